This design comes from an exercise in tuning for small area, a short achievable clock period and few clock cycles per item on the open sky130 flow, not from production work.
At most, simulation tests tie the RTL to the original design; equivalence was not proved.
The runs stand in the order in which they began. Some may have run side by side, so a run need not build on the results above it, and the first need not be the original design.
Not every run is shown, and edits may drop behaviour that the tests do not exercise.
No functional check of the RTL was part of runs 3 to 8 and 19.

==> flow/run.sh <==
#!/bin/bash
# synth_recipe.tcl (not shown) runs the flow's synth.tcl, then flattens the netlist and writes it again
# the make line also repeats each setting of config.mk as NAME=value (left out here)
make -C /OpenROAD-flow-scripts/flow DESIGN_CONFIG=/design/flow/config.mk WORK_HOME=/design/flow/orfs CLKGATE_MAP_FILE= SYNTH_SCRIPT=/design/flow/synth_recipe.tcl finish
==> flow/config.mk <==
export PLATFORM = sky130hd
export DESIGN_NAME = rgb_luma_range_compress_top
export DESIGN_NICKNAME = rgb_luma_range_compress_top
export VERILOG_FILES = /design/flow/design.v
export SDC_FILE = /design/flow/constraint.sdc
export NUM_CORES = 4
export LEC_CHECK = 0
export CAP_MARGIN = 20
export CORE_MARGIN = 2
export CORE_UTILIZATION = 40
export SLEW_MARGIN = 20
==> flow/constraint.sdc <==
create_clock -name core_clock -period 7.0 [get_ports {clk}]
set_input_delay 1.4000 -clock core_clock [delete_from_list [all_inputs] [get_ports {clk}]]
set_output_delay 1.4000 -clock core_clock [all_outputs]
set_load 0.01 [all_outputs]
==> flow/design.v <==
`default_nettype none
package rgbl_pkg;
  localparam int unsigned CHAN_W = 8;
  localparam int unsigned PIX_W  = 3 * CHAN_W;
  localparam logic signed [10:0] FWD_Y_R  = 11'sd66;
  localparam logic signed [10:0] FWD_Y_G  = 11'sd129;
  localparam logic signed [10:0] FWD_Y_B  = 11'sd25;
  localparam logic signed [17:0] FWD_Y_K  = 18'sd4096;
  localparam logic signed [10:0] FWD_CB_R = -11'sd38;
  localparam logic signed [10:0] FWD_CB_G = -11'sd74;
  localparam logic signed [10:0] FWD_CB_B = 11'sd112;
  localparam logic signed [17:0] FWD_CB_K = 18'sd32768;
  localparam logic signed [10:0] FWD_CR_R = 11'sd112;
  localparam logic signed [10:0] FWD_CR_G = -11'sd94;
  localparam logic signed [10:0] FWD_CR_B = -11'sd18;
  localparam logic signed [17:0] FWD_CR_K = 18'sd32768;
  localparam logic signed [10:0] INV_Y    = 11'sd298;
  localparam logic signed [10:0] INV_R_CR = 11'sd409;
  localparam logic signed [19:0] INV_R_K  = -20'sd57068;
  localparam logic signed [10:0] INV_G_CB = -11'sd100;
  localparam logic signed [10:0] INV_G_CR = -11'sd208;
  localparam logic signed [19:0] INV_G_K  = 20'sd34707;
  localparam logic signed [10:0] INV_B_CB = 11'sd516;
  localparam logic signed [19:0] INV_B_K  = -20'sd70870;
  localparam logic [7:0]  LUMA_MUL   = 8'd219;
  localparam logic [6:0]  LUMA_BIAS  = 7'd127;
  localparam logic [15:0] RECIP_255  = 16'd32897;   
  localparam int unsigned RECIP_SH   = 23;
  localparam logic [7:0]  LUMA_FLOOR = 8'd16;
  localparam logic [7:0]  BYTE_MAX   = 8'd255;
endpackage
`default_nettype wire
`default_nettype none
module rgb_luma_range_compress_top (
  input  wire logic        clk,
  input  wire logic        rst_n,
  input  wire logic        in_tvalid,
  output logic             in_tready,
  input  wire logic [23:0] in_tdata,    
  output logic             out_tvalid,
  input  wire logic        out_tready,
  output logic [23:0]      out_tdata    
);
  localparam int unsigned NSTG = 5;
  logic [NSTG-1:0] vld_r;
  logic [NSTG-1:0] rdy;
  always_comb begin
    rdy[NSTG-1] = !vld_r[NSTG-1] || out_tready;
    for (int k = NSTG - 2; k >= 0; k--) begin
      rdy[k] = !vld_r[k] || rdy[k+1];
    end
  end
  assign in_tready = rdy[0];
  always_ff @(posedge clk) begin
    if (!rst_n) begin
      vld_r <= '0;
    end else begin
      if (rdy[0]) begin
        vld_r[0] <= in_tvalid;
      end
      for (int k = 1; k < NSTG; k++) begin
        if (rdy[k]) begin
          vld_r[k] <= vld_r[k-1];
        end
      end
    end
  end
  logic [7:0] red_in, green_in, blue_in;
  logic signed [17:0] rs, gs, bs;
  logic signed [17:0] y_sum, cb_sum, cr_sum;
  assign red_in   = in_tdata[7:0];
  assign green_in = in_tdata[15:8];
  assign blue_in  = in_tdata[23:16];
  assign rs = $signed({10'd0, red_in});
  assign gs = $signed({10'd0, green_in});
  assign bs = $signed({10'd0, blue_in});
  assign y_sum  = rgbl_pkg::FWD_Y_R * rs + rgbl_pkg::FWD_Y_G * gs
                + rgbl_pkg::FWD_Y_B * bs + rgbl_pkg::FWD_Y_K;
  assign cb_sum = rgbl_pkg::FWD_CB_R * rs + rgbl_pkg::FWD_CB_G * gs
                + rgbl_pkg::FWD_CB_B * bs + rgbl_pkg::FWD_CB_K;
  assign cr_sum = rgbl_pkg::FWD_CR_R * rs + rgbl_pkg::FWD_CR_G * gs
                + rgbl_pkg::FWD_CR_B * bs + rgbl_pkg::FWD_CR_K;
  logic [7:0] s0_y_r, s0_cb_r, s0_cr_r;
  always_ff @(posedge clk) begin
    if (rdy[0] && in_tvalid) begin
      s0_y_r  <= y_sum[15:8];
      s0_cb_r <= cb_sum[15:8];
      s0_cr_r <= cr_sum[15:8];
    end
  end
  logic [15:0] luma_num;
  assign luma_num = 16'(rgbl_pkg::LUMA_MUL) * 16'(s0_y_r) + 16'(rgbl_pkg::LUMA_BIAS);
  logic [15:0] s1_t_r;
  logic [7:0]  s1_cb_r, s1_cr_r;
  always_ff @(posedge clk) begin
    if (rdy[1] && vld_r[0]) begin
      s1_t_r  <= luma_num;
      s1_cb_r <= s0_cb_r;
      s1_cr_r <= s0_cr_r;
    end
  end
  logic [31:0] recip_prod;
  logic [7:0]  luma_lim;
  assign recip_prod = 32'(s1_t_r) * 32'(rgbl_pkg::RECIP_255);
  assign luma_lim   = recip_prod[rgbl_pkg::RECIP_SH +: 8] + rgbl_pkg::LUMA_FLOOR;
  logic [7:0] s2_y_r, s2_cb_r, s2_cr_r;
  always_ff @(posedge clk) begin
    if (rdy[2] && vld_r[1]) begin
      s2_y_r  <= luma_lim;
      s2_cb_r <= s1_cb_r;
      s2_cr_r <= s1_cr_r;
    end
  end
  logic signed [19:0] ys, cbs, crs;
  logic signed [19:0] r_sum, g_sum, b_sum;
  assign ys  = $signed({12'd0, s2_y_r});
  assign cbs = $signed({12'd0, s2_cb_r});
  assign crs = $signed({12'd0, s2_cr_r});
  assign r_sum = rgbl_pkg::INV_Y * ys + rgbl_pkg::INV_R_CR * crs + rgbl_pkg::INV_R_K;
  assign g_sum = rgbl_pkg::INV_Y * ys + rgbl_pkg::INV_G_CB * cbs
               + rgbl_pkg::INV_G_CR * crs + rgbl_pkg::INV_G_K;
  assign b_sum = rgbl_pkg::INV_Y * ys + rgbl_pkg::INV_B_CB * cbs + rgbl_pkg::INV_B_K;
  logic signed [19:0] s3_r_r, s3_g_r, s3_b_r;
  always_ff @(posedge clk) begin
    if (rdy[3] && vld_r[2]) begin
      s3_r_r <= r_sum;
      s3_g_r <= g_sum;
      s3_b_r <= b_sum;
    end
  end
  function automatic logic [7:0] clamp_byte(input logic signed [19:0] sum);
    logic signed [11:0] sh;
    sh = 12'(sum >>> 8);   
    if (sh < 0) begin
      clamp_byte = 8'd0;
    end else if (sh > $signed({4'd0, rgbl_pkg::BYTE_MAX})) begin
      clamp_byte = rgbl_pkg::BYTE_MAX;
    end else begin
      clamp_byte = sh[7:0];
    end
  endfunction
  logic [23:0] s4_pix_r;
  always_ff @(posedge clk) begin
    if (rdy[4] && vld_r[3]) begin
      s4_pix_r <= {clamp_byte(s3_b_r), clamp_byte(s3_g_r), clamp_byte(s3_r_r)};
    end
  end
  assign out_tvalid = vld_r[NSTG-1];
  assign out_tdata  = s4_pix_r;
endmodule
`default_nettype wire
==> run notes, run 1 <==
status=timing/DRC/antenna clean; share of cells above drive strength 1=7.233%; CTS root buffer=clkbuf_16; antenna viol nets, final=0; Synth area leaders=ha_1 34%, edfxtp_1 20%, fa_1 17%, inv_1 6.9%, xnor2_1 5.1%; endpoint class of the critical path=flip-flop; CP max stage delay=0.55 ns; initial core utilization=40.52%; final hold vios=0; Die ar.=55100 µm²; CP max-delay cell=clkdlybuf4s50_1; vias in the first global route=15350; Yosys top cell by area=ha_1; CP cell instances=clkdlybuf4s50_1 > inv_1 > ha_1 > inv_1 > fa_1 > inv_1 > fa_1 > inv_1 > fa_1 > ha_1 > a21o_1 > a21o_1 > a21oi_1 > nor2b_1 > nor2_1 > xnor2_1 > fa_1 > ha_1 > o21ai_0 > o21ai_1 > or3_4 > a21oi_2 > xnor3_1; antenna cell count=0; Layout Skew=0.01353 ns; max_slew headroom=65.39%; H-tree depth=4; Inserted Clock Buffers=17; DRT iter0 DRCs=524; Final Cycle Share=95.63%; fillers=4855; die height=234.7 µm; sequential share of the synthesized area=20.21%; Worst Path Buf+Inv=5; Yosys warnings=1; Core Area=52550 µm²; Final Critical Period=6.694 ns; Max Slew Vio Count=0; Top delay family on crit path=adder cells; Post-synth EDFFs=140; Final setup viols=0; Port Buffers=53; highest net fanout along the worst path=3; Routed met3 length=882 µm; critical path class=in2reg; syn nets=2810; CP required=7.18 ns; largest net degree at the start of global routing=37; Clock transition at path regs=0.06 ns; M1 wire length=20000 µm; post-layout net count=2978; # clock sinks=145; grt ovf=0; DR vias/cell=4.903; clock buffer depth=2; die width=234.7 µm; P&R area growth vs syn=13.43%; Util after Layout=45.97%; routed wl met2=23750 µm; fin cells=2900; Total Routing Usage GR=17.15%; Mapped Cells=2031; DRC errors left=0; RSZ-0062 raised after global routing=false; top cell type's share of synthesized area=33.61%; Rows=84; synth cell count leaders=572 x ha_1, 390 x inv_1, 179 x fa_1; WL final=45520 µm; initial antenna violation count=0; worst skew pair latency=0.44 ns; Setup Buffers After CTS=0; gpl congestion=0.9024; Critical Path Source Type=input pin; HP Class=reg2reg; drt pass-1 iters=5; drt wl/cell=15.70 µm; Max Used Layer=met4; MaxCap Viol Count=0; Post-synth top flop=edfxtp_1; Yosys reg bits=145; DP Wirelength=40310 µm; Fmax achieved=149.4 MHz; count leader, synth=ha_1; CTS tree=built; WP data arrival=6.88 ns; dpl cells=2866; synthesized area=21300 µm²; Async S/R FF share, synth=0%; I/O pin cnt=54; Synth cell types=60; Syn Area/Cell=10.49 µm²; Worst-Margin Slew=0.5155 ns; setup tns final=0 ns; routed vias=14220; first-pass GRT wire length=76210 µm
[final timing paths]
check               start         end  slack (ns)  depth (start not counted)
max          in_tdata[12]  s0_cb_r[7]        0.31                         23
min            s1_cr_r[1]  s2_cr_r[1]        0.42                          0
max reg2reg    s2_cb_r[6]  s3_g_r[19]        0.44                         22
min reg2reg    s1_cr_r[1]  s2_cr_r[1]        0.42                          0
[worst register-to-register path: stages, from the launching register on]
cell	delay (ns)
edfxtp_1	0.56
fa_1	0.56
fa_1	0.44
fa_1	0.50
ha_1	0.31
ha_1	0.33
nor2b_1	0.15
o21ai_0	0.21
a21oi_1	0.11
o21ai_0	0.19
nand2b_1	0.11
a21o_1	0.19
a21o_1	0.20
a21oi_1	0.36
fa_1	0.47
ha_1	0.31
ha_1	0.35
and3_1	0.16
a211oi_1	0.34
nor2b_1	0.11
o21a_1	0.18
nor2_1	0.11
xnor2_1	0.08
[cell families (layout without fill, tap and decap cells)]
group	after synthesis	count (layout)	synth area share, %
adders and majority gates	751	751	50.43
buffers and inverters	397	578	6.998
and+or+nand+nor	277	277	6.175
AOI/OAI and AO/OA	292	292	9.154
DFF	145	145	20.21
muxes	1	1	0.05288
xor gates and xnor gates	168	168	6.974
[sequential cells by signal, summed over array words and instances (netlist names)]
name	count
s4_pix_r	24
s1_t_r	16
s3_b_r	12
s3_g_r	12
s3_r_r	12
s0_cb_r	8
s0_cr_r	8
s0_y_r	8
s1_cb_r	8
s1_cr_r	8
s2_cb_r	8
s2_cr_r	8
s2_y_r	8
vld_r	5
[layout by cell type, fill, tap and decap left out, types with 13 or more instances in the layout]
cell	count
inv_1	390
edfxtp_1	140
buf_4	101
a21oi_1	90
ha_1	570
clkbuf_16	17
nor3_1	24
nand3_1	20
clkdlybuf4s50_1	53
and3_1	13
o21a_1	20
o21bai_1	36
nand2b_1	13
nand2_1	31
xor2_1	43
a21o_1	40
nor2b_1	23
fa_1	179
nor2_1	118
o21ai_0	33
xnor2_1	124
[metal layers]
metal / GRT usage (%) / up-vias
li1: - / 7225
met1: 20.53 / 6802
met2: 32.25 / 151
met3: 1.821 / 42
met4: 4.795 / 0
met5: 0 / -
[timing repair]
action                                 CTS  global route
hold buffers                             0             0
resized for setup                        0             9
setup endpoints to repair                0             2
endpoints found under the hold margin    0             0
[per-stage QoR]
stage / area, µm² / hold slack (ns) / setup WS, ns
3_3_place_gp: 23450 / 0.4015 / -0.2106
3_5_place_dp: 23450 / 0.4052 / -0.3048
5_1_grt: 24160 / 0.4282 / 0.006969
2_1_floorplan: 21300 / 0.4003 / 0.5222
4_1_cts: 24060 / 0.4209 / 0.1215
6_report: 24160 / 0.4190 / 0.3060
[layout make-up]
| cell class | count | area, µm² | area share, % |
|---|---|---|---|
| clock buffer | 23 | 467.9 | 1.937 |
| tap | 688 | 860.8 | 3.564 |
| clock inverter | 9 | 135.1 | 0.5594 |
| timing repair buffer | 156 | 1344 | 5.563 |
| multi-input combinational | 1489 | 15580 | 64.50 |
| inverter | 390 | 1464 | 6.060 |
| sequential | 145 | 4304 | 17.82 |
Testbench counts, summed over its fixed seeds: cycles 16,040, items 16,000.
Power of run 1 is not shown: default switching activity piles up to over one toggle a cycle in this logic, so the estimate is an artifact.
==> run 2, diff against run 1 <==
==> flow/design.v (replaced) <==
`default_nettype none
package rgbl_pkg;
  localparam int unsigned CHAN_W = 8;
  localparam int unsigned PIX_W  = 3 * CHAN_W;
endpackage
`default_nettype wire
`default_nettype none
module rgb_luma_range_compress_top (
  input  wire logic        clk,
  input  wire logic        rst_n,
  input  wire logic        in_tvalid,
  output logic             in_tready,
  input  wire logic [23:0] in_tdata,
  output logic             out_tvalid,
  input  wire logic        out_tready,
  output logic [23:0]      out_tdata
);
  logic n1;
  logic n2;
  logic n3;
  logic n4;
  logic n5;
  logic n6;
  logic n7;
  logic n8;
  logic n9;
  logic n10;
  logic n11;
  logic n12;
  logic n13;
  logic n14;
  logic n15;
  logic n16;
  logic n17;
  logic n18;
  logic n19;
  logic n20;
  logic n21;
  logic n22;
  logic n23;
  logic n24;
  logic n25;
  logic n26;
  logic n27;
  logic n28;
  logic n29;
  logic n30;
  logic n31;
  logic n32;
  logic n33;
  logic n34;
  logic n35;
  logic n36;
  logic n37;
  logic n38;
  logic n39;
  logic n40;
  logic n41;
  logic n42;
  logic n43;
  logic n44;
  logic n45;
  logic n46;
  logic n47;
  logic n48;
  logic n49;
  logic n50;
  logic n51;
  logic n52;
  logic n53;
  logic n54;
  logic n55;
  logic n56;
  logic n57;
  logic n58;
  logic n59;
  logic n60;
  logic n61;
  logic n62;
  logic n63;
  logic n64;
  logic n65;
  logic n66;
  logic n67;
  logic n68;
  logic n69;
  logic n70;
  logic n71;
  logic n72;
  logic n73;
  logic n74;
  logic n75;
  logic n76;
  logic n77;
  logic n78;
  logic n79;
  logic n80;
  logic n81;
  logic n82;
  logic n83;
  logic n84;
  logic n85;
  logic n86;
  logic n87;
  logic n88;
  logic n89;
  logic n90;
  logic n91;
  logic n92;
  logic n93;
  logic n94;
  logic n95;
  logic n96;
  logic n97;
  logic n98;
  logic n99;
  logic n100;
  logic n101;
  logic n102;
  logic n103;
  logic n104;
  logic n105;
  logic n106;
  logic n107;
  logic n108;
  logic n109;
  logic n110;
  logic n111;
  logic n112;
  logic n113;
  logic n114;
  logic n115;
  logic n116;
  logic n117;
  logic n118;
  logic n119;
  logic n120;
  logic n121;
  logic n122;
  logic n123;
  logic n124;
  logic n125;
  logic n126;
  logic n127;
  logic n128;
  logic n129;
  logic n130;
  logic n131;
  logic n132;
  logic n133;
  logic n134;
  logic n135;
  logic n136;
  logic n137;
  logic n138;
  logic n139;
  logic n140;
  logic n141;
  logic n142;
  logic n143;
  logic n144;
  logic n145;
  logic n146;
  logic n147;
  logic n148;
  logic n149;
  logic n150;
  logic n151;
  logic n152;
  logic n153;
  logic n154;
  logic n155;
  logic n156;
  logic n157;
  logic n158;
  logic n159;
  logic n160;
  logic n161;
  logic n162;
  logic n163;
  logic n164;
  logic n165;
  logic n166;
  logic n167;
  logic n168;
  logic n169;
  logic n170;
  logic n171;
  logic n172;
  logic n173;
  logic n174;
  logic n175;
  logic n176;
  logic n177;
  logic n178;
  logic n179;
  logic n180;
  logic n181;
  logic n182;
  logic n183;
  logic n184;
  logic n185;
  logic n186;
  logic n187;
  logic n188;
  logic n189;
  logic n190;
  logic n191;
  logic n192;
  logic n193;
  logic n194;
  logic n195;
  logic n196;
  logic n197;
  logic n198;
  logic n199;
  logic n200;
  logic n201;
  logic n202;
  logic n203;
  logic n204;
  logic n205;
  logic n206;
  logic n207;
  logic n208;
  logic n209;
  logic n210;
  logic n211;
  logic n212;
  logic n213;
  logic n214;
  logic n215;
  logic n216;
  logic n217;
  logic n218;
  logic n219;
  logic n220;
  logic n221;
  logic n222;
  logic n223;
  logic n224;
  logic n225;
  logic n226;
  logic n227;
  logic n228;
  logic n229;
  logic n230;
  logic n231;
  logic n232;
  logic n233;
  logic n234;
  logic n235;
  logic n236;
  logic n237;
  logic n238;
  logic n239;
  logic n240;
  logic n241;
  logic n242;
  logic n243;
  logic n244;
  logic n245;
  logic n246;
  logic n247;
  logic n248;
  logic n249;
  logic n250;
  logic n251;
  logic n252;
  logic n253;
  logic n254;
  logic n255;
  logic n256;
  logic n257;
  logic n258;
  logic n259;
  logic n260;
  logic n261;
  logic n262;
  logic n263;
  logic n264;
  logic n265;
  logic n266;
  logic n267;
  logic n268;
  logic n269;
  logic n270;
  logic n271;
  logic n272;
  logic n273;
  logic n274;
  logic n275;
  logic n276;
  logic n277;
  logic n278;
  logic n279;
  logic n280;
  logic n281;
  logic n282;
  logic n283;
  logic n284;
  logic n285;
  logic n286;
  logic n287;
  logic n288;
  logic n289;
  logic n290;
  logic n291;
  logic n292;
  logic n293;
  logic n294;
  logic n295;
  logic n296;
  logic n297;
  logic n298;
  logic n299;
  logic n300;
  logic n301;
  logic n302;
  logic n303;
  logic n304;
  logic n305;
  logic n306;
  logic n307;
  logic n308;
  logic n309;
  logic n310;
  logic n311;
  logic n312;
  logic n313;
  logic n314;
  logic n315;
  logic n316;
  logic n317;
  logic n318;
  logic n319;
  logic n320;
  logic n321;
  logic n322;
  logic n323;
  logic n324;
  logic n325;
  logic n326;
  logic n327;
  logic n328;
  logic n329;
  logic n330;
  logic n331;
  logic n332;
  logic n333;
  logic n334;
  logic n335;
  logic n336;
  logic n337;
  logic n338;
  logic n339;
  logic n340;
  logic n341;
  logic n342;
  logic n343;
  logic n344;
  logic n345;
  logic n346;
  logic n347;
  logic n348;
  logic n349;
  logic n350;
  logic n351;
  logic n352;
  logic n353;
  logic n354;
  logic n355;
  logic n356;
  logic n357;
  logic n358;
  logic n359;
  logic n360;
  logic n361;
  logic n362;
  logic n363;
  logic n364;
  logic n365;
  logic n366;
  logic n367;
  logic n368;
  logic n369;
  logic n370;
  logic n371;
  logic n372;
  logic n373;
  logic n374;
  logic n375;
  logic n376;
  logic n377;
  logic n378;
  logic n379;
  logic n380;
  logic n381;
  logic n382;
  logic n383;
  logic n384;
  logic n385;
  logic n386;
  logic n387;
  logic n388;
  logic n389;
  logic n390;
  logic n391;
  logic n392;
  logic n393;
  logic n394;
  logic n395;
  logic n396;
  logic n397;
  logic n398;
  logic n399;
  logic n400;
  logic n401;
  logic n402;
  logic n403;
  logic n404;
  logic n405;
  logic n406;
  logic n407;
  logic n408;
  logic n409;
  logic n410;
  logic n411;
  logic n412;
  logic n413;
  logic n414;
  logic n415;
  logic n416;
  logic n417;
  logic n418;
  logic n419;
  logic n420;
  logic n421;
  logic n422;
  logic n423;
  logic n424;
  logic n425;
  logic n426;
  logic n427;
  logic n428;
  logic n429;
  logic n430;
  logic n431;
  logic n432;
  logic n433;
  logic n434;
  logic n435;
  logic n436;
  logic n437;
  logic n438;
  logic n439;
  logic n440;
  logic n441;
  logic n442;
  logic n443;
  logic n444;
  logic n445;
  logic n446;
  logic n447;
  logic n448;
  logic n449;
  logic n450;
  logic n451;
  logic n452;
  logic n453;
  logic n454;
  logic n455;
  logic n456;
  logic n457;
  logic n458;
  logic n459;
  logic n460;
  logic n461;
  logic n462;
  logic n463;
  logic n464;
  logic n465;
  logic n466;
  logic n467;
  logic n468;
  logic n469;
  logic n470;
  logic n471;
  logic n472;
  logic n473;
  logic n474;
  logic n475;
  logic n476;
  logic n477;
  logic n478;
  logic n479;
  logic n480;
  logic n481;
  logic n482;
  logic n483;
  logic n484;
  logic n485;
  logic n486;
  logic n487;
  logic n488;
  logic n489;
  logic n490;
  logic n491;
  logic n492;
  logic n493;
  logic n494;
  logic n495;
  logic n496;
  logic n497;
  logic n498;
  logic n499;
  logic n500;
  logic n501;
  logic n502;
  logic n503;
  logic n504;
  logic n505;
  logic n506;
  logic n507;
  logic n508;
  logic n509;
  logic n510;
  logic n511;
  logic n512;
  logic n513;
  logic n514;
  logic n515;
  logic n516;
  logic n517;
  logic n518;
  logic n519;
  logic n520;
  logic n521;
  logic n522;
  logic n523;
  logic n524;
  logic n525;
  logic n526;
  logic n527;
  logic n528;
  logic n529;
  logic n530;
  logic n531;
  logic n532;
  logic n533;
  logic n534;
  logic n535;
  logic n536;
  logic n537;
  logic n538;
  logic n539;
  logic n540;
  logic n541;
  logic n542;
  logic n543;
  logic n544;
  logic n545;
  logic n546;
  logic n547;
  logic n548;
  logic n549;
  logic n550;
  logic n551;
  logic n552;
  logic n553;
  logic n554;
  logic n555;
  logic n556;
  logic n557;
  logic n558;
  logic n559;
  logic n560;
  logic n561;
  logic n562;
  logic n563;
  logic n564;
  logic n565;
  logic n566;
  logic n567;
  logic n568;
  logic n569;
  logic n570;
  logic n571;
  logic n572;
  logic n573;
  logic n574;
  logic n575;
  logic n576;
  logic n577;
  logic n578;
  logic n579;
  logic n580;
  logic n581;
  logic n582;
  logic n583;
  logic n584;
  logic n585;
  logic n586;
  logic n587;
  logic n588;
  logic n589;
  logic n590;
  logic n591;
  logic n592;
  logic n593;
  logic n594;
  logic n595;
  logic n596;
  logic n597;
  logic n598;
  logic n599;
  logic n600;
  logic n601;
  logic n602;
  logic n603;
  logic n604;
  logic n605;
  logic n606;
  logic n607;
  logic n608;
  logic n609;
  logic n610;
  logic n611;
  logic n612;
  logic n613;
  logic n614;
  logic n615;
  logic n616;
  logic n617;
  logic n618;
  logic n619;
  logic n620;
  logic n621;
  logic n622;
  logic n623;
  logic n624;
  logic n625;
  logic n626;
  logic n627;
  logic n628;
  logic n629;
  logic n630;
  logic n631;
  logic n632;
  logic n633;
  logic n634;
  logic n635;
  logic n636;
  logic n637;
  logic n638;
  logic n639;
  logic n640;
  logic n641;
  logic n642;
  logic n643;
  logic n644;
  logic n645;
  logic n646;
  logic n647;
  logic n648;
  logic n649;
  logic n650;
  logic n651;
  logic n652;
  logic n653;
  logic n654;
  logic n655;
  logic n656;
  logic n657;
  logic n658;
  logic n659;
  logic n660;
  logic n661;
  logic n662;
  logic n663;
  logic n664;
  logic n665;
  logic n666;
  logic n667;
  logic n668;
  logic n669;
  logic n670;
  logic n671;
  logic n672;
  logic n673;
  logic n674;
  logic n675;
  logic n676;
  logic n677;
  logic n678;
  logic n679;
  logic n680;
  logic n681;
  logic n682;
  logic n683;
  logic n684;
  logic n685;
  logic n686;
  logic n687;
  logic n688;
  logic n689;
  logic n690;
  logic n691;
  logic n692;
  logic n693;
  logic n694;
  logic n695;
  logic n696;
  logic n697;
  logic n698;
  logic n699;
  logic n700;
  logic n701;
  logic n702;
  logic n703;
  logic n704;
  logic n705;
  logic n706;
  logic n707;
  logic n708;
  logic n709;
  logic n710;
  logic n711;
  logic n712;
  logic n713;
  logic n714;
  logic n715;
  logic n716;
  logic n717;
  logic n718;
  logic n719;
  logic n720;
  logic n721;
  logic n722;
  logic n723;
  logic n724;
  logic n725;
  logic n726;
  logic n727;
  logic n728;
  logic n729;
  logic n730;
  logic n731;
  logic n732;
  logic n733;
  logic n734;
  logic n735;
  logic n736;
  logic n737;
  logic n738;
  logic n739;
  logic n740;
  logic n741;
  logic n742;
  logic n743;
  logic n744;
  logic n745;
  logic n746;
  logic n747;
  logic n748;
  logic n749;
  logic n750;
  logic n751;
  logic n752;
  logic n753;
  logic n754;
  logic n755;
  logic n756;
  logic n757;
  logic n758;
  logic n759;
  logic n760;
  logic n761;
  logic n762;
  logic n763;
  logic n764;
  logic n765;
  logic n766;
  logic n767;
  logic n768;
  logic n769;
  logic n770;
  logic n771;
  logic n772;
  logic n773;
  logic n774;
  logic n775;
  logic n776;
  logic n777;
  logic n778;
  logic n779;
  logic n780;
  logic n781;
  logic n782;
  logic n783;
  logic n784;
  logic n785;
  logic n786;
  logic n787;
  logic n788;
  logic n789;
  logic n790;
  logic n791;
  logic n792;
  logic n793;
  logic n794;
  logic n795;
  logic n796;
  logic n797;
  logic n798;
  logic n799;
  logic n800;
  logic n801;
  logic n802;
  logic n803;
  logic n804;
  logic n805;
  logic n806;
  logic n807;
  logic n808;
  logic n809;
  logic n810;
  logic n811;
  logic n812;
  logic n813;
  logic n814;
  logic n815;
  logic n816;
  logic n817;
  logic n818;
  logic n819;
  logic n820;
  logic n821;
  logic n822;
  logic n823;
  logic n824;
  logic n825;
  logic n826;
  logic n827;
  logic n828;
  logic n829;
  logic n830;
  logic n831;
  logic n832;
  logic n833;
  logic n834;
  logic n835;
  logic n836;
  logic n837;
  logic n838;
  logic n839;
  logic n840;
  logic n841;
  logic n842;
  logic n843;
  logic n844;
  logic n845;
  logic n846;
  logic n847;
  logic n848;
  logic n849;
  logic n850;
  logic n851;
  logic n852;
  logic n853;
  logic n854;
  logic n855;
  logic n856;
  logic n857;
  logic n858;
  logic n859;
  logic n860;
  logic n861;
  logic n862;
  logic n863;
  logic n864;
  logic n865;
  logic n866;
  logic n867;
  logic n868;
  logic n869;
  logic n870;
  logic n871;
  logic n872;
  logic n873;
  logic n874;
  logic n875;
  logic n876;
  logic n877;
  logic n878;
  logic n879;
  logic n880;
  logic n881;
  logic n882;
  logic n883;
  logic n884;
  logic n885;
  logic n886;
  logic n887;
  logic n888;
  logic n889;
  logic n890;
  logic n891;
  logic n892;
  logic n893;
  logic n894;
  logic n895;
  logic n896;
  logic n897;
  logic n898;
  logic n899;
  logic n900;
  logic n901;
  logic n902;
  logic n903;
  logic n904;
  logic n905;
  logic n906;
  logic n907;
  logic n908;
  logic n909;
  logic n910;
  logic n911;
  logic n912;
  logic n913;
  logic n914;
  logic n915;
  logic n916;
  logic n917;
  logic n918;
  logic n919;
  logic n920;
  logic n921;
  logic n922;
  logic n923;
  logic n924;
  logic n925;
  logic n926;
  logic n927;
  logic n928;
  logic n929;
  logic n930;
  logic n931;
  logic n932;
  logic n933;
  logic n934;
  logic n935;
  logic n936;
  logic n937;
  logic n938;
  logic n939;
  logic n940;
  logic n941;
  logic n942;
  logic n943;
  logic n944;
  logic n945;
  logic n946;
  logic n947;
  logic n948;
  logic n949;
  logic n950;
  logic n951;
  logic n952;
  logic n953;
  logic n954;
  logic n955;
  logic n956;
  logic n957;
  logic n958;
  logic n959;
  logic n960;
  logic n961;
  logic n962;
  logic n963;
  logic n964;
  logic n965;
  logic n966;
  logic n967;
  logic n968;
  logic n969;
  logic n970;
  logic n971;
  logic n972;
  logic n973;
  logic n974;
  logic n975;
  logic n976;
  logic n977;
  logic n978;
  logic n979;
  logic n980;
  logic n981;
  logic n982;
  logic n983;
  logic n984;
  logic n985;
  logic n986;
  logic n987;
  logic n988;
  logic n989;
  logic n990;
  logic n991;
  logic n992;
  logic n993;
  logic n994;
  logic n995;
  logic n996;
  logic n997;
  logic n998;
  logic n999;
  logic n1000;
  logic n1001;
  logic n1002;
  logic n1003;
  logic n1004;
  logic n1005;
  logic n1006;
  logic n1007;
  logic n1008;
  logic n1009;
  logic n1010;
  logic n1011;
  logic n1012;
  logic n1013;
  logic n1014;
  logic n1015;
  logic n1016;
  logic n1017;
  logic n1018;
  logic n1019;
  logic n1020;
  logic n1021;
  logic n1022;
  logic n1023;
  logic n1024;
  logic n1025;
  logic n1026;
  logic n1027;
  logic n1028;
  logic n1029;
  logic n1030;
  logic n1031;
  logic n1032;
  logic n1033;
  logic n1034;
  logic n1035;
  logic n1036;
  logic n1037;
  logic n1038;
  logic n1039;
  logic n1040;
  logic n1041;
  logic n1042;
  logic n1043;
  logic n1044;
  logic n1045;
  logic n1046;
  logic n1047;
  logic n1048;
  logic n1049;
  logic n1050;
  logic n1051;
  logic n1052;
  logic n1053;
  logic n1054;
  logic n1055;
  logic n1056;
  logic n1057;
  logic n1058;
  logic n1059;
  logic n1060;
  logic n1061;
  logic n1062;
  logic n1063;
  logic n1064;
  logic n1065;
  logic n1066;
  logic n1067;
  logic n1068;
  logic n1069;
  logic n1070;
  logic n1071;
  logic n1072;
  logic n1073;
  logic n1074;
  logic n1075;
  logic n1076;
  logic n1077;
  logic n1078;
  logic n1079;
  logic n1080;
  logic n1081;
  logic n1082;
  logic n1083;
  logic n1084;
  logic n1085;
  logic n1086;
  logic n1087;
  logic n1088;
  logic n1089;
  logic n1090;
  logic n1091;
  logic n1092;
  logic n1093;
  logic n1094;
  logic n1095;
  logic n1096;
  logic n1097;
  logic n1098;
  logic n1099;
  logic n1100;
  logic n1101;
  logic n1102;
  logic n1103;
  logic n1104;
  logic n1105;
  logic n1106;
  logic n1107;
  logic n1108;
  logic n1109;
  logic n1110;
  logic n1111;
  logic n1112;
  logic n1113;
  logic n1114;
  logic n1115;
  logic n1116;
  logic n1117;
  logic n1118;
  logic n1119;
  logic n1120;
  logic n1121;
  logic n1122;
  logic n1123;
  logic n1124;
  logic n1125;
  logic n1126;
  logic n1127;
  logic n1128;
  logic n1129;
  logic n1130;
  logic n1131;
  logic n1132;
  logic n1133;
  logic n1134;
  logic n1135;
  logic n1136;
  logic n1137;
  logic n1138;
  logic n1139;
  logic n1140;
  logic n1141;
  logic n1142;
  logic n1143;
  logic n1144;
  logic n1145;
  logic n1146;
  logic n1147;
  logic n1148;
  logic n1149;
  logic n1150;
  logic n1151;
  logic n1152;
  logic n1153;
  logic n1154;
  logic n1155;
  logic n1156;
  logic n1157;
  logic n1158;
  logic n1159;
  logic n1160;
  logic n1161;
  logic n1162;
  logic n1163;
  logic n1164;
  logic n1165;
  logic n1166;
  logic n1167;
  logic n1168;
  logic n1169;
  logic n1170;
  logic n1171;
  logic n1172;
  logic n1173;
  logic n1174;
  logic n1175;
  logic n1176;
  logic n1177;
  logic n1178;
  logic n1179;
  logic n1180;
  logic n1181;
  logic n1182;
  logic n1183;
  logic n1184;
  logic n1185;
  logic n1186;
  logic n1187;
  logic n1188;
  logic n1189;
  logic n1190;
  logic n1191;
  logic n1192;
  logic n1193;
  logic n1194;
  logic n1195;
  logic n1196;
  logic n1197;
  logic n1198;
  logic n1199;
  logic n1200;
  logic n1201;
  logic n1202;
  logic n1203;
  logic n1204;
  logic n1205;
  logic n1206;
  logic n1207;
  logic n1208;
  logic n1209;
  logic n1210;
  logic n1211;
  logic n1212;
  logic n1213;
  logic n1214;
  logic n1215;
  logic n1216;
  logic n1217;
  logic n1218;
  logic n1219;
  logic n1220;
  logic n1221;
  logic n1222;
  logic n1223;
  logic n1224;
  logic n1225;
  logic n1226;
  logic n1227;
  logic n1228;
  logic n1229;
  logic n1230;
  logic n1231;
  logic n1232;
  logic n1233;
  logic n1234;
  logic n1235;
  logic n1236;
  logic n1237;
  logic n1238;
  logic n1239;
  logic n1240;
  logic n1241;
  logic n1242;
  logic n1243;
  logic n1244;
  logic n1245;
  logic n1246;
  logic n1247;
  logic n1248;
  logic n1249;
  logic n1250;
  logic n1251;
  logic n1252;
  logic n1253;
  logic n1254;
  logic n1255;
  logic n1256;
  logic n1257;
  logic n1258;
  logic n1259;
  logic n1260;
  logic n1261;
  logic n1262;
  logic n1263;
  logic n1264;
  logic n1265;
  logic n1266;
  logic n1267;
  logic n1268;
  logic n1269;
  logic n1270;
  logic n1271;
  logic n1272;
  logic n1273;
  logic n1274;
  logic n1275;
  logic n1276;
  logic n1277;
  logic n1278;
  logic n1279;
  logic n1280;
  logic n1281;
  logic n1282;
  logic n1283;
  logic n1284;
  logic n1285;
  logic n1286;
  logic n1287;
  logic n1288;
  logic n1289;
  logic n1290;
  logic n1291;
  logic n1292;
  logic n1293;
  logic n1294;
  logic n1295;
  logic n1296;
  logic n1297;
  logic n1298;
  logic n1299;
  logic n1300;
  logic n1301;
  logic n1302;
  logic n1303;
  logic n1304;
  logic n1305;
  logic n1306;
  logic n1307;
  logic n1308;
  logic n1309;
  logic n1310;
  logic n1311;
  logic n1312;
  logic n1313;
  logic n1314;
  logic n1315;
  logic n1316;
  logic n1317;
  logic n1318;
  logic n1319;
  logic n1320;
  logic n1321;
  logic n1322;
  logic n1323;
  logic n1324;
  logic n1325;
  logic n1326;
  logic n1327;
  logic n1328;
  logic n1329;
  logic n1330;
  logic n1331;
  logic n1332;
  logic n1333;
  logic [7:0] q_y;
  logic [7:0] q_cb;
  logic [7:0] q_cr;
  logic [7:0] q_yl;
  logic [7:0] q_cb2;
  logic [7:0] q_cr2;
  logic [9:0] q_s0;
  logic [9:0] q_s8;
  logic [9:0] q_s16;
  logic [2:0] vld_r;
  logic       en;
  assign en         = out_tready | ~vld_r[2];
  assign in_tready  = en;
  assign out_tvalid = vld_r[2];
  always_ff @(posedge clk) begin
    if (!rst_n)
      vld_r <= '0;
    else if (en)
      vld_r <= {vld_r[1:0], in_tvalid};
  end
  always_ff @(posedge clk) begin
    if (en) begin
      q_y <= {n170, n169, n168, n167, n166, n165, n164, n163};
      q_cb <= {n349, n348, n347, n346, n345, n344, n343, n342};
      q_cr <= {n531, n530, n529, n528, n527, n526, n525, n524};
      q_yl <= {n677, n676, n675, n674, n673, n672, n671, n632};
      q_cb2 <= {q_cb[7], q_cb[6], q_cb[5], q_cb[4], q_cb[3], q_cb[2], q_cb[1], q_cb[0]};
      q_cr2 <= {q_cr[7], q_cr[6], q_cr[5], q_cr[4], q_cr[3], q_cr[2], q_cr[1], q_cr[0]};
      q_s0 <= {n962, n961, n960, n959, n958, n957, n956, n955, n954, n953};
      q_s8 <= {n1194, n1193, n1192, n1191, n1190, n1189, n1188, n1187, n1186, n1185};
      q_s16 <= {n1325, n1324, n1323, n1322, n1321, n1320, n1319, n1318, n1317, n1316};
    end
  end
  assign n1 = in_tdata[1] ^ in_tdata[6];
  assign n2 = in_tdata[1] & in_tdata[6];
  assign n3 = in_tdata[3] ^ in_tdata[12];
  assign n4 = in_tdata[3] & in_tdata[12];
  assign n5 = in_tdata[4] ^ in_tdata[13] ^ in_tdata[17];
  assign n6 = (in_tdata[4] & in_tdata[13]) | (in_tdata[4] & in_tdata[17]) | (in_tdata[13] & in_tdata[17]);
  assign n7 = in_tdata[0] ^ in_tdata[5] ^ in_tdata[14];
  assign n8 = (in_tdata[0] & in_tdata[5]) | (in_tdata[0] & in_tdata[14]) | (in_tdata[5] & in_tdata[14]);
  assign n9 = in_tdata[18] ^ in_tdata[19];
  assign n10 = in_tdata[18] & in_tdata[19];
  assign n11 = n1 ^ in_tdata[8] ^ in_tdata[15];
  assign n12 = (n1 & in_tdata[8]) | (n1 & in_tdata[15]) | (in_tdata[8] & in_tdata[15]);
  assign n13 = in_tdata[19] ^ in_tdata[20] ^ in_tdata[23];
  assign n14 = (in_tdata[19] & in_tdata[20]) | (in_tdata[19] & in_tdata[23]) | (in_tdata[20] & in_tdata[23]);
  assign n15 = n2 ^ in_tdata[2] ^ in_tdata[7];
  assign n16 = (n2 & in_tdata[2]) | (n2 & in_tdata[7]) | (in_tdata[2] & in_tdata[7]);
  assign n17 = in_tdata[9] ^ in_tdata[20] ^ in_tdata[21];
  assign n18 = (in_tdata[9] & in_tdata[20]) | (in_tdata[9] & in_tdata[21]) | (in_tdata[20] & in_tdata[21]);
  assign n19 = in_tdata[3] ^ in_tdata[10] ^ in_tdata[21];
  assign n20 = (in_tdata[3] & in_tdata[10]) | (in_tdata[3] & in_tdata[21]) | (in_tdata[10] & in_tdata[21]);
  assign n21 = in_tdata[4] ^ in_tdata[11];
  assign n22 = in_tdata[4] & in_tdata[11];
  assign n23 = in_tdata[2] ^ in_tdata[11];
  assign n24 = in_tdata[2] & in_tdata[11];
  assign n25 = n3 ^ in_tdata[16] ^ in_tdata[17];
  assign n26 = (n3 & in_tdata[16]) | (n3 & in_tdata[17]) | (in_tdata[16] & in_tdata[17]);
  assign n27 = n4 ^ n5 ^ in_tdata[18];
  assign n28 = (n4 & n5) | (n4 & in_tdata[18]) | (n5 & in_tdata[18]);
  assign n29 = n6 ^ n7 ^ n9;
  assign n30 = (n6 & n7) | (n6 & n9) | (n7 & n9);
  assign n31 = n8 ^ n10 ^ n11;
  assign n32 = (n8 & n10) | (n8 & n11) | (n10 & n11);
  assign n33 = n12 ^ n14 ^ n15;
  assign n34 = (n12 & n14) | (n12 & n15) | (n14 & n15);
  assign n35 = n16 ^ n18 ^ n19;
  assign n36 = (n16 & n18) | (n16 & n19) | (n18 & n19);
  assign n37 = n20 ^ n21 ^ in_tdata[22];
  assign n38 = (n20 & n21) | (n20 & in_tdata[22]) | (n21 & in_tdata[22]);
  assign n39 = n22 ^ in_tdata[5] ^ in_tdata[12];
  assign n40 = (n22 & in_tdata[5]) | (n22 & in_tdata[12]) | (in_tdata[5] & in_tdata[12]);
  assign n41 = in_tdata[6] ^ in_tdata[13];
  assign n42 = in_tdata[6] & in_tdata[13];
  assign n43 = in_tdata[0] ^ in_tdata[9];
  assign n44 = in_tdata[0] & in_tdata[9];
  assign n45 = in_tdata[1] ^ in_tdata[10] ^ in_tdata[18];
  assign n46 = (in_tdata[1] & in_tdata[10]) | (in_tdata[1] & in_tdata[18]) | (in_tdata[10] & in_tdata[18]);
  assign n47 = n23 ^ in_tdata[16] ^ in_tdata[19];
  assign n48 = (n23 & in_tdata[16]) | (n23 & in_tdata[19]) | (in_tdata[16] & in_tdata[19]);
  assign n49 = n24 ^ n25 ^ in_tdata[20];
  assign n50 = (n24 & n25) | (n24 & in_tdata[20]) | (n25 & in_tdata[20]);
  assign n51 = n26 ^ n27 ^ in_tdata[21];
  assign n52 = (n26 & n27) | (n26 & in_tdata[21]) | (n27 & in_tdata[21]);
  assign n53 = n28 ^ n29 ^ in_tdata[22];
  assign n54 = (n28 & n29) | (n28 & in_tdata[22]) | (n29 & in_tdata[22]);
  assign n55 = n30 ^ n31 ^ n13;
  assign n56 = (n30 & n31) | (n30 & n13) | (n31 & n13);
  assign n57 = n32 ^ n33 ^ n17;
  assign n58 = (n32 & n33) | (n32 & n17) | (n33 & n17);
  assign n59 = n34 ^ n35 ^ in_tdata[22];
  assign n60 = (n34 & n35) | (n34 & in_tdata[22]) | (n35 & in_tdata[22]);
  assign n61 = n36 ^ n37 ^ in_tdata[23];
  assign n62 = (n36 & n37) | (n36 & in_tdata[23]) | (n37 & in_tdata[23]);
  assign n63 = n38 ^ n39 ^ in_tdata[23];
  assign n64 = (n38 & n39) | (n38 & in_tdata[23]) | (n39 & in_tdata[23]);
  assign n65 = n40 ^ n41;
  assign n66 = n40 | n41;
  assign n67 = n42 ^ in_tdata[7] ^ in_tdata[14];
  assign n68 = (n42 & in_tdata[7]) | (n42 & in_tdata[14]) | (in_tdata[7] & in_tdata[14]);
  assign n69 = in_tdata[8] & in_tdata[16];
  assign n70 = in_tdata[8] ^ in_tdata[16];
  assign n71 = n43 & in_tdata[17];
  assign n72 = n43 ^ in_tdata[17];
  assign n73 = n44 & n45;
  assign n74 = n44 ^ n45;
  assign n75 = n46 & n47;
  assign n76 = n46 ^ n47;
  assign n77 = n48 & n49;
  assign n78 = n48 ^ n49;
  assign n79 = n50 & n51;
  assign n80 = n50 ^ n51;
  assign n81 = n52 & n53;
  assign n82 = n52 ^ n53;
  assign n83 = n54 & n55;
  assign n84 = n54 ^ n55;
  assign n85 = n56 & n57;
  assign n86 = n56 ^ n57;
  assign n87 = n58 & n59;
  assign n88 = n58 ^ n59;
  assign n89 = n60 & n61;
  assign n90 = n60 ^ n61;
  assign n91 = n62 & n63;
  assign n92 = n62 ^ n63;
  assign n93 = n64 & ~n65;
  assign n94 = n64 ^ ~n65;
  assign n95 = n66 & n67;
  assign n96 = n66 ^ n67;
  assign n97 = n68 & in_tdata[15];
  assign n98 = n68 ^ in_tdata[15];
  assign n99 = n71 | (n72 & n69);
  assign n100 = n72 & n70;
  assign n101 = n75 | (n76 & n73);
  assign n102 = n76 & n74;
  assign n103 = n79 | (n80 & n77);
  assign n104 = n80 & n78;
  assign n105 = n83 | (n84 & n81);
  assign n106 = n84 & n82;
  assign n107 = n87 | (n88 & n85);
  assign n108 = n88 & n86;
  assign n109 = n91 | (n92 & n89);
  assign n110 = n92 & n90;
  assign n111 = n95 | (n96 & n93);
  assign n112 = n96 & n94;
  assign n113 = 1'b0 & n97;
  assign n114 = 1'b0 & n98;
  assign n115 = n73 | (n74 & n99);
  assign n116 = n74 & n100;
  assign n117 = n101 | (n102 & n99);
  assign n118 = n102 & n100;
  assign n119 = n81 | (n82 & n103);
  assign n120 = n82 & n104;
  assign n121 = n105 | (n106 & n103);
  assign n122 = n106 & n104;
  assign n123 = n89 | (n90 & n107);
  assign n124 = n90 & n108;
  assign n125 = n109 | (n110 & n107);
  assign n126 = n110 & n108;
  assign n127 = n97 | (n98 & n111);
  assign n128 = n98 & n112;
  assign n129 = n113 | (n114 & n111);
  assign n130 = n114 & n112;
  assign n131 = n77 | (n78 & n117);
  assign n132 = n78 & n118;
  assign n133 = n103 | (n104 & n117);
  assign n134 = n104 & n118;
  assign n135 = n119 | (n120 & n117);
  assign n136 = n120 & n118;
  assign n137 = n121 | (n122 & n117);
  assign n138 = n122 & n118;
  assign n139 = n93 | (n94 & n125);
  assign n140 = n94 & n126;
  assign n141 = n111 | (n112 & n125);
  assign n142 = n112 & n126;
  assign n143 = n127 | (n128 & n125);
  assign n144 = n128 & n126;
  assign n145 = n129 | (n130 & n125);
  assign n146 = n130 & n126;
  assign n147 = n85 | (n86 & n137);
  assign n148 = n86 & n138;
  assign n149 = n107 | (n108 & n137);
  assign n150 = n108 & n138;
  assign n151 = n123 | (n124 & n137);
  assign n152 = n124 & n138;
  assign n153 = n125 | (n126 & n137);
  assign n154 = n126 & n138;
  assign n155 = n139 | (n140 & n137);
  assign n156 = n140 & n138;
  assign n157 = n141 | (n142 & n137);
  assign n158 = n142 & n138;
  assign n159 = n143 | (n144 & n137);
  assign n160 = n144 & n138;
  assign n161 = n145 | (n146 & n137);
  assign n162 = n146 & n138;
  assign n163 = n86 ^ n137;
  assign n164 = n88 ^ n147;
  assign n165 = n90 ^ n149;
  assign n166 = n92 ^ n151;
  assign n167 = n94 ^ n153;
  assign n168 = n96 ^ n155;
  assign n169 = n98 ^ n157;
  assign n170 = 1'b0 ^ n159;
  assign n171 = in_tdata[18] ^ in_tdata[1];
  assign n172 = in_tdata[18] | in_tdata[1];
  assign n173 = in_tdata[19] ^ in_tdata[2] ^ in_tdata[5];
  assign n174 = (in_tdata[19] & in_tdata[2]) | (in_tdata[19] & in_tdata[5]) | (in_tdata[2] & in_tdata[5]);
  assign n175 = in_tdata[6] ^ in_tdata[9] ^ in_tdata[12];
  assign n176 = (in_tdata[6] & in_tdata[9]) | (in_tdata[6] & in_tdata[12]) | (in_tdata[9] & in_tdata[12]);
  assign n177 = in_tdata[20] ^ in_tdata[3] ^ in_tdata[6];
  assign n178 = (in_tdata[20] & in_tdata[3]) | (in_tdata[20] & in_tdata[6]) | (in_tdata[3] & in_tdata[6]);
  assign n179 = in_tdata[7] ^ in_tdata[10] ^ in_tdata[13];
  assign n180 = (in_tdata[7] & in_tdata[10]) | (in_tdata[7] & in_tdata[13]) | (in_tdata[10] & in_tdata[13]);
  assign n181 = in_tdata[21] ^ in_tdata[4] ^ in_tdata[7];
  assign n182 = (in_tdata[21] & in_tdata[4]) | (in_tdata[21] & in_tdata[7]) | (in_tdata[4] & in_tdata[7]);
  assign n183 = in_tdata[16] ^ in_tdata[2];
  assign n184 = in_tdata[16] | in_tdata[2];
  assign n185 = in_tdata[17] ^ in_tdata[0] ^ in_tdata[3];
  assign n186 = (in_tdata[17] & in_tdata[0]) | (in_tdata[17] & in_tdata[3]) | (in_tdata[0] & in_tdata[3]);
  assign n187 = in_tdata[4] ^ in_tdata[10];
  assign n188 = in_tdata[4] | in_tdata[10];
  assign n189 = in_tdata[4] ^ in_tdata[5] ^ in_tdata[8];
  assign n190 = (in_tdata[4] & in_tdata[5]) | (in_tdata[4] & in_tdata[8]) | (in_tdata[5] & in_tdata[8]);
  assign n191 = ~n171;
  assign n192 = in_tdata[11] ^ in_tdata[13] ^ n191;
  assign n193 = (in_tdata[11] & in_tdata[13]) | (in_tdata[11] & n191) | (in_tdata[13] & n191);
  assign n194 = n172 ^ n173 ^ n175;
  assign n195 = (n172 & n173) | (n172 & n175) | (n173 & n175);
  assign n196 = ~in_tdata[16];
  assign n197 = in_tdata[14] ^ n196;
  assign n198 = in_tdata[14] & n196;
  assign n199 = n174 ^ n176 ^ n177;
  assign n200 = (n174 & n176) | (n174 & n177) | (n176 & n177);
  assign n201 = ~in_tdata[17];
  assign n202 = n179 ^ in_tdata[15] ^ n201;
  assign n203 = (n179 & in_tdata[15]) | (n179 & n201) | (in_tdata[15] & n201);
  assign n204 = n178 ^ n180 ^ n181;
  assign n205 = (n178 & n180) | (n178 & n181) | (n180 & n181);
  assign n206 = ~in_tdata[18];
  assign n207 = in_tdata[11] ^ in_tdata[14] ^ n206;
  assign n208 = (in_tdata[11] & in_tdata[14]) | (in_tdata[11] & n206) | (in_tdata[14] & n206);
  assign n209 = n182 ^ in_tdata[22] ^ in_tdata[5];
  assign n210 = (n182 & in_tdata[22]) | (n182 & in_tdata[5]) | (in_tdata[22] & in_tdata[5]);
  assign n211 = ~in_tdata[19];
  assign n212 = in_tdata[12] ^ in_tdata[15] ^ n211;
  assign n213 = (in_tdata[12] & in_tdata[15]) | (in_tdata[12] & n211) | (in_tdata[15] & n211);
  assign n214 = in_tdata[23] ^ in_tdata[6] ^ in_tdata[13];
  assign n215 = (in_tdata[23] & in_tdata[6]) | (in_tdata[23] & in_tdata[13]) | (in_tdata[6] & in_tdata[13]);
  assign n216 = in_tdata[1] ^ in_tdata[2];
  assign n217 = in_tdata[1] | in_tdata[2];
  assign n218 = in_tdata[3] ^ in_tdata[9] ^ in_tdata[11];
  assign n219 = (in_tdata[3] & in_tdata[9]) | (in_tdata[3] & in_tdata[11]) | (in_tdata[9] & in_tdata[11]);
  assign n220 = n184 ^ n185 ^ in_tdata[12];
  assign n221 = (n184 & n185) | (n184 & in_tdata[12]) | (n185 & in_tdata[12]);
  assign n222 = n186 ^ n188 ^ n189;
  assign n223 = (n186 & n188) | (n186 & n189) | (n188 & n189);
  assign n224 = n190 ^ n193 ^ n194;
  assign n225 = (n190 & n193) | (n190 & n194) | (n193 & n194);
  assign n226 = n195 ^ n198 ^ n199;
  assign n227 = (n195 & n198) | (n195 & n199) | (n198 & n199);
  assign n228 = n200 ^ n203 ^ n204;
  assign n229 = (n200 & n203) | (n200 & n204) | (n203 & n204);
  assign n230 = n205 ^ n208 ^ n209;
  assign n231 = (n205 & n208) | (n205 & n209) | (n208 & n209);
  assign n232 = n210 ^ n213 ^ n214;
  assign n233 = (n210 & n213) | (n210 & n214) | (n213 & n214);
  assign n234 = n215 ^ in_tdata[7] ^ in_tdata[14];
  assign n235 = (n215 & in_tdata[7]) | (n215 & in_tdata[14]) | (in_tdata[7] & in_tdata[14]);
  assign n236 = in_tdata[0] ^ in_tdata[1];
  assign n237 = in_tdata[0] | in_tdata[1];
  assign n238 = ~n216;
  assign n239 = in_tdata[8] ^ in_tdata[10] ^ n238;
  assign n240 = (in_tdata[8] & in_tdata[10]) | (in_tdata[8] & n238) | (in_tdata[10] & n238);
  assign n241 = ~n183;
  assign n242 = n217 ^ n218 ^ n241;
  assign n243 = (n217 & n218) | (n217 & n241) | (n218 & n241);
  assign n244 = ~n187;
  assign n245 = n219 ^ n220 ^ n244;
  assign n246 = (n219 & n220) | (n219 & n244) | (n220 & n244);
  assign n247 = n221 ^ n222 ^ n192;
  assign n248 = (n221 & n222) | (n221 & n192) | (n222 & n192);
  assign n249 = n223 ^ n224 ^ n197;
  assign n250 = (n223 & n224) | (n223 & n197) | (n224 & n197);
  assign n251 = n225 ^ n226 ^ n202;
  assign n252 = (n225 & n226) | (n225 & n202) | (n226 & n202);
  assign n253 = n227 ^ n228 ^ n207;
  assign n254 = (n227 & n228) | (n227 & n207) | (n228 & n207);
  assign n255 = n229 ^ n230 ^ n212;
  assign n256 = (n229 & n230) | (n229 & n212) | (n230 & n212);
  assign n257 = ~in_tdata[20];
  assign n258 = n231 ^ n232 ^ n257;
  assign n259 = (n231 & n232) | (n231 & n257) | (n232 & n257);
  assign n260 = ~in_tdata[21];
  assign n261 = n233 ^ n234 ^ n260;
  assign n262 = (n233 & n234) | (n233 & n260) | (n234 & n260);
  assign n263 = ~in_tdata[22];
  assign n264 = n235 ^ in_tdata[15] ^ n263;
  assign n265 = (n235 & in_tdata[15]) | (n235 & n263) | (in_tdata[15] & n263);
  assign n266 = ~in_tdata[0] & ~in_tdata[8];
  assign n267 = ~in_tdata[0] ^ ~in_tdata[8];
  assign n268 = n236 & ~in_tdata[9];
  assign n269 = n236 ^ ~in_tdata[9];
  assign n270 = ~n237 & ~n239;
  assign n271 = ~n237 ^ ~n239;
  assign n272 = ~n240 & ~n242;
  assign n273 = ~n240 ^ ~n242;
  assign n274 = ~n243 & ~n245;
  assign n275 = ~n243 ^ ~n245;
  assign n276 = ~n246 & ~n247;
  assign n277 = ~n246 ^ ~n247;
  assign n278 = ~n248 & ~n249;
  assign n279 = ~n248 ^ ~n249;
  assign n280 = ~n250 & ~n251;
  assign n281 = ~n250 ^ ~n251;
  assign n282 = ~n252 & ~n253;
  assign n283 = ~n252 ^ ~n253;
  assign n284 = ~n254 & ~n255;
  assign n285 = ~n254 ^ ~n255;
  assign n286 = ~n256 & ~n258;
  assign n287 = ~n256 ^ ~n258;
  assign n288 = ~n259 & ~n261;
  assign n289 = ~n259 ^ ~n261;
  assign n290 = ~n262 & ~n264;
  assign n291 = ~n262 ^ ~n264;
  assign n292 = ~n265 & in_tdata[23];
  assign n293 = ~n265 ^ in_tdata[23];
  assign n294 = n270 | (n271 & n268);
  assign n295 = n271 & n269;
  assign n296 = n274 | (n275 & n272);
  assign n297 = n275 & n273;
  assign n298 = n278 | (n279 & n276);
  assign n299 = n279 & n277;
  assign n300 = n282 | (n283 & n280);
  assign n301 = n283 & n281;
  assign n302 = n286 | (n287 & n284);
  assign n303 = n287 & n285;
  assign n304 = n290 | (n291 & n288);
  assign n305 = n291 & n289;
  assign n306 = 1'b0 & n292;
  assign n307 = 1'b0 & n293;
  assign n308 = n268 | (n269 & n266);
  assign n309 = n294 | (n295 & n266);
  assign n310 = n276 | (n277 & n296);
  assign n311 = n277 & n297;
  assign n312 = n298 | (n299 & n296);
  assign n313 = n299 & n297;
  assign n314 = n284 | (n285 & n300);
  assign n315 = n285 & n301;
  assign n316 = n302 | (n303 & n300);
  assign n317 = n303 & n301;
  assign n318 = n292 | (n293 & n304);
  assign n319 = n293 & n305;
  assign n320 = n306 | (n307 & n304);
  assign n321 = n307 & n305;
  assign n322 = n272 | (n273 & n309);
  assign n323 = n296 | (n297 & n309);
  assign n324 = n310 | (n311 & n309);
  assign n325 = n312 | (n313 & n309);
  assign n326 = n288 | (n289 & n316);
  assign n327 = n289 & n317;
  assign n328 = n304 | (n305 & n316);
  assign n329 = n305 & n317;
  assign n330 = n318 | (n319 & n316);
  assign n331 = n319 & n317;
  assign n332 = n320 | (n321 & n316);
  assign n333 = n321 & n317;
  assign n334 = n280 | (n281 & n325);
  assign n335 = n300 | (n301 & n325);
  assign n336 = n314 | (n315 & n325);
  assign n337 = n316 | (n317 & n325);
  assign n338 = n326 | (n327 & n325);
  assign n339 = n328 | (n329 & n325);
  assign n340 = n330 | (n331 & n325);
  assign n341 = n332 | (n333 & n325);
  assign n342 = n281 ^ n325;
  assign n343 = n283 ^ n334;
  assign n344 = n285 ^ n335;
  assign n345 = n287 ^ n336;
  assign n346 = n289 ^ n337;
  assign n347 = n291 ^ n338;
  assign n348 = n293 ^ n339;
  assign n349 = 1'b0 ^ n340;
  assign n350 = in_tdata[3] ^ in_tdata[8] ^ in_tdata[19];
  assign n351 = (in_tdata[3] & in_tdata[8]) | (in_tdata[3] & in_tdata[19]) | (in_tdata[8] & in_tdata[19]);
  assign n352 = in_tdata[4] ^ in_tdata[9] ^ in_tdata[20];
  assign n353 = (in_tdata[4] & in_tdata[9]) | (in_tdata[4] & in_tdata[20]) | (in_tdata[9] & in_tdata[20]);
  assign n354 = in_tdata[2] ^ in_tdata[12];
  assign n355 = in_tdata[2] & in_tdata[12];
  assign n356 = in_tdata[3] ^ in_tdata[13];
  assign n357 = in_tdata[3] & in_tdata[13];
  assign n358 = in_tdata[4] ^ in_tdata[14];
  assign n359 = in_tdata[4] & in_tdata[14];
  assign n360 = in_tdata[1] ^ in_tdata[17] ^ in_tdata[20];
  assign n361 = (in_tdata[1] & in_tdata[17]) | (in_tdata[1] & in_tdata[20]) | (in_tdata[17] & in_tdata[20]);
  assign n362 = in_tdata[2] ^ in_tdata[18] ^ in_tdata[21];
  assign n363 = (in_tdata[2] & in_tdata[18]) | (in_tdata[2] & in_tdata[21]) | (in_tdata[18] & in_tdata[21]);
  assign n364 = in_tdata[0] ^ in_tdata[10] ^ in_tdata[14];
  assign n365 = (in_tdata[0] & in_tdata[10]) | (in_tdata[0] & in_tdata[14]) | (in_tdata[10] & in_tdata[14]);
  assign n366 = n350 ^ in_tdata[22];
  assign n367 = n350 | in_tdata[22];
  assign n368 = n351 ^ n352 ^ in_tdata[23];
  assign n369 = (n351 & n352) | (n351 & in_tdata[23]) | (n352 & in_tdata[23]);
  assign n370 = in_tdata[1] ^ in_tdata[11] ^ in_tdata[15];
  assign n371 = (in_tdata[1] & in_tdata[11]) | (in_tdata[1] & in_tdata[15]) | (in_tdata[11] & in_tdata[15]);
  assign n372 = n353 ^ in_tdata[5] ^ in_tdata[10];
  assign n373 = (n353 & in_tdata[5]) | (n353 & in_tdata[10]) | (in_tdata[5] & in_tdata[10]);
  assign n374 = ~n354;
  assign n375 = in_tdata[21] ^ n374;
  assign n376 = in_tdata[21] & n374;
  assign n377 = in_tdata[6] ^ in_tdata[11] ^ in_tdata[22];
  assign n378 = (in_tdata[6] & in_tdata[11]) | (in_tdata[6] & in_tdata[22]) | (in_tdata[11] & in_tdata[22]);
  assign n379 = n355 ^ n356;
  assign n380 = n355 | n356;
  assign n381 = in_tdata[7] ^ in_tdata[12] ^ in_tdata[23];
  assign n382 = (in_tdata[7] & in_tdata[12]) | (in_tdata[7] & in_tdata[23]) | (in_tdata[12] & in_tdata[23]);
  assign n383 = n357 ^ n358;
  assign n384 = n357 | n358;
  assign n385 = n359 ^ in_tdata[5] ^ in_tdata[15];
  assign n386 = (n359 & in_tdata[5]) | (n359 & in_tdata[15]) | (in_tdata[5] & in_tdata[15]);
  assign n387 = in_tdata[11] ^ in_tdata[0];
  assign n388 = in_tdata[11] & ~in_tdata[0];
  assign n389 = in_tdata[8] ^ in_tdata[12];
  assign n390 = in_tdata[8] | in_tdata[12];
  assign n391 = ~in_tdata[9];
  assign n392 = n361 ^ n362 ^ n391;
  assign n393 = (n361 & n362) | (n361 & n391) | (n362 & n391);
  assign n394 = n364 ^ n366;
  assign n395 = n364 | n366;
  assign n396 = ~n365;
  assign n397 = n367 ^ n368 ^ n396;
  assign n398 = (n367 & n368) | (n367 & n396) | (n368 & n396);
  assign n399 = n369 ^ n372 ^ n375;
  assign n400 = (n369 & n372) | (n369 & n375) | (n372 & n375);
  assign n401 = n373 ^ n376 ^ n377;
  assign n402 = (n373 & n376) | (n373 & n377) | (n376 & n377);
  assign n403 = n378 ^ n381 ^ n383;
  assign n404 = (n378 & n381) | (n378 & n383) | (n381 & n383);
  assign n405 = n384 ^ n385 ^ in_tdata[13];
  assign n406 = (n384 & n385) | (n384 & in_tdata[13]) | (n385 & in_tdata[13]);
  assign n407 = ~n386;
  assign n408 = in_tdata[13] ^ in_tdata[14] ^ n407;
  assign n409 = (in_tdata[13] & in_tdata[14]) | (in_tdata[13] & n407) | (in_tdata[14] & n407);
  assign n410 = in_tdata[7] ^ in_tdata[15];
  assign n411 = in_tdata[7] & ~in_tdata[15];
  assign n412 = in_tdata[8] ^ in_tdata[16];
  assign n413 = in_tdata[8] & ~in_tdata[16];
  assign n414 = in_tdata[9] ^ in_tdata[17];
  assign n415 = in_tdata[9] & ~in_tdata[17];
  assign n416 = in_tdata[10] ^ in_tdata[18];
  assign n417 = in_tdata[10] & ~in_tdata[18];
  assign n418 = n387 ^ in_tdata[16] ^ in_tdata[19];
  assign n419 = (n387 & in_tdata[16]) | (n387 & in_tdata[19]) | (in_tdata[16] & in_tdata[19]);
  assign n420 = ~n388;
  assign n421 = n389 ^ n360 ^ n420;
  assign n422 = (n389 & n360) | (n389 & n420) | (n360 & n420);
  assign n423 = ~n392;
  assign n424 = n423 ^ n390 ^ in_tdata[13];
  assign n425 = (n423 & n390) | (n423 & in_tdata[13]) | (n390 & in_tdata[13]);
  assign n426 = n393 ^ n394 ^ n363;
  assign n427 = (n393 & n394) | (n393 & n363) | (n394 & n363);
  assign n428 = ~n397;
  assign n429 = n428 ^ n395 ^ n370;
  assign n430 = (n428 & n395) | (n428 & n370) | (n395 & n370);
  assign n431 = ~n371;
  assign n432 = n398 ^ n399 ^ n431;
  assign n433 = (n398 & n399) | (n398 & n431) | (n399 & n431);
  assign n434 = n400 ^ n401 ^ n379;
  assign n435 = (n400 & n401) | (n400 & n379) | (n401 & n379);
  assign n436 = ~n380;
  assign n437 = n402 ^ n403 ^ n436;
  assign n438 = (n402 & n403) | (n402 & n436) | (n403 & n436);
  assign n439 = ~n405;
  assign n440 = n404 ^ n382 ^ n439;
  assign n441 = (n404 & n382) | (n404 & n439) | (n382 & n439);
  assign n442 = ~n408;
  assign n443 = n442 ^ n406 ^ in_tdata[6];
  assign n444 = (n442 & n406) | (n442 & in_tdata[6]) | (n406 & in_tdata[6]);
  assign n445 = n409 ^ n410;
  assign n446 = n409 & n410;
  assign n447 = ~(~n412);
  assign n448 = n413 & ~n414;
  assign n449 = n413 ^ ~n414;
  assign n450 = n415 & ~n416;
  assign n451 = n415 ^ ~n416;
  assign n452 = n417 & ~n418;
  assign n453 = n417 ^ ~n418;
  assign n454 = ~n419 & ~n421;
  assign n455 = ~n419 ^ ~n421;
  assign n456 = ~n422 & n424;
  assign n457 = ~n422 ^ n424;
  assign n458 = n425 & ~n426;
  assign n459 = n425 ^ ~n426;
  assign n460 = ~n427 & n429;
  assign n461 = ~n427 ^ n429;
  assign n462 = n430 & ~n432;
  assign n463 = n430 ^ ~n432;
  assign n464 = ~n433 & ~n434;
  assign n465 = ~n433 ^ ~n434;
  assign n466 = ~n435 & ~n437;
  assign n467 = ~n435 ^ ~n437;
  assign n468 = ~n438 & ~n440;
  assign n469 = ~n438 ^ ~n440;
  assign n470 = ~n441 & n443;
  assign n471 = ~n441 ^ n443;
  assign n472 = n444 & ~n445;
  assign n473 = n444 ^ ~n445;
  assign n474 = ~n446 & ~n411;
  assign n475 = ~n446 ^ ~n411;
  assign n476 = n450 | (n451 & n448);
  assign n477 = n451 & n449;
  assign n478 = n454 | (n455 & n452);
  assign n479 = n455 & n453;
  assign n480 = n458 | (n459 & n456);
  assign n481 = n459 & n457;
  assign n482 = n462 | (n463 & n460);
  assign n483 = n463 & n461;
  assign n484 = n466 | (n467 & n464);
  assign n485 = n467 & n465;
  assign n486 = n470 | (n471 & n468);
  assign n487 = n471 & n469;
  assign n488 = n474 | (n475 & n472);
  assign n489 = n475 & n473;
  assign n490 = n448 | (n449 & ~n412);
  assign n491 = n476 | (n477 & ~n412);
  assign n492 = n456 | (n457 & n478);
  assign n493 = n457 & n479;
  assign n494 = n480 | (n481 & n478);
  assign n495 = n481 & n479;
  assign n496 = n464 | (n465 & n482);
  assign n497 = n465 & n483;
  assign n498 = n484 | (n485 & n482);
  assign n499 = n485 & n483;
  assign n500 = n472 | (n473 & n486);
  assign n501 = n473 & n487;
  assign n502 = n488 | (n489 & n486);
  assign n503 = n489 & n487;
  assign n504 = n452 | (n453 & n491);
  assign n505 = n478 | (n479 & n491);
  assign n506 = n492 | (n493 & n491);
  assign n507 = n494 | (n495 & n491);
  assign n508 = n468 | (n469 & n498);
  assign n509 = n469 & n499;
  assign n510 = n486 | (n487 & n498);
  assign n511 = n487 & n499;
  assign n512 = n500 | (n501 & n498);
  assign n513 = n501 & n499;
  assign n514 = n502 | (n503 & n498);
  assign n515 = n503 & n499;
  assign n516 = n460 | (n461 & n507);
  assign n517 = n482 | (n483 & n507);
  assign n518 = n496 | (n497 & n507);
  assign n519 = n498 | (n499 & n507);
  assign n520 = n508 | (n509 & n507);
  assign n521 = n510 | (n511 & n507);
  assign n522 = n512 | (n513 & n507);
  assign n523 = n514 | (n515 & n507);
  assign n524 = n461 ^ n507;
  assign n525 = n463 ^ n516;
  assign n526 = n465 ^ n517;
  assign n527 = n467 ^ n518;
  assign n528 = n469 ^ n519;
  assign n529 = n471 ^ n520;
  assign n530 = n473 ^ n521;
  assign n531 = n475 ^ n522;
  assign n532 = q_y[2] ^ q_y[5];
  assign n533 = q_y[2] & q_y[5];
  assign n534 = q_y[3] ^ q_y[6];
  assign n535 = q_y[3] & q_y[6];
  assign n536 = q_y[4] ^ q_y[7];
  assign n537 = q_y[4] & q_y[7];
  assign n538 = ~(q_y[4]);
  assign n539 = q_y[0] & q_y[5];
  assign n540 = q_y[0] ^ q_y[5];
  assign n541 = q_y[1] & q_y[6];
  assign n542 = q_y[1] ^ q_y[6];
  assign n543 = q_y[2] & q_y[7];
  assign n544 = q_y[2] ^ q_y[7];
  assign n545 = q_y[0] & q_y[3];
  assign n546 = q_y[0] ^ q_y[3];
  assign n547 = q_y[1] & q_y[4];
  assign n548 = q_y[1] ^ q_y[4];
  assign n549 = ~(n532);
  assign n550 = n533 & n534;
  assign n551 = n533 ^ n534;
  assign n552 = n535 & n536;
  assign n553 = n535 ^ n536;
  assign n554 = n537 & q_y[5];
  assign n555 = n537 ^ q_y[5];
  assign n556 = q_y[1] & q_y[0];
  assign n557 = q_y[3] & q_y[2];
  assign n558 = n539 | (n540 & q_y[4]);
  assign n559 = n540 & n538;
  assign n560 = n543 | (n544 & n541);
  assign n561 = n544 & n542;
  assign n562 = n547 | (n548 & n545);
  assign n563 = n548 & n546;
  assign n564 = n550 | (n551 & n532);
  assign n565 = n551 & n549;
  assign n566 = n554 | (n555 & n552);
  assign n567 = n555 & n553;
  assign n568 = q_y[7] & q_y[6];
  assign n569 = q_y[2] & n556;
  assign n570 = n557 & n556;
  assign n571 = n541 | (n542 & n558);
  assign n572 = n542 & n559;
  assign n573 = n560 | (n561 & n558);
  assign n574 = n561 & n559;
  assign n575 = n532 | (n549 & n562);
  assign n576 = n549 & n563;
  assign n577 = n564 | (n565 & n562);
  assign n578 = n565 & n563;
  assign n579 = q_y[6] & n566;
  assign n580 = q_y[6] & n567;
  assign n581 = n568 & n566;
  assign n582 = n568 & n567;
  assign n583 = n538 & n570;
  assign n584 = n559 & n570;
  assign n585 = n572 & n570;
  assign n586 = n574 & n570;
  assign n587 = n552 | (n553 & n577);
  assign n588 = n553 & n578;
  assign n589 = n566 | (n567 & n577);
  assign n590 = n567 & n578;
  assign n591 = n579 | (n580 & n577);
  assign n592 = n580 & n578;
  assign n593 = n581 | (n582 & n577);
  assign n594 = n582 & n578;
  assign n595 = n545 | (n546 & n573);
  assign n596 = n546 & n586;
  assign n597 = n562 | (n563 & n573);
  assign n598 = n563 & n586;
  assign n599 = n575 | (n576 & n573);
  assign n600 = n576 & n586;
  assign n601 = n577 | (n578 & n573);
  assign n602 = n578 & n586;
  assign n603 = n587 | (n588 & n573);
  assign n604 = n588 & n586;
  assign n605 = n589 | (n590 & n573);
  assign n606 = n590 & n586;
  assign n607 = n591 | (n592 & n573);
  assign n608 = n592 & n586;
  assign n609 = n593 | (n594 & n573);
  assign n610 = n594 & n586;
  assign n611 = 1'b0 & n609;
  assign n612 = 1'b0 & n610;
  assign n613 = n551 ^ n599;
  assign n614 = n553 ^ n601;
  assign n615 = n555 ^ n603;
  assign n616 = q_y[6] ^ n605;
  assign n617 = q_y[7] ^ n607;
  assign n618 = 1'b0 ^ n609;
  assign n619 = q_y[0] ^ n613;
  assign n620 = q_y[0] & ~n613;
  assign n621 = q_y[1] ^ n614;
  assign n622 = q_y[1] & ~n614;
  assign n623 = q_y[2] ^ n615;
  assign n624 = q_y[2] & ~n615;
  assign n625 = q_y[3] ^ n616;
  assign n626 = q_y[3] & ~n616;
  assign n627 = ~q_y[4];
  assign n628 = n617 ^ n627;
  assign n629 = n617 & n627;
  assign n630 = q_y[5] ^ n618;
  assign n631 = q_y[5] & ~n618;
  assign n632 = ~(~n619);
  assign n633 = n620 & ~n621;
  assign n634 = n620 ^ ~n621;
  assign n635 = n622 & ~n623;
  assign n636 = n622 ^ ~n623;
  assign n637 = n624 & ~n625;
  assign n638 = n624 ^ ~n625;
  assign n639 = n626 & ~n628;
  assign n640 = n626 ^ ~n628;
  assign n641 = ~n629 & ~n630;
  assign n642 = ~n629 ^ ~n630;
  assign n643 = n631 & ~q_y[6];
  assign n644 = n631 ^ ~q_y[6];
  assign n645 = q_y[6] & ~q_y[7];
  assign n646 = q_y[6] ^ ~q_y[7];
  assign n647 = n633 | (n634 & ~n619);
  assign n648 = n634 & n632;
  assign n649 = n637 | (n638 & n635);
  assign n650 = n638 & n636;
  assign n651 = n641 | (n642 & n639);
  assign n652 = n642 & n640;
  assign n653 = n645 | (n646 & n643);
  assign n654 = n646 & n644;
  assign n655 = n635 | (n636 & n647);
  assign n656 = n636 & n648;
  assign n657 = n649 | (n650 & n647);
  assign n658 = n650 & n648;
  assign n659 = n643 | (n644 & n651);
  assign n660 = n644 & n652;
  assign n661 = n653 | (n654 & n651);
  assign n662 = n654 & n652;
  assign n663 = n639 | (n640 & n657);
  assign n664 = n640 & n658;
  assign n665 = n651 | (n652 & n657);
  assign n666 = n652 & n658;
  assign n667 = n659 | (n660 & n657);
  assign n668 = n660 & n658;
  assign n669 = n661 | (n662 & n657);
  assign n670 = n662 & n658;
  assign n671 = n634 ^ ~n619;
  assign n672 = n636 ^ n647;
  assign n673 = n638 ^ n655;
  assign n674 = n640 ^ n657;
  assign n675 = n642 ^ n663;
  assign n676 = n644 ^ n665;
  assign n677 = n646 ^ n667;
  assign n678 = q_yl[0] ^ q_yl[3];
  assign n679 = q_yl[0] & q_yl[3];
  assign n680 = q_yl[1] ^ q_yl[4];
  assign n681 = q_yl[1] & q_yl[4];
  assign n682 = q_yl[2] ^ q_yl[5];
  assign n683 = q_yl[2] & q_yl[5];
  assign n684 = q_yl[0] ^ q_yl[2];
  assign n685 = q_yl[0] & q_yl[2];
  assign n686 = q_yl[1] ^ q_yl[3] ^ q_yl[5];
  assign n687 = (q_yl[1] & q_yl[3]) | (q_yl[1] & q_yl[5]) | (q_yl[3] & q_yl[5]);
  assign n688 = q_yl[2] ^ q_yl[4] ^ q_yl[6];
  assign n689 = (q_yl[2] & q_yl[4]) | (q_yl[2] & q_yl[6]) | (q_yl[4] & q_yl[6]);
  assign n690 = n678 ^ q_yl[5] ^ q_yl[7];
  assign n691 = (n678 & q_yl[5]) | (n678 & q_yl[7]) | (q_yl[5] & q_yl[7]);
  assign n692 = n679 ^ n680 ^ q_yl[6];
  assign n693 = (n679 & n680) | (n679 & q_yl[6]) | (n680 & q_yl[6]);
  assign n694 = n681 ^ n682 ^ q_yl[7];
  assign n695 = (n681 & n682) | (n681 & q_yl[7]) | (n682 & q_yl[7]);
  assign n696 = n683 ^ q_yl[3] ^ q_yl[6];
  assign n697 = (n683 & q_yl[3]) | (n683 & q_yl[6]) | (q_yl[3] & q_yl[6]);
  assign n698 = q_yl[4] ^ q_yl[7];
  assign n699 = q_yl[4] & q_yl[7];
  assign n700 = q_yl[0] & q_yl[2];
  assign n701 = q_yl[0] ^ q_yl[2];
  assign n702 = q_yl[1] & q_yl[3];
  assign n703 = q_yl[1] ^ q_yl[3];
  assign n704 = n684 & q_yl[4];
  assign n705 = n684 ^ q_yl[4];
  assign n706 = n685 & n686;
  assign n707 = n685 ^ n686;
  assign n708 = n687 & n688;
  assign n709 = n687 ^ n688;
  assign n710 = n689 & n690;
  assign n711 = n689 ^ n690;
  assign n712 = n691 & n692;
  assign n713 = n691 ^ n692;
  assign n714 = n693 & n694;
  assign n715 = n693 ^ n694;
  assign n716 = n695 & n696;
  assign n717 = n695 ^ n696;
  assign n718 = n697 & n698;
  assign n719 = n697 ^ n698;
  assign n720 = n699 & q_yl[5];
  assign n721 = n699 ^ q_yl[5];
  assign n722 = n701 & q_yl[1];
  assign n723 = n704 | (n705 & n702);
  assign n724 = n705 & n703;
  assign n725 = n708 | (n709 & n706);
  assign n726 = n709 & n707;
  assign n727 = n712 | (n713 & n710);
  assign n728 = n713 & n711;
  assign n729 = n716 | (n717 & n714);
  assign n730 = n717 & n715;
  assign n731 = n720 | (n721 & n718);
  assign n732 = n721 & n719;
  assign n733 = q_yl[7] & q_yl[6];
  assign n734 = n706 | (n707 & n723);
  assign n735 = n707 & n724;
  assign n736 = n725 | (n726 & n723);
  assign n737 = n726 & n724;
  assign n738 = n714 | (n715 & n727);
  assign n739 = n715 & n728;
  assign n740 = n729 | (n730 & n727);
  assign n741 = n730 & n728;
  assign n742 = q_yl[6] & n731;
  assign n743 = q_yl[6] & n732;
  assign n744 = n733 & n731;
  assign n745 = n733 & n732;
  assign n746 = n702 | (n703 & n700);
  assign n747 = n723 | (n724 & n700);
  assign n748 = n734 | (n735 & n700);
  assign n749 = n736 | (n737 & n700);
  assign n750 = n718 | (n719 & n740);
  assign n751 = n719 & n741;
  assign n752 = n731 | (n732 & n740);
  assign n753 = n732 & n741;
  assign n754 = n742 | (n743 & n740);
  assign n755 = n743 & n741;
  assign n756 = n744 | (n745 & n740);
  assign n757 = n745 & n741;
  assign n758 = n710 | (n711 & n749);
  assign n759 = n727 | (n728 & n749);
  assign n760 = n738 | (n739 & n749);
  assign n761 = n740 | (n741 & n749);
  assign n762 = n750 | (n751 & n749);
  assign n763 = n752 | (n753 & n749);
  assign n764 = n754 | (n755 & n749);
  assign n765 = n756 | (n757 & n749);
  assign n766 = 1'b0 & n765;
  assign n767 = n703 ^ n700;
  assign n768 = n705 ^ n746;
  assign n769 = n707 ^ n747;
  assign n770 = n709 ^ n748;
  assign n771 = n711 ^ n749;
  assign n772 = n713 ^ n758;
  assign n773 = n715 ^ n759;
  assign n774 = n717 ^ n760;
  assign n775 = n719 ^ n761;
  assign n776 = n721 ^ n762;
  assign n777 = q_yl[6] ^ n763;
  assign n778 = q_yl[7] ^ n764;
  assign n779 = 1'b0 ^ n765;
  assign n780 = n767 ^ q_cr2[0];
  assign n781 = n767 & q_cr2[0];
  assign n782 = n768 ^ q_cr2[1];
  assign n783 = n768 & q_cr2[1];
  assign n784 = n769 ^ q_cr2[2];
  assign n785 = n769 & q_cr2[2];
  assign n786 = n770 ^ q_cr2[0] ^ q_cr2[3];
  assign n787 = (n770 & q_cr2[0]) | (n770 & q_cr2[3]) | (q_cr2[0] & q_cr2[3]);
  assign n788 = n771 ^ q_cr2[0] ^ q_cr2[1];
  assign n789 = (n771 & q_cr2[0]) | (n771 & q_cr2[1]) | (q_cr2[0] & q_cr2[1]);
  assign n790 = q_cr2[4] ^ q_cr2[5];
  assign n791 = q_cr2[4] & q_cr2[5];
  assign n792 = n772 ^ q_cr2[1] ^ q_cr2[2];
  assign n793 = (n772 & q_cr2[1]) | (n772 & q_cr2[2]) | (q_cr2[1] & q_cr2[2]);
  assign n794 = q_cr2[5] ^ q_cr2[6];
  assign n795 = q_cr2[5] & q_cr2[6];
  assign n796 = n773 ^ q_cr2[2] ^ q_cr2[3];
  assign n797 = (n773 & q_cr2[2]) | (n773 & q_cr2[3]) | (q_cr2[2] & q_cr2[3]);
  assign n798 = q_cr2[6] ^ q_cr2[7];
  assign n799 = q_cr2[6] & q_cr2[7];
  assign n800 = n774 ^ q_cr2[3] ^ q_cr2[4];
  assign n801 = (n774 & q_cr2[3]) | (n774 & q_cr2[4]) | (q_cr2[3] & q_cr2[4]);
  assign n802 = n780 ^ q_cr2[1];
  assign n803 = n780 & q_cr2[1];
  assign n804 = n781 ^ n782 ^ q_cr2[2];
  assign n805 = (n781 & n782) | (n781 & q_cr2[2]) | (n782 & q_cr2[2]);
  assign n806 = n783 ^ n784 ^ q_cr2[3];
  assign n807 = (n783 & n784) | (n783 & q_cr2[3]) | (n784 & q_cr2[3]);
  assign n808 = n785 ^ n786 ^ q_cr2[4];
  assign n809 = (n785 & n786) | (n785 & q_cr2[4]) | (n786 & q_cr2[4]);
  assign n810 = n787 ^ n788 ^ n790;
  assign n811 = (n787 & n788) | (n787 & n790) | (n788 & n790);
  assign n812 = n789 ^ n791 ^ n792;
  assign n813 = (n789 & n791) | (n789 & n792) | (n791 & n792);
  assign n814 = n793 ^ n795 ^ n796;
  assign n815 = (n793 & n795) | (n793 & n796) | (n795 & n796);
  assign n816 = n797 ^ n799 ^ n800;
  assign n817 = (n797 & n799) | (n797 & n800) | (n799 & n800);
  assign n818 = n801 ^ n775 ^ q_cr2[4];
  assign n819 = (n801 & n775) | (n801 & q_cr2[4]) | (n775 & q_cr2[4]);
  assign n820 = n776 ^ q_cr2[5] ^ q_cr2[6];
  assign n821 = (n776 & q_cr2[5]) | (n776 & q_cr2[6]) | (q_cr2[5] & q_cr2[6]);
  assign n822 = n777 ^ q_cr2[6];
  assign n823 = n777 & q_cr2[6];
  assign n824 = q_yl[1] ^ q_cr2[2];
  assign n825 = q_yl[1] & q_cr2[2];
  assign n826 = n701 ^ q_cr2[0] ^ q_cr2[3];
  assign n827 = (n701 & q_cr2[0]) | (n701 & q_cr2[3]) | (q_cr2[0] & q_cr2[3]);
  assign n828 = n802 ^ q_cr2[4];
  assign n829 = n802 | q_cr2[4];
  assign n830 = n803 ^ n804 ^ q_cr2[5];
  assign n831 = (n803 & n804) | (n803 & q_cr2[5]) | (n804 & q_cr2[5]);
  assign n832 = n805 ^ n806 ^ q_cr2[6];
  assign n833 = (n805 & n806) | (n805 & q_cr2[6]) | (n806 & q_cr2[6]);
  assign n834 = n807 ^ n808 ^ q_cr2[7];
  assign n835 = (n807 & n808) | (n807 & q_cr2[7]) | (n808 & q_cr2[7]);
  assign n836 = n809 ^ n810;
  assign n837 = n809 | n810;
  assign n838 = n811 ^ n812 ^ n794;
  assign n839 = (n811 & n812) | (n811 & n794) | (n812 & n794);
  assign n840 = n813 ^ n814 ^ n798;
  assign n841 = (n813 & n814) | (n813 & n798) | (n814 & n798);
  assign n842 = n815 ^ n816 ^ q_cr2[7];
  assign n843 = (n815 & n816) | (n815 & q_cr2[7]) | (n816 & q_cr2[7]);
  assign n844 = n817 ^ n818 ^ q_cr2[5];
  assign n845 = (n817 & n818) | (n817 & q_cr2[5]) | (n818 & q_cr2[5]);
  assign n846 = n819 ^ n820;
  assign n847 = n819 | n820;
  assign n848 = n821 ^ n822 ^ q_cr2[7];
  assign n849 = (n821 & n822) | (n821 & q_cr2[7]) | (n822 & q_cr2[7]);
  assign n850 = n823 ^ n778 ^ q_cr2[7];
  assign n851 = (n823 & n778) | (n823 & q_cr2[7]) | (n778 & q_cr2[7]);
  assign n852 = q_yl[0] & q_cr2[1];
  assign n853 = q_yl[0] ^ q_cr2[1];
  assign n854 = ~(n824);
  assign n855 = n825 & n826;
  assign n856 = n825 ^ n826;
  assign n857 = n827 & ~n828;
  assign n858 = n827 ^ ~n828;
  assign n859 = n829 & n830;
  assign n860 = n829 ^ n830;
  assign n861 = n831 & n832;
  assign n862 = n831 ^ n832;
  assign n863 = n833 & n834;
  assign n864 = n833 ^ n834;
  assign n865 = n835 & ~n836;
  assign n866 = n835 ^ ~n836;
  assign n867 = n837 & n838;
  assign n868 = n837 ^ n838;
  assign n869 = n839 & n840;
  assign n870 = n839 ^ n840;
  assign n871 = n841 & n842;
  assign n872 = n841 ^ n842;
  assign n873 = n843 & n844;
  assign n874 = n843 ^ n844;
  assign n875 = n845 & ~n846;
  assign n876 = n845 ^ ~n846;
  assign n877 = n847 & n848;
  assign n878 = n847 ^ n848;
  assign n879 = n849 & n850;
  assign n880 = n849 ^ n850;
  assign n881 = n851 & ~n779;
  assign n882 = n851 ^ ~n779;
  assign n883 = ~(n779);
  assign n884 = n853 & q_cr2[0];
  assign n885 = n855 | (n856 & n824);
  assign n886 = n856 & n854;
  assign n887 = n859 | (n860 & n857);
  assign n888 = n860 & n858;
  assign n889 = n863 | (n864 & n861);
  assign n890 = n864 & n862;
  assign n891 = n867 | (n868 & n865);
  assign n892 = n868 & n866;
  assign n893 = n871 | (n872 & n869);
  assign n894 = n872 & n870;
  assign n895 = n875 | (n876 & n873);
  assign n896 = n876 & n874;
  assign n897 = n879 | (n880 & n877);
  assign n898 = n880 & n878;
  assign n899 = n779 | (n883 & n881);
  assign n900 = n883 & n882;
  assign n901 = n824 | (n854 & n852);
  assign n902 = n854 & n884;
  assign n903 = n885 | (n886 & n852);
  assign n904 = n886 & n884;
  assign n905 = n861 | (n862 & n887);
  assign n906 = n862 & n888;
  assign n907 = n889 | (n890 & n887);
  assign n908 = n890 & n888;
  assign n909 = n869 | (n870 & n891);
  assign n910 = n870 & n892;
  assign n911 = n893 | (n894 & n891);
  assign n912 = n894 & n892;
  assign n913 = n877 | (n878 & n895);
  assign n914 = n878 & n896;
  assign n915 = n897 | (n898 & n895);
  assign n916 = n898 & n896;
  assign n917 = n857 | (n858 & n903);
  assign n918 = n858 & n904;
  assign n919 = n887 | (n888 & n903);
  assign n920 = n888 & n904;
  assign n921 = n905 | (n906 & n903);
  assign n922 = n906 & n904;
  assign n923 = n907 | (n908 & n903);
  assign n924 = n908 & n904;
  assign n925 = n873 | (n874 & n911);
  assign n926 = n874 & n912;
  assign n927 = n895 | (n896 & n911);
  assign n928 = n896 & n912;
  assign n929 = n913 | (n914 & n911);
  assign n930 = n914 & n912;
  assign n931 = n915 | (n916 & n911);
  assign n932 = n916 & n912;
  assign n933 = n865 | (n866 & n923);
  assign n934 = n866 & n924;
  assign n935 = n891 | (n892 & n923);
  assign n936 = n892 & n924;
  assign n937 = n909 | (n910 & n923);
  assign n938 = n910 & n924;
  assign n939 = n911 | (n912 & n923);
  assign n940 = n912 & n924;
  assign n941 = n925 | (n926 & n923);
  assign n942 = n926 & n924;
  assign n943 = n927 | (n928 & n923);
  assign n944 = n928 & n924;
  assign n945 = n929 | (n930 & n923);
  assign n946 = n930 & n924;
  assign n947 = n931 | (n932 & n923);
  assign n948 = n932 & n924;
  assign n949 = n881 | (n882 & n947);
  assign n950 = n882 & n948;
  assign n951 = n899 | (n900 & n947);
  assign n952 = n900 & n948;
  assign n953 = n866 ^ n923;
  assign n954 = n868 ^ n933;
  assign n955 = n870 ^ n935;
  assign n956 = n872 ^ n937;
  assign n957 = n874 ^ n939;
  assign n958 = n876 ^ n941;
  assign n959 = n878 ^ n943;
  assign n960 = n880 ^ n945;
  assign n961 = n882 ^ n947;
  assign n962 = n883 ^ n949;
  assign n963 = ~(q_s0[9]) & ((q_s0[8]) | (q_s0[0]));
  assign n964 = ~(q_s0[9]) & ((q_s0[8]) | (q_s0[1]));
  assign n965 = ~(q_s0[9]) & ((q_s0[8]) | (q_s0[2]));
  assign n966 = ~(q_s0[9]) & ((q_s0[8]) | (q_s0[3]));
  assign n967 = ~(q_s0[9]) & ((q_s0[8]) | (q_s0[4]));
  assign n968 = ~(q_s0[9]) & ((q_s0[8]) | (q_s0[5]));
  assign n969 = ~(q_s0[9]) & ((q_s0[8]) | (q_s0[6]));
  assign n970 = ~(q_s0[9]) & ((q_s0[8]) | (q_s0[7]));
  assign n971 = n769 ^ q_cb2[0];
  assign n972 = n769 & ~q_cb2[0];
  assign n973 = q_cb2[1] ^ q_cb2[2] ^ q_cb2[5];
  assign n974 = (q_cb2[1] & q_cb2[2]) | (q_cb2[1] & q_cb2[5]) | (q_cb2[2] & q_cb2[5]);
  assign n975 = n770 ^ q_cr2[0];
  assign n976 = n770 & ~q_cr2[0];
  assign n977 = q_cb2[2] ^ q_cb2[3] ^ q_cb2[6];
  assign n978 = (q_cb2[2] & q_cb2[3]) | (q_cb2[2] & q_cb2[6]) | (q_cb2[3] & q_cb2[6]);
  assign n979 = n771 ^ q_cr2[1];
  assign n980 = n771 & ~q_cr2[1];
  assign n981 = q_cb2[3] ^ q_cb2[4] ^ q_cb2[7];
  assign n982 = (q_cb2[3] & q_cb2[4]) | (q_cb2[3] & q_cb2[7]) | (q_cb2[4] & q_cb2[7]);
  assign n983 = n772 ^ q_cr2[2];
  assign n984 = n772 & ~q_cr2[2];
  assign n985 = q_cb2[4] ^ q_cb2[5] ^ q_cr2[3];
  assign n986 = (q_cb2[4] & q_cb2[5]) | (q_cb2[4] & q_cr2[3]) | (q_cb2[5] & q_cr2[3]);
  assign n987 = n773 ^ q_cr2[4];
  assign n988 = n773 & ~q_cr2[4];
  assign n989 = q_cb2[5] ^ q_cb2[6] ^ q_cr2[4];
  assign n990 = (q_cb2[5] & q_cb2[6]) | (q_cb2[5] & q_cr2[4]) | (q_cb2[6] & q_cr2[4]);
  assign n991 = n775 ^ q_cb2[6];
  assign n992 = n775 & ~q_cb2[6];
  assign n993 = n971 ^ q_cb2[1] ^ q_cb2[4];
  assign n994 = (n971 & q_cb2[1]) | (n971 & q_cb2[4]) | (q_cb2[1] & q_cb2[4]);
  assign n995 = n973 ^ n975 ^ q_cr2[1];
  assign n996 = (n973 & n975) | (n973 & q_cr2[1]) | (n975 & q_cr2[1]);
  assign n997 = n972 ^ q_cr2[3];
  assign n998 = n972 & ~q_cr2[3];
  assign n999 = n974 ^ n977 ^ n979;
  assign n1000 = (n974 & n977) | (n974 & n979) | (n977 & n979);
  assign n1001 = ~n976;
  assign n1002 = q_cr2[2] ^ q_cr2[4] ^ n1001;
  assign n1003 = (q_cr2[2] & q_cr2[4]) | (q_cr2[2] & n1001) | (q_cr2[4] & n1001);
  assign n1004 = n978 ^ n981 ^ n983;
  assign n1005 = (n978 & n981) | (n978 & n983) | (n981 & n983);
  assign n1006 = ~n980;
  assign n1007 = q_cr2[3] ^ q_cr2[5] ^ n1006;
  assign n1008 = (q_cr2[3] & q_cr2[5]) | (q_cr2[3] & n1006) | (q_cr2[5] & n1006);
  assign n1009 = n982 ^ n985 ^ n987;
  assign n1010 = (n982 & n985) | (n982 & n987) | (n985 & n987);
  assign n1011 = ~n984;
  assign n1012 = q_cr2[6] ^ n1011;
  assign n1013 = q_cr2[6] & n1011;
  assign n1014 = n986 ^ n989 ^ q_cr2[5];
  assign n1015 = (n986 & n989) | (n986 & q_cr2[5]) | (n989 & q_cr2[5]);
  assign n1016 = ~q_cr2[7];
  assign n1017 = n1016 ^ n988 ^ n774;
  assign n1018 = (n1016 & n988) | (n1016 & n774) | (n988 & n774);
  assign n1019 = n990 ^ n991 ^ q_cb2[7];
  assign n1020 = (n990 & n991) | (n990 & q_cb2[7]) | (n991 & q_cb2[7]);
  assign n1021 = q_cr2[5] ^ q_cr2[6];
  assign n1022 = q_cr2[5] & q_cr2[6];
  assign n1023 = q_cb2[7] ^ q_cr2[6] ^ q_cr2[7];
  assign n1024 = (q_cb2[7] & q_cr2[6]) | (q_cb2[7] & q_cr2[7]) | (q_cr2[6] & q_cr2[7]);
  assign n1025 = n992 ^ n776;
  assign n1026 = n992 & n776;
  assign n1027 = n777 ^ q_cr2[7];
  assign n1028 = n777 & ~q_cr2[7];
  assign n1029 = n768 ^ q_cb2[0];
  assign n1030 = n768 & ~q_cb2[0];
  assign n1031 = n993 ^ q_cr2[0] ^ q_cr2[2];
  assign n1032 = (n993 & q_cr2[0]) | (n993 & q_cr2[2]) | (q_cr2[0] & q_cr2[2]);
  assign n1033 = n994 ^ n995 ^ n997;
  assign n1034 = (n994 & n995) | (n994 & n997) | (n995 & n997);
  assign n1035 = n996 ^ n999 ^ n1002;
  assign n1036 = (n996 & n999) | (n996 & n1002) | (n999 & n1002);
  assign n1037 = n1000 ^ n1003 ^ n1004;
  assign n1038 = (n1000 & n1003) | (n1000 & n1004) | (n1003 & n1004);
  assign n1039 = n1005 ^ n1008 ^ n1009;
  assign n1040 = (n1005 & n1008) | (n1005 & n1009) | (n1008 & n1009);
  assign n1041 = n1010 ^ n1013 ^ n1014;
  assign n1042 = (n1010 & n1013) | (n1010 & n1014) | (n1013 & n1014);
  assign n1043 = n1015 ^ n1019 ^ n1021;
  assign n1044 = (n1015 & n1019) | (n1015 & n1021) | (n1019 & n1021);
  assign n1045 = n1020 ^ n1022 ^ n1023;
  assign n1046 = (n1020 & n1022) | (n1020 & n1023) | (n1022 & n1023);
  assign n1047 = n1024 ^ n1027;
  assign n1048 = n1024 & n1027;
  assign n1049 = q_yl[1] ^ q_cb2[0];
  assign n1050 = q_yl[1] & ~q_cb2[0];
  assign n1051 = n701 ^ q_cb2[1];
  assign n1052 = n701 & ~q_cb2[1];
  assign n1053 = ~n767;
  assign n1054 = q_cb2[2] ^ q_cr2[0] ^ n1053;
  assign n1055 = (q_cb2[2] & q_cr2[0]) | (q_cb2[2] & n1053) | (q_cr2[0] & n1053);
  assign n1056 = n1029 ^ q_cb2[3] ^ q_cr2[1];
  assign n1057 = (n1029 & q_cb2[3]) | (n1029 & q_cr2[1]) | (q_cb2[3] & q_cr2[1]);
  assign n1058 = ~n1030;
  assign n1059 = n1031 ^ n1058;
  assign n1060 = n1031 & n1058;
  assign n1061 = n1032 ^ n1033;
  assign n1062 = n1032 & n1033;
  assign n1063 = ~n998;
  assign n1064 = n1034 ^ n1035 ^ n1063;
  assign n1065 = (n1034 & n1035) | (n1034 & n1063) | (n1035 & n1063);
  assign n1066 = n1036 ^ n1037 ^ n1007;
  assign n1067 = (n1036 & n1037) | (n1036 & n1007) | (n1037 & n1007);
  assign n1068 = n1038 ^ n1039 ^ n1012;
  assign n1069 = (n1038 & n1039) | (n1038 & n1012) | (n1039 & n1012);
  assign n1070 = ~n1017;
  assign n1071 = n1040 ^ n1041 ^ n1070;
  assign n1072 = (n1040 & n1041) | (n1040 & n1070) | (n1041 & n1070);
  assign n1073 = ~n1018;
  assign n1074 = n1042 ^ n1043 ^ n1073;
  assign n1075 = (n1042 & n1043) | (n1042 & n1073) | (n1043 & n1073);
  assign n1076 = ~n1025;
  assign n1077 = n1044 ^ n1045 ^ n1076;
  assign n1078 = (n1044 & n1045) | (n1044 & n1076) | (n1045 & n1076);
  assign n1079 = ~n1026;
  assign n1080 = n1046 ^ n1047 ^ n1079;
  assign n1081 = (n1046 & n1047) | (n1046 & n1079) | (n1047 & n1079);
  assign n1082 = ~n1048;
  assign n1083 = n1082 ^ n1028 ^ n778;
  assign n1084 = (n1082 & n1028) | (n1082 & n778) | (n1028 & n778);
  assign n1085 = ~(q_yl[0]);
  assign n1086 = ~(~n1049);
  assign n1087 = n1050 & ~n1051;
  assign n1088 = n1050 ^ ~n1051;
  assign n1089 = n1052 & ~n1054;
  assign n1090 = n1052 ^ ~n1054;
  assign n1091 = ~n1055 & ~n1056;
  assign n1092 = ~n1055 ^ ~n1056;
  assign n1093 = ~n1057 & ~n1059;
  assign n1094 = ~n1057 ^ ~n1059;
  assign n1095 = ~n1060 & ~n1061;
  assign n1096 = ~n1060 ^ ~n1061;
  assign n1097 = ~n1062 & ~n1064;
  assign n1098 = ~n1062 ^ ~n1064;
  assign n1099 = ~n1065 & ~n1066;
  assign n1100 = ~n1065 ^ ~n1066;
  assign n1101 = ~n1067 & ~n1068;
  assign n1102 = ~n1067 ^ ~n1068;
  assign n1103 = ~n1069 & ~n1071;
  assign n1104 = ~n1069 ^ ~n1071;
  assign n1105 = ~n1072 & ~n1074;
  assign n1106 = ~n1072 ^ ~n1074;
  assign n1107 = ~n1075 & ~n1077;
  assign n1108 = ~n1075 ^ ~n1077;
  assign n1109 = ~n1078 & ~n1080;
  assign n1110 = ~n1078 ^ ~n1080;
  assign n1111 = ~n1081 & n1083;
  assign n1112 = ~n1081 ^ n1083;
  assign n1113 = n1084 & ~n779;
  assign n1114 = n1084 ^ ~n779;
  assign n1115 = ~(n779);
  assign n1116 = n1085 & 1'b1;
  assign n1117 = n1087 | (n1088 & ~n1049);
  assign n1118 = n1088 & n1086;
  assign n1119 = n1091 | (n1092 & n1089);
  assign n1120 = n1092 & n1090;
  assign n1121 = n1095 | (n1096 & n1093);
  assign n1122 = n1096 & n1094;
  assign n1123 = n1099 | (n1100 & n1097);
  assign n1124 = n1100 & n1098;
  assign n1125 = n1103 | (n1104 & n1101);
  assign n1126 = n1104 & n1102;
  assign n1127 = n1107 | (n1108 & n1105);
  assign n1128 = n1108 & n1106;
  assign n1129 = n1111 | (n1112 & n1109);
  assign n1130 = n1112 & n1110;
  assign n1131 = n779 | (n1115 & n1113);
  assign n1132 = n1115 & n1114;
  assign n1133 = ~n1049 | (n1086 & q_yl[0]);
  assign n1134 = n1086 & n1116;
  assign n1135 = n1117 | (n1118 & q_yl[0]);
  assign n1136 = n1118 & n1116;
  assign n1137 = n1093 | (n1094 & n1119);
  assign n1138 = n1094 & n1120;
  assign n1139 = n1121 | (n1122 & n1119);
  assign n1140 = n1122 & n1120;
  assign n1141 = n1101 | (n1102 & n1123);
  assign n1142 = n1102 & n1124;
  assign n1143 = n1125 | (n1126 & n1123);
  assign n1144 = n1126 & n1124;
  assign n1145 = n1109 | (n1110 & n1127);
  assign n1146 = n1110 & n1128;
  assign n1147 = n1129 | (n1130 & n1127);
  assign n1148 = n1130 & n1128;
  assign n1149 = n1089 | (n1090 & n1135);
  assign n1150 = n1090 & n1136;
  assign n1151 = n1119 | (n1120 & n1135);
  assign n1152 = n1120 & n1136;
  assign n1153 = n1137 | (n1138 & n1135);
  assign n1154 = n1138 & n1136;
  assign n1155 = n1139 | (n1140 & n1135);
  assign n1156 = n1140 & n1136;
  assign n1157 = n1105 | (n1106 & n1143);
  assign n1158 = n1106 & n1144;
  assign n1159 = n1127 | (n1128 & n1143);
  assign n1160 = n1128 & n1144;
  assign n1161 = n1145 | (n1146 & n1143);
  assign n1162 = n1146 & n1144;
  assign n1163 = n1147 | (n1148 & n1143);
  assign n1164 = n1148 & n1144;
  assign n1165 = n1097 | (n1098 & n1155);
  assign n1166 = n1098 & n1156;
  assign n1167 = n1123 | (n1124 & n1155);
  assign n1168 = n1124 & n1156;
  assign n1169 = n1141 | (n1142 & n1155);
  assign n1170 = n1142 & n1156;
  assign n1171 = n1143 | (n1144 & n1155);
  assign n1172 = n1144 & n1156;
  assign n1173 = n1157 | (n1158 & n1155);
  assign n1174 = n1158 & n1156;
  assign n1175 = n1159 | (n1160 & n1155);
  assign n1176 = n1160 & n1156;
  assign n1177 = n1161 | (n1162 & n1155);
  assign n1178 = n1162 & n1156;
  assign n1179 = n1163 | (n1164 & n1155);
  assign n1180 = n1164 & n1156;
  assign n1181 = n1113 | (n1114 & n1179);
  assign n1182 = n1114 & n1180;
  assign n1183 = n1131 | (n1132 & n1179);
  assign n1184 = n1132 & n1180;
  assign n1185 = n1098 ^ n1155;
  assign n1186 = n1100 ^ n1165;
  assign n1187 = n1102 ^ n1167;
  assign n1188 = n1104 ^ n1169;
  assign n1189 = n1106 ^ n1171;
  assign n1190 = n1108 ^ n1173;
  assign n1191 = n1110 ^ n1175;
  assign n1192 = n1112 ^ n1177;
  assign n1193 = n1114 ^ n1179;
  assign n1194 = n1115 ^ n1181;
  assign n1195 = ~(q_s8[9]) & ((q_s8[8]) | (q_s8[0]));
  assign n1196 = ~(q_s8[9]) & ((q_s8[8]) | (q_s8[1]));
  assign n1197 = ~(q_s8[9]) & ((q_s8[8]) | (q_s8[2]));
  assign n1198 = ~(q_s8[9]) & ((q_s8[8]) | (q_s8[3]));
  assign n1199 = ~(q_s8[9]) & ((q_s8[8]) | (q_s8[4]));
  assign n1200 = ~(q_s8[9]) & ((q_s8[8]) | (q_s8[5]));
  assign n1201 = ~(q_s8[9]) & ((q_s8[8]) | (q_s8[6]));
  assign n1202 = ~(q_s8[9]) & ((q_s8[8]) | (q_s8[7]));
  assign n1203 = n772 ^ q_cb2[0];
  assign n1204 = n772 & q_cb2[0];
  assign n1205 = n701 ^ q_cb2[1];
  assign n1206 = n701 & q_cb2[1];
  assign n1207 = n767 ^ q_cb2[2];
  assign n1208 = n767 & q_cb2[2];
  assign n1209 = n768 ^ q_cb2[3];
  assign n1210 = n768 | q_cb2[3];
  assign n1211 = n769 ^ q_cb2[4];
  assign n1212 = n769 & q_cb2[4];
  assign n1213 = n770 ^ q_cb2[5];
  assign n1214 = n770 & q_cb2[5];
  assign n1215 = n771 ^ q_cb2[6];
  assign n1216 = n771 | q_cb2[6];
  assign n1217 = n1203 ^ q_cb2[7];
  assign n1218 = n1203 | q_cb2[7];
  assign n1219 = n1204 ^ n773 ^ q_cb2[1];
  assign n1220 = (n1204 & n773) | (n1204 & q_cb2[1]) | (n773 & q_cb2[1]);
  assign n1221 = n774 ^ q_cb2[2];
  assign n1222 = n774 | q_cb2[2];
  assign n1223 = n775 ^ q_cb2[3];
  assign n1224 = n775 & q_cb2[3];
  assign n1225 = n776 ^ q_cb2[4];
  assign n1226 = n776 | q_cb2[4];
  assign n1227 = n777 ^ q_cb2[5];
  assign n1228 = n777 | q_cb2[5];
  assign n1229 = n778 ^ q_cb2[6];
  assign n1230 = n778 | q_cb2[6];
  assign n1231 = n779 ^ q_cb2[7];
  assign n1232 = n779 & q_cb2[7];
  assign n1233 = ~(q_yl[0]);
  assign n1234 = q_yl[1] & q_cb2[0];
  assign n1235 = q_yl[1] ^ q_cb2[0];
  assign n1236 = ~(n1205);
  assign n1237 = n1206 & n1207;
  assign n1238 = n1206 ^ n1207;
  assign n1239 = n1208 & ~n1209;
  assign n1240 = n1208 ^ ~n1209;
  assign n1241 = n1210 & n1211;
  assign n1242 = n1210 ^ n1211;
  assign n1243 = n1212 & n1213;
  assign n1244 = n1212 ^ n1213;
  assign n1245 = n1214 & ~n1215;
  assign n1246 = n1214 ^ ~n1215;
  assign n1247 = n1216 & ~n1217;
  assign n1248 = n1216 ^ ~n1217;
  assign n1249 = n1218 & n1219;
  assign n1250 = n1218 ^ n1219;
  assign n1251 = n1220 & ~n1221;
  assign n1252 = n1220 ^ ~n1221;
  assign n1253 = n1222 & n1223;
  assign n1254 = n1222 ^ n1223;
  assign n1255 = n1224 & ~n1225;
  assign n1256 = n1224 ^ ~n1225;
  assign n1257 = n1226 & ~n1227;
  assign n1258 = n1226 ^ ~n1227;
  assign n1259 = n1228 & ~n1229;
  assign n1260 = n1228 ^ ~n1229;
  assign n1261 = n1230 & n1231;
  assign n1262 = n1230 ^ n1231;
  assign n1263 = ~(n1232);
  assign n1264 = n1205 | (n1236 & n1234);
  assign n1265 = n1236 & n1235;
  assign n1266 = n1239 | (n1240 & n1237);
  assign n1267 = n1240 & n1238;
  assign n1268 = n1243 | (n1244 & n1241);
  assign n1269 = n1244 & n1242;
  assign n1270 = n1247 | (n1248 & n1245);
  assign n1271 = n1248 & n1246;
  assign n1272 = n1251 | (n1252 & n1249);
  assign n1273 = n1252 & n1250;
  assign n1274 = n1255 | (n1256 & n1253);
  assign n1275 = n1256 & n1254;
  assign n1276 = n1259 | (n1260 & n1257);
  assign n1277 = n1260 & n1258;
  assign n1278 = n1232 | (n1263 & n1261);
  assign n1279 = n1263 & n1262;
  assign n1280 = n1234 | (n1235 & q_yl[0]);
  assign n1281 = n1264 | (n1265 & q_yl[0]);
  assign n1282 = n1241 | (n1242 & n1266);
  assign n1283 = n1242 & n1267;
  assign n1284 = n1268 | (n1269 & n1266);
  assign n1285 = n1269 & n1267;
  assign n1286 = n1249 | (n1250 & n1270);
  assign n1287 = n1250 & n1271;
  assign n1288 = n1272 | (n1273 & n1270);
  assign n1289 = n1273 & n1271;
  assign n1290 = n1257 | (n1258 & n1274);
  assign n1291 = n1258 & n1275;
  assign n1292 = n1276 | (n1277 & n1274);
  assign n1293 = n1277 & n1275;
  assign n1294 = n1237 | (n1238 & n1281);
  assign n1295 = n1266 | (n1267 & n1281);
  assign n1296 = n1282 | (n1283 & n1281);
  assign n1297 = n1284 | (n1285 & n1281);
  assign n1298 = n1253 | (n1254 & n1288);
  assign n1299 = n1254 & n1289;
  assign n1300 = n1274 | (n1275 & n1288);
  assign n1301 = n1275 & n1289;
  assign n1302 = n1290 | (n1291 & n1288);
  assign n1303 = n1291 & n1289;
  assign n1304 = n1292 | (n1293 & n1288);
  assign n1305 = n1293 & n1289;
  assign n1306 = n1245 | (n1246 & n1297);
  assign n1307 = n1270 | (n1271 & n1297);
  assign n1308 = n1286 | (n1287 & n1297);
  assign n1309 = n1288 | (n1289 & n1297);
  assign n1310 = n1298 | (n1299 & n1297);
  assign n1311 = n1300 | (n1301 & n1297);
  assign n1312 = n1302 | (n1303 & n1297);
  assign n1313 = n1304 | (n1305 & n1297);
  assign n1314 = n1261 | (n1262 & n1313);
  assign n1315 = n1278 | (n1279 & n1313);
  assign n1316 = n1246 ^ n1297;
  assign n1317 = n1248 ^ n1306;
  assign n1318 = n1250 ^ n1307;
  assign n1319 = n1252 ^ n1308;
  assign n1320 = n1254 ^ n1309;
  assign n1321 = n1256 ^ n1310;
  assign n1322 = n1258 ^ n1311;
  assign n1323 = n1260 ^ n1312;
  assign n1324 = n1262 ^ n1313;
  assign n1325 = n1263 ^ n1314;
  assign n1326 = ~(q_s16[9]) & ((q_s16[8]) | (q_s16[0]));
  assign n1327 = ~(q_s16[9]) & ((q_s16[8]) | (q_s16[1]));
  assign n1328 = ~(q_s16[9]) & ((q_s16[8]) | (q_s16[2]));
  assign n1329 = ~(q_s16[9]) & ((q_s16[8]) | (q_s16[3]));
  assign n1330 = ~(q_s16[9]) & ((q_s16[8]) | (q_s16[4]));
  assign n1331 = ~(q_s16[9]) & ((q_s16[8]) | (q_s16[5]));
  assign n1332 = ~(q_s16[9]) & ((q_s16[8]) | (q_s16[6]));
  assign n1333 = ~(q_s16[9]) & ((q_s16[8]) | (q_s16[7]));
  assign out_tdata = {n1333, n1332, n1331, n1330, n1329, n1328, n1327, n1326, n1202, n1201, n1200, n1199, n1198, n1197, n1196, n1195, n970, n969, n968, n967, n966, n965, n964, n963};
endmodule
`default_nettype wire
==> run notes, run 2 <==
status=timing/DRC/antenna clean (unchanged); initial antenna violation count=0 (unchanged); CTS tree=built (unchanged); critical path class=reg2reg (was in2reg); Core Area=28630 µm² (was 52550 µm²); commonest non-fill, non-tap cells in the layout=308 x inv_1, 189 x ha_1, 169 x fa_1 (was 570 x ha_1, 390 x inv_1, 179 x fa_1); final hold vios=0 (unchanged); area of the multi-input gates=7854 µm² (was 15580 µm²); first-pass GRT wire length=38370 µm (was 76210 µm); WP data arrival=6.69 ns (was 6.88 ns); Final setup viols=0 (unchanged); Async S/R FF share, synth=0% (unchanged); Setup Buffers After CTS=0 (unchanged); antenna cell count=0 (unchanged); DR vias/cell=4.665 (was 4.903); synth cell count leaders=309 x inv_1, 189 x ha_1, 169 x fa_1 (was 572 x ha_1, 390 x inv_1, 179 x fa_1); Hold Startpoint=q_cb[3] (was s1_cr_r[1]); Max Slew Vio Count=0 (unchanged); die width=174.4 µm (was 234.7 µm); I/O pin cnt=54 (unchanged); routed vias=7263 (was 14220); Final Cycle Share=94.36% (was 95.63%); routed wl met2=11370 µm (was 23750 µm); Final Cell Area=12790 µm² (was 24160 µm²); share of cells above drive strength 1=3.325% (was 7.233%); hold path endpoint=q_cb2[3] (was s2_cr_r[1]); H-tree depth=3 (was 4); largest net degree at the start of global routing=53 (was 37); Synth cell types=51 (was 60); Inserted Clock Buffers=9 (was 17); antenna viol nets, final=0 (unchanged); FF-to-FF Start=q_yl[0] (was s2_cb_r[6]); Yosys warnings=1 (unchanged); WL final=22370 µm (was 45520 µm); CP cell instances=ha_1 > ha_1 > a21o_1 > a21oi_1 > nor2b_1 > nor2_1 > fa_1 > inv_1 > ha_1 > fa_1 > fa_1 > inv_1 > fa_1 > inv_1 > ha_1 > and3_1 > a31oi_1 > a311oi_2 > a31oi_1 > o21bai_1 > a21oi_1 > fa_1 > xor2_1 (was clkdlybuf4s50_1 > inv_1 > ha_1 > inv_1 > fa_1 > inv_1 > fa_1 > inv_1 > fa_1 > ha_1 > a21o_1 > a21o_1 > a21oi_1 > nor2b_1 > nor2_1 > xnor2_1 > fa_1 > ha_1 > o21ai_0 > o21ai_1 > or3_4 > a21oi_2 > xnor3_1); highest net fanout along the worst path=5 (was 3); MaxCap Viol Count=0 (unchanged); Min Hold Slack=0.4168 ns (was 0.4190 ns); Port Buffers=53 (unchanged); FF+latch area=2402 µm² (was 4304 µm²); Fmax achieved=151.4 MHz (was 149.4 MHz); Rows=62 (was 84); Critical R2R Capture=q_s8[9] (was s3_g_r[19]); grt ovf=0 (unchanged); sequential share of the synthesized area=20.69% (was 20.21%); gpl congestion=0.8795 (was 0.9024); DRC errors left=0 (unchanged); CP max-delay cell=fa_1 (was clkdlybuf4s50_1); max_slew headroom=56.63% (was 65.39%); WHS Path Cells=0 (unchanged); worst r2r path cells=23 (was 22); Worst-Margin Slew=0.6505 ns (was 0.5155 ns); DRT iter0 DRCs=280 (was 524); Most Frequent Cell on Critical Path=fa_1; HP Class=reg2reg (unchanged); Synth area leaders=fa_1 29%, ha_1 20%, edfxtp_1 20%, inv_1 10%, nor2_1 2.7% (was ha_1 34%, edfxtp_1 20%, fa_1 17%, inv_1 6.9%, xnor2_1 5.1%); count leader, synth=inv_1 (was ha_1); syn nets=1510 (was 2810); Top Registers=q_s0: 10 flops, q_s16: 10 flops, q_s8: 10 flops (was s4_pix_r: 24 flops, s1_t_r: 16 flops); CP max stage delay=0.51 ns (was 0.55 ns); area post-placement=12500 µm² (was 23450 µm²); synthesized area=11610 µm² (was 21300 µm²); DP Wirelength=19300 µm (was 40310 µm); Routed met3 length=601 µm (was 882 µm); leading cell type in the layout, fill and taps excluded=inv_1 (was ha_1); Die ar.=30410 µm² (was 55100 µm²); Layout Skew=0.009121 ns (was 0.01353 ns); clock buffer depth=2 (unchanged); Mapped Cells=1124 (was 2031); P&R area growth vs syn=10.16% (was 13.43%); M1 wire length=10120 µm (was 20000 µm); setup tns final=0 ns (unchanged); Yosys reg bits=81 (was 145); RSZ-0062 raised after global routing=false (unchanged); vias in the first global route=7721 (was 15350); reg-to-reg setup timing slack=0.39 ns (was 0.44 ns); Post-synth EDFFs=78 (was 140); Clock transition at path regs=0.06 ns (about the same); fillers=2715 (was 4855); CTS root buffer=clkbuf_16 (unchanged); CP required=7.08 ns (was 7.18 ns); Syn Area/Cell=10.33 µm² (was 10.49 µm²); # clock sinks=81 (was 145); post-layout net count=1554 (was 2978); die height=174.4 µm (was 234.7 µm); initial core utilization=40.57% (was 40.52%); Final Critical Period=6.605 ns (was 6.694 ns); worst skew pair latency=0.35 ns (was 0.44 ns); top cell type's share of synthesized area=29.13% (was 33.61%); Max Used Layer=met4 (unchanged); Yosys top cell by area=fa_1 (was ha_1); drt wl/cell=14.37 µm (was 15.70 µm); Post-synth top flop=edfxtp_1 (unchanged); Total Routing Usage GR=15.94% (was 17.15%); endpoint class of the critical path=flip-flop (unchanged); drt pass-1 iters=4 (was 5); Critical Path Source Type=flip-flop (was input pin)
-- run 2: worst max path at each step --
stage                       start  cells past startpoint  slack (ns)      end
after floorplan           q_yl[1]                     22        0.75  q_s8[9]
after global placement    q_yl[1]                     22        0.41  q_s8[9]
after detailed placement  q_yl[1]                     22        0.29  q_s8[9]
after CTS                 q_yl[1]                     22        0.28  q_s8[9]
after global routing      q_yl[0]                     23        0.03  q_s8[9]
final                     q_yl[0]                     23        0.39  q_s8[9]
-- run 2: metal layers --
metal  global-route usage, %  up-vias
met5                       0        -
met4                   3.431        0
met3                   2.450       15
met2                   28.34       95
met1                   20.49     3512
li1                        -     3641
-- run 2: logic make-up after synthesis --
| family | after synthesis | synth area share [%] |
|---|---|---|
| and+or+nand+nor | 162 | 6.389 |
| xor gates and xnor gates | 51 | 3.846 |
| adders and majority gates | 358 | 49.50 |
| buffers and inverters | 339 | 11.73 |
| AOI/OAI and AO/OA | 131 | 7.661 |
| muxes | 2 | 0.1832 |
| DFF | 81 | 20.69 |
-- run 2: through the flow --
stage                     utilization, %  cells  setup WS, ns
final                              44.69   1557        0.3948
after global routing               44.69   1557       0.03327
after CTS                          44.67   1557        0.2816
after detailed placement           43.66   1541        0.2888
after global placement             43.66   1541        0.4100
after floorplan                        -   1124        0.7531
-- run 2: final cells by class --
| class | instances | area share [%] |
|---|---|---|
| inverters | 309 | 9.077 |
| flip-flops and latches | 81 | 18.78 |
| well taps | 384 | 3.756 |
| clock inverters | 6 | 0.4695 |
| multi-input cells | 704 | 61.39 |
| clock buffers | 10 | 1.790 |
| repair buffers | 63 | 4.734 |
-- run 2: timing repair --
item / in CTS / in global routing
hold buffers: 0 / 0
resized for setup: 0 / 1
setup endpoints to repair: 0 / 2
-- run 2: critical path: cells and delay by family (launching register included) --
kind	cells	cell delay (ns)
DFF	1	0.46
and+or+nand+nor	3	0.40
buffers and inverters	3	0.23
adders and majority gates	9	3.59
AOI/OAI and AO/OA	7	1.51
xor gates and xnor gates	1	0.16
Testbench counts for the RTL of run 2, summed over its fixed seeds: cycles 16,024, items 16,000.
Power of run 2 is left out for the same reason.
## Run 3: large edit since run 2, in outline
flow/design.v: 2719 -> 2313 lines; modules unchanged: 0
  rgb_luma_range_compress_top: edited, 2711 -> 2305 lines, shown in part
==> module rgb_luma_range_compress_top as of run 3, first 122 of 2305 lines <==
module rgb_luma_range_compress_top (
  input  wire logic        clk,
  input  wire logic        rst_n,
  input  wire logic        in_tvalid,
  output logic             in_tready,
  input  wire logic [23:0] in_tdata,
  output logic             out_tvalid,
  input  wire logic        out_tready,
  output logic [23:0]      out_tdata
);
  logic n1;
  logic n2;
  logic n3;
  logic n4;
  logic n5;
  logic n6;
  logic n7;
  logic n8;
  logic n9;
  logic n10;
  logic n11;
  logic n12;
  logic n13;
  logic n14;
  logic n15;
  logic n16;
  logic n17;
  logic n18;
  logic n19;
  logic n20;
  logic n21;
  logic n22;
  logic n23;
  logic n24;
  logic n25;
  logic n26;
  logic n27;
  logic n28;
  logic n29;
  logic n30;
  logic n31;
  logic n32;
  logic n33;
  logic n34;
  logic n35;
  logic n36;
  logic n37;
  logic n38;
  logic n39;
  logic n40;
  logic n41;
  logic n42;
  logic n43;
  logic n44;
  logic n45;
  logic n46;
  logic n47;
  logic n48;
  logic n49;
  logic n50;
  logic n51;
  logic n52;
  logic n53;
  logic n54;
  logic n55;
  logic n56;
  logic n57;
  logic n58;
  logic n59;
  logic n60;
  logic n61;
  logic n62;
  logic n63;
  logic n64;
  logic n65;
  logic n66;
  logic n67;
  logic n68;
  logic n69;
  logic n70;
  logic n71;
  logic n72;
  logic n73;
  logic n74;
  logic n75;
  logic n76;
  logic n77;
  logic n78;
  logic n79;
  logic n80;
  logic n81;
  logic n82;
  logic n83;
  logic n84;
  logic n85;
  logic n86;
  logic n87;
  logic n88;
  logic n89;
  logic n90;
  logic n91;
  logic n92;
  logic n93;
  logic n94;
  logic n95;
  logic n96;
  logic n97;
  logic n98;
  logic n99;
  logic n100;
  logic n101;
  logic n102;
  logic n103;
  logic n104;
  logic n105;
  logic n106;
  logic n107;
  logic n108;
  logic n109;
  logic n110;
  logic n111;
  logic n112;
removed: flow/run.sh
==> flow/flow/run.sh (new file) <==
#!/bin/bash
# Own layout flow: the standard ORFS flow with two synthesis changes.
#  1. Yosys's "synth -run fine:" runs with -noabc, so the carry-save adders the RTL spells
#     out as xor3/majority pairs reach extract_fa intact instead of being re-mapped first.
#  2. Half-adder cells are marked don't-use (the list in dontuse.txt is the platform's own
#     plus sky130_fd_sc_hd__ha_*), so extract_fa keeps only full adders and ABC maps the
#     rest freely.
# Registers, their names and cell types are those of the standard synthesis.
# Every tool's output goes to a log in this folder (make.log) and ORFS's own logs.
set -euo pipefail
W=$PWD
{
  echo 'proc synth {args} {'
  echo '  if {[lsearch -exact $args "fine:"] >= 0} {'
  echo '    yosys synth -nofsm -noshare -noabc {*}$args'
  echo '  } else {'
  echo '    yosys synth -nofsm -noshare {*}$args'
  echo '  }'
  echo '}'
  tail -n +2 synth_recipe.tcl
} > my_synth.tcl
sed -e "s#SYNTH_SCRIPT=[^ ]*#SYNTH_SCRIPT=$W/my_synth.tcl#" standard.sh > my_standard.sh
DU="$(cat flow/dontuse.txt)"
EXTRA=()
if [[ -f flow/extra.mk ]]; then
  while read -r line; do [[ -n "$line" ]] && EXTRA+=("$line"); done < flow/extra.mk
fi
bash my_standard.sh "DONT_USE_CELLS=$DU" "${EXTRA[@]}" finish > make.log 2>&1
==> flow/flow/dontuse.txt (new file) <==
sky130_fd_sc_hd__probe_p_8 sky130_fd_sc_hd__probec_p_8 sky130_fd_sc_hd__lpflow_bleeder_1 sky130_fd_sc_hd__lpflow_clkbufkapwr_1 sky130_fd_sc_hd__lpflow_clkbufkapwr_16 sky130_fd_sc_hd__lpflow_clkbufkapwr_2 sky130_fd_sc_hd__lpflow_clkbufkapwr_4 sky130_fd_sc_hd__lpflow_clkbufkapwr_8 sky130_fd_sc_hd__lpflow_clkinvkapwr_1 sky130_fd_sc_hd__lpflow_clkinvkapwr_16 sky130_fd_sc_hd__lpflow_clkinvkapwr_2 sky130_fd_sc_hd__lpflow_clkinvkapwr_4 sky130_fd_sc_hd__lpflow_clkinvkapwr_8 sky130_fd_sc_hd__lpflow_decapkapwr_12 sky130_fd_sc_hd__lpflow_decapkapwr_3 sky130_fd_sc_hd__lpflow_decapkapwr_4 sky130_fd_sc_hd__lpflow_decapkapwr_6 sky130_fd_sc_hd__lpflow_decapkapwr_8 sky130_fd_sc_hd__lpflow_inputiso0n_1 sky130_fd_sc_hd__lpflow_inputiso0p_1 sky130_fd_sc_hd__lpflow_inputiso1n_1 sky130_fd_sc_hd__lpflow_inputiso1p_1 sky130_fd_sc_hd__lpflow_inputisolatch_1 sky130_fd_sc_hd__lpflow_isobufsrc_1 sky130_fd_sc_hd__lpflow_isobufsrc_16 sky130_fd_sc_hd__lpflow_isobufsrc_2 sky130_fd_sc_hd__lpflow_isobufsrc_4 sky130_fd_sc_hd__lpflow_isobufsrc_8 sky130_fd_sc_hd__lpflow_isobufsrckapwr_16 sky130_fd_sc_hd__lpflow_lsbuf_lh_hl_isowell_tap_1 sky130_fd_sc_hd__lpflow_lsbuf_lh_hl_isowell_tap_2 sky130_fd_sc_hd__lpflow_lsbuf_lh_hl_isowell_tap_4 sky130_fd_sc_hd__lpflow_lsbuf_lh_isowell_4 sky130_fd_sc_hd__lpflow_lsbuf_lh_isowell_tap_1 sky130_fd_sc_hd__lpflow_lsbuf_lh_isowell_tap_2 sky130_fd_sc_hd__lpflow_lsbuf_lh_isowell_tap_4  sky130_fd_sc_hd__ha_1 sky130_fd_sc_hd__ha_2 sky130_fd_sc_hd__ha_4
==> flow/standard.sh (new file) <==
#!/bin/bash
# synth_recipe.tcl (not shown) runs the flow's synth.tcl, then flattens the netlist and writes it again
# the make line also repeats each setting of config.mk as NAME=value (left out here)
make -C /OpenROAD-flow-scripts/flow DESIGN_CONFIG=/design/flow/config.mk WORK_HOME=/design/flow/orfs CLKGATE_MAP_FILE= SYNTH_SCRIPT=/design/flow/synth_recipe.tcl "${@:-finish}"
==> run notes, run 3 <==
routed vias=6091 (was 7263); Clock transition at path regs=0.07 ns (was 0.06 ns); drt pass-1 iters=6 (was 4); Async S/R FF share, synth=0% (unchanged); first-pass GRT wire length=33980 µm (was 38370 µm); Fmax achieved=162.1 MHz (was 151.4 MHz); final hold vios=0 (unchanged); die height=170.4 µm (was 174.4 µm); MaxCap Viol Count=0 (unchanged); Inserted Clock Buffers=9 (unchanged); Die ar.=29040 µm² (was 30410 µm²); simple-gate share of the synthesized area=7.770% (was 6.389%); Final Cycle Share=88.12% (was 94.36%); Syn Area/Cell=12.70 µm² (was 10.33 µm²); worst skew pair latency=0.36 ns (was 0.35 ns); Core Area=27100 µm² (was 28630 µm²); DR vias/cell=4.751 (was 4.665); largest family of logic cells by synthesized area=adder cells (unchanged); Total Routing Usage GR=15.27% (was 15.94%); Port Buffers=53 (unchanged); Hold Buf Count CTS=0 (unchanged); Final Critical Period=6.169 ns (was 6.605 ns); xor/xnor share of the synthesized area=6.325% (was 3.847%); sequential share of the synthesized area=28.37% (was 20.69%); WL final=20110 µm (was 22370 µm); compound-cell area share of the yosys netlist=3.942% (was 7.661%); Max Slew Vio Count=0 (unchanged); count leader, synth=fa_1 (was inv_1); Post-synth top flop=edfxtp_1 (unchanged); post-layout net count=1182 (was 1554); Final setup viols=0 (unchanged); top cell type's share of synthesized area=45.00% (was 29.13%); clock buffer depth=2 (unchanged); PostCTS Resize Cnt=0 (unchanged); leading cell type in the layout, fill and taps excluded=fa_1 (was inv_1); commonest non-fill, non-tap cells in the layout=249 x fa_1, 138 x inv_1, 102 x edfxtp_1 (was 308 x inv_1, 189 x ha_1, 169 x fa_1); endpoint class of the critical path=flip-flop (unchanged); synth cell count leaders=249 x fa_1, 138 x inv_1, 102 x edfxtp_1 (was 309 x inv_1, 189 x ha_1, 169 x fa_1); pre-CTS setup slack=0.7845 ns (was 0.2888 ns); Layout Skew=0.01178 ns (was 0.009121 ns); DRC errors left=0 (unchanged); drt wl/cell=15.69 µm (was 14.37 µm); CP required=7.12 ns (was 7.08 ns); DRT iter0 DRCs=233 (was 280); Yosys top cell by area=fa_1 (unchanged); grt ovf=0 (unchanged); H-tree depth=3 (unchanged); status=timing/DRC/antenna clean (unchanged); Top Registers=q_s0: 10 flops, q_s16: 10 flops, q_s8: 10 flops (unchanged); # clock sinks=106 (was 81); fin cells=1282 (was 1557); die width=170.4 µm (was 174.4 µm); Yosys warnings=1 (unchanged); gpl congestion=0.8680 (was 0.8795); syn nets=1149 (was 1510); Util after Layout=45.05% (was 44.69%); Post-synth EDFFs=102 (was 78); initial antenna violation count=0 (unchanged); HP Class=reg2reg (unchanged); antenna cell count=0 (unchanged); CTS tree=built (unchanged); DP Wirelength=16310 µm (was 19300 µm); WP data arrival=6.29 ns (was 6.69 ns); Yosys reg bits=106 (was 81); highest net fanout along the worst path=9 (was 5); antenna viol nets, final=0 (unchanged); P&R area growth vs syn=10.20% (was 10.16%); mux cell area share after synthesis=0.3614% (was 0.1832%); synthesized-area fraction occupied by adder cells=46.42% (was 49.50%); share of cells above drive strength 1=5.934% (was 3.325%); Setup Buffers After CTS=0 (unchanged); RSZ-0062 raised after global routing=false (unchanged); CTS root buffer=clkbuf_16 (unchanged); dpl cells=1266 (was 1541); Rows=60 (was 62); Synth cell types=49 (was 51); I/O pin cnt=54 (unchanged); Setup WS post-layout=0.8313 ns (was 0.3948 ns); vias in the first global route=6675 (was 7721); max_slew headroom=42.21% (was 56.63%); critical path class=reg2reg (unchanged); Critical Path Source Type=flip-flop (unchanged); Mapped Cells=872 (was 1124); initial core utilization=40.88% (was 40.57%); largest net degree at the start of global routing=68 (was 53); setup tns final=0 ns (unchanged); synthesized area=11080 µm² (was 11610 µm²); Synth area leaders=fa_1 45%, edfxtp_1 28%, inv_1 4.7%, xnor2_1 3.7%, xor2_1 2.6% (was fa_1 29%, ha_1 20%, edfxtp_1 20%, inv_1 10%, nor2_1 2.7%); Worst-Margin Slew=0.8595 ns (was 0.6505 ns)
run 3: cell count changes after synthesis, moves of 17 or more:
cell | previous run | this run
xnor2_1 | 29 | 47
or2_2 | 5 | 22
ha_1 | 189 | 0
edfxtp_1 | 78 | 102
fa_1 | 169 | 249
a21oi_1 | 32 | 10
a21o_1 | 20 | 1
inv_1 | 309 | 138
run 3: final timing paths:
| check | start | endpoint | slack, ns | depth (start not counted) |
|---|---|---|---|---|
| hold / removal | q_cb[6] | q_cb2[6] | 0.41 | 0 |
| setup / recovery | q_r[2] | q_cb[6] | 0.83 | 15 |
| setup reg to reg | q_r[2] | q_cb[6] | 0.83 | 15 |
| hold reg to reg | q_cb[6] | q_cb2[6] | 0.41 | 0 |
run 3: stage by stage:
step                      hold WS, ns  instance area [µm²]
after floorplan                0.4003                11080
after global placement         0.4011                11910
after detailed placement       0.4045                11910
after CTS                      0.4175                12210
after global routing           0.4193                12210
final                          0.4137                12210
run 3: layout make-up:
cell class,instances,area (µm²)
clock buffer,10,229.0
fill,2460,14890
clock inverter,6,73.82
multi-input combinational,589,7188
timing repair buffer,61,590.6
tap,372,465.4
inverter,138,518.0
sequential,106,3143
run 3: cells by family after synthesis:
kind of cell,Yosys count
AO/OA/AOI/OAI,62
XOR/XNOR,80
adder cells (fa/ha/maj),264
buffers and inverters,177
flip-flops,106
multiplexers,4
AND/OR/NAND/NOR,179
run 3: routing by layer:
layer  routed length [µm]  vias to the layer above  part of all wire (%)  track usage (%)
met3                  645                       25                   3.2            2.512
met1                 8711                     3160                    43            19.38
met4                  316                        0                   1.6            3.828
met5                    0                        -                     0                0
li1                     -                     2784                     -                -
met2                10440                      122                    52            27.29
run 3: critical path, cell delays in order (launching register included):
cell and delay (ns):
edfxtp_1 0.69, fa_1 0.54, fa_1 0.45, fa_1 0.47, fa_1 0.43, fa_1 0.49, nor3_1 0.18, a31oi_1 0.17
maj3_2 0.34, maj3_2 0.33, maj3_2 0.32, maj3_2 0.33, maj3_2 0.32, maj3_2 0.32, fa_1 0.51, inv_1 0.04
Power of run 3 is left out for the same reason.
==> run 4, diff against run 3 <==
--- a/flow/design.v
+++ b/flow/design.v
@@ -15,6 +15,7 @@
   input  wire logic        out_tready,
   output logic [23:0]      out_tdata
 );
+  function automatic logic [1:0] fa(input logic a, input logic b, input logic c); fa = {(a & b) | (a & c) | (b & c), a ^ b ^ c}; endfunction
   logic n1;
   logic n2;
   logic n3;
@@ -1181,75 +1182,42 @@
       q_s16 <= {n1119, n1118, n1117, n1116, n1115, n1114, n1113, n1112, n1111, n1110};
     end
   end
-  assign n1 = q_r[0] ^ q_g[1] ^ q_b[1];
-  assign n2 = (q_r[0] & q_g[1]) | (q_r[0] & q_b[1]) | (q_g[1] & q_b[1]);
-  assign n3 = q_r[1] ^ q_g[2] ^ q_b[2];
-  assign n4 = (q_r[1] & q_g[2]) | (q_r[1] & q_b[2]) | (q_g[2] & q_b[2]);
-  assign n5 = q_r[2] ^ q_g[3] ^ q_b[0];
-  assign n6 = (q_r[2] & q_g[3]) | (q_r[2] & q_b[0]) | (q_g[3] & q_b[0]);
-  assign n7 = q_b[3] ^ n4 ^ n5;
-  assign n8 = (q_b[3] & n4) | (q_b[3] & n5) | (n4 & n5);
-  assign n9 = q_r[3] ^ q_g[4] ^ q_b[0];
-  assign n10 = (q_r[3] & q_g[4]) | (q_r[3] & q_b[0]) | (q_g[4] & q_b[0]);
-  assign n11 = q_b[1] ^ q_b[4] ^ n6;
-  assign n12 = (q_b[1] & q_b[4]) | (q_b[1] & n6) | (q_b[4] & n6);
-  assign n13 = n9 ^ n8 ^ n11;
-  assign n14 = (n9 & n8) | (n9 & n11) | (n8 & n11);
-  assign n15 = q_r[4] ^ q_g[5] ^ q_b[1];
-  assign n16 = (q_r[4] & q_g[5]) | (q_r[4] & q_b[1]) | (q_g[5] & q_b[1]);
-  assign n17 = q_b[2] ^ q_b[5] ^ n10;
-  assign n18 = (q_b[2] & q_b[5]) | (q_b[2] & n10) | (q_b[5] & n10);
-  assign n19 = n15 ^ n12 ^ n17;
-  assign n20 = (n15 & n12) | (n15 & n17) | (n12 & n17);
-  assign n21 = q_r[0] ^ q_r[5] ^ q_g[6];
-  assign n22 = (q_r[0] & q_r[5]) | (q_r[0] & q_g[6]) | (q_r[5] & q_g[6]);
-  assign n23 = q_b[2] ^ q_b[3] ^ q_b[6];
-  assign n24 = (q_b[2] & q_b[3]) | (q_b[2] & q_b[6]) | (q_b[3] & q_b[6]);
-  assign n25 = n16 ^ n21 ^ n23;
-  assign n26 = (n16 & n21) | (n16 & n23) | (n21 & n23);
-  assign n27 = n18 ^ n25 ^ n20;
-  assign n28 = (n18 & n25) | (n18 & n20) | (n25 & n20);
-  assign n29 = q_r[1] ^ q_r[6] ^ q_g[0];
-  assign n30 = (q_r[1] & q_r[6]) | (q_r[1] & q_g[0]) | (q_r[6] & q_g[0]);
-  assign n31 = q_g[7] ^ q_b[3] ^ q_b[4];
-  assign n32 = (q_g[7] & q_b[3]) | (q_g[7] & q_b[4]) | (q_b[3] & q_b[4]);
-  assign n33 = q_b[7] ^ n22 ^ n24;
-  assign n34 = (q_b[7] & n22) | (q_b[7] & n24) | (n22 & n24);
-  assign n35 = n29 ^ n31 ^ n26;
-  assign n36 = (n29 & n31) | (n29 & n26) | (n31 & n26);
-  assign n37 = n33 ^ n35 ^ n28;
-  assign n38 = (n33 & n35) | (n33 & n28) | (n35 & n28);
-  assign n39 = q_r[2] ^ q_r[7] ^ q_g[1];
-  assign n40 = (q_r[2] & q_r[7]) | (q_r[2] & q_g[1]) | (q_r[7] & q_g[1]);
-  assign n41 = q_b[4] ^ q_b[5] ^ n30;
-  assign n42 = (q_b[4] & q_b[5]) | (q_b[4] & n30) | (q_b[5] & n30);
-  assign n43 = n32 ^ n39 ^ n34;
-  assign n44 = (n32 & n39) | (n32 & n34) | (n39 & n34);
-  assign n45 = n41 ^ n36 ^ n43;
-  assign n46 = (n41 & n36) | (n41 & n43) | (n36 & n43);
-  assign n47 = q_r[3] ^ q_g[2] ^ q_b[5];
-  assign n48 = (q_r[3] & q_g[2]) | (q_r[3] & q_b[5]) | (q_g[2] & q_b[5]);
-  assign n49 = q_b[6] ^ n40 ^ n47;
-  assign n50 = (q_b[6] & n40) | (q_b[6] & n47) | (n40 & n47);
-  assign n51 = n42 ^ n49 ^ n44;
-  assign n52 = (n42 & n49) | (n42 & n44) | (n49 & n44);
-  assign n53 = q_r[4] ^ q_g[3] ^ q_b[6];
-  assign n54 = (q_r[4] & q_g[3]) | (q_r[4] & q_b[6]) | (q_g[3] & q_b[6]);
-  assign n55 = q_b[7] ^ n48 ^ n53;
-  assign n56 = (q_b[7] & n48) | (q_b[7] & n53) | (n48 & n53);
-  assign n57 = n50 ^ n55 ^ n52;
-  assign n58 = (n50 & n55) | (n50 & n52) | (n55 & n52);
-  assign n59 = q_r[5] ^ q_g[4] ^ q_b[7];
-  assign n60 = (q_r[5] & q_g[4]) | (q_r[5] & q_b[7]) | (q_g[4] & q_b[7]);
-  assign n61 = n54 ^ n59 ^ n56;
-  assign n62 = (n54 & n59) | (n54 & n56) | (n59 & n56);
+  assign {n2, n1} = fa(q_r[0], q_g[1], q_b[1]);
+  assign {n4, n3} = fa(q_r[1], q_g[2], q_b[2]);
+  assign {n6, n5} = fa(q_r[2], q_g[3], q_b[0]);
+  assign {n8, n7} = fa(q_b[3], n4, n5);
+  assign {n10, n9} = fa(q_r[3], q_g[4], q_b[0]);
+  assign {n12, n11} = fa(q_b[1], q_b[4], n6);
+  assign {n14, n13} = fa(n9, n8, n11);
+  assign {n16, n15} = fa(q_r[4], q_g[5], q_b[1]);
+  assign {n18, n17} = fa(q_b[2], q_b[5], n10);
+  assign {n20, n19} = fa(n15, n12, n17);
+  assign {n22, n21} = fa(q_r[0], q_r[5], q_g[6]);
+  assign {n24, n23} = fa(q_b[2], q_b[3], q_b[6]);
+  assign {n26, n25} = fa(n16, n21, n23);
+  assign {n28, n27} = fa(n18, n25, n20);
+  assign {n30, n29} = fa(q_r[1], q_r[6], q_g[0]);
+  assign {n32, n31} = fa(q_g[7], q_b[3], q_b[4]);
+  assign {n34, n33} = fa(q_b[7], n22, n24);
+  assign {n36, n35} = fa(n29, n31, n26);
+  assign {n38, n37} = fa(n33, n35, n28);
+  assign {n40, n39} = fa(q_r[2], q_r[7], q_g[1]);
+  assign {n42, n41} = fa(q_b[4], q_b[5], n30);
+  assign {n44, n43} = fa(n32, n39, n34);
+  assign {n46, n45} = fa(n41, n36, n43);
+  assign {n48, n47} = fa(q_r[3], q_g[2], q_b[5]);
+  assign {n50, n49} = fa(q_b[6], n40, n47);
+  assign {n52, n51} = fa(n42, n49, n44);
+  assign {n54, n53} = fa(q_r[4], q_g[3], q_b[6]);
+  assign {n56, n55} = fa(q_b[7], n48, n53);
+  assign {n58, n57} = fa(n50, n55, n52);
+  assign {n60, n59} = fa(q_r[5], q_g[4], q_b[7]);
+  assign {n62, n61} = fa(n54, n59, n56);
   assign n63 = q_r[6] ^ q_g[5];
   assign n64 = q_r[6] | q_g[5];
   assign n65 = ~n63;
-  assign n66 = n60 ^ n65 ^ n62;
-  assign n67 = (n60 & n65) | (n60 & n62) | (n65 & n62);
-  assign n68 = q_r[7] ^ q_g[6] ^ n64;
-  assign n69 = (q_r[7] & q_g[6]) | (q_r[7] & n64) | (q_g[6] & n64);
+  assign {n67, n66} = fa(n60, n65, n62);
+  assign {n69, n68} = fa(q_r[7], q_g[6], n64);
   assign n70 = q_g[0] & q_b[0];
   assign n71 = q_g[0] ^ q_b[0];
   assign n72 = n2 & n3;
@@ -1322,97 +1290,56 @@
   assign n139 = n83 ^ n130;
   assign n140 = n85 ^ n118;
   assign n141 = 1'b0 ^ n132;
-  assign n142 = q_r[0] ^ q_r[1] ^ q_g[1];
-  assign n143 = (q_r[0] & q_r[1]) | (q_r[0] & q_g[1]) | (q_r[1] & q_g[1]);
-  assign n144 = q_r[1] ^ q_r[2] ^ q_g[0];
-  assign n145 = (q_r[1] & q_r[2]) | (q_r[1] & q_g[0]) | (q_r[2] & q_g[0]);
-  assign n146 = q_g[2] ^ n143 ^ n144;
-  assign n147 = (q_g[2] & n143) | (q_g[2] & n144) | (n143 & n144);
-  assign n148 = q_b[0] ^ q_r[2] ^ q_r[3];
-  assign n149 = (q_b[0] & q_r[2]) | (q_b[0] & q_r[3]) | (q_r[2] & q_r[3]);
-  assign n150 = q_g[1] ^ q_g[3] ^ n145;
-  assign n151 = (q_g[1] & q_g[3]) | (q_g[1] & n145) | (q_g[3] & n145);
-  assign n152 = n148 ^ n147 ^ n150;
-  assign n153 = (n148 & n147) | (n148 & n150) | (n147 & n150);
-  assign n154 = q_b[1] ^ q_r[0] ^ q_r[3];
-  assign n155 = (q_b[1] & q_r[0]) | (q_b[1] & q_r[3]) | (q_r[0] & q_r[3]);
-  assign n156 = q_r[4] ^ q_g[2] ^ q_g[4];
-  assign n157 = (q_r[4] & q_g[2]) | (q_r[4] & q_g[4]) | (q_g[2] & q_g[4]);
-  assign n158 = n149 ^ n154 ^ n156;
-  assign n159 = (n149 & n154) | (n149 & n156) | (n154 & n156);
-  assign n160 = n151 ^ n158 ^ n153;
-  assign n161 = (n151 & n158) | (n151 & n153) | (n158 & n153);
-  assign n162 = q_b[2] ^ q_r[1] ^ q_r[4];
-  assign n163 = (q_b[2] & q_r[1]) | (q_b[2] & q_r[4]) | (q_r[1] & q_r[4]);
-  assign n164 = q_r[5] ^ q_g[0] ^ q_g[3];
-  assign n165 = (q_r[5] & q_g[0]) | (q_r[5] & q_g[3]) | (q_g[0] & q_g[3]);
-  assign n166 = q_g[5] ^ n155 ^ n157;
-  assign n167 = (q_g[5] & n155) | (q_g[5] & n157) | (n155 & n157);
-  assign n168 = n162 ^ n164 ^ n159;
-  assign n169 = (n162 & n164) | (n162 & n159) | (n164 & n159);
-  assign n170 = n166 ^ n168 ^ n161;
-  assign n171 = (n166 & n168) | (n166 & n161) | (n168 & n161);
+  assign {n143, n142} = fa(q_r[0], q_r[1], q_g[1]);
+  assign {n145, n144} = fa(q_r[1], q_r[2], q_g[0]);
+  assign {n147, n146} = fa(q_g[2], n143, n144);
+  assign {n149, n148} = fa(q_b[0], q_r[2], q_r[3]);
+  assign {n151, n150} = fa(q_g[1], q_g[3], n145);
+  assign {n153, n152} = fa(n148, n147, n150);
+  assign {n155, n154} = fa(q_b[1], q_r[0], q_r[3]);
+  assign {n157, n156} = fa(q_r[4], q_g[2], q_g[4]);
+  assign {n159, n158} = fa(n149, n154, n156);
+  assign {n161, n160} = fa(n151, n158, n153);
+  assign {n163, n162} = fa(q_b[2], q_r[1], q_r[4]);
+  assign {n165, n164} = fa(q_r[5], q_g[0], q_g[3]);
+  assign {n167, n166} = fa(q_g[5], n155, n157);
+  assign {n169, n168} = fa(n162, n164, n159);
+  assign {n171, n170} = fa(n166, n168, n161);
   assign n172 = q_b[3] ^ q_r[2];
   assign n173 = q_b[3] & q_r[2];
-  assign n174 = q_r[5] ^ q_r[6] ^ q_g[1];
-  assign n175 = (q_r[5] & q_r[6]) | (q_r[5] & q_g[1]) | (q_r[6] & q_g[1]);
+  assign {n175, n174} = fa(q_r[5], q_r[6], q_g[1]);
   assign n176 = ~q_b[0];
-  assign n177 = n176 ^ q_g[4] ^ q_g[6];
-  assign n178 = (n176 & q_g[4]) | (n176 & q_g[6]) | (q_g[4] & q_g[6]);
-  assign n179 = n163 ^ n165 ^ n172;
-  assign n180 = (n163 & n165) | (n163 & n172) | (n165 & n172);
-  assign n181 = n174 ^ n177 ^ n167;
-  assign n182 = (n174 & n177) | (n174 & n167) | (n177 & n167);
-  assign n183 = n179 ^ n169 ^ n181;
-  assign n184 = (n179 & n169) | (n179 & n181) | (n169 & n181);
-  assign n185 = q_b[4] ^ q_r[3] ^ q_r[6];
-  assign n186 = (q_b[4] & q_r[3]) | (q_b[4] & q_r[6]) | (q_r[3] & q_r[6]);
-  assign n187 = q_r[7] ^ q_g[2] ^ q_g[5];
-  assign n188 = (q_r[7] & q_g[2]) | (q_r[7] & q_g[5]) | (q_g[2] & q_g[5]);
-  assign n189 = q_g[7] ^ n173 ^ n175;
-  assign n190 = (q_g[7] & n173) | (q_g[7] & n175) | (n173 & n175);
-  assign n191 = n178 ^ n185 ^ n187;
-  assign n192 = (n178 & n185) | (n178 & n187) | (n185 & n187);
-  assign n193 = n180 ^ n189 ^ n191;
-  assign n194 = (n180 & n189) | (n180 & n191) | (n189 & n191);
+  assign {n178, n177} = fa(n176, q_g[4], q_g[6]);
+  assign {n180, n179} = fa(n163, n165, n172);
+  assign {n182, n181} = fa(n174, n177, n167);
+  assign {n184, n183} = fa(n179, n169, n181);
+  assign {n186, n185} = fa(q_b[4], q_r[3], q_r[6]);
+  assign {n188, n187} = fa(q_r[7], q_g[2], q_g[5]);
+  assign {n190, n189} = fa(q_g[7], n173, n175);
+  assign {n192, n191} = fa(n178, n185, n187);
+  assign {n194, n193} = fa(n180, n189, n191);
   assign n195 = ~q_b[1];
-  assign n196 = n195 ^ n182 ^ n193;
-  assign n197 = (n195 & n182) | (n195 & n193) | (n182 & n193);
-  assign n198 = q_b[5] ^ q_r[4] ^ q_r[7];
-  assign n199 = (q_b[5] & q_r[4]) | (q_b[5] & q_r[7]) | (q_r[4] & q_r[7]);
+  assign {n197, n196} = fa(n195, n182, n193);
+  assign {n199, n198} = fa(q_b[5], q_r[4], q_r[7]);
   assign n200 = ~q_b[2];
-  assign n201 = n200 ^ q_g[3] ^ q_g[6];
-  assign n202 = (n200 & q_g[3]) | (n200 & q_g[6]) | (q_g[3] & q_g[6]);
-  assign n203 = n186 ^ n188 ^ n198;
-  assign n204 = (n186 & n188) | (n186 & n198) | (n188 & n198);
-  assign n205 = n201 ^ n190 ^ n192;
-  assign n206 = (n201 & n190) | (n201 & n192) | (n190 & n192);
-  assign n207 = n203 ^ n194 ^ n205;
-  assign n208 = (n203 & n194) | (n203 & n205) | (n194 & n205);
-  assign n209 = q_b[6] ^ q_r[5] ^ q_g[4];
-  assign n210 = (q_b[6] & q_r[5]) | (q_b[6] & q_g[4]) | (q_r[5] & q_g[4]);
-  assign n211 = q_g[7] ^ n199 ^ n202;
-  assign n212 = (q_g[7] & n199) | (q_g[7] & n202) | (n199 & n202);
-  assign n213 = n209 ^ n204 ^ n211;
-  assign n214 = (n209 & n204) | (n209 & n211) | (n204 & n211);
+  assign {n202, n201} = fa(n200, q_g[3], q_g[6]);
+  assign {n204, n203} = fa(n186, n188, n198);
+  assign {n206, n205} = fa(n201, n190, n192);
+  assign {n208, n207} = fa(n203, n194, n205);
+  assign {n210, n209} = fa(q_b[6], q_r[5], q_g[4]);
+  assign {n212, n211} = fa(q_g[7], n199, n202);
+  assign {n214, n213} = fa(n209, n204, n211);
   assign n215 = ~q_b[3];
-  assign n216 = n215 ^ n206 ^ n213;
-  assign n217 = (n215 & n206) | (n215 & n213) | (n206 & n213);
-  assign n218 = q_b[7] ^ q_r[6] ^ q_g[5];
-  assign n219 = (q_b[7] & q_r[6]) | (q_b[7] & q_g[5]) | (q_r[6] & q_g[5]);
+  assign {n217, n216} = fa(n215, n206, n213);
+  assign {n219, n218} = fa(q_b[7], q_r[6], q_g[5]);
   assign n220 = ~q_b[4];
-  assign n221 = n220 ^ n210 ^ n218;
-  assign n222 = (n220 & n210) | (n220 & n218) | (n210 & n218);
-  assign n223 = n212 ^ n221 ^ n214;
-  assign n224 = (n212 & n221) | (n212 & n214) | (n221 & n214);
+  assign {n222, n221} = fa(n220, n210, n218);
+  assign {n224, n223} = fa(n212, n221, n214);
   assign n225 = ~q_b[5];
-  assign n226 = n225 ^ q_r[7] ^ q_g[6];
-  assign n227 = (n225 & q_r[7]) | (n225 & q_g[6]) | (q_r[7] & q_g[6]);
-  assign n228 = n219 ^ n226 ^ n222;
-  assign n229 = (n219 & n226) | (n219 & n222) | (n226 & n222);
+  assign {n227, n226} = fa(n225, q_r[7], q_g[6]);
+  assign {n229, n228} = fa(n219, n226, n222);
   assign n230 = ~q_b[6];
-  assign n231 = n230 ^ q_g[7] ^ n227;
-  assign n232 = (n230 & q_g[7]) | (n230 & n227) | (q_g[7] & n227);
+  assign {n232, n231} = fa(n230, q_g[7], n227);
   assign n233 = ~q_r[0] & ~q_g[0];
   assign n234 = ~q_r[0] ^ ~q_g[0];
   assign n235 = ~n171 & ~n183;
@@ -1475,109 +1402,73 @@
   assign n292 = n291 ^ q_b[0];
   assign n293 = n291 & q_b[0];
   assign n294 = ~q_g[1];
-  assign n295 = n294 ^ q_b[1] ^ n293;
-  assign n296 = (n294 & q_b[1]) | (n294 & n293) | (q_b[1] & n293);
+  assign {n296, n295} = fa(n294, q_b[1], n293);
   assign n297 = ~q_g[2];
-  assign n298 = n297 ^ q_b[2] ^ n296;
-  assign n299 = (n297 & q_b[2]) | (n297 & n296) | (q_b[2] & n296);
-  assign n300 = q_r[0] ^ q_b[0] ^ q_b[3];
-  assign n301 = (q_r[0] & q_b[0]) | (q_r[0] & q_b[3]) | (q_b[0] & q_b[3]);
+  assign {n299, n298} = fa(n297, q_b[2], n296);
+  assign {n301, n300} = fa(q_r[0], q_b[0], q_b[3]);
   assign n302 = ~q_g[3];
-  assign n303 = n302 ^ n300 ^ n299;
-  assign n304 = (n302 & n300) | (n302 & n299) | (n300 & n299);
+  assign {n304, n303} = fa(n302, n300, n299);
   assign n305 = q_r[1] ^ q_b[1];
   assign n306 = q_r[1] & q_b[1];
-  assign n307 = q_g[0] ^ q_g[4] ^ n220;
-  assign n308 = (q_g[0] & q_g[4]) | (q_g[0] & n220) | (q_g[4] & n220);
+  assign {n308, n307} = fa(q_g[0], q_g[4], n220);
   assign n309 = ~n307;
-  assign n310 = n301 ^ n305 ^ n309;
-  assign n311 = (n301 & n305) | (n301 & n309) | (n305 & n309);
-  assign n312 = q_r[2] ^ q_b[2] ^ q_b[5];
-  assign n313 = (q_r[2] & q_b[2]) | (q_r[2] & q_b[5]) | (q_b[2] & q_b[5]);
-  assign n314 = q_g[1] ^ q_g[5] ^ n308;
-  assign n315 = (q_g[1] & q_g[5]) | (q_g[1] & n308) | (q_g[5] & n308);
-  assign n316 = n306 ^ n312 ^ n311;
-  assign n317 = (n306 & n312) | (n306 & n311) | (n312 & n311);
+  assign {n311, n310} = fa(n301, n305, n309);
+  assign {n313, n312} = fa(q_r[2], q_b[2], q_b[5]);
+  assign {n315, n314} = fa(q_g[1], q_g[5], n308);
+  assign {n317, n316} = fa(n306, n312, n311);
   assign n318 = q_r[0] ^ q_g[2];
   assign n319 = q_r[0] | q_g[2];
-  assign n320 = q_r[3] ^ q_g[0] ^ q_b[3];
-  assign n321 = (q_r[3] & q_g[0]) | (q_r[3] & q_b[3]) | (q_g[0] & q_b[3]);
-  assign n322 = q_b[6] ^ n313 ^ n318;
-  assign n323 = (q_b[6] & n313) | (q_b[6] & n318) | (n313 & n318);
+  assign {n321, n320} = fa(q_r[3], q_g[0], q_b[3]);
+  assign {n323, n322} = fa(q_b[6], n313, n318);
   assign n324 = ~n320;
-  assign n325 = q_g[6] ^ n324 ^ n315;
-  assign n326 = (q_g[6] & n324) | (q_g[6] & n315) | (n324 & n315);
+  assign {n326, n325} = fa(q_g[6], n324, n315);
   assign n327 = ~n325;
-  assign n328 = n322 ^ n317 ^ n327;
-  assign n329 = (n322 & n317) | (n322 & n327) | (n317 & n327);
-  assign n330 = q_r[1] ^ q_g[3] ^ q_g[7];
-  assign n331 = (q_r[1] & q_g[3]) | (q_r[1] & q_g[7]) | (q_g[3] & q_g[7]);
-  assign n332 = q_r[4] ^ q_g[1] ^ q_b[4];
-  assign n333 = (q_r[4] & q_g[1]) | (q_r[4] & q_b[4]) | (q_g[1] & q_b[4]);
-  assign n334 = q_b[7] ^ n321 ^ n332;
-  assign n335 = (q_b[7] & n321) | (q_b[7] & n332) | (n321 & n332);
+  assign {n329, n328} = fa(n322, n317, n327);
+  assign {n331, n330} = fa(q_r[1], q_g[3], q_g[7]);
+  assign {n333, n332} = fa(q_r[4], q_g[1], q_b[4]);
+  assign {n335, n334} = fa(q_b[7], n321, n332);
   assign n336 = ~n323;
-  assign n337 = n319 ^ n330 ^ n336;
-  assign n338 = (n319 & n330) | (n319 & n336) | (n330 & n336);
+  assign {n338, n337} = fa(n319, n330, n336);
   assign n339 = ~n334;
-  assign n340 = n339 ^ n326 ^ n337;
-  assign n341 = (n339 & n326) | (n339 & n337) | (n326 & n337);
+  assign {n341, n340} = fa(n339, n326, n337);
   assign n342 = q_r[2] ^ q_g[4];
   assign n343 = q_r[2] | q_g[4];
-  assign n344 = q_r[5] ^ q_g[2] ^ q_b[5];
-  assign n345 = (q_r[5] & q_g[2]) | (q_r[5] & q_b[5]) | (q_g[2] & q_b[5]);
-  assign n346 = n333 ^ n342 ^ n344;
-  assign n347 = (n333 & n342) | (n333 & n344) | (n342 & n344);
+  assign {n345, n344} = fa(q_r[5], q_g[2], q_b[5]);
+  assign {n347, n346} = fa(n333, n342, n344);
   assign n348 = ~n331;
-  assign n349 = n348 ^ n335 ^ n346;
-  assign n350 = (n348 & n335) | (n348 & n346) | (n335 & n346);
+  assign {n350, n349} = fa(n348, n335, n346);
   assign n351 = ~n349;
-  assign n352 = n338 ^ n351 ^ n341;
-  assign n353 = (n338 & n351) | (n338 & n341) | (n351 & n341);
+  assign {n353, n352} = fa(n338, n351, n341);
   assign n354 = q_r[3] ^ q_g[5];
   assign n355 = q_r[3] | q_g[5];
-  assign n356 = q_r[6] ^ q_g[3] ^ q_b[6];
-  assign n357 = (q_r[6] & q_g[3]) | (q_r[6] & q_b[6]) | (q_g[3] & q_b[6]);
-  assign n358 = n345 ^ n354 ^ n356;
-  assign n359 = (n345 & n354) | (n345 & n356) | (n354 & n356);
+  assign {n357, n356} = fa(q_r[6], q_g[3], q_b[6]);
+  assign {n359, n358} = fa(n345, n354, n356);
   assign n360 = ~n343;
-  assign n361 = n360 ^ n347 ^ n358;
-  assign n362 = (n360 & n347) | (n360 & n358) | (n347 & n358);
+  assign {n362, n361} = fa(n360, n347, n358);
   assign n363 = ~n353;
-  assign n364 = n350 ^ n361 ^ n363;
-  assign n365 = (n350 & n361) | (n350 & n363) | (n361 & n363);
+  assign {n365, n364} = fa(n350, n361, n363);
   assign n366 = q_r[4] ^ q_g[6];
   assign n367 = q_r[4] | q_g[6];
-  assign n368 = q_r[7] ^ q_g[4] ^ q_b[7];
-  assign n369 = (q_r[7] & q_g[4]) | (q_r[7] & q_b[7]) | (q_g[4] & q_b[7]);
-  assign n370 = n357 ^ n366 ^ n368;
-  assign n371 = (n357 & n366) | (n357 & n368) | (n366 & n368);
+  assign {n369, n368} = fa(q_r[7], q_g[4], q_b[7]);
+  assign {n371, n370} = fa(n357, n366, n368);
   assign n372 = ~n355;
-  assign n373 = n372 ^ n359 ^ n370;
-  assign n374 = (n372 & n359) | (n372 & n370) | (n359 & n370);
-  assign n375 = n362 ^ n373 ^ n365;
-  assign n376 = (n362 & n373) | (n362 & n365) | (n373 & n365);
+  assign {n374, n373} = fa(n372, n359, n370);
+  assign {n376, n375} = fa(n362, n373, n365);
   assign n377 = q_r[5] ^ q_g[7];
   assign n378 = q_r[5] | q_g[7];
-  assign n379 = q_g[5] ^ n369 ^ n377;
-  assign n380 = (q_g[5] & n369) | (q_g[5] & n377) | (n369 & n377);
+  assign {n380, n379} = fa(q_g[5], n369, n377);
   assign n381 = ~n367;
-  assign n382 = n381 ^ n371 ^ n379;
-  assign n383 = (n381 & n371) | (n381 & n379) | (n371 & n379);
-  assign n384 = n374 ^ n382 ^ n376;
-  assign n385 = (n374 & n382) | (n374 & n376) | (n382 & n376);
+  assign {n383, n382} = fa(n381, n371, n379);
+  assign {n385, n384} = fa(n374, n382, n376);
   assign n386 = ~q_g[6];
-  assign n387 = q_r[6] ^ n386 ^ n378;
-  assign n388 = (q_r[6] & n386) | (q_r[6] & n378) | (n386 & n378);
+  assign {n388, n387} = fa(q_r[6], n386, n378);
   assign n389 = ~n387;
-  assign n390 = n380 ^ n389 ^ n383;
-  assign n391 = (n380 & n389) | (n380 & n383) | (n389 & n383);
+  assign {n391, n390} = fa(n380, n389, n383);
   assign n392 = ~q_r[7];
   assign n393 = n392 ^ q_g[7];
   assign n394 = n392 & q_g[7];
   assign n395 = ~n388;
-  assign n396 = n393 ^ n395 ^ n391;
-  assign n397 = (n393 & n395) | (n393 & n391) | (n395 & n391);
+  assign {n397, n396} = fa(n393, n395, n391);
   assign n398 = n394 ^ n397;
   assign n399 = n394 & n397;
   assign n400 = ~n304 & ~n310;
@@ -1624,10 +1515,8 @@
   assign n441 = ~n398 ^ n433;
   assign n442 = q_y[2] ^ q_y[5];
   assign n443 = q_y[2] | q_y[5];
-  assign n444 = q_y[3] ^ q_y[6] ^ n443;
-  assign n445 = (q_y[3] & q_y[6]) | (q_y[3] & n443) | (q_y[6] & n443);
-  assign n446 = q_y[4] ^ q_y[7] ^ n445;
-  assign n447 = (q_y[4] & q_y[7]) | (q_y[4] & n445) | (q_y[7] & n445);
+  assign {n445, n444} = fa(q_y[3], q_y[6], n443);
+  assign {n447, n446} = fa(q_y[4], q_y[7], n445);
   assign n448 = ~(q_y[4]);
   assign n449 = q_y[0] & q_y[5];
   assign n450 = q_y[0] ^ q_y[5];
@@ -1695,20 +1584,16 @@
   assign n512 = n511 ^ n505;
   assign n513 = n511 & n505;
   assign n514 = ~q_y[1];
-  assign n515 = n514 ^ n506 ^ n513;
-  assign n516 = (n514 & n506) | (n514 & n513) | (n506 & n513);
+  assign {n516, n515} = fa(n514, n506, n513);
   assign n517 = ~q_y[2];
-  assign n518 = n517 ^ n507 ^ n516;
-  assign n519 = (n517 & n507) | (n517 & n516) | (n507 & n516);
+  assign {n519, n518} = fa(n517, n507, n516);
   assign n520 = ~q_y[3];
-  assign n521 = n520 ^ n508 ^ n519;
-  assign n522 = (n520 & n508) | (n520 & n519) | (n508 & n519);
+  assign {n522, n521} = fa(n520, n508, n519);
   assign n523 = ~q_y[4];
   assign n524 = n523 ^ n509;
   assign n525 = n523 & n509;
   assign n526 = ~q_y[5];
-  assign n527 = n526 ^ n510 ^ n525;
-  assign n528 = (n526 & n510) | (n526 & n525) | (n510 & n525);
+  assign {n528, n527} = fa(n526, n510, n525);
   assign n529 = ~q_y[6];
   assign n530 = n529 ^ n528;
   assign n531 = n529 & n528;
@@ -1736,111 +1621,63 @@
   assign n553 = ~n533 ^ n549;
   assign n554 = q_yl[1] ^ q_cr2[2];
   assign n555 = q_yl[1] | q_cr2[2];
-  assign n556 = q_yl[0] ^ q_yl[2] ^ q_cr2[0];
-  assign n557 = (q_yl[0] & q_yl[2]) | (q_yl[0] & q_cr2[0]) | (q_yl[2] & q_cr2[0]);
-  assign n558 = q_cr2[3] ^ n555 ^ n556;
-  assign n559 = (q_cr2[3] & n555) | (q_cr2[3] & n556) | (n555 & n556);
+  assign {n557, n556} = fa(q_yl[0], q_yl[2], q_cr2[0]);
+  assign {n559, n558} = fa(q_cr2[3], n555, n556);
   assign n560 = q_yl[1] ^ q_yl[3];
   assign n561 = q_yl[1] | q_yl[3];
-  assign n562 = q_cr2[0] ^ q_cr2[1] ^ q_cr2[4];
-  assign n563 = (q_cr2[0] & q_cr2[1]) | (q_cr2[0] & q_cr2[4]) | (q_cr2[1] & q_cr2[4]);
+  assign {n563, n562} = fa(q_cr2[0], q_cr2[1], q_cr2[4]);
   assign n564 = ~n560;
-  assign n565 = n557 ^ n564 ^ n562;
-  assign n566 = (n557 & n564) | (n557 & n562) | (n564 & n562);
-  assign n567 = q_yl[0] ^ q_yl[2] ^ q_yl[4];
-  assign n568 = (q_yl[0] & q_yl[2]) | (q_yl[0] & q_yl[4]) | (q_yl[2] & q_yl[4]);
-  assign n569 = q_cr2[1] ^ q_cr2[2] ^ q_cr2[5];
-  assign n570 = (q_cr2[1] & q_cr2[2]) | (q_cr2[1] & q_cr2[5]) | (q_cr2[2] & q_cr2[5]);
-  assign n571 = n561 ^ n563 ^ n567;
-  assign n572 = (n561 & n563) | (n561 & n567) | (n563 & n567);
-  assign n573 = n569 ^ n566 ^ n571;
-  assign n574 = (n569 & n566) | (n569 & n571) | (n566 & n571);
-  assign n575 = q_yl[1] ^ q_yl[3] ^ q_yl[5];
-  assign n576 = (q_yl[1] & q_yl[3]) | (q_yl[1] & q_yl[5]) | (q_yl[3] & q_yl[5]);
-  assign n577 = q_cr2[2] ^ q_cr2[3] ^ q_cr2[6];
-  assign n578 = (q_cr2[2] & q_cr2[3]) | (q_cr2[2] & q_cr2[6]) | (q_cr2[3] & q_cr2[6]);
-  assign n579 = n568 ^ n570 ^ n575;
-  assign n580 = (n568 & n570) | (n568 & n575) | (n570 & n575);
-  assign n581 = n577 ^ n572 ^ n579;
-  assign n582 = (n577 & n572) | (n577 & n579) | (n572 & n579);
-  assign n583 = q_yl[2] ^ q_yl[4] ^ q_yl[6];
-  assign n584 = (q_yl[2] & q_yl[4]) | (q_yl[2] & q_yl[6]) | (q_yl[4] & q_yl[6]);
-  assign n585 = q_cr2[0] ^ q_cr2[3] ^ q_cr2[4];
-  assign n586 = (q_cr2[0] & q_cr2[3]) | (q_cr2[0] & q_cr2[4]) | (q_cr2[3] & q_cr2[4]);
-  assign n587 = q_cr2[7] ^ n576 ^ n578;
-  assign n588 = (q_cr2[7] & n576) | (q_cr2[7] & n578) | (n576 & n578);
-  assign n589 = n583 ^ n585 ^ n580;
-  assign n590 = (n583 & n585) | (n583 & n580) | (n585 & n580);
-  assign n591 = n587 ^ n582 ^ n589;
-  assign n592 = (n587 & n582) | (n587 & n589) | (n582 & n589);
+  assign {n566, n565} = fa(n557, n564, n562);
+  assign {n568, n567} = fa(q_yl[0], q_yl[2], q_yl[4]);
+  assign {n570, n569} = fa(q_cr2[1], q_cr2[2], q_cr2[5]);
+  assign {n572, n571} = fa(n561, n563, n567);
+  assign {n574, n573} = fa(n569, n566, n571);
+  assign {n576, n575} = fa(q_yl[1], q_yl[3], q_yl[5]);
+  assign {n578, n577} = fa(q_cr2[2], q_cr2[3], q_cr2[6]);
+  assign {n580, n579} = fa(n568, n570, n575);
+  assign {n582, n581} = fa(n577, n572, n579);
+  assign {n584, n583} = fa(q_yl[2], q_yl[4], q_yl[6]);
+  assign {n586, n585} = fa(q_cr2[0], q_cr2[3], q_cr2[4]);
+  assign {n588, n587} = fa(q_cr2[7], n576, n578);
+  assign {n590, n589} = fa(n583, n585, n580);
+  assign {n592, n591} = fa(n587, n582, n589);
   assign n593 = q_yl[0] ^ q_yl[3];
   assign n594 = q_yl[0] | q_yl[3];
-  assign n595 = q_yl[5] ^ q_yl[7] ^ q_cr2[0];
-  assign n596 = (q_yl[5] & q_yl[7]) | (q_yl[5] & q_cr2[0]) | (q_yl[7] & q_cr2[0]);
-  assign n597 = q_cr2[1] ^ q_cr2[4] ^ q_cr2[5];
-  assign n598 = (q_cr2[1] & q_cr2[4]) | (q_cr2[1] & q_cr2[5]) | (q_cr2[4] & q_cr2[5]);
-  assign n599 = n584 ^ n586 ^ n595;
-  assign n600 = (n584 & n586) | (n584 & n595) | (n586 & n595);
+  assign {n596, n595} = fa(q_yl[5], q_yl[7], q_cr2[0]);
+  assign {n598, n597} = fa(q_cr2[1], q_cr2[4], q_cr2[5]);
+  assign {n600, n599} = fa(n584, n586, n595);
   assign n601 = ~n593;
-  assign n602 = n601 ^ n597 ^ n588;
-  assign n603 = (n601 & n597) | (n601 & n588) | (n597 & n588);
-  assign n604 = n599 ^ n590 ^ n602;
-  assign n605 = (n599 & n590) | (n599 & n602) | (n590 & n602);
-  assign n606 = q_yl[1] ^ q_yl[4] ^ q_yl[6];
-  assign n607 = (q_yl[1] & q_yl[4]) | (q_yl[1] & q_yl[6]) | (q_yl[4] & q_yl[6]);
-  assign n608 = q_cr2[1] ^ q_cr2[2] ^ q_cr2[5];
-  assign n609 = (q_cr2[1] & q_cr2[2]) | (q_cr2[1] & q_cr2[5]) | (q_cr2[2] & q_cr2[5]);
-  assign n610 = q_cr2[6] ^ n594 ^ n596;
-  assign n611 = (q_cr2[6] & n594) | (q_cr2[6] & n596) | (n594 & n596);
-  assign n612 = n598 ^ n606 ^ n608;
-  assign n613 = (n598 & n606) | (n598 & n608) | (n606 & n608);
-  assign n614 = n600 ^ n610 ^ n612;
-  assign n615 = (n600 & n610) | (n600 & n612) | (n610 & n612);
-  assign n616 = n603 ^ n614 ^ n605;
-  assign n617 = (n603 & n614) | (n603 & n605) | (n614 & n605);
-  assign n618 = q_yl[2] ^ q_yl[5] ^ q_yl[7];
-  assign n619 = (q_yl[2] & q_yl[5]) | (q_yl[2] & q_yl[7]) | (q_yl[5] & q_yl[7]);
-  assign n620 = q_cr2[2] ^ q_cr2[3] ^ q_cr2[6];
-  assign n621 = (q_cr2[2] & q_cr2[3]) | (q_cr2[2] & q_cr2[6]) | (q_cr2[3] & q_cr2[6]);
-  assign n622 = q_cr2[7] ^ n607 ^ n609;
-  assign n623 = (q_cr2[7] & n607) | (q_cr2[7] & n609) | (n607 & n609);
-  assign n624 = n618 ^ n620 ^ n611;
-  assign n625 = (n618 & n620) | (n618 & n611) | (n620 & n611);
-  assign n626 = n613 ^ n622 ^ n624;
-  assign n627 = (n613 & n622) | (n613 & n624) | (n622 & n624);
-  assign n628 = n615 ^ n626 ^ n617;
-  assign n629 = (n615 & n626) | (n615 & n617) | (n626 & n617);
-  assign n630 = q_yl[3] ^ q_yl[6] ^ q_cr2[3];
-  assign n631 = (q_yl[3] & q_yl[6]) | (q_yl[3] & q_cr2[3]) | (q_yl[6] & q_cr2[3]);
-  assign n632 = q_cr2[4] ^ q_cr2[7] ^ n619;
-  assign n633 = (q_cr2[4] & q_cr2[7]) | (q_cr2[4] & n619) | (q_cr2[7] & n619);
-  assign n634 = n621 ^ n630 ^ n623;
-  assign n635 = (n621 & n630) | (n621 & n623) | (n630 & n623);
-  assign n636 = n632 ^ n625 ^ n634;
-  assign n637 = (n632 & n625) | (n632 & n634) | (n625 & n634);
-  assign n638 = n627 ^ n636 ^ n629;
-  assign n639 = (n627 & n636) | (n627 & n629) | (n636 & n629);
-  assign n640 = q_yl[4] ^ q_yl[7] ^ q_cr2[4];
-  assign n641 = (q_yl[4] & q_yl[7]) | (q_yl[4] & q_cr2[4]) | (q_yl[7] & q_cr2[4]);
-  assign n642 = q_cr2[5] ^ n631 ^ n640;
-  assign n643 = (q_cr2[5] & n631) | (q_cr2[5] & n640) | (n631 & n640);
-  assign n644 = n633 ^ n642 ^ n635;
-  assign n645 = (n633 & n642) | (n633 & n635) | (n642 & n635);
-  assign n646 = n637 ^ n644 ^ n639;
-  assign n647 = (n637 & n644) | (n637 & n639) | (n644 & n639);
+  assign {n603, n602} = fa(n601, n597, n588);
+  assign {n605, n604} = fa(n599, n590, n602);
+  assign {n607, n606} = fa(q_yl[1], q_yl[4], q_yl[6]);
+  assign {n609, n608} = fa(q_cr2[1], q_cr2[2], q_cr2[5]);
+  assign {n611, n610} = fa(q_cr2[6], n594, n596);
+  assign {n613, n612} = fa(n598, n606, n608);
+  assign {n615, n614} = fa(n600, n610, n612);
+  assign {n617, n616} = fa(n603, n614, n605);
+  assign {n619, n618} = fa(q_yl[2], q_yl[5], q_yl[7]);
+  assign {n621, n620} = fa(q_cr2[2], q_cr2[3], q_cr2[6]);
+  assign {n623, n622} = fa(q_cr2[7], n607, n609);
+  assign {n625, n624} = fa(n618, n620, n611);
+  assign {n627, n626} = fa(n613, n622, n624);
+  assign {n629, n628} = fa(n615, n626, n617);
+  assign {n631, n630} = fa(q_yl[3], q_yl[6], q_cr2[3]);
+  assign {n633, n632} = fa(q_cr2[4], q_cr2[7], n619);
+  assign {n635, n634} = fa(n621, n630, n623);
+  assign {n637, n636} = fa(n632, n625, n634);
+  assign {n639, n638} = fa(n627, n636, n629);
+  assign {n641, n640} = fa(q_yl[4], q_yl[7], q_cr2[4]);
+  assign {n643, n642} = fa(q_cr2[5], n631, n640);
+  assign {n645, n644} = fa(n633, n642, n635);
+  assign {n647, n646} = fa(n637, n644, n639);
   assign n648 = q_yl[5] ^ q_cr2[5];
   assign n649 = q_yl[5] | q_cr2[5];
   assign n650 = ~n648;
-  assign n651 = q_cr2[6] ^ n641 ^ n650;
-  assign n652 = (q_cr2[6] & n641) | (q_cr2[6] & n650) | (n641 & n650);
-  assign n653 = n643 ^ n651 ^ n645;
-  assign n654 = (n643 & n651) | (n643 & n645) | (n651 & n645);
-  assign n655 = q_yl[6] ^ q_cr2[6] ^ q_cr2[7];
-  assign n656 = (q_yl[6] & q_cr2[6]) | (q_yl[6] & q_cr2[7]) | (q_cr2[6] & q_cr2[7]);
-  assign n657 = n649 ^ n655 ^ n652;
-  assign n658 = (n649 & n655) | (n649 & n652) | (n655 & n652);
-  assign n659 = q_yl[7] ^ q_cr2[7] ^ n656;
-  assign n660 = (q_yl[7] & q_cr2[7]) | (q_yl[7] & n656) | (q_cr2[7] & n656);
+  assign {n652, n651} = fa(q_cr2[6], n641, n650);
+  assign {n654, n653} = fa(n643, n651, n645);
+  assign {n656, n655} = fa(q_yl[6], q_cr2[6], q_cr2[7]);
+  assign {n658, n657} = fa(n649, n655, n652);
+  assign {n660, n659} = fa(q_yl[7], q_cr2[7], n656);
   assign n661 = q_yl[0] & q_cr2[1];
   assign n662 = q_yl[0] ^ q_cr2[1];
   assign n663 = n559 & n565;
@@ -1932,158 +1769,100 @@
   assign n749 = n748 ^ q_cb2[0];
   assign n750 = n748 & q_cb2[0];
   assign n751 = ~q_cb2[1];
-  assign n752 = q_yl[0] ^ q_yl[2] ^ n751;
-  assign n753 = (q_yl[0] & q_yl[2]) | (q_yl[0] & n751) | (q_yl[2] & n751);
+  assign {n753, n752} = fa(q_yl[0], q_yl[2], n751);
   assign n754 = ~q_cb2[2];
-  assign n755 = q_yl[1] ^ q_yl[3] ^ n754;
-  assign n756 = (q_yl[1] & q_yl[3]) | (q_yl[1] & n754) | (q_yl[3] & n754);
+  assign {n756, n755} = fa(q_yl[1], q_yl[3], n754);
   assign n757 = ~q_cr2[0];
-  assign n758 = n757 ^ n753 ^ n755;
-  assign n759 = (n757 & n753) | (n757 & n755) | (n753 & n755);
-  assign n760 = q_yl[0] ^ q_yl[2] ^ q_yl[4];
-  assign n761 = (q_yl[0] & q_yl[2]) | (q_yl[0] & q_yl[4]) | (q_yl[2] & q_yl[4]);
-  assign n762 = q_cb2[0] ^ q_cb2[3] ^ q_cr2[1];
-  assign n763 = (q_cb2[0] & q_cb2[3]) | (q_cb2[0] & q_cr2[1]) | (q_cb2[3] & q_cr2[1]);
+  assign {n759, n758} = fa(n757, n753, n755);
+  assign {n761, n760} = fa(q_yl[0], q_yl[2], q_yl[4]);
+  assign {n763, n762} = fa(q_cb2[0], q_cb2[3], q_cr2[1]);
   assign n764 = ~n762;
-  assign n765 = n756 ^ n760 ^ n764;
-  assign n766 = (n756 & n760) | (n756 & n764) | (n760 & n764);
+  assign {n766, n765} = fa(n756, n760, n764);
   assign n767 = q_yl[1] ^ q_yl[3];
   assign n768 = q_yl[1] | q_yl[3];
-  assign n769 = q_cb2[0] ^ q_cb2[1] ^ q_cb2[4];
-  assign n770 = (q_cb2[0] & q_cb2[1]) | (q_cb2[0] & q_cb2[4]) | (q_cb2[1] & q_cb2[4]);
+  assign {n770, n769} = fa(q_cb2[0], q_cb2[1], q_cb2[4]);
   assign n771 = ~q_yl[5];
-  assign n772 = n771 ^ q_cr2[0] ^ q_cr2[2];
-  assign n773 = (n771 & q_cr2[0]) | (n771 & q_cr2[2]) | (q_cr2[0] & q_cr2[2]);
-  assign n774 = n763 ^ n767 ^ n769;
-  assign n775 = (n763 & n767) | (n763 & n769) | (n767 & n769);
+  assign {n773, n772} = fa(n771, q_cr2[0], q_cr2[2]);
+  assign {n775, n774} = fa(n763, n767, n769);
   assign n776 = ~n772;
-  assign n777 = n761 ^ n776 ^ n766;
-  assign n778 = (n761 & n776) | (n761 & n766) | (n776 & n766);
+  assign {n778, n777} = fa(n761, n776, n766);
   assign n779 = q_yl[2] ^ q_yl[4];
   assign n780 = q_yl[2] | q_yl[4];
-  assign n781 = q_cb2[1] ^ q_cb2[2] ^ q_cb2[5];
-  assign n782 = (q_cb2[1] & q_cb2[2]) | (q_cb2[1] & q_cb2[5]) | (q_cb2[2] & q_cb2[5]);
-  assign n783 = q_cr2[0] ^ q_cr2[1] ^ q_cr2[3];
-  assign n784 = (q_cr2[0] & q_cr2[1]) | (q_cr2[0] & q_cr2[3]) | (q_cr2[1] & q_cr2[3]);
-  assign n785 = n770 ^ n773 ^ n779;
-  assign n786 = (n770 & n773) | (n770 & n779) | (n773 & n779);
+  assign {n782, n781} = fa(q_cb2[1], q_cb2[2], q_cb2[5]);
+  assign {n784, n783} = fa(q_cr2[0], q_cr2[1], q_cr2[3]);
+  assign {n786, n785} = fa(n770, n773, n779);
   assign n787 = ~n781;
-  assign n788 = q_yl[6] ^ n768 ^ n787;
-  assign n789 = (q_yl[6] & n768) | (q_yl[6] & n787) | (n768 & n787);
-  assign n790 = n783 ^ n775 ^ n785;
-  assign n791 = (n783 & n775) | (n783 & n785) | (n775 & n785);
+  assign {n789, n788} = fa(q_yl[6], n768, n787);
+  assign {n791, n790} = fa(n783, n775, n785);
   assign n792 = ~n790;
-  assign n793 = n788 ^ n778 ^ n792;
-  assign n794 = (n788 & n778) | (n788 & n792) | (n778 & n792);
-  assign n795 = q_yl[0] ^ q_yl[3] ^ q_yl[5];
-  assign n796 = (q_yl[0] & q_yl[3]) | (q_yl[0] & q_yl[5]) | (q_yl[3] & q_yl[5]);
-  assign n797 = q_cb2[2] ^ q_cb2[3] ^ q_cb2[6];
-  assign n798 = (q_cb2[2] & q_cb2[3]) | (q_cb2[2] & q_cb2[6]) | (q_cb2[3] & q_cb2[6]);
-  assign n799 = q_cr2[1] ^ q_cr2[2] ^ q_cr2[4];
-  assign n800 = (q_cr2[1] & q_cr2[2]) | (q_cr2[1] & q_cr2[4]) | (q_cr2[2] & q_cr2[4]);
-  assign n801 = q_yl[7] ^ n780 ^ n795;
-  assign n802 = (q_yl[7] & n780) | (q_yl[7] & n795) | (n780 & n795);
-  assign n803 = n782 ^ n784 ^ n797;
-  assign n804 = (n782 & n784) | (n782 & n797) | (n784 & n797);
-  assign n805 = n799 ^ n786 ^ n803;
-  assign n806 = (n799 & n786) | (n799 & n803) | (n786 & n803);
+  assign {n794, n793} = fa(n788, n778, n792);
+  assign {n796, n795} = fa(q_yl[0], q_yl[3], q_yl[5]);
+  assign {n798, n797} = fa(q_cb2[2], q_cb2[3], q_cb2[6]);
+  assign {n800, n799} = fa(q_cr2[1], q_cr2[2], q_cr2[4]);
+  assign {n802, n801} = fa(q_yl[7], n780, n795);
+  assign {n804, n803} = fa(n782, n784, n797);
+  assign {n806, n805} = fa(n799, n786, n803);
   assign n807 = ~n791;
-  assign n808 = n789 ^ n801 ^ n807;
-  assign n809 = (n789 & n801) | (n789 & n807) | (n801 & n807);
+  assign {n809, n808} = fa(n789, n801, n807);
   assign n810 = ~n805;
-  assign n811 = n810 ^ n794 ^ n808;
-  assign n812 = (n810 & n794) | (n810 & n808) | (n794 & n808);
-  assign n813 = q_yl[1] ^ q_yl[4] ^ q_yl[6];
-  assign n814 = (q_yl[1] & q_yl[4]) | (q_yl[1] & q_yl[6]) | (q_yl[4] & q_yl[6]);
-  assign n815 = q_cb2[3] ^ q_cb2[4] ^ q_cb2[7];
-  assign n816 = (q_cb2[3] & q_cb2[4]) | (q_cb2[3] & q_cb2[7]) | (q_cb2[4] & q_cb2[7]);
-  assign n817 = q_cr2[2] ^ q_cr2[3] ^ q_cr2[5];
-  assign n818 = (q_cr2[2] & q_cr2[3]) | (q_cr2[2] & q_cr2[5]) | (q_cr2[3] & q_cr2[5]);
-  assign n819 = n798 ^ n800 ^ n815;
-  assign n820 = (n798 & n800) | (n798 & n815) | (n800 & n815);
+  assign {n812, n811} = fa(n810, n794, n808);
+  assign {n814, n813} = fa(q_yl[1], q_yl[4], q_yl[6]);
+  assign {n816, n815} = fa(q_cb2[3], q_cb2[4], q_cb2[7]);
+  assign {n818, n817} = fa(q_cr2[2], q_cr2[3], q_cr2[5]);
+  assign {n820, n819} = fa(n798, n800, n815);
   assign n821 = ~n817;
-  assign n822 = n796 ^ n813 ^ n821;
-  assign n823 = (n796 & n813) | (n796 & n821) | (n813 & n821);
+  assign {n823, n822} = fa(n796, n813, n821);
   assign n824 = ~n802;
-  assign n825 = n824 ^ n804 ^ n819;
-  assign n826 = (n824 & n804) | (n824 & n819) | (n804 & n819);
+  assign {n826, n825} = fa(n824, n804, n819);
   assign n827 = ~n822;
-  assign n828 = n827 ^ n806 ^ n825;
-  assign n829 = (n827 & n806) | (n827 & n825) | (n806 & n825);
+  assign {n829, n828} = fa(n827, n806, n825);
   assign n830 = ~n828;
-  assign n831 = n809 ^ n830 ^ n812;
-  assign n832 = (n809 & n830) | (n809 & n812) | (n830 & n812);
+  assign {n832, n831} = fa(n809, n830, n812);
   assign n833 = q_yl[2] ^ q_yl[5];
   assign n834 = q_yl[2] | q_yl[5];
-  assign n835 = q_cb2[4] ^ q_cb2[5] ^ q_cr2[3];
-  assign n836 = (q_cb2[4] & q_cb2[5]) | (q_cb2[4] & q_cr2[3]) | (q_cb2[5] & q_cr2[3]);
+  assign {n836, n835} = fa(q_cb2[4], q_cb2[5], q_cr2[3]);
   assign n837 = ~q_yl[7];
-  assign n838 = n837 ^ q_cr2[4] ^ q_cr2[6];
-  assign n839 = (n837 & q_cr2[4]) | (n837 & q_cr2[6]) | (q_cr2[4] & q_cr2[6]);
-  assign n840 = n816 ^ n818 ^ n833;
-  assign n841 = (n816 & n818) | (n816 & n833) | (n818 & n833);
+  assign {n839, n838} = fa(n837, q_cr2[4], q_cr2[6]);
+  assign {n841, n840} = fa(n816, n818, n833);
   assign n842 = ~n814;
-  assign n843 = n842 ^ n835 ^ n838;
-  assign n844 = (n842 & n835) | (n842 & n838) | (n835 & n838);
+  assign {n844, n843} = fa(n842, n835, n838);
   assign n845 = ~n823;
-  assign n846 = n820 ^ n845 ^ n840;
-  assign n847 = (n820 & n845) | (n820 & n840) | (n845 & n840);
-  assign n848 = n843 ^ n826 ^ n846;
-  assign n849 = (n843 & n826) | (n843 & n846) | (n826 & n846);
+  assign {n847, n846} = fa(n820, n845, n840);
+  assign {n849, n848} = fa(n843, n826, n846);
   assign n850 = ~n832;
-  assign n851 = n829 ^ n848 ^ n850;
-  assign n852 = (n829 & n848) | (n829 & n850) | (n848 & n850);
-  assign n853 = q_cb2[5] ^ q_cb2[6] ^ q_cr2[4];
-  assign n854 = (q_cb2[5] & q_cb2[6]) | (q_cb2[5] & q_cr2[4]) | (q_cb2[6] & q_cr2[4]);
+  assign {n852, n851} = fa(n829, n848, n850);
+  assign {n854, n853} = fa(q_cb2[5], q_cb2[6], q_cr2[4]);
   assign n855 = ~q_cr2[5];
-  assign n856 = q_yl[3] ^ q_yl[6] ^ n855;
-  assign n857 = (q_yl[3] & q_yl[6]) | (q_yl[3] & n855) | (q_yl[6] & n855);
-  assign n858 = q_cr2[7] ^ n836 ^ n839;
-  assign n859 = (q_cr2[7] & n836) | (q_cr2[7] & n839) | (n836 & n839);
+  assign {n857, n856} = fa(q_yl[3], q_yl[6], n855);
+  assign {n859, n858} = fa(q_cr2[7], n836, n839);
   assign n860 = ~n853;
-  assign n861 = n834 ^ n860 ^ n856;
-  assign n862 = (n834 & n860) | (n834 & n856) | (n860 & n856);
-  assign n863 = n841 ^ n858 ^ n844;
-  assign n864 = (n841 & n858) | (n841 & n844) | (n858 & n844);
+  assign {n862, n861} = fa(n834, n860, n856);
+  assign {n864, n863} = fa(n841, n858, n844);
   assign n865 = ~n861;
-  assign n866 = n865 ^ n847 ^ n863;
-  assign n867 = (n865 & n847) | (n865 & n863) | (n847 & n863);
-  assign n868 = n849 ^ n866 ^ n852;
-  assign n869 = (n849 & n866) | (n849 & n852) | (n866 & n852);
+  assign {n867, n866} = fa(n865, n847, n863);
+  assign {n869, n868} = fa(n849, n866, n852);
   assign n870 = q_yl[4] ^ q_yl[7];
   assign n871 = q_yl[4] | q_yl[7];
-  assign n872 = q_cb2[6] ^ q_cb2[7] ^ q_cr2[5];
-  assign n873 = (q_cb2[6] & q_cb2[7]) | (q_cb2[6] & q_cr2[5]) | (q_cb2[7] & q_cr2[5]);
-  assign n874 = q_cr2[6] ^ n854 ^ n870;
-  assign n875 = (q_cr2[6] & n854) | (q_cr2[6] & n870) | (n854 & n870);
+  assign {n873, n872} = fa(q_cb2[6], q_cb2[7], q_cr2[5]);
+  assign {n875, n874} = fa(q_cr2[6], n854, n870);
   assign n876 = ~n857;
-  assign n877 = n876 ^ n872 ^ n859;
-  assign n878 = (n876 & n872) | (n876 & n859) | (n872 & n859);
-  assign n879 = n874 ^ n864 ^ n877;
-  assign n880 = (n874 & n864) | (n874 & n877) | (n864 & n877);
+  assign {n878, n877} = fa(n876, n872, n859);
+  assign {n880, n879} = fa(n874, n864, n877);
   assign n881 = ~n862;
-  assign n882 = n881 ^ n879 ^ n867;
-  assign n883 = (n881 & n879) | (n881 & n867) | (n879 & n867);
-  assign n884 = q_cb2[7] ^ q_cr2[6] ^ q_cr2[7];
-  assign n885 = (q_cb2[7] & q_cr2[6]) | (q_cb2[7] & q_cr2[7]) | (q_cr2[6] & q_cr2[7]);
+  assign {n883, n882} = fa(n881, n879, n867);
+  assign {n885, n884} = fa(q_cb2[7], q_cr2[6], q_cr2[7]);
   assign n886 = ~n873;
-  assign n887 = q_yl[5] ^ n871 ^ n886;
-  assign n888 = (q_yl[5] & n871) | (q_yl[5] & n886) | (n871 & n886);
+  assign {n888, n887} = fa(q_yl[5], n871, n886);
   assign n889 = ~n887;
-  assign n890 = n884 ^ n875 ^ n889;
-  assign n891 = (n884 & n875) | (n884 & n889) | (n875 & n889);
-  assign n892 = n878 ^ n890 ^ n880;
-  assign n893 = (n878 & n890) | (n878 & n880) | (n890 & n880);
+  assign {n891, n890} = fa(n884, n875, n889);
+  assign {n893, n892} = fa(n878, n890, n880);
   assign n894 = ~q_yl[6];
   assign n895 = n894 ^ q_cr2[7];
   assign n896 = n894 & q_cr2[7];
   assign n897 = ~n888;
-  assign n898 = n885 ^ n895 ^ n897;
-  assign n899 = (n885 & n895) | (n885 & n897) | (n895 & n897);
-  assign n900 = n891 ^ n898 ^ n893;
-  assign n901 = (n891 & n898) | (n891 & n893) | (n898 & n893);
-  assign n902 = n837 ^ n896 ^ n899;
-  assign n903 = (n837 & n896) | (n837 & n899) | (n896 & n899);
+  assign {n899, n898} = fa(n885, n895, n897);
+  assign {n901, n900} = fa(n891, n898, n893);
+  assign {n903, n902} = fa(n837, n896, n899);
   assign n904 = ~(q_yl[0]);
   assign n905 = ~n750 & n752;
   assign n906 = ~n750 ^ n752;
@@ -2168,70 +1947,48 @@
   assign n985 = ~(q_s8[9]) & ((q_s8[8]) | (q_s8[7]));
   assign n986 = q_yl[0] ^ q_yl[2];
   assign n987 = q_yl[0] | q_yl[2];
-  assign n988 = q_yl[1] ^ q_yl[3] ^ q_cb2[2];
-  assign n989 = (q_yl[1] & q_yl[3]) | (q_yl[1] & q_cb2[2]) | (q_yl[3] & q_cb2[2]);
+  assign {n989, n988} = fa(q_yl[1], q_yl[3], q_cb2[2]);
   assign n990 = q_yl[0] ^ q_yl[2];
   assign n991 = q_yl[0] | q_yl[2];
-  assign n992 = q_yl[4] ^ q_cb2[3] ^ n989;
-  assign n993 = (q_yl[4] & q_cb2[3]) | (q_yl[4] & n989) | (q_cb2[3] & n989);
-  assign n994 = q_yl[1] ^ q_yl[3] ^ q_yl[5];
-  assign n995 = (q_yl[1] & q_yl[3]) | (q_yl[1] & q_yl[5]) | (q_yl[3] & q_yl[5]);
-  assign n996 = q_cb2[4] ^ n991 ^ n994;
-  assign n997 = (q_cb2[4] & n991) | (q_cb2[4] & n994) | (n991 & n994);
-  assign n998 = q_yl[2] ^ q_yl[4] ^ q_yl[6];
-  assign n999 = (q_yl[2] & q_yl[4]) | (q_yl[2] & q_yl[6]) | (q_yl[4] & q_yl[6]);
-  assign n1000 = q_cb2[5] ^ n995 ^ n998;
-  assign n1001 = (q_cb2[5] & n995) | (q_cb2[5] & n998) | (n995 & n998);
+  assign {n993, n992} = fa(q_yl[4], q_cb2[3], n989);
+  assign {n995, n994} = fa(q_yl[1], q_yl[3], q_yl[5]);
+  assign {n997, n996} = fa(q_cb2[4], n991, n994);
+  assign {n999, n998} = fa(q_yl[2], q_yl[4], q_yl[6]);
+  assign {n1001, n1000} = fa(q_cb2[5], n995, n998);
   assign n1002 = q_yl[0] ^ q_yl[3];
   assign n1003 = q_yl[0] | q_yl[3];
-  assign n1004 = q_yl[5] ^ q_yl[7] ^ q_cb2[6];
-  assign n1005 = (q_yl[5] & q_yl[7]) | (q_yl[5] & q_cb2[6]) | (q_yl[7] & q_cb2[6]);
+  assign {n1005, n1004} = fa(q_yl[5], q_yl[7], q_cb2[6]);
   assign n1006 = ~n1002;
-  assign n1007 = n999 ^ n1006 ^ n1004;
-  assign n1008 = (n999 & n1006) | (n999 & n1004) | (n1006 & n1004);
+  assign {n1008, n1007} = fa(n999, n1006, n1004);
   assign n1009 = q_yl[1] ^ q_yl[4];
   assign n1010 = q_yl[1] | q_yl[4];
-  assign n1011 = q_yl[6] ^ q_cb2[0] ^ q_cb2[7];
-  assign n1012 = (q_yl[6] & q_cb2[0]) | (q_yl[6] & q_cb2[7]) | (q_cb2[0] & q_cb2[7]);
-  assign n1013 = n1003 ^ n1005 ^ n1011;
-  assign n1014 = (n1003 & n1005) | (n1003 & n1011) | (n1005 & n1011);
+  assign {n1012, n1011} = fa(q_yl[6], q_cb2[0], q_cb2[7]);
+  assign {n1014, n1013} = fa(n1003, n1005, n1011);
   assign n1015 = ~n1009;
-  assign n1016 = n1015 ^ n1008 ^ n1013;
-  assign n1017 = (n1015 & n1008) | (n1015 & n1013) | (n1008 & n1013);
-  assign n1018 = q_yl[2] ^ q_yl[5] ^ q_yl[7];
-  assign n1019 = (q_yl[2] & q_yl[5]) | (q_yl[2] & q_yl[7]) | (q_yl[5] & q_yl[7]);
-  assign n1020 = q_cb2[1] ^ n1010 ^ n1012;
-  assign n1021 = (q_cb2[1] & n1010) | (q_cb2[1] & n1012) | (n1010 & n1012);
-  assign n1022 = n1018 ^ n1014 ^ n1020;
-  assign n1023 = (n1018 & n1014) | (n1018 & n1020) | (n1014 & n1020);
+  assign {n1017, n1016} = fa(n1015, n1008, n1013);
+  assign {n1019, n1018} = fa(q_yl[2], q_yl[5], q_yl[7]);
+  assign {n1021, n1020} = fa(q_cb2[1], n1010, n1012);
+  assign {n1023, n1022} = fa(n1018, n1014, n1020);
   assign n1024 = q_yl[3] ^ q_yl[6];
   assign n1025 = q_yl[3] | q_yl[6];
   assign n1026 = ~n1024;
-  assign n1027 = q_cb2[2] ^ n1019 ^ n1026;
-  assign n1028 = (q_cb2[2] & n1019) | (q_cb2[2] & n1026) | (n1019 & n1026);
-  assign n1029 = n1021 ^ n1027 ^ n1023;
-  assign n1030 = (n1021 & n1027) | (n1021 & n1023) | (n1027 & n1023);
-  assign n1031 = q_yl[4] ^ q_yl[7] ^ q_cb2[3];
-  assign n1032 = (q_yl[4] & q_yl[7]) | (q_yl[4] & q_cb2[3]) | (q_yl[7] & q_cb2[3]);
-  assign n1033 = n1025 ^ n1031 ^ n1028;
-  assign n1034 = (n1025 & n1031) | (n1025 & n1028) | (n1031 & n1028);
+  assign {n1028, n1027} = fa(q_cb2[2], n1019, n1026);
+  assign {n1030, n1029} = fa(n1021, n1027, n1023);
+  assign {n1032, n1031} = fa(q_yl[4], q_yl[7], q_cb2[3]);
+  assign {n1034, n1033} = fa(n1025, n1031, n1028);
   assign n1035 = q_yl[5] ^ q_cb2[4];
   assign n1036 = q_yl[5] | q_cb2[4];
   assign n1037 = ~n1035;
-  assign n1038 = n1032 ^ n1037 ^ n1034;
-  assign n1039 = (n1032 & n1037) | (n1032 & n1034) | (n1037 & n1034);
+  assign {n1039, n1038} = fa(n1032, n1037, n1034);
   assign n1040 = q_yl[6] ^ q_cb2[5];
   assign n1041 = q_yl[6] | q_cb2[5];
   assign n1042 = ~n1040;
-  assign n1043 = n1036 ^ n1042 ^ n1039;
-  assign n1044 = (n1036 & n1042) | (n1036 & n1039) | (n1042 & n1039);
+  assign {n1044, n1043} = fa(n1036, n1042, n1039);
   assign n1045 = q_yl[7] ^ q_cb2[6];
   assign n1046 = q_yl[7] | q_cb2[6];
   assign n1047 = ~n1045;
-  assign n1048 = n1041 ^ n1047 ^ n1044;
-  assign n1049 = (n1041 & n1047) | (n1041 & n1044) | (n1047 & n1044);
-  assign n1050 = q_cb2[7] ^ n1046 ^ n1049;
-  assign n1051 = (q_cb2[7] & n1046) | (q_cb2[7] & n1049) | (n1046 & n1049);
+  assign {n1049, n1048} = fa(n1041, n1047, n1044);
+  assign {n1051, n1050} = fa(q_cb2[7], n1046, n1049);
   assign n1052 = ~(q_yl[0]);
   assign n1053 = q_yl[1] & q_cb2[0];
   assign n1054 = q_yl[1] ^ q_cb2[0];
==> flow/flow/run.sh (replaced) <==
#!/bin/bash
# Own layout flow: the standard ORFS flow (standard.sh) with three synthesis changes.
#  1. Yosys's "synth -run fine:" runs with -noabc, so the full adders that the RTL writes
#     through its function fa() reach extract_fa as written.
#  2. extract_fa only looks at the cells made from fa() (selected by their source line),
#     so the carry-propagate adders and the rest stay plain logic for ABC.
#  3. Half-adder cells are don't-use (dontuse.txt: the platform's list plus
#     sky130_fd_sc_hd__ha_*), so only full adders are extracted.
# Registers, their names and their cell types are those of the standard synthesis.
# make's output goes to make.log here; ORFS writes each step's log under orfs/logs.
set -euo pipefail
W=$PWD
LINE=$(grep -n 'function automatic logic \[1:0\] fa(' design.v | head -1 | cut -d: -f1)
{
  echo 'proc synth {args} {'
  echo '  if {[lsearch -exact $args "fine:"] >= 0} {'
  echo '    yosys synth -nofsm -noshare -noabc {*}$args'
  echo '  } else {'
  echo '    yosys synth -nofsm -noshare {*}$args'
  echo '  }'
  echo '}'
  if [[ -n "$LINE" ]]; then
    echo "proc extract_fa {args} { yosys extract_fa {*}\$args a:src=*design.v:$LINE.* }"
  fi
  tail -n +2 synth_recipe.tcl
} > my_synth.tcl
sed -e "s#SYNTH_SCRIPT=[^ ]*#SYNTH_SCRIPT=$W/my_synth.tcl#" standard.sh > my_standard.sh
DU="$(cat flow/dontuse.txt)"
EXTRA=()
if [[ -f flow/extra.mk ]]; then
  while read -r line; do [[ -n "$line" ]] && EXTRA+=("$line"); done < flow/extra.mk
fi
bash my_standard.sh "DONT_USE_CELLS=$DU" "${EXTRA[@]}" finish > make.log 2>&1
==> run notes, run 4 <==
antenna viol nets, final=0 (unchanged); clock buffer depth=2 (unchanged); sequential share of the synthesized area=28.94% (was 28.37%); PostCTS Resize Cnt=0 (unchanged); I/O pin cnt=54 (unchanged); Inserted Clock Buffers=9 (unchanged); Final Critical Period=5.933 ns (was 6.169 ns); Yosys reg bits=106 (unchanged); FF+latch area=3143 µm² (unchanged); DRT iter0 DRCs=364 (was 233); largest net degree at the start of global routing=71 (was 68); leading cell type in the layout, fill and taps excluded=fa_1 (unchanged); worst skew pair latency=0.36 ns (about the same); endpoint class of the critical path=flip-flop (unchanged); grt ovf=0 (unchanged); reg-to-reg setup timing slack=1.07 ns (was 0.83 ns); final hold vios=0 (unchanged); routed vias=6046 (was 6091); CP required=7.11 ns (was 7.12 ns); vias in the first global route=6678 (was 6675); Hold Buf Count CTS=0 (unchanged); max_slew headroom=40.68% (was 42.21%); Total Routing Usage GR=15.73% (was 15.27%); drt pass-1 iters=5 (was 6); FF-to-FF Start=q_yl[1] (was q_r[2]); Worst-Margin Slew=0.8898 ns (was 0.8595 ns); antenna cell count=0 (unchanged); Setup Buffers After CTS=0 (unchanged); DR vias/cell=5.001 (was 4.751); RSZ-0062 raised after global routing=false (unchanged); cell depth of the worst setup path=14 (was 15); gpl congestion=0.8870 (was 0.8680); CP max-delay cell=edfxtp_1 (unchanged); Worst Setup SP=q_yl[1] (was q_r[2]); top cell type's share of synthesized area=43.13% (was 45.00%); Critical Path Sink=q_s0[8] (was q_cb[6]); share of cells above drive strength 1=5.530% (was 5.934%); die height=168.8 µm (was 170.4 µm); Async S/R FF share, synth=0% (unchanged); Mapped Cells=833 (was 872); initial core utilization=40.53% (was 40.88%); WP data arrival=6.04 ns (was 6.29 ns); Top Registers=q_s0: 10 flops, q_s16: 10 flops, q_s8: 10 flops (unchanged); P&R area growth vs syn=9.861% (was 10.20%); DRC errors left=0 (unchanged); Critical R2R Capture=q_s0[8] (was q_cb[6]); commonest non-fill, non-tap cells in the layout=234 x fa_1, 102 x edfxtp_1, 77 x nor2_1 (was 249 x fa_1, 138 x inv_1, 102 x edfxtp_1); Critical Path Source Type=flip-flop (unchanged); die width=168.8 µm (was 170.4 µm); initial antenna violation count=0 (unchanged); CP max stage delay=0.79 ns (was 0.69 ns); CTS root buffer=clkbuf_16 (unchanged); area of the multi-input gates=7223 µm² (was 7188 µm²); Yosys top cell by area=fa_1 (unchanged); DP Wirelength=16220 µm (was 16310 µm); Core Area=26800 µm² (was 27100 µm²); post-layout net count=1125 (was 1182); synth cell count leaders=234 x fa_1, 102 x edfxtp_1, 77 x nor2_1 (was 249 x fa_1, 138 x inv_1, 102 x edfxtp_1); Post-synth EDFFs=102 (unchanged); MaxCap Viol Count=0 (unchanged); highest net fanout along the worst path=16 (was 9); Final setup viols=0 (unchanged); WL final=20250 µm (was 20110 µm); Final Cycle Share=84.75% (was 88.12%); setup tns final=0 ns (unchanged); worst r2r path cells=14 (was 15); status=timing/DRC/antenna clean (unchanged); HP Class=reg2reg (unchanged); Top delay family on crit path=adder cells (unchanged); first-pass GRT wire length=34710 µm (was 33980 µm); count leader, synth=fa_1 (unchanged); CTS tree=built (unchanged); H-tree depth=3 (unchanged); # clock sinks=106 (unchanged); Synth area leaders=fa_1 43%, edfxtp_1 28%, xnor2_1 4.8%, xor2_1 3.5%, nor2_1 2.7% (was fa_1 45%, edfxtp_1 28%, inv_1 4.7%, xnor2_1 3.7%, xor2_1 2.6%); Syn Area/Cell=13.04 µm² (was 12.70 µm²); fillers=2447 (was 2460); drt wl/cell=16.75 µm (was 15.69 µm); Synth cell types=62 (was 49); Max Slew Vio Count=0 (unchanged); Layout Skew=0.01786 ns (was 0.01178 ns); Worst Path Buf+Inv=0 (was 1); synthesized area=10860 µm² (was 11080 µm²); Port Buffers=53 (unchanged); Post-synth top flop=edfxtp_1 (unchanged); CP cell instances=fa_1 > fa_1 > fa_1 > fa_1 > fa_1 > fa_1 > fa_1 > fa_1 > nand2_1 > a211oi_1 > or4_1 > o21ai_0 > a21oi_1 > xnor2_1 (was fa_1 > fa_1 > fa_1 > fa_1 > fa_1 > nor3_1 > a31oi_1 > maj3_2 > maj3_2 > maj3_2 > maj3_2 > maj3_2 > maj3_2 > fa_1 > inv_1); Most Frequent Cell on Critical Path=fa_1; critical path class=reg2reg (unchanged); Die ar.=28490 µm² (was 29040 µm²); Yosys warnings=1 (unchanged); Clock transition at path regs=0.08 ns (was 0.07 ns); Hold Startpoint=q_cb[2] (was q_cb[6]); Fmax achieved=168.6 MHz (was 162.1 MHz); Rows=60 (unchanged); syn nets=1095 (was 1149)
run 4: worst min path at each step:
| stage | end | slack (ns) | depth (start not counted) |
|---|---|---|---|
| after floorplan | q_cb2[0] | 0.40 | 0 |
| after detailed placement | q_cb2[1] | 0.40 | 0 |
| after global routing | q_cr2[6] | 0.43 | 0 |
| after CTS | q_cb2[2] | 0.42 | 0 |
| final | q_cb2[2] | 0.42 | 0 |
| after global placement | q_cr2[4] | 0.40 | 0 |
run 4: metal layers:
metal / GRT usage, % / routed length (µm) / up-vias
li1: - / - / 2772
met1: 21.03 / 8789 / 3138
met2: 27.23 / 10500 / 115
met3: 2.128 / 629 / 21
met4: 4.085 / 328 / 0
met5: 0 / 0 / -
run 4: kinds of logic (layout without fill, tap and decap cells):
| logic type | after synthesis | after routing | share of synthesized area, % |
|---|---|---|---|
| AOI/OAI and AO/OA | 83 | 83 | 5.530 |
| muxes | 5 | 5 | 0.4608 |
| buffers and inverters | 107 | 142 | 4.631 |
| DFF | 106 | 106 | 28.94 |
| xor gates and xnor gates | 102 | 102 | 8.225 |
| adders and majority gates | 246 | 246 | 44.29 |
| and+or+nand+nor | 184 | 184 | 7.925 |
run 4: metrics by stage:
| stage | hold WS (ns) | area, µm² | worst slack [ns] | instances | utilization, % |
|---|---|---|---|---|---|
| finish | 0.4150 | 11930 | 1.067 | 1209 | 44.52 |
| floorplan | 0.4003 | 10860 | 1.113 | 833 | - |
| global route | 0.4286 | 11930 | 0.7373 | 1209 | 44.52 |
| global placement | 0.4021 | 11620 | 1.134 | 1193 | 43.36 |
| detailed placement | 0.4045 | 11620 | 1.040 | 1193 | 43.36 |
| CTS | 0.4160 | 11930 | 1.017 | 1209 | 44.52 |
run 4: cell type report:
class                           instances  area share (%)
Multi-Input combinational cell        620           60.53
Inverter                               67           2.108
Sequential cell                       106           26.34
Clock inverter                          5          0.5033
Timing Repair Buffer                   59           4.823
Clock buffer                           11           2.118
Tap cell                              341           3.576
run 4: worst reg2reg max path: stages (launching register included):
cell and delay [ns]:
edfxtp_1 0.79, fa_1 0.59, fa_1 0.42, fa_1 0.46
fa_1 0.48, fa_1 0.43, fa_1 0.42, fa_1 0.42
fa_1 0.53, nand2_1 0.10, a211oi_1 0.06, or4_1 0.52
o21ai_0 0.14, a21oi_1 0.15, xnor2_1 0.15
Power of run 4 is left out for the same reason.
==> run 5: too many edits to list; what changed since run 4 <==
flow/design.v: 2070 -> 2337 lines; modules unchanged: 0
  rgb_luma_range_compress_top: edited, 2062 -> 2329 lines, shown in part
==> module rgb_luma_range_compress_top, changes in run 5, first 111 of 2078 lines <==
@@ -1136,6 +1136,118 @@
   logic n1125;
   logic n1126;
   logic n1127;
+  logic n1128;
+  logic n1129;
+  logic n1130;
+  logic n1131;
+  logic n1132;
+  logic n1133;
+  logic n1134;
+  logic n1135;
+  logic n1136;
+  logic n1137;
+  logic n1138;
+  logic n1139;
+  logic n1140;
+  logic n1141;
+  logic n1142;
+  logic n1143;
+  logic n1144;
+  logic n1145;
+  logic n1146;
+  logic n1147;
+  logic n1148;
+  logic n1149;
+  logic n1150;
+  logic n1151;
+  logic n1152;
+  logic n1153;
+  logic n1154;
+  logic n1155;
+  logic n1156;
+  logic n1157;
+  logic n1158;
+  logic n1159;
+  logic n1160;
+  logic n1161;
+  logic n1162;
+  logic n1163;
+  logic n1164;
+  logic n1165;
+  logic n1166;
+  logic n1167;
+  logic n1168;
+  logic n1169;
+  logic n1170;
+  logic n1171;
+  logic n1172;
+  logic n1173;
+  logic n1174;
+  logic n1175;
+  logic n1176;
+  logic n1177;
+  logic n1178;
+  logic n1179;
+  logic n1180;
+  logic n1181;
+  logic n1182;
+  logic n1183;
+  logic n1184;
+  logic n1185;
+  logic n1186;
+  logic n1187;
+  logic n1188;
+  logic n1189;
+  logic n1190;
+  logic n1191;
+  logic n1192;
+  logic n1193;
+  logic n1194;
+  logic n1195;
+  logic n1196;
+  logic n1197;
+  logic n1198;
+  logic n1199;
+  logic n1200;
+  logic n1201;
+  logic n1202;
+  logic n1203;
+  logic n1204;
+  logic n1205;
+  logic n1206;
+  logic n1207;
+  logic n1208;
+  logic n1209;
+  logic n1210;
+  logic n1211;
+  logic n1212;
+  logic n1213;
+  logic n1214;
+  logic n1215;
+  logic n1216;
+  logic n1217;
+  logic n1218;
+  logic n1219;
+  logic n1220;
+  logic n1221;
+  logic n1222;
+  logic n1223;
+  logic n1224;
+  logic n1225;
+  logic n1226;
+  logic n1227;
+  logic n1228;
+  logic n1229;
+  logic n1230;
+  logic n1231;
+  logic n1232;
+  logic n1233;
+  logic n1234;
--- a/flow/config.mk
+++ b/flow/config.mk
@@ -8,4 +8,5 @@
 export CAP_MARGIN = 20
 export CORE_MARGIN = 2
 export CORE_UTILIZATION = 40
+export SETUP_SLACK_MARGIN = 1.0
 export SLEW_MARGIN = 20
==> run notes, run 5 <==
I/O pin cnt=54 (unchanged); antenna viol nets, final=0 (unchanged); Syn Area/Cell=12.44 µm² (was 13.04 µm²); sequential share of the synthesized area=32.59% (was 28.94%); antenna cell count=0 (unchanged); area of the multi-input gates=7620 µm² (was 7223 µm²); Yosys warnings=1 (unchanged); Top Registers=q_c16: 20 flops, q_c0: 18 flops, q_c8: 18 flops (was q_s0: 10 flops, q_s16: 10 flops, q_s8: 10 flops); Post-synth top flop=edfxtp_1 (unchanged); HP Class=reg2reg (unchanged); drt wl/cell=16.31 µm (was 16.75 µm); Max Slew Vio Count=0 (unchanged); CTS root buffer=clkbuf_16 (unchanged); share of cells above drive strength 1=6.120% (was 5.530%); Critical R2R Capture=q_cb[7] (was q_s0[8]); die height=177.5 µm (was 168.8 µm); first-pass GRT wire length=38740 µm (was 34710 µm); leading cell type in the layout, fill and taps excluded=fa_1 (unchanged); H-tree depth=4 (was 3); final hold vios=0 (unchanged); WHS Path Cells=0 (unchanged); initial core utilization=40.62% (was 40.53%); gpl congestion=0.8467 (was 0.8870); Critical Path Source Type=flip-flop (unchanged); Final Critical Period=5.664 ns (was 5.933 ns); vias in the first global route=7500 (was 6678); syn nets=1190 (was 1095); PostCTS Resize Cnt=0 (unchanged); Core Area=29640 µm² (was 26800 µm²); Clock transition at path regs=0.06 ns (was 0.08 ns); WP data arrival=4.26 ns (was 6.04 ns); synthesized area=12040 µm² (was 10860 µm²); Async S/R FF share, synth=0% (unchanged); grt ovf=0 (unchanged); Rows=63 (was 60); status=timing/DRC/antenna clean (unchanged); Hold Startpoint=q_cr[3] (was q_cb[2]); Yosys reg bits=132 (was 106); count leader, synth=fa_1 (unchanged); Setup Buffers After CTS=0 (unchanged); Fmax achieved=176.6 MHz (was 168.6 MHz); Port Buffers=53 (unchanged); DRT iter0 DRCs=329 (was 364); Biggest register=q_c16; DP Wirelength=17670 µm (was 16220 µm); number of flip-flops under the largest register name=20; DRC errors left=0 (unchanged); post-layout net count=1222 (was 1125); initial antenna violation count=0 (unchanged); Post-synth EDFFs=128 (was 102); WL final=22880 µm (was 20250 µm); Worst-Margin Slew=0.8532 ns (was 0.8898 ns); RSZ-0062 raised after global routing=false (unchanged); Total Routing Usage GR=15.94% (was 15.73%); Mapped Cells=968 (was 833); fillers=2741 (was 2447); # clock sinks=132 (was 106); clock buffer depth=2 (unchanged); DR vias/cell=5.023 (was 5.001); drt pass-1 iters=4 (was 5); largest net degree at the start of global routing=60 (was 71); Hold Buf Count CTS=0 (unchanged); worst skew pair latency=0.43 ns (was 0.36 ns); FF+latch area=3924 µm² (was 3143 µm²); hold path endpoint=q_cr2[3] (was q_cb2[2]); CTS tree=built (unchanged); critical path class=reg2out (was reg2reg); synth cell count leaders=194 x fa_1, 128 x edfxtp_1, 93 x xnor2_1 (was 234 x fa_1, 102 x edfxtp_1, 77 x nor2_1); setup tns final=0 ns (unchanged); Yosys top cell by area=fa_1 (unchanged); P&R area growth vs syn=11.79% (was 9.861%); Final Cycle Share=80.91% (was 84.75%); Final setup viols=0 (unchanged); Die ar.=31500 µm² (was 28490 µm²); highest net fanout along the worst path=7 (was 16); commonest non-fill, non-tap cells in the layout=194 x fa_1, 128 x edfxtp_1, 93 x xnor2_1 (was 234 x fa_1, 102 x edfxtp_1, 77 x nor2_1); die width=177.5 µm (was 168.8 µm); CP required=5.60 ns (was 7.11 ns); FF-to-FF Start=q_r[3] (was q_yl[1]); Synth area leaders=fa_1 32%, edfxtp_1 32%, xnor2_1 6.8%, xor2_1 4.3%, maj3_1 2.3% (was fa_1 43%, edfxtp_1 28%, xnor2_1 4.8%, xor2_1 3.5%, nor2_1 2.7%); endpoint class of the critical path=output port (was flip-flop); routed vias=7047 (was 6046); worst r2r path cells=12 (was 14); max_slew headroom=43.12% (was 40.68%); Inserted Clock Buffers=17 (was 9); reg-to-reg setup timing slack=1.86 ns (was 1.07 ns); MaxCap Viol Count=0 (unchanged); top cell type's share of synthesized area=32.26% (was 43.13%); Synth cell types=64 (was 62); Layout Skew=0.01317 ns (was 0.01786 ns)
## run 5: worst max-delay path, cell delays in order (launching register included)
cell,delay [ns]
edfxtp_1,0.41
maj3_2,0.35
maj3_2,0.33
maj3_2,0.33
maj3_2,0.34
maj3_2,0.34
maj3_2,0.34
maj3_2,0.33
maj3_2,0.35
nor2_4,0.16
o21ai_1,0.09
clkdlybuf4s50_1,0.47
## run 5: per-stage QoR
step | utilization [%] | hold slack, ns | worst slack, ns | cell area [µm²] | std cells
6_report | 45.41 | 0.4175 | 1.336 | 13460 | 1403
2_1_floorplan | - | 0.4003 | 2.211 | 12040 | 968
4_1_cts | 45.41 | 0.4178 | 1.289 | 13460 | 1403
3_3_place_gp | 43.32 | 0.4010 | 1.783 | 12840 | 1371
5_1_grt | 45.41 | 0.4297 | 1.114 | 13460 | 1403
3_5_place_dp | 43.32 | 0.4045 | 1.753 | 12840 | 1371
## run 5: worst max path at each step
stage,startpoint,depth (start not counted),slack [ns],endpoint
floorplan,q_c0[2],11,2.21,out_tdata[1]
finish,q_c0[0],11,1.34,out_tdata[3]
CTS,q_c0[0],11,1.29,out_tdata[3]
detailed placement,q_c0[0],11,1.75,out_tdata[3]
global placement,q_c0[0],11,1.78,out_tdata[3]
global route,q_c8[0],11,1.11,out_tdata[11]
## run 5: layer usage
metal | vias up | track usage (%) | part of all wire [%]
li1 | 3353 | - | -
met1 | 3527 | 20.44 | 44
met2 | 138 | 27.86 | 51
met3 | 29 | 2.806 | 3.2
met4 | 0 | 4.201 | 1.5
met5 | - | 0 | 0
## run 5: area by class of cell
cell class / instances / area share (%)
Clock buffer: 18 / 3.189
Clock inverter: 14 / 1.404
Inverter: 66 / 1.841
Multi-Input combinational cell: 726 / 56.62
Sequential cell: 132 / 29.16
Tap cell: 390 / 3.626
Timing Repair Buffer: 57 / 4.165
## run 5: logic make-up (layout without fill, tap and decap cells)
kind of cell	Yosys count	in the layout	synth area share (%)
AO/OA/AOI/OAI	150	150	8.657
XOR/XNOR	152	152	11.06
adder cells (fa/ha/maj)	231	231	35.43
buffers and inverters	110	155	4.178
flip-flops	132	132	32.59
multiplexers	4	4	0.3326
AND/OR/NAND/NOR	189	189	7.753
Power of run 5 is left out for the same reason.
==> run 6, diff against run 5 <==
--- a/flow/config.mk
+++ b/flow/config.mk
@@ -8,5 +8,4 @@
 export CAP_MARGIN = 20
 export CORE_MARGIN = 2
 export CORE_UTILIZATION = 40
-export SETUP_SLACK_MARGIN = 1.0
 export SLEW_MARGIN = 20
==> run notes, run 6 <==
HP Class=reg2reg (unchanged); Total Routing Usage GR=15.69% (was 15.94%); Top Registers=q_c16: 20 flops, q_c0: 18 flops, q_c8: 18 flops (unchanged); antenna cell count=0 (unchanged); Util after Layout=45.39% (was 45.41%); DRT iter0 DRCs=415 (was 329); post-layout net count=1221 (was 1222); WHS Path Cells=0 (unchanged); setup tns final=0 ns (unchanged); Async S/R FF share, synth=0% (unchanged); first-pass GRT wire length=38340 µm (was 38740 µm); clock buffer depth=2 (unchanged); final hold vios=0 (unchanged); CTS root buffer=clkbuf_16 (unchanged); fin cells=1402 (was 1403); CP required=5.60 ns (about the same); Port Buffers=53 (unchanged); WP data arrival=4.26 ns (about the same); Max Slew Vio Count=0 (unchanged); vias in the first global route=7420 (was 7500); cell depth of the worst setup path=11 (unchanged); DP Wirelength=17360 µm (was 17670 µm); synthesized area=12040 µm² (unchanged); Fmax achieved=176.8 MHz (was 176.6 MHz); Final Critical Period=5.656 ns (was 5.664 ns); Min Hold Slack=0.4162 ns (was 0.4175 ns); worst skew pair latency=0.42 ns (was 0.43 ns); fillers=2718 (was 2741); routed vias=7090 (was 7047); Yosys warnings=1 (unchanged); Post-synth EDFFs=128 (unchanged); CP max stage delay=0.47 ns (about the same); gpl congestion=0.8475 (was 0.8467); Most Frequent Cell on Critical Path=maj3_2 (unchanged); status=timing/DRC/antenna clean (unchanged); CTS tree=built (unchanged); Clock transition at path regs=0.06 ns (about the same); FF+latch area=3924 µm² (unchanged); CP cell instances=maj3_2 > maj3_2 > maj3_2 > maj3_2 > maj3_2 > maj3_2 > maj3_2 > maj3_2 > nor2_4 > o21ai_1 > clkdlybuf4s50_1 (unchanged); M1 wire length=10030 µm (was 10040 µm); commonest non-fill, non-tap cells in the layout=194 x fa_1, 128 x edfxtp_1, 93 x xnor2_1 (unchanged); CP max-delay cell=clkdlybuf4s50_1 (unchanged); PostCTS Resize Cnt=0 (unchanged); Core Area=29640 µm² (unchanged); routed wl met2=11660 µm (was 11770 µm); drt pass-1 iters=5 (was 4); WL final=22810 µm (was 22880 µm); share of cells above drive strength 1=6.028% (was 6.120%); initial core utilization=40.62% (unchanged); sequential share of the synthesized area=32.59% (unchanged); synth cell count leaders=194 x fa_1, 128 x edfxtp_1, 93 x xnor2_1 (unchanged); hold path endpoint=q_cb2[4] (was q_cr2[3]); Synth area leaders=fa_1 32%, edfxtp_1 32%, xnor2_1 6.8%, xor2_1 4.3%, maj3_1 2.3% (unchanged); die width=177.5 µm (unchanged); Hold Startpoint=q_cb[4] (was q_cr[3]); H-tree depth=4 (unchanged); max_slew headroom=38.63% (was 43.12%); Max Used Layer=met4 (unchanged); drt wl/cell=16.27 µm (was 16.31 µm); Mapped Cells=968 (unchanged); P&R area growth vs syn=11.75% (was 11.79%); worst r2r path cells=14 (was 12); DR vias/cell=5.057 (was 5.023); Final setup viols=0 (unchanged); leading cell type in the layout, fill and taps excluded=fa_1 (unchanged); die height=177.5 µm (unchanged); Top delay family on crit path=adder cells (unchanged); highest net fanout along the worst path=7 (unchanged); Worst Path Buf+Inv=1 (unchanged); initial antenna violation count=0 (unchanged); DRC errors left=0 (unchanged); reg-to-reg setup timing slack=1.81 ns (was 1.86 ns); area of the multi-input gates=7620 µm² (unchanged); Inserted Clock Buffers=17 (unchanged); Layout Skew=0.01293 ns (was 0.01317 ns); Final Cycle Share=80.80% (was 80.91%); antenna viol nets, final=0 (unchanged); Synth cell types=64 (unchanged); Routed met3 length=760 µm (was 727 µm); Critical Path Source Type=flip-flop (unchanged); Hold Buf Count CTS=0 (unchanged); Post-synth top flop=edfxtp_1 (unchanged); Critical R2R Capture=q_y[7] (was q_cb[7]); top cell type's share of synthesized area=32.26% (unchanged); syn nets=1190 (unchanged); largest net degree at the start of global routing=91 (was 60); Syn Area/Cell=12.44 µm² (unchanged); grt ovf=0 (unchanged); Rows=63 (unchanged); Biggest register=q_c16 (unchanged); I/O pin cnt=54 (unchanged); critical path class=reg2out (unchanged); Die ar.=31500 µm² (unchanged); Worst-Margin Slew=0.9091 ns (was 0.8532 ns); Yosys reg bits=132 (unchanged); count leader, synth=fa_1 (unchanged); Setup Buffers After CTS=0 (unchanged); FF-to-FF Start=q_r[1] (was q_r[3]); # clock sinks=132 (unchanged); RSZ-0062 raised after global routing=false (unchanged); dpl cells=1370 (was 1371); Yosys top cell by area=fa_1 (unchanged); endpoint class of the critical path=output port (unchanged); number of flip-flops under the largest register name=20 (unchanged); MaxCap Viol Count=0 (unchanged)
==> run 6: cell counts after synthesis <==
No cell type changed its count.
==> run 6: worst max path at each step <==
stage	from	end	slack [ns]
global placement	q_c0[0]	out_tdata[3]	1.78
detailed placement	q_c0[0]	out_tdata[5]	1.75
finish	q_c0[0]	out_tdata[1]	1.34
global route	q_c8[0]	out_tdata[11]	1.10
floorplan	out_tready	in_tready	0.41
CTS	q_c0[0]	out_tdata[5]	1.29
==> run 6: logic make-up after synthesis <==
group | share of synthesized area [%]
AOI/OAI and AO/OA | 8.657
xor gates and xnor gates | 11.06
adders and majority gates | 35.43
buffers and inverters | 4.178
DFF | 32.59
muxes | 0.3326
and+or+nand+nor | 7.753
==> run 6: worst reg2reg max path: stages, from the launching register on <==
cell	delay [ns]
edfxtp_1	0.63
xor2_1	0.27
fa_1	0.58
fa_1	0.43
fa_1	0.56
xnor2_1	0.13
nor4_1	0.09
o311ai_0	0.26
a32oi_1	0.29
o41a_1	0.50
o31ai_1	0.41
nand2_1	0.19
maj3_1	0.35
a31oi_1	0.17
a21oi_1	0.06
==> run 6: layout make-up <==
class                   instances  area share (%)
flip-flops and latches        132           29.16
clock buffers                  18           3.190
repair buffers                 56           4.138
well taps                     390           3.627
multi-input cells             726           56.64
clock inverters                14           1.404
inverters                      66           1.841
==> run 6: per-stage QoR <==
step | instance area (µm²) | setup WS (ns)
after CTS | 13450 | 1.292
final | 13450 | 1.344
after global placement | 12830 | 1.783
after detailed placement | 12830 | 1.748
after global routing | 13450 | 1.099
after floorplan | 12040 | 0.4123
==> run 6: layer usage <==
layer | up-vias | GRT usage [%]
li1 | 3353 | -
met1 | 3578 | 20.35
met2 | 133 | 27.41
met3 | 26 | 2.421
met4 | 0 | 4.133
met5 | - | 0
Power of run 6 is left out for the same reason.
==> run 7: too many edits to list; what changed since run 6 <==
flow/design.v: 2337 -> 2417 lines; modules unchanged: 0
  rgb_luma_range_compress_top: edited, 2329 -> 2409 lines, shown in part
==> module rgb_luma_range_compress_top, changes in run 7, first 62 of 2191 lines <==
@@ -1248,9 +1248,47 @@
   logic n1237;
   logic n1238;
   logic n1239;
+  logic n1240;
+  logic n1241;
+  logic n1242;
+  logic n1243;
+  logic n1244;
+  logic n1245;
+  logic n1246;
+  logic n1247;
+  logic n1248;
+  logic n1249;
+  logic n1250;
+  logic n1251;
+  logic n1252;
+  logic n1253;
+  logic n1254;
+  logic n1255;
+  logic n1256;
+  logic n1257;
+  logic n1258;
+  logic n1259;
+  logic n1260;
+  logic n1261;
+  logic n1262;
+  logic n1263;
+  logic n1264;
+  logic n1265;
+  logic n1266;
+  logic n1267;
+  logic n1268;
+  logic n1269;
+  logic n1270;
+  logic n1271;
+  logic n1272;
+  logic n1273;
+  logic n1274;
   logic [7:0] q_r;
   logic [7:0] q_g;
   logic [7:0] q_b;
+  logic [2:0] q_k0;
+  logic [2:0] q_k1;
+  logic [2:0] q_k2;
   logic [7:0] q_y;
   logic [7:0] q_cb;
   logic [7:0] q_cr;
@@ -1276,1054 +1314,1096 @@
       q_r <= {in_tdata[7], in_tdata[6], in_tdata[5], in_tdata[4], in_tdata[3], in_tdata[2], in_tdata[1], in_tdata[0]};
       q_g <= {in_tdata[15], in_tdata[14], in_tdata[13], in_tdata[12], in_tdata[11], in_tdata[10], in_tdata[9], in_tdata[8]};
       q_b <= {in_tdata[23], in_tdata[22], in_tdata[21], in_tdata[20], in_tdata[19], in_tdata[18], in_tdata[17], in_tdata[16]};
-      q_y <= {n158, n157, n156, n155, n154, n153, n152, n151};
-      q_cb <= {n325, n324, n323, n322, n321, n320, n319, n318};
-      q_cr <= {n495, n494, n493, n492, n491, n490, n489, n488};
-      q_yl <= {n600, n599, n598, n597, n596, n595, n594, n593};
+      q_k0 <= {n95, n94, n93};
+      q_k1 <= {n186, n185, n184};
+      q_k2 <= {n265, n264, n263};
+      q_y <= {n332, n331, n330, n329, n328, n327, n326, n295};
+      q_cb <= {n429, n428, n427, n426, n425, n424, n423, n392};
+      q_cr <= {n530, n529, n528, n527, n526, n525, n524, n491};
==> run notes, run 7 <==
worst skew pair latency=0.42 ns (about the same); pre-CTS setup slack=1.438 ns (was 1.748 ns); top cell type's share of synthesized area=31.47% (was 32.26%); worst r2r path cells=12 (was 14); Die ar.=33410 µm² (was 31500 µm²); number of flip-flops under the largest register name=20 (unchanged); Syn Area/Cell=11.94 µm² (was 12.44 µm²); Final setup viols=0 (unchanged); FF-to-FF Start=q_r[7] (was q_r[1]); Synth area leaders=edfxtp_1 31%, fa_1 30%, xnor2_1 6.0%, xor2_1 4.5%, maj3_1 3.4% (was fa_1 32%, edfxtp_1 32%, xnor2_1 6.8%, xor2_1 4.3%, maj3_1 2.3%); DR vias/cell=5.203 (was 5.057); CP max-delay cell=a2111oi_1 (was clkdlybuf4s50_1); H-tree depth=4 (unchanged); P&R area growth vs syn=10.60% (was 11.75%); Rows=65 (was 63); vias in the first global route=8119 (was 7420); RSZ-0062 raised after global routing=false (unchanged); synth cell count leaders=190 x fa_1, 134 x edfxtp_1, 88 x xnor2_1 (was 194 x fa_1, 128 x edfxtp_1, 93 x xnor2_1); CP cell instances=o21bai_1 > and3_1 > a41oi_1 > nor2_1 > a2111oi_1 > or3_1 > o21ai_0 > a22oi_1 > clkdlybuf4s50_1 (was maj3_2 > maj3_2 > maj3_2 > maj3_2 > maj3_2 > maj3_2 > maj3_2 > maj3_2 > nor2_4 > o21ai_1 > clkdlybuf4s50_1); setup tns final=0 ns (unchanged); antenna viol nets, final=0 (unchanged); Total Routing Usage GR=15.77% (was 15.69%); gpl congestion=0.8357 (was 0.8475); status=timing/DRC/antenna clean (unchanged); Inserted Clock Buffers=17 (unchanged); fillers=2896 (was 2718); clock buffer depth=2 (unchanged); Post-synth EDFFs=134 (was 128); Layout Skew=0.01131 ns (was 0.01293 ns); routed vias=7851 (was 7090); Mapped Cells=1071 (was 968); DP Wirelength=19130 µm (was 17360 µm); critical path class=reg2out (unchanged); Fmax achieved=188.2 MHz (was 176.8 MHz); CP required=5.60 ns (about the same); antenna cell count=0 (unchanged); Synth cell types=71 (was 64); max_slew headroom=36.85% (was 38.63%); Max Slew Vio Count=0 (unchanged); WL final=24280 µm (was 22810 µm); CTS tree=built (unchanged); final hold vios=0 (unchanged); PostCTS Resize Cnt=0 (unchanged); Async S/R FF share, synth=0% (unchanged); hold path endpoint=q_cr2[2] (was q_cb2[4]); Clock transition at path regs=0.06 ns (about the same); dpl cells=1477 (was 1370); commonest non-fill, non-tap cells in the layout=190 x fa_1, 134 x edfxtp_1, 88 x xnor2_1 (was 194 x fa_1, 128 x edfxtp_1, 93 x xnor2_1); die height=182.8 µm (was 177.5 µm); endpoint class of the critical path=output port (unchanged); largest net degree at the start of global routing=78 (was 91); MaxCap Viol Count=0 (unchanged); Final Critical Period=5.312 ns (was 5.656 ns); Critical Path Source Type=flip-flop (unchanged); die width=182.8 µm (was 177.5 µm); initial core utilization=40.52% (was 40.62%); DRC errors left=0 (unchanged); initial antenna violation count=0 (unchanged); Post-synth top flop=edfxtp_1 (unchanged); CTS root buffer=clkbuf_16 (unchanged); Hold Buf Count CTS=0 (unchanged); fin cells=1509 (was 1402); Worst-Margin Slew=0.9473 ns (was 0.9091 ns); Critical R2R Capture=q_cb[7] (was q_y[7]); count leader, synth=fa_1 (unchanged); highest net fanout along the worst path=20 (was 7); I/O pin cnt=54 (unchanged); Port Buffers=53 (unchanged); Biggest register=q_c16 (unchanged); first-pass GRT wire length=41540 µm (was 38340 µm); reg-to-reg setup timing slack=2.34 ns (was 1.81 ns); post-layout net count=1312 (was 1221); drt pass-1 iters=4 (was 5); Setup Buffers After CTS=0 (unchanged); HP Class=reg2reg (unchanged); drt wl/cell=16.09 µm (was 16.27 µm); # clock sinks=138 (was 132); share of cells above drive strength 1=5.149% (was 6.028%); CP max stage delay=0.65 ns (was 0.47 ns); Yosys warnings=1 (unchanged); leading cell type in the layout, fill and taps excluded=fa_1 (unchanged); Core Area=31560 µm² (was 29640 µm²); grt ovf=0 (unchanged); sequential share of the synthesized area=32.10% (was 32.59%); synthesized area=12790 µm² (was 12040 µm²); Top Registers=q_c16: 20 flops, q_c0: 18 flops, q_c8: 18 flops (unchanged); Setup WS post-layout=1.688 ns (was 1.344 ns); Yosys reg bits=138 (was 132); Final Cycle Share=75.89% (was 80.80%); Yosys top cell by area=edfxtp_1 (was fa_1); syn nets=1289 (was 1190); WP data arrival=3.91 ns (was 4.26 ns); Hold Startpoint=q_cr[2] (was q_cb[4]); WHS Path Cells=0 (unchanged); DRT iter0 DRCs=307 (was 415)
==> run 7: changes by cell type after synthesis, moves of 6 or more <==
cell / before / now
o21ai_0: 18 / 25
edfxtp_1: 128 / 134
o211ai_1: 4 / 15
o21a_1: 11 / 4
nand2b_1: 15 / 9
nor2_1: 42 / 54
maj3_1: 28 / 44
nand2_1: 52 / 62
a21o_1: 1 / 7
a211oi_1: 4 / 11
nand3_1: 6 / 12
xor2_1: 59 / 66
a31oi_1: 2 / 10
==> run 7: layer usage <==
metal / GRT usage (%) / vias to the layer above / wire length, µm
met5: 0 / - / 0
met4: 3.744 / 0 / 297
met3: 2.661 / 16 / 888
met2: 28.38 / 129 / 12700
met1: 19.91 / 3971 / 10400
li1: - / 3735 / -
==> run 7: cells by family (layout without fill, tap and decap cells) <==
logic type	after synthesis	after routing	share of synthesized area [%]
adder cells (fa/ha/maj)	240	240	33.72
multiplexers	7	7	0.5578
flip-flops	138	138	32.10
XOR/XNOR	155	155	10.73
buffers and inverters	115	151	4.110
AND/OR/NAND/NOR	231	231	8.856
AO/OA/AOI/OAI	185	185	9.923
==> run 7: worst max path at each step <==
stage | endpoint | startpoint | slack [ns]
after CTS | out_tdata[17] | q_c16[2] | 1.68
after detailed placement | q_k2[2] | in_tdata[18] | 1.44
after global placement | q_k2[2] | in_tdata[18] | 1.52
after global routing | out_tdata[16] | q_c16[2] | 1.35
final | out_tdata[17] | q_c16[2] | 1.69
after floorplan | in_tready | out_tready | 0.25
==> run 7: cell type report <==
type	count	area, µm²	share of cell area (%)
sequential	138	4104	29.02
clock buffer	22	464.2	3.283
clock inverter	10	120.1	0.8494
timing repair buffer	55	545.5	3.858
tap	402	503.0	3.557
multi-input combinational	818	8164	57.73
inverter	64	240.2	1.699
==> run 7: worst max-delay path, delay by kind of cell, from the launching register on <==
family | cells | cell delay (ns)
AND/OR/NAND/NOR | 3 | 0.94
buffers and inverters | 1 | 0.57
AO/OA/AOI/OAI | 5 | 1.58
flip-flops | 1 | 0.40
==> run 7: through the flow <==
stage,cell area [µm²],util (%),hold slack [ns]
after floorplan,12790,-,0.4003
after global placement,13560,42.96,0.4010
after detailed placement,13560,42.96,0.4045
after CTS,14140,44.81,0.4147
after global routing,14140,44.81,0.4184
final,14140,44.81,0.4138
Power of run 7 is left out for the same reason.
==> run 8, diff against run 7 <==
--- a/flow/config.mk
+++ b/flow/config.mk
@@ -8,4 +8,5 @@
 export CAP_MARGIN = 20
 export CORE_MARGIN = 2
 export CORE_UTILIZATION = 40
+export SETUP_SLACK_MARGIN = 3.0
 export SLEW_MARGIN = 20
==> run notes, run 8 <==
Synth area leaders=edfxtp_1 31%, fa_1 30%, xnor2_1 6.0%, xor2_1 4.5%, maj3_1 3.4% (unchanged); leading cell type in the layout, fill and taps excluded=fa_1 (unchanged); Inserted Clock Buffers=17 (unchanged); Die ar.=33410 µm² (unchanged); share of cells above drive strength 1=23.77% (was 5.149%); fillers=2793 (was 2896); H-tree depth=4 (unchanged); Post-synth EDFFs=134 (unchanged); WL final=27670 µm (was 24280 µm); Final setup viols=0 (unchanged); Final Critical Period=4.355 ns (was 5.312 ns); CP max-delay cell=edfxtp_1 (was a2111oi_1); first-pass GRT wire length=45400 µm (was 41540 µm); drt wl/cell=17.28 µm (was 16.09 µm); synth cell count leaders=190 x fa_1, 134 x edfxtp_1, 88 x xnor2_1 (unchanged); CTS root buffer=clkbuf_16 (unchanged); I/O pin cnt=54 (unchanged); HP Class=reg2reg (unchanged); grt ovf=0 (unchanged); Clock transition at path regs=0.07 ns (was 0.06 ns); Top Registers=q_c16: 20 flops, q_c0: 18 flops, q_c8: 18 flops (unchanged); status=timing/DRC/antenna clean (unchanged); Synth cell types=71 (unchanged); Min Hold Slack=0.4095 ns (was 0.4138 ns); Mapped Cells=1071 (unchanged); setup tns final=0 ns (unchanged); Biggest register=q_c16 (unchanged); critical path class=reg2reg (was reg2out); CTS tree=built (unchanged); commonest non-fill, non-tap cells in the layout=179 x fa_1, 134 x edfxtp_1, 87 x xnor2_1 (was 190 x fa_1, 134 x edfxtp_1, 88 x xnor2_1); Syn Area/Cell=11.94 µm² (unchanged); DRC errors left=0 (unchanged); Async S/R FF share, synth=0% (unchanged); die width=182.8 µm (unchanged); RSZ-0062 raised after global routing=true (was false); antenna viol nets, final=0 (unchanged); P&R area growth vs syn=20.51% (was 10.60%); top cell type's share of synthesized area=31.47% (unchanged); worst skew pair latency=0.43 ns (was 0.42 ns); DR vias/cell=5.261 (was 5.203); max_slew headroom=42.93% (was 36.85%); Top delay family on crit path=adder cells (was compound AO/OA/AOI/OAI gates); die height=182.8 µm (unchanged); Total Routing Usage GR=17.39% (was 15.77%); Yosys warnings=1 (unchanged); WP data arrival=4.53 ns (was 3.91 ns); Final Cycle Share=62.21% (was 75.89%); sequential share of the synthesized area=32.10% (unchanged); initial antenna violation count=0 (unchanged); fin cells=1601 (was 1509); # clock sinks=138 (unchanged); DRT iter0 DRCs=419 (was 307); CP cell instances=fa_2 > xor2_2 > fa_1 > inv_2 > fa_2 > o21a_1 > a21oi_2 > maj3_2 > maj3_2 > maj3_2 > mux2_4 > a221o_1 (was o21bai_1 > and3_1 > a41oi_1 > nor2_1 > a2111oi_1 > or3_1 > o21ai_0 > a22oi_1 > clkdlybuf4s50_1); gpl congestion=0.8959 (was 0.8357); Util after Layout=48.83% (was 44.81%); Port Buffers=53 (unchanged); number of flip-flops under the largest register name=20 (unchanged); antenna cell count=0 (unchanged); initial core utilization=40.52% (unchanged); Yosys top cell by area=edfxtp_1 (unchanged); Most Frequent Cell on Critical Path=maj3_2; CP required=7.17 ns (was 5.60 ns); CP max stage delay=0.55 ns (was 0.65 ns); Worst-Margin Slew=0.8560 ns (was 0.9473 ns); Yosys reg bits=138 (unchanged); Rows=65 (unchanged); post-layout net count=1404 (was 1312); DP Wirelength=19820 µm (was 19130 µm); final hold vios=0 (unchanged); Worst Path Buf+Inv=1 (unchanged); Post-synth top flop=edfxtp_1 (unchanged); Critical Path Source Type=flip-flop (unchanged); vias in the first global route=8843 (was 8119); clock buffer depth=2 (unchanged); Core Area=31560 µm² (unchanged); dpl cells=1477 (unchanged); highest net fanout along the worst path=4 (was 20); syn nets=1289 (unchanged); endpoint class of the critical path=flip-flop (was output port); MaxCap Viol Count=0 (unchanged); synthesized area=12790 µm² (unchanged); Fmax achieved=229.6 MHz (was 188.2 MHz); Max Slew Vio Count=0 (unchanged); Layout Skew=0.01048 ns (was 0.01131 ns); routed vias=8423 (was 7851); largest net degree at the start of global routing=56 (was 78); count leader, synth=fa_1 (unchanged); drt pass-1 iters=5 (was 4)
## run 8: cell count changes in the layout (fill, tap and decap cells not counted), moves of 20 or more
cell,delta
clkdlybuf4s50_1,-46
buf_4,+72
buf_6,+28
maj3_1,-24
buf_2,+20
maj3_2,+24
## run 8: cells by family after synthesis
logic type | Yosys count | share of synthesized area (%)
fa+ha+maj | 240 | 33.72
simple gates | 231 | 8.856
compound gates | 185 | 9.923
xor+xnor | 155 | 10.73
flops | 138 | 32.10
buf+inv | 115 | 4.110
mux | 7 | 0.5578
## run 8: area by class of cell
cell class	count	area [µm²]	area share, %
Multi-Input combinational cell	821	8693	56.42
Sequential cell	138	4104	26.63
Timing Repair Buffer	144	1239	8.039
Tap cell	402	503.0	3.264
Clock buffer	17	425.4	2.761
Inverter	64	240.2	1.559
Clock inverter	15	203.9	1.324
## run 8: worst paths after layout
kind                            slack (ns)        to  depth (start not counted)     from
worst max-delay path                  2.65   q_cr[7]                         12   q_r[6]
worst min-delay path                  0.41  q_cr2[0]                          0  q_cr[0]
worst max register to register        2.65   q_cr[7]                         12   q_r[6]
worst min register to register        0.41  q_cr2[0]                          0  q_cr[0]
## run 8: metal layers
metal / GRT usage [%] / routed length [µm] / part of all wire [%]
met1: 21.28 / 11440 / 41
met2: 31.86 / 14960 / 54
met3: 2.859 / 810 / 2.9
met4: 4.672 / 463 / 1.7
met5: 0 / 0 / 0
## run 8: per-stage QoR
step                      cell area (µm²)  setup WS, ns
after global placement              13630         1.763
after detailed placement            13630         1.692
after CTS                           15090         2.651
after global routing                15410         2.539
final                               15410         2.645
after floorplan                     12880         2.598
## run 8: timing repair
item / CTS / global route
setup buffers: 66 / 23
gates cloned: 3 / 0
pin swaps: 67 / 50
endpoints found under the setup margin: 40 / 38
endpoints found under the hold margin: 0 / 0
hold buffers: 0 / 0
gates resized for setup: 300 / 44
Power of run 8 is left out for the same reason.
==> run 9: too many edits to list; what changed since run 8 <==
flow/design.v: 2417 -> 2377 lines; modules unchanged: 0
  rgb_luma_range_compress_top: edited, 2409 -> 2369 lines, shown in part
==> module rgb_luma_range_compress_top, changes in run 9, first 55 of 2205 lines <==
@@ -1267,37 +1267,18 @@
   logic n1256;
   logic n1257;
   logic n1258;
-  logic n1259;
-  logic n1260;
-  logic n1261;
-  logic n1262;
-  logic n1263;
-  logic n1264;
-  logic n1265;
-  logic n1266;
-  logic n1267;
-  logic n1268;
-  logic n1269;
-  logic n1270;
-  logic n1271;
-  logic n1272;
-  logic n1273;
-  logic n1274;
   logic [7:0] q_r;
   logic [7:0] q_g;
   logic [7:0] q_b;
-  logic [2:0] q_k0;
-  logic [2:0] q_k1;
-  logic [2:0] q_k2;
   logic [7:0] q_y;
   logic [7:0] q_cb;
   logic [7:0] q_cr;
   logic [7:0] q_yl;
   logic [7:0] q_cb2;
   logic [7:0] q_cr2;
-  logic [19:0] q_c0;
-  logic [19:0] q_c8;
-  logic [20:0] q_c16;
+  logic [9:0] q_s0;
+  logic [9:0] q_s8;
+  logic [9:0] q_s16;
   logic [3:0] vld_r;
   logic       en;
   assign en         = out_tready | ~vld_r[3];
@@ -1314,1096 +1295,1075 @@
       q_r <= {in_tdata[7], in_tdata[6], in_tdata[5], in_tdata[4], in_tdata[3], in_tdata[2], in_tdata[1], in_tdata[0]};
       q_g <= {in_tdata[15], in_tdata[14], in_tdata[13], in_tdata[12], in_tdata[11], in_tdata[10], in_tdata[9], in_tdata[8]};
       q_b <= {in_tdata[23], in_tdata[22], in_tdata[21], in_tdata[20], in_tdata[19], in_tdata[18], in_tdata[17], in_tdata[16]};
-      q_k0 <= {n95, n94, n93};
-      q_k1 <= {n186, n185, n184};
-      q_k2 <= {n265, n264, n263};
-      q_y <= {n332, n331, n330, n329, n328, n327, n326, n295};
-      q_cb <= {n429, n428, n427, n426, n425, n424, n423, n392};
-      q_cr <= {n530, n529, n528, n527, n526, n525, n524, n491};
-      q_yl <= {n635, n634, n633, n632, n631, n630, n629, n628};
+      q_y <= {n158, n157, n156, n155, n154, n153, n152, n151};
+      q_cb <= {n325, n324, n323, n322, n321, n320, n319, n318};
+      q_cr <= {n495, n494, n493, n492, n491, n490, n489, n488};
--- a/flow/config.mk
+++ b/flow/config.mk
@@ -8,5 +8,4 @@
 export CAP_MARGIN = 20
 export CORE_MARGIN = 2
 export CORE_UTILIZATION = 40
-export SETUP_SLACK_MARGIN = 3.0
 export SLEW_MARGIN = 20
==> run notes, run 9 <==
CP max-delay cell=edfxtp_1 (unchanged); Final Critical Period=5.495 ns (was 4.355 ns); DRT iter0 DRCs=401 (was 419); antenna cell count=0 (unchanged); Syn Area/Cell=11.39 µm² (was 11.94 µm²); commonest non-fill, non-tap cells in the layout=192 x fa_1, 104 x xnor2_1, 102 x edfxtp_1 (was 179 x fa_1, 134 x edfxtp_1, 87 x xnor2_1); drt wl/cell=16.29 µm (was 17.28 µm); syn nets=1235 (was 1289); Rows=62 (was 65); CP max stage delay=0.91 ns (was 0.55 ns); status=timing/DRC/antenna clean (unchanged); clock buffer depth=2 (unchanged); gpl congestion=0.8714 (was 0.8959); leading cell type in the layout, fill and taps excluded=fa_1 (unchanged); Yosys warnings=1 (unchanged); CTS root buffer=clkbuf_16 (unchanged); PostCTS Resize Cnt=0 (was 300); Core Area=28550 µm² (was 31560 µm²); synthesized area=11560 µm² (was 12790 µm²); CP cell instances=fa_1 > fa_1 > fa_1 > fa_1 > or2_2 > and3_1 > a211oi_2 > o21ai_1 > maj3_2 > maj3_2 > maj3_2 > a211oi_2 > xor2_1 (was fa_2 > xor2_2 > fa_1 > inv_2 > fa_2 > o21a_1 > a21oi_2 > maj3_2 > maj3_2 > maj3_2 > mux2_4 > a221o_1); post-layout net count=1243 (was 1404); P&R area growth vs syn=8.581% (was 20.51%); DRC errors left=0 (unchanged); Mapped Cells=1015 (was 1071); critical path class=reg2reg (unchanged); met2 Use GR=28.50% (was 31.86%); Hold Buf Count CTS=0 (unchanged); first-pass GRT wire length=39700 µm (was 45400 µm); Fmax achieved=182.0 MHz (was 229.6 MHz); routed vias=7359 (was 8423); Final Cell Area=12550 µm² (was 15410 µm²); antenna viol nets, final=0 (unchanged); Top Registers=q_s0: 10 flops, q_s16: 10 flops, q_s8: 10 flops (was q_c16: 20 flops, q_c0: 18 flops, q_c8: 18 flops); RSZ-0062 raised after global routing=false (was true); drt pass-1 iters=5 (unchanged); Final Cycle Share=78.50% (was 62.21%); Post-synth top flop=edfxtp_1 (unchanged); Final setup viols=0 (unchanged); max_slew headroom=41.74% (was 42.93%); initial core utilization=40.50% (was 40.52%); Synth cell types=69 (was 71); Async S/R FF share, synth=0% (unchanged); H-tree depth=3 (was 4); M1 GR Usage=21.64% (was 21.28%); vias in the first global route=7803 (was 8843); DP Wirelength=17820 µm (was 19820 µm); Most Frequent Cell on Critical Path=fa_1 (was maj3_2); endpoint class of the critical path=flip-flop (unchanged); Max Slew Vio Count=0 (unchanged); Total Routing Usage GR=16.53% (was 17.39%); Yosys reg bits=106 (was 138); Clock transition at path regs=0.08 ns (was 0.07 ns); top cell type's share of synthesized area=33.24% (was 31.47%); die width=174.0 µm (was 182.8 µm); Worst-Margin Slew=0.8739 ns (was 0.8560 ns); GRT busiest layer=met2 (unchanged); Die ar.=30280 µm² (was 33410 µm²); Post-synth EDFFs=102 (was 134); Synth area leaders=fa_1 33%, edfxtp_1 26%, xnor2_1 7.9%, xor2_1 3.5%, nor2_1 3.1% (was edfxtp_1 31%, fa_1 30%, xnor2_1 6.0%, xor2_1 4.5%, maj3_1 3.4%); Util after Layout=43.98% (was 48.83%); Critical Path Source Type=flip-flop (unchanged); met3 usage=2.559% (was 2.859%); HP Class=reg2reg (unchanged); Inserted Clock Buffers=9 (was 17); # clock sinks=106 (was 138); initial antenna violation count=0 (unchanged); worst skew pair latency=0.37 ns (was 0.43 ns); highest net fanout along the worst path=18 (was 4); grt ovf=0 (unchanged); WP data arrival=5.60 ns (was 4.53 ns); synth cell count leaders=192 x fa_1, 104 x xnor2_1, 102 x edfxtp_1 (was 190 x fa_1, 134 x edfxtp_1, 88 x xnor2_1); CTS tree=built (unchanged); Yosys top cell by area=fa_1 (was edfxtp_1); die height=174.0 µm (was 182.8 µm); setup tns final=0 ns (unchanged); area post-placement=12270 µm² (was 13630 µm²); count leader, synth=fa_1 (unchanged); DR vias/cell=5.212 (was 5.261); share of cells above drive strength 1=5.350% (was 23.77%); largest net degree at the start of global routing=71 (was 56); Port Buffers=53 (unchanged); final hold vios=0 (unchanged); CP required=7.11 ns (was 7.17 ns); sequential share of the synthesized area=27.18% (was 32.10%); Setup Buffers After CTS=0 (was 66); I/O pin cnt=54 (unchanged); Min Hold Slack=0.4122 ns (was 0.4095 ns); Layout Skew=0.01578 ns (was 0.01048 ns); WL final=23010 µm (was 27670 µm); MaxCap Viol Count=0 (unchanged)
## run 9: cell types whose count changed after synthesis, moves of 6 or more
cell      before  now
o211ai_1      15    7
xor2_1        66   46
xnor2_1       88  104
edfxtp_1     134  102
or3_1          5   12
nor2_1        54   94
maj3_1        44   18
nand2_1       62   56
## run 9: metal layers
metal,vias to the layer above,wire (µm)
met1,3750,10120
li1,3439,-
met3,26,925
met5,-,0
met2,144,11550
met4,0,410
## run 9: worst max-delay path, delay by kind of cell (launching register included)
family / cells / cell delay (ns)
AO/OA/AOI/OAI: 3 / 0.58
XOR/XNOR: 1 / 0.09
adder cells (fa/ha/maj): 7 / 3.14
flip-flops: 1 / 0.91
AND/OR/NAND/NOR: 2 / 0.52
## run 9: area by class of cell
| cell class | count | area [µm²] |
|---|---|---|
| Fill cell | 2711 | 15990 |
| Tap cell | 384 | 480.5 |
| Clock inverter | 7 | 61.31 |
| Sequential cell | 106 | 3143 |
| Multi-Input combinational cell | 791 | 7870 |
| Inverter | 59 | 221.5 |
| Timing Repair Buffer | 56 | 553.0 |
| Clock buffer | 9 | 225.2 |
## run 9: logic make-up after synthesis
group	count (synthesis)	synth area share, %
AOI/OAI and AO/OA	149	9.242
xor gates and xnor gates	151	11.56
adders and majority gates	215	35.29
buffers and inverters	118	4.815
DFF	106	27.18
muxes	6	0.5303
and+or+nand+nor	270	11.38
## run 9: path summary, 6_finish.rpt
kind                 from       end  slack [ns]  cells after the start
setup reg to reg  q_yl[5]   q_s0[6]        1.51                     13
hold / removal    q_cr[4]  q_cr2[4]        0.41                      0
hold reg to reg   q_cr[4]  q_cr2[4]        0.41                      0
setup / recovery  q_yl[5]   q_s0[6]        1.51                     13
## run 9: per-stage QoR
| stage | setup WS, ns | std cells |
|---|---|---|
| after floorplan | 1.113 | 1015 |
| after CTS | 1.518 | 1412 |
| after global placement | 1.627 | 1396 |
| after global routing | 1.214 | 1412 |
| after detailed placement | 1.527 | 1396 |
| final | 1.505 | 1412 |
Testbench counts for the RTL of run 9, summed over its fixed seeds: cycles 16,032, items 16,000.
Power of run 9 is left out for the same reason.
==> run 10, diff against run 9 <==
--- a/flow/design.v
+++ b/flow/design.v
@@ -1246,34 +1246,6 @@
   logic n1228;
   logic n1229;
   logic n1230;
-  logic n1231;
-  logic n1232;
-  logic n1233;
-  logic n1234;
-  logic n1235;
-  logic n1236;
-  logic n1237;
-  logic n1238;
-  logic n1239;
-  logic n1240;
-  logic n1241;
-  logic n1242;
-  logic n1243;
-  logic n1244;
-  logic n1245;
-  logic n1246;
-  logic n1247;
-  logic n1248;
-  logic n1249;
-  logic n1250;
-  logic n1251;
-  logic n1252;
-  logic n1253;
-  logic n1254;
-  logic n1255;
-  logic n1256;
-  logic n1257;
-  logic n1258;
   logic [7:0] q_r;
   logic [7:0] q_g;
   logic [7:0] q_b;
@@ -1305,12 +1277,12 @@
       q_y <= {n158, n157, n156, n155, n154, n153, n152, n151};
       q_cb <= {n325, n324, n323, n322, n321, n320, n319, n318};
       q_cr <= {n495, n494, n493, n492, n491, n490, n489, n488};
-      q_yl <= {n628, n627, n626, n625, n624, n623, n622, n585};
+      q_yl <= {n600, n599, n598, n597, n596, n595, n594, n593};
       q_cb2 <= {q_cb[7], q_cb[6], q_cb[5], q_cb[4], q_cb[3], q_cb[2], q_cb[1], q_cb[0]};
       q_cr2 <= {q_cr[7], q_cr[6], q_cr[5], q_cr[4], q_cr[3], q_cr[2], q_cr[1], q_cr[0]};
-      q_s0 <= {n830, n829, n828, n827, n826, n825, n824, n823, n822, n821};
-      q_s8 <= {n1088, n1087, n1086, n1085, n1084, n1083, n1082, n1081, n1080, n1079};
-      q_s16 <= {n1250, n1249, n1248, n1247, n1246, n1245, n1244, n1243, n1242, n1241};
+      q_s0 <= {n802, n801, n800, n799, n798, n797, n796, n795, n794, n793};
+      q_s8 <= {n1060, n1059, n1058, n1057, n1056, n1055, n1054, n1053, n1052, n1051};
+      q_s16 <= {n1222, n1221, n1220, n1219, n1218, n1217, n1216, n1215, n1214, n1213};
     end
   end
   assign n1 = q_r[1] ^ q_r[6];
@@ -1719,659 +1691,629 @@
   assign n494 = n449 ^ n480;
   assign n495 = n451 ^ n487;
   assign n496 = q_y[2] ^ q_y[5];
-  assign n497 = q_y[2] & q_y[5];
-  assign n498 = q_y[3] ^ q_y[6];
-  assign n499 = q_y[3] & q_y[6];
-  assign n500 = q_y[4] ^ q_y[7];
-  assign n501 = q_y[4] & q_y[7];
-  assign n502 = ~(q_y[4]);
-  assign n503 = q_y[0] & q_y[5];
-  assign n504 = q_y[0] ^ q_y[5];
-  assign n505 = q_y[1] & q_y[6];
-  assign n506 = q_y[1] ^ q_y[6];
-  assign n507 = q_y[2] & q_y[7];
-  assign n508 = q_y[2] ^ q_y[7];
-  assign n509 = q_y[0] & q_y[3];
-  assign n510 = q_y[0] ^ q_y[3];
-  assign n511 = q_y[1] & q_y[4];
-  assign n512 = q_y[1] ^ q_y[4];
-  assign n513 = ~(n496);
-  assign n514 = n497 & n498;
-  assign n515 = n497 ^ n498;
-  assign n516 = n499 & n500;
-  assign n517 = n499 ^ n500;
-  assign n518 = n501 & q_y[5];
-  assign n519 = n501 ^ q_y[5];
-  assign n520 = q_y[1] & q_y[0];
-  assign n521 = q_y[3] & q_y[2];
-  assign n522 = n503 | (n504 & q_y[4]);
-  assign n523 = n504 & n502;
-  assign n524 = n507 | (n508 & n505);
-  assign n525 = n508 & n506;
-  assign n526 = n511 | (n512 & n509);
-  assign n527 = n512 & n510;
-  assign n528 = n514 | (n515 & n496);
-  assign n529 = n515 & n513;
-  assign n530 = n518 | (n519 & n516);
-  assign n531 = n519 & n517;
-  assign n532 = q_y[7] & q_y[6];
-  assign n533 = n521 & n520;
-  assign n534 = n524 | (n525 & n522);
-  assign n535 = n525 & n523;
-  assign n536 = n528 | (n529 & n526);
-  assign n537 = n529 & n527;
-  assign n538 = n532 & n530;
-  assign n539 = n532 & n531;
-  assign n540 = n535 & n533;
-  assign n541 = n538 | (n539 & n536);
-  assign n542 = n539 & n537;
-  assign n543 = n541 | (n542 & n534);
-  assign n544 = n542 & n540;
-  assign n545 = n536 | (n537 & n534);
-  assign n546 = n537 & n540;
-  assign n547 = n523 & n533;
-  assign n548 = n526 | (n527 & n534);
-  assign n549 = n527 & n540;
-  assign n550 = n530 | (n531 & n545);
-  assign n551 = n531 & n546;
-  assign n552 = q_y[2] & n520;
-  assign n553 = n502 & n533;
-  assign n554 = n505 | (n506 & n522);
-  assign n555 = n506 & n547;
-  assign n556 = n509 | (n510 & n534);
-  assign n557 = n510 & n540;
-  assign n558 = n496 | (n513 & n548);
-  assign n559 = n513 & n549;
-  assign n560 = n516 | (n517 & n545);
-  assign n561 = n517 & n546;
-  assign n562 = q_y[6] & n550;
-  assign n563 = q_y[6] & n551;
-  assign n564 = 1'b0 & n543;
-  assign n565 = 1'b0 & n544;
-  assign n566 = n515 ^ n558;
-  assign n567 = n517 ^ n545;
-  assign n568 = n519 ^ n560;
-  assign n569 = q_y[6] ^ n550;
-  assign n570 = q_y[7] ^ n562;
-  assign n571 = 1'b0 ^ n543;
-  assign n572 = q_y[0] ^ n566;
-  assign n573 = q_y[0] & ~n566;
-  assign n574 = q_y[1] ^ n567;
-  assign n575 = q_y[1] & ~n567;
-  assign n576 = q_y[2] ^ n568;
-  assign n577 = q_y[2] & ~n568;
-  assign n578 = q_y[3] ^ n569;
-  assign n579 = q_y[3] & ~n569;
-  assign n580 = ~q_y[4];
-  assign n581 = n570 ^ n580;
-  assign n582 = n570 & n580;
-  assign n583 = q_y[5] ^ n571;
-  assign n584 = q_y[5] & ~n571;
-  assign n585 = ~(~n572);
-  assign n586 = n573 & ~n574;
-  assign n587 = n573 ^ ~n574;
-  assign n588 = n575 & ~n576;
-  assign n589 = n575 ^ ~n576;
-  assign n590 = n577 & ~n578;
-  assign n591 = n577 ^ ~n578;
-  assign n592 = n579 & ~n581;
-  assign n593 = n579 ^ ~n581;
-  assign n594 = ~n582 & ~n583;
-  assign n595 = ~n582 ^ ~n583;
-  assign n596 = n584 & ~q_y[6];
-  assign n597 = n584 ^ ~q_y[6];
-  assign n598 = q_y[6] & ~q_y[7];
-  assign n599 = q_y[6] ^ ~q_y[7];
-  assign n600 = n586 | (n587 & ~n572);
-  assign n601 = n587 & n585;
-  assign n602 = n590 | (n591 & n588);
-  assign n603 = n591 & n589;
-  assign n604 = n594 | (n595 & n592);
-  assign n605 = n595 & n593;
-  assign n606 = n598 | (n599 & n596);
-  assign n607 = n599 & n597;
-  assign n608 = n602 | (n603 & n600);
-  assign n609 = n603 & n601;
-  assign n610 = n606 | (n607 & n604);
-  assign n611 = n607 & n605;
-  assign n612 = n610 | (n611 & n608);
-  assign n613 = n611 & n609;
-  assign n614 = n604 | (n605 & n608);
-  assign n615 = n605 & n609;
-  assign n616 = n588 | (n589 & n600);
-  assign n617 = n589 & n601;
-  assign n618 = n592 | (n593 & n608);
-  assign n619 = n593 & n609;
-  assign n620 = n596 | (n597 & n614);
-  assign n621 = n597 & n615;
-  assign n622 = n587 ^ ~n572;
-  assign n623 = n589 ^ n600;
-  assign n624 = n591 ^ n616;
-  assign n625 = n593 ^ n608;
-  assign n626 = n595 ^ n618;
-  assign n627 = n597 ^ n614;
-  assign n628 = n599 ^ n620;
-  assign n629 = q_yl[2] ^ q_yl[4];
-  assign n630 = q_yl[2] & q_yl[4];
-  assign {n632, n631} = fa(q_yl[0], q_yl[3], q_yl[5]);
-  assign {n634, n633} = fa(q_yl[7], q_cr2[0], q_cr2[1]);
-  assign {n636, n635} = fa(q_yl[1], q_yl[4], q_yl[6]);
-  assign n637 = q_cr2[1] ^ q_cr2[2];
-  assign n638 = q_cr2[1] & q_cr2[2];
-  assign {n640, n639} = fa(q_yl[2], q_yl[5], q_yl[7]);
-  assign n641 = q_cr2[2] ^ q_cr2[3];
-  assign n642 = q_cr2[2] & q_cr2[3];
-  assign n643 = q_yl[3] ^ q_yl[6];
-  assign n644 = q_yl[3] & q_yl[6];
-  assign {n646, n645} = fa(q_yl[1], q_yl[3], q_cr2[0]);
-  assign {n648, n647} = fa(q_yl[0], q_yl[2], q_yl[4]);
-  assign n649 = q_cr2[1] ^ q_cr2[2];
-  assign n650 = q_cr2[1] & q_cr2[2];
-  assign {n652, n651} = fa(q_yl[1], q_yl[3], q_yl[5]);
-  assign {n654, n653} = fa(q_cr2[2], q_cr2[3], q_cr2[6]);
-  assign {n656, n655} = fa(n629, q_yl[6], q_cr2[0]);
-  assign {n658, n657} = fa(q_cr2[3], q_cr2[4], q_cr2[7]);
-  assign {n660, n659} = fa(n630, n631, n633);
-  assign n661 = q_cr2[4] ^ q_cr2[5];
-  assign n662 = q_cr2[4] | q_cr2[5];
-  assign {n664, n663} = fa(n632, n634, n635);
-  assign {n666, n665} = fa(n637, q_cr2[5], q_cr2[6]);
+  assign n497 = q_y[2] | q_y[5];
+  assign n498 = ~q_y[0];
+  assign {n500, n499} = fa(q_y[3], q_y[6], n498);
+  assign n501 = ~q_y[1];
+  assign {n503, n502} = fa(q_y[4], q_y[7], n501);
+  assign n504 = ~q_y[2];
+  assign n505 = q_y[5] ^ n504;
+  assign n506 = q_y[5] & n504;
+  assign n507 = ~q_y[3];
+  assign n508 = q_y[6] ^ n507;
+  assign n509 = q_y[6] & n507;
+  assign n510 = q_y[4] ^ q_y[7];
+  assign n511 = q_y[4] & ~q_y[7];
+  assign n512 = ~(~q_y[4]);
+  assign n513 = ~q_y[0] & ~q_y[5];
+  assign n514 = ~q_y[0] ^ ~q_y[5];
+  assign n515 = ~q_y[1] & ~q_y[6];
+  assign n516 = ~q_y[1] ^ ~q_y[6];
+  assign n517 = ~q_y[2] & ~q_y[7];
+  assign n518 = ~q_y[2] ^ ~q_y[7];
+  assign n519 = ~q_y[0] & ~q_y[3];
+  assign n520 = ~q_y[0] ^ ~q_y[3];
+  assign n521 = ~q_y[1] & ~q_y[4];
+  assign n522 = ~q_y[1] ^ ~q_y[4];
+  assign n523 = ~(n496);
+  assign n524 = ~n497 & ~n499;
+  assign n525 = ~n497 ^ ~n499;
+  assign n526 = ~n500 & ~n502;
+  assign n527 = ~n500 ^ ~n502;
+  assign n528 = ~n503 & ~n505;
+  assign n529 = ~n503 ^ ~n505;
+  assign n530 = ~n506 & ~n508;
+  assign n531 = ~n506 ^ ~n508;
+  assign n532 = ~n509 & ~n510;
+  assign n533 = ~n509 ^ ~n510;
+  assign n534 = n511 & ~q_y[5];
+  assign n535 = n511 ^ ~q_y[5];
+  assign n536 = q_y[5] & ~q_y[6];
+  assign n537 = q_y[5] ^ ~q_y[6];
+  assign n538 = q_y[6] & ~q_y[7];
+  assign n539 = q_y[6] ^ ~q_y[7];
+  assign n540 = ~q_y[1] & ~q_y[0];
+  assign n541 = ~q_y[3] & ~q_y[2];
+  assign n542 = n513 | (n514 & ~q_y[4]);
+  assign n543 = n514 & n512;
+  assign n544 = n517 | (n518 & n515);
+  assign n545 = n518 & n516;
+  assign n546 = n521 | (n522 & n519);
+  assign n547 = n522 & n520;
+  assign n548 = n524 | (n525 & n496);
+  assign n549 = n525 & n523;
+  assign n550 = n528 | (n529 & n526);
+  assign n551 = n529 & n527;
+  assign n552 = n532 | (n533 & n530);
+  assign n553 = n533 & n531;
+  assign n554 = n536 | (n537 & n534);
+  assign n555 = n537 & n535;
+  assign n556 = n541 & n540;
+  assign n557 = n544 | (n545 & n542);
+  assign n558 = n545 & n543;
+  assign n559 = n548 | (n549 & n546);
+  assign n560 = n549 & n547;
+  assign n561 = n552 | (n553 & n550);
+  assign n562 = n553 & n551;
+  assign n563 = n558 & n556;
+  assign n564 = n561 | (n562 & n559);
+  assign n565 = n562 & n560;
+  assign n566 = n564 | (n565 & n557);
+  assign n567 = n565 & n563;
+  assign n568 = n559 | (n560 & n557);
+  assign n569 = n560 & n563;
+  assign n570 = n543 & n556;
+  assign n571 = n546 | (n547 & n557);
+  assign n572 = n547 & n563;
+  assign n573 = n550 | (n551 & n568);
+  assign n574 = n551 & n569;
+  assign n575 = n554 | (n555 & n566);
+  assign n576 = n555 & n567;
+  assign n577 = ~q_y[2] & n540;
+  assign n578 = n512 & n556;
+  assign n579 = n515 | (n516 & n542);
+  assign n580 = n516 & n570;
+  assign n581 = n519 | (n520 & n557);
+  assign n582 = n520 & n563;
+  assign n583 = n496 | (n523 & n571);
+  assign n584 = n523 & n572;
+  assign n585 = n526 | (n527 & n568);
+  assign n586 = n527 & n569;
+  assign n587 = n530 | (n531 & n573);
+  assign n588 = n531 & n574;
+  assign n589 = n534 | (n535 & n566);
+  assign n590 = n535 & n567;
+  assign n591 = n538 | (n539 & n575);
+  assign n592 = n539 & n576;
+  assign n593 = n525 ^ n583;
+  assign n594 = n527 ^ n568;
+  assign n595 = n529 ^ n585;
+  assign n596 = n531 ^ n573;
+  assign n597 = n533 ^ n587;
+  assign n598 = n535 ^ n566;
+  assign n599 = n537 ^ n589;
+  assign n600 = n539 ^ n575;
+  assign n601 = q_yl[2] ^ q_yl[4];
+  assign n602 = q_yl[2] & q_yl[4];
+  assign {n604, n603} = fa(q_yl[0], q_yl[3], q_yl[5]);
+  assign {n606, n605} = fa(q_yl[7], q_cr2[0], q_cr2[1]);
+  assign {n608, n607} = fa(q_yl[1], q_yl[4], q_yl[6]);
+  assign n609 = q_cr2[1] ^ q_cr2[2];
+  assign n610 = q_cr2[1] & q_cr2[2];
+  assign {n612, n611} = fa(q_yl[2], q_yl[5], q_yl[7]);
+  assign n613 = q_cr2[2] ^ q_cr2[3];
+  assign n614 = q_cr2[2] & q_cr2[3];
+  assign n615 = q_yl[3] ^ q_yl[6];
+  assign n616 = q_yl[3] & q_yl[6];
+  assign {n618, n617} = fa(q_yl[1], q_yl[3], q_cr2[0]);
+  assign {n620, n619} = fa(q_yl[0], q_yl[2], q_yl[4]);
+  assign n621 = q_cr2[1] ^ q_cr2[2];
+  assign n622 = q_cr2[1] & q_cr2[2];
+  assign {n624, n623} = fa(q_yl[1], q_yl[3], q_yl[5]);
+  assign {n626, n625} = fa(q_cr2[2], q_cr2[3], q_cr2[6]);
+  assign {n628, n627} = fa(n601, q_yl[6], q_cr2[0]);
+  assign {n630, n629} = fa(q_cr2[3], q_cr2[4], q_cr2[7]);
+  assign {n632, n631} = fa(n602, n603, n605);
+  assign n633 = q_cr2[4] ^ q_cr2[5];
+  assign n634 = q_cr2[4] | q_cr2[5];
+  assign {n636, n635} = fa(n604, n606, n607);
+  assign {n638, n637} = fa(n609, q_cr2[5], q_cr2[6]);
+  assign {n640, n639} = fa(n608, n610, n611);
+  assign {n642, n641} = fa(n613, q_cr2[6], q_cr2[7]);
+  assign {n644, n643} = fa(n612, n614, n615);
+  assign {n646, n645} = fa(q_cr2[3], q_cr2[4], q_cr2[7]);
+  assign {n648, n647} = fa(n616, q_yl[4], q_yl[7]);
+  assign n649 = q_cr2[4] ^ q_cr2[5];
+  assign n650 = q_cr2[4] & q_cr2[5];
+  assign {n652, n651} = fa(q_yl[5], q_cr2[5], q_cr2[6]);
+  assign n653 = q_yl[0] ^ q_yl[2];
+  assign n654 = q_yl[0] & q_yl[2];
+  assign {n656, n655} = fa(n617, q_cr2[1], q_cr2[4]);
+  assign {n658, n657} = fa(n618, n619, n621);
+  assign {n660, n659} = fa(n620, n622, n623);
+  assign {n662, n661} = fa(n624, n626, n627);
+  assign {n664, n663} = fa(n628, n630, n631);
+  assign {n666, n665} = fa(n632, n634, n635);
   assign {n668, n667} = fa(n636, n638, n639);
-  assign {n670, n669} = fa(n641, q_cr2[6], q_cr2[7]);
-  assign {n672, n671} = fa(n640, n642, n643);
-  assign {n674, n673} = fa(q_cr2[3], q_cr2[4], q_cr2[7]);
-  assign {n676, n675} = fa(n644, q_yl[4], q_yl[7]);
-  assign n677 = q_cr2[4] ^ q_cr2[5];
-  assign n678 = q_cr2[4] & q_cr2[5];
-  assign {n680, n679} = fa(q_yl[5], q_cr2[5], q_cr2[6]);
-  assign n681 = q_yl[0] ^ q_yl[2];
-  assign n682 = q_yl[0] & q_yl[2];
-  assign {n684, n683} = fa(n645, q_cr2[1], q_cr2[4]);
-  assign {n686, n685} = fa(n646, n647, n649);
-  assign {n688, n687} = fa(n648, n650, n651);
-  assign {n690, n689} = fa(n652, n654, n655);
-  assign {n692, n691} = fa(n656, n658, n659);
-  assign {n694, n693} = fa(n660, n662, n663);
-  assign {n696, n695} = fa(n664, n666, n667);
-  assign {n698, n697} = fa(n668, n670, n671);
-  assign {n700, n699} = fa(n672, n674, n675);
-  assign {n702, n701} = fa(n676, n678, n679);
-  assign {n704, n703} = fa(n680, q_yl[6], q_cr2[6]);
-  assign n705 = q_yl[1] ^ q_cr2[2];
-  assign n706 = q_yl[1] & q_cr2[2];
-  assign {n708, n707} = fa(n681, q_cr2[0], q_cr2[3]);
-  assign n709 = n682 ^ n683;
-  assign n710 = n682 | n683;
-  assign {n712, n711} = fa(n684, n685, q_cr2[5]);
-  assign {n714, n713} = fa(n686, n687, n653);
-  assign {n716, n715} = fa(n688, n689, n657);
-  assign n717 = ~n661;
-  assign {n719, n718} = fa(n717, n690, n691);
-  assign {n721, n720} = fa(n692, n693, n665);
-  assign {n723, n722} = fa(n694, n695, n669);
-  assign {n725, n724} = fa(n696, n697, n673);
-  assign {n727, n726} = fa(n698, n699, n677);
-  assign n728 = n700 ^ n701;
-  assign n729 = n700 | n701;
-  assign {n731, n730} = fa(n702, n703, q_cr2[7]);
-  assign {n733, n732} = fa(n704, q_yl[7], q_cr2[7]);
-  assign n734 = q_yl[0] & q_cr2[1];
-  assign n735 = q_yl[0] ^ q_cr2[1];
-  assign n736 = ~(n705);
-  assign n737 = n706 & n707;
-  assign n738 = n706 ^ n707;
-  assign n739 = n708 & ~n709;
-  assign n740 = n708 ^ ~n709;
-  assign n741 = n710 & n711;
-  assign n742 = n710 ^ n711;
-  assign n743 = n712 & n713;
-  assign n744 = n712 ^ n713;
-  assign n745 = n714 & n715;
-  assign n746 = n714 ^ n715;
-  assign n747 = n716 & n718;
-  assign n748 = n716 ^ n718;
-  assign n749 = n719 & n720;
-  assign n750 = n719 ^ n720;
-  assign n751 = n721 & n722;
-  assign n752 = n721 ^ n722;
-  assign n753 = n723 & n724;
-  assign n754 = n723 ^ n724;
-  assign n755 = n725 & n726;
-  assign n756 = n725 ^ n726;
-  assign n757 = n727 & ~n728;
-  assign n758 = n727 ^ ~n728;
-  assign n759 = n729 & n730;
-  assign n760 = n729 ^ n730;
-  assign n761 = n731 & n732;
-  assign n762 = n731 ^ n732;
-  assign n763 = ~(n733);
-  assign n764 = n735 & q_cr2[0];
-  assign n765 = n737 | (n738 & n705);
-  assign n766 = n738 & n736;
-  assign n767 = n741 | (n742 & n739);
-  assign n768 = n742 & n740;
-  assign n769 = n745 | (n746 & n743);
-  assign n770 = n746 & n744;
-  assign n771 = n749 | (n750 & n747);
-  assign n772 = n750 & n748;
-  assign n773 = n753 | (n754 & n751);
-  assign n774 = n754 & n752;
-  assign n775 = n757 | (n758 & n755);
-  assign n776 = n758 & n756;
-  assign n777 = n761 | (n762 & n759);
-  assign n778 = n762 & n760;
-  assign n779 = 1'b1 & n733;
-  assign n780 = 1'b1 & n763;
-  assign n781 = n765 | (n766 & n734);
-  assign n782 = n766 & n764;
-  assign n783 = n769 | (n770 & n767);
-  assign n784 = n770 & n768;
-  assign n785 = n773 | (n774 & n771);
-  assign n786 = n774 & n772;
-  assign n787 = n777 | (n778 & n775);
-  assign n788 = n778 & n776;
-  assign n789 = n783 | (n784 & n781);
-  assign n790 = n784 & n782;
-  assign n791 = n787 | (n788 & n785);
-  assign n792 = n788 & n786;
-  assign n793 = n791 | (n792 & n789);
-  assign n794 = n792 & n790;
-  assign n795 = n785 | (n786 & n789);
-  assign n796 = n786 & n790;
-  assign n797 = n767 | (n768 & n781);
-  assign n798 = n768 & n782;
-  assign n799 = n771 | (n772 & n789);
-  assign n800 = n772 & n790;
-  assign n801 = n775 | (n776 & n795);
-  assign n802 = n776 & n796;
-  assign n803 = n779 | (n780 & n793);
-  assign n804 = n780 & n794;
-  assign n805 = n705 | (n736 & n734);
-  assign n806 = n736 & n764;
-  assign n807 = n739 | (n740 & n781);
-  assign n808 = n740 & n782;
-  assign n809 = n743 | (n744 & n797);
-  assign n810 = n744 & n798;
-  assign n811 = n747 | (n748 & n789);
-  assign n812 = n748 & n790;
-  assign n813 = n751 | (n752 & n799);
-  assign n814 = n752 & n800;
-  assign n815 = n755 | (n756 & n795);
-  assign n816 = n756 & n796;
-  assign n817 = n759 | (n760 & n801);
-  assign n818 = n760 & n802;
-  assign n819 = n733 | (n763 & n793);
-  assign n820 = n763 & n794;
-  assign n821 = n748 ^ n789;
-  assign n822 = n750 ^ n811;
-  assign n823 = n752 ^ n799;
-  assign n824 = n754 ^ n813;
-  assign n825 = n756 ^ n795;
-  assign n826 = n758 ^ n815;
-  assign n827 = n760 ^ n801;
-  assign n828 = n762 ^ n817;
-  assign n829 = n763 ^ n793;
-  assign n830 = 1'b1 ^ n819;
-  assign n831 = ~(q_s0[9]) & ((q_s0[8]) | (q_s0[0]));
-  assign n832 = ~(q_s0[9]) & ((q_s0[8]) | (q_s0[1]));
-  assign n833 = ~(q_s0[9]) & ((q_s0[8]) | (q_s0[2]));
-  assign n834 = ~(q_s0[9]) & ((q_s0[8]) | (q_s0[3]));
-  assign n835 = ~(q_s0[9]) & ((q_s0[8]) | (q_s0[4]));
-  assign n836 = ~(q_s0[9]) & ((q_s0[8]) | (q_s0[5]));
-  assign n837 = ~(q_s0[9]) & ((q_s0[8]) | (q_s0[6]));
-  assign n838 = ~(q_s0[9]) & ((q_s0[8]) | (q_s0[7]));
-  assign n839 = q_yl[2] ^ q_yl[4];
-  assign n840 = q_yl[2] & q_yl[4];
-  assign {n842, n841} = fa(q_cb2[2], q_cb2[3], q_cb2[6]);
-  assign n843 = q_yl[1] ^ q_yl[4];
-  assign n844 = q_yl[1] & q_yl[4];
-  assign n845 = q_yl[2] ^ q_yl[5];
-  assign n846 = q_yl[2] & q_yl[5];
-  assign {n848, n847} = fa(q_cb2[0], q_cb2[1], q_cb2[4]);
-  assign n849 = q_yl[1] ^ q_yl[3];
-  assign n850 = q_yl[1] & q_yl[3];
-  assign {n852, n851} = fa(q_cb2[1], q_cb2[2], q_cb2[5]);
-  assign {n854, n853} = fa(q_cr2[0], q_cr2[1], q_cr2[3]);
-  assign n855 = n839 ^ q_yl[6];
-  assign n856 = n839 & q_yl[6];
-  assign {n858, n857} = fa(n841, q_cr2[1], q_cr2[2]);
-  assign {n860, n859} = fa(n840, q_yl[0], q_yl[3]);
-  assign n861 = ~q_cr2[4];
-  assign {n863, n862} = fa(n861, q_yl[5], q_yl[7]);
-  assign {n865, n864} = fa(n842, q_cb2[3], q_cb2[4]);
-  assign {n867, n866} = fa(q_cb2[7], q_cr2[2], q_cr2[3]);
-  assign n868 = ~q_cr2[5];
-  assign {n870, n869} = fa(n868, n843, q_yl[6]);
-  assign {n872, n871} = fa(q_cb2[4], q_cb2[5], q_cr2[3]);
-  assign {n874, n873} = fa(n844, n845, q_yl[7]);
-  assign n875 = q_cr2[4] ^ q_cr2[6];
-  assign n876 = q_cr2[4] & q_cr2[6];
-  assign {n878, n877} = fa(q_cb2[5], q_cb2[6], q_cr2[4]);
-  assign {n880, n879} = fa(n846, q_yl[3], q_yl[6]);
-  assign n881 = q_cr2[5] ^ q_cr2[7];
-  assign n882 = q_cr2[5] | q_cr2[7];
-  assign {n884, n883} = fa(q_cb2[6], q_cb2[7], q_cr2[5]);
-  assign n885 = q_yl[4] ^ q_yl[7];
-  assign n886 = q_yl[4] | q_yl[7];
-  assign {n888, n887} = fa(q_cb2[0], q_cb2[3], q_cr2[1]);
-  assign {n890, n889} = fa(n847, q_cr2[0], q_cr2[2]);
-  assign n891 = n849 ^ q_yl[5];
-  assign n892 = n849 & q_yl[5];
-  assign {n894, n893} = fa(n848, n851, n853);
-  assign n895 = n850 ^ n855;
-  assign n896 = n850 | n855;
-  assign {n898, n897} = fa(n852, n854, n857);
-  assign {n900, n899} = fa(n856, n859, n862);
-  assign {n902, n901} = fa(n858, n864, n866);
-  assign {n904, n903} = fa(n860, n863, n869);
-  assign {n906, n905} = fa(n865, n867, n871);
-  assign n907 = ~n875;
-  assign {n909, n908} = fa(n907, n870, n873);
-  assign {n911, n910} = fa(n872, n876, n877);
-  assign {n913, n912} = fa(n874, n879, n881);
-  assign {n915, n914} = fa(n878, n882, n883);
-  assign n916 = ~n880;
-  assign {n918, n917} = fa(n885, q_cr2[6], n916);
-  assign {n920, n919} = fa(n884, q_cb2[7], q_cr2[6]);
-  assign n921 = ~q_cr2[7];
-  assign {n923, n922} = fa(n921, n886, q_yl[5]);
-  assign n924 = q_yl[6] ^ q_cr2[7];
-  assign n925 = q_yl[6] & ~q_cr2[7];
-  assign n926 = q_yl[1] ^ q_yl[3];
-  assign n927 = q_yl[1] & q_yl[3];
-  assign {n929, n928} = fa(q_yl[0], q_yl[2], q_yl[4]);
-  assign n930 = n888 ^ n889;
-  assign n931 = n888 & n889;
-  assign {n933, n932} = fa(n890, n893, n895);
-  assign n934 = ~n896;
-  assign {n936, n935} = fa(n894, n897, n934);
-  assign n937 = ~n900;
-  assign {n939, n938} = fa(n898, n901, n937);
-  assign n940 = ~n904;
-  assign {n942, n941} = fa(n902, n905, n940);
-  assign n943 = ~n909;
-  assign {n945, n944} = fa(n906, n910, n943);
-  assign {n947, n946} = fa(n911, n914, n917);
-  assign {n949, n948} = fa(n915, n918, n919);
-  assign n950 = n920 ^ n924;
-  assign n951 = n920 & n924;
-  assign n952 = q_yl[1] ^ q_cb2[0];
-  assign n953 = q_yl[1] & ~q_cb2[0];
-  assign n954 = ~q_cb2[1];
-  assign {n956, n955} = fa(n954, q_yl[0], q_yl[2]);
-  assign n957 = ~n926;
-  assign {n959, n958} = fa(q_cb2[2], q_cr2[0], n957);
-  assign n960 = ~n887;
-  assign {n962, n961} = fa(n960, n927, n928);
-  assign n963 = ~n930;
-  assign {n965, n964} = fa(n963, n929, n891);
-  assign n966 = ~n892;
-  assign {n968, n967} = fa(n931, n932, n966);
-  assign n969 = ~n899;
-  assign {n971, n970} = fa(n933, n935, n969);
-  assign n972 = ~n903;
-  assign {n974, n973} = fa(n936, n938, n972);
-  assign n975 = ~n908;
-  assign {n977, n976} = fa(n939, n941, n975);
-  assign n978 = ~n912;
-  assign {n980, n979} = fa(n942, n944, n978);
-  assign n981 = ~n913;
-  assign {n983, n982} = fa(n945, n946, n981);
-  assign n984 = ~n922;
-  assign {n986, n985} = fa(n947, n948, n984);
-  assign n987 = ~n923;
-  assign {n989, n988} = fa(n949, n950, n987);
-  assign n990 = ~n951;
-  assign {n992, n991} = fa(n990, n925, q_yl[7]);
-  assign n993 = ~(q_yl[0]);
-  assign n994 = ~(~n952);
-  assign n995 = n953 & n955;
-  assign n996 = n953 ^ n955;
-  assign n997 = n956 & ~n958;
-  assign n998 = n956 ^ ~n958;
-  assign n999 = ~n959 & n961;
-  assign n1000 = ~n959 ^ n961;
-  assign n1001 = n962 & n964;
-  assign n1002 = n962 ^ n964;
-  assign n1003 = n965 & ~n967;
-  assign n1004 = n965 ^ ~n967;
-  assign n1005 = ~n968 & ~n970;
-  assign n1006 = ~n968 ^ ~n970;
-  assign n1007 = ~n971 & ~n973;
-  assign n1008 = ~n971 ^ ~n973;
-  assign n1009 = ~n974 & ~n976;
-  assign n1010 = ~n974 ^ ~n976;
-  assign n1011 = ~n977 & ~n979;
-  assign n1012 = ~n977 ^ ~n979;
-  assign n1013 = ~n980 & ~n982;
-  assign n1014 = ~n980 ^ ~n982;
-  assign n1015 = ~n983 & ~n985;
-  assign n1016 = ~n983 ^ ~n985;
-  assign n1017 = ~n986 & ~n988;
-  assign n1018 = ~n986 ^ ~n988;
-  assign n1019 = ~n989 & n991;
-  assign n1020 = ~n989 ^ n991;
-  assign n1021 = ~(n992);
-  assign n1022 = n993 & 1'b1;
-  assign n1023 = n995 | (n996 & ~n952);
-  assign n1024 = n996 & n994;
-  assign n1025 = n999 | (n1000 & n997);
-  assign n1026 = n1000 & n998;
-  assign n1027 = n1003 | (n1004 & n1001);
-  assign n1028 = n1004 & n1002;
-  assign n1029 = n1007 | (n1008 & n1005);
-  assign n1030 = n1008 & n1006;
-  assign n1031 = n1011 | (n1012 & n1009);
-  assign n1032 = n1012 & n1010;
-  assign n1033 = n1015 | (n1016 & n1013);
-  assign n1034 = n1016 & n1014;
-  assign n1035 = n1019 | (n1020 & n1017);
-  assign n1036 = n1020 & n1018;
-  assign n1037 = 1'b1 & n992;
-  assign n1038 = 1'b1 & n1021;
-  assign n1039 = n1023 | (n1024 & q_yl[0]);
-  assign n1040 = n1024 & n1022;
-  assign n1041 = n1027 | (n1028 & n1025);
-  assign n1042 = n1028 & n1026;
-  assign n1043 = n1031 | (n1032 & n1029);
-  assign n1044 = n1032 & n1030;
-  assign n1045 = n1035 | (n1036 & n1033);
-  assign n1046 = n1036 & n1034;
-  assign n1047 = n1041 | (n1042 & n1039);
-  assign n1048 = n1042 & n1040;
-  assign n1049 = n1045 | (n1046 & n1043);
-  assign n1050 = n1046 & n1044;
-  assign n1051 = n1049 | (n1050 & n1047);
-  assign n1052 = n1050 & n1048;
-  assign n1053 = n1043 | (n1044 & n1047);
-  assign n1054 = n1044 & n1048;
-  assign n1055 = n1025 | (n1026 & n1039);
-  assign n1056 = n1026 & n1040;
-  assign n1057 = n1029 | (n1030 & n1047);
-  assign n1058 = n1030 & n1048;
-  assign n1059 = n1033 | (n1034 & n1053);
-  assign n1060 = n1034 & n1054;
-  assign n1061 = n1037 | (n1038 & n1051);
-  assign n1062 = n1038 & n1052;
-  assign n1063 = ~n952 | (n994 & q_yl[0]);
-  assign n1064 = n994 & n1022;
-  assign n1065 = n997 | (n998 & n1039);
-  assign n1066 = n998 & n1040;
-  assign n1067 = n1001 | (n1002 & n1055);
-  assign n1068 = n1002 & n1056;
-  assign n1069 = n1005 | (n1006 & n1047);
-  assign n1070 = n1006 & n1048;
-  assign n1071 = n1009 | (n1010 & n1057);
-  assign n1072 = n1010 & n1058;
-  assign n1073 = n1013 | (n1014 & n1053);
-  assign n1074 = n1014 & n1054;
-  assign n1075 = n1017 | (n1018 & n1059);
-  assign n1076 = n1018 & n1060;
-  assign n1077 = n992 | (n1021 & n1051);
-  assign n1078 = n1021 & n1052;
-  assign n1079 = n1006 ^ n1047;
-  assign n1080 = n1008 ^ n1069;
-  assign n1081 = n1010 ^ n1057;
-  assign n1082 = n1012 ^ n1071;
-  assign n1083 = n1014 ^ n1053;
-  assign n1084 = n1016 ^ n1073;
-  assign n1085 = n1018 ^ n1059;
-  assign n1086 = n1020 ^ n1075;
-  assign n1087 = n1021 ^ n1051;
-  assign n1088 = 1'b1 ^ n1077;
-  assign n1089 = ~(q_s8[9]) & ((q_s8[8]) | (q_s8[0]));
-  assign n1090 = ~(q_s8[9]) & ((q_s8[8]) | (q_s8[1]));
-  assign n1091 = ~(q_s8[9]) & ((q_s8[8]) | (q_s8[2]));
-  assign n1092 = ~(q_s8[9]) & ((q_s8[8]) | (q_s8[3]));
-  assign n1093 = ~(q_s8[9]) & ((q_s8[8]) | (q_s8[4]));
-  assign n1094 = ~(q_s8[9]) & ((q_s8[8]) | (q_s8[5]));
-  assign n1095 = ~(q_s8[9]) & ((q_s8[8]) | (q_s8[6]));
-  assign n1096 = ~(q_s8[9]) & ((q_s8[8]) | (q_s8[7]));
-  assign n1097 = q_yl[0] ^ q_yl[2];
-  assign n1098 = q_yl[0] & q_yl[2];
-  assign n1099 = q_yl[1] ^ q_yl[3];
-  assign n1100 = q_yl[1] & q_yl[3];
-  assign n1101 = q_yl[2] ^ q_yl[4];
-  assign n1102 = q_yl[2] & q_yl[4];
-  assign {n1104, n1103} = fa(q_yl[0], q_yl[3], q_yl[5]);
-  assign n1105 = q_yl[7] ^ q_cb2[6];
-  assign n1106 = q_yl[7] & q_cb2[6];
-  assign {n1108, n1107} = fa(q_yl[1], q_yl[4], q_yl[6]);
-  assign n1109 = q_cb2[0] ^ q_cb2[7];
-  assign n1110 = q_cb2[0] | q_cb2[7];
-  assign {n1112, n1111} = fa(q_yl[2], q_yl[5], q_yl[7]);
-  assign n1113 = q_yl[3] ^ q_yl[6];
-  assign n1114 = q_yl[3] & q_yl[6];
-  assign n1115 = q_yl[0] ^ q_yl[2];
-  assign n1116 = q_yl[0] & q_yl[2];
-  assign n1117 = q_yl[1] ^ q_yl[3];
-  assign n1118 = q_yl[1] & q_yl[3];
-  assign {n1120, n1119} = fa(n1097, q_yl[4], q_cb2[3]);
-  assign {n1122, n1121} = fa(n1098, n1099, q_yl[5]);
-  assign {n1124, n1123} = fa(n1100, n1101, q_yl[6]);
-  assign {n1126, n1125} = fa(n1102, n1103, n1105);
-  assign {n1128, n1127} = fa(n1104, n1106, n1107);
-  assign {n1130, n1129} = fa(n1108, n1110, n1111);
-  assign {n1132, n1131} = fa(n1112, n1113, q_cb2[2]);
-  assign {n1134, n1133} = fa(n1114, q_yl[4], q_yl[7]);
-  assign n1135 = q_yl[5] ^ q_cb2[4];
-  assign n1136 = q_yl[5] & q_cb2[4];
-  assign n1137 = q_yl[6] ^ q_cb2[5];
-  assign n1138 = q_yl[6] & q_cb2[5];
-  assign n1139 = q_yl[7] ^ q_cb2[6];
-  assign n1140 = q_yl[7] & q_cb2[6];
-  assign n1141 = n1115 ^ q_cb2[1];
-  assign n1142 = n1115 & q_cb2[1];
-  assign {n1144, n1143} = fa(n1116, n1117, q_cb2[2]);
-  assign n1145 = n1118 ^ n1119;
-  assign n1146 = n1118 | n1119;
-  assign {n1148, n1147} = fa(n1120, n1121, q_cb2[4]);
-  assign {n1150, n1149} = fa(n1122, n1123, q_cb2[5]);
-  assign n1151 = n1124 ^ n1125;
-  assign n1152 = n1124 | n1125;
-  assign n1153 = ~n1109;
-  assign {n1155, n1154} = fa(n1153, n1126, n1127);
-  assign {n1157, n1156} = fa(n1128, n1129, q_cb2[1]);
-  assign n1158 = n1130 ^ n1131;
-  assign n1159 = n1130 | n1131;
-  assign {n1161, n1160} = fa(n1132, n1133, q_cb2[3]);
-  assign n1162 = n1134 ^ n1135;
-  assign n1163 = n1134 | n1135;
-  assign n1164 = n1136 ^ n1137;
-  assign n1165 = n1136 | n1137;
-  assign n1166 = n1138 ^ n1139;
-  assign n1167 = n1138 | n1139;
-  assign n1168 = n1140 ^ q_cb2[7];
-  assign n1169 = n1140 & q_cb2[7];
-  assign n1170 = ~(q_yl[0]);
-  assign n1171 = q_yl[1] & q_cb2[0];
-  assign n1172 = q_yl[1] ^ q_cb2[0];
-  assign n1173 = ~(n1141);
-  assign n1174 = n1142 & n1143;
-  assign n1175 = n1142 ^ n1143;
-  assign n1176 = n1144 & ~n1145;
-  assign n1177 = n1144 ^ ~n1145;
-  assign n1178 = n1146 & n1147;
-  assign n1179 = n1146 ^ n1147;
-  assign n1180 = n1148 & n1149;
-  assign n1181 = n1148 ^ n1149;
-  assign n1182 = n1150 & ~n1151;
-  assign n1183 = n1150 ^ ~n1151;
-  assign n1184 = n1152 & n1154;
-  assign n1185 = n1152 ^ n1154;
-  assign n1186 = n1155 & n1156;
-  assign n1187 = n1155 ^ n1156;
-  assign n1188 = n1157 & ~n1158;
-  assign n1189 = n1157 ^ ~n1158;
-  assign n1190 = n1159 & n1160;
-  assign n1191 = n1159 ^ n1160;
-  assign n1192 = n1161 & ~n1162;
-  assign n1193 = n1161 ^ ~n1162;
-  assign n1194 = n1163 & ~n1164;
-  assign n1195 = n1163 ^ ~n1164;
-  assign n1196 = n1165 & ~n1166;
-  assign n1197 = n1165 ^ ~n1166;
-  assign n1198 = n1167 & n1168;
-  assign n1199 = n1167 ^ n1168;
-  assign n1200 = ~(n1169);
-  assign n1201 = n1141 | (n1173 & n1171);
-  assign n1202 = n1173 & n1172;
-  assign n1203 = n1176 | (n1177 & n1174);
-  assign n1204 = n1177 & n1175;
-  assign n1205 = n1180 | (n1181 & n1178);
-  assign n1206 = n1181 & n1179;
-  assign n1207 = n1184 | (n1185 & n1182);
-  assign n1208 = n1185 & n1183;
-  assign n1209 = n1188 | (n1189 & n1186);
-  assign n1210 = n1189 & n1187;
-  assign n1211 = n1192 | (n1193 & n1190);
-  assign n1212 = n1193 & n1191;
-  assign n1213 = n1196 | (n1197 & n1194);
-  assign n1214 = n1197 & n1195;
-  assign n1215 = n1169 | (n1200 & n1198);
-  assign n1216 = n1200 & n1199;
-  assign n1217 = n1201 | (n1202 & q_yl[0]);
-  assign n1218 = n1205 | (n1206 & n1203);
-  assign n1219 = n1206 & n1204;
-  assign n1220 = n1209 | (n1210 & n1207);
-  assign n1221 = n1210 & n1208;
-  assign n1222 = n1213 | (n1214 & n1211);
-  assign n1223 = n1214 & n1212;
-  assign n1224 = n1218 | (n1219 & n1217);
-  assign n1225 = n1222 | (n1223 & n1220);
-  assign n1226 = n1223 & n1221;
-  assign n1227 = n1225 | (n1226 & n1224);
-  assign n1228 = n1220 | (n1221 & n1224);
-  assign n1229 = n1203 | (n1204 & n1217);
-  assign n1230 = n1207 | (n1208 & n1224);
-  assign n1231 = n1211 | (n1212 & n1228);
-  assign n1232 = n1215 | (n1216 & n1227);
-  assign n1233 = n1171 | (n1172 & q_yl[0]);
-  assign n1234 = n1174 | (n1175 & n1217);
-  assign n1235 = n1178 | (n1179 & n1229);
-  assign n1236 = n1182 | (n1183 & n1224);
-  assign n1237 = n1186 | (n1187 & n1230);
-  assign n1238 = n1190 | (n1191 & n1228);
-  assign n1239 = n1194 | (n1195 & n1231);
-  assign n1240 = n1198 | (n1199 & n1227);
-  assign n1241 = n1183 ^ n1224;
-  assign n1242 = n1185 ^ n1236;
-  assign n1243 = n1187 ^ n1230;
-  assign n1244 = n1189 ^ n1237;
-  assign n1245 = n1191 ^ n1228;
-  assign n1246 = n1193 ^ n1238;
-  assign n1247 = n1195 ^ n1231;
-  assign n1248 = n1197 ^ n1239;
-  assign n1249 = n1199 ^ n1227;
-  assign n1250 = n1200 ^ n1240;
-  assign n1251 = ~(q_s16[9]) & ((q_s16[8]) | (q_s16[0]));
-  assign n1252 = ~(q_s16[9]) & ((q_s16[8]) | (q_s16[1]));
-  assign n1253 = ~(q_s16[9]) & ((q_s16[8]) | (q_s16[2]));
-  assign n1254 = ~(q_s16[9]) & ((q_s16[8]) | (q_s16[3]));
-  assign n1255 = ~(q_s16[9]) & ((q_s16[8]) | (q_s16[4]));
-  assign n1256 = ~(q_s16[9]) & ((q_s16[8]) | (q_s16[5]));
-  assign n1257 = ~(q_s16[9]) & ((q_s16[8]) | (q_s16[6]));
-  assign n1258 = ~(q_s16[9]) & ((q_s16[8]) | (q_s16[7]));
-  assign out_tdata = {n1258, n1257, n1256, n1255, n1254, n1253, n1252, n1251, n1096, n1095, n1094, n1093, n1092, n1091, n1090, n1089, n838, n837, n836, n835, n834, n833, n832, n831};
+  assign {n670, n669} = fa(n640, n642, n643);
+  assign {n672, n671} = fa(n644, n646, n647);
+  assign {n674, n673} = fa(n648, n650, n651);
+  assign {n676, n675} = fa(n652, q_yl[6], q_cr2[6]);
+  assign n677 = q_yl[1] ^ q_cr2[2];
+  assign n678 = q_yl[1] & q_cr2[2];
+  assign {n680, n679} = fa(n653, q_cr2[0], q_cr2[3]);
+  assign n681 = n654 ^ n655;
+  assign n682 = n654 | n655;
+  assign {n684, n683} = fa(n656, n657, q_cr2[5]);
+  assign {n686, n685} = fa(n658, n659, n625);
+  assign {n688, n687} = fa(n660, n661, n629);
+  assign n689 = ~n633;
+  assign {n691, n690} = fa(n689, n662, n663);
+  assign {n693, n692} = fa(n664, n665, n637);
+  assign {n695, n694} = fa(n666, n667, n641);
+  assign {n697, n696} = fa(n668, n669, n645);
+  assign {n699, n698} = fa(n670, n671, n649);
+  assign n700 = n672 ^ n673;
+  assign n701 = n672 | n673;
+  assign {n703, n702} = fa(n674, n675, q_cr2[7]);
+  assign {n705, n704} = fa(n676, q_yl[7], q_cr2[7]);
+  assign n706 = q_yl[0] & q_cr2[1];
+  assign n707 = q_yl[0] ^ q_cr2[1];
+  assign n708 = ~(n677);
+  assign n709 = n678 & n679;
+  assign n710 = n678 ^ n679;
+  assign n711 = n680 & ~n681;
+  assign n712 = n680 ^ ~n681;
+  assign n713 = n682 & n683;
+  assign n714 = n682 ^ n683;
+  assign n715 = n684 & n685;
+  assign n716 = n684 ^ n685;
+  assign n717 = n686 & n687;
+  assign n718 = n686 ^ n687;
+  assign n719 = n688 & n690;
+  assign n720 = n688 ^ n690;
+  assign n721 = n691 & n692;
+  assign n722 = n691 ^ n692;
+  assign n723 = n693 & n694;
+  assign n724 = n693 ^ n694;
+  assign n725 = n695 & n696;
+  assign n726 = n695 ^ n696;
+  assign n727 = n697 & n698;
+  assign n728 = n697 ^ n698;
+  assign n729 = n699 & ~n700;
+  assign n730 = n699 ^ ~n700;
+  assign n731 = n701 & n702;
+  assign n732 = n701 ^ n702;
+  assign n733 = n703 & n704;
+  assign n734 = n703 ^ n704;
+  assign n735 = ~(n705);
+  assign n736 = n707 & q_cr2[0];
+  assign n737 = n709 | (n710 & n677);
+  assign n738 = n710 & n708;
+  assign n739 = n713 | (n714 & n711);
+  assign n740 = n714 & n712;
+  assign n741 = n717 | (n718 & n715);
+  assign n742 = n718 & n716;
+  assign n743 = n721 | (n722 & n719);
+  assign n744 = n722 & n720;
+  assign n745 = n725 | (n726 & n723);
+  assign n746 = n726 & n724;
+  assign n747 = n729 | (n730 & n727);
+  assign n748 = n730 & n728;
+  assign n749 = n733 | (n734 & n731);
+  assign n750 = n734 & n732;
+  assign n751 = 1'b1 & n705;
+  assign n752 = 1'b1 & n735;
+  assign n753 = n737 | (n738 & n706);
+  assign n754 = n738 & n736;
+  assign n755 = n741 | (n742 & n739);
+  assign n756 = n742 & n740;
+  assign n757 = n745 | (n746 & n743);
+  assign n758 = n746 & n744;
+  assign n759 = n749 | (n750 & n747);
+  assign n760 = n750 & n748;
+  assign n761 = n755 | (n756 & n753);
+  assign n762 = n756 & n754;
+  assign n763 = n759 | (n760 & n757);
+  assign n764 = n760 & n758;
+  assign n765 = n763 | (n764 & n761);
+  assign n766 = n764 & n762;
+  assign n767 = n757 | (n758 & n761);
+  assign n768 = n758 & n762;
+  assign n769 = n739 | (n740 & n753);
+  assign n770 = n740 & n754;
+  assign n771 = n743 | (n744 & n761);
+  assign n772 = n744 & n762;
+  assign n773 = n747 | (n748 & n767);
+  assign n774 = n748 & n768;
+  assign n775 = n751 | (n752 & n765);
+  assign n776 = n752 & n766;
+  assign n777 = n677 | (n708 & n706);
+  assign n778 = n708 & n736;
+  assign n779 = n711 | (n712 & n753);
+  assign n780 = n712 & n754;
+  assign n781 = n715 | (n716 & n769);
+  assign n782 = n716 & n770;
+  assign n783 = n719 | (n720 & n761);
+  assign n784 = n720 & n762;
+  assign n785 = n723 | (n724 & n771);
+  assign n786 = n724 & n772;
+  assign n787 = n727 | (n728 & n767);
+  assign n788 = n728 & n768;
+  assign n789 = n731 | (n732 & n773);
+  assign n790 = n732 & n774;
+  assign n791 = n705 | (n735 & n765);
+  assign n792 = n735 & n766;
+  assign n793 = n720 ^ n761;
+  assign n794 = n722 ^ n783;
+  assign n795 = n724 ^ n771;
+  assign n796 = n726 ^ n785;
+  assign n797 = n728 ^ n767;
+  assign n798 = n730 ^ n787;
+  assign n799 = n732 ^ n773;
+  assign n800 = n734 ^ n789;
+  assign n801 = n735 ^ n765;
+  assign n802 = 1'b1 ^ n791;
+  assign n803 = ~(q_s0[9]) & ((q_s0[8]) | (q_s0[0]));
+  assign n804 = ~(q_s0[9]) & ((q_s0[8]) | (q_s0[1]));
+  assign n805 = ~(q_s0[9]) & ((q_s0[8]) | (q_s0[2]));
+  assign n806 = ~(q_s0[9]) & ((q_s0[8]) | (q_s0[3]));
+  assign n807 = ~(q_s0[9]) & ((q_s0[8]) | (q_s0[4]));
+  assign n808 = ~(q_s0[9]) & ((q_s0[8]) | (q_s0[5]));
+  assign n809 = ~(q_s0[9]) & ((q_s0[8]) | (q_s0[6]));
+  assign n810 = ~(q_s0[9]) & ((q_s0[8]) | (q_s0[7]));
+  assign n811 = q_yl[2] ^ q_yl[4];
+  assign n812 = q_yl[2] & q_yl[4];
+  assign {n814, n813} = fa(q_cb2[2], q_cb2[3], q_cb2[6]);
+  assign n815 = q_yl[1] ^ q_yl[4];
+  assign n816 = q_yl[1] & q_yl[4];
+  assign n817 = q_yl[2] ^ q_yl[5];
+  assign n818 = q_yl[2] & q_yl[5];
+  assign {n820, n819} = fa(q_cb2[0], q_cb2[1], q_cb2[4]);
+  assign n821 = q_yl[1] ^ q_yl[3];
+  assign n822 = q_yl[1] & q_yl[3];
+  assign {n824, n823} = fa(q_cb2[1], q_cb2[2], q_cb2[5]);
+  assign {n826, n825} = fa(q_cr2[0], q_cr2[1], q_cr2[3]);
+  assign n827 = n811 ^ q_yl[6];
+  assign n828 = n811 & q_yl[6];
+  assign {n830, n829} = fa(n813, q_cr2[1], q_cr2[2]);
+  assign {n832, n831} = fa(n812, q_yl[0], q_yl[3]);
+  assign n833 = ~q_cr2[4];
+  assign {n835, n834} = fa(n833, q_yl[5], q_yl[7]);
+  assign {n837, n836} = fa(n814, q_cb2[3], q_cb2[4]);
+  assign {n839, n838} = fa(q_cb2[7], q_cr2[2], q_cr2[3]);
+  assign n840 = ~q_cr2[5];
+  assign {n842, n841} = fa(n840, n815, q_yl[6]);
+  assign {n844, n843} = fa(q_cb2[4], q_cb2[5], q_cr2[3]);
+  assign {n846, n845} = fa(n816, n817, q_yl[7]);
+  assign n847 = q_cr2[4] ^ q_cr2[6];
+  assign n848 = q_cr2[4] & q_cr2[6];
+  assign {n850, n849} = fa(q_cb2[5], q_cb2[6], q_cr2[4]);
+  assign {n852, n851} = fa(n818, q_yl[3], q_yl[6]);
+  assign n853 = q_cr2[5] ^ q_cr2[7];
+  assign n854 = q_cr2[5] | q_cr2[7];
+  assign {n856, n855} = fa(q_cb2[6], q_cb2[7], q_cr2[5]);
+  assign n857 = q_yl[4] ^ q_yl[7];
+  assign n858 = q_yl[4] | q_yl[7];
+  assign {n860, n859} = fa(q_cb2[0], q_cb2[3], q_cr2[1]);
+  assign {n862, n861} = fa(n819, q_cr2[0], q_cr2[2]);
+  assign n863 = n821 ^ q_yl[5];
+  assign n864 = n821 & q_yl[5];
+  assign {n866, n865} = fa(n820, n823, n825);
+  assign n867 = n822 ^ n827;
+  assign n868 = n822 | n827;
+  assign {n870, n869} = fa(n824, n826, n829);
+  assign {n872, n871} = fa(n828, n831, n834);
+  assign {n874, n873} = fa(n830, n836, n838);
+  assign {n876, n875} = fa(n832, n835, n841);
+  assign {n878, n877} = fa(n837, n839, n843);
+  assign n879 = ~n847;
+  assign {n881, n880} = fa(n879, n842, n845);
+  assign {n883, n882} = fa(n844, n848, n849);
+  assign {n885, n884} = fa(n846, n851, n853);
+  assign {n887, n886} = fa(n850, n854, n855);
+  assign n888 = ~n852;
+  assign {n890, n889} = fa(n857, q_cr2[6], n888);
+  assign {n892, n891} = fa(n856, q_cb2[7], q_cr2[6]);
+  assign n893 = ~q_cr2[7];
+  assign {n895, n894} = fa(n893, n858, q_yl[5]);
+  assign n896 = q_yl[6] ^ q_cr2[7];
+  assign n897 = q_yl[6] & ~q_cr2[7];
+  assign n898 = q_yl[1] ^ q_yl[3];
+  assign n899 = q_yl[1] & q_yl[3];
+  assign {n901, n900} = fa(q_yl[0], q_yl[2], q_yl[4]);
+  assign n902 = n860 ^ n861;
+  assign n903 = n860 & n861;
+  assign {n905, n904} = fa(n862, n865, n867);
+  assign n906 = ~n868;
+  assign {n908, n907} = fa(n866, n869, n906);
+  assign n909 = ~n872;
+  assign {n911, n910} = fa(n870, n873, n909);
+  assign n912 = ~n876;
+  assign {n914, n913} = fa(n874, n877, n912);
+  assign n915 = ~n881;
+  assign {n917, n916} = fa(n878, n882, n915);
+  assign {n919, n918} = fa(n883, n886, n889);
+  assign {n921, n920} = fa(n887, n890, n891);
+  assign n922 = n892 ^ n896;
+  assign n923 = n892 & n896;
+  assign n924 = q_yl[1] ^ q_cb2[0];
+  assign n925 = q_yl[1] & ~q_cb2[0];
+  assign n926 = ~q_cb2[1];
+  assign {n928, n927} = fa(n926, q_yl[0], q_yl[2]);
+  assign n929 = ~n898;
+  assign {n931, n930} = fa(q_cb2[2], q_cr2[0], n929);
+  assign n932 = ~n859;
+  assign {n934, n933} = fa(n932, n899, n900);
+  assign n935 = ~n902;
+  assign {n937, n936} = fa(n935, n901, n863);
+  assign n938 = ~n864;
+  assign {n940, n939} = fa(n903, n904, n938);
+  assign n941 = ~n871;
+  assign {n943, n942} = fa(n905, n907, n941);
+  assign n944 = ~n875;
+  assign {n946, n945} = fa(n908, n910, n944);
+  assign n947 = ~n880;
+  assign {n949, n948} = fa(n911, n913, n947);
+  assign n950 = ~n884;
+  assign {n952, n951} = fa(n914, n916, n950);
+  assign n953 = ~n885;
+  assign {n955, n954} = fa(n917, n918, n953);
+  assign n956 = ~n894;
+  assign {n958, n957} = fa(n919, n920, n956);
+  assign n959 = ~n895;
+  assign {n961, n960} = fa(n921, n922, n959);
+  assign n962 = ~n923;
+  assign {n964, n963} = fa(n962, n897, q_yl[7]);
+  assign n965 = ~(q_yl[0]);
+  assign n966 = ~(~n924);
+  assign n967 = n925 & n927;
+  assign n968 = n925 ^ n927;
+  assign n969 = n928 & ~n930;
+  assign n970 = n928 ^ ~n930;
+  assign n971 = ~n931 & n933;
+  assign n972 = ~n931 ^ n933;
+  assign n973 = n934 & n936;
+  assign n974 = n934 ^ n936;
+  assign n975 = n937 & ~n939;
+  assign n976 = n937 ^ ~n939;
+  assign n977 = ~n940 & ~n942;
+  assign n978 = ~n940 ^ ~n942;
+  assign n979 = ~n943 & ~n945;
+  assign n980 = ~n943 ^ ~n945;
+  assign n981 = ~n946 & ~n948;
+  assign n982 = ~n946 ^ ~n948;
+  assign n983 = ~n949 & ~n951;
+  assign n984 = ~n949 ^ ~n951;
+  assign n985 = ~n952 & ~n954;
+  assign n986 = ~n952 ^ ~n954;
+  assign n987 = ~n955 & ~n957;
+  assign n988 = ~n955 ^ ~n957;
+  assign n989 = ~n958 & ~n960;
+  assign n990 = ~n958 ^ ~n960;
+  assign n991 = ~n961 & n963;
+  assign n992 = ~n961 ^ n963;
+  assign n993 = ~(n964);
+  assign n994 = n965 & 1'b1;
+  assign n995 = n967 | (n968 & ~n924);
+  assign n996 = n968 & n966;
+  assign n997 = n971 | (n972 & n969);
+  assign n998 = n972 & n970;
+  assign n999 = n975 | (n976 & n973);
+  assign n1000 = n976 & n974;
+  assign n1001 = n979 | (n980 & n977);
+  assign n1002 = n980 & n978;
+  assign n1003 = n983 | (n984 & n981);
+  assign n1004 = n984 & n982;
+  assign n1005 = n987 | (n988 & n985);
+  assign n1006 = n988 & n986;
+  assign n1007 = n991 | (n992 & n989);
+  assign n1008 = n992 & n990;
+  assign n1009 = 1'b1 & n964;
+  assign n1010 = 1'b1 & n993;
+  assign n1011 = n995 | (n996 & q_yl[0]);
+  assign n1012 = n996 & n994;
+  assign n1013 = n999 | (n1000 & n997);
+  assign n1014 = n1000 & n998;
+  assign n1015 = n1003 | (n1004 & n1001);
+  assign n1016 = n1004 & n1002;
+  assign n1017 = n1007 | (n1008 & n1005);
+  assign n1018 = n1008 & n1006;
+  assign n1019 = n1013 | (n1014 & n1011);
+  assign n1020 = n1014 & n1012;
+  assign n1021 = n1017 | (n1018 & n1015);
+  assign n1022 = n1018 & n1016;
+  assign n1023 = n1021 | (n1022 & n1019);
+  assign n1024 = n1022 & n1020;
+  assign n1025 = n1015 | (n1016 & n1019);
+  assign n1026 = n1016 & n1020;
+  assign n1027 = n997 | (n998 & n1011);
+  assign n1028 = n998 & n1012;
+  assign n1029 = n1001 | (n1002 & n1019);
+  assign n1030 = n1002 & n1020;
+  assign n1031 = n1005 | (n1006 & n1025);
+  assign n1032 = n1006 & n1026;
+  assign n1033 = n1009 | (n1010 & n1023);
+  assign n1034 = n1010 & n1024;
+  assign n1035 = ~n924 | (n966 & q_yl[0]);
+  assign n1036 = n966 & n994;
+  assign n1037 = n969 | (n970 & n1011);
+  assign n1038 = n970 & n1012;
+  assign n1039 = n973 | (n974 & n1027);
+  assign n1040 = n974 & n1028;
+  assign n1041 = n977 | (n978 & n1019);
+  assign n1042 = n978 & n1020;
+  assign n1043 = n981 | (n982 & n1029);
+  assign n1044 = n982 & n1030;
+  assign n1045 = n985 | (n986 & n1025);
+  assign n1046 = n986 & n1026;
+  assign n1047 = n989 | (n990 & n1031);
+  assign n1048 = n990 & n1032;
+  assign n1049 = n964 | (n993 & n1023);
+  assign n1050 = n993 & n1024;
+  assign n1051 = n978 ^ n1019;
+  assign n1052 = n980 ^ n1041;
+  assign n1053 = n982 ^ n1029;
+  assign n1054 = n984 ^ n1043;
+  assign n1055 = n986 ^ n1025;
+  assign n1056 = n988 ^ n1045;
+  assign n1057 = n990 ^ n1031;
+  assign n1058 = n992 ^ n1047;
+  assign n1059 = n993 ^ n1023;
+  assign n1060 = 1'b1 ^ n1049;
+  assign n1061 = ~(q_s8[9]) & ((q_s8[8]) | (q_s8[0]));
+  assign n1062 = ~(q_s8[9]) & ((q_s8[8]) | (q_s8[1]));
+  assign n1063 = ~(q_s8[9]) & ((q_s8[8]) | (q_s8[2]));
+  assign n1064 = ~(q_s8[9]) & ((q_s8[8]) | (q_s8[3]));
+  assign n1065 = ~(q_s8[9]) & ((q_s8[8]) | (q_s8[4]));
+  assign n1066 = ~(q_s8[9]) & ((q_s8[8]) | (q_s8[5]));
+  assign n1067 = ~(q_s8[9]) & ((q_s8[8]) | (q_s8[6]));
+  assign n1068 = ~(q_s8[9]) & ((q_s8[8]) | (q_s8[7]));
+  assign n1069 = q_yl[0] ^ q_yl[2];
+  assign n1070 = q_yl[0] & q_yl[2];
+  assign n1071 = q_yl[1] ^ q_yl[3];
+  assign n1072 = q_yl[1] & q_yl[3];
+  assign n1073 = q_yl[2] ^ q_yl[4];
+  assign n1074 = q_yl[2] & q_yl[4];
+  assign {n1076, n1075} = fa(q_yl[0], q_yl[3], q_yl[5]);
+  assign n1077 = q_yl[7] ^ q_cb2[6];
+  assign n1078 = q_yl[7] & q_cb2[6];
+  assign {n1080, n1079} = fa(q_yl[1], q_yl[4], q_yl[6]);
+  assign n1081 = q_cb2[0] ^ q_cb2[7];
+  assign n1082 = q_cb2[0] | q_cb2[7];
+  assign {n1084, n1083} = fa(q_yl[2], q_yl[5], q_yl[7]);
+  assign n1085 = q_yl[3] ^ q_yl[6];
+  assign n1086 = q_yl[3] & q_yl[6];
+  assign n1087 = q_yl[0] ^ q_yl[2];
+  assign n1088 = q_yl[0] & q_yl[2];
+  assign n1089 = q_yl[1] ^ q_yl[3];
+  assign n1090 = q_yl[1] & q_yl[3];
+  assign {n1092, n1091} = fa(n1069, q_yl[4], q_cb2[3]);
+  assign {n1094, n1093} = fa(n1070, n1071, q_yl[5]);
+  assign {n1096, n1095} = fa(n1072, n1073, q_yl[6]);
+  assign {n1098, n1097} = fa(n1074, n1075, n1077);
+  assign {n1100, n1099} = fa(n1076, n1078, n1079);
+  assign {n1102, n1101} = fa(n1080, n1082, n1083);
+  assign {n1104, n1103} = fa(n1084, n1085, q_cb2[2]);
+  assign {n1106, n1105} = fa(n1086, q_yl[4], q_yl[7]);
+  assign n1107 = q_yl[5] ^ q_cb2[4];
+  assign n1108 = q_yl[5] & q_cb2[4];
+  assign n1109 = q_yl[6] ^ q_cb2[5];
+  assign n1110 = q_yl[6] & q_cb2[5];
+  assign n1111 = q_yl[7] ^ q_cb2[6];
+  assign n1112 = q_yl[7] & q_cb2[6];
+  assign n1113 = n1087 ^ q_cb2[1];
+  assign n1114 = n1087 & q_cb2[1];
+  assign {n1116, n1115} = fa(n1088, n1089, q_cb2[2]);
+  assign n1117 = n1090 ^ n1091;
+  assign n1118 = n1090 | n1091;
+  assign {n1120, n1119} = fa(n1092, n1093, q_cb2[4]);
+  assign {n1122, n1121} = fa(n1094, n1095, q_cb2[5]);
+  assign n1123 = n1096 ^ n1097;
+  assign n1124 = n1096 | n1097;
+  assign n1125 = ~n1081;
+  assign {n1127, n1126} = fa(n1125, n1098, n1099);
+  assign {n1129, n1128} = fa(n1100, n1101, q_cb2[1]);
+  assign n1130 = n1102 ^ n1103;
+  assign n1131 = n1102 | n1103;
+  assign {n1133, n1132} = fa(n1104, n1105, q_cb2[3]);
+  assign n1134 = n1106 ^ n1107;
+  assign n1135 = n1106 | n1107;
+  assign n1136 = n1108 ^ n1109;
+  assign n1137 = n1108 | n1109;
+  assign n1138 = n1110 ^ n1111;
+  assign n1139 = n1110 | n1111;
+  assign n1140 = n1112 ^ q_cb2[7];
+  assign n1141 = n1112 & q_cb2[7];
+  assign n1142 = ~(q_yl[0]);
+  assign n1143 = q_yl[1] & q_cb2[0];
+  assign n1144 = q_yl[1] ^ q_cb2[0];
+  assign n1145 = ~(n1113);
+  assign n1146 = n1114 & n1115;
+  assign n1147 = n1114 ^ n1115;
+  assign n1148 = n1116 & ~n1117;
+  assign n1149 = n1116 ^ ~n1117;
+  assign n1150 = n1118 & n1119;
+  assign n1151 = n1118 ^ n1119;
+  assign n1152 = n1120 & n1121;
+  assign n1153 = n1120 ^ n1121;
+  assign n1154 = n1122 & ~n1123;
+  assign n1155 = n1122 ^ ~n1123;
+  assign n1156 = n1124 & n1126;
+  assign n1157 = n1124 ^ n1126;
+  assign n1158 = n1127 & n1128;
+  assign n1159 = n1127 ^ n1128;
+  assign n1160 = n1129 & ~n1130;
+  assign n1161 = n1129 ^ ~n1130;
+  assign n1162 = n1131 & n1132;
+  assign n1163 = n1131 ^ n1132;
+  assign n1164 = n1133 & ~n1134;
+  assign n1165 = n1133 ^ ~n1134;
+  assign n1166 = n1135 & ~n1136;
+  assign n1167 = n1135 ^ ~n1136;
+  assign n1168 = n1137 & ~n1138;
+  assign n1169 = n1137 ^ ~n1138;
+  assign n1170 = n1139 & n1140;
+  assign n1171 = n1139 ^ n1140;
+  assign n1172 = ~(n1141);
+  assign n1173 = n1113 | (n1145 & n1143);
+  assign n1174 = n1145 & n1144;
+  assign n1175 = n1148 | (n1149 & n1146);
+  assign n1176 = n1149 & n1147;
+  assign n1177 = n1152 | (n1153 & n1150);
+  assign n1178 = n1153 & n1151;
+  assign n1179 = n1156 | (n1157 & n1154);
+  assign n1180 = n1157 & n1155;
+  assign n1181 = n1160 | (n1161 & n1158);
+  assign n1182 = n1161 & n1159;
+  assign n1183 = n1164 | (n1165 & n1162);
+  assign n1184 = n1165 & n1163;
+  assign n1185 = n1168 | (n1169 & n1166);
+  assign n1186 = n1169 & n1167;
+  assign n1187 = n1141 | (n1172 & n1170);
+  assign n1188 = n1172 & n1171;
+  assign n1189 = n1173 | (n1174 & q_yl[0]);
+  assign n1190 = n1177 | (n1178 & n1175);
+  assign n1191 = n1178 & n1176;
+  assign n1192 = n1181 | (n1182 & n1179);
+  assign n1193 = n1182 & n1180;
+  assign n1194 = n1185 | (n1186 & n1183);
+  assign n1195 = n1186 & n1184;
+  assign n1196 = n1190 | (n1191 & n1189);
+  assign n1197 = n1194 | (n1195 & n1192);
+  assign n1198 = n1195 & n1193;
+  assign n1199 = n1197 | (n1198 & n1196);
+  assign n1200 = n1192 | (n1193 & n1196);
+  assign n1201 = n1175 | (n1176 & n1189);
+  assign n1202 = n1179 | (n1180 & n1196);
+  assign n1203 = n1183 | (n1184 & n1200);
+  assign n1204 = n1187 | (n1188 & n1199);
+  assign n1205 = n1143 | (n1144 & q_yl[0]);
+  assign n1206 = n1146 | (n1147 & n1189);
+  assign n1207 = n1150 | (n1151 & n1201);
+  assign n1208 = n1154 | (n1155 & n1196);
+  assign n1209 = n1158 | (n1159 & n1202);
+  assign n1210 = n1162 | (n1163 & n1200);
+  assign n1211 = n1166 | (n1167 & n1203);
+  assign n1212 = n1170 | (n1171 & n1199);
+  assign n1213 = n1155 ^ n1196;
+  assign n1214 = n1157 ^ n1208;
+  assign n1215 = n1159 ^ n1202;
+  assign n1216 = n1161 ^ n1209;
+  assign n1217 = n1163 ^ n1200;
+  assign n1218 = n1165 ^ n1210;
+  assign n1219 = n1167 ^ n1203;
+  assign n1220 = n1169 ^ n1211;
+  assign n1221 = n1171 ^ n1199;
+  assign n1222 = n1172 ^ n1212;
+  assign n1223 = ~(q_s16[9]) & ((q_s16[8]) | (q_s16[0]));
+  assign n1224 = ~(q_s16[9]) & ((q_s16[8]) | (q_s16[1]));
+  assign n1225 = ~(q_s16[9]) & ((q_s16[8]) | (q_s16[2]));
+  assign n1226 = ~(q_s16[9]) & ((q_s16[8]) | (q_s16[3]));
+  assign n1227 = ~(q_s16[9]) & ((q_s16[8]) | (q_s16[4]));
+  assign n1228 = ~(q_s16[9]) & ((q_s16[8]) | (q_s16[5]));
+  assign n1229 = ~(q_s16[9]) & ((q_s16[8]) | (q_s16[6]));
+  assign n1230 = ~(q_s16[9]) & ((q_s16[8]) | (q_s16[7]));
+  assign out_tdata = {n1230, n1229, n1228, n1227, n1226, n1225, n1224, n1223, n1068, n1067, n1066, n1065, n1064, n1063, n1062, n1061, n810, n809, n808, n807, n806, n805, n804, n803};
 endmodule
 `default_nettype wire
--- a/flow/flow/run.sh
+++ b/flow/flow/run.sh
@@ -4,7 +4,8 @@
 #     through its function fa() reach extract_fa as written.
 #  2. extract_fa only looks at the cells made from fa() (selected by their source line),
 #     so the carry-propagate adders and the rest stay plain logic for ABC.
-#  3. Half-adder cells are don't-use (dontuse.txt: the platform's list plus
+#  3. If flow/abc.script exists, ABC maps the logic with it instead of ORFS's script.
+#  4. Half-adder cells are don't-use (dontuse.txt: the platform's list plus
 #     sky130_fd_sc_hd__ha_*), so only full adders are extracted.
 # Registers, their names and their cell types are those of the standard synthesis.
 # make's output goes to make.log here; ORFS writes each step's log under orfs/logs.
@@ -22,6 +23,10 @@
   if [[ -n "$LINE" ]]; then
     echo "proc extract_fa {args} { yosys extract_fa {*}\$args a:src=*design.v:$LINE.* }"
   fi
+  if [[ -f flow/abc.script ]]; then
+    # ABC runs flow/abc.script in place of the ORFS script (same arguments otherwise)
+    echo "proc abc {args} { set i [lsearch -exact \$args -script]; if {\$i >= 0} { lset args [expr {\$i+1}] $W/flow/abc.script }; yosys abc {*}\$args }"
+  fi
   tail -n +2 synth_recipe.tcl
 } > my_synth.tcl
 sed -e "s#SYNTH_SCRIPT=[^ ]*#SYNTH_SCRIPT=$W/my_synth.tcl#" standard.sh > my_standard.sh
==> flow/flow/abc.script (new file) <==
&get -n
&st
&dch
&nf
&put
buffer -c
topo
stime -c
upsize -c
dnsize -c
--- a/flow/config.mk
+++ b/flow/config.mk
@@ -8,4 +8,5 @@
 export CAP_MARGIN = 20
 export CORE_MARGIN = 2
 export CORE_UTILIZATION = 40
+export SETUP_SLACK_MARGIN = 3.0
 export SLEW_MARGIN = 20
==> run notes, run 10 <==
status=timing/DRC/antenna clean (unchanged); HP Class=reg2reg (unchanged); drt pass-1 iters=4 (was 5); worst skew pair latency=0.36 ns (was 0.37 ns); highest net fanout along the worst path=3 (was 18); Fmax achieved=228.6 MHz (was 182.0 MHz); P&R area growth vs syn=23.82% (was 8.581%); Worst-Margin Slew=0.8825 ns (was 0.8739 ns); Final Cell Area=13760 µm² (was 12550 µm²); # clock sinks=106 (unchanged); Core Area=27550 µm² (was 28550 µm²); Synth cell types=59 (was 69); gpl congestion=0.8169 (was 0.8714); routed vias=7523 (was 7359); syn nets=1216 (was 1235); post-layout net count=1370 (was 1243); Async S/R FF share, synth=0% (unchanged); area post-placement=12000 µm² (was 12270 µm²); count leader, synth=fa_1 (unchanged); DRC errors left=0 (unchanged); largest net degree at the start of global routing=71 (unchanged); I/O pin cnt=54 (unchanged); Rows=61 (was 62); Yosys reg bits=106 (unchanged); Yosys top cell by area=fa_1 (unchanged); Layout Skew=0.01586 ns (was 0.01578 ns); DP Wirelength=16760 µm (was 17820 µm); grt ovf=0 (unchanged); Clock transition at path regs=0.08 ns (about the same); H-tree depth=3 (unchanged); commonest non-fill, non-tap cells in the layout=169 x fa_1, 138 x nor2_1, 118 x buf_4 (was 192 x fa_1, 104 x xnor2_1, 102 x edfxtp_1); vias in the first global route=7926 (was 7803); Die ar.=29140 µm² (was 30280 µm²); RSZ-0062 raised after global routing=true (was false); synth cell count leaders=194 x fa_1, 153 x nor2_1, 102 x edfxtp_1 (was 192 x fa_1, 104 x xnor2_1, 102 x edfxtp_1); Total Routing Usage GR=17.79% (was 16.53%); Syn Area/Cell=11.18 µm² (was 11.39 µm²); Post-synth top flop=edfxtp_1 (unchanged); initial antenna violation count=0 (unchanged); clock buffer depth=2 (unchanged); Mapped Cells=994 (was 1015); Yosys warnings=1 (unchanged); pre-CTS setup slack=2.159 ns (was 1.527 ns); Critical Path Source Type=flip-flop (unchanged); Post-synth EDFFs=102 (unchanged); leading cell type in the layout, fill and taps excluded=fa_1 (unchanged); antenna cell count=0 (unchanged); die height=170.7 µm (was 174.0 µm); Final Cycle Share=62.50% (was 78.50%); DR vias/cell=4.914 (was 5.212); die width=170.7 µm (was 174.0 µm); initial core utilization=40.34% (was 40.50%); Max Slew Vio Count=0 (unchanged); share of cells above drive strength 1=24.20% (was 5.350%); CP required=7.12 ns (was 7.11 ns); antenna viol nets, final=0 (unchanged); endpoint class of the critical path=flip-flop (unchanged); top cell type's share of synthesized area=34.94% (was 33.24%); max_slew headroom=41.17% (was 41.74%); Synth area leaders=fa_1 35%, edfxtp_1 28%, xnor2_1 6.8%, nor2_1 5.2%, xor2_1 4.1% (was fa_1 33%, edfxtp_1 26%, xnor2_1 7.9%, xor2_1 3.5%, nor2_1 3.1%); CTS tree=built (unchanged); Setup WS post-layout=2.625 ns (was 1.505 ns); sequential share of the synthesized area=28.28% (was 27.18%); Top Registers=q_s0: 10 flops, q_s16: 10 flops, q_s8: 10 flops (unchanged); Final Critical Period=4.375 ns (was 5.495 ns); synthesized area=11120 µm² (was 11560 µm²); CTS root buffer=clkbuf_16 (unchanged); reg-to-reg setup timing slack=2.63 ns (was 1.51 ns); drt wl/cell=15.86 µm (was 16.29 µm); setup tns final=0 ns (unchanged); critical path class=reg2reg (unchanged); Port Buffers=53 (unchanged); fillers=2469 (was 2711); final hold vios=0 (unchanged); Final setup viols=0 (unchanged); WP data arrival=4.50 ns (was 5.60 ns); MaxCap Viol Count=0 (unchanged); first-pass GRT wire length=39840 µm (was 39700 µm); Min Hold Slack=0.4134 ns (was 0.4122 ns); DRT iter0 DRCs=399 (was 401); WL final=24290 µm (was 23010 µm); Inserted Clock Buffers=9 (unchanged)
-- run 10: cell families (layout without fill, tap and decap cells) --
kind of cell             Yosys count  in the layout  share of synthesized area (%)
AO/OA/AOI/OAI                    129            129                          7.744
XOR/XNOR                         139            139                          11.02
adder cells (fa/ha/maj)          203            203                          35.75
buffers and inverters             94            253                          4.142
flip-flops                       106            106                          28.28
AND/OR/NAND/NOR                  323            323                          13.07
-- run 10: area by class of cell --
class	count	area [µm²]	share of cell area (%)
repair inverters	1	5.005	0.03636
inverters	52	198.9	1.445
clock buffers	10	229.0	1.664
clock inverters	6	65.06	0.4727
multi-input cells	794	8075	58.67
well taps	378	473.0	3.436
flip-flops and latches	106	3143	22.84
repair buffers	184	1574	11.44
-- run 10: stage by stage --
stage          util [%]  std cells
2_1_floorplan         -        994
3_3_place_gp      43.57       1384
3_5_place_dp      43.57       1384
4_1_cts           47.79       1494
5_1_grt           49.95       1531
6_report          49.95       1531
-- run 10: worst paths after layout --
| path | startpoint | end | cells past startpoint |
|---|---|---|---|
| setup / recovery | q_cb2[2] | q_s8[6] | 12 |
| hold / removal | q_cr[7] | q_cr2[7] | 0 |
| setup reg to reg | q_cb2[2] | q_s8[6] | 12 |
| hold reg to reg | q_cr[7] | q_cr2[7] | 0 |
-- run 10: timing repair --
action / 4_1_cts / 5_1_grt
hold buffers: 0 / 0
cloned: 1 / 0
setup buffers: 93 / 37
pin swaps: 51 / 53
hold endpoints to repair: 0 / 0
endpoints found under the setup margin: 39 / 40
gates resized for setup: 44 / 68
-- run 10: worst max-delay path, stage by stage (launching register included) --
cell and delay, ns:
edfxtp_1 0.52, fa_2 0.63, fa_2 0.45, fa_2 0.56, fa_2 0.43, fa_2 0.61
nor2_2 0.08, a21oi_2 0.14, o221ai_2 0.10, a21oi_2 0.22, o221ai_4 0.16, buf_4 0.16
xnor2_1 0.11
-- run 10: metal layers --
metal | vias to the layer above | wire length, µm | global-route usage [%]
met5 | - | 0 | 0
met4 | 0 | 655 | 6.057
met3 | 40 | 965 | 2.799
met2 | 158 | 12250 | 30.80
met1 | 3773 | 10410 | 22.78
li1 | 3552 | - | -
Testbench counts for the RTL of run 10, summed over its fixed seeds: cycles 16,032, items 16,000.
Power of run 10 is left out for the same reason.
==> run 11, diff against run 10 <==
--- a/flow/config.mk
+++ b/flow/config.mk
@@ -8,5 +8,5 @@
 export CAP_MARGIN = 20
 export CORE_MARGIN = 2
 export CORE_UTILIZATION = 40
-export SETUP_SLACK_MARGIN = 3.0
+export SETUP_SLACK_MARGIN = 2.0
 export SLEW_MARGIN = 20
==> run notes, run 11 <==
P&R area growth vs syn=10.07% (was 23.82%); gpl congestion=0.8295 (was 0.8169); Fmax achieved=214.3 MHz (was 228.6 MHz); sequential share of the synthesized area=28.28% (unchanged); Syn Area/Cell=11.18 µm² (unchanged); HP Class=reg2reg (unchanged); Worst Path Buf+Inv=0 (was 1); DP Wirelength=17200 µm (was 16760 µm); max_slew headroom=39.53% (was 41.17%); count leader, synth=fa_1 (unchanged); Final Critical Period=4.667 ns (was 4.375 ns); Core Area=27550 µm² (unchanged); Top delay family on crit path=adder cells (unchanged); highest net fanout along the worst path=10 (was 3); initial antenna violation count=0 (unchanged); Worst-Margin Slew=0.9070 ns (was 0.8825 ns); setup tns final=0 ns (unchanged); first-pass GRT wire length=36570 µm (was 39840 µm); Synth cell types=59 (unchanged); leading cell type in the layout, fill and taps excluded=fa_1 (unchanged); top cell type's share of synthesized area=34.94% (unchanged); worst skew pair latency=0.35 ns (was 0.36 ns); synthesized area=11120 µm² (unchanged); commonest non-fill, non-tap cells in the layout=194 x fa_1, 152 x nor2_1, 102 x edfxtp_1 (was 169 x fa_1, 138 x nor2_1, 118 x buf_4); vias in the first global route=7323 (was 7926); Clock transition at path regs=0.07 ns (was 0.08 ns); FF-to-FF Start=q_g[1] (was q_cb2[2]); synth cell count leaders=194 x fa_1, 153 x nor2_1, 102 x edfxtp_1 (unchanged); Final setup viols=0 (unchanged); Async S/R FF share, synth=0% (unchanged); Yosys top cell by area=fa_1 (unchanged); Critical R2R Capture=q_cr[7] (was q_s8[6]); Yosys reg bits=106 (unchanged); syn nets=1216 (unchanged); Die ar.=29140 µm² (unchanged); CP max stage delay=0.74 ns (was 0.63 ns); antenna viol nets, final=0 (unchanged); Rows=61 (unchanged); largest net degree at the start of global routing=72 (was 71); die height=170.7 µm (unchanged); Inserted Clock Buffers=9 (unchanged); Hold Buf Count CTS=0 (unchanged); routed vias=6885 (was 7523); critical path class=reg2reg (unchanged); post-layout net count=1249 (was 1370); CP cell instances=fa_1 > fa_1 > fa_1 > fa_1 > xnor2_1 > nand2_1 > o21ai_0 > a221oi_1 > o21ai_2 > a221o_1 > a32o_1 > xor2_1 (was fa_2 > fa_2 > fa_2 > fa_2 > fa_2 > nor2_2 > a21oi_2 > o221ai_2 > a21oi_2 > o221ai_4 > buf_4 > xnor2_1); RSZ-0062 raised after global routing=false (was true); Final Cell Area=12240 µm² (was 13760 µm²); CP max-delay cell=edfxtp_1 (was fa_2); hold path endpoint=q_cb2[6] (was q_cr2[7]); WP data arrival=4.76 ns (was 4.50 ns); WHS Path Cells=0 (unchanged); status=timing/DRC/antenna clean (unchanged); WL final=21560 µm (was 24290 µm); grt ovf=0 (unchanged); reg-to-reg setup timing slack=2.33 ns (was 2.63 ns); Final Cycle Share=66.67% (was 62.50%); DR vias/cell=4.883 (was 4.914); Post-synth EDFFs=102 (unchanged); Synth area leaders=fa_1 35%, edfxtp_1 28%, xnor2_1 6.8%, nor2_1 5.2%, xor2_1 4.1% (unchanged); drt pass-1 iters=4 (unchanged); initial core utilization=40.34% (unchanged); Hold Startpoint=q_cb[6] (was q_cr[7]); DRT iter0 DRCs=340 (was 399); clock buffer depth=2 (unchanged); Mapped Cells=994 (unchanged); antenna cell count=0 (unchanged); die width=170.7 µm (unchanged); worst r2r path cells=12 (unchanged); Yosys warnings=1 (unchanged); endpoint class of the critical path=flip-flop (unchanged); share of cells above drive strength 1=5.039% (was 24.20%); CTS tree=built (unchanged); Total Routing Usage GR=16.25% (was 17.79%); DRC errors left=0 (unchanged); Max Slew Vio Count=0 (unchanged); CTS root buffer=clkbuf_16 (unchanged); Layout Skew=0.007117 ns (was 0.01586 ns); Post-synth top flop=edfxtp_1 (unchanged); drt wl/cell=15.29 µm (was 15.86 µm); area post-placement=11860 µm² (was 12000 µm²); # clock sinks=106 (unchanged); cell depth of the worst setup path=12 (unchanged); CP required=7.10 ns (was 7.12 ns); Port Buffers=53 (unchanged); Util after Layout=44.41% (was 49.95%); Top Registers=q_s0: 10 flops, q_s16: 10 flops, q_s8: 10 flops (unchanged); Most Frequent Cell on Critical Path=fa_1 (was fa_2); Critical Path Source Type=flip-flop (unchanged); final hold vios=0 (unchanged); H-tree depth=3 (unchanged); MaxCap Viol Count=0 (unchanged); I/O pin cnt=54 (unchanged)
-- run 11: cell types whose count changed in the layout (fill, tap and decap cells not counted), moves of 14 or more --
cell and delta:
buf_4 -107, fa_1 +25, nor2_1 +14, fa_2 -25
-- run 11: repair_timing --
action / CTS / global route
endpoints found under the setup margin: 0 / 4
gates resized for setup: 0 / 3
setup buffers: 0 / 10
-- run 11: worst max-delay path by stage --
stage                     startpoint        end  slack, ns
final                         q_g[1]    q_cr[7]       2.33
after global routing          q_g[1]    q_cr[7]       2.06
after CTS                   q_cb2[2]    q_s8[8]       2.21
after detailed placement    q_cb2[2]    q_s8[8]       2.21
after global placement      q_cb2[2]    q_s8[8]       2.34
after floorplan           out_tready  in_tready       2.05
-- run 11: layer usage --
layer  track usage [%]  up-vias  share of wire, %
met5                 0        -                 0
met4             5.017        0               2.0
met3             2.961       31               4.2
met2             29.26      131                52
met1             19.78     3416                42
li1                  -     3307                 -
-- run 11: final cells by class --
cell class | count | area, µm²
sequential | 106 | 3143
fill | 2619 | 15320
clock buffer | 10 | 229.0
timing repair buffer | 64 | 613.1
multi-input combinational | 794 | 7525
clock inverter | 6 | 55.05
inverter | 52 | 197.7
tap | 378 | 473.0
-- run 11: worst reg2reg max path: stages, from the launching register on --
cell	delay [ns]
edfxtp_1	0.74
fa_1	0.55
fa_1	0.44
fa_1	0.60
fa_1	0.46
xnor2_1	0.20
nand2_1	0.09
o21ai_0	0.10
a221oi_1	0.32
o21ai_2	0.13
a221o_1	0.35
a32o_1	0.27
xor2_1	0.15
-- run 11: metrics by stage --
stage	instances	setup slack (ns)	hold WS [ns]
3_5_place_dp	1384	2.213	0.4045
2_1_floorplan	994	2.051	0.4003
6_report	1410	2.333	0.4168
4_1_cts	1400	2.211	0.4176
5_1_grt	1410	2.065	0.4231
3_3_place_gp	1384	2.338	0.4013
-- run 11: cell families (layout without fill, tap and decap cells) --
kind of cell / count (synthesis) / after routing / share of synthesized area, %
compound gates: 129 / 129 / 7.744
flops: 106 / 106 / 28.28
buf+inv: 94 / 132 / 4.142
xor+xnor: 139 / 139 / 11.02
simple gates: 323 / 323 / 13.07
fa+ha+maj: 203 / 203 / 35.75
Power of run 11 is left out for the same reason.
==> run 12, diff against run 11 <==
--- a/flow/config.mk
+++ b/flow/config.mk
@@ -8,5 +8,4 @@
 export CAP_MARGIN = 20
 export CORE_MARGIN = 2
 export CORE_UTILIZATION = 40
-export SETUP_SLACK_MARGIN = 2.0
 export SLEW_MARGIN = 20
==> run notes, run 12 <==
initial core utilization=40.34% (unchanged); largest net degree at the start of global routing=72 (unchanged); Rows=61 (unchanged); Top Registers=q_s0: 10 flops, q_s16: 10 flops, q_s8: 10 flops (unchanged); grt ovf=0 (unchanged); endpoint class of the critical path=flip-flop (unchanged); worst skew pair latency=0.35 ns (about the same); top cell type's share of synthesized area=34.94% (unchanged); setup tns final=0 ns (unchanged); Worst-Margin Slew=0.9119 ns (was 0.9070 ns); first-pass GRT wire length=36570 µm (unchanged); simple-gate share of the synthesized area=13.07% (unchanged); post-layout net count=1239 (was 1249); CTS tree=built (unchanged); DRT iter0 DRCs=321 (was 340); Port Buffers=53 (unchanged); max_slew headroom=39.21% (was 39.53%); initial antenna violation count=0 (unchanged); antenna cell count=0 (unchanged); share of cells above drive strength 1=3.816% (was 5.039%); Final setup viols=0 (unchanged); Most Frequent Cell on Critical Path=fa_1 (unchanged); Setup Buffers After CTS=0 (unchanged); PostCTS Resize Cnt=0 (unchanged); CP cell instances=fa_1 > fa_1 > fa_1 > fa_1 > fa_1 > and2_1 > nor2_1 > a21oi_1 > o221ai_1 > a21oi_1 > o221ai_1 > a21oi_1 > xor2_1 (was fa_1 > fa_1 > fa_1 > fa_1 > xnor2_1 > nand2_1 > o21ai_0 > a221oi_1 > o21ai_2 > a221o_1 > a32o_1 > xor2_1); Final Critical Period=4.771 ns (was 4.667 ns); Core Area=27550 µm² (unchanged); P&R area growth vs syn=9.286% (was 10.07%); status=timing/DRC/antenna clean (unchanged); Mapped Cells=994 (unchanged); synthesized-area fraction occupied by adder cells=35.75% (unchanged); vias in the first global route=7323 (unchanged); Critical Path Source Type=flip-flop (unchanged); Post-synth EDFFs=102 (unchanged); count leader, synth=fa_1 (unchanged); CTS root buffer=clkbuf_16 (unchanged); drt wl/cell=15.35 µm (was 15.29 µm); Synth area leaders=fa_1 35%, edfxtp_1 28%, xnor2_1 6.8%, nor2_1 5.2%, xor2_1 4.1% (unchanged); DR vias/cell=4.895 (was 4.883); Async S/R FF share, synth=0% (unchanged); antenna viol nets, final=0 (unchanged); Die ar.=29140 µm² (unchanged); gpl congestion=0.8295 (unchanged); reg-to-reg setup timing slack=2.23 ns (was 2.33 ns); commonest non-fill, non-tap cells in the layout=194 x fa_1, 153 x nor2_1, 102 x edfxtp_1 (was 194 x fa_1, 152 x nor2_1, 102 x edfxtp_1); Yosys reg bits=106 (unchanged); Layout Skew=0.005342 ns (was 0.007117 ns); CP max-delay cell=fa_1 (was edfxtp_1); Fmax achieved=209.6 MHz (was 214.3 MHz); Total Routing Usage GR=16.25% (unchanged); mux cell area share after synthesis=0% (unchanged); WL final=21490 µm (was 21560 µm); Max Slew Vio Count=0 (unchanged); # clock sinks=106 (unchanged); Yosys top cell by area=fa_1 (unchanged); Clock transition at path regs=0.08 ns (was 0.07 ns); xor/xnor share of the synthesized area=11.02% (unchanged); drt pass-1 iters=4 (unchanged); DRC errors left=0 (unchanged); HP Class=reg2reg (unchanged); RSZ-0062 raised after global routing=false (unchanged); I/O pin cnt=54 (unchanged); die height=170.7 µm (unchanged); final hold vios=0 (unchanged); Post-synth top flop=edfxtp_1 (unchanged); MaxCap Viol Count=0 (unchanged); Hold Buf Count CTS=0 (unchanged); Syn Area/Cell=11.18 µm² (unchanged); Final Cycle Share=68.16% (was 66.67%); WP data arrival=4.87 ns (was 4.76 ns); H-tree depth=3 (unchanged); fillers=2624 (was 2619); DP Wirelength=17200 µm (unchanged); clock buffer depth=2 (unchanged); largest family of logic cells by synthesized area=adder cells (unchanged); synthesized area=11120 µm² (unchanged); leading cell type in the layout, fill and taps excluded=fa_1 (unchanged); Synth cell types=59 (unchanged); synth cell count leaders=194 x fa_1, 153 x nor2_1, 102 x edfxtp_1 (unchanged); Inserted Clock Buffers=9 (unchanged); CP required=7.10 ns (about the same); CP max stage delay=0.57 ns (was 0.74 ns); sequential share of the synthesized area=28.28% (unchanged); highest net fanout along the worst path=5 (was 10); compound-cell area share of the yosys netlist=7.744% (unchanged); routed vias=6853 (was 6885); syn nets=1216 (unchanged); Yosys warnings=1 (unchanged); critical path class=reg2reg (unchanged); die width=170.7 µm (unchanged)
-- run 12: cell counts after synthesis --
No cell type changed its count.
-- run 12: logic make-up (layout without fill, tap and decap cells) --
kind of cell / count (synthesis) / count (layout)
buf+inv: 94 / 122
compound gates: 129 / 129
simple gates: 323 / 323
fa+ha+maj: 203 / 203
flops: 106 / 106
xor+xnor: 139 / 139
-- run 12: area by class of cell --
class / instances / area, µm² / area share [%]
Multi-Input combinational cell: 794 / 7512 / 61.84
Sequential cell: 106 / 3143 / 25.87
Timing Repair Buffer: 54 / 538.0 / 4.429
Tap cell: 378 / 473.0 / 3.893
Clock buffer: 10 / 229.0 / 1.885
Inverter: 52 / 197.7 / 1.627
Clock inverter: 6 / 55.05 / 0.4532
-- run 12: path summary, 6_finish.rpt --
check	startpoint	to	depth (start not counted)
worst min-delay path	q_cb[6]	q_cb2[6]	0
worst min register to register	q_cb[6]	q_cb2[6]	0
worst max register to register	q_cb2[2]	q_s8[8]	13
worst max-delay path	q_cb2[2]	q_s8[8]	13
-- run 12: worst max-delay path, delay by kind of cell, from the launching register on --
kind            cells  cell delay, ns
flops               1            0.54
compound gates      5            1.11
simple gates        2            0.23
xor+xnor            1            0.09
fa+ha+maj           5            2.55
-- run 12: per-stage QoR --
| step | util [%] | area [µm²] | instances | hold WS [ns] | setup WS, ns |
|---|---|---|---|---|---|
| 6_report | 44.09 | 12150 | 1400 | 0.4166 | 2.229 |
| 3_3_place_gp | 43.06 | 11860 | 1384 | 0.4013 | 2.338 |
| 3_5_place_dp | 43.06 | 11860 | 1384 | 0.4045 | 2.213 |
| 4_1_cts | 44.09 | 12150 | 1400 | 0.4176 | 2.211 |
| 5_1_grt | 44.09 | 12150 | 1400 | 0.4231 | 1.782 |
| 2_1_floorplan | - | 11120 | 994 | 0.4003 | 2.051 |
-- run 12: layer usage --
metal,GRT usage [%],vias up,routed length (µm)
met4,5.017,0,460
met1,19.78,3415,9098
met5,0,-,0
met2,29.26,123,11060
li1,-,3285,-
met3,2.961,30,867
Power of run 12 is left out for the same reason.
==> run 13, diff against run 12 <==
==> flow/flow/extra.mk (new file) <==
BUFFER_PORTS_ARGS=-buffer_cell sky130_fd_sc_hd__buf_1
==> run notes, run 13 <==
Yosys top cell by area=fa_1 (unchanged); syn nets=1216 (unchanged); setup tns final=0 ns (unchanged); first-pass GRT wire length=35550 µm (was 36570 µm); Syn Area/Cell=11.18 µm² (unchanged); highest net fanout along the worst path=5 (unchanged); Die ar.=29140 µm² (unchanged); largest net degree at the start of global routing=68 (was 72); Min Hold Slack=0.4235 ns (was 0.4166 ns); Max Slew Vio Count=0 (unchanged); # clock sinks=106 (unchanged); met2 Use GR=28.16% (was 29.26%); Setup Buffers After CTS=0 (unchanged); CTS root buffer=clkbuf_16 (unchanged); post-layout net count=1239 (unchanged); Async S/R FF share, synth=0% (unchanged); count leader, synth=fa_1 (unchanged); M1 GR Usage=19.96% (was 19.78%); critical path class=reg2reg (unchanged); share of cells above drive strength 1=4.207% (was 3.816%); Hold Buf Count CTS=0 (unchanged); grt ovf=0 (unchanged); Synth cell types=59 (unchanged); drt pass-1 iters=4 (unchanged); initial antenna violation count=0 (unchanged); MaxCap Viol Count=0 (unchanged); Final setup viols=0 (unchanged); endpoint class of the critical path=flip-flop (unchanged); Total Routing Usage GR=15.85% (was 16.25%); drt wl/cell=15.07 µm (was 15.35 µm); gpl congestion=0.8446 (was 0.8295); Fmax achieved=210.3 MHz (was 209.6 MHz); status=timing/DRC/antenna clean (unchanged); synthesized area=11120 µm² (unchanged); clock buffer depth=2 (unchanged); WL final=21090 µm (was 21490 µm); worst skew pair latency=0.36 ns (was 0.35 ns); H-tree depth=3 (unchanged); die height=170.7 µm (unchanged); GRT busiest layer=met2 (unchanged); Yosys reg bits=106 (unchanged); die width=170.7 µm (unchanged); max_slew headroom=43.46% (was 39.21%); vias in the first global route=7151 (was 7323); DR vias/cell=4.881 (was 4.895); synth cell count leaders=194 x fa_1, 153 x nor2_1, 102 x edfxtp_1 (unchanged); Post-synth top flop=edfxtp_1 (unchanged); Critical Path Source Type=flip-flop (unchanged); Final Cycle Share=67.92% (was 68.16%); DRT iter0 DRCs=252 (was 321); Clock transition at path regs=0.08 ns (about the same); commonest non-fill, non-tap cells in the layout=194 x fa_1, 153 x nor2_1, 102 x edfxtp_1 (unchanged); routed vias=6833 (was 6853); Yosys warnings=1 (unchanged); PostCTS Resize Cnt=0 (unchanged); DRC errors left=0 (unchanged); Layout Skew=0.008817 ns (was 0.005342 ns); HP Class=reg2reg (unchanged); Mapped Cells=994 (unchanged); I/O pin cnt=54 (unchanged); antenna viol nets, final=0 (unchanged); Final Critical Period=4.754 ns (was 4.771 ns); P&R area growth vs syn=6.742% (was 9.286%); sequential share of the synthesized area=28.28% (unchanged); Rows=61 (unchanged); DP Wirelength=16860 µm (was 17200 µm); CP required=7.10 ns (about the same); Synth area leaders=fa_1 35%, edfxtp_1 28%, xnor2_1 6.8%, nor2_1 5.2%, xor2_1 4.1% (unchanged); met3 usage=2.383% (was 2.961%); CTS tree=built (unchanged); Port Buffers=53 (unchanged); Worst-Margin Slew=0.8481 ns (was 0.9119 ns); final hold vios=0 (unchanged); Top Registers=q_s0: 10 flops, q_s16: 10 flops, q_s8: 10 flops (unchanged); initial core utilization=40.34% (unchanged); leading cell type in the layout, fill and taps excluded=fa_1 (unchanged); Post-synth EDFFs=102 (unchanged); RSZ-0062 raised after global routing=false (unchanged); WP data arrival=4.86 ns (was 4.87 ns); Inserted Clock Buffers=9 (unchanged); Core Area=27550 µm² (unchanged); top cell type's share of synthesized area=34.94% (unchanged); antenna cell count=0 (unchanged)
run 13: per-stage QoR:
stage	cell area [µm²]	cells	setup slack, ns	util (%)
global route	11870	1400	1.920	43.06
CTS	11870	1400	2.200	43.06
finish	11870	1400	2.246	43.06
global placement	11530	1384	2.322	41.86
floorplan	11120	994	2.051	-
detailed placement	11530	1384	2.218	41.86
run 13: layer usage:
metal  wire length [µm]  part of all wire (%)
met5                  0                     0
met4                462                   2.2
met3                787                   3.7
met2              10670                    51
met1               9174                    43
run 13: path summary, 6_finish.rpt:
path | cells after the start | start | slack (ns) | end
min | 0 | q_cb[3] | 0.42 | q_cb2[3]
max reg2reg | 13 | q_cb2[2] | 2.25 | q_s8[8]
min reg2reg | 0 | q_cb[3] | 0.42 | q_cb2[3]
max | 13 | q_cb2[2] | 2.25 | q_s8[8]
run 13: layout make-up:
cell class | instances | area, µm²
Timing Repair Buffer | 54 | 206.4
Sequential cell | 106 | 3143
Tap cell | 378 | 473.0
Clock buffer | 9 | 225.2
Inverter | 52 | 197.7
Multi-Input combinational cell | 794 | 7512
Fill cell | 2570 | 15690
Clock inverter | 7 | 107.6
run 13: kinds of logic (layout without fill, tap and decap cells):
family	Yosys count	after routing	share of synthesized area [%]
AO/OA/AOI/OAI	129	129	7.744
XOR/XNOR	139	139	11.02
adder cells (fa/ha/maj)	203	203	35.75
buffers and inverters	94	122	4.142
flip-flops	106	106	28.28
AND/OR/NAND/NOR	323	323	13.07
run 13: worst max-delay path, cell delays in order, from the launching register on:
cell and delay, ns:
edfxtp_1 0.55, fa_1 0.56, fa_1 0.48, fa_1 0.58
fa_1 0.44, fa_1 0.53, and2_1 0.14, nor2_1 0.08
a21oi_1 0.16, o221ai_1 0.11, a21oi_1 0.29, o221ai_1 0.23
a21oi_1 0.25, xor2_1 0.09
Power of run 13 is left out for the same reason.
==> run 14, diff against run 13 <==
--- a/flow/config.mk
+++ b/flow/config.mk
@@ -8,4 +8,7 @@
 export CAP_MARGIN = 20
 export CORE_MARGIN = 2
 export CORE_UTILIZATION = 40
+export CTS_BUF_LIST = sky130_fd_sc_hd__clkbuf_8 sky130_fd_sc_hd__clkbuf_4
+export CTS_CLUSTER_DIAMETER = 80
+export CTS_CLUSTER_SIZE = 40
 export SLEW_MARGIN = 20
==> run notes, run 14 <==
Final setup viols=0 (unchanged); DR vias/cell=4.924 (was 4.881); CTS tree=built (unchanged); antenna cell count=0 (unchanged); Async S/R FF share, synth=0% (unchanged); CP max stage delay=0.58 ns (about the same); Synth cell types=59 (unchanged); sequential share of the synthesized area=28.28% (unchanged); clock buffer depth=2 (unchanged); RSZ-0062 raised after global routing=false (unchanged); worst skew pair latency=0.40 ns (was 0.36 ns); critical path class=reg2reg (unchanged); gpl congestion=0.8446 (unchanged); Yosys warnings=1 (unchanged); share of cells above drive strength 1=4.207% (unchanged); CP cell instances=fa_1 > fa_1 > fa_1 > fa_1 > fa_1 > and2_1 > nor2_1 > a21oi_1 > o221ai_1 > a21oi_1 > o221ai_1 > a21oi_1 > xor2_1 (unchanged); CTS root buffer=clkbuf_8 (was clkbuf_16); Fmax achieved=209.9 MHz (was 210.3 MHz); Rows=61 (unchanged); Total Routing Usage GR=15.78% (was 15.85%); Yosys reg bits=106 (unchanged); Final Critical Period=4.764 ns (was 4.754 ns); Syn Area/Cell=11.18 µm² (unchanged); worst r2r path cells=13 (unchanged); CP required=7.14 ns (was 7.10 ns); Top delay family on crit path=adder cells (unchanged); Clock transition at path regs=0.13 ns (was 0.08 ns); HP Class=reg2reg (unchanged); post-layout net count=1239 (unchanged); synthesized area=11120 µm² (unchanged); I/O pin cnt=54 (unchanged); Layout Skew=0.01652 ns (was 0.008817 ns); DP Wirelength=16860 µm (unchanged); DRC errors left=0 (unchanged); syn nets=1216 (unchanged); WL final=21120 µm (was 21090 µm); Setup Buffers After CTS=0 (unchanged); initial antenna violation count=0 (unchanged); vias in the first global route=7136 (was 7151); setup tns final=0 ns (unchanged); Critical Path Source Type=flip-flop (unchanged); Worst-Margin Slew=0.8376 ns (was 0.8481 ns); antenna viol nets, final=0 (unchanged); WHS Path Cells=0 (unchanged); die height=170.7 µm (unchanged); top cell type's share of synthesized area=34.94% (unchanged); leading cell type in the layout, fill and taps excluded=fa_1 (unchanged); Post-synth EDFFs=102 (unchanged); Max Slew Vio Count=0 (unchanged); Synth area leaders=fa_1 35%, edfxtp_1 28%, xnor2_1 6.8%, nor2_1 5.2%, xor2_1 4.1% (unchanged); die width=170.7 µm (unchanged); Hold Buf Count CTS=0 (unchanged); Mapped Cells=994 (unchanged); first-pass GRT wire length=35450 µm (was 35550 µm); drt pass-1 iters=5 (was 4); largest net degree at the start of global routing=68 (unchanged); H-tree depth=3 (unchanged); Yosys top cell by area=fa_1 (unchanged); commonest non-fill, non-tap cells in the layout=194 x fa_1, 153 x nor2_1, 102 x edfxtp_1 (unchanged); routed vias=6893 (was 6833); WP data arrival=4.91 ns (was 4.86 ns); CP max-delay cell=fa_1 (unchanged); fillers=2590 (was 2570); Worst Path Buf+Inv=0 (unchanged); initial core utilization=40.34% (unchanged); Inserted Clock Buffers=9 (unchanged); drt wl/cell=15.08 µm (was 15.07 µm); grt ovf=0 (unchanged); DRT iter0 DRCs=242 (was 252); highest net fanout along the worst path=5 (unchanged); Post-synth top flop=edfxtp_1 (unchanged); Core Area=27550 µm² (unchanged); final hold vios=0 (unchanged); Final Cycle Share=68.05% (was 67.92%); cell depth of the worst setup path=13 (unchanged); PostCTS Resize Cnt=0 (unchanged); Most Frequent Cell on Critical Path=fa_1 (unchanged); # clock sinks=106 (unchanged); endpoint class of the critical path=flip-flop (unchanged); Top Registers=q_s0: 10 flops, q_s16: 10 flops, q_s8: 10 flops (unchanged); max_slew headroom=44.16% (was 43.46%); P&R area growth vs syn=5.831% (was 6.742%); Port Buffers=53 (unchanged); count leader, synth=fa_1 (unchanged); status=timing/DRC/antenna clean (unchanged); MaxCap Viol Count=0 (unchanged); synth cell count leaders=194 x fa_1, 153 x nor2_1, 102 x edfxtp_1 (unchanged); Die ar.=29140 µm² (unchanged)
## run 14: cell type report
type                    instances  area (µm²)  area share (%)
clock buffers                   9       123.9           1.053
clock inverters                 7       107.6          0.9147
inverters                      52       197.7           1.680
multi-input cells             794        7512           63.86
flip-flops and latches        106        3143           26.72
well taps                     378       473.0           4.020
repair buffers                 54       206.4           1.755
## run 14: per-stage QoR
step / hold WS, ns / setup WS [ns] / area (µm²) / instances / utilization, %
final: 0.4205 / 2.236 / 11760 / 1400 / 42.70
after global placement: 0.4017 / 2.322 / 11530 / 1384 / 41.86
after detailed placement: 0.4054 / 2.218 / 11530 / 1384 / 41.86
after global routing: 0.4393 / 1.907 / 11760 / 1400 / 42.70
after CTS: 0.4285 / 2.190 / 11760 / 1400 / 42.70
after floorplan: 0.4003 / 2.051 / 11120 / 994 / -
## run 14: kinds of logic after synthesis
logic type,share of synthesized area [%]
buffers and inverters,4.142
DFF,28.28
adders and majority gates,35.75
AOI/OAI and AO/OA,7.744
and+or+nand+nor,13.07
xor gates and xnor gates,11.02
## run 14: routing by layer
layer	vias to the layer above	global-route usage, %	share of wire [%]
li1	3294	-	-
met2	145	28.02	50
met5	-	0	0
met3	32	2.359	3.6
met4	0	4.682	2.1
met1	3422	19.95	44
## run 14: worst paths after layout
kind         endpoint  slack, ns  startpoint
max           q_s8[8]       2.24    q_cb2[2]
min          q_cb2[3]       0.42     q_cb[3]
max reg2reg   q_s8[8]       2.24    q_cb2[2]
min reg2reg  q_cb2[3]       0.42     q_cb[3]
Power of run 14 is left out for the same reason.
==> run 15, diff against run 14 <==
--- a/flow/config.mk
+++ b/flow/config.mk
@@ -8,7 +8,5 @@
 export CAP_MARGIN = 20
 export CORE_MARGIN = 2
 export CORE_UTILIZATION = 40
-export CTS_BUF_LIST = sky130_fd_sc_hd__clkbuf_8 sky130_fd_sc_hd__clkbuf_4
-export CTS_CLUSTER_DIAMETER = 80
-export CTS_CLUSTER_SIZE = 40
+export SETUP_SLACK_MARGIN = 2.6
 export SLEW_MARGIN = 20
==> run notes, run 15 <==
HP Class=reg2reg (unchanged); MaxCap Viol Count=0 (unchanged); Port Buffers=53 (unchanged); Total Routing Usage GR=16.74% (was 15.78%); Final Cell Area=12700 µm² (was 11760 µm²); setup tns final=0 ns (unchanged); Top Registers=q_s0: 10 flops, q_s16: 10 flops, q_s8: 10 flops (unchanged); WHS Path Cells=0 (unchanged); met3 usage=2.336% (was 2.359%); leading cell type in the layout, fill and taps excluded=fa_1 (unchanged); DRC errors left=0 (unchanged); Post-synth EDFFs=102 (unchanged); CP max-delay cell=fa_2 (was fa_1); gpl congestion=0.8607 (was 0.8446); RSZ-0062 raised after global routing=true (was false); sequential share of the synthesized area=28.28% (unchanged); P&R area growth vs syn=14.25% (was 5.831%); synth cell count leaders=194 x fa_1, 153 x nor2_1, 102 x edfxtp_1 (unchanged); vias in the first global route=7466 (was 7136); Rows=61 (unchanged); Max Slew Vio Count=0 (unchanged); Yosys warnings=1 (unchanged); drt wl/cell=15.60 µm (was 15.08 µm); die width=170.7 µm (unchanged); Setup WS post-layout=2.663 ns (was 2.236 ns); initial core utilization=40.34% (unchanged); Worst-Margin Slew=0.9651 ns (was 0.8376 ns); Yosys reg bits=106 (unchanged); Critical Path Source Type=flip-flop (unchanged); Most Frequent Cell on Critical Path=fa_2 (was fa_1); routed vias=7229 (was 6893); Synth area leaders=fa_1 35%, edfxtp_1 28%, xnor2_1 6.8%, nor2_1 5.2%, xor2_1 4.1% (unchanged); GRT busiest layer=met2 (unchanged); Clock transition at path regs=0.08 ns (was 0.13 ns); CP required=7.10 ns (was 7.14 ns); Layout Skew=0.01627 ns (was 0.01652 ns); WL final=23270 µm (was 21120 µm); I/O pin cnt=54 (unchanged); Core Area=27550 µm² (unchanged); largest net degree at the start of global routing=68 (unchanged); die height=170.7 µm (unchanged); Synth cell types=59 (unchanged); WP data arrival=4.44 ns (was 4.91 ns); M1 GR Usage=20.91% (was 19.95%); CP max stage delay=0.58 ns (about the same); syn nets=1216 (unchanged); met2 Use GR=30.28% (was 28.02%); CTS tree=built (unchanged); Final Cycle Share=61.95% (was 68.05%); max_slew headroom=35.31% (was 44.16%); top cell type's share of synthesized area=34.94% (unchanged); share of cells above drive strength 1=15.00% (was 4.207%); commonest non-fill, non-tap cells in the layout=187 x fa_1, 149 x nor2_1, 102 x edfxtp_1 (was 194 x fa_1, 153 x nor2_1, 102 x edfxtp_1); pre-CTS setup slack=2.397 ns (was 2.218 ns); DR vias/cell=4.848 (was 4.924); area post-placement=11540 µm² (was 11530 µm²); Critical R2R Capture=q_s8[5] (was q_s8[8]); worst r2r path cells=11 (was 13); Final Critical Period=4.337 ns (was 4.764 ns); Mapped Cells=994 (unchanged); critical path class=reg2reg (unchanged); DRT iter0 DRCs=302 (was 242); first-pass GRT wire length=37350 µm (was 35450 µm); post-layout net count=1330 (was 1239); initial antenna violation count=0 (unchanged); CTS root buffer=clkbuf_16 (was clkbuf_8); Final setup viols=0 (unchanged); reg-to-reg setup timing slack=2.66 ns (was 2.24 ns); Post-synth top flop=edfxtp_1 (unchanged); antenna cell count=0 (unchanged); synthesized area=11120 µm² (unchanged); CP cell instances=fa_1 > fa_2 > fa_1 > fa_2 > fa_2 > xor2_2 > nand2_1 > nor2_2 > a21oi_4 > maj3_1 > xnor2_1 (was fa_1 > fa_1 > fa_1 > fa_1 > fa_1 > and2_1 > nor2_1 > a21oi_1 > o221ai_1 > a21oi_1 > o221ai_1 > a21oi_1 > xor2_1); grt ovf=0 (unchanged); antenna viol nets, final=0 (unchanged); Die ar.=29140 µm² (unchanged); FF-to-FF Start=q_cb2[3] (was q_cb2[2]); Critical Path Sink=q_s8[5] (was q_s8[8]); Syn Area/Cell=11.18 µm² (unchanged); worst skew pair latency=0.35 ns (was 0.40 ns); count leader, synth=fa_1 (unchanged); Yosys top cell by area=fa_1 (unchanged); highest net fanout along the worst path=3 (was 5); drt pass-1 iters=4 (was 5); DP Wirelength=17040 µm (was 16860 µm); # clock sinks=106 (unchanged); Util after Layout=46.09% (was 42.70%); Worst Setup SP=q_cb2[3] (was q_cb2[2]); clock buffer depth=2 (unchanged); Fmax achieved=230.6 MHz (was 209.9 MHz); Async S/R FF share, synth=0% (unchanged); H-tree depth=3 (unchanged); final hold vios=0 (unchanged); Inserted Clock Buffers=9 (unchanged); status=timing/DRC/antenna clean (unchanged); endpoint class of the critical path=flip-flop (unchanged)
[run 15: changes by cell type in the layout (fill, tap and decap cells not counted), sizes merged]
cell | previous run | this run
buf | 54 | 143
clkinvlp | 0 | 5
inv | 55 | 53
bufinv | 1 | 0
[run 15: final cells by class]
type / instances / area [µm²]
repair buffers: 143 / 887.1
fillers: 2554 / 14850
multi-input cells: 794 / 7689
clock inverters: 7 / 73.82
well taps: 378 / 473.0
clock buffers: 9 / 225.2
flip-flops and latches: 106 / 3143
repair inverters: 2 / 10.01
inverters: 52 / 198.9
[run 15: kinds of logic (layout without fill, tap and decap cells)]
logic type,after synthesis,after routing,synth area share (%)
AND/OR/NAND/NOR,323,323,13.07
adder cells (fa/ha/maj),203,203,35.75
XOR/XNOR,139,139,11.02
AO/OA/AOI/OAI,129,129,7.744
flip-flops,106,106,28.28
buffers and inverters,94,213,4.142
[run 15: worst max-delay path, delay by kind of cell, from the launching register on]
| family | cells | cell delay [ns] |
|---|---|---|
| compound gates | 1 | 0.09 |
| xor+xnor | 2 | 0.33 |
| fa+ha+maj | 6 | 2.96 |
| flops | 1 | 0.46 |
| simple gates | 2 | 0.24 |
[run 15: layer usage]
layer / wire length [µm] / up-vias
met5: 0 / -
met4: 544 / 0
met3: 997 / 36
met2: 12140 / 153
met1: 9590 / 3562
li1: - / 3478
[run 15: repair_timing]
action	4_1_cts	5_1_grt
gates resized for setup	6	30
setup endpoints to repair	15	21
setup buffers	47	42
pin swaps	2	13
gates cloned	1	1
hold buffers	0	0
[run 15: worst min path at each step]
stage | endpoint | start
floorplan | q_cb2[0] | q_cb[0]
global placement | q_cr2[4] | q_cr[4]
detailed placement | q_cb2[1] | q_cb[1]
CTS | q_cb2[3] | q_cb[3]
global route | q_cb2[4] | q_cb[4]
finish | q_cb2[3] | q_cb[3]
[run 15: per-stage QoR]
step / hold WS [ns] / std cells
detailed placement: 0.4045 / 1384
global route: 0.4278 / 1491
floorplan: 0.4003 / 994
CTS: 0.4105 / 1448
global placement: 0.4005 / 1384
finish: 0.4106 / 1491
Power of run 15 is left out for the same reason.
==> run 16, diff against run 15 <==
--- a/flow/config.mk
+++ b/flow/config.mk
@@ -7,6 +7,7 @@
 export LEC_CHECK = 0
 export CAP_MARGIN = 20
 export CORE_MARGIN = 2
-export CORE_UTILIZATION = 40
-export SETUP_SLACK_MARGIN = 2.6
+export CORE_UTILIZATION = 50
+export PLACE_DENSITY = 0.65
+export SETUP_SLACK_MARGIN = 2.4
 export SLEW_MARGIN = 20
==> run notes, run 16 <==
status=timing/DRC/antenna clean (unchanged); drt wl/cell=16.14 µm (was 15.60 µm); CP cell instances=fa_2 > fa_2 > fa_2 > fa_2 > fa_1 > nor2_2 > nor2_2 > a21oi_1 > o221ai_1 > a21oi_2 > o221ai_2 > a21oi_2 > xor2_1 (was fa_1 > fa_2 > fa_1 > fa_2 > fa_2 > xor2_2 > nand2_1 > nor2_2 > a21oi_4 > maj3_1 > xnor2_1); Total Routing Usage GR=19.58% (was 16.74%); max_slew headroom=36.88% (was 35.31%); WL final=22490 µm (was 23270 µm); routed wl met2=11290 µm (was 12140 µm); worst r2r path cells=13 (was 11); Top Registers=q_s0: 10 flops, q_s16: 10 flops, q_s8: 10 flops (unchanged); Mapped Cells=994 (unchanged); setup tns final=0 ns (unchanged); Max Slew Vio Count=0 (unchanged); Fmax achieved=223.9 MHz (was 230.6 MHz); Core Area=21820 µm² (was 27550 µm²); synth cell count leaders=194 x fa_1, 153 x nor2_1, 102 x edfxtp_1 (unchanged); M1 wire length=9847 µm (was 9590 µm); Synth cell types=59 (unchanged); Rows=54 (was 61); drt pass-1 iters=7 (was 4); DR vias/cell=5.242 (was 4.848); P&R area growth vs syn=12.26% (was 14.25%); Final setup viols=0 (unchanged); Layout Skew=0.009060 ns (was 0.01627 ns); CP max stage delay=0.61 ns (was 0.58 ns); routed vias=7302 (was 7229); post-layout net count=1331 (was 1330); Post-synth EDFFs=102 (unchanged); die width=153.1 µm (was 170.7 µm); critical path class=reg2reg (unchanged); first-pass GRT wire length=36340 µm (was 37350 µm); Worst-Margin Slew=0.9467 ns (was 0.9651 ns); share of cells above drive strength 1=13.30% (was 15.00%); highest net fanout along the worst path=5 (was 3); Syn Area/Cell=11.18 µm² (unchanged); Yosys top cell by area=fa_1 (unchanged); MaxCap Viol Count=0 (unchanged); sequential share of the synthesized area=28.28% (unchanged); syn nets=1216 (unchanged); largest net degree at the start of global routing=76 (was 68); WHS Path Cells=0 (unchanged); Worst Path Buf+Inv=0 (unchanged); dpl cells=1286 (was 1384); DP Wirelength=16680 µm (was 17040 µm); FF-to-FF Start=q_cb2[6] (was q_cb2[3]); Critical Path Source Type=flip-flop (unchanged); Most Frequent Cell on Critical Path=fa_2 (unchanged); top cell type's share of synthesized area=34.94% (unchanged); DRC errors left=0 (unchanged); Yosys reg bits=106 (unchanged); count leader, synth=fa_1 (unchanged); Top delay family on crit path=adder cells (unchanged); die height=153.1 µm (was 170.7 µm); H-tree depth=3 (unchanged); initial core utilization=50.93% (was 40.34%); Clock transition at path regs=0.07 ns (was 0.08 ns); CTS root buffer=clkbuf_16 (unchanged); Inserted Clock Buffers=9 (unchanged); antenna viol nets, final=0 (unchanged); initial antenna violation count=0 (unchanged); RSZ-0062 raised after global routing=true (unchanged); Die ar.=23440 µm² (was 29140 µm²); hold path endpoint=q_cb2[7] (was q_cb2[3]); Routed met3 length=940 µm (was 997 µm); worst skew pair latency=0.35 ns (about the same); Yosys warnings=1 (unchanged); Post-synth top flop=edfxtp_1 (unchanged); leading cell type in the layout, fill and taps excluded=fa_1 (unchanged); CTS tree=built (unchanged); fin cells=1393 (was 1491); commonest non-fill, non-tap cells in the layout=190 x fa_1, 150 x nor2_1, 102 x edfxtp_1 (was 187 x fa_1, 149 x nor2_1, 102 x edfxtp_1); HP Class=reg2reg (unchanged); DRT iter0 DRCs=487 (was 302); endpoint class of the critical path=flip-flop (unchanged); grt ovf=0 (unchanged); # clock sinks=106 (unchanged); Hold Buf Count CTS=0 (unchanged); I/O pin cnt=54 (unchanged); Final Critical Period=4.466 ns (was 4.337 ns); Critical R2R Capture=q_s8[8] (was q_s8[5]); WP data arrival=4.57 ns (was 4.44 ns); CP max-delay cell=fa_2 (unchanged); vias in the first global route=7444 (was 7466); gpl congestion=0.9135 (was 0.8607); CP required=7.10 ns (about the same); Port Buffers=53 (unchanged); Max Used Layer=met4 (unchanged); final hold vios=0 (unchanged); Final Cycle Share=63.79% (was 61.95%); Synth area leaders=fa_1 35%, edfxtp_1 28%, xnor2_1 6.8%, nor2_1 5.2%, xor2_1 4.1% (unchanged); synthesized area=11120 µm² (unchanged); Async S/R FF share, synth=0% (unchanged); antenna cell count=0 (unchanged); Hold Startpoint=q_cb[7] (was q_cb[3]); clock buffer depth=2 (unchanged); reg-to-reg setup timing slack=2.53 ns (was 2.66 ns)
run 16: changes by cell type in the layout (fill, tap and decap cells not counted), sizes merged:
cell	previous run	this run
buf	143	146
bufinv	0	1
clkinv	3	1
clkinvlp	5	3
run 16: kinds of logic (layout without fill, tap and decap cells):
kind of cell / count (synthesis) / in the layout / synth area share, %
xor gates and xnor gates: 139 / 139 / 11.02
DFF: 106 / 106 / 28.28
AOI/OAI and AO/OA: 129 / 129 / 7.744
buffers and inverters: 94 / 213 / 4.142
and+or+nand+nor: 323 / 323 / 13.07
adders and majority gates: 203 / 203 / 35.75
run 16: timing repair:
| item | in CTS | in global routing |
|---|---|---|
| gates cloned | 0 | 0 |
| setup buffers | 11 | 81 |
| setup endpoints to repair | 5 | 18 |
| pin swaps | 0 | 6 |
| resized for setup | 2 | 12 |
run 16: metal layers:
metal / global-route usage [%] / up-vias
met5: 0 / -
met4: 4.806 / 0
li1: - / 3472
met3: 3.176 / 35
met2: 33.97 / 165
met1: 25.94 / 3630
run 16: layout make-up:
class / instances / area, µm²
clock buffer: 9 / 225.2
clock inverter: 6 / 73.82
fill: 1818 / 9345
inverter: 52 / 198.9
multi-input combinational: 794 / 7565
sequential: 106 / 3143
tap: 280 / 350.3
timing repair buffer: 146 / 922.1
run 16: per-stage QoR:
step	utilization [%]	instance area, µm²	hold WS, ns	setup WS [ns]
floorplan	-	11120	0.4003	2.561
CTS	54.12	11810	0.4223	2.406
finish	57.18	12480	0.4220	2.534
global placement	52.29	11410	0.4008	2.343
global route	57.18	12480	0.4337	2.319
detailed placement	52.29	11410	0.4045	2.258
run 16: worst max path at each step:
stage                          to  cells after the start     start  slack, ns
after floorplan           q_s8[8]                     13  q_cb2[2]       2.56
after global placement    q_s8[8]                     13  q_cb2[2]       2.34
after detailed placement  q_s8[8]                     13  q_cb2[2]       2.26
after CTS                 q_s8[8]                     13  q_cb2[6]       2.41
after global routing      q_s8[8]                     13  q_cb2[6]       2.32
final                     q_s8[8]                     13  q_cb2[6]       2.53
Power of run 16 is left out for the same reason.
==> run 17, diff against run 16 <==
==> flow/flow/abc.script (replaced) <==
&get -n
&st
&dc2
&dch
&nf
&put
buffer -c
topo
stime -c
upsize -c
dnsize -c
--- a/flow/config.mk
+++ b/flow/config.mk
@@ -7,7 +7,6 @@
 export LEC_CHECK = 0
 export CAP_MARGIN = 20
 export CORE_MARGIN = 2
-export CORE_UTILIZATION = 50
-export PLACE_DENSITY = 0.65
+export CORE_UTILIZATION = 40
 export SETUP_SLACK_MARGIN = 2.4
 export SLEW_MARGIN = 20
==> run notes, run 17 <==
status=timing/DRC/antenna clean (unchanged); Critical Path Source Type=flip-flop (unchanged); sequential share of the synthesized area=29.07% (was 28.28%); routed vias=6850 (was 7302); worst skew pair latency=0.37 ns (was 0.35 ns); HP Class=reg2reg (unchanged); WL final=21990 µm (was 22490 µm); DP Wirelength=16420 µm (was 16680 µm); Syn Area/Cell=11.49 µm² (was 11.18 µm²); Most Frequent Cell on Critical Path=fa_1 (was fa_2); drt pass-1 iters=4 (was 7); Clock transition at path regs=0.09 ns (was 0.07 ns); Async S/R FF share, synth=0% (unchanged); Min Hold Slack=0.4217 ns (was 0.4220 ns); Final Cycle Share=66.99% (was 63.79%); reg-to-reg setup timing slack=2.31 ns (was 2.53 ns); post-layout net count=1270 (was 1331); Rows=60 (was 54); initial antenna violation count=0 (unchanged); gpl congestion=0.8619 (was 0.9135); Post-synth EDFFs=102 (unchanged); Yosys reg bits=106 (unchanged); I/O pin cnt=54 (unchanged); worst r2r path cells=15 (was 13); # clock sinks=106 (unchanged); final hold vios=0 (unchanged); syn nets=1163 (was 1216); count leader, synth=fa_1 (unchanged); Worst-Margin Slew=0.8973 ns (was 0.9467 ns); Max Slew Vio Count=0 (unchanged); CP max stage delay=0.53 ns (was 0.61 ns); DRC errors left=0 (unchanged); drt wl/cell=15.77 µm (was 16.14 µm); Synth cell types=50 (was 59); largest net degree at the start of global routing=72 (was 76); highest net fanout along the worst path=4 (was 5); Mapped Cells=941 (was 994); Fmax achieved=213.3 MHz (was 223.9 MHz); Synth area leaders=fa_1 36%, edfxtp_1 28%, xnor2_1 5.8%, nor2_1 5.0%, xor2_1 4.9% (was fa_1 35%, edfxtp_1 28%, xnor2_1 6.8%, nor2_1 5.2%, xor2_1 4.1%); CTS tree=built (unchanged); initial core utilization=40.45% (was 50.93%); Total Routing Usage GR=16.83% (was 19.58%); Top Registers=q_s0: 10 flops, q_s16: 10 flops, q_s8: 10 flops (unchanged); Final setup viols=0 (unchanged); first-pass GRT wire length=37290 µm (was 36340 µm); CP required=7.11 ns (was 7.10 ns); Yosys top cell by area=fa_1 (unchanged); setup tns final=0 ns (unchanged); max_slew headroom=40.18% (was 36.88%); top cell type's share of synthesized area=35.93% (was 34.94%); share of cells above drive strength 1=15.10% (was 13.30%); Critical R2R Capture=q_cb[6] (was q_s8[8]); WHS Path Cells=0 (unchanged); synth cell count leaders=194 x fa_1, 144 x nor2_1, 102 x edfxtp_1 (was 194 x fa_1, 153 x nor2_1, 102 x edfxtp_1); critical path class=reg2reg (unchanged); hold path endpoint=q_cr2[0] (was q_cb2[7]); WP data arrival=4.80 ns (was 4.57 ns); DR vias/cell=4.914 (was 5.242); Layout Skew=0.01640 ns (was 0.009060 ns); Yosys warnings=1 (unchanged); H-tree depth=3 (unchanged); endpoint class of the critical path=flip-flop (unchanged); synthesized area=10810 µm² (was 11120 µm²); Post-synth top flop=edfxtp_1 (unchanged); clock buffer depth=2 (unchanged); antenna cell count=0 (unchanged); grt ovf=0 (unchanged); CP max-delay cell=fa_1 (was fa_2); RSZ-0062 raised after global routing=true (unchanged); CTS root buffer=clkbuf_16 (unchanged); die width=168.4 µm (was 153.1 µm); commonest non-fill, non-tap cells in the layout=192 x fa_1, 140 x nor2_1, 102 x edfxtp_1 (was 190 x fa_1, 150 x nor2_1, 102 x edfxtp_1); leading cell type in the layout, fill and taps excluded=fa_1 (unchanged); antenna viol nets, final=0 (unchanged); Inserted Clock Buffers=9 (unchanged); Die ar.=28360 µm² (was 23440 µm²); Port Buffers=53 (unchanged); die height=168.4 µm (was 153.1 µm); FF-to-FF Start=q_g[1] (was q_cb2[6]); Hold Startpoint=q_cr[0] (was q_cb[7]); DRT iter0 DRCs=395 (was 487); CP cell instances=fa_1 > fa_1 > fa_1 > fa_1 > o2bb2ai_2 > a211oi_2 > o2111a_1 > o21ai_2 > a21oi_2 > o21ai_1 > o21ai_1 > a21oi_2 > maj3_2 > maj3_2 > xnor2_1 (was fa_2 > fa_2 > fa_2 > fa_2 > fa_1 > nor2_2 > nor2_2 > a21oi_1 > o221ai_1 > a21oi_2 > o221ai_2 > a21oi_2 > xor2_1); Final Critical Period=4.689 ns (was 4.466 ns); vias in the first global route=7376 (was 7444); MaxCap Viol Count=0 (unchanged); Core Area=26730 µm² (was 21820 µm²); P&R area growth vs syn=14.34% (was 12.26%)
-- run 17: cell count changes after synthesis, sizes merged, moves of 8 or more --
cell | previous run | this run
a21oi | 36 | 24
nor2 | 153 | 145
nand2b | 18 | 9
xnor2 | 86 | 71
nand2 | 74 | 54
xor2 | 53 | 61
-- run 17: layer usage --
layer	up-vias	track usage [%]	share of wire, %
met5	-	0	0
met4	0	5.172	2.4
met3	30	2.962	4.6
met2	140	28.74	49
met1	3378	22.00	44
li1	3302	-	-
-- run 17: worst max-delay path by stage --
stage          depth (start not counted)  slack, ns       to   start
6_report                              15       2.31  q_cb[6]  q_g[1]
5_1_grt                               15       2.07  q_cb[6]  q_g[1]
4_1_cts                               15       2.29  q_cr[7]  q_g[1]
3_5_place_dp                          15       2.03  q_cb[6]  q_g[4]
3_3_place_gp                          15       2.13  q_cb[6]  q_g[1]
2_1_floorplan                         15       2.33  q_cb[6]  q_r[5]
-- run 17: worst max-delay path: cells and delay by family (launching register included) --
kind                     cells  cell delay (ns)
flip-flops                   1             0.51
AO/OA/AOI/OAI                8             1.16
adder cells (fa/ha/maj)      6             2.63
XOR/XNOR                     1             0.13
-- run 17: layout make-up --
class	instances	area, µm²
clock buffers	9	225.2
fillers	2515	14370
inverters	48	183.9
repair buffers	139	864.6
flip-flops and latches	106	3143
well taps	341	426.7
clock inverters	7	93.84
multi-input cells	744	7423
-- run 17: cells by family (layout without fill, tap and decap cells) --
logic type | after synthesis | count (layout) | synth area share [%]
xor gates and xnor gates | 132 | 132 | 10.69
DFF | 106 | 106 | 29.07
AOI/OAI and AO/OA | 117 | 117 | 6.956
adders and majority gates | 209 | 209 | 37.36
buffers and inverters | 91 | 203 | 4.062
and+or+nand+nor | 286 | 286 | 11.85
-- run 17: metrics by stage --
stage | setup WS (ns) | cells | utilization, % | instance area (µm²)
finish | 2.311 | 1394 | 46.25 | 12360
global route | 2.075 | 1394 | 46.25 | 12360
detailed placement | 2.030 | 1293 | 42.08 | 11250
floorplan | 2.330 | 941 | - | 10870
CTS | 2.286 | 1361 | 44.94 | 12010
global placement | 2.131 | 1293 | 42.08 | 11250
-- run 17: repair_timing --
action / CTS / global route
setup endpoints to repair: 16 / 19
cloned: 0 / 0
setup buffers: 52 / 33
endpoints found under the hold margin: 0 / 0
gates resized for setup: 13 / 24
pin swaps: 18 / 32
hold buffers: 0 / 0
Power of run 17 is left out for the same reason.
==> run 18, diff against run 17 <==
==> flow/flow/abc.script (replaced) <==
&get -n
&st
&dch
&nf
&put
buffer -c
topo
stime -c
upsize -c
dnsize -c
==> run notes, run 18 <==
status=timing/DRC/antenna clean (unchanged); routed vias=7109 (was 6850); DRT iter0 DRCs=359 (was 395); Yosys top cell by area=fa_1 (unchanged); Async S/R FF share, synth=0% (unchanged); WP data arrival=4.52 ns (was 4.80 ns); Hold Buf Count CTS=0 (unchanged); DP Wirelength=16950 µm (was 16420 µm); I/O pin cnt=54 (unchanged); Final setup viols=0 (unchanged); # clock sinks=106 (unchanged); Clock transition at path regs=0.08 ns (was 0.09 ns); vias in the first global route=7440 (was 7376); CP cell instances=fa_1 > fa_1 > fa_1 > fa_1 > xor2_1 > nor3b_1 > a211oi_1 > a21bo_2 > a21oi_2 > o221ai_4 > a21oi_2 > xor2_1 (was fa_1 > fa_1 > fa_1 > fa_1 > o2bb2ai_2 > a211oi_2 > o2111a_1 > o21ai_2 > a21oi_2 > o21ai_1 > o21ai_1 > a21oi_2 > maj3_2 > maj3_2 > xnor2_1); P&R area growth vs syn=11.55% (was 14.34%); CP max stage delay=0.68 ns (was 0.53 ns); FF+latch area=3143 µm² (unchanged); gpl congestion=0.8348 (was 0.8619); count leader, synth=fa_1 (unchanged); H-tree depth=3 (unchanged); Post-synth top flop=edfxtp_1 (unchanged); Synth cell types=59 (was 50); CTS tree=built (unchanged); worst skew pair latency=0.35 ns (was 0.37 ns); initial antenna violation count=0 (unchanged); final hold vios=0 (unchanged); Rows=61 (was 60); critical path class=reg2reg (unchanged); endpoint class of the critical path=flip-flop (unchanged); Setup WS post-layout=2.588 ns (was 2.311 ns); first-pass GRT wire length=36950 µm (was 37290 µm); HP Class=reg2reg (unchanged); antenna cell count=0 (unchanged); Die ar.=29140 µm² (was 28360 µm²); largest net degree at the start of global routing=69 (was 72); drt pass-1 iters=5 (was 4); Yosys warnings=1 (unchanged); fillers=2576 (was 2515); Most Frequent Cell on Critical Path=fa_1 (unchanged); Worst-Margin Slew=0.8396 ns (was 0.8973 ns); MaxCap Viol Count=0 (unchanged); Fmax achieved=226.6 MHz (was 213.3 MHz); CTS root buffer=clkbuf_16 (unchanged); Port Buffers=53 (unchanged); CP max-delay cell=edfxtp_1 (was fa_1); synthesized area=11120 µm² (was 10810 µm²); top cell type's share of synthesized area=34.94% (was 35.93%); area of the multi-input gates=7571 µm² (was 7423 µm²); commonest non-fill, non-tap cells in the layout=191 x fa_1, 150 x nor2_1, 102 x edfxtp_1 (was 192 x fa_1, 140 x nor2_1, 102 x edfxtp_1); highest net fanout along the worst path=6 (was 4); Layout Skew=0.01072 ns (was 0.01640 ns); setup tns final=0 ns (unchanged); Mapped Cells=994 (was 941); Top Registers=q_s0: 10 flops, q_s16: 10 flops, q_s8: 10 flops (unchanged); Max Slew Vio Count=0 (unchanged); max_slew headroom=43.72% (was 40.18%); Final Critical Period=4.412 ns (was 4.689 ns); Total Routing Usage GR=16.42% (was 16.83%); die width=170.7 µm (was 168.4 µm); share of cells above drive strength 1=11.19% (was 15.10%); leading cell type in the layout, fill and taps excluded=fa_1 (unchanged); post-layout net count=1307 (was 1270); Final Cycle Share=63.03% (was 66.99%); die height=170.7 µm (was 168.4 µm); DR vias/cell=4.843 (was 4.914); grt ovf=0 (unchanged); Critical Path Source Type=flip-flop (unchanged); Syn Area/Cell=11.18 µm² (was 11.49 µm²); WL final=22510 µm (was 21990 µm); synth cell count leaders=194 x fa_1, 153 x nor2_1, 102 x edfxtp_1 (was 194 x fa_1, 144 x nor2_1, 102 x edfxtp_1); CP required=7.11 ns (about the same); Core Area=27550 µm² (was 26730 µm²); Inserted Clock Buffers=9 (unchanged); Post-synth EDFFs=102 (unchanged); initial core utilization=40.34% (was 40.45%); pre-CTS setup slack=2.218 ns (was 2.030 ns); DRC errors left=0 (unchanged); Yosys reg bits=106 (unchanged); drt wl/cell=15.33 µm (was 15.77 µm); syn nets=1216 (was 1163); antenna viol nets, final=0 (unchanged); clock buffer depth=2 (unchanged); RSZ-0062 raised after global routing=false (was true); Synth area leaders=fa_1 35%, edfxtp_1 28%, xnor2_1 6.8%, nor2_1 5.2%, xor2_1 4.1% (was fa_1 36%, edfxtp_1 28%, xnor2_1 5.8%, nor2_1 5.0%, xor2_1 4.9%); sequential share of the synthesized area=28.28% (was 29.07%); Min Hold Slack=0.4114 ns (was 0.4217 ns)
## run 18: layout make-up
class	count	area share, %
multi-input combinational	794	61.06
sequential	106	25.35
timing repair buffer	121	5.721
tap	378	3.814
clock buffer	9	1.816
inverter	52	1.604
clock inverter	7	0.5954
timing repair inverter	1	0.04036
## run 18: cells by family after synthesis
| group | share of synthesized area (%) |
|---|---|
| and+or+nand+nor | 13.07 |
| DFF | 28.28 |
| buffers and inverters | 4.142 |
| adders and majority gates | 35.75 |
| AOI/OAI and AO/OA | 7.744 |
| xor gates and xnor gates | 11.02 |
## run 18: worst paths after layout
path / start / end / slack, ns / depth (start not counted)
max reg2reg: q_cb2[4] / q_s8[8] / 2.59 / 12
min: q_cb[5] / q_cb2[5] / 0.41 / 0
min reg2reg: q_cb[5] / q_cb2[5] / 0.41 / 0
max: q_cb2[4] / q_s8[8] / 2.59 / 12
## run 18: timing repair
action | CTS | global route
setup endpoints to repair | 8 | 16
cloned | 0 | 1
pin swaps | 0 | 1
resized for setup | 1 | 13
setup buffers | 23 | 44
## run 18: layer usage
metal	GRT usage, %	wire length [µm]	part of all wire (%)	up-vias
met2	29.52	11410	51	145
met1	20.06	9556	42	3499
met4	5.425	605	2.7	0
met5	0	0	0	-
li1	-	-	-	3430
met3	2.683	940	4.2	35
## run 18: critical path, delay by kind of cell, from the launching register on
family                     cells  cell delay [ns]
AOI/OAI and AO/OA              5             1.10
xor gates and xnor gates       2             0.26
adders and majority gates      4             2.05
DFF                            1             0.68
and+or+nand+nor                1             0.08
## run 18: through the flow
stage | cells | util [%] | cell area (µm²)
after floorplan | 994 | - | 11120
after global placement | 1384 | 41.86 | 11530
after detailed placement | 1384 | 41.86 | 11530
after CTS | 1423 | 43.58 | 12010
after global routing | 1468 | 45.00 | 12400
final | 1468 | 45.00 | 12400
Power of run 18 is left out for the same reason.
==> run 19: too many edits to list; what changed since run 18 <==
flow/design.v: 2319 -> 2489 lines; modules unchanged: 0
  rgb_luma_range_compress_top: edited, 2311 -> 2481 lines, shown in part
==> module rgb_luma_range_compress_top, changes in run 19, first 95 of 2089 lines <==
@@ -1239,6 +1239,91 @@
   logic n1228;
   logic n1229;
   logic n1230;
+  logic n1231;
+  logic n1232;
+  logic n1233;
+  logic n1234;
+  logic n1235;
+  logic n1236;
+  logic n1237;
+  logic n1238;
+  logic n1239;
+  logic n1240;
+  logic n1241;
+  logic n1242;
+  logic n1243;
+  logic n1244;
+  logic n1245;
+  logic n1246;
+  logic n1247;
+  logic n1248;
+  logic n1249;
+  logic n1250;
+  logic n1251;
+  logic n1252;
+  logic n1253;
+  logic n1254;
+  logic n1255;
+  logic n1256;
+  logic n1257;
+  logic n1258;
+  logic n1259;
+  logic n1260;
+  logic n1261;
+  logic n1262;
+  logic n1263;
+  logic n1264;
+  logic n1265;
+  logic n1266;
+  logic n1267;
+  logic n1268;
+  logic n1269;
+  logic n1270;
+  logic n1271;
+  logic n1272;
+  logic n1273;
+  logic n1274;
+  logic n1275;
+  logic n1276;
+  logic n1277;
+  logic n1278;
+  logic n1279;
+  logic n1280;
+  logic n1281;
+  logic n1282;
+  logic n1283;
+  logic n1284;
+  logic n1285;
+  logic n1286;
+  logic n1287;
+  logic n1288;
+  logic n1289;
+  logic n1290;
+  logic n1291;
+  logic n1292;
+  logic n1293;
+  logic n1294;
+  logic n1295;
+  logic n1296;
+  logic n1297;
+  logic n1298;
+  logic n1299;
+  logic n1300;
+  logic n1301;
+  logic n1302;
+  logic n1303;
+  logic n1304;
+  logic n1305;
+  logic n1306;
+  logic n1307;
+  logic n1308;
+  logic n1309;
+  logic n1310;
+  logic n1311;
+  logic n1312;
+  logic n1313;
+  logic n1314;
+  logic n1315;
   logic [7:0] q_r;
   logic [7:0] q_g;
   logic [7:0] q_b;
@@ -1267,15 +1352,15 @@
       q_r <= {in_tdata[7], in_tdata[6], in_tdata[5], in_tdata[4], in_tdata[3], in_tdata[2], in_tdata[1], in_tdata[0]};
       q_g <= {in_tdata[15], in_tdata[14], in_tdata[13], in_tdata[12], in_tdata[11], in_tdata[10], in_tdata[9], in_tdata[8]};
==> run notes, run 19 <==
WHS Path Cells=0 (unchanged); CTS tree=built (unchanged); drt wl/cell=15.53 µm (was 15.33 µm); leading cell type in the layout, fill and taps excluded=fa_1 (unchanged); met3 usage=2.442% (was 2.683%); GRT busiest layer=met2 (unchanged); Layout Skew=0.01152 ns (was 0.01072 ns); setup tns final=0 ns (unchanged); grt ovf=0 (unchanged); CP required=7.11 ns (about the same); Final setup viols=0 (unchanged); Async S/R FF share, synth=0% (unchanged); reg-to-reg setup timing slack=2.48 ns (was 2.59 ns); post-layout net count=1273 (was 1307); fillers=2462 (was 2576); P&R area growth vs syn=11.37% (was 11.55%); Yosys warnings=1 (unchanged); die height=170.5 µm (was 170.7 µm); status=timing/DRC/antenna clean (unchanged); DRT iter0 DRCs=413 (was 359); Yosys top cell by area=fa_1 (unchanged); M1 GR Usage=22.09% (was 20.06%); share of cells above drive strength 1=11.46% (was 11.19%); largest net degree at the start of global routing=79 (was 69); Hold Startpoint=q_cr[4] (was q_cb[5]); Final Cell Area=12340 µm² (was 12400 µm²); Max Slew Vio Count=0 (unchanged); vias in the first global route=7079 (was 7440); Total Routing Usage GR=16.29% (was 16.42%); DR vias/cell=4.925 (was 4.843); hold path endpoint=q_cr2[4] (was q_cb2[5]); Critical Path Source Type=flip-flop (unchanged); critical path class=reg2reg (unchanged); FF-to-FF Start=q_cb2[3] (was q_cb2[4]); Synth cell types=66 (was 59); DP Wirelength=16890 µm (was 16950 µm); commonest non-fill, non-tap cells in the layout=192 x fa_1, 136 x nor2_1, 102 x edfxtp_1 (was 191 x fa_1, 150 x nor2_1, 102 x edfxtp_1); Core Area=27100 µm² (was 27550 µm²); Die ar.=29050 µm² (was 29140 µm²); CTS root buffer=clkbuf_16 (unchanged); Syn Area/Cell=11.47 µm² (was 11.18 µm²); worst r2r path cells=12 (unchanged); initial core utilization=40.90% (was 40.34%); Synth area leaders=fa_1 35%, edfxtp_1 28%, xnor2_1 6.3%, nor2_1 4.7%, xor2_1 4.2% (was fa_1 35%, edfxtp_1 28%, xnor2_1 6.8%, nor2_1 5.2%, xor2_1 4.1%); Post-synth top flop=edfxtp_1 (unchanged); endpoint class of the critical path=flip-flop (unchanged); synthesized area=11080 µm² (was 11120 µm²); sequential share of the synthesized area=28.36% (was 28.28%); area post-placement=11510 µm² (was 11530 µm²); antenna viol nets, final=0 (unchanged); DRC errors left=0 (unchanged); die width=170.5 µm (was 170.7 µm); Fmax achieved=221.1 MHz (was 226.6 MHz); Final Critical Period=4.523 ns (was 4.412 ns); Inserted Clock Buffers=9 (unchanged); final hold vios=0 (unchanged); Final Cycle Share=64.61% (was 63.03%); met2 Use GR=27.39% (was 29.52%); synth cell count leaders=194 x fa_1, 138 x nor2_1, 102 x edfxtp_1 (was 194 x fa_1, 153 x nor2_1, 102 x edfxtp_1); drt pass-1 iters=5 (unchanged); highest net fanout along the worst path=3 (was 6); Port Buffers=53 (unchanged); syn nets=1188 (was 1216); RSZ-0062 raised after global routing=true (was false); antenna cell count=0 (unchanged); MaxCap Viol Count=0 (unchanged); # clock sinks=106 (unchanged); top cell type's share of synthesized area=35.04% (was 34.94%); Top Registers=q_s0: 10 flops, q_s16: 10 flops, q_s8: 10 flops (unchanged); I/O pin cnt=54 (unchanged); initial antenna violation count=0 (unchanged); Rows=60 (was 61); Worst-Margin Slew=0.9955 ns (was 0.8396 ns); count leader, synth=fa_1 (unchanged); gpl congestion=0.8368 (was 0.8348); Hold Buf Count CTS=0 (unchanged); Yosys reg bits=106 (unchanged); WP data arrival=4.63 ns (was 4.52 ns); clock buffer depth=2 (unchanged); Clock transition at path regs=0.08 ns (about the same); Critical R2R Capture=q_s8[8] (unchanged); Mapped Cells=966 (was 994); worst skew pair latency=0.36 ns (was 0.35 ns); Post-synth EDFFs=102 (unchanged); max_slew headroom=33.63% (was 43.72%); HP Class=reg2reg (unchanged); WL final=22170 µm (was 22510 µm); H-tree depth=3 (unchanged); routed vias=7033 (was 7109); first-pass GRT wire length=36430 µm (was 36950 µm); Util after Layout=45.54% (was 45.00%)
## run 19: cell count changes after synthesis, moves of 4 or more
cell | before | now
o21a_1 | 3 | 7
o22ai_1 | 7 | 11
nor2_1 | 153 | 138
a21oi_1 | 35 | 31
o21ai_0 | 33 | 17
o21ai_1 | 2 | 11
xnor2_1 | 86 | 80
nand3_1 | 9 | 4
nand2_1 | 74 | 64
## run 19: repair_timing
item                       CTS  global route
gates resized for setup      2            17
setup endpoints to repair    7            16
cloned                       0             0
pin swaps                    1             4
setup buffers               23            38
## run 19: critical path: stages, from the launching register on
cell,delay (ns)
edfxtp_1,0.43
fa_1,0.52
fa_1,0.46
fa_1,0.57
fa_1,0.43
fa_1,0.50
xor2_2,0.19
a21oi_2,0.21
a2bb2oi_4,0.17
o31ai_4,0.10
a211o_1,0.32
a31o_1,0.26
xnor2_1,0.12
## run 19: metrics by stage
step           cells  setup WS (ns)  hold WS (ns)
6_report        1428          2.477        0.4147
4_1_cts         1390          2.389        0.4223
2_1_floorplan    966          2.434        0.4003
3_5_place_dp    1351          2.220        0.4045
3_3_place_gp    1351          2.296        0.4038
5_1_grt         1428          2.318        0.4292
## run 19: cell type report
class | count | area (µm²) | area share (%)
clock buffer | 13 | 250.2 | 2.027
multi-input combinational | 769 | 7604 | 61.60
clock inverter | 3 | 25.02 | 0.2027
sequential | 106 | 3143 | 25.46
inverter | 50 | 191.4 | 1.551
tap | 372 | 465.4 | 3.771
timing repair buffer | 115 | 664.4 | 5.383
## run 19: kinds of logic after synthesis
kind of cell | count (synthesis) | share of synthesized area [%]
and+or+nand+nor | 291 | 11.85
adders and majority gates | 205 | 36.06
xor gates and xnor gates | 137 | 11.10
AOI/OAI and AO/OA | 136 | 8.659
DFF | 106 | 28.36
buffers and inverters | 91 | 3.974
## run 19: worst max-delay path by stage
stage	startpoint	endpoint	slack [ns]	depth (start not counted)
2_1_floorplan	q_cb2[2]	q_s8[8]	2.43	12
3_3_place_gp	q_cb2[2]	q_s8[8]	2.30	12
3_5_place_dp	q_yl[5]	q_s8[8]	2.22	14
4_1_cts	q_cb2[2]	q_s8[8]	2.39	12
5_1_grt	q_cb2[3]	q_s8[8]	2.32	12
6_report	q_cb2[3]	q_s8[8]	2.48	12
## run 19: routing by layer
metal  vias up  part of all wire [%]
li1       3363                     -
met1      3525                    46
met2       125                    49
met3        20                   3.5
met4         0                   1.4
met5         -                     0
Power of run 19 is left out for the same reason.
==> run 20, diff against run 19 <==
==> flow/design.v: back to that of run 10 <==
--- a/flow/config.mk
+++ b/flow/config.mk
@@ -8,5 +8,5 @@
 export CAP_MARGIN = 20
 export CORE_MARGIN = 2
 export CORE_UTILIZATION = 40
-export SETUP_SLACK_MARGIN = 2.4
+export SETUP_SLACK_MARGIN = 2.2
 export SLEW_MARGIN = 20
==> run notes, run 20 <==
count leader, synth=fa_1 (unchanged); DRC errors left=0 (unchanged); DP Wirelength=16950 µm (was 16890 µm); HP Class=reg2reg (unchanged); clock buffer depth=2 (unchanged); routed vias=6931 (was 7033); drt pass-1 iters=4 (was 5); I/O pin cnt=54 (unchanged); Final setup viols=0 (unchanged); CTS root buffer=clkbuf_16 (unchanged); CP max stage delay=0.63 ns (was 0.57 ns); Inserted Clock Buffers=9 (unchanged); Post-synth EDFFs=102 (unchanged); Critical Path Source Type=flip-flop (unchanged); Port Buffers=53 (unchanged); # clock sinks=106 (unchanged); Yosys top cell by area=fa_1 (unchanged); FF-to-FF Start=q_g[0] (was q_cb2[3]); max_slew headroom=43.55% (was 33.63%); drt wl/cell=14.84 µm (was 15.53 µm); CP max-delay cell=edfxtp_1 (was fa_1); CP required=7.10 ns (was 7.11 ns); DRT iter0 DRCs=328 (was 413); commonest non-fill, non-tap cells in the layout=194 x fa_1, 152 x nor2_1, 102 x edfxtp_1 (was 192 x fa_1, 136 x nor2_1, 102 x edfxtp_1); Rows=61 (was 60); die height=170.7 µm (was 170.5 µm); status=timing/DRC/antenna clean (unchanged); RSZ-0062 raised after global routing=true (unchanged); setup tns final=0 ns (unchanged); H-tree depth=3 (unchanged); CP cell instances=fa_1 > fa_1 > fa_1 > fa_1 > xnor2_1 > nand2_1 > o21ai_0 > a221oi_1 > o21ai_2 > a221o_1 > a32o_1 > xor2_1 (was fa_1 > fa_1 > fa_1 > fa_1 > fa_1 > xor2_2 > a21oi_2 > a2bb2oi_4 > o31ai_4 > a211o_1 > a31o_1 > xnor2_1); antenna cell count=0 (unchanged); Min Hold Slack=0.4135 ns (was 0.4147 ns); Yosys reg bits=106 (unchanged); Layout Skew=0.009843 ns (was 0.01152 ns); Core Area=27550 µm² (was 27100 µm²); syn nets=1216 (was 1188); endpoint class of the critical path=flip-flop (unchanged); Total Routing Usage GR=15.93% (was 16.29%); Hold Startpoint=q_cb[5] (was q_cr[4]); Final Cell Area=12060 µm² (was 12340 µm²); Yosys warnings=1 (unchanged); first-pass GRT wire length=36020 µm (was 36430 µm); synth cell count leaders=194 x fa_1, 153 x nor2_1, 102 x edfxtp_1 (was 194 x fa_1, 138 x nor2_1, 102 x edfxtp_1); top cell type's share of synthesized area=34.94% (was 35.04%); Worst Path Buf+Inv=0 (unchanged); Syn Area/Cell=11.18 µm² (was 11.47 µm²); Post-synth top flop=edfxtp_1 (unchanged); Synth area leaders=fa_1 35%, edfxtp_1 28%, xnor2_1 6.8%, nor2_1 5.2%, xor2_1 4.1% (was fa_1 35%, edfxtp_1 28%, xnor2_1 6.3%, nor2_1 4.7%, xor2_1 4.2%); Final Cycle Share=64.98% (was 64.61%); vias in the first global route=7243 (was 7079); Top Registers=q_s0: 10 flops, q_s16: 10 flops, q_s8: 10 flops (unchanged); WL final=21190 µm (was 22170 µm); Worst Setup SP=q_g[0] (was q_cb2[3]); MaxCap Viol Count=0 (unchanged); worst skew pair latency=0.35 ns (was 0.36 ns); Worst-Margin Slew=0.8468 ns (was 0.9955 ns); grt ovf=0 (unchanged); Synth cell types=59 (was 66); initial core utilization=40.34% (was 40.90%); initial antenna violation count=0 (unchanged); Mapped Cells=994 (was 966); Top delay family on crit path=adder cells (unchanged); Most Frequent Cell on Critical Path=fa_1 (unchanged); synthesized area=11120 µm² (was 11080 µm²); gpl congestion=0.8348 (was 0.8368); Async S/R FF share, synth=0% (unchanged); antenna viol nets, final=0 (unchanged); leading cell type in the layout, fill and taps excluded=fa_1 (unchanged); sequential share of the synthesized area=28.28% (was 28.36%); P&R area growth vs syn=8.453% (was 11.37%); Clock transition at path regs=0.08 ns (about the same); largest net degree at the start of global routing=69 (was 79); area post-placement=11530 µm² (was 11510 µm²); highest net fanout along the worst path=11 (was 3); die width=170.7 µm (was 170.5 µm); CTS tree=built (unchanged); final hold vios=0 (unchanged); Die ar.=29140 µm² (was 29050 µm²); Fmax achieved=219.9 MHz (was 221.1 MHz); DR vias/cell=4.854 (was 4.925); Final Critical Period=4.549 ns (was 4.523 ns); critical path class=reg2reg (unchanged); post-layout net count=1267 (was 1273); share of cells above drive strength 1=6.952% (was 11.46%); Max Slew Vio Count=0 (unchanged); WP data arrival=4.65 ns (was 4.63 ns)
## run 20: cell types whose count changed after synthesis, sizes merged, moves of 4 or more
cell	before	now
nor2	138	153
a21oi	31	36
nor3	9	5
a22oi	6	2
o22ai	11	7
nand2	64	74
o21a	7	3
o21ai	28	36
xnor2	81	86
nand3	4	9
## run 20: cell type report
| cell class | instances | area (µm²) |
|---|---|---|
| timing repair buffer | 82 | 416.7 |
| tap | 378 | 473.0 |
| sequential | 106 | 3143 |
| clock inverter | 7 | 73.82 |
| inverter | 52 | 198.9 |
| fill | 2603 | 15500 |
| clock buffer | 9 | 225.2 |
| multi-input combinational | 794 | 7525 |
## run 20: repair_timing
action | in CTS | in global routing
hold buffers | 0 | 0
setup buffers | 0 | 28
endpoints found under the setup margin | 0 | 10
gates resized for setup | 0 | 3
## run 20: final timing paths
| path | end | cells past startpoint | slack [ns] |
|---|---|---|---|
| worst max-delay path | q_cr[7] | 12 | 2.45 |
| worst min-delay path | q_cb2[5] | 0 | 0.41 |
| worst max register to register | q_cr[7] | 12 | 2.45 |
| worst min register to register | q_cb2[5] | 0 | 0.41 |
## run 20: metal layers
| layer | global-route usage, % | part of all wire (%) | wire, µm |
|---|---|---|---|
| met1 | 20.12 | 44 | 9303 |
| met4 | 4.013 | 1.3 | 283 |
| met5 | 0 | 0 | 0 |
| met3 | 2.128 | 3.2 | 676 |
| met2 | 28.83 | 52 | 10930 |
## run 20: kinds of logic (layout without fill, tap and decap cells)
kind of cell	after synthesis	in the layout	synth area share, %
fa+ha+maj	203	203	35.75
buf+inv	94	150	4.142
xor+xnor	139	139	11.02
simple gates	323	323	13.07
compound gates	129	129	7.744
flops	106	106	28.28
## run 20: worst reg2reg max path: cells and delay by family, from the launching register on
kind / cells / cell delay, ns
flops: 1 / 0.63
fa+ha+maj: 4 / 2.02
compound gates: 5 / 1.19
simple gates: 1 / 0.09
xor+xnor: 2 / 0.36
## run 20: metrics by stage
stage / std cells / setup WS, ns / utilization (%)
5_1_grt: 1428 / 2.175 / 43.75
4_1_cts: 1400 / 2.220 / 42.95
3_3_place_gp: 1384 / 2.336 / 41.86
6_report: 1428 / 2.451 / 43.75
2_1_floorplan: 994 / 2.561 / -
3_5_place_dp: 1384 / 2.218 / 41.86
Testbench counts for the RTL of run 20, summed over its fixed seeds: cycles 16,032, items 16,000.
Power of run 20 is left out for the same reason.
==> run 21, diff against run 20 <==
--- a/flow/config.mk
+++ b/flow/config.mk
@@ -8,5 +8,5 @@
 export CAP_MARGIN = 20
 export CORE_MARGIN = 2
 export CORE_UTILIZATION = 40
-export SETUP_SLACK_MARGIN = 2.2
+export SETUP_SLACK_MARGIN = 2.5
 export SLEW_MARGIN = 20
==> run notes, run 21 <==
top cell type's share of synthesized area=34.94% (unchanged); Top Registers=q_s0: 10 flops, q_s16: 10 flops, q_s8: 10 flops (unchanged); MaxCap Viol Count=0 (unchanged); CP cell instances=fa_2 > fa_2 > fa_2 > fa_2 > fa_1 > and2_1 > nor2_2 > a21oi_1 > o221ai_2 > a21oi_4 > o221ai_4 > a21oi_2 > xor2_1 (was fa_1 > fa_1 > fa_1 > fa_1 > xnor2_1 > nand2_1 > o21ai_0 > a221oi_1 > o21ai_2 > a221o_1 > a32o_1 > xor2_1); gpl congestion=0.8348 (unchanged); fin cells=1482 (was 1428); post-layout net count=1321 (was 1267); routed vias=7185 (was 6931); commonest non-fill, non-tap cells in the layout=190 x fa_1, 148 x nor2_1, 102 x edfxtp_1 (was 194 x fa_1, 152 x nor2_1, 102 x edfxtp_1); clock buffer depth=2 (unchanged); Yosys top cell by area=fa_1 (unchanged); Inserted Clock Buffers=9 (unchanged); Yosys reg bits=106 (unchanged); drt pass-1 iters=7 (was 4); grt ovf=0 (unchanged); syn nets=1216 (unchanged); max_slew headroom=43.78% (was 43.55%); Worst-Margin Slew=0.8432 ns (was 0.8468 ns); initial core utilization=40.34% (unchanged); Post-synth top flop=edfxtp_1 (unchanged); Util after Layout=45.63% (was 43.75%); Synth cell types=59 (unchanged); die width=170.7 µm (unchanged); synthesized area=11120 µm² (unchanged); Most Frequent Cell on Critical Path=fa_2 (was fa_1); fillers=2563 (was 2603); Port Buffers=53 (unchanged); Total Routing Usage GR=16.52% (was 15.93%); HP Class=reg2reg (unchanged); Core Area=27550 µm² (unchanged); first-pass GRT wire length=37160 µm (was 36020 µm); WL final=22770 µm (was 21190 µm); sequential share of the synthesized area=28.28% (unchanged); synth cell count leaders=194 x fa_1, 153 x nor2_1, 102 x edfxtp_1 (unchanged); Critical Path Source Type=flip-flop (unchanged); antenna viol nets, final=0 (unchanged); CTS tree=built (unchanged); DP Wirelength=16950 µm (unchanged); count leader, synth=fa_1 (unchanged); Synth area leaders=fa_1 35%, edfxtp_1 28%, xnor2_1 6.8%, nor2_1 5.2%, xor2_1 4.1% (unchanged); Final Cell Area=12570 µm² (was 12060 µm²); # clock sinks=106 (unchanged); vias in the first global route=7451 (was 7243); CP max stage delay=0.58 ns (was 0.63 ns); DRC errors left=0 (unchanged); Yosys warnings=1 (unchanged); antenna cell count=0 (unchanged); CP max-delay cell=fa_2 (was edfxtp_1); Post-synth EDFFs=102 (unchanged); Async S/R FF share, synth=0% (unchanged); CP required=7.11 ns (was 7.10 ns); Layout Skew=0.01017 ns (was 0.009843 ns); die height=170.7 µm (unchanged); drt wl/cell=15.36 µm (was 14.84 µm); setup tns final=0 ns (unchanged); critical path class=reg2reg (unchanged); H-tree depth=3 (unchanged); CTS root buffer=clkbuf_16 (unchanged); endpoint class of the critical path=flip-flop (unchanged); WP data arrival=4.53 ns (was 4.65 ns); Die ar.=29140 µm² (unchanged); Fmax achieved=226.2 MHz (was 219.9 MHz); Mapped Cells=994 (unchanged); DR vias/cell=4.848 (was 4.854); highest net fanout along the worst path=3 (was 11); area post-placement=11530 µm² (unchanged); leading cell type in the layout, fill and taps excluded=fa_1 (unchanged); P&R area growth vs syn=13.11% (was 8.453%); Final Cycle Share=63.16% (was 64.98%); Final setup viols=0 (unchanged); Final Critical Period=4.421 ns (was 4.549 ns); DRT iter0 DRCs=363 (was 328); final hold vios=0 (unchanged); largest net degree at the start of global routing=69 (unchanged); Clock transition at path regs=0.08 ns (about the same); Syn Area/Cell=11.18 µm² (unchanged); worst skew pair latency=0.35 ns (about the same); initial antenna violation count=0 (unchanged); share of cells above drive strength 1=13.41% (was 6.952%); dpl cells=1384 (unchanged); Max Slew Vio Count=0 (unchanged); status=timing/DRC/antenna clean (unchanged); RSZ-0062 raised after global routing=true (unchanged); Rows=61 (unchanged); I/O pin cnt=54 (unchanged)
[run 21: through the flow]
stage	hold slack [ns]	setup slack (ns)
detailed placement	0.4052	2.218
global placement	0.4027	2.336
floorplan	0.4003	2.561
global route	0.4191	2.426
finish	0.4152	2.579
CTS	0.4165	2.525
[run 21: path summary, 6_finish.rpt]
check | start | end | slack [ns] | cells after the start
worst min register to register | q_cb[5] | q_cb2[5] | 0.42 | 0
worst max register to register | q_cb2[6] | q_s8[8] | 2.58 | 13
worst min-delay path | q_cb[5] | q_cb2[5] | 0.42 | 0
worst max-delay path | q_cb2[6] | q_s8[8] | 2.58 | 13
[run 21: cell families (layout without fill, tap and decap cells)]
kind of cell	after synthesis	in the layout	share of synthesized area (%)
AO/OA/AOI/OAI	129	129	7.744
XOR/XNOR	139	139	11.02
adder cells (fa/ha/maj)	203	203	35.75
buffers and inverters	94	204	4.142
flip-flops	106	106	28.28
AND/OR/NAND/NOR	323	323	13.07
[run 21: repair_timing]
action	in CTS	in global routing
setup buffers	34	47
pin swaps	0	5
cloned	0	1
gates resized for setup	4	23
hold buffers	0	0
setup endpoints to repair	12	18
[run 21: worst max-delay path, delay by kind of cell, from the launching register on]
kind / cells / cell delay [ns]
flops: 1 / 0.45
simple gates: 2 / 0.26
xor+xnor: 1 / 0.08
fa+ha+maj: 5 / 2.50
compound gates: 5 / 0.86
[run 21: final cells by class]
class / count / area (µm²) / area share [%]
Multi-Input combinational cell: 794 / 7640 / 60.76
Clock buffer: 9 / 225.2 / 1.791
Sequential cell: 106 / 3143 / 25.00
Timing Repair Buffer: 135 / 814.5 / 6.478
Timing Repair inverter: 1 / 5.005 / 0.03980
Inverter: 52 / 198.9 / 1.582
Tap cell: 378 / 473.0 / 3.762
Clock inverter: 7 / 73.82 / 0.5871
[run 21: layer usage]
metal  routed length (µm)  part of all wire [%]  track usage (%)  up-vias
met5                    0                     0                0        -
met4                  535                   2.3            4.719        0
met3                  838                   3.7            2.383       31
met2                11650                    51            29.87      134
met1                 9748                    43            20.56     3567
li1                     -                     -                -     3453
Power of run 21 is left out for the same reason.
==> run 22, diff against run 21 <==
--- a/flow/config.mk
+++ b/flow/config.mk
@@ -5,8 +5,8 @@
 export SDC_FILE = /design/flow/constraint.sdc
 export NUM_CORES = 4
 export LEC_CHECK = 0
-export CAP_MARGIN = 20
+export CAP_MARGIN = 5
 export CORE_MARGIN = 2
 export CORE_UTILIZATION = 40
-export SETUP_SLACK_MARGIN = 2.5
-export SLEW_MARGIN = 20
+export SETUP_SLACK_MARGIN = 2.4
+export SLEW_MARGIN = 5
==> run notes, run 22 <==
status=timing/DRC/antenna clean (unchanged); gpl congestion=0.8348 (unchanged); Port Buffers=53 (unchanged); P&R area growth vs syn=11.55% (was 13.11%); DR vias/cell=4.843 (was 4.848); Yosys warnings=1 (unchanged); RSZ-0062 raised after global routing=false (was true); Fmax achieved=226.6 MHz (was 226.2 MHz); Max Slew Vio Count=0 (unchanged); I/O pin cnt=54 (unchanged); grt ovf=0 (unchanged); drt wl/cell=15.33 µm (was 15.36 µm); Synth area leaders=fa_1 35%, edfxtp_1 28%, xnor2_1 6.8%, nor2_1 5.2%, xor2_1 4.1% (unchanged); Top delay family on crit path=adder cells (unchanged); WL final=22510 µm (was 22770 µm); share of cells above drive strength 1=11.19% (was 13.41%); final hold vios=0 (unchanged); leading cell type in the layout, fill and taps excluded=fa_1 (unchanged); highest net fanout along the worst path=6 (was 3); Hold Buf Count CTS=0 (unchanged); antenna viol nets, final=0 (unchanged); DRC errors left=0 (unchanged); antenna cell count=0 (unchanged); initial core utilization=40.34% (unchanged); Clock transition at path regs=0.08 ns (about the same); Mapped Cells=994 (unchanged); Worst-Margin Slew=0.8396 ns (was 0.8432 ns); Post-synth top flop=edfxtp_1 (unchanged); DP Wirelength=16950 µm (unchanged); Core Area=27550 µm² (unchanged); largest net degree at the start of global routing=69 (unchanged); Most Frequent Cell on Critical Path=fa_1 (was fa_2); cell depth of the worst setup path=12 (was 13); xor/xnor share of the synthesized area=11.02% (unchanged); worst skew pair latency=0.35 ns (about the same); Rows=61 (unchanged); Post-synth EDFFs=102 (unchanged); # clock sinks=106 (unchanged); CTS tree=built (unchanged); CTS root buffer=clkbuf_16 (unchanged); synthesized-area fraction occupied by adder cells=35.75% (unchanged); Inserted Clock Buffers=9 (unchanged); synth cell count leaders=194 x fa_1, 153 x nor2_1, 102 x edfxtp_1 (unchanged); routed vias=7109 (was 7185); compound-cell area share of the yosys netlist=7.744% (unchanged); Final Cycle Share=63.03% (was 63.16%); worst r2r path cells=12 (was 13); Total Routing Usage GR=16.42% (was 16.52%); post-layout net count=1307 (was 1321); die width=170.7 µm (unchanged); Syn Area/Cell=11.18 µm² (unchanged); drt pass-1 iters=5 (was 7); Critical Path Source Type=flip-flop (unchanged); commonest non-fill, non-tap cells in the layout=191 x fa_1, 150 x nor2_1, 102 x edfxtp_1 (was 190 x fa_1, 148 x nor2_1, 102 x edfxtp_1); Yosys top cell by area=fa_1 (unchanged); initial antenna violation count=0 (unchanged); die height=170.7 µm (unchanged); WP data arrival=4.52 ns (was 4.53 ns); clock buffer depth=2 (unchanged); Synth cell types=59 (unchanged); endpoint class of the critical path=flip-flop (unchanged); DRT iter0 DRCs=359 (was 363); max_slew headroom=43.72% (was 43.78%); simple-gate share of the synthesized area=13.07% (unchanged); MaxCap Viol Count=0 (unchanged); Async S/R FF share, synth=0% (unchanged); Final setup viols=0 (unchanged); Layout Skew=0.01072 ns (was 0.01017 ns); count leader, synth=fa_1 (unchanged); CP max-delay cell=edfxtp_1 (was fa_2); syn nets=1216 (unchanged); vias in the first global route=7440 (was 7451); CP required=7.11 ns (about the same); H-tree depth=3 (unchanged); sequential share of the synthesized area=28.28% (unchanged); top cell type's share of synthesized area=34.94% (unchanged); Yosys reg bits=106 (unchanged); WHS Path Cells=0 (unchanged); CP max stage delay=0.68 ns (was 0.58 ns); mux cell area share after synthesis=0% (unchanged); Die ar.=29140 µm² (unchanged); CP cell instances=fa_1 > fa_1 > fa_1 > fa_1 > xor2_1 > nor3b_1 > a211oi_1 > a21bo_2 > a21oi_2 > o221ai_4 > a21oi_2 > xor2_1 (was fa_2 > fa_2 > fa_2 > fa_2 > fa_1 > and2_1 > nor2_2 > a21oi_1 > o221ai_2 > a21oi_4 > o221ai_4 > a21oi_2 > xor2_1); HP Class=reg2reg (unchanged); critical path class=reg2reg (unchanged); largest family of logic cells by synthesized area=adder cells (unchanged); Top Registers=q_s0: 10 flops, q_s16: 10 flops, q_s8: 10 flops (unchanged); first-pass GRT wire length=36950 µm (was 37160 µm); Worst Path Buf+Inv=0 (unchanged); Final Critical Period=4.412 ns (was 4.421 ns); setup tns final=0 ns (unchanged); synthesized area=11120 µm² (unchanged)
[run 22: cell types whose count changed in the layout (fill, tap and decap cells not counted), moves of 2 or more]
cell     before  now
xor2_2        4    2
nor2_2        5    3
a21oi_1      30   32
nor2_1      148  150
xor2_1       49   51
xnor2_1      83   85
xnor2_2       3    1
buf_4        82   68
[run 22: per-layer routing]
metal,track usage [%],vias up,wire length [µm]
li1,-,3430,-
met1,20.06,3499,9556
met2,29.52,145,11410
met3,2.683,35,940
met4,5.425,0,605
met5,0,-,0
[run 22: through the flow]
step | setup slack [ns] | hold WS [ns] | area [µm²] | instances | utilization, %
5_1_grt | 2.385 | 0.4183 | 12400 | 1468 | 45.00
6_report | 2.588 | 0.4114 | 12400 | 1468 | 45.00
3_3_place_gp | 2.336 | 0.4027 | 11530 | 1384 | 41.86
2_1_floorplan | 2.561 | 0.4003 | 11120 | 994 | -
4_1_cts | 2.398 | 0.4165 | 12010 | 1423 | 43.58
3_5_place_dp | 2.218 | 0.4052 | 11530 | 1384 | 41.86
[run 22: cell type report]
class	instances	area (µm²)
multi-input cells	794	7571
repair buffers	121	709.4
flip-flops and latches	106	3143
clock inverters	7	73.82
fillers	2576	15150
well taps	378	473.0
clock buffers	9	225.2
repair inverters	1	5.005
inverters	52	198.9
[run 22: timing repair]
item                       CTS  global route
setup buffers               23            44
gates resized for setup      1            13
setup endpoints to repair    8            16
pin swaps                    0             1
cloned                       0             1
[run 22: final timing paths]
| check | startpoint | end | slack, ns |
|---|---|---|---|
| max reg2reg | q_cb2[4] | q_s8[8] | 2.59 |
| max | q_cb2[4] | q_s8[8] | 2.59 |
| min | q_cb[5] | q_cb2[5] | 0.41 |
| min reg2reg | q_cb[5] | q_cb2[5] | 0.41 |
[run 22: kinds of logic after synthesis]
logic type               count (synthesis)
AO/OA/AOI/OAI                          129
adder cells (fa/ha/maj)                203
buffers and inverters                   94
flip-flops                             106
XOR/XNOR                               139
AND/OR/NAND/NOR                        323
Power of run 22 is left out for the same reason.
==> run 23, diff against run 22 <==
--- a/flow/config.mk
+++ b/flow/config.mk
@@ -5,8 +5,9 @@
 export SDC_FILE = /design/flow/constraint.sdc
 export NUM_CORES = 4
 export LEC_CHECK = 0
-export CAP_MARGIN = 5
+export CAP_MARGIN = 20
 export CORE_MARGIN = 2
 export CORE_UTILIZATION = 40
+export PLACE_DENSITY = 0.75
 export SETUP_SLACK_MARGIN = 2.4
-export SLEW_MARGIN = 5
+export SLEW_MARGIN = 20
==> run notes, run 23 <==
P&R area growth vs syn=11.97% (was 11.55%); first-pass GRT wire length=35360 µm (was 36950 µm); final hold vios=0 (unchanged); DP Wirelength=16820 µm (was 16950 µm); pre-CTS setup slack=2.203 ns (was 2.218 ns); DRT iter0 DRCs=363 (was 359); leading cell type in the layout, fill and taps excluded=fa_1 (unchanged); die width=170.7 µm (unchanged); initial antenna violation count=0 (unchanged); FF-to-FF Start=q_cb2[6] (was q_cb2[4]); post-layout net count=1308 (was 1307); Inserted Clock Buffers=9 (unchanged); Min Hold Slack=0.4223 ns (was 0.4114 ns); Synth area leaders=fa_1 35%, edfxtp_1 28%, xnor2_1 6.8%, nor2_1 5.2%, xor2_1 4.1% (unchanged); Top delay family on crit path=adder cells (unchanged); synth cell count leaders=194 x fa_1, 153 x nor2_1, 102 x edfxtp_1 (unchanged); Final Cell Area=12450 µm² (was 12400 µm²); syn nets=1216 (unchanged); Die ar.=29140 µm² (unchanged); worst r2r path cells=12 (unchanged); CP max-delay cell=fa_2 (was edfxtp_1); sequential share of the synthesized area=28.28% (unchanged); Final Critical Period=4.478 ns (was 4.412 ns); Post-synth EDFFs=102 (unchanged); Critical Path Sink=q_s8[5] (was q_s8[8]); reg-to-reg setup timing slack=2.52 ns (was 2.59 ns); critical path class=reg2reg (unchanged); Total Routing Usage GR=15.58% (was 16.42%); routed vias=7311 (was 7109); worst skew pair latency=0.36 ns (was 0.35 ns); clock buffer depth=2 (unchanged); Layout Skew=0.01820 ns (was 0.01072 ns); # clock sinks=106 (unchanged); Worst-Margin Slew=0.9642 ns (was 0.8396 ns); endpoint class of the critical path=flip-flop (unchanged); RSZ-0062 raised after global routing=false (unchanged); CP cell instances=fa_2 > fa_2 > fa_1 > fa_2 > fa_1 > and2_4 > nor2_4 > a21oi_2 > o221ai_2 > a21oi_4 > maj3_1 > xnor2_1 (was fa_1 > fa_1 > fa_1 > fa_1 > xor2_1 > nor3b_1 > a211oi_1 > a21bo_2 > a21oi_2 > o221ai_4 > a21oi_2 > xor2_1); HP Class=reg2reg (unchanged); Yosys reg bits=106 (unchanged); Final setup viols=0 (unchanged); highest net fanout along the worst path=4 (was 6); Synth cell types=59 (unchanged); Core Area=27550 µm² (unchanged); Critical Path Source Type=flip-flop (unchanged); antenna cell count=0 (unchanged); Yosys warnings=1 (unchanged); CP max stage delay=0.63 ns (was 0.68 ns); Most Frequent Cell on Critical Path=fa_2 (was fa_1); DRC errors left=0 (unchanged); Fmax achieved=223.3 MHz (was 226.6 MHz); I/O pin cnt=54 (unchanged); Setup WS post-layout=2.522 ns (was 2.588 ns); WL final=22620 µm (was 22510 µm); die height=170.7 µm (unchanged); Async S/R FF share, synth=0% (unchanged); cell depth of the worst setup path=12 (unchanged); Yosys top cell by area=fa_1 (unchanged); initial core utilization=40.34% (unchanged); synthesized area=11120 µm² (unchanged); Hold Buf Count CTS=0 (unchanged); Mapped Cells=994 (unchanged); antenna viol nets, final=0 (unchanged); Worst Setup SP=q_cb2[6] (was q_cb2[4]); gpl congestion=0.8927 (was 0.8348); Clock transition at path regs=0.08 ns (about the same); Port Buffers=53 (unchanged); area post-placement=11530 µm² (unchanged); Syn Area/Cell=11.18 µm² (unchanged); drt pass-1 iters=5 (unchanged); CTS tree=built (unchanged); H-tree depth=3 (unchanged); setup tns final=0 ns (unchanged); commonest non-fill, non-tap cells in the layout=191 x fa_1, 149 x nor2_1, 102 x edfxtp_1 (was 191 x fa_1, 150 x nor2_1, 102 x edfxtp_1); WP data arrival=4.59 ns (was 4.52 ns); Worst Path Buf+Inv=0 (unchanged); Top Registers=q_s0: 10 flops, q_s16: 10 flops, q_s8: 10 flops (unchanged); top cell type's share of synthesized area=34.94% (unchanged); Max Slew Vio Count=0 (unchanged); MaxCap Viol Count=0 (unchanged); CP required=7.11 ns (about the same); Final Cycle Share=63.97% (was 63.03%); max_slew headroom=35.72% (was 43.72%); Rows=61 (unchanged); Critical R2R Capture=q_s8[5] (was q_s8[8]); largest net degree at the start of global routing=77 (was 69); status=timing/DRC/antenna clean (unchanged); CTS root buffer=clkbuf_16 (unchanged); drt wl/cell=15.40 µm (was 15.33 µm); count leader, synth=fa_1 (unchanged); grt ovf=0 (unchanged); Post-synth top flop=edfxtp_1 (unchanged); share of cells above drive strength 1=11.82% (was 11.19%); vias in the first global route=7279 (was 7440); DR vias/cell=4.977 (was 4.843)
run 23: cell counts after synthesis:
Identical to the previous run, type by type.
run 23: cells by family (layout without fill, tap and decap cells):
family | after synthesis | count (layout) | synth area share [%]
xor+xnor | 139 | 139 | 11.02
flops | 106 | 106 | 28.28
buf+inv | 94 | 191 | 4.142
simple gates | 323 | 323 | 13.07
compound gates | 129 | 129 | 7.744
fa+ha+maj | 203 | 203 | 35.75
run 23: layout make-up:
type | instances | area [µm²]
repair buffers | 123 | 724.4
flip-flops and latches | 106 | 3143
clock buffers | 10 | 229.0
inverters | 52 | 198.9
well taps | 378 | 473.0
multi-input cells | 794 | 7615
clock inverters | 6 | 62.56
fillers | 2450 | 15110
run 23: how the worst min path moves through the flow:
| stage | start | to | cells after the start |
|---|---|---|---|
| final | q_cb[1] | q_cb2[1] | 0 |
| after detailed placement | q_cb[1] | q_cb2[1] | 0 |
| after global placement | q_cb[7] | q_cb2[7] | 0 |
| after global routing | q_cb[2] | q_cb2[2] | 0 |
| after CTS | q_cb[1] | q_cb2[1] | 0 |
| after floorplan | q_cb[0] | q_cb2[0] | 0 |
run 23: timing repair:
item                                    4_1_cts  5_1_grt
gates cloned                                  0        0
gates resized for setup                       2       20
pin swaps                                     0        7
setup buffers                                 5       64
endpoints found under the hold margin         0        0
endpoints found under the setup margin        7       16
run 23: per-layer routing:
metal | wire (µm) | up-vias | GRT usage [%] | share of wire (%)
met5 | 0 | - | 0 | 0
met3 | 1021 | 38 | 2.915 | 4.5
met1 | 9005 | 3621 | 19.09 | 40
met4 | 526 | 0 | 4.719 | 2.3
met2 | 12070 | 218 | 27.88 | 53
li1 | - | 3434 | - | -
run 23: metrics by stage:
step,util (%),instances
floorplan,-,994
global placement,41.86,1384
detailed placement,41.86,1384
CTS,43.08,1405
global route,45.17,1469
finish,45.17,1469
Power of run 23 is left out for the same reason.
==> run 24, diff against run 23 <==
--- a/flow/config.mk
+++ b/flow/config.mk
@@ -8,6 +8,6 @@
 export CAP_MARGIN = 20
 export CORE_MARGIN = 2
 export CORE_UTILIZATION = 40
-export PLACE_DENSITY = 0.75
+export GPL_ROUTABILITY_DRIVEN = 0
 export SETUP_SLACK_MARGIN = 2.4
 export SLEW_MARGIN = 20
==> run notes, run 24 <==
Syn Area/Cell=11.18 µm² (unchanged); CP required=7.11 ns (about the same); critical path class=reg2reg (unchanged); highest net fanout along the worst path=6 (was 4); FF+latch area=3143 µm² (unchanged); die width=170.7 µm (unchanged); simple-gate share of the synthesized area=13.07% (unchanged); synthesized-area fraction occupied by adder cells=35.75% (unchanged); Async S/R FF share, synth=0% (unchanged); largest family of logic cells by synthesized area=adder cells (unchanged); WP data arrival=4.52 ns (was 4.59 ns); Yosys reg bits=106 (unchanged); mux cell area share after synthesis=0% (unchanged); top cell type's share of synthesized area=34.94% (unchanged); antenna viol nets, final=0 (unchanged); Yosys warnings=1 (unchanged); commonest non-fill, non-tap cells in the layout=191 x fa_1, 150 x nor2_1, 102 x edfxtp_1 (was 191 x fa_1, 149 x nor2_1, 102 x edfxtp_1); routed vias=7109 (was 7311); Mapped Cells=994 (unchanged); Inserted Clock Buffers=9 (unchanged); H-tree depth=3 (unchanged); MaxCap Viol Count=0 (unchanged); Yosys top cell by area=fa_1 (unchanged); Rows=61 (unchanged); DR vias/cell=4.843 (was 4.977); CTS root buffer=clkbuf_16 (unchanged); Most Frequent Cell on Critical Path=fa_1 (was fa_2); area of the multi-input gates=7571 µm² (was 7615 µm²); first-pass GRT wire length=36950 µm (was 35360 µm); RSZ-0062 raised after global routing=false (unchanged); Top delay family on crit path=adder cells (unchanged); CTS tree=built (unchanged); synthesized area=11120 µm² (unchanged); endpoint class of the critical path=flip-flop (unchanged); Die ar.=29140 µm² (unchanged); Post-synth top flop=edfxtp_1 (unchanged); FF-to-FF Start=q_cb2[4] (was q_cb2[6]); final hold vios=0 (unchanged); status=timing/DRC/antenna clean (unchanged); Port Buffers=53 (unchanged); Synth area leaders=fa_1 35%, edfxtp_1 28%, xnor2_1 6.8%, nor2_1 5.2%, xor2_1 4.1% (unchanged); Final Critical Period=4.412 ns (was 4.478 ns); DRT iter0 DRCs=359 (was 363); initial core utilization=40.34% (unchanged); vias in the first global route=7440 (was 7279); I/O pin cnt=54 (unchanged); fin cells=1468 (was 1469); Core Area=27550 µm² (unchanged); Final setup viols=0 (unchanged); largest net degree at the start of global routing=69 (was 77); DP Wirelength=16950 µm (was 16820 µm); Max Slew Vio Count=0 (unchanged); dpl cells=1384 (unchanged); Fmax achieved=226.6 MHz (was 223.3 MHz); Top Registers=q_s0: 10 flops, q_s16: 10 flops, q_s8: 10 flops (unchanged); grt ovf=0 (unchanged); Final Cycle Share=63.03% (was 63.97%); post-layout net count=1307 (was 1308); Clock transition at path regs=0.08 ns (about the same); die height=170.7 µm (unchanged); Post-synth EDFFs=102 (unchanged); antenna cell count=0 (unchanged); leading cell type in the layout, fill and taps excluded=fa_1 (unchanged); worst skew pair latency=0.35 ns (was 0.36 ns); Critical Path Source Type=flip-flop (unchanged); count leader, synth=fa_1 (unchanged); DRC errors left=0 (unchanged); Layout Skew=0.01072 ns (was 0.01820 ns); Worst-Margin Slew=0.8396 ns (was 0.9642 ns); Total Routing Usage GR=16.42% (was 15.58%); max_slew headroom=43.72% (was 35.72%); syn nets=1216 (unchanged); sequential share of the synthesized area=28.28% (unchanged); CP cell instances=fa_1 > fa_1 > fa_1 > fa_1 > xor2_1 > nor3b_1 > a211oi_1 > a21bo_2 > a21oi_2 > o221ai_4 > a21oi_2 > xor2_1 (was fa_2 > fa_2 > fa_1 > fa_2 > fa_1 > and2_4 > nor2_4 > a21oi_2 > o221ai_2 > a21oi_4 > maj3_1 > xnor2_1); xor/xnor share of the synthesized area=11.02% (unchanged); setup tns final=0 ns (unchanged); Synth cell types=59 (unchanged); drt wl/cell=15.33 µm (was 15.40 µm); CP max stage delay=0.68 ns (was 0.63 ns); # clock sinks=106 (unchanged); P&R area growth vs syn=11.55% (was 11.97%); synth cell count leaders=194 x fa_1, 153 x nor2_1, 102 x edfxtp_1 (unchanged); CP max-delay cell=edfxtp_1 (was fa_2); Worst Path Buf+Inv=0 (unchanged); fillers=2576 (was 2450); initial antenna violation count=0 (unchanged); share of cells above drive strength 1=11.19% (was 11.82%); clock buffer depth=2 (unchanged); WL final=22510 µm (was 22620 µm); Hold Startpoint=q_cb[5] (was q_cb[1]); HP Class=reg2reg (unchanged); drt pass-1 iters=5 (unchanged); Worst Setup SP=q_cb2[4] (was q_cb2[6]); compound-cell area share of the yosys netlist=7.744% (unchanged)
run 24: per-layer routing:
layer	track usage, %	wire [µm]
met1	20.06	9556
met2	29.52	11410
met3	2.683	940
met4	5.425	605
met5	0	0
run 24: stage by stage:
step	hold slack (ns)	utilization (%)	area, µm²	setup slack [ns]
after global routing	0.4183	45.00	12400	2.385
after detailed placement	0.4052	41.86	11530	2.218
after CTS	0.4165	43.58	12010	2.398
final	0.4114	45.00	12400	2.588
after global placement	0.4027	41.86	11530	2.336
after floorplan	0.4003	-	11120	2.561
run 24: cell type report:
class                      count  share of cell area (%)
clock buffer                   9                   1.816
clock inverter                 7                  0.5954
inverter                      52                   1.604
multi-input combinational    794                   61.06
sequential                   106                   25.35
tap                          378                   3.814
timing repair buffer         121                   5.721
timing repair inverter         1                 0.04036
run 24: path summary, 6_finish.rpt:
path,to,slack [ns],depth (start not counted)
max reg2reg,q_s8[8],2.59,12
min reg2reg,q_cb2[5],0.41,0
max,q_s8[8],2.59,12
min,q_cb2[5],0.41,0
run 24: kinds of logic (layout without fill, tap and decap cells):
kind of cell	after synthesis	in the layout
AO/OA/AOI/OAI	129	129
XOR/XNOR	139	139
adder cells (fa/ha/maj)	203	203
buffers and inverters	94	190
flip-flops	106	106
AND/OR/NAND/NOR	323	323
run 24: timing repair:
item | CTS | global route
cloned | 0 | 1
hold buffers | 0 | 0
resized for setup | 1 | 13
setup buffers | 23 | 44
pin swaps | 0 | 1
endpoints found under the setup margin | 8 | 16
Power of run 24 is left out for the same reason.
==> run 25, diff against run 24 <==
--- a/flow/config.mk
+++ b/flow/config.mk
@@ -8,6 +8,6 @@
 export CAP_MARGIN = 20
 export CORE_MARGIN = 2
 export CORE_UTILIZATION = 40
-export GPL_ROUTABILITY_DRIVEN = 0
-export SETUP_SLACK_MARGIN = 2.4
+export SETUP_SLACK_MARGIN = 2.6
 export SLEW_MARGIN = 20
+export TNS_END_PERCENT = 10
==> run notes, run 25 <==
DRC errors left=0 (unchanged); # clock sinks=106 (unchanged); worst skew pair latency=0.35 ns (about the same); Async S/R FF share, synth=0% (unchanged); Max Slew Vio Count=0 (unchanged); CP max-delay cell=fa_2 (was edfxtp_1); share of cells above drive strength 1=15.41% (was 11.19%); Worst-Margin Slew=0.8410 ns (was 0.8396 ns); antenna cell count=0 (unchanged); P&R area growth vs syn=14.69% (was 11.55%); Most Frequent Cell on Critical Path=fa_2 (was fa_1); Hold Buf Count CTS=0 (unchanged); Clock transition at path regs=0.08 ns (about the same); WHS Path Cells=0 (unchanged); CP max stage delay=0.61 ns (was 0.68 ns); largest net degree at the start of global routing=69 (unchanged); RSZ-0062 raised after global routing=true (was false); Fmax achieved=227.1 MHz (was 226.6 MHz); endpoint class of the critical path=flip-flop (unchanged); Worst Setup SP=q_cb2[6] (was q_cb2[4]); MaxCap Viol Count=0 (unchanged); CP required=7.11 ns (about the same); syn nets=1216 (unchanged); Yosys warnings=1 (unchanged); CTS tree=built (unchanged); vias in the first global route=7436 (was 7440); Final Cycle Share=62.90% (was 63.03%); CP cell instances=fa_2 > fa_2 > fa_2 > fa_2 > fa_2 > xor2_2 > nand2_1 > nor2_2 > a21oi_4 > o221ai_4 > a21oi_2 > xor2_1 (was fa_1 > fa_1 > fa_1 > fa_1 > xor2_1 > nor3b_1 > a211oi_1 > a21bo_2 > a21oi_2 > o221ai_4 > a21oi_2 > xor2_1); count leader, synth=fa_1 (unchanged); Mapped Cells=994 (unchanged); synth cell count leaders=194 x fa_1, 153 x nor2_1, 102 x edfxtp_1 (unchanged); Core Area=27550 µm² (unchanged); reg-to-reg setup timing slack=2.60 ns (was 2.59 ns); Top delay family on crit path=adder cells (unchanged); Critical Path Source Type=flip-flop (unchanged); H-tree depth=3 (unchanged); die width=170.7 µm (unchanged); Top Registers=q_s0: 10 flops, q_s16: 10 flops, q_s8: 10 flops (unchanged); Critical R2R Capture=q_s8[8] (unchanged); top cell type's share of synthesized area=34.94% (unchanged); worst r2r path cells=12 (unchanged); Die ar.=29140 µm² (unchanged); routed vias=7285 (was 7109); Total Routing Usage GR=16.48% (was 16.42%); Yosys reg bits=106 (unchanged); FF-to-FF Start=q_cb2[6] (was q_cb2[4]); Synth area leaders=fa_1 35%, edfxtp_1 28%, xnor2_1 6.8%, nor2_1 5.2%, xor2_1 4.1% (unchanged); Yosys top cell by area=fa_1 (unchanged); commonest non-fill, non-tap cells in the layout=189 x fa_1, 147 x nor2_1, 102 x edfxtp_1 (was 191 x fa_1, 150 x nor2_1, 102 x edfxtp_1); drt pass-1 iters=7 (was 5); Hold Startpoint=q_cb[5] (unchanged); grt ovf=0 (unchanged); CTS root buffer=clkbuf_16 (unchanged); WL final=22970 µm (was 22510 µm); die height=170.7 µm (unchanged); gpl congestion=0.8348; I/O pin cnt=54 (unchanged); post-layout net count=1340 (was 1307); drt wl/cell=15.30 µm (was 15.33 µm); Syn Area/Cell=11.18 µm² (unchanged); Layout Skew=0.01076 ns (was 0.01072 ns); setup tns final=0 ns (unchanged); initial antenna violation count=0 (unchanged); clock buffer depth=2 (unchanged); DR vias/cell=4.853 (was 4.843); highest net fanout along the worst path=3 (was 6); Post-synth top flop=edfxtp_1 (unchanged); critical path class=reg2reg (unchanged); WP data arrival=4.51 ns (was 4.52 ns); final hold vios=0 (unchanged); DP Wirelength=16950 µm (unchanged); Final Critical Period=4.403 ns (was 4.412 ns); max_slew headroom=43.62% (was 43.72%); Final setup viols=0 (unchanged); first-pass GRT wire length=37070 µm (was 36950 µm); HP Class=reg2reg (unchanged); Post-synth EDFFs=102 (unchanged); initial core utilization=40.34% (unchanged); Inserted Clock Buffers=9 (unchanged); DRT iter0 DRCs=326 (was 359); Worst Path Buf+Inv=0 (unchanged); Port Buffers=53 (unchanged); leading cell type in the layout, fill and taps excluded=fa_1 (unchanged); status=timing/DRC/antenna clean (unchanged); fillers=2545 (was 2576); Rows=61 (unchanged); sequential share of the synthesized area=28.28% (unchanged); antenna viol nets, final=0 (unchanged); Synth cell types=59 (unchanged); hold path endpoint=q_cb2[5] (unchanged); synthesized area=11120 µm² (unchanged)
==> run 25: cells by family (layout without fill, tap and decap cells) <==
kind of cell | after synthesis | count (layout) | share of synthesized area (%)
buffers and inverters | 94 | 223 | 4.142
AND/OR/NAND/NOR | 323 | 323 | 13.07
AO/OA/AOI/OAI | 129 | 129 | 7.744
adder cells (fa/ha/maj) | 203 | 203 | 35.75
flip-flops | 106 | 106 | 28.28
XOR/XNOR | 139 | 139 | 11.02
==> run 25: cell type report <==
| cell class | count | area [µm²] | area share [%] |
|---|---|---|---|
| multi-input cells | 794 | 7665 | 60.12 |
| repair inverters | 1 | 5.005 | 0.03926 |
| clock buffers | 9 | 225.2 | 1.767 |
| flip-flops and latches | 106 | 3143 | 24.65 |
| well taps | 378 | 473.0 | 3.710 |
| clock inverters | 7 | 73.82 | 0.5791 |
| inverters | 52 | 198.9 | 1.561 |
| repair buffers | 154 | 964.7 | 7.567 |
==> run 25: how the worst max path moves through the flow <==
stage | endpoint | slack [ns] | cells past startpoint
after global routing | q_s8[8] | 2.45 | 13
after floorplan | q_s8[8] | 2.56 | 13
final | q_s8[8] | 2.60 | 12
after global placement | q_s8[8] | 2.34 | 13
after detailed placement | q_s8[8] | 2.22 | 15
after CTS | q_s0[7] | 2.48 | 11
==> run 25: through the flow <==
stage | worst slack (ns) | instance area [µm²] | cells | utilization, % | hold WS [ns]
3_5_place_dp | 2.218 | 11530 | 1384 | 41.86 | 0.4052
6_report | 2.597 | 12750 | 1501 | 46.27 | 0.4142
4_1_cts | 2.480 | 12070 | 1430 | 43.81 | 0.4165
3_3_place_gp | 2.336 | 11530 | 1384 | 41.86 | 0.4027
2_1_floorplan | 2.561 | 11120 | 994 | - | 0.4003
5_1_grt | 2.449 | 12750 | 1501 | 46.27 | 0.4190
==> run 25: what timing repair did <==
item,in CTS,in global routing
endpoints found under the setup margin,17,21
gates cloned,0,1
pin swaps,0,22
setup buffers,30,70
gates resized for setup,4,31
==> run 25: metal layers <==
| metal | routed length [µm] | track usage (%) |
|---|---|---|
| met3 | 817 | 2.383 |
| met4 | 663 | 5.165 |
| met5 | 0 | 0 |
| met2 | 11730 | 29.68 |
| met1 | 9751 | 20.40 |
Power of run 25 is left out for the same reason.
==> run 26, diff against run 25 <==
--- a/flow/config.mk
+++ b/flow/config.mk
@@ -10,4 +10,4 @@
 export CORE_UTILIZATION = 40
 export SETUP_SLACK_MARGIN = 2.6
 export SLEW_MARGIN = 20
-export TNS_END_PERCENT = 10
+export TNS_END_PERCENT = 40
==> run notes, run 26 <==
status=timing/DRC/antenna clean (unchanged); Syn Area/Cell=11.18 µm² (unchanged); syn nets=1216 (unchanged); initial core utilization=40.34% (unchanged); CP max-delay cell=fa_2 (unchanged); grt ovf=0 (unchanged); largest net degree at the start of global routing=69 (unchanged); Max Slew Vio Count=0 (unchanged); routed vias=7235 (was 7285); Die ar.=29140 µm² (unchanged); worst skew pair latency=0.35 ns (about the same); Layout Skew=0.01044 ns (was 0.01076 ns); Worst Path Buf+Inv=0 (unchanged); H-tree depth=3 (unchanged); WL final=23100 µm (was 22970 µm); dpl cells=1384 (unchanged); RSZ-0062 raised after global routing=true (unchanged); Rows=61 (unchanged); clock buffer depth=2 (unchanged); MaxCap Viol Count=0 (unchanged); DRT iter0 DRCs=382 (was 326); I/O pin cnt=54 (unchanged); Top delay family on crit path=adder cells (unchanged); gpl congestion=0.8348 (unchanged); Inserted Clock Buffers=9 (unchanged); commonest non-fill, non-tap cells in the layout=189 x fa_1, 148 x nor2_1, 102 x edfxtp_1 (was 189 x fa_1, 147 x nor2_1, 102 x edfxtp_1); Min Hold Slack=0.4156 ns (was 0.4142 ns); Final Critical Period=4.440 ns (was 4.403 ns); DP Wirelength=16950 µm (unchanged); post-layout net count=1315 (was 1340); Yosys top cell by area=fa_1 (unchanged); vias in the first global route=7487 (was 7436); critical path class=reg2reg (unchanged); die width=170.7 µm (unchanged); Total Routing Usage GR=16.71% (was 16.48%); Final Cycle Share=63.42% (was 62.90%); HP Class=reg2reg (unchanged); Yosys warnings=1 (unchanged); Util after Layout=45.48% (was 46.27%); Synth area leaders=fa_1 35%, edfxtp_1 28%, xnor2_1 6.8%, nor2_1 5.2%, xor2_1 4.1% (unchanged); CP max stage delay=0.61 ns (about the same); WP data arrival=4.55 ns (was 4.51 ns); drt pass-1 iters=5 (was 7); Critical Path Source Type=flip-flop (unchanged); share of cells above drive strength 1=13.11% (was 15.41%); final hold vios=0 (unchanged); max_slew headroom=43.18% (was 43.62%); Post-synth EDFFs=102 (unchanged); antenna cell count=0 (unchanged); Fmax achieved=225.2 MHz (was 227.1 MHz); Final setup viols=0 (unchanged); endpoint class of the critical path=flip-flop (unchanged); fin cells=1476 (was 1501); setup tns final=0 ns (unchanged); first-pass GRT wire length=37490 µm (was 37070 µm); Mapped Cells=994 (unchanged); Worst-Margin Slew=0.8476 ns (was 0.8410 ns); sequential share of the synthesized area=28.28% (unchanged); DRC errors left=0 (unchanged); P&R area growth vs syn=12.74% (was 14.69%); die height=170.7 µm (unchanged); Clock transition at path regs=0.08 ns (about the same); Synth cell types=59 (unchanged); Yosys reg bits=106 (unchanged); CP cell instances=fa_1 > fa_2 > fa_1 > fa_2 > fa_2 > and2_4 > nor2_4 > a21oi_2 > o221ai_2 > a21oi_2 > o221ai_2 > a21oi_2 > xor2_1 (was fa_2 > fa_2 > fa_2 > fa_2 > fa_2 > xor2_2 > nand2_1 > nor2_2 > a21oi_4 > o221ai_4 > a21oi_2 > xor2_1); Port Buffers=53 (unchanged); Core Area=27550 µm² (unchanged); CP required=7.11 ns (about the same); Top Registers=q_s0: 10 flops, q_s16: 10 flops, q_s8: 10 flops (unchanged); initial antenna violation count=0 (unchanged); synth cell count leaders=194 x fa_1, 153 x nor2_1, 102 x edfxtp_1 (unchanged); Hold Buf Count CTS=0 (unchanged); CTS root buffer=clkbuf_16 (unchanged); Async S/R FF share, synth=0% (unchanged); synthesized area=11120 µm² (unchanged); count leader, synth=fa_1 (unchanged); fillers=2553 (was 2545); CTS tree=built (unchanged); Post-synth top flop=edfxtp_1 (unchanged); antenna viol nets, final=0 (unchanged); area of the multi-input gates=7644 µm² (was 7665 µm²); drt wl/cell=15.65 µm (was 15.30 µm); # clock sinks=106 (unchanged); highest net fanout along the worst path=3 (unchanged); FF+latch area=3143 µm² (unchanged); top cell type's share of synthesized area=34.94% (unchanged); leading cell type in the layout, fill and taps excluded=fa_1 (unchanged); DR vias/cell=4.902 (was 4.853)
-- run 26: through the flow --
| stage | setup slack, ns | instance area [µm²] |
|---|---|---|
| final | 2.560 | 12530 |
| after global placement | 2.336 | 11530 |
| after floorplan | 2.561 | 11120 |
| after CTS | 2.541 | 12160 |
| after detailed placement | 2.218 | 11530 |
| after global routing | 2.413 | 12530 |
-- run 26: per-layer routing --
layer,share of wire [%],vias up,routed length [µm],global-route usage [%]
met5,0,-,0,0
met4,2.5,0,578,4.831
met3,3.5,35,803,2.498
met2,51,149,11750,30.08
met1,43,3613,9971,20.84
li1,-,3438,-,-
-- run 26: kinds of logic (layout without fill, tap and decap cells) --
| logic type | Yosys count | after routing | share of synthesized area (%) |
|---|---|---|---|
| AOI/OAI and AO/OA | 129 | 129 | 7.744 |
| xor gates and xnor gates | 139 | 139 | 11.02 |
| adders and majority gates | 203 | 203 | 35.75 |
| buffers and inverters | 94 | 198 | 4.142 |
| DFF | 106 | 106 | 28.28 |
| and+or+nand+nor | 323 | 323 | 13.07 |
-- run 26: path summary, 6_finish.rpt --
check	start	slack, ns	to	cells after the start
setup / recovery	q_cb2[6]	2.56	q_s8[8]	13
hold / removal	q_cb[5]	0.42	q_cb2[5]	0
setup reg to reg	q_cb2[6]	2.56	q_s8[8]	13
hold reg to reg	q_cb[5]	0.42	q_cb2[5]	0
-- run 26: worst reg2reg max path: stages, from the launching register on --
cell	delay, ns
edfxtp_1	0.44
fa_1	0.60
fa_2	0.46
fa_1	0.52
fa_2	0.42
fa_2	0.61
and2_4	0.17
nor2_4	0.05
a21oi_2	0.15
o221ai_2	0.12
a21oi_2	0.21
o221ai_2	0.18
a21oi_2	0.18
xor2_1	0.08
-- run 26: final cells by class --
type	instances	area share, %
Inverter	52	1.587
Timing Repair Buffer	129	6.140
Timing Repair inverter	1	0.03994
Clock inverter	7	0.5891
Sequential cell	106	25.08
Clock buffer	9	1.797
Multi-Input combinational cell	794	60.99
Tap cell	378	3.774
-- run 26: what timing repair did --
action                                  4_1_cts  5_1_grt
setup buffers                                40       35
cloned                                        0        1
resized for setup                             7       24
pin swaps                                     1       18
endpoints found under the setup margin       17       19
Power of run 26 is left out for the same reason.
==> run 27, diff against run 26 <==
==> flow/flow/extra.mk (replaced) <==
BUFFER_PORTS_ARGS=-buffer_cell sky130_fd_sc_hd__buf_1
MATCH_CELL_FOOTPRINT=0
--- a/flow/config.mk
+++ b/flow/config.mk
@@ -8,6 +8,5 @@
 export CAP_MARGIN = 20
 export CORE_MARGIN = 2
 export CORE_UTILIZATION = 40
-export SETUP_SLACK_MARGIN = 2.6
+export SETUP_SLACK_MARGIN = 2.4
 export SLEW_MARGIN = 20
-export TNS_END_PERCENT = 40
==> run notes, run 27 <==
largest net degree at the start of global routing=69 (unchanged); Rows=61 (unchanged); syn nets=1216 (unchanged); DR vias/cell=4.843 (was 4.902); dpl cells=1384 (unchanged); Top Registers=q_s0: 10 flops, q_s16: 10 flops, q_s8: 10 flops (unchanged); clock buffer depth=2 (unchanged); Yosys top cell by area=fa_1 (unchanged); count leader, synth=fa_1 (unchanged); sequential share of the synthesized area=28.28% (unchanged); grt ovf=0 (unchanged); H-tree depth=3 (unchanged); WP data arrival=4.52 ns (was 4.55 ns); synth cell count leaders=194 x fa_1, 153 x nor2_1, 102 x edfxtp_1 (unchanged); fin cells=1468 (was 1476); RSZ-0062 raised after global routing=false (was true); die width=170.7 µm (unchanged); Synth area leaders=fa_1 35%, edfxtp_1 28%, xnor2_1 6.8%, nor2_1 5.2%, xor2_1 4.1% (unchanged); CP required=7.11 ns (about the same); first-pass GRT wire length=36950 µm (was 37490 µm); Layout Skew=0.01072 ns (was 0.01044 ns); # clock sinks=106 (unchanged); Final Critical Period=4.412 ns (was 4.440 ns); Min Hold Slack=0.4114 ns (was 0.4156 ns); Max Slew Vio Count=0 (unchanged); I/O pin cnt=54 (unchanged); DRC errors left=0 (unchanged); Clock transition at path regs=0.08 ns (about the same); highest net fanout along the worst path=6 (was 3); Syn Area/Cell=11.18 µm² (unchanged); Synth cell types=59 (unchanged); Yosys warnings=1 (unchanged); final hold vios=0 (unchanged); status=timing/DRC/antenna clean (unchanged); Post-synth EDFFs=102 (unchanged); Total Routing Usage GR=16.42% (was 16.71%); P&R area growth vs syn=11.55% (was 12.74%); routed vias=7109 (was 7235); CTS tree=built (unchanged); critical path class=reg2reg (unchanged); post-layout net count=1307 (was 1315); antenna cell count=0 (unchanged); endpoint class of the critical path=flip-flop (unchanged); top cell type's share of synthesized area=34.94% (unchanged); MaxCap Viol Count=0 (unchanged); drt pass-1 iters=5 (unchanged); drt wl/cell=15.33 µm (was 15.65 µm); Critical Path Source Type=flip-flop (unchanged); initial antenna violation count=0 (unchanged); worst skew pair latency=0.35 ns (about the same); initial core utilization=40.34% (unchanged); gpl congestion=0.8348 (unchanged); FF-to-FF Start=q_cb2[4] (was q_cb2[6]); setup tns final=0 ns (unchanged); vias in the first global route=7440 (was 7487); Hold Buf Count CTS=0 (unchanged); antenna viol nets, final=0 (unchanged); Final Cycle Share=63.03% (was 63.42%); commonest non-fill, non-tap cells in the layout=191 x fa_1, 150 x nor2_1, 102 x edfxtp_1 (was 189 x fa_1, 148 x nor2_1, 102 x edfxtp_1); Final setup viols=0 (unchanged); Inserted Clock Buffers=9 (unchanged); Final Cell Area=12400 µm² (was 12530 µm²); Yosys reg bits=106 (unchanged); Async S/R FF share, synth=0% (unchanged); Core Area=27550 µm² (unchanged); leading cell type in the layout, fill and taps excluded=fa_1 (unchanged); Worst-Margin Slew=0.8396 ns (was 0.8476 ns); Fmax achieved=226.6 MHz (was 225.2 MHz); HP Class=reg2reg (unchanged); Hold Startpoint=q_cb[5] (unchanged); die height=170.7 µm (unchanged); fillers=2576 (was 2553); share of cells above drive strength 1=11.19% (was 13.11%); area post-placement=11530 µm² (unchanged); DP Wirelength=16950 µm (unchanged); synthesized area=11120 µm² (unchanged); Worst Setup SP=q_cb2[4] (was q_cb2[6]); max_slew headroom=43.72% (was 43.18%); CTS root buffer=clkbuf_16 (unchanged); Post-synth top flop=edfxtp_1 (unchanged); DRT iter0 DRCs=359 (was 382); WL final=22510 µm (was 23100 µm); Port Buffers=53 (unchanged); Mapped Cells=994 (unchanged); Die ar.=29140 µm² (unchanged)
## run 27: cell counts after synthesis
No cell type changed its count.
## run 27: final cells by class
| type | count | area (µm²) | share of cell area, % |
|---|---|---|---|
| timing repair buffer | 121 | 709.4 | 5.721 |
| clock buffer | 9 | 225.2 | 1.816 |
| clock inverter | 7 | 73.82 | 0.5954 |
| sequential | 106 | 3143 | 25.35 |
| multi-input combinational | 794 | 7571 | 61.06 |
| timing repair inverter | 1 | 5.005 | 0.04036 |
| inverter | 52 | 198.9 | 1.604 |
| tap | 378 | 473.0 | 3.814 |
## run 27: path summary, 6_finish.rpt
| path | depth (start not counted) | slack [ns] | endpoint |
|---|---|---|---|
| setup / recovery | 12 | 2.59 | q_s8[8] |
| hold / removal | 0 | 0.41 | q_cb2[5] |
| setup reg to reg | 12 | 2.59 | q_s8[8] |
| hold reg to reg | 0 | 0.41 | q_cb2[5] |
## run 27: kinds of logic (layout without fill, tap and decap cells)
group           Yosys count  in the layout  synth area share [%]
flops                   106            106                 28.28
xor+xnor                139            139                 11.02
buf+inv                  94            190                 4.142
compound gates          129            129                 7.744
simple gates            323            323                 13.07
fa+ha+maj               203            203                 35.75
## run 27: stage by stage
step / worst slack, ns / utilization [%]
finish: 2.588 / 45.00
global route: 2.385 / 45.00
CTS: 2.398 / 43.58
detailed placement: 2.218 / 41.86
global placement: 2.336 / 41.86
floorplan: 2.561 / -
## run 27: what timing repair did
action                     in CTS  in global routing
cloned                          0                  1
setup endpoints to repair       8                 16
pin swaps                       0                  1
resized for setup               1                 13
setup buffers                  23                 44
## run 27: per-layer routing
metal	track usage [%]	vias to the layer above	wire, µm	share of wire (%)
li1	-	3430	-	-
met2	29.52	145	11410	51
met4	5.425	0	605	2.7
met5	0	-	0	0
met3	2.683	35	940	4.2
met1	20.06	3499	9556	42
## run 27: worst max-delay path, cell delays in order, from the launching register on
cell	delay, ns
edfxtp_1	0.68
fa_1	0.53
fa_1	0.46
fa_1	0.51
fa_1	0.55
xor2_1	0.18
nor3b_1	0.08
a211oi_1	0.19
a21bo_2	0.28
a21oi_2	0.27
o221ai_4	0.17
a21oi_2	0.19
xor2_1	0.08
Power of run 27 is left out for the same reason.
==> run 28, diff against run 27 <==
==> flow/flow/extra.mk (replaced) <==
BUFFER_PORTS_ARGS=-buffer_cell sky130_fd_sc_hd__buf_1
RECOVER_POWER=100
==> run notes, run 28 <==
Yosys warnings=1 (unchanged); Mapped Cells=994 (unchanged); CTS root buffer=clkbuf_16 (unchanged); die height=170.7 µm (unchanged); HP Class=reg2reg (unchanged); Layout Skew=0.01086 ns (was 0.01072 ns); antenna cell count=0 (unchanged); die width=170.7 µm (unchanged); Die ar.=29140 µm² (unchanged); synth cell count leaders=194 x fa_1, 153 x nor2_1, 102 x edfxtp_1 (unchanged); count leader, synth=fa_1 (unchanged); first-pass GRT wire length=36950 µm (unchanged); Fmax achieved=200.4 MHz (was 226.6 MHz); Async S/R FF share, synth=0% (unchanged); Core Area=27550 µm² (unchanged); status=complete, but fails checks (was timing/DRC/antenna clean); vias in the first global route=7440 (unchanged); highest net fanout along the worst path=12 (was 6); commonest non-fill, non-tap cells in the layout=191 x fa_1, 151 x nor2_1, 102 x edfxtp_1 (was 191 x fa_1, 150 x nor2_1, 102 x edfxtp_1); Yosys reg bits=106 (unchanged); # clock sinks=106 (unchanged); Inserted Clock Buffers=9 (unchanged); Synth cell types=59 (unchanged); leading cell type in the layout, fill and taps excluded=fa_1 (unchanged); gpl congestion=0.8348 (unchanged); Worst-Margin Slew=3.567 ns (was 0.8396 ns); H-tree depth=3 (unchanged); Setup WS post-layout=2.011 ns (was 2.588 ns); DRT iter0 DRCs=285 (was 359); top cell type's share of synthesized area=34.94% (unchanged); initial antenna violation count=0 (unchanged); antenna viol nets, final=0 (unchanged); grt ovf=0 (unchanged); Max Slew Vio Count=69 (was 0); Yosys top cell by area=fa_1 (unchanged); RSZ-0062 raised after global routing=false (unchanged); drt wl/cell=15.39 µm (was 15.33 µm); Final Cycle Share=71.28% (was 63.03%); Post-synth top flop=edfxtp_1 (unchanged); Total Routing Usage GR=16.42% (unchanged); Port Buffers=53 (unchanged); WP data arrival=5.09 ns (was 4.52 ns); share of cells above drive strength 1=9.908% (was 11.19%); Post-synth EDFFs=102 (unchanged); Rows=61 (unchanged); Syn Area/Cell=11.18 µm² (unchanged); CP required=7.10 ns (was 7.11 ns); initial core utilization=40.34% (unchanged); Final setup viols=0 (unchanged); drt pass-1 iters=5 (unchanged); endpoint class of the critical path=flip-flop (unchanged); worst skew pair latency=0.35 ns (about the same); setup tns final=0 ns (unchanged); Top Registers=q_s0: 10 flops, q_s16: 10 flops, q_s8: 10 flops (unchanged); Critical Path Source Type=flip-flop (unchanged); max_slew headroom=-137.8% (was 43.72%); pre-CTS setup slack=2.218 ns (unchanged); P&R area growth vs syn=10.75% (was 11.55%); clock buffer depth=2 (unchanged); WL final=22590 µm (was 22510 µm); Violated Checks=max-capacitance violations, max-slew violations; syn nets=1216 (unchanged); Synth area leaders=fa_1 35%, edfxtp_1 28%, xnor2_1 6.8%, nor2_1 5.2%, xor2_1 4.1% (unchanged); final hold vios=0 (unchanged); I/O pin cnt=54 (unchanged); largest net degree at the start of global routing=69 (unchanged); critical path class=reg2reg (unchanged); synthesized area=11120 µm² (unchanged); DP Wirelength=16950 µm (unchanged); Clock transition at path regs=0.08 ns (about the same); Final Critical Period=4.989 ns (was 4.412 ns); post-layout net count=1307 (unchanged); routed vias=7144 (was 7109); CTS tree=built (unchanged); sequential share of the synthesized area=28.28% (unchanged); MaxCap Viol Count=1 (was 0); DRC errors left=0 (unchanged); DR vias/cell=4.866 (was 4.843)
==> run 28: cell counts after synthesis <==
Identical to the previous run, type by type.
==> run 28: final timing paths <==
check | cells past startpoint | slack [ns] | start | endpoint
worst min-delay path | 0 | 0.41 | q_cb[5] | q_cb2[5]
worst max register to register | 12 | 2.01 | q_r[2] | q_cr[7]
worst max-delay path | 12 | 2.01 | q_r[2] | q_cr[7]
worst min register to register | 0 | 0.41 | q_cb[5] | q_cb2[5]
==> run 28: final cells by class <==
cell class | instances | area [µm²]
fillers | 2591 | 15240
multi-input cells | 794 | 7492
flip-flops and latches | 106 | 3143
repair buffers | 121 | 701.9
well taps | 378 | 473.0
clock buffers | 9 | 225.2
inverters | 52 | 196.4
clock inverters | 7 | 73.82
repair inverters | 1 | 5.005
==> run 28: worst max-delay path, cell delays in order, from the launching register on <==
cell       delay (ns)
edfxtp_1         0.72
fa_1             0.52
fa_1             0.53
inv_1            0.05
fa_1             0.48
xnor2_1          0.14
nand2_1          0.09
and3b_1          0.17
a2111oi_0        0.83
o21ai_0          0.37
a221o_1          0.42
a32o_1           0.27
xor2_1           0.15
==> run 28: metrics by stage <==
stage	hold WS, ns	std cells	cell area, µm²	util [%]
final	0.4109	1468	12310	44.68
after global routing	0.4183	1468	12310	44.68
after CTS	0.4165	1423	12010	43.58
after detailed placement	0.4052	1384	11530	41.86
after global placement	0.4027	1384	11530	41.86
after floorplan	0.4003	994	11120	-
==> run 28: kinds of logic after synthesis <==
| group | count (synthesis) | synth area share (%) |
|---|---|---|
| xor+xnor | 139 | 11.02 |
| simple gates | 323 | 13.07 |
| buf+inv | 94 | 4.142 |
| flops | 106 | 28.28 |
| compound gates | 129 | 7.744 |
| fa+ha+maj | 203 | 35.75 |
==> run 28: layer usage <==
layer	track usage, %	wire length, µm	vias up
met4	5.425	629	0
met2	29.52	11390	144
met5	0	0	-
met1	20.06	9779	3538
li1	-	-	3426
met3	2.683	795	36
==> run 28: what timing repair did <==
item                       in CTS  in global routing
gates resized for setup         1                 13
pin swaps                       0                  1
cloned                          0                  1
setup endpoints to repair       8                 16
setup buffers                  23                 44
hold buffers                    0                  0
Power of run 28 is left out for the same reason.

==> static timing again, ports no longer ideal <==
The results above use ideal ports. As a check the final layouts listed here were re-extracted and re-timed, cells and wires unchanged. Step 1, drivers: a clkbuf_16 drives clk and a buf_2 each remaining input, both assumed. Step 2 times the ports against the registers' clock, not the clock port: input delays grow and output delays shrink by t, the midpoint of the rising clock arrivals with the driver on. Slacks: ideal ports / drivers / drivers and shift; pairs: ideal ports / drivers.
run	t, ns	setup WS [ns]	clock arrival spread, ns	slew at the worst register clock pin (ns)
run 1	0.479	0.306 / 0.329 / -0.150	0.015 / 0.015	0.06 / 0.06
run 2	0.388	0.395 / 0.395 / 0.395	0.009 / 0.009	0.06 / 0.06
run 3	0.395	0.831 / 0.831 / 0.831	0.012 / 0.012	0.08 / 0.08
run 4	0.395	1.067 / 1.067 / 1.067	0.018 / 0.018	0.08 / 0.08
run 5	0.468	1.336 / 1.291 / 1.759	0.013 / 0.014	0.07 / 0.07
run 6	0.458	1.344 / 1.301 / 1.758	0.013 / 0.013	0.07 / 0.07
run 7	0.468	1.688 / 1.637 / 1.495	0.012 / 0.012	0.06 / 0.06
run 8	0.472	2.645 / 2.619 / 2.439	0.012 / 0.011	0.07 / 0.07
run 9	0.404	1.505 / 1.505 / 1.505	0.016 / 0.016	0.09 / 0.09
run 10	0.395	2.625 / 2.625 / 2.625	0.016 / 0.016	0.08 / 0.08
run 11	0.398	2.333 / 2.333 / 2.333	0.007 / 0.007	0.08 / 0.08
run 12	0.396	2.229 / 2.229 / 2.229	0.006 / 0.006	0.08 / 0.08
run 13	0.401	2.246 / 2.246 / 2.246	0.009 / 0.010	0.08 / 0.08
run 14	0.427	2.236 / 2.236 / 2.236	0.017 / 0.016	0.13 / 0.13
run 15	0.391	2.663 / 2.663 / 2.663	0.016 / 0.016	0.08 / 0.08
run 16	0.394	2.534 / 2.534 / 2.534	0.009 / 0.009	0.08 / 0.08
run 17	0.404	2.311 / 2.311 / 2.311	0.018 / 0.017	0.09 / 0.09
run 18	0.392	2.588 / 2.588 / 2.588	0.011 / 0.011	0.08 / 0.08
run 19	0.398	2.477 / 2.477 / 2.477	0.012 / 0.012	0.08 / 0.08
run 20	0.389	2.451 / 2.451 / 2.451	0.010 / 0.009	0.08 / 0.08
run 21	0.394	2.579 / 2.579 / 2.579	0.010 / 0.011	0.08 / 0.08
run 22	0.392	2.588 / 2.588 / 2.588	0.011 / 0.011	0.08 / 0.08
run 23	0.396	2.522 / 2.522 / 2.522	0.018 / 0.018	0.09 / 0.09
run 24	0.392	2.588 / 2.588 / 2.588	0.011 / 0.011	0.08 / 0.08
run 25	0.394	2.597 / 2.597 / 2.597	0.011 / 0.011	0.08 / 0.08
run 26	0.393	2.560 / 2.560 / 2.560	0.011 / 0.010	0.08 / 0.08
run 27	0.392	2.588 / 2.588 / 2.588	0.011 / 0.011	0.08 / 0.08
run 28	0.392	2.011 / 2.011 / 1.652	0.011 / 0.011	0.08 / 0.08
Met with ideal ports but missed after step 2: setup timing in run 1. The setup slack of run 1, which loses most, moves by +0.023 ns with the drivers and by -0.456 ns with both steps.
